Source: an optimization exercise on an open RTL-to-GDS flow (aim: small area). Production flows keep margins and buffers that such runs may drop.
In this exercise RTL edits were held to simulation tests only and were not proved equivalent to the original.
Order is by start time. A run may have started before the one above it ended, and the first run may already hold edits.
Not every run is shown, and edits may drop behaviour that the tests do not exercise.
No activity file was given, so power comes from the tool's default toggle rates.

[flow/run.sh]
#!/bin/bash
# synth_recipe.tcl (not shown) runs the flow's synth.tcl, then flattens the netlist and writes it again
# the make line also repeats each setting of config.mk as NAME=value (left out here)
make -C /OpenROAD-flow-scripts/flow DESIGN_CONFIG=/design/flow/config.mk WORK_HOME=/design/flow/orfs CLKGATE_MAP_FILE= SYNTH_SCRIPT=/design/flow/synth_recipe.tcl finish
[flow/config.mk]
export PLATFORM = sky130hd
export DESIGN_NAME = sobol_sequence_generator_top
export DESIGN_NICKNAME = sobol_sequence_generator_top
export VERILOG_FILES = /design/flow/design.v
export SDC_FILE = /design/flow/constraint.sdc
export NUM_CORES = 4
export LEC_CHECK = 0
export CAP_MARGIN = 20
export CORE_MARGIN = 2
export CORE_UTILIZATION = 40
export PLACE_DENSITY = 0.6
export SLEW_MARGIN = 20
[flow/constraint.sdc]
create_clock -name core_clock -period 7.0 [get_ports {clk}]
set_input_delay 1.4000 -clock core_clock [delete_from_list [all_inputs] [get_ports {clk}]]
set_output_delay 1.4000 -clock core_clock [all_outputs]
set_load 0.01 [all_outputs]
[flow/design.v]
package sobol_gen_pkg;
  localparam int MAX_DIMS      = 8;
  localparam int FRACTION_BITS = 32;
  localparam int DIMS_W        = 4;
  localparam int CFG_ADDR_W    = 4;
  localparam int CFG_DATA_W    = 32;
  localparam logic [1:0] REG_DIMS    = 2'd0;
  localparam logic [1:0] REG_RUN_LEN = 2'd1;
  localparam logic [1:0] REG_SEEK    = 2'd2;
endpackage
module sobol_gen_cfg (
  input  logic        clk,
  input  logic        rst_n,
  input  logic        wr_en,
  input  logic [1:0]  reg_sel,
  input  logic [31:0] pwdata,
  input  logic [31:0] next_index,
  output logic [31:0] prdata,
  output logic [3:0]  dims,
  output logic [31:0] run_len
);
  always_ff @(posedge clk) begin
    if (!rst_n) begin
      dims    <= 4'd8;
      run_len <= '1;
    end else if (wr_en) begin
      if (reg_sel == sobol_gen_pkg::REG_DIMS)    dims    <= pwdata[3:0];
      if (reg_sel == sobol_gen_pkg::REG_RUN_LEN) run_len <= pwdata;
    end
  end
  always_comb begin
    case (reg_sel)
      sobol_gen_pkg::REG_DIMS:    prdata = {28'b0, dims};
      sobol_gen_pkg::REG_RUN_LEN: prdata = run_len;
      sobol_gen_pkg::REG_SEEK:    prdata = next_index;
      default:                    prdata = '0;
    endcase
  end
endmodule
module sobol_gen_core (
  input  logic [31:0]  u,
  output logic [255:0] w
);
  logic t32;
  logic t33;
  logic t34;
  logic t35;
  logic t36;
  logic t37;
  logic t38;
  logic t39;
  logic t40;
  logic t41;
  logic t42;
  logic t43;
  logic t44;
  logic t45;
  logic t46;
  logic t47;
  logic t48;
  logic t49;
  logic t50;
  logic t51;
  logic t52;
  logic t53;
  logic t54;
  logic t55;
  logic t56;
  logic t57;
  logic t58;
  logic t59;
  logic t60;
  logic t61;
  logic t62;
  logic t63;
  logic t64;
  logic t65;
  logic t66;
  logic t67;
  logic t68;
  logic t69;
  logic t70;
  logic t71;
  logic t72;
  logic t73;
  logic t74;
  logic t75;
  logic t76;
  logic t77;
  logic t78;
  logic t79;
  logic t80;
  logic t81;
  logic t82;
  logic t83;
  logic t84;
  logic t85;
  logic t86;
  logic t87;
  logic t88;
  logic t89;
  logic t90;
  logic t91;
  logic t92;
  logic t93;
  logic t94;
  logic t95;
  logic t96;
  logic t97;
  logic t98;
  logic t99;
  logic t100;
  logic t101;
  logic t102;
  logic t103;
  logic t104;
  logic t105;
  logic t106;
  logic t107;
  logic t108;
  logic t109;
  logic t110;
  logic t111;
  logic t112;
  logic t113;
  logic t114;
  logic t115;
  logic t116;
  logic t117;
  logic t118;
  logic t119;
  logic t120;
  logic t121;
  logic t122;
  logic t123;
  logic t124;
  logic t125;
  logic t126;
  logic t127;
  logic t128;
  logic t129;
  logic t130;
  logic t131;
  logic t132;
  logic t133;
  logic t134;
  logic t135;
  logic t136;
  logic t137;
  logic t138;
  logic t139;
  logic t140;
  logic t141;
  logic t142;
  logic t143;
  logic t144;
  logic t145;
  logic t146;
  logic t147;
  logic t148;
  logic t149;
  logic t150;
  logic t151;
  logic t152;
  logic t153;
  logic t154;
  logic t155;
  logic t156;
  logic t157;
  logic t158;
  logic t159;
  logic t160;
  logic t161;
  logic t162;
  logic t163;
  logic t164;
  logic t165;
  logic t166;
  logic t167;
  logic t168;
  logic t169;
  logic t170;
  logic t171;
  logic t172;
  logic t173;
  logic t174;
  logic t175;
  logic t176;
  logic t177;
  logic t178;
  logic t179;
  logic t180;
  logic t181;
  logic t182;
  logic t183;
  logic t184;
  logic t185;
  logic t186;
  logic t187;
  logic t188;
  logic t189;
  logic t190;
  logic t191;
  logic t192;
  logic t193;
  logic t194;
  logic t195;
  logic t196;
  logic t197;
  logic t198;
  logic t199;
  logic t200;
  logic t201;
  logic t202;
  logic t203;
  logic t204;
  logic t205;
  logic t206;
  logic t207;
  logic t208;
  logic t209;
  logic t210;
  logic t211;
  logic t212;
  logic t213;
  logic t214;
  logic t215;
  logic t216;
  logic t217;
  logic t218;
  logic t219;
  logic t220;
  logic t221;
  logic t222;
  logic t223;
  logic t224;
  logic t225;
  logic t226;
  logic t227;
  logic t228;
  logic t229;
  logic t230;
  logic t231;
  logic t232;
  logic t233;
  logic t234;
  logic t235;
  logic t236;
  logic t237;
  logic t238;
  logic t239;
  logic t240;
  logic t241;
  logic t242;
  logic t243;
  logic t244;
  logic t245;
  logic t246;
  logic t247;
  logic t248;
  logic t249;
  logic t250;
  logic t251;
  logic t252;
  logic t253;
  logic t254;
  logic t255;
  logic t256;
  logic t257;
  logic t258;
  logic t259;
  logic t260;
  logic t261;
  logic t262;
  logic t263;
  logic t264;
  logic t265;
  logic t266;
  logic t267;
  logic t268;
  logic t269;
  logic t270;
  logic t271;
  logic t272;
  logic t273;
  logic t274;
  logic t275;
  logic t276;
  logic t277;
  logic t278;
  logic t279;
  logic t280;
  logic t281;
  logic t282;
  logic t283;
  logic t284;
  logic t285;
  logic t286;
  logic t287;
  logic t288;
  logic t289;
  logic t290;
  logic t291;
  logic t292;
  logic t293;
  logic t294;
  logic t295;
  logic t296;
  logic t297;
  logic t298;
  logic t299;
  logic t300;
  logic t301;
  logic t302;
  logic t303;
  logic t304;
  logic t305;
  logic t306;
  logic t307;
  logic t308;
  logic t309;
  logic t310;
  logic t311;
  logic t312;
  logic t313;
  logic t314;
  logic t315;
  logic t316;
  logic t317;
  logic t318;
  logic t319;
  logic t320;
  logic t321;
  logic t322;
  logic t323;
  logic t324;
  logic t325;
  logic t326;
  logic t327;
  logic t328;
  logic t329;
  logic t330;
  logic t331;
  logic t332;
  logic t333;
  logic t334;
  logic t335;
  logic t336;
  logic t337;
  logic t338;
  logic t339;
  logic t340;
  logic t341;
  logic t342;
  logic t343;
  logic t344;
  logic t345;
  logic t346;
  logic t347;
  logic t348;
  logic t349;
  logic t350;
  logic t351;
  logic t352;
  logic t353;
  logic t354;
  logic t355;
  logic t356;
  logic t357;
  logic t358;
  logic t359;
  logic t360;
  logic t361;
  logic t362;
  logic t363;
  logic t364;
  logic t365;
  logic t366;
  logic t367;
  logic t368;
  logic t369;
  logic t370;
  logic t371;
  logic t372;
  logic t373;
  logic t374;
  logic t375;
  logic t376;
  logic t377;
  logic t378;
  logic t379;
  logic t380;
  logic t381;
  logic t382;
  logic t383;
  logic t384;
  logic t385;
  logic t386;
  logic t387;
  logic t388;
  logic t389;
  logic t390;
  logic t391;
  logic t392;
  logic t393;
  logic t394;
  logic t395;
  logic t396;
  logic t397;
  logic t398;
  logic t399;
  logic t400;
  logic t401;
  logic t402;
  logic t403;
  logic t404;
  logic t405;
  logic t406;
  logic t407;
  logic t408;
  logic t409;
  logic t410;
  logic t411;
  logic t412;
  logic t413;
  logic t414;
  logic t415;
  logic t416;
  logic t417;
  logic t418;
  logic t419;
  logic t420;
  logic t421;
  logic t422;
  logic t423;
  logic t424;
  logic t425;
  logic t426;
  logic t427;
  logic t428;
  logic t429;
  logic t430;
  logic t431;
  logic t432;
  logic t433;
  logic t434;
  logic t435;
  logic t436;
  logic t437;
  logic t438;
  logic t439;
  logic t440;
  logic t441;
  logic t442;
  logic t443;
  logic t444;
  logic t445;
  logic t446;
  logic t447;
  logic t448;
  logic t449;
  logic t450;
  logic t451;
  logic t452;
  logic t453;
  logic t454;
  logic t455;
  logic t456;
  logic t457;
  logic t458;
  logic t459;
  logic t460;
  logic t461;
  logic t462;
  logic t463;
  logic t464;
  logic t465;
  logic t466;
  logic t467;
  logic t468;
  logic t469;
  logic t470;
  logic t471;
  logic t472;
  logic t473;
  logic t474;
  logic t475;
  logic t476;
  logic t477;
  logic t478;
  logic t479;
  logic t480;
  logic t481;
  logic t482;
  logic t483;
  logic t484;
  logic t485;
  logic t486;
  logic t487;
  logic t488;
  logic t489;
  logic t490;
  logic t491;
  logic t492;
  logic t493;
  logic t494;
  logic t495;
  logic t496;
  logic t497;
  logic t498;
  logic t499;
  logic t500;
  logic t501;
  logic t502;
  logic t503;
  logic t504;
  logic t505;
  logic t506;
  logic t507;
  logic t508;
  logic t509;
  logic t510;
  logic t511;
  logic t512;
  logic t513;
  logic t514;
  logic t515;
  logic t516;
  logic t517;
  logic t518;
  logic t519;
  logic t520;
  logic t521;
  logic t522;
  logic t523;
  logic t524;
  logic t525;
  logic t526;
  logic t527;
  logic t528;
  logic t529;
  logic t530;
  logic t531;
  logic t532;
  logic t533;
  logic t534;
  logic t535;
  logic t536;
  logic t537;
  logic t538;
  logic t539;
  logic t540;
  logic t541;
  logic t542;
  logic t543;
  logic t544;
  logic t545;
  logic t546;
  logic t547;
  logic t548;
  logic t549;
  logic t550;
  logic t551;
  logic t552;
  logic t553;
  logic t554;
  logic t555;
  logic t556;
  logic t557;
  logic t558;
  logic t559;
  logic t560;
  logic t561;
  logic t562;
  logic t563;
  logic t564;
  logic t565;
  logic t566;
  logic t567;
  logic t568;
  logic t569;
  logic t570;
  logic t571;
  logic t572;
  logic t573;
  logic t574;
  logic t575;
  logic t576;
  logic t577;
  logic t578;
  logic t579;
  logic t580;
  logic t581;
  logic t582;
  logic t583;
  logic t584;
  logic t585;
  logic t586;
  logic t587;
  logic t588;
  logic t589;
  logic t590;
  logic t591;
  logic t592;
  logic t593;
  logic t594;
  logic t595;
  logic t596;
  logic t597;
  logic t598;
  logic t599;
  logic t600;
  logic t601;
  logic t602;
  logic t603;
  logic t604;
  logic t605;
  logic t606;
  logic t607;
  logic t608;
  logic t609;
  logic t610;
  logic t611;
  assign t32 = u[30] ^ u[31];
  assign t33 = u[22] ^ u[23];
  assign t34 = u[19] ^ u[27];
  assign t35 = u[28] ^ u[29];
  assign t36 = u[18] ^ u[26];
  assign t37 = u[24] ^ u[25];
  assign t38 = u[17] ^ u[21];
  assign t39 = u[14] ^ u[15];
  assign t40 = u[7] ^ u[13];
  assign t41 = u[16] ^ u[20];
  assign t42 = u[29] ^ u[31];
  assign t43 = t34 ^ t36;
  assign t44 = t32 ^ t33;
  assign t45 = u[8] ^ u[11];
  assign t46 = u[10] ^ u[12];
  assign t47 = u[6] ^ u[9];
  assign t48 = u[21] ^ u[22];
  assign t49 = u[4] ^ u[5];
  assign t50 = u[23] ^ u[31];
  assign t51 = u[15] ^ t34;
  assign t52 = u[27] ^ t32;
  assign t53 = u[13] ^ u[25];
  assign t54 = t35 ^ t40;
  assign t55 = u[11] ^ u[23];
  assign t56 = u[14] ^ t36;
  assign t57 = u[26] ^ u[30];
  assign t58 = u[27] ^ u[31];
  assign t59 = u[18] ^ u[30];
  assign t60 = u[28] ^ t37;
  assign t61 = u[12] ^ t39;
  assign t62 = u[9] ^ t38;
  assign t63 = t33 ^ t41;
  assign t64 = u[21] ^ u[23];
  assign t65 = u[20] ^ t45;
  assign t66 = u[19] ^ u[31];
  assign t67 = u[1] ^ u[3];
  assign t68 = u[17] ^ t37;
  assign t69 = u[30] ^ t35;
  assign t70 = t38 ^ t47;
  assign t71 = u[20] ^ t33;
  assign t72 = u[15] ^ t42;
  assign t73 = u[7] ^ u[11];
  assign t74 = u[24] ^ u[28];
  assign t75 = u[27] ^ u[29];
  assign t76 = u[24] ^ t41;
  assign t77 = u[26] ^ t52;
  assign t78 = u[22] ^ t49;
  assign t79 = u[25] ^ t34;
  assign t80 = u[14] ^ u[22];
  assign t81 = u[13] ^ u[16];
  assign t82 = u[29] ^ t32;
  assign t83 = u[10] ^ u[25];
  assign t84 = t43 ^ t44;
  assign t85 = u[4] ^ u[8];
  assign t86 = u[2] ^ t41;
  assign t87 = u[11] ^ u[12];
  assign t88 = t46 ^ t51;
  assign t89 = u[10] ^ t39;
  assign t90 = u[18] ^ u[19];
  assign t91 = u[6] ^ t65;
  assign t92 = u[21] ^ t44;
  assign t93 = t45 ^ t54;
  assign t94 = u[17] ^ t63;
  assign t95 = t35 ^ t37;
  assign t96 = t33 ^ t39;
  assign t97 = u[8] ^ t47;
  assign t98 = u[20] ^ t48;
  assign t99 = u[5] ^ u[9];
  assign t100 = u[12] ^ u[15];
  assign t101 = t32 ^ t35;
  assign t102 = u[19] ^ u[21];
  assign t103 = t38 ^ t56;
  assign t104 = u[18] ^ t39;
  assign t105 = u[5] ^ t40;
  assign t106 = u[27] ^ t42;
  assign t107 = u[26] ^ t32;
  assign t108 = u[0] ^ t67;
  assign t109 = u[4] ^ u[16];
  assign t110 = t55 ^ t62;
  assign t111 = u[26] ^ t35;
  assign t112 = u[29] ^ u[30];
  assign t113 = u[29] ^ t44;
  assign t114 = u[28] ^ t57;
  assign t115 = u[23] ^ t38;
  assign t116 = u[29] ^ t53;
  assign t117 = u[22] ^ t41;
  assign t118 = u[2] ^ t33;
  assign t119 = u[7] ^ t36;
  assign t120 = u[9] ^ t46;
  assign t121 = u[29] ^ t40;
  assign t122 = t70 ^ t93;
  assign t123 = t43 ^ t61;
  assign t124 = u[8] ^ t35;
  assign t125 = u[3] ^ t73;
  assign t126 = t40 ^ t43;
  assign t127 = u[22] ^ t36;
  assign t128 = t35 ^ t58;
  assign t129 = u[14] ^ u[26];
  assign t130 = u[27] ^ t48;
  assign t131 = u[12] ^ t81;
  assign t132 = u[3] ^ u[8];
  assign t133 = t46 ^ t49;
  assign t134 = u[28] ^ t107;
  assign t135 = u[13] ^ t72;
  assign t136 = u[10] ^ t56;
  assign t137 = t64 ^ t99;
  assign t138 = u[6] ^ u[22];
  assign t139 = u[19] ^ t65;
  assign t140 = u[25] ^ t38;
  assign t141 = u[6] ^ t54;
  assign t142 = t43 ^ t53;
  assign t143 = u[12] ^ t49;
  assign t144 = u[19] ^ t62;
  assign t145 = u[20] ^ u[28];
  assign t146 = u[25] ^ t51;
  assign t147 = u[5] ^ u[6];
  assign t148 = u[10] ^ t86;
  assign t149 = u[30] ^ t75;
  assign t150 = u[24] ^ u[29];
  assign t151 = t46 ^ t85;
  assign t152 = u[17] ^ t42;
  assign t153 = u[10] ^ t70;
  assign t154 = t37 ^ t38;
  assign t155 = t66 ^ t74;
  assign t156 = u[20] ^ t35;
  assign t157 = t45 ^ t68;
  assign t158 = t34 ^ t55;
  assign t159 = t37 ^ t123;
  assign t160 = u[18] ^ t47;
  assign t161 = u[8] ^ t145;
  assign t162 = u[3] ^ t64;
  assign t163 = u[11] ^ t89;
  assign t164 = u[11] ^ t72;
  assign t165 = u[16] ^ t59;
  assign t166 = t77 ^ t95;
  assign t167 = u[18] ^ u[20];
  assign t168 = u[0] ^ u[4];
  assign t169 = t54 ^ t87;
  assign t170 = u[16] ^ t155;
  assign t171 = u[23] ^ t76;
  assign t172 = t32 ^ t60;
  assign t173 = u[1] ^ t91;
  assign t174 = u[13] ^ t55;
  assign t175 = u[22] ^ t57;
  assign t176 = t35 ^ t44;
  assign t177 = u[21] ^ t50;
  assign t178 = t53 ^ t164;
  assign t179 = t60 ^ t103;
  assign t180 = u[21] ^ t97;
  assign t181 = u[13] ^ t124;
  assign t182 = t86 ^ t108;
  assign t183 = u[9] ^ u[17];
  assign t184 = u[28] ^ t58;
  assign t185 = t68 ^ t71;
  assign t186 = t66 ^ t94;
  assign t187 = t46 ^ t78;
  assign t188 = t34 ^ t76;
  assign t189 = u[25] ^ t102;
  assign t190 = t33 ^ t83;
  assign t191 = t40 ^ t109;
  assign t192 = u[15] ^ t58;
  assign t193 = u[5] ^ u[15];
  assign t194 = t49 ^ t83;
  assign t195 = u[20] ^ u[22];
  assign t196 = u[13] ^ t61;
  assign t197 = u[9] ^ t51;
  assign t198 = u[25] ^ t106;
  assign t199 = t42 ^ t64;
  assign t200 = t92 ^ t156;
  assign t201 = t34 ^ t50;
  assign t202 = t42 ^ t79;
  assign t203 = t115 ^ t202;
  assign t204 = t38 ^ t41;
  assign t205 = t84 ^ t95;
  assign t206 = t204 ^ t205;
  assign t207 = u[15] ^ u[31];
  assign t208 = t32 ^ t39;
  assign t209 = t101 ^ t196;
  assign t210 = u[11] ^ t192;
  assign t211 = t77 ^ t163;
  assign t212 = u[9] ^ u[27];
  assign t213 = t178 ^ t212;
  assign t214 = u[13] ^ t39;
  assign t215 = t45 ^ t120;
  assign t216 = t166 ^ t214;
  assign t217 = t215 ^ t216;
  assign t218 = u[7] ^ u[15];
  assign t219 = t50 ^ t218;
  assign t220 = u[6] ^ u[7];
  assign t221 = t39 ^ t44;
  assign t222 = t220 ^ t221;
  assign t223 = t64 ^ t72;
  assign t224 = t105 ^ t223;
  assign t225 = u[20] ^ t49;
  assign t226 = t61 ^ t92;
  assign t227 = t141 ^ t225;
  assign t228 = t226 ^ t227;
  assign t229 = t50 ^ t51;
  assign t230 = t125 ^ t229;
  assign t231 = u[2] ^ u[6];
  assign t232 = t84 ^ t89;
  assign t233 = t125 ^ t231;
  assign t234 = t232 ^ t233;
  assign t235 = t42 ^ t67;
  assign t236 = t105 ^ t110;
  assign t237 = t146 ^ t235;
  assign t238 = t236 ^ t237;
  assign t239 = t37 ^ t39;
  assign t240 = t84 ^ t122;
  assign t241 = t133 ^ t182;
  assign t242 = t239 ^ t240;
  assign t243 = t241 ^ t242;
  assign t244 = u[25] ^ t134;
  assign t245 = t37 ^ t149;
  assign t246 = u[27] ^ t50;
  assign t247 = u[25] ^ u[26];
  assign t248 = t75 ^ t92;
  assign t249 = t247 ^ t248;
  assign t250 = t57 ^ t95;
  assign t251 = t98 ^ t250;
  assign t252 = t42 ^ t189;
  assign t253 = u[20] ^ t59;
  assign t254 = t74 ^ t253;
  assign t255 = t52 ^ t60;
  assign t256 = t115 ^ t167;
  assign t257 = t255 ^ t256;
  assign t258 = t34 ^ t57;
  assign t259 = t94 ^ t150;
  assign t260 = t258 ^ t259;
  assign t261 = u[15] ^ u[23];
  assign t262 = u[13] ^ u[21];
  assign t263 = t96 ^ t262;
  assign t264 = u[12] ^ u[13];
  assign t265 = u[14] ^ t98;
  assign t266 = t264 ^ t265;
  assign t267 = u[15] ^ t102;
  assign t268 = t174 ^ t267;
  assign t269 = t46 ^ t80;
  assign t270 = t167 ^ t269;
  assign t271 = u[17] ^ t71;
  assign t272 = t104 ^ t120;
  assign t273 = t271 ^ t272;
  assign t274 = t45 ^ t80;
  assign t275 = t81 ^ t144;
  assign t276 = t274 ^ t275;
  assign t277 = u[19] ^ t50;
  assign t278 = t73 ^ t277;
  assign t279 = u[10] ^ t59;
  assign t280 = t138 ^ t279;
  assign t281 = u[5] ^ t73;
  assign t282 = t90 ^ t113;
  assign t283 = t153 ^ t281;
  assign t284 = t282 ^ t283;
  assign t285 = t41 ^ t59;
  assign t286 = t78 ^ t124;
  assign t287 = t153 ^ t285;
  assign t288 = t286 ^ t287;
  assign t289 = u[3] ^ t75;
  assign t290 = t110 ^ t193;
  assign t291 = t289 ^ t290;
  assign t292 = u[26] ^ u[28];
  assign t293 = t80 ^ t85;
  assign t294 = t148 ^ t292;
  assign t295 = t293 ^ t294;
  assign t296 = u[1] ^ u[2];
  assign t297 = t93 ^ t129;
  assign t298 = t186 ^ t194;
  assign t299 = t296 ^ t297;
  assign t300 = t298 ^ t299;
  assign t301 = t48 ^ t88;
  assign t302 = t108 ^ t160;
  assign t303 = t172 ^ t191;
  assign t304 = t301 ^ t302;
  assign t305 = t303 ^ t304;
  assign t306 = t35 ^ t57;
  assign t307 = u[25] ^ u[27];
  assign t308 = t35 ^ t307;
  assign t309 = u[21] ^ t33;
  assign t310 = u[19] ^ t48;
  assign t311 = u[23] ^ t90;
  assign t312 = u[15] ^ t186;
  assign t313 = u[14] ^ t33;
  assign t314 = t38 ^ t165;
  assign t315 = t313 ^ t314;
  assign t316 = t38 ^ t117;
  assign t317 = t135 ^ t316;
  assign t318 = t35 ^ t64;
  assign t319 = t90 ^ t131;
  assign t320 = t318 ^ t319;
  assign t321 = u[10] ^ t127;
  assign t322 = u[11] ^ t43;
  assign t323 = t62 ^ t190;
  assign t324 = t322 ^ t323;
  assign t325 = u[10] ^ u[24];
  assign t326 = t43 ^ t45;
  assign t327 = t63 ^ t325;
  assign t328 = t326 ^ t327;
  assign t329 = u[15] ^ t119;
  assign t330 = t144 ^ t190;
  assign t331 = t329 ^ t330;
  assign t332 = u[27] ^ t73;
  assign t333 = t104 ^ t138;
  assign t334 = t332 ^ t333;
  assign t335 = t53 ^ t99;
  assign t336 = t158 ^ t335;
  assign t337 = u[24] ^ t127;
  assign t338 = t151 ^ t337;
  assign t339 = u[24] ^ u[31];
  assign t340 = t38 ^ t126;
  assign t341 = t132 ^ t187;
  assign t342 = t339 ^ t340;
  assign t343 = t341 ^ t342;
  assign t344 = u[30] ^ t47;
  assign t345 = t55 ^ t86;
  assign t346 = t142 ^ t143;
  assign t347 = t344 ^ t345;
  assign t348 = t346 ^ t347;
  assign t349 = u[19] ^ t36;
  assign t350 = t67 ^ t72;
  assign t351 = t157 ^ t187;
  assign t352 = t349 ^ t350;
  assign t353 = t351 ^ t352;
  assign t354 = u[25] ^ t54;
  assign t355 = t104 ^ t130;
  assign t356 = t168 ^ t173;
  assign t357 = t354 ^ t355;
  assign t358 = t356 ^ t357;
  assign t359 = t35 ^ t52;
  assign t360 = u[27] ^ t114;
  assign t361 = u[25] ^ t69;
  assign t362 = u[24] ^ t128;
  assign t363 = t48 ^ t112;
  assign t364 = t156 ^ t177;
  assign t365 = u[29] ^ t34;
  assign t366 = t92 ^ t365;
  assign t367 = t36 ^ t69;
  assign t368 = t98 ^ t367;
  assign t369 = u[17] ^ t50;
  assign t370 = t79 ^ t369;
  assign t371 = u[16] ^ t68;
  assign t372 = t84 ^ t371;
  assign t373 = u[15] ^ u[16];
  assign t374 = t36 ^ t113;
  assign t375 = t154 ^ t373;
  assign t376 = t374 ^ t375;
  assign t377 = t39 ^ t48;
  assign t378 = t69 ^ t188;
  assign t379 = t377 ^ t378;
  assign t380 = u[24] ^ t36;
  assign t381 = t44 ^ t81;
  assign t382 = t380 ^ t381;
  assign t383 = t100 ^ t113;
  assign t384 = t140 ^ t383;
  assign t385 = u[11] ^ t51;
  assign t386 = t43 ^ t163;
  assign t387 = t53 ^ t136;
  assign t388 = t183 ^ t387;
  assign t389 = t131 ^ t157;
  assign t390 = t197 ^ t389;
  assign t391 = u[14] ^ u[23];
  assign t392 = t83 ^ t126;
  assign t393 = t183 ^ t391;
  assign t394 = t392 ^ t393;
  assign t395 = t68 ^ t97;
  assign t396 = t127 ^ t131;
  assign t397 = t395 ^ t396;
  assign t398 = t34 ^ t40;
  assign t399 = t137 ^ t398;
  assign t400 = t71 ^ t126;
  assign t401 = t143 ^ t180;
  assign t402 = t400 ^ t401;
  assign t403 = u[3] ^ u[12];
  assign t404 = t66 ^ t78;
  assign t405 = t91 ^ t119;
  assign t406 = t140 ^ t403;
  assign t407 = t404 ^ t405;
  assign t408 = t406 ^ t407;
  assign t409 = u[3] ^ u[4];
  assign t410 = t52 ^ t68;
  assign t411 = t148 ^ t160;
  assign t412 = t174 ^ t409;
  assign t413 = t410 ^ t411;
  assign t414 = t412 ^ t413;
  assign t415 = t43 ^ t78;
  assign t416 = t100 ^ t116;
  assign t417 = t173 ^ t415;
  assign t418 = t416 ^ t417;
  assign t419 = u[0] ^ t66;
  assign t420 = t125 ^ t133;
  assign t421 = t179 ^ t419;
  assign t422 = t420 ^ t421;
  assign t423 = u[28] ^ u[31];
  assign t424 = u[26] ^ t106;
  assign t425 = u[25] ^ t114;
  assign t426 = t32 ^ t74;
  assign t427 = u[23] ^ t42;
  assign t428 = t69 ^ t130;
  assign t429 = u[20] ^ t50;
  assign t430 = t111 ^ t429;
  assign t431 = t79 ^ t176;
  assign t432 = t36 ^ t37;
  assign t433 = t50 ^ t102;
  assign t434 = t432 ^ t433;
  assign t435 = t59 ^ t185;
  assign t436 = u[26] ^ t82;
  assign t437 = t171 ^ t436;
  assign t438 = t39 ^ t77;
  assign t439 = u[14] ^ t57;
  assign t440 = t116 ^ t439;
  assign t441 = t58 ^ t74;
  assign t442 = t100 ^ t441;
  assign t443 = t39 ^ t55;
  assign t444 = t107 ^ t443;
  assign t445 = u[10] ^ u[26];
  assign t446 = t33 ^ t178;
  assign t447 = t445 ^ t446;
  assign t448 = u[14] ^ u[30];
  assign t449 = t48 ^ t60;
  assign t450 = t120 ^ t448;
  assign t451 = t449 ^ t450;
  assign t452 = t61 ^ t77;
  assign t453 = t161 ^ t452;
  assign t454 = u[23] ^ t121;
  assign t455 = t146 ^ t454;
  assign t456 = t33 ^ t141;
  assign t457 = t159 ^ t456;
  assign t458 = u[13] ^ u[27];
  assign t459 = t33 ^ t87;
  assign t460 = t147 ^ t179;
  assign t461 = t458 ^ t459;
  assign t462 = t460 ^ t461;
  assign t463 = u[4] ^ u[26];
  assign t464 = t37 ^ t63;
  assign t465 = t88 ^ t121;
  assign t466 = t463 ^ t464;
  assign t467 = t465 ^ t466;
  assign t468 = u[3] ^ u[24];
  assign t469 = t47 ^ t56;
  assign t470 = t130 ^ t169;
  assign t471 = t468 ^ t469;
  assign t472 = t470 ^ t471;
  assign t473 = u[2] ^ u[7];
  assign t474 = u[10] ^ u[14];
  assign t475 = u[18] ^ u[29];
  assign t476 = t99 ^ t132;
  assign t477 = t185 ^ t473;
  assign t478 = t474 ^ t475;
  assign t479 = t476 ^ t477;
  assign t480 = t478 ^ t479;
  assign t481 = u[1] ^ t40;
  assign t482 = t70 ^ t85;
  assign t483 = t118 ^ t170;
  assign t484 = t481 ^ t482;
  assign t485 = t483 ^ t484;
  assign t486 = u[0] ^ u[30];
  assign t487 = t54 ^ t79;
  assign t488 = t96 ^ t151;
  assign t489 = t486 ^ t487;
  assign t490 = t488 ^ t489;
  assign t491 = u[25] ^ t101;
  assign t492 = u[23] ^ u[25];
  assign t493 = t33 ^ t37;
  assign t494 = u[31] ^ t37;
  assign t495 = t48 ^ t494;
  assign t496 = u[30] ^ t195;
  assign t497 = t71 ^ t112;
  assign t498 = t189 ^ t497;
  assign t499 = u[23] ^ t59;
  assign t500 = t60 ^ t499;
  assign t501 = u[20] ^ t32;
  assign t502 = t34 ^ t154;
  assign t503 = t501 ^ t502;
  assign t504 = u[17] ^ u[30];
  assign t505 = t43 ^ t117;
  assign t506 = t504 ^ t505;
  assign t507 = u[23] ^ t51;
  assign t508 = t43 ^ t96;
  assign t509 = t38 ^ t96;
  assign t510 = t142 ^ t509;
  assign t511 = u[12] ^ t76;
  assign t512 = t58 ^ t76;
  assign t513 = t87 ^ t512;
  assign t514 = t57 ^ t88;
  assign t515 = t171 ^ t514;
  assign t516 = u[9] ^ u[29];
  assign t517 = t63 ^ t159;
  assign t518 = t516 ^ t517;
  assign t519 = u[24] ^ t62;
  assign t520 = t181 ^ t519;
  assign t521 = t110 ^ t121;
  assign t522 = t46 ^ t63;
  assign t523 = t122 ^ t522;
  assign t524 = t88 ^ t94;
  assign t525 = t147 ^ t181;
  assign t526 = t524 ^ t525;
  assign t527 = u[6] ^ u[20];
  assign t528 = t85 ^ t136;
  assign t529 = t527 ^ t528;
  assign t530 = u[19] ^ u[29];
  assign t531 = t56 ^ t91;
  assign t532 = t162 ^ t194;
  assign t533 = t530 ^ t531;
  assign t534 = t532 ^ t533;
  assign t535 = u[24] ^ t118;
  assign t536 = t122 ^ t129;
  assign t537 = t535 ^ t536;
  assign t538 = u[31] ^ t43;
  assign t539 = t67 ^ t80;
  assign t540 = t109 ^ t169;
  assign t541 = t538 ^ t539;
  assign t542 = t540 ^ t541;
  assign t543 = u[17] ^ t44;
  assign t544 = t45 ^ t119;
  assign t545 = t182 ^ t193;
  assign t546 = t543 ^ t544;
  assign t547 = t545 ^ t546;
  assign t548 = u[25] ^ t128;
  assign t549 = u[24] ^ t149;
  assign t550 = u[23] ^ t111;
  assign t551 = u[22] ^ u[25];
  assign t552 = t184 ^ t551;
  assign t553 = u[28] ^ t177;
  assign t554 = t150 ^ t195;
  assign t555 = u[17] ^ u[29];
  assign t556 = u[16] ^ u[28];
  assign t557 = t32 ^ t90;
  assign t558 = t556 ^ t557;
  assign t559 = u[17] ^ u[18];
  assign t560 = t51 ^ t82;
  assign t561 = t559 ^ t560;
  assign t562 = u[19] ^ t129;
  assign t563 = t152 ^ t562;
  assign t564 = u[28] ^ t53;
  assign t565 = t165 ^ t564;
  assign t566 = u[17] ^ u[24];
  assign t567 = t75 ^ t100;
  assign t568 = t566 ^ t567;
  assign t569 = u[17] ^ u[19];
  assign t570 = t55 ^ t59;
  assign t571 = t116 ^ t569;
  assign t572 = t570 ^ t571;
  assign t573 = u[22] ^ t46;
  assign t574 = t56 ^ t170;
  assign t575 = t573 ^ t574;
  assign t576 = u[21] ^ t42;
  assign t577 = t197 ^ t576;
  assign t578 = u[30] ^ t56;
  assign t579 = t161 ^ t578;
  assign t580 = t40 ^ t79;
  assign t581 = t152 ^ t580;
  assign t582 = t42 ^ t61;
  assign t583 = t180 ^ t188;
  assign t584 = t582 ^ t583;
  assign t585 = t52 ^ t54;
  assign t586 = t56 ^ t65;
  assign t587 = t137 ^ t585;
  assign t588 = t586 ^ t587;
  assign t589 = t60 ^ t62;
  assign t590 = t89 ^ t175;
  assign t591 = t191 ^ t589;
  assign t592 = t590 ^ t591;
  assign t593 = t37 ^ t41;
  assign t594 = t75 ^ t97;
  assign t595 = t162 ^ t196;
  assign t596 = t593 ^ t594;
  assign t597 = t595 ^ t596;
  assign t598 = u[26] ^ t61;
  assign t599 = t74 ^ t105;
  assign t600 = t118 ^ t139;
  assign t601 = t598 ^ t599;
  assign t602 = t600 ^ t601;
  assign t603 = t53 ^ t67;
  assign t604 = t69 ^ t103;
  assign t605 = t139 ^ t603;
  assign t606 = t604 ^ t605;
  assign t607 = u[2] ^ u[9];
  assign t608 = t82 ^ t98;
  assign t609 = t123 ^ t168;
  assign t610 = t607 ^ t608;
  assign t611 = t609 ^ t610;
  assign w[0] = u[31];
  assign w[1] = u[30];
  assign w[2] = u[29];
  assign w[3] = u[28];
  assign w[4] = u[27];
  assign w[5] = u[26];
  assign w[6] = u[25];
  assign w[7] = u[24];
  assign w[8] = u[23];
  assign w[9] = u[22];
  assign w[10] = u[21];
  assign w[11] = u[20];
  assign w[12] = u[19];
  assign w[13] = u[18];
  assign w[14] = u[17];
  assign w[15] = u[16];
  assign w[16] = u[15];
  assign w[17] = u[14];
  assign w[18] = u[13];
  assign w[19] = u[12];
  assign w[20] = u[11];
  assign w[21] = u[10];
  assign w[22] = u[9];
  assign w[23] = u[8];
  assign w[24] = u[7];
  assign w[25] = u[6];
  assign w[26] = u[5];
  assign w[27] = u[4];
  assign w[28] = u[3];
  assign w[29] = u[2];
  assign w[30] = u[1];
  assign w[31] = u[0];
  assign w[32] = u[31];
  assign w[33] = t32;
  assign w[34] = t42;
  assign w[35] = t101;
  assign w[36] = t58;
  assign w[37] = t77;
  assign w[38] = t198;
  assign w[39] = t166;
  assign w[40] = t50;
  assign w[41] = t44;
  assign w[42] = t199;
  assign w[43] = t200;
  assign w[44] = t201;
  assign w[45] = t84;
  assign w[46] = t203;
  assign w[47] = t206;
  assign w[48] = t207;
  assign w[49] = t208;
  assign w[50] = t135;
  assign w[51] = t209;
  assign w[52] = t210;
  assign w[53] = t211;
  assign w[54] = t213;
  assign w[55] = t217;
  assign w[56] = t219;
  assign w[57] = t222;
  assign w[58] = t224;
  assign w[59] = t228;
  assign w[60] = t230;
  assign w[61] = t234;
  assign w[62] = t238;
  assign w[63] = t243;
  assign w[64] = u[31];
  assign w[65] = u[30];
  assign w[66] = t82;
  assign w[67] = t69;
  assign w[68] = t106;
  assign w[69] = t114;
  assign w[70] = t244;
  assign w[71] = t245;
  assign w[72] = t246;
  assign w[73] = t175;
  assign w[74] = t249;
  assign w[75] = t251;
  assign w[76] = t252;
  assign w[77] = t254;
  assign w[78] = t257;
  assign w[79] = t260;
  assign w[80] = t261;
  assign w[81] = t80;
  assign w[82] = t263;
  assign w[83] = t266;
  assign w[84] = t268;
  assign w[85] = t270;
  assign w[86] = t273;
  assign w[87] = t276;
  assign w[88] = t278;
  assign w[89] = t280;
  assign w[90] = t284;
  assign w[91] = t288;
  assign w[92] = t291;
  assign w[93] = t295;
  assign w[94] = t300;
  assign w[95] = t305;
  assign w[96] = u[31];
  assign w[97] = t32;
  assign w[98] = u[29];
  assign w[99] = u[28];
  assign w[100] = t128;
  assign w[101] = t306;
  assign w[102] = t308;
  assign w[103] = t172;
  assign w[104] = u[23];
  assign w[105] = u[22];
  assign w[106] = t309;
  assign w[107] = t71;
  assign w[108] = t310;
  assign w[109] = t311;
  assign w[110] = t115;
  assign w[111] = t117;
  assign w[112] = t312;
  assign w[113] = t315;
  assign w[114] = t317;
  assign w[115] = t320;
  assign w[116] = t158;
  assign w[117] = t321;
  assign w[118] = t324;
  assign w[119] = t328;
  assign w[120] = t331;
  assign w[121] = t334;
  assign w[122] = t336;
  assign w[123] = t338;
  assign w[124] = t343;
  assign w[125] = t348;
  assign w[126] = t353;
  assign w[127] = t358;
  assign w[128] = u[31];
  assign w[129] = u[30];
  assign w[130] = t42;
  assign w[131] = t101;
  assign w[132] = t359;
  assign w[133] = t360;
  assign w[134] = t361;
  assign w[135] = t362;
  assign w[136] = t50;
  assign w[137] = t44;
  assign w[138] = t363;
  assign w[139] = t364;
  assign w[140] = t366;
  assign w[141] = t368;
  assign w[142] = t370;
  assign w[143] = t372;
  assign w[144] = t376;
  assign w[145] = t379;
  assign w[146] = t382;
  assign w[147] = t384;
  assign w[148] = t385;
  assign w[149] = t386;
  assign w[150] = t388;
  assign w[151] = t390;
  assign w[152] = t394;
  assign w[153] = t397;
  assign w[154] = t399;
  assign w[155] = t402;
  assign w[156] = t408;
  assign w[157] = t414;
  assign w[158] = t418;
  assign w[159] = t422;
  assign w[160] = u[31];
  assign w[161] = t32;
  assign w[162] = t112;
  assign w[163] = t423;
  assign w[164] = t52;
  assign w[165] = t424;
  assign w[166] = t425;
  assign w[167] = t426;
  assign w[168] = t427;
  assign w[169] = t176;
  assign w[170] = t428;
  assign w[171] = t430;
  assign w[172] = t431;
  assign w[173] = t434;
  assign w[174] = t435;
  assign w[175] = t437;
  assign w[176] = t192;
  assign w[177] = t438;
  assign w[178] = t440;
  assign w[179] = t442;
  assign w[180] = t444;
  assign w[181] = t447;
  assign w[182] = t451;
  assign w[183] = t453;
  assign w[184] = t455;
  assign w[185] = t457;
  assign w[186] = t462;
  assign w[187] = t467;
  assign w[188] = t472;
  assign w[189] = t480;
  assign w[190] = t485;
  assign w[191] = t490;
  assign w[192] = u[31];
  assign w[193] = t32;
  assign w[194] = t82;
  assign w[195] = u[28];
  assign w[196] = t184;
  assign w[197] = t134;
  assign w[198] = t491;
  assign w[199] = t60;
  assign w[200] = t492;
  assign w[201] = t493;
  assign w[202] = t495;
  assign w[203] = t496;
  assign w[204] = t498;
  assign w[205] = t500;
  assign w[206] = t503;
  assign w[207] = t506;
  assign w[208] = t507;
  assign w[209] = t508;
  assign w[210] = t510;
  assign w[211] = t511;
  assign w[212] = t513;
  assign w[213] = t515;
  assign w[214] = t518;
  assign w[215] = t520;
  assign w[216] = t521;
  assign w[217] = t523;
  assign w[218] = t526;
  assign w[219] = t529;
  assign w[220] = t534;
  assign w[221] = t537;
  assign w[222] = t542;
  assign w[223] = t547;
  assign w[224] = u[31];
  assign w[225] = u[30];
  assign w[226] = u[29];
  assign w[227] = u[28];
  assign w[228] = u[27];
  assign w[229] = t111;
  assign w[230] = t548;
  assign w[231] = t549;
  assign w[232] = t550;
  assign w[233] = t552;
  assign w[234] = t553;
  assign w[235] = t554;
  assign w[236] = t66;
  assign w[237] = t59;
  assign w[238] = t555;
  assign w[239] = t558;
  assign w[240] = t561;
  assign w[241] = t563;
  assign w[242] = t565;
  assign w[243] = t568;
  assign w[244] = t572;
  assign w[245] = t575;
  assign w[246] = t577;
  assign w[247] = t579;
  assign w[248] = t581;
  assign w[249] = t584;
  assign w[250] = t588;
  assign w[251] = t592;
  assign w[252] = t597;
  assign w[253] = t602;
  assign w[254] = t606;
  assign w[255] = t611;
endmodule
module sobol_sequence_generator_top #(
  parameter int NUM_DIMS = 8
) (
  input  logic                                 clk,
  input  logic                                 rst_n,
  input  logic                                 in_valid,
  output logic                                 in_stall,
  input  logic                                 in_restart,
  output logic                                 out_valid,
  input  logic                                 out_stall,
  output logic [31:0]                          out_point_index,
  output logic                                 out_last_point,
  output logic [31:0]                          out_coord_0,
  output logic [31:0]                          out_coord_1,
  output logic [31:0]                          out_coord_2,
  output logic [31:0]                          out_coord_3,
  output logic [31:0]                          out_coord_4,
  output logic [31:0]                          out_coord_5,
  output logic [31:0]                          out_coord_6,
  output logic [31:0]                          out_coord_7,
  input  logic                                 psel,
  input  logic                                 penable,
  input  logic                                 pwrite,
  input  logic [sobol_gen_pkg::CFG_ADDR_W-1:0] paddr,
  input  logic [sobol_gen_pkg::CFG_DATA_W-1:0] pwdata,
  output logic [sobol_gen_pkg::CFG_DATA_W-1:0] prdata,
  output logic                                 pready
);
  logic        in_valid_r, out_valid_r, restart_r, lst, seek_p;
  logic [31:0] nidx;
  logic [31:0] xn [8];
  logic [3:0]  dims;
  logic [31:0] run_len;
  logic        load, in_take, clr, stepload, keep, last, wr_en, seek_we;
  logic [32:0] zb;       
  logic [31:0] dec, gray, lsb, u;
  logic [32:0] n1;
  logic [255:0] w;
  assign pready  = 1'b1;
  assign wr_en   = psel & penable & pwrite;
  assign seek_we = wr_en & (paddr[3:2] == sobol_gen_pkg::REG_SEEK);
  sobol_gen_cfg u_cfg (
    .clk        (clk),
    .rst_n      (rst_n),
    .wr_en      (wr_en),
    .reg_sel    (paddr[3:2]),
    .pwdata     (pwdata),
    .next_index (lst ? 32'd0 : nidx),
    .prdata     (prdata),
    .dims       (dims),
    .run_len    (run_len)
  );
  assign load     = in_valid_r & (~out_valid_r | ~out_stall);
  assign in_stall = in_valid_r & ~load;
  assign in_take  = in_valid & ~in_stall;
  assign clr      = restart_r | lst;
  assign stepload = load & ~clr;
  assign keep     = ~(seek_p | (load & clr));
  always_comb begin
    zb[0] = 1'b1;
    for (int i = 0; i < 32; i++) zb[i+1] = zb[i] & ~nidx[i];
  end
  assign dec  = nidx ^ zb[31:0];
  assign lsb  = nidx & zb[31:0];
  assign gray = dec ^ {1'b0, dec[31:1]};
  assign u    = seek_p ? gray : (stepload ? lsb : 32'd0);
  sobol_gen_core u_core (
    .u (u),
    .w (w)
  );
  assign n1   = clr ? 33'd1 : {1'b0, nidx} + 33'd1;
  assign last = n1 >= {1'b0, run_len};
  always_ff @(posedge clk) begin
    if (!rst_n) begin
      in_valid_r  <= 1'b0;
      out_valid_r <= 1'b0;
      lst         <= 1'b1;
      seek_p      <= 1'b0;
    end else begin
      in_valid_r  <= in_take | (in_valid_r & ~load);
      out_valid_r <= load | (out_valid_r & out_stall);
      seek_p      <= seek_we;
      if (seek_we)     lst <= 1'b0;
      else if (seek_p) lst <= zb[32];
      else if (load)   lst <= last;
    end
  end
  always_ff @(posedge clk) begin
    if (in_take) restart_r <= in_restart;
    if (seek_we)   nidx <= pwdata;
    else if (load) nidx <= n1[31:0];
  end
  for (genvar d = 0; d < 8; d++) begin : g_dim
    always_ff @(posedge clk) begin
      xn[d] <= ~((~xn[d] & {32{keep}}) ^ w[32*d +: 32]);
    end
  end
  assign out_valid       = out_valid_r;
  assign out_point_index = dec;
  assign out_last_point  = lst;
  assign out_coord_0     = (dims > 4'd0) ? ~xn[0] : 32'd0;
  assign out_coord_1     = (dims > 4'd1) ? ~xn[1] : 32'd0;
  assign out_coord_2     = (dims > 4'd2) ? ~xn[2] : 32'd0;
  assign out_coord_3     = (dims > 4'd3) ? ~xn[3] : 32'd0;
  assign out_coord_4     = (dims > 4'd4) ? ~xn[4] : 32'd0;
  assign out_coord_5     = (dims > 4'd5) ? ~xn[5] : 32'd0;
  assign out_coord_6     = (dims > 4'd6) ? ~xn[6] : 32'd0;
  assign out_coord_7     = (dims > 4'd7) ? ~xn[7] : 32'd0;
endmodule
==> results of run 1 <==
-- layer usage --
layer  share of wire, %  global-route usage [%]  routed length (um)  up-vias
met5                  0                       0                   0        -
met4                3.6                    9.46                2990        0
met3                7.0                    4.64                5820      139
met2                 47                    48.6               38900      712
met1                 43                    38.6               35600     9064
li1                   -                       -                   -     8792
-- power by group through the flow --
stage / clock, mW / sequential (mW) / combinational [mW]
detailed placement: 0 / 2.72 / 3.16
global route: 2.14 / 2.74 / 3.47
CTS: 2.07 / 2.69 / 3.19
floorplan: 0 / 2.57 / 1.90
global placement: 0 / 2.72 / 3.11
finish: 2.04 / 2.70 / 3.23
-- cell usage after synthesis, types with 13 or more instances --
cell and instances:
xnor2_1 613, nand3_1 27, nor2_1 527, ha_1 90
o21ai_0 19, clkbuf_1 72, xor2_1 244, o211ai_1 33
xnor2_2 13, nand2_1 79, edfxtp_1 33, o31ai_1 25
dfxtp_1 296, a32oi_1 13, a22o_1 29, inv_1 96
buf_2 32, nor2b_1 45, buf_1 26
-- flip-flops by register name, indices dropped and copies added, names as in the netlist --
name	count
xn	256
nidx	32
u_cfg.run_len	32
u_cfg.dims	4
in_valid_r	1
lst	1
out_valid_r	1
restart_r	1
seek_p	1
-- cell type report --
cell class,count,area [um2]
Fill cell,4688,22300
Multi-Input combinational cell,1884,15000
Sequential cell,329,6920
Timing Repair Buffer,637,6000
Clock buffer,61,1180
Tap cell,688,861
Inverter,96,360
Clock inverter,11,75.1
-- critical path: cells and delay by family, from the launching register on --
| kind | cells | cell delay (ns) |
|---|---|---|
| buffers and inverters | 2 | 0.23 |
| AND/OR/NAND/NOR | 1 | 0.16 |
| XOR/XNOR | 1 | 0.18 |
| adder cells (fa/ha/maj) | 28 | 4.52 |
| flip-flops | 1 | 0.38 |
-- worst paths after layout --
path / from / endpoint / slack, ns
worst max register to register: nidx[1] / xn[6][29] / -0.22
worst min register to register: in_valid_r / out_valid_r / 0.51
worst min-delay path: in_valid_r / out_valid_r / 0.51
worst max-delay path: nidx[1] / out_point_index[31] / -0.47
-- metrics by stage --
step           hold slack [ns]  total power [mW]  TNS (ns)  cell area (um2)  instances
6_report                 0.515              7.97     -9.32            30400       3706
5_1_grt                  0.534              8.35    -27.76            30400       3706
4_1_cts                  0.514              7.95     -3.50            29400       3669
3_5_place_dp             0.502              5.88    -17.34            27800       3578
3_3_place_gp             0.478              5.83    -10.97            27800       3578
2_1_floorplan            0.466              4.47   -0.0185            21900       2443
-- logic make-up (layout without fill, tap and decap cells) --
family	after synthesis	count (layout)	share of synthesized area, %
AO/OA/AOI/OAI	173	173	6.36
adder cells (fa/ha/maj)	91	91	5.29
multiplexers	16	16	0.776
buffers and inverters	230	805	4.28
XOR/XNOR	884	884	37.3
flip-flops	329	329	32.2
other	1	1	0.0175
AND/OR/NAND/NOR	719	719	13.8
-- what timing repair did --
item	4_1_cts	5_1_grt
hold endpoints to repair	0	0
gates resized for setup	64	101
setup buffers	19	42
setup endpoints to repair	124	163
gates cloned	0	1
pin swaps	12	42
==> flow_metrics.tcl, run 1 <==
set metrics [dict create \
    outcome "complete, but fails checks" \
    violations "setup timing" \
    synth_top_area_cell "dfxtp_1" \
    drt_first_iter_violations 1352 \
    synth.net_count 2577 \
    clk_latency_ns 0.57 \
    max_stage_delay_ns 0.38 \
    wl_per_cell_um 22.5 \
    cts_tree "done" \
    switchingPower_mw 2.69 \
    timing.hold.worst_path_depth 2 \
    longest_clk_path_bufs 3 \
    timing.final.setup_violations 78 \
    postRouteAntennaNets 0 \
    drcViolationCount 0 \
    grt_pass1_wl_um 122000 \
    power.switching_fraction_pct 33.8 \
    power_leakage_nw 12.0 \
    num_antenna_cells 0 \
    max_cap_viol_count 0 \
    pre_cts_slack_ns -0.423 \
    final_period_minus_worst_setup_slack_ns 7.47 \
    max_slew_margin_pct 24.4 \
    via_count_of_the_first_global_routing_pass 18809 \
    ir_worst_vdd_v 0.000156 \
    gr-usage-all-layers_pct 29.2 \
    critical_path.endpoint_type "primary output" \
    post-dp-hpwl_um 60600 \
    finalCritPeriodShare_pct 107 \
    top_level_ports 368 \
    p_comb_share_pct 40.5 \
    critical_path.slowest_cell "edfxtp_1" \
    timing_worst_setup_path_type "flip-flop to primary output" \
    power.share.sequential_pct 33.9 \
    count_of_standard_cell_rows 84 \
    root_buffer_selected_by_cts "clkbuf_16" \
    fp.dieArea_mm2 0.0555 \
    ys_ff_latch 329 \
    cts_buffers 40 \
    clk_pin_slew_worst_paths_ns 0.06 \
    ys.warnings.count 3 \
    fp.coreArea_mm2 0.0528 \
    gr-total-overflow 0 \
    port-buffer-count 364 \
    final_critical_path_setup_slack_ns -0.473 \
    final_common_cell "xnor2_1" \
    unrepaired_setup_endpoints_after_global_routing "yes" \
    postSynthCellCount 2443 \
    totalWireLength_um 83300 \
    cts.hold.buffers_added 0 \
    grt_start_max_net_pins 82 \
    cts_max_level 2 \
    via_per_inst 5.05 \
    ys_seq_area_share_pct 32.2 \
    rr_worst_depth 42 \
    synth.top_cell.area_share_pct 27.6 \
    synth.lib_cells_used.distinct 57 \
    die_height_um 236 \
    synth.avg_cell_area_um2 8.78 \
    hold_viol 0 \
    initial_utilization_pct 40.7 \
    proportion_of_layout_cells_with_a_drive_suffix_above_1_pct 16.7 \
    crit_path_frequent_cell "ha_4" \
    fin_nets 3122 \
    start_kind "flip-flop" \
    timing.final.max_slew_violations 0 \
    globalplace.congestion 0.915 \
    cp_data_arrival_time_ns 6.07 \
    grt_antenna_before_repair 1 \
    post_synthesis_instance_area_mm2 0.0215 \
    power-per-cell-area_mw_per_mm2 262 \
    p_clk_share_pct 25.6 \
    critical_path_required_ns 5.60 \
    die_x_um 236 \
    synth.area.top_cells "dfxtp_1 28%, xnor2_1 25%, xor2_1 10%" \
    area_growth_syn_to_fin_pct 41.8 \
    async_reset_ff_share_pct 0 \
    cp_max_fo 2 \
    top_flip_flop_cell_by_instance_count_after_synthesis "dfxtp_1" \
    vias 18707 \
    tightestPinTransition_ns 1.13 \
    cts_sinks 329 \
    most-common-layout-cells "576 x xnor2_1, 523 x nor2_1, 356 x clkdlybuf4s50_1, 294 x dfxtp_1, 230 x buf_4" \
    skew_ns 0.0207 \
    layout.core_utilization_pct 57.7 \
    internal_power_mw 5.28 \
    drt_pre_antenna_iters 7 \
    max_freq_mhz 134 \
    hold_path.class "flip-flop to flip-flop" \
    synth_enable_flop_cells 33 \
]
==> run 2, diff against run 1 <==
--- a/flow/design.v
+++ b/flow/design.v
@@ -1495,6 +1495,7 @@
   logic [32:0] zb;       
   logic [31:0] dec, gray, lsb, u;
   logic [32:0] n1;
+  logic [32:0] cy;       
   logic [255:0] w;
   assign pready  = 1'b1;
   assign wr_en   = psel & penable & pwrite;
@@ -1516,9 +1517,14 @@
   assign clr      = restart_r | lst;
   assign stepload = load & ~clr;
   assign keep     = ~(seek_p | (load & clr));
-  always_comb begin
-    zb[0] = 1'b1;
-    for (int i = 0; i < 32; i++) zb[i+1] = zb[i] & ~nidx[i];
+  for (genvar i = 0; i <= 32; i++) begin : g_pfx
+    if (i == 0) begin : g_lo
+      assign zb[i] = 1'b1;
+      assign cy[i] = 1'b1;
+    end else begin : g_hi
+      assign zb[i] = ~|nidx[i-1:0];
+      assign cy[i] = &nidx[i-1:0];
+    end
   end
   assign dec  = nidx ^ zb[31:0];
   assign lsb  = nidx & zb[31:0];
@@ -1528,7 +1534,7 @@
     .u (u),
     .w (w)
   );
-  assign n1   = clr ? 33'd1 : {1'b0, nidx} + 33'd1;
+  assign n1   = clr ? 33'd1 : ({1'b0, nidx} ^ cy);
   assign last = n1 >= {1'b0, run_len};
   always_ff @(posedge clk) begin
     if (!rst_n) begin
==> run 2 against run 1 <==
Against the previous run:
- the run now finishes clean
- clock skew shrank 0.0094 ns
- synthesized area grew 0.45%
- global-route usage shrank 1.0 points
- via count shrank 4.6%
- register-to-register slack gained 0.84 ns
- fmax grew 17%
- non-clock buffer count shrank 186
- sequential power shrank 3%
- worst setup slack gained 1.1 ns
==> flow_metrics.tcl, run 2 <==
set metrics [dict create \
    outcome "complete, no violations" \
    netlist_top_cells_count "566 x xnor2_1, 533 x nor2_1, 296 x dfxtp_1" \
    tightestPinTransition_ns 1.11 \
    final.setup.tns_ns 0 \
    cts_buffers 40 \
    switchingPower_mw 2.53 \
    synth.net_count 2521 \
    totalWireLength_um 79600 \
    longest_clk_path_bufs 3 \
    clk_pin_slew_worst_paths_ns 0.06 \
    ys_seq_area_share_pct 32.1 \
    via_count_of_the_first_global_routing_pass 18002 \
    clk_latency_ns 0.59 \
    hold_path.class "flip-flop to flip-flop" \
    post_placement_cell_count 3419 \
    cts_sinks 329 \
    globalplace.congestion 0.895 \
    synth_simple_gate_area_share_pct 14.6 \
    area_growth_syn_to_fin_pct 28.4 \
    postRouteAntennaNets 0 \
    async_reset_ff_share_pct 0 \
    most-common-layout-cells "565 x xnor2_1, 530 x nor2_1, 364 x clkdlybuf4s50_1, 294 x dfxtp_1, 279 x xor2_1" \
    gr-usage-all-layers_pct 28.2 \
    hold_viol 0 \
    timing.final.setup_violations 0 \
    largestRegisters "xn (256), nidx (32), u_cfg.run_len (32)" \
    max_freq_mhz 157 \
    power.share.sequential_pct 34.3 \
    finish.instance_area_mm2 0.0277 \
    timing_worst_setup_path_type "flip-flop to primary output" \
    fp.coreArea_mm2 0.0535 \
    p_clk_share_pct 29.0 \
    fin_nets 2882 \
    cts.hold.buffers_added 0 \
    post_synthesis_instance_area_mm2 0.0216 \
    dpl_cell_area_mm2 0.0263 \
    initial_utilization_pct 40.3 \
    layout.core_utilization_pct 51.7 \
    port-buffer-count 364 \
    fp.dieArea_mm2 0.0558 \
    proportion_of_layout_cells_with_a_drive_suffix_above_1_pct 8.83 \
    vias 17847 \
    gr-total-overflow 0 \
    synthXorXnorAreaFrac_pct 38.2 \
    synth_comb_area_leader "XOR/XNOR gates" \
    synth.top_cell.area_share_pct 27.5 \
    max_cap_viol_count 0 \
    synth.most_common_cell "xnor2_1" \
    unrepaired_setup_endpoints_after_global_routing "no" \
    post-cts-setup-buffer-count 0 \
    yosys.area_share.adder_pct 4.24 \
    skew_ns 0.0114 \
    critical_path_required_ns 5.60 \
    cts_tree "done" \
    met1Wirelength_um 33900 \
    die_height_um 236 \
    postSynthCellCount 2404 \
    internal_power_mw 5.13 \
    met3RoutedLength_um 6050 \
    synth_top_area_cell "dfxtp_1" \
    drt_pre_antenna_iters 6 \
    via_per_inst 5.11 \
    p_comb_share_pct 36.7 \
    synth.mux.area_fraction_pct 0.633 \
    synth.avg_cell_area_um2 8.97 \
    synth.area.top_cells "dfxtp_1 27%, xnor2_1 23%, xor2_1 11%" \
    ir_worst_vdd_v 0.000164 \
    top_register "xn" \
    synth_enable_flop_cells 33 \
    final_common_cell "xnor2_1" \
    cts_repair_resize_count 0 \
    count_of_standard_cell_rows 85 \
    die_x_um 236 \
    cp_max_fo 5 \
    finalCritPeriodShare_pct 91.2 \
    root_buffer_selected_by_cts "clkbuf_16" \
    top_level_ports 368 \
    power-per-cell-area_mw_per_mm2 277 \
    timing.final.max_slew_violations 0 \
    routed-wl-met2_um 37000 \
    critical_path.endpoint_type "primary output" \
    top_flip_flop_cell_by_instance_count_after_synthesis "dfxtp_1" \
    fin_cells 3492 \
    final_period_minus_worst_setup_slack_ns 6.39 \
    ys.warnings.count 3 \
    cts_max_level 2 \
    cp_data_arrival_time_ns 4.99 \
    drt_first_iter_violations 1340 \
    num_antenna_cells 0 \
    grt_start_max_net_pins 77 \
    max_slew_margin_pct 25.2 \
    start_kind "flip-flop" \
    drcViolationCount 0 \
    synth.lib_cells_used.distinct 65 \
    finalPower_mw 7.66 \
    power.switching_fraction_pct 33.0 \
    fraction_of_the_mapped_netlist_area_in_compound_gates_pct 6.39 \
    largest_reg_flops 256 \
    grt_antenna_before_repair 1 \
    power_leakage_nw 10.9 \
    top_layer_reached_by_signal_wires "met5" \
    ys_ff_latch 329 \
    grt_pass1_wl_um 118000 \
    wl_per_cell_um 22.8 \
    post-dp-hpwl_um 57300 \
]
-- run 2: cell count changes after synthesis, moves of 7 or more --
| cell | change |
|---|---|
| nand2_1 | +22 |
| nand3_1 | -17 |
| inv_1 | -41 |
| nor4_1 | +7 |
| clkbuf_1 | -7 |
| xnor2_1 | -47 |
| xor2_1 | +35 |
| o31ai_1 | -17 |
| and2_1 | +9 |
| xnor2_4 | +11 |
| ha_1 | -17 |
-- run 2: cell families after synthesis --
family | Yosys count
fa+ha+maj | 73
flops | 329
buf+inv | 187
xor+xnor | 884
compound gates | 161
other cells | 1
simple gates | 756
mux | 13
-- run 2: final cells by class --
class	count	area [um2]
Fill cell	5006	25800
Multi-Input combinational cell	1888	14000
Sequential cell	329	6920
Timing Repair Buffer	451	4310
Clock buffer	53	1130
Tap cell	696	871
Clock inverter	20	249
Inverter	55	206
-- run 2: per-stage QoR --
stage / hold slack [ns] / setup slack (ns)
6_report: 0.518 / 0.614
5_1_grt: 0.542 / 0.0711
4_1_cts: 0.521 / 0.527
3_5_place_dp: 0.511 / 0.614
3_3_place_gp: 0.480 / 0.894
2_1_floorplan: 0.465 / 1.88
-- run 2: worst paths after layout --
check,depth (start not counted),slack [ns],from,endpoint
worst max-delay path,12,0.61,nidx[0],out_point_index[21]
worst min-delay path,2,0.52,u_cfg.run_len[0],u_cfg.run_len[0]
worst min register to register,2,0.52,u_cfg.run_len[0],u_cfg.run_len[0]
worst max register to register,18,0.62,nidx[0],xn[5][27]
-- run 2: worst max-delay path, cell delays in order (launching register included) --
cell             delay [ns]
edfxtp_1               0.44
inv_1                  0.17
ha_1                   0.22
or3b_2                 0.51
nor4b_1                0.66
nand4b_1               0.25
nor3_1                 0.41
nand2b_1               0.19
nor2_1                 0.26
nand2_1                0.17
nor4_1                 0.23
ha_1                   0.33
clkdlybuf4s50_1        0.57
-- run 2: power groups by stage --
stage	clock network (mW)	logic, mW	registers, mW
finish	2.22	2.81	2.63
global route	2.33	3.03	2.66
CTS	2.25	2.82	2.62
detailed placement	0	2.80	2.66
global placement	0	2.77	2.65
floorplan	0	1.70	2.51
-- run 2: per-layer routing --
metal	vias up	track usage, %
li1	8366	-
met1	8617	36.3
met2	716	46.5
met3	146	6.17
met4	2	9.82
met5	-	0
==> run 3, diff against run 2 <==
--- a/flow/design.v
+++ b/flow/design.v
@@ -1486,16 +1486,15 @@
   output logic [sobol_gen_pkg::CFG_DATA_W-1:0] prdata,
   output logic                                 pready
 );
-  logic        in_valid_r, out_valid_r, restart_r, lst, seek_p;
-  logic [31:0] nidx;
-  logic [31:0] xn [8];
+  logic        in_valid_r, out_valid_r, restart_r, lst, sk;
+  logic [31:0] idx;
   logic [3:0]  dims;
   logic [31:0] run_len;
-  logic        load, in_take, clr, stepload, keep, last, wr_en, seek_we;
-  logic [32:0] zb;       
-  logic [31:0] dec, gray, lsb, u;
-  logic [32:0] n1;
+  logic        load, in_take, clr, last, wr_en, seek_we, cin;
   logic [32:0] cy;       
+  logic [31:0] nxt;      
+  logic [31:0] n_new;    
+  logic [31:0] gray;
   logic [255:0] w;
   assign pready  = 1'b1;
   assign wr_en   = psel & penable & pwrite;
@@ -1506,7 +1505,7 @@
     .wr_en      (wr_en),
     .reg_sel    (paddr[3:2]),
     .pwdata     (pwdata),
-    .next_index (lst ? 32'd0 : nidx),
+    .next_index (lst ? 32'd0 : nxt),
     .prdata     (prdata),
     .dims       (dims),
     .run_len    (run_len)
@@ -1515,61 +1514,54 @@
   assign in_stall = in_valid_r & ~load;
   assign in_take  = in_valid & ~in_stall;
   assign clr      = restart_r | lst;
-  assign stepload = load & ~clr;
-  assign keep     = ~(seek_p | (load & clr));
-  for (genvar i = 0; i <= 32; i++) begin : g_pfx
+  assign cin      = ~sk;
+  for (genvar i = 0; i <= 32; i++) begin : g_cy
     if (i == 0) begin : g_lo
-      assign zb[i] = 1'b1;
-      assign cy[i] = 1'b1;
+      assign cy[i] = cin;
     end else begin : g_hi
-      assign zb[i] = ~|nidx[i-1:0];
-      assign cy[i] = &nidx[i-1:0];
+      assign cy[i] = cin & (&idx[i-1:0]);
     end
   end
-  assign dec  = nidx ^ zb[31:0];
-  assign lsb  = nidx & zb[31:0];
-  assign gray = dec ^ {1'b0, dec[31:1]};
-  assign u    = seek_p ? gray : (stepload ? lsb : 32'd0);
-  sobol_gen_core u_core (
-    .u (u),
-    .w (w)
-  );
-  assign n1   = clr ? 33'd1 : ({1'b0, nidx} ^ cy);
-  assign last = n1 >= {1'b0, run_len};
+  assign nxt   = idx ^ cy[31:0];
+  assign n_new = clr ? 32'd0 : nxt;
+  assign last  = ({1'b0, n_new} + 33'd1) >= {1'b0, run_len};
   always_ff @(posedge clk) begin
     if (!rst_n) begin
       in_valid_r  <= 1'b0;
       out_valid_r <= 1'b0;
       lst         <= 1'b1;
-      seek_p      <= 1'b0;
+      sk          <= 1'b0;
     end else begin
       in_valid_r  <= in_take | (in_valid_r & ~load);
       out_valid_r <= load | (out_valid_r & out_stall);
-      seek_p      <= seek_we;
-      if (seek_we)     lst <= 1'b0;
-      else if (seek_p) lst <= zb[32];
-      else if (load)   lst <= last;
+      if (seek_we) begin
+        lst <= 1'b0;
+        sk  <= 1'b1;
+      end else if (load) begin
+        lst <= last;
+        sk  <= 1'b0;
+      end
     end
   end
   always_ff @(posedge clk) begin
     if (in_take) restart_r <= in_restart;
-    if (seek_we)   nidx <= pwdata;
-    else if (load) nidx <= n1[31:0];
-  end
-  for (genvar d = 0; d < 8; d++) begin : g_dim
-    always_ff @(posedge clk) begin
-      xn[d] <= ~((~xn[d] & {32{keep}}) ^ w[32*d +: 32]);
-    end
+    if (seek_we)   idx <= pwdata;
+    else if (load) idx <= n_new;
   end
+  assign gray = idx ^ {1'b0, idx[31:1]};
+  sobol_gen_core u_core (
+    .u (gray),
+    .w (w)
+  );
   assign out_valid       = out_valid_r;
-  assign out_point_index = dec;
+  assign out_point_index = idx;
   assign out_last_point  = lst;
-  assign out_coord_0     = (dims > 4'd0) ? ~xn[0] : 32'd0;
-  assign out_coord_1     = (dims > 4'd1) ? ~xn[1] : 32'd0;
-  assign out_coord_2     = (dims > 4'd2) ? ~xn[2] : 32'd0;
-  assign out_coord_3     = (dims > 4'd3) ? ~xn[3] : 32'd0;
-  assign out_coord_4     = (dims > 4'd4) ? ~xn[4] : 32'd0;
-  assign out_coord_5     = (dims > 4'd5) ? ~xn[5] : 32'd0;
-  assign out_coord_6     = (dims > 4'd6) ? ~xn[6] : 32'd0;
-  assign out_coord_7     = (dims > 4'd7) ? ~xn[7] : 32'd0;
+  assign out_coord_0     = (dims > 4'd0) ? w[0*32 +: 32] : 32'd0;
+  assign out_coord_1     = (dims > 4'd1) ? w[1*32 +: 32] : 32'd0;
+  assign out_coord_2     = (dims > 4'd2) ? w[2*32 +: 32] : 32'd0;
+  assign out_coord_3     = (dims > 4'd3) ? w[3*32 +: 32] : 32'd0;
+  assign out_coord_4     = (dims > 4'd4) ? w[4*32 +: 32] : 32'd0;
+  assign out_coord_5     = (dims > 4'd5) ? w[5*32 +: 32] : 32'd0;
+  assign out_coord_6     = (dims > 4'd6) ? w[6*32 +: 32] : 32'd0;
+  assign out_coord_7     = (dims > 4'd7) ? w[7*32 +: 32] : 32'd0;
 endmodule
==> run 3 against run 2 <==
Against the previous run:
- synthesized area down 40%
- clock power shrank 78%
- via count down 28%
- largest cell class unchanged
- worst setup slack improved by 0.57 ns
- flip-flop and latch count fell by 256
- critical endpoint is now out_coord_1[31]
- largest power group unchanged
==> flow_metrics.tcl, run 3 <==
set metrics [dict create \
    outcome "complete, no violations" \
    unrepaired_setup_endpoints_after_global_routing "no" \
    ir_worst_vdd_v 0.000243 \
    timing.final.max_slew_violations 0 \
    via_count_of_the_first_global_routing_pass 12649 \
    vias 12908 \
    cts_buffers 9 \
    max_slew_margin_pct 24.1 \
    cp_data_arrival_time_ns 4.42 \
    clk_pin_slew_worst_paths_ns 0.06 \
    netlist_top_cells_count "471 x xnor2_1, 268 x nor2_1, 154 x xor2_1" \
    top_flip_flop_cell_by_instance_count_after_synthesis "dfxtp_1" \
    cts_sinks 73 \
    synth_enable_flop_cells 33 \
    longest_clk_path_bufs 2 \
    drt_pre_antenna_iters 5 \
    p_comb_share_pct 83.5 \
    globalplace.congestion 0.995 \
    fin_nets 2090 \
    gr-usage-all-layers_pct 32.9 \
    p_clk_share_pct 8.1 \
    grt_start_max_net_pins 57 \
    port-buffer-count 364 \
    final_period_minus_worst_setup_slack_ns 5.82 \
    switchingPower_mw 2.67 \
    final_common_cell "xnor2_1" \
    most-common-layout-cells "465 x xnor2_1, 364 x clkdlybuf4s50_1, 265 x nor2_1, 153 x xor2_1, 123 x nand2_1" \
    start_kind "flip-flop" \
    drcViolationCount 0 \
    cts_max_level 3 \
    rr_worst_depth 16 \
    totalWireLength_um 56800 \
    synth.most_common_cell "xnor2_1" \
    via_per_inst 5.37 \
    synth.area.top_cells "xnor2_1 32%, xor2_1 10%, nor2_1 7.8%" \
    cts.hold.buffers_added 0 \
    power.share.sequential_pct 8.4 \
    hold_viol 0 \
    grt_antenna_before_repair 0 \
    fp.coreArea_mm2 0.0317 \
    synth.net_count 1781 \
    num_antenna_cells 0 \
    timing.hold.worst_path_depth 2 \
    wl_per_cell_um 23.6 \
    initial_utilization_pct 40.8 \
    post_synthesis_instance_area_mm2 0.0129 \
    power.switching_fraction_pct 44.8 \
    root_buffer_selected_by_cts "clkbuf_16" \
    grt_pass1_wl_um 82500 \
    postRouteAntennaNets 0 \
    top_level_ports 368 \
    ys_ff_latch 73 \
    count_of_standard_cell_rows 65 \
    async_reset_ff_share_pct 0 \
    fp.dieArea_mm2 0.0338 \
    area_growth_syn_to_fin_pct 34.8 \
    synth_top_area_cell "xnor2_1" \
    final.setup.tns_ns 0 \
    gr-total-overflow 0 \
    proportion_of_layout_cells_with_a_drive_suffix_above_1_pct 6.54 \
    clk_latency_ns 0.34 \
    ys_seq_area_share_pct 13.9 \
    finalCritPeriodShare_pct 83.1 \
    fin_cells 2404 \
    max_cap_viol_count 0 \
    cp_max_fo 9 \
    post-cts-setup-buffer-count 0 \
    tightestPinTransition_ns 1.13 \
    post_placement_cell_count 2388 \
    power_leakage_nw 6.67 \
    timing_worst_setup_path_type "flip-flop to primary output" \
    die_x_um 184 \
    synth.avg_cell_area_um2 7.66 \
    power-per-cell-area_mw_per_mm2 342 \
    skew_ns 0.00659 \
    cts_repair_resize_count 0 \
    largestRegisters "idx (32), u_cfg.run_len (32), u_cfg.dims (4)" \
    timing.final.setup_violations 0 \
    internal_power_mw 3.29 \
    postSynthCellCount 1688 \
    critical_path.endpoint_type "primary output" \
    hold_path.class "flip-flop to flip-flop" \
    cts_tree "done" \
    max_freq_mhz 172 \
    synth.lib_cells_used.distinct 66 \
    synth.top_cell.area_share_pct 31.9 \
    ys.warnings.count 2 \
    die_height_um 184 \
    drt_first_iter_violations 946 \
    post-dp-hpwl_um 43600 \
    critical_path_required_ns 5.60 \
]
## run 3: cell count changes in the layout (fill, tap and decap cells not counted), sizes merged, moves of 22 or more
cell and change:
nor2 -265, dfxtp -256, xor2 -129, xnor2 -107, clkbuf -43, o21ai +39, buf -33, a22o -25
ha -24, nand2 +22
## run 3: power groups by stage
| stage | logic [mW] | clock network, mW | registers [mW] |
|---|---|---|---|
| 2_1_floorplan | 2.62 | 0 | 0.491 |
| 3_3_place_gp | 4.94 | 0 | 0.507 |
| 3_5_place_dp | 4.95 | 0 | 0.508 |
| 4_1_cts | 4.96 | 0.485 | 0.499 |
| 5_1_grt | 5.25 | 0.501 | 0.503 |
| 6_report | 4.98 | 0.484 | 0.499 |
## run 3: final timing paths
| check | start | end | slack (ns) |
|---|---|---|---|
| setup reg to reg | idx[10] | lst | 1.88 |
| setup / recovery | idx[19] | out_coord_1[31] | 1.18 |
| hold / removal | u_cfg.run_len[8] | u_cfg.run_len[8] | 0.52 |
| hold reg to reg | u_cfg.run_len[8] | u_cfg.run_len[8] | 0.52 |
## run 3: final cells by class
class,instances,area [um2]
Fill cell,3072,14300
Tap cell,402,503
Inverter,49,184
Clock buffer,10,239
Sequential cell,73,1790
Multi-Input combinational cell,1446,10600
Clock inverter,6,66.3
Timing Repair Buffer,418,4070
## run 3: critical path, cell delays in order (launching register included)
cell,delay (ns)
edfxtp_1,0.55
ha_1,0.81
xor2_4,0.59
xor2_4,0.46
xnor2_1,0.29
xnor2_2,0.33
xnor3_1,0.36
nor2_1,0.10
clkdlybuf4s50_1,0.57
## run 3: metal layers
metal / wire (um) / vias to the layer above / GRT usage (%)
met1: 23800 / 6120 / 42.2
met4: 2430 / 0 / 13.9
met5: 0 / - / 0
met2: 26800 / 596 / 55.9
met3: 3830 / 109 / 3.63
li1: - / 6083 / -
## run 3: cells by family after synthesis
logic type	Yosys count	synth area share [%]
other	1	0.0290
DFF	73	13.9
and+or+nand+nor	553	19.5
muxes	22	1.77
buffers and inverters	169	5.24
xor gates and xnor gates	650	46.3
AOI/OAI and AO/OA	168	8.40
adders and majority gates	52	4.97
## run 3: metrics by stage
| stage | util (%) | hold WS, ns | setup WS, ns | area (um2) | total power, mW |
|---|---|---|---|---|---|
| floorplan | - | 0.486 | 2.79 | 12900 | 3.12 |
| global placement | 53.9 | 0.507 | 1.63 | 17100 | 5.45 |
| detailed placement | 54.0 | 0.516 | 1.58 | 17100 | 5.46 |
| CTS | 55.0 | 0.525 | 1.21 | 17400 | 5.95 |
| global route | 55.0 | 0.554 | 1.02 | 17400 | 6.26 |
| finish | 55.0 | 0.523 | 1.18 | 17400 | 5.96 |
==> run 4, diff against run 3 <==
==> flow/flow/run.sh (new file) <==
#!/bin/bash
# The standard layout (standard.sh: ORFS with the standard flow's config), except that
# the port buffers buffer_ports inserts are the smallest buffer, buf_1,
# instead of the tool's default pick. Every port still gets its buffer.
set -euo pipefail
bash standard.sh 'BUFFER_PORTS_ARGS=-buffer_cell sky130_fd_sc_hd__buf_1' finish > orfs_make.log 2>&1
==> flow/standard.sh (new file) <==
#!/bin/bash
# synth_recipe.tcl (not shown) runs the flow's synth.tcl, then flattens the netlist and writes it again
# the make line also repeats each setting of config.mk as NAME=value (left out here)
make -C /OpenROAD-flow-scripts/flow DESIGN_CONFIG=/design/flow/config.mk WORK_HOME=/design/flow/orfs CLKGATE_MAP_FILE= SYNTH_SCRIPT=/design/flow/synth_recipe.tcl "${@:-finish}"
removed: flow/run.sh
==> run 4 against run 3 <==
Against the previous run:
- design area is 14% lower
- total power is 19% lower
- worst setup slack better by 0.21 ns
- clock skew is 0.0014 ns higher
- die area stayed put
- flip-flop and latch count stayed put
- largest cell class unchanged
- via count stayed put
- global-route usage is 0.67 points lower
- critical path depth is 1 higher
- highest routed layer is now met5
==> flow_metrics.tcl, run 4 <==
set metrics [dict create \
    outcome "complete, no violations" \
    final.setup.tns_ns 0 \
    ys.warnings.count 2 \
    gr-total-overflow 0 \
    longest_clk_path_bufs 2 \
    clk_pin_slew_worst_paths_ns 0.06 \
    ys_seq_area_share_pct 13.9 \
    finalCritPeriodShare_pct 80.1 \
    grt_antenna_before_repair 1 \
    synth_top_area_cell "xnor2_1" \
    initial_utilization_pct 40.8 \
    most-common-layout-cells "465 x xnor2_1, 364 x buf_1, 265 x nor2_1, 154 x xor2_1, 123 x nand2_1" \
    synth.top_cell.area_share_pct 31.9 \
    postRouteAntennaNets 0 \
    gr-usage-all-layers_pct 32.2 \
    proportion_of_layout_cells_with_a_drive_suffix_above_1_pct 6.30 \
    p_clk_share_pct 8.8 \
    via_per_inst 5.38 \
    clk_latency_ns 0.34 \
    final_period_minus_worst_setup_slack_ns 5.61 \
    async_reset_ff_share_pct 0 \
    max_stage_delay_ns 0.93 \
    tightestPinTransition_ns 1.21 \
    hold_path.class "flip-flop to flip-flop" \
    post-cts-setup-buffer-count 0 \
    critical_path.cell_chain "ha_1, buf_4, xor2_4, xor2_4, xnor2_1, xnor2_2, xnor3_1, nor2_1, buf_1" \
    critical_path.slowest_cell "edfxtp_1" \
    cts_buffers 9 \
    synth.most_common_cell "xnor2_1" \
    fin_cells 2401 \
    postSynthCellCount 1688 \
    cts_max_level 3 \
    switchingPower_mw 2.61 \
    cp_data_arrival_time_ns 4.21 \
    hold_viol 0 \
    post_synthesis_instance_area_mm2 0.0129 \
    fin_nets 2087 \
    post_placement_cell_count 2385 \
    cp_max_fo 13 \
    port-buffer-count 364 \
    num_antenna_cells 0 \
    via_count_of_the_first_global_routing_pass 12483 \
    internal_power_mw 2.23 \
    cts.hold.buffers_added 0 \
    count_of_standard_cell_rows 65 \
    fp.dieArea_mm2 0.0338 \
    die_x_um 184 \
    ir_worst_vdd_v 0.000190 \
    drcViolationCount 0 \
    cts_tree "done" \
    power.switching_fraction_pct 54.0 \
    power_leakage_nw 5.65 \
    post-dp-hpwl_um 42900 \
    final_common_cell "xnor2_1" \
    vias 12908 \
    max_cap_viol_count 0 \
    crit_path_frequent_cell "xor2_4" \
    power-per-cell-area_mw_per_mm2 321 \
    timing_worst_setup_path_type "flip-flop to primary output" \
    top_flip_flop_cell_by_instance_count_after_synthesis "dfxtp_1" \
    start_kind "flip-flop" \
    skew_ns 0.00797 \
    drt_first_iter_violations 917 \
    fp.coreArea_mm2 0.0317 \
    grt_pass1_wl_um 80400 \
    ys_ff_latch 73 \
    critical_path.endpoint_type "primary output" \
    globalplace.congestion 0.978 \
    cts_sinks 73 \
    grt_start_max_net_pins 52 \
    synth.area.top_cells "xnor2_1 32%, xor2_1 10%, nor2_1 7.8%" \
    path_delay_family "XOR/XNOR gates" \
    synth.avg_cell_area_um2 7.66 \
    area_growth_syn_to_fin_pct 16.6 \
    timing.final.max_slew_violations 0 \
    worst-path-buf-inv 2 \
    critical_path_required_ns 5.60 \
    power.share.sequential_pct 10.4 \
    max_slew_margin_pct 18.8 \
    drt_pre_antenna_iters 5 \
    synth_enable_flop_cells 33 \
    timing.final.setup_violations 0 \
    synth.lib_cells_used.distinct 66 \
    synth.net_count 1781 \
    unrepaired_setup_endpoints_after_global_routing "no" \
    die_height_um 184 \
    netlist_top_cells_count "471 x xnor2_1, 268 x nor2_1, 154 x xor2_1" \
    largestRegisters "idx (32), u_cfg.run_len (32), u_cfg.dims (4)" \
    wl_per_cell_um 23.3 \
    p_comb_share_pct 80.8 \
    cts_repair_resize_count 0 \
    max_freq_mhz 178 \
    top_level_ports 368 \
    root_buffer_selected_by_cts "clkbuf_16" \
    totalWireLength_um 55900 \
    whs_ns 0.524 \
]
-- run 4: cell types whose count changed in the layout (fill, tap and decap cells not counted), sizes merged --
cell and delta:
buf +361, bufinv -1, clkbuf +1, clkdlybuf4s50 -364, clkinvlp +1, inv -1
-- run 4: power groups by stage --
stage / logic [mW] / clock network (mW) / registers [mW]
final: 3.91 / 0.427 / 0.503
after floorplan: 2.62 / 0 / 0.491
after CTS: 3.89 / 0.435 / 0.502
after global routing: 4.18 / 0.451 / 0.506
after detailed placement: 3.88 / 0 / 0.511
after global placement: 3.87 / 0 / 0.510
-- run 4: final timing paths --
check | start | end | slack, ns | depth (start not counted)
worst max-delay path | idx[27] | out_coord_1[31] | 1.39 | 9
worst min-delay path | u_cfg.run_len[0] | u_cfg.run_len[0] | 0.52 | 2
worst max register to register | idx[10] | lst | 1.92 | 16
worst min register to register | u_cfg.run_len[0] | u_cfg.run_len[0] | 0.52 | 2
-- run 4: stage by stage --
step	setup WS, ns	util [%]	total power [mW]	instance area [um2]
floorplan	2.79	-	3.12	12900
global placement	1.82	46.7	4.38	14800
detailed placement	1.78	46.7	4.39	14800
CTS	1.41	47.5	4.82	15100
global route	1.30	47.5	5.14	15100
finish	1.39	47.5	4.84	15100
-- run 4: area by class of cell --
type                            instances  area (um2)
Timing Repair Buffer                  415        1750
Fill cell                            3317       16600
Multi-Input combinational cell       1446       10600
Sequential cell                        73        1790
Tap cell                              402         503
Clock buffer                           11         243
Clock inverter                          5        31.3
Inverter                               49         184
-- run 4: tightest hold or removal path, stage by stage, from the launching register on --
cell and delay, ns:
dfxtp_1 0.33, inv_1 0.05, o211ai_1 0.08
-- run 4: cells by family (layout without fill, tap and decap cells) --
group	Yosys count	after routing	synth area share [%]
xor+xnor	650	650	46.3
fa+ha+maj	52	52	4.97
mux	22	22	1.77
compound gates	168	168	8.40
buf+inv	169	480	5.24
simple gates	553	553	19.5
other cells	1	1	0.0290
flops	73	73	13.9
-- run 4: per-layer routing --
| metal | track usage, % | routed length, um |
|---|---|---|
| met5 | 0 | 18 |
| met4 | 16.2 | 3070 |
| met3 | 3.61 | 3560 |
| met2 | 55.1 | 26200 |
| met1 | 40.0 | 23100 |
==> run 5, diff against run 4 <==
==> flow/flow/run.sh (replaced) <==
#!/bin/bash
# The standard layout (standard.sh: ORFS with the standard flow's config), except that
# the port buffers buffer_ports inserts are the smallest buffer, buf_1,
# instead of the tool's default pick. Every port still gets its buffer.
# After global routing, cells on paths with slack are downsized (RECOVER_POWER).
set -euo pipefail
bash standard.sh 'BUFFER_PORTS_ARGS=-buffer_cell sky130_fd_sc_hd__buf_1' RECOVER_POWER=100 finish > orfs_make.log 2>&1
==> run 5 against run 4 <==
Against the previous run:
- first-iteration DRC count rose by 4.0%
- global-route usage did not move
- now fails the layout checks on capacitance limit, slew limit
- clock power rose by 0.9%
- sequential power barely moved
- synthesized area did not move
==> flow_metrics.tcl, run 5 <==
set metrics [dict create \
    wl_per_cell_um 23.3 \
    p_clk_share_pct 9.0 \
    cp_max_fo 12 \
    netlist_top_cells_count "471 x xnor2_1, 268 x nor2_1, 154 x xor2_1" \
    finalPower_mw 4.82 \
    async_reset_ff_share_pct 0 \
    synth.lib_cells_used.distinct 66 \
    synth.top_cell.area_share_pct 31.9 \
    switchingPower_mw 2.61 \
    initial_utilization_pct 40.8 \
    cts.hold.buffers_added 0 \
    critical_path.endpoint_type "primary output" \
    finalCritPeriodShare_pct 89.3 \
    timing_worst_setup_path_type "flip-flop to primary output" \
    max_freq_mhz 160 \
    post-cts-setup-buffer-count 0 \
    fin_nets 2087 \
    gr-total-overflow 0 \
    postRouteAntennaNets 0 \
    power_leakage_nw 5.51 \
    vias 12913 \
    internal_power_mw 2.21 \
    top_flip_flop_cell_by_instance_count_after_synthesis "dfxtp_1" \
    crit-reg2reg-launch "idx[10]" \
    clk_latency_ns 0.34 \
    synth_top_area_cell "xnor2_1" \
    area_growth_syn_to_fin_pct 14.9 \
    cts_buffers 9 \
    count_of_standard_cell_rows 65 \
    final_period_minus_worst_setup_slack_ns 6.25 \
    cts_repair_resize_count 0 \
    outcome "complete, but fails checks" \
    via_count_of_the_first_global_routing_pass 12483 \
    power.switching_fraction_pct 54.2 \
    largestRegisters "idx (32), u_cfg.run_len (32), u_cfg.dims (4)" \
    synth.net_count 1781 \
    p_comb_share_pct 80.6 \
    ys_ff_latch 73 \
    cp_data_arrival_time_ns 4.85 \
    ys_seq_area_share_pct 13.9 \
    grt_most_used_layer "met2" \
    ir_worst_vdd_v 0.000190 \
    grt_start_max_net_pins 52 \
    violations "capacitance limit, slew limit" \
    port-buffer-count 364 \
    die_height_um 184 \
    start_kind "flip-flop" \
    cts_sinks 73 \
    postSynthCellCount 1688 \
    tightestPinTransition_ns 3.37 \
    grt_antenna_before_repair 1 \
    gr-usage-all-layers_pct 32.2 \
    num_antenna_cells 0 \
    top_level_ports 368 \
    hold_viol 0 \
    critical_path_required_ns 5.60 \
    hold_path.class "flip-flop to flip-flop" \
    max_cap_viol_count 12 \
    cts_tree "done" \
    via_per_inst 5.38 \
    longest_clk_path_bufs 2 \
    synth.most_common_cell "xnor2_1" \
    drcViolationCount 0 \
    skew_ns 0.00760 \
    fp.dieArea_mm2 0.0338 \
    ys.warnings.count 2 \
    multi_input_gate_area_in_the_final_layout_mm2 0.0104 \
    max_slew_margin_pct -126 \
    startpoint "idx[10]" \
    drt_pre_antenna_iters 5 \
    clk_pin_slew_worst_paths_ns 0.06 \
    die_x_um 184 \
    grt_pass1_wl_um 80400 \
    whs_ns 0.524 \
    root_buffer_selected_by_cts "clkbuf_16" \
    post-dp-hpwl_um 42900 \
    power-per-cell-area_mw_per_mm2 324 \
    synth.area.top_cells "xnor2_1 32%, xor2_1 10%, nor2_1 7.8%" \
    final-seq-area_mm2 0.00179 \
    totalWireLength_um 56000 \
    grtUsageMet2_pct 55.1 \
    synth.avg_cell_area_um2 7.66 \
    synth_enable_flop_cells 33 \
    met3_usage_pct 3.61 \
    cts_max_level 3 \
    post_synthesis_instance_area_mm2 0.0129 \
    final.setup.tns_ns 0 \
    met1_global_route_usage_pct 40.0 \
    unrepaired_setup_endpoints_after_global_routing "no" \
    most-common-layout-cells "474 x xnor2_1, 362 x buf_1, 267 x nor2_1, 154 x xor2_1, 123 x nand2_1" \
    final_common_cell "xnor2_1" \
    fp.coreArea_mm2 0.0317 \
    worstHoldStart "u_cfg.run_len[0]" \
    globalplace.congestion 0.978 \
    num-fill-cells 3353 \
    drt_first_iter_violations 954 \
    timing.final.max_slew_violations 330 \
    power.share.sequential_pct 10.4 \
    timing.final.setup_violations 0 \
    proportion_of_layout_cells_with_a_drive_suffix_above_1_pct 4.05 \
]
run 5: path summary, 6_finish.rpt:
kind | end | slack (ns) | cells past startpoint
worst min-delay path | u_cfg.run_len[0] | 0.52 | 2
worst max-delay path | out_coord_5[31] | 0.75 | 8
worst min register to register | u_cfg.run_len[0] | 0.52 | 2
worst max register to register | lst | 1.93 | 16
run 5: area by class of cell:
type,instances,area share [%]
Clock inverter,5,0.211
Clock buffer,11,1.63
Timing Repair Buffer,415,11.2
Tap cell,402,3.39
Multi-Input combinational cell,1446,70.3
Inverter,49,1.24
Sequential cell,73,12.1
run 5: per-stage QoR:
stage,utilization [%],std cells,setup slack [ns],cell area (um2)
6_report,46.8,2401,0.751,14900
5_1_grt,46.8,2401,0.664,14900
4_1_cts,47.5,2401,1.41,15100
3_5_place_dp,46.7,2385,1.78,14800
3_3_place_gp,46.7,2385,1.82,14800
2_1_floorplan,-,1688,2.79,12900
run 5: power by group through the flow:
stage / clock network [mW] / logic [mW] / registers [mW]
2_1_floorplan: 0 / 2.62 / 0.491
3_3_place_gp: 0 / 3.87 / 0.510
3_5_place_dp: 0 / 3.88 / 0.511
4_1_cts: 0.435 / 3.89 / 0.502
5_1_grt: 0.451 / 4.16 / 0.506
6_report: 0.431 / 3.88 / 0.503
run 5: critical path: stages (launching register included):
cell	delay, ns
edfxtp_1	0.62
ha_1	0.72
xnor2_1	1.64
xor2_1	0.30
xnor2_1	0.46
xnor2_1	0.13
xnor2_1	0.31
nor2_1	0.07
buf_1	0.23
run 5: cell families (layout without fill, tap and decap cells):
kind of cell | Yosys count | after routing | share of synthesized area [%]
compound gates | 168 | 168 | 8.40
xor+xnor | 650 | 650 | 46.3
fa+ha+maj | 52 | 52 | 4.97
buf+inv | 169 | 480 | 5.24
flops | 73 | 73 | 13.9
mux | 22 | 22 | 1.77
other cells | 1 | 1 | 0.0290
simple gates | 553 | 553 | 19.5
run 5: metal layers:
layer / part of all wire (%) / vias up / wire [um]
met3: 6.5 / 136 / 3620
li1: - / 6066 / -
met4: 5.2 / 2 / 2900
met5: 0.032 / - / 18
met1: 41 / 6066 / 23200
met2: 47 / 643 / 26300
==> run 6, diff against run 5 <==
==> flow/flow/run.sh (replaced) <==
#!/bin/bash
# The standard layout (standard.sh: ORFS with the standard flow's config), except that
# the port buffers buffer_ports inserts are the smallest buffer, buf_1,
# instead of the tool's default pick. Every port still gets its buffer.
set -euo pipefail
bash standard.sh 'BUFFER_PORTS_ARGS=-buffer_cell sky130_fd_sc_hd__buf_1' finish > orfs_make.log 2>&1
--- a/flow/config.mk
+++ b/flow/config.mk
@@ -8,5 +8,6 @@
 export CAP_MARGIN = 20
 export CORE_MARGIN = 2
 export CORE_UTILIZATION = 40
+export CTS_BUF_LIST = sky130_fd_sc_hd__clkbuf_8
 export PLACE_DENSITY = 0.6
 export SLEW_MARGIN = 20
==> run 6 against run 5 <==
Against the previous run:
- now clean on timing, DRC and antenna
- flip-flop and latch count stayed put
- total power decreased by 2.1%
- sequential share of layout area decreased by 0.092 points
- first-iteration DRC count fell by 12%
- die area stayed put
- global-route usage about the same
- synthesized cell count unchanged
- critical endpoint is now out_coord_1[31]
- largest cell class unchanged
- largest power group unchanged
==> flow_metrics.tcl, run 6 <==
set metrics [dict create \
    synth.most_common_cell "xnor2_1" \
    die_x_um 184 \
    dpl_cell_area_mm2 0.0148 \
    longest_clk_path_bufs 2 \
    cp_data_arrival_time_ns 4.25 \
    grt_start_max_net_pins 52 \
    tightestPinTransition_ns 1.22 \
    die_height_um 184 \
    pre_cts_slack_ns 1.78 \
    finalPower_mw 4.72 \
    ys_seq_area_share_pct 13.9 \
    port-buffer-count 364 \
    met1_global_route_usage_pct 40.0 \
    wl_per_cell_um 23.3 \
    cts_buffers 9 \
    clk_pin_slew_worst_paths_ns 0.08 \
    top_flip_flop_cell_by_instance_count_after_synthesis "dfxtp_1" \
    critical_path_required_ns 5.60 \
    timing_worst_setup_path_type "flip-flop to primary output" \
    start_kind "flip-flop" \
    globalplace.congestion 0.978 \
    via_count_of_the_first_global_routing_pass 12478 \
    synth.top_cell.area_share_pct 31.9 \
    synth.lib_cells_used.distinct 66 \
    root_buffer_selected_by_cts "clkbuf_8" \
    final_period_minus_worst_setup_slack_ns 5.65 \
    hold_viol 0 \
    vias 12815 \
    drcViolationCount 0 \
    unrepaired_setup_endpoints_after_global_routing "no" \
    finish.instance_area_mm2 0.0150 \
    outcome "complete, no violations" \
    cts_max_level 3 \
    netlist_top_cells_count "471 x xnor2_1, 268 x nor2_1, 154 x xor2_1" \
    synth.avg_cell_area_um2 7.66 \
    skew_ns 0.0172 \
    ir_worst_vdd_v 0.000190 \
    critical_path.endpoint_type "primary output" \
    via_per_inst 5.34 \
    initial_utilization_pct 40.8 \
    final.setup.tns_ns 0 \
    final_critical_path_setup_slack_ns 1.35 \
    synth.net_count 1781 \
    postRouteAntennaNets 0 \
    ys_ff_latch 73 \
    synth_enable_flop_cells 33 \
    grtUsageMet2_pct 55.1 \
    largestRegisters "idx (32), u_cfg.run_len (32), u_cfg.dims (4)" \
    finalCritPeriodShare_pct 80.8 \
    max_cap_viol_count 0 \
    top_level_ports 368 \
    async_reset_ff_share_pct 0 \
    drt_pre_antenna_iters 5 \
    grt_pass1_wl_um 80300 \
    grt_antenna_before_repair 1 \
    fin_nets 2087 \
    totalWireLength_um 56000 \
    area_growth_syn_to_fin_pct 15.8 \
    max_freq_mhz 177 \
    grt_most_used_layer "met2" \
    clk_latency_ns 0.36 \
    count_of_standard_cell_rows 65 \
    ys.warnings.count 2 \
    num_antenna_cells 0 \
    gr-usage-all-layers_pct 32.2 \
    cts_repair_resize_count 0 \
    gr-total-overflow 0 \
    power_leakage_nw 5.61 \
    proportion_of_layout_cells_with_a_drive_suffix_above_1_pct 6.30 \
    most-common-layout-cells "465 x xnor2_1, 364 x buf_1, 265 x nor2_1, 154 x xor2_1, 123 x nand2_1" \
    postSynthCellCount 1688 \
    whs_ns 0.527 \
    cts.hold.buffers_added 0 \
    fp.coreArea_mm2 0.0317 \
    cts_tree "done" \
    fp.dieArea_mm2 0.0338 \
    met3_usage_pct 3.61 \
    cp_max_fo 13 \
    post_synthesis_instance_area_mm2 0.0129 \
    synth.area.top_cells "xnor2_1 32%, xor2_1 10%, nor2_1 7.8%" \
    post-cts-setup-buffer-count 0 \
    drt_first_iter_violations 835 \
    timing.final.max_slew_violations 0 \
    cts_sinks 73 \
    timing.final.setup_violations 0 \
    max_slew_margin_pct 18.2 \
    hold_path.class "flip-flop to flip-flop" \
    post-dp-hpwl_um 42900 \
    power-per-cell-area_mw_per_mm2 315 \
    synth_top_area_cell "xnor2_1" \
    final_common_cell "xnor2_1" \
]
## run 6: power by group
group	switching, mW	internal, mW
logic	2.40	1.51
registers	0.0392	0.463
clock network	0.168	0.136
## run 6: metrics by stage
stage,cells,utilization [%]
after floorplan,1688,-
after global placement,2385,46.7
after detailed placement,2385,46.7
after CTS,2401,47.2
after global routing,2401,47.2
final,2401,47.2
## run 6: cell families (layout without fill, tap and decap cells)
| group | count (synthesis) | count (layout) | synth area share [%] |
|---|---|---|---|
| adder cells (fa/ha/maj) | 52 | 52 | 4.97 |
| AO/OA/AOI/OAI | 168 | 168 | 8.40 |
| XOR/XNOR | 650 | 650 | 46.3 |
| flip-flops | 73 | 73 | 13.9 |
| other | 1 | 1 | 0.0290 |
| multiplexers | 22 | 22 | 1.77 |
| buffers and inverters | 169 | 480 | 5.24 |
| AND/OR/NAND/NOR | 553 | 553 | 19.5 |
## run 6: final cells by class
type | count | area (um2)
Clock buffer | 10 | 138
Timing Repair Buffer | 415 | 1750
Fill cell | 3327 | 16700
Multi-Input combinational cell | 1446 | 10600
Sequential cell | 73 | 1790
Clock inverter | 6 | 35.0
Inverter | 49 | 184
Tap cell | 402 | 503
## run 6: worst paths after layout
kind | startpoint | end | slack [ns] | cells after the start
setup / recovery | idx[27] | out_coord_1[31] | 1.35 | 9
hold / removal | u_cfg.run_len[22] | u_cfg.run_len[22] | 0.53 | 2
setup reg to reg | idx[10] | lst | 1.91 | 16
hold reg to reg | u_cfg.run_len[22] | u_cfg.run_len[22] | 0.53 | 2
## run 6: worst max-delay path, stage by stage, from the launching register on
cell	delay (ns)
edfxtp_1	0.92
ha_1	0.37
buf_4	0.25
xor2_4	0.57
xor2_4	0.29
xnor2_1	0.58
xnor2_2	0.23
xnor3_1	0.36
nor2_1	0.13
buf_1	0.17
## run 6: layer usage
layer	share of wire, %	vias up	wire (um)
li1	-	6075	-
met1	41	5993	23100
met2	47	614	26300
met3	6.3	131	3550
met4	5.3	2	2960
met5	0.032	-	18
==> run 7, diff against run 6 <==
--- a/flow/config.mk
+++ b/flow/config.mk
@@ -5,9 +5,8 @@
 export SDC_FILE = /design/flow/constraint.sdc
 export NUM_CORES = 4
 export LEC_CHECK = 0
-export CAP_MARGIN = 20
+export CAP_MARGIN = 0
 export CORE_MARGIN = 2
 export CORE_UTILIZATION = 40
-export CTS_BUF_LIST = sky130_fd_sc_hd__clkbuf_8
 export PLACE_DENSITY = 0.6
-export SLEW_MARGIN = 20
+export SLEW_MARGIN = 0
==> run 7 against run 6 <==
Against the previous run:
- worst hold slack got worse by 0.0036 ns
- total power rose by 2.6%
- synthesized area did not move
- fmax rose by 0.80%
- clock skew fell by 0.0093 ns
- die area did not move
- wire length barely moved
- via count rose by 0.73%
- non-clock buffer count did not move
- first-iteration DRC count rose by 9.8%
==> flow_metrics.tcl, run 7 <==
set metrics [dict create \
    largestRegisters "idx (32), u_cfg.run_len (32), u_cfg.dims (4)" \
    critical_path.endpoint_type "primary output" \
    drt_pre_antenna_iters 5 \
    cts_buffers 9 \
    post_synthesis_instance_area_mm2 0.0129 \
    timing.final.max_slew_violations 0 \
    max_slew_margin_pct 18.8 \
    cp_data_arrival_time_ns 4.21 \
    longest_clk_path_bufs 2 \
    max_freq_mhz 178 \
    timing.final.setup_violations 0 \
    drt_first_iter_violations 917 \
    end_point_of_the_worst_hold_path "u_cfg.run_len[0]" \
    post-dp-hpwl_um 42900 \
    synth.net_count 1781 \
    vias 12908 \
    rr_worst_depth 16 \
    worst-r2r-setup-slack_ns 1.92 \
    crit-reg2reg-launch "idx[10]" \
    final-seq-area_mm2 0.00179 \
    via_per_inst 5.38 \
    cp_max_fo 13 \
    initial_utilization_pct 40.8 \
    start_kind "flip-flop" \
    cts.hold.buffers_added 0 \
    synth.area.top_cells "xnor2_1 32%, xor2_1 10%, nor2_1 7.8%" \
    async_reset_ff_share_pct 0 \
    die_height_um 184 \
    fin_nets 2087 \
    max_stage_delay_ns 0.93 \
    cts_sinks 73 \
    fp.dieArea_mm2 0.0338 \
    wl_per_cell_um 23.3 \
    gr-total-overflow 0 \
    cts_tree "done" \
    via_count_of_the_first_global_routing_pass 12483 \
    die_x_um 184 \
    crit_path_frequent_cell "xor2_4" \
    synth_enable_flop_cells 33 \
    synth.top_cell.area_share_pct 31.9 \
    critical_path.cell_chain "ha_1, buf_4, xor2_4, xor2_4, xnor2_1, xnor2_2, xnor3_1, nor2_1, buf_1" \
    ys_ff_latch 73 \
    power_leakage_nw 5.65 \
    cts_repair_resize_count 0 \
    proportion_of_layout_cells_with_a_drive_suffix_above_1_pct 6.30 \
    grt_pass1_wl_um 80400 \
    clk_pin_slew_worst_paths_ns 0.06 \
    area_growth_syn_to_fin_pct 16.6 \
    ys.warnings.count 2 \
    count_of_standard_cell_rows 65 \
    unrepaired_setup_endpoints_after_global_routing "no" \
    grt_start_max_net_pins 52 \
    outcome "complete, no violations" \
    top_flip_flop_cell_by_instance_count_after_synthesis "dfxtp_1" \
    critical_path.slowest_cell "edfxtp_1" \
    hold_path.class "flip-flop to flip-flop" \
    tightestPinTransition_ns 1.21 \
    power-per-cell-area_mw_per_mm2 321 \
    ys_seq_area_share_pct 13.9 \
    post-cts-setup-buffer-count 0 \
    port-buffer-count 364 \
    final.setup.tns_ns 0 \
    ir_worst_vdd_v 0.000190 \
    globalplace.congestion 0.978 \
    gr-usage-all-layers_pct 32.2 \
    synth.most_common_cell "xnor2_1" \
    most-common-layout-cells "465 x xnor2_1, 364 x buf_1, 265 x nor2_1, 154 x xor2_1, 123 x nand2_1" \
    synth.lib_cells_used.distinct 66 \
    drcViolationCount 0 \
    top_level_ports 368 \
    num-fill-cells 3317 \
    num_antenna_cells 0 \
    whs_ns 0.524 \
    grt_antenna_before_repair 1 \
    totalWireLength_um 55900 \
    worstHoldStart "u_cfg.run_len[0]" \
    timing_worst_setup_path_type "flip-flop to primary output" \
    timing.hold.worst_path_depth 2 \
    root_buffer_selected_by_cts "clkbuf_16" \
    fp.coreArea_mm2 0.0317 \
    multi_input_gate_area_in_the_final_layout_mm2 0.0106 \
    finalCritPeriodShare_pct 80.1 \
    synth.avg_cell_area_um2 7.66 \
    netlist_top_cells_count "471 x xnor2_1, 268 x nor2_1, 154 x xor2_1" \
    clk_latency_ns 0.34 \
    final_common_cell "xnor2_1" \
    hold_viol 0 \
    postRouteAntennaNets 0 \
    final_period_minus_worst_setup_slack_ns 5.61 \
    max_cap_viol_count 0 \
    skew_ns 0.00797 \
    postSynthCellCount 1688 \
    worstReg2RegEnd "lst" \
    cts_max_level 3 \
    critical_path_required_ns 5.60 \
    synth_top_area_cell "xnor2_1" \
]
## run 7: cell count changes in the layout (fill, tap and decap cells not counted), sizes merged
cell and delta:
inv -1, clkbuf +1
## run 7: worst max path at each step
| stage | to | cells past startpoint | startpoint | slack [ns] |
|---|---|---|---|---|
| 2_1_floorplan | out_coord_1[31] | 8 | idx[19] | 2.79 |
| 3_3_place_gp | out_coord_1[31] | 9 | idx[27] | 1.82 |
| 3_5_place_dp | out_coord_1[31] | 9 | idx[27] | 1.78 |
| 4_1_cts | out_coord_1[31] | 9 | idx[27] | 1.41 |
| 5_1_grt | out_coord_1[31] | 9 | idx[27] | 1.30 |
| 6_report | out_coord_1[31] | 9 | idx[27] | 1.39 |
## run 7: cell type report
class | instances | share of cell area, %
inverters | 49 | 1.22
clock buffers | 11 | 1.61
multi-input cells | 1446 | 70.1
well taps | 402 | 3.34
clock inverters | 5 | 0.208
flip-flops and latches | 73 | 11.9
repair buffers | 415 | 11.6
## run 7: per-stage QoR
stage | setup slack (ns) | area [um2] | utilization, % | total power, mW | std cells
2_1_floorplan | 2.79 | 12900 | - | 3.12 | 1688
3_3_place_gp | 1.82 | 14800 | 46.7 | 4.38 | 2385
3_5_place_dp | 1.78 | 14800 | 46.7 | 4.39 | 2385
4_1_cts | 1.41 | 15100 | 47.5 | 4.82 | 2401
5_1_grt | 1.30 | 15100 | 47.5 | 5.14 | 2401
6_report | 1.39 | 15100 | 47.5 | 4.84 | 2401
## run 7: kinds of logic (layout without fill, tap and decap cells)
kind of cell / Yosys count / count (layout) / share of synthesized area [%]
AOI/OAI and AO/OA: 168 / 168 / 8.40
and+or+nand+nor: 553 / 553 / 19.5
muxes: 22 / 22 / 1.77
other: 1 / 1 / 0.0290
adders and majority gates: 52 / 52 / 4.97
DFF: 73 / 73 / 13.9
xor gates and xnor gates: 650 / 650 / 46.3
buffers and inverters: 169 / 480 / 5.24
## run 7: report_power, final
part | internal [mW] | total [mW] | switching, mW | leakage (nW)
Combinational | 1.51 | 3.91 | 2.39 | 4.87
Sequential | 0.464 | 0.503 | 0.0393 | 0.647
Clock | 0.248 | 0.427 | 0.179 | 0.135
Total | 2.23 | 4.84 | 2.61 | 5.65
## run 7: critical path, delay by kind of cell, from the launching register on
| family | cells | cell delay (ns) |
|---|---|---|
| XOR/XNOR | 5 | 1.98 |
| adder cells (fa/ha/maj) | 1 | 0.38 |
| buffers and inverters | 2 | 0.42 |
| flip-flops | 1 | 0.93 |
| AND/OR/NAND/NOR | 1 | 0.13 |
## run 7: per-layer routing
metal	wire, um	vias up	share of wire (%)	GRT usage [%]
met5	18	-	0.032	0
met4	3070	2	5.5	16.2
met3	3560	146	6.4	3.61
met2	26200	632	47	55.1
met1	23100	6046	41	40.0
li1	-	6082	-	-
==> run 8, diff against run 7 <==
==> flow/design.v (replaced) <==
package sobol_gen_pkg;
  localparam int MAX_DIMS      = 8;
  localparam int FRACTION_BITS = 32;
  localparam int DIMS_W        = 4;
  localparam int CFG_ADDR_W    = 4;
  localparam int CFG_DATA_W    = 32;
  localparam logic [1:0] REG_DIMS    = 2'd0;
  localparam logic [1:0] REG_RUN_LEN = 2'd1;
  localparam logic [1:0] REG_SEEK    = 2'd2;
endpackage
module sobol_gen_cfg (
  input  logic        clk,
  input  logic        rst_n,
  input  logic        wr_en,
  input  logic [1:0]  reg_sel,
  input  logic [31:0] pwdata,
  input  logic [31:0] next_index,
  output logic [31:0] prdata,
  output logic [3:0]  dims,
  output logic [31:0] run_len
);
  always_ff @(posedge clk) begin
    if (!rst_n) begin
      dims    <= 4'd8;
      run_len <= '1;
    end else if (wr_en) begin
      if (reg_sel == sobol_gen_pkg::REG_DIMS)    dims    <= pwdata[3:0];
      if (reg_sel == sobol_gen_pkg::REG_RUN_LEN) run_len <= pwdata;
    end
  end
  always_comb begin
    case (reg_sel)
      sobol_gen_pkg::REG_DIMS:    prdata = {28'b0, dims};
      sobol_gen_pkg::REG_RUN_LEN: prdata = run_len;
      sobol_gen_pkg::REG_SEEK:    prdata = next_index;
      default:                    prdata = '0;
    endcase
  end
endmodule
module sobol_gen_core (
  input  logic [31:0]  u,
  output logic [255:0] w
);
  logic t32;
  logic t33;
  logic t34;
  logic t35;
  logic t36;
  logic t37;
  logic t38;
  logic t39;
  logic t40;
  logic t41;
  logic t42;
  logic t43;
  logic t44;
  logic t45;
  logic t46;
  logic t47;
  logic t48;
  logic t49;
  logic t50;
  logic t51;
  logic t52;
  logic t53;
  logic t54;
  logic t55;
  logic t56;
  logic t57;
  logic t58;
  logic t59;
  logic t60;
  logic t61;
  logic t62;
  logic t63;
  logic t64;
  logic t65;
  logic t66;
  logic t67;
  logic t68;
  logic t69;
  logic t70;
  logic t71;
  logic t72;
  logic t73;
  logic t74;
  logic t75;
  logic t76;
  logic t77;
  logic t78;
  logic t79;
  logic t80;
  logic t81;
  logic t82;
  logic t83;
  logic t84;
  logic t85;
  logic t86;
  logic t87;
  logic t88;
  logic t89;
  logic t90;
  logic t91;
  logic t92;
  logic t93;
  logic t94;
  logic t95;
  logic t96;
  logic t97;
  logic t98;
  logic t99;
  logic t100;
  logic t101;
  logic t102;
  logic t103;
  logic t104;
  logic t105;
  logic t106;
  logic t107;
  logic t108;
  logic t109;
  logic t110;
  logic t111;
  logic t112;
  logic t113;
  logic t114;
  logic t115;
  logic t116;
  logic t117;
  logic t118;
  logic t119;
  logic t120;
  logic t121;
  logic t122;
  logic t123;
  logic t124;
  logic t125;
  logic t126;
  logic t127;
  logic t128;
  logic t129;
  logic t130;
  logic t131;
  logic t132;
  logic t133;
  logic t134;
  logic t135;
  logic t136;
  logic t137;
  logic t138;
  logic t139;
  logic t140;
  logic t141;
  logic t142;
  logic t143;
  logic t144;
  logic t145;
  logic t146;
  logic t147;
  logic t148;
  logic t149;
  logic t150;
  logic t151;
  logic t152;
  logic t153;
  logic t154;
  logic t155;
  logic t156;
  logic t157;
  logic t158;
  logic t159;
  logic t160;
  logic t161;
  logic t162;
  logic t163;
  logic t164;
  logic t165;
  logic t166;
  logic t167;
  logic t168;
  logic t169;
  logic t170;
  logic t171;
  logic t172;
  logic t173;
  logic t174;
  logic t175;
  logic t176;
  logic t177;
  logic t178;
  logic t179;
  logic t180;
  logic t181;
  logic t182;
  logic t183;
  logic t184;
  logic t185;
  logic t186;
  logic t187;
  logic t188;
  logic t189;
  logic t190;
  logic t191;
  logic t192;
  logic t193;
  logic t194;
  logic t195;
  logic t196;
  logic t197;
  logic t198;
  logic t199;
  logic t200;
  logic t201;
  logic t202;
  logic t203;
  logic t204;
  logic t205;
  logic t206;
  logic t207;
  logic t208;
  logic t209;
  logic t210;
  logic t211;
  logic t212;
  logic t213;
  logic t214;
  logic t215;
  logic t216;
  logic t217;
  logic t218;
  logic t219;
  logic t220;
  logic t221;
  logic t222;
  logic t223;
  logic t224;
  logic t225;
  logic t226;
  logic t227;
  logic t228;
  logic t229;
  logic t230;
  logic t231;
  logic t232;
  logic t233;
  logic t234;
  logic t235;
  logic t236;
  logic t237;
  logic t238;
  logic t239;
  logic t240;
  logic t241;
  logic t242;
  logic t243;
  logic t244;
  logic t245;
  logic t246;
  logic t247;
  logic t248;
  logic t249;
  logic t250;
  logic t251;
  logic t252;
  logic t253;
  logic t254;
  logic t255;
  logic t256;
  logic t257;
  logic t258;
  logic t259;
  logic t260;
  logic t261;
  logic t262;
  logic t263;
  logic t264;
  logic t265;
  logic t266;
  logic t267;
  logic t268;
  logic t269;
  logic t270;
  logic t271;
  logic t272;
  logic t273;
  logic t274;
  logic t275;
  logic t276;
  logic t277;
  logic t278;
  logic t279;
  logic t280;
  logic t281;
  logic t282;
  logic t283;
  logic t284;
  logic t285;
  logic t286;
  logic t287;
  logic t288;
  logic t289;
  logic t290;
  logic t291;
  logic t292;
  logic t293;
  logic t294;
  logic t295;
  logic t296;
  logic t297;
  logic t298;
  logic t299;
  logic t300;
  logic t301;
  logic t302;
  logic t303;
  logic t304;
  logic t305;
  logic t306;
  logic t307;
  logic t308;
  logic t309;
  logic t310;
  logic t311;
  logic t312;
  logic t313;
  logic t314;
  logic t315;
  logic t316;
  logic t317;
  logic t318;
  logic t319;
  logic t320;
  logic t321;
  logic t322;
  logic t323;
  logic t324;
  logic t325;
  logic t326;
  logic t327;
  logic t328;
  logic t329;
  logic t330;
  logic t331;
  logic t332;
  logic t333;
  logic t334;
  logic t335;
  logic t336;
  logic t337;
  logic t338;
  logic t339;
  logic t340;
  logic t341;
  logic t342;
  logic t343;
  logic t344;
  logic t345;
  logic t346;
  logic t347;
  logic t348;
  logic t349;
  logic t350;
  logic t351;
  logic t352;
  logic t353;
  logic t354;
  logic t355;
  logic t356;
  logic t357;
  logic t358;
  logic t359;
  logic t360;
  logic t361;
  logic t362;
  logic t363;
  logic t364;
  logic t365;
  logic t366;
  logic t367;
  logic t368;
  logic t369;
  logic t370;
  logic t371;
  logic t372;
  logic t373;
  logic t374;
  logic t375;
  logic t376;
  logic t377;
  logic t378;
  logic t379;
  logic t380;
  logic t381;
  logic t382;
  logic t383;
  logic t384;
  logic t385;
  logic t386;
  logic t387;
  logic t388;
  logic t389;
  logic t390;
  logic t391;
  logic t392;
  logic t393;
  logic t394;
  logic t395;
  logic t396;
  logic t397;
  logic t398;
  logic t399;
  logic t400;
  logic t401;
  logic t402;
  logic t403;
  logic t404;
  logic t405;
  logic t406;
  logic t407;
  logic t408;
  logic t409;
  logic t410;
  logic t411;
  logic t412;
  logic t413;
  logic t414;
  logic t415;
  logic t416;
  logic t417;
  logic t418;
  logic t419;
  logic t420;
  logic t421;
  logic t422;
  logic t423;
  logic t424;
  logic t425;
  logic t426;
  logic t427;
  logic t428;
  logic t429;
  logic t430;
  logic t431;
  logic t432;
  logic t433;
  logic t434;
  logic t435;
  logic t436;
  logic t437;
  logic t438;
  logic t439;
  logic t440;
  logic t441;
  logic t442;
  logic t443;
  logic t444;
  logic t445;
  logic t446;
  logic t447;
  logic t448;
  logic t449;
  logic t450;
  logic t451;
  logic t452;
  logic t453;
  logic t454;
  logic t455;
  logic t456;
  logic t457;
  logic t458;
  logic t459;
  logic t460;
  logic t461;
  logic t462;
  logic t463;
  logic t464;
  logic t465;
  logic t466;
  logic t467;
  logic t468;
  logic t469;
  logic t470;
  logic t471;
  logic t472;
  logic t473;
  logic t474;
  logic t475;
  logic t476;
  logic t477;
  logic t478;
  logic t479;
  logic t480;
  logic t481;
  logic t482;
  logic t483;
  logic t484;
  logic t485;
  logic t486;
  logic t487;
  logic t488;
  logic t489;
  logic t490;
  logic t491;
  logic t492;
  logic t493;
  logic t494;
  logic t495;
  logic t496;
  logic t497;
  logic t498;
  logic t499;
  logic t500;
  logic t501;
  logic t502;
  logic t503;
  logic t504;
  logic t505;
  logic t506;
  logic t507;
  logic t508;
  logic t509;
  logic t510;
  logic t511;
  logic t512;
  logic t513;
  logic t514;
  logic t515;
  logic t516;
  logic t517;
  logic t518;
  logic t519;
  logic t520;
  logic t521;
  logic t522;
  logic t523;
  logic t524;
  logic t525;
  logic t526;
  logic t527;
  logic t528;
  logic t529;
  logic t530;
  logic t531;
  logic t532;
  logic t533;
  logic t534;
  logic t535;
  logic t536;
  logic t537;
  logic t538;
  logic t539;
  logic t540;
  logic t541;
  logic t542;
  logic t543;
  logic t544;
  logic t545;
  logic t546;
  logic t547;
  logic t548;
  logic t549;
  logic t550;
  logic t551;
  logic t552;
  logic t553;
  logic t554;
  logic t555;
  logic t556;
  logic t557;
  logic t558;
  logic t559;
  logic t560;
  logic t561;
  logic t562;
  logic t563;
  logic t564;
  logic t565;
  logic t566;
  logic t567;
  logic t568;
  logic t569;
  logic t570;
  logic t571;
  logic t572;
  logic t573;
  logic t574;
  logic t575;
  logic t576;
  logic t577;
  logic t578;
  logic t579;
  logic t580;
  logic t581;
  logic t582;
  logic t583;
  logic t584;
  logic t585;
  logic t586;
  logic t587;
  logic t588;
  logic t589;
  assign t32 = u[29] ^ u[31];
  assign t33 = u[22] ^ u[23];
  assign t34 = u[19] ^ u[27];
  assign t35 = u[18] ^ u[26];
  assign t36 = u[28] ^ u[30];
  assign t37 = u[24] ^ u[25];
  assign t38 = u[17] ^ u[21];
  assign t39 = u[14] ^ u[15];
  assign t40 = u[9] ^ u[13];
  assign t41 = u[16] ^ u[20];
  assign t42 = u[7] ^ u[11];
  assign t43 = t34 ^ t35;
  assign t44 = u[30] ^ t33;
  assign t45 = u[8] ^ u[12];
  assign t46 = u[4] ^ u[10];
  assign t47 = u[27] ^ u[31];
  assign t48 = t32 ^ t36;
  assign t49 = u[21] ^ u[22];
  assign t50 = u[25] ^ t32;
  assign t51 = u[15] ^ t34;
  assign t52 = u[14] ^ t35;
  assign t53 = u[5] ^ u[6];
  assign t54 = u[29] ^ t36;
  assign t55 = u[28] ^ u[29];
  assign t56 = t33 ^ t39;
  assign t57 = u[21] ^ u[23];
  assign t58 = t38 ^ t40;
  assign t59 = u[12] ^ u[13];
  assign t60 = u[19] ^ u[31];
  assign t61 = u[3] ^ t42;
  assign t62 = u[26] ^ u[30];
  assign t63 = u[24] ^ t41;
  assign t64 = u[13] ^ u[25];
  assign t65 = u[17] ^ u[18];
  assign t66 = u[11] ^ u[23];
  assign t67 = u[18] ^ t36;
  assign t68 = u[4] ^ u[20];
  assign t69 = u[22] ^ t45;
  assign t70 = u[8] ^ u[20];
  assign t71 = u[10] ^ u[11];
  assign t72 = t41 ^ t46;
  assign t73 = t37 ^ t38;
  assign t74 = u[26] ^ t36;
  assign t75 = u[31] ^ t44;
  assign t76 = u[9] ^ t38;
  assign t77 = u[10] ^ u[12];
  assign t78 = u[27] ^ u[29];
  assign t79 = u[11] ^ u[15];
  assign t80 = u[7] ^ t33;
  assign t81 = u[3] ^ t37;
  assign t82 = t52 ^ t70;
  assign t83 = u[24] ^ u[28];
  assign t84 = u[6] ^ t40;
  assign t85 = t43 ^ t56;
  assign t86 = u[2] ^ t72;
  assign t87 = u[23] ^ t51;
  assign t88 = t49 ^ t54;
  assign t89 = u[6] ^ t42;
  assign t90 = u[27] ^ t50;
  assign t91 = u[27] ^ t48;
  assign t92 = u[5] ^ u[13];
  assign t93 = u[26] ^ t37;
  assign t94 = t33 ^ t41;
  assign t95 = u[15] ^ t32;
  assign t96 = t53 ^ t68;
  assign t97 = u[14] ^ u[26];
  assign t98 = u[25] ^ t40;
  assign t99 = u[14] ^ u[22];
  assign t100 = u[1] ^ t58;
  assign t101 = u[8] ^ t55;
  assign t102 = u[19] ^ u[29];
  assign t103 = u[16] ^ t35;
  assign t104 = u[30] ^ t65;
  assign t105 = u[23] ^ u[31];
  assign t106 = t37 ^ t85;
  assign t107 = u[10] ^ u[17];
  assign t108 = u[19] ^ t32;
  assign t109 = u[12] ^ u[15];
  assign t110 = u[18] ^ u[22];
  assign t111 = u[30] ^ t43;
  assign t112 = u[0] ^ t61;
  assign t113 = t46 ^ t69;
  assign t114 = u[17] ^ t34;
  assign t115 = t47 ^ t62;
  assign t116 = u[17] ^ t37;
  assign t117 = u[16] ^ t67;
  assign t118 = u[9] ^ t32;
  assign t119 = t81 ^ t84;
  assign t120 = t39 ^ t45;
  assign t121 = u[21] ^ t44;
  assign t122 = u[7] ^ t46;
  assign t123 = u[23] ^ t32;
  assign t124 = u[0] ^ t49;
  assign t125 = u[1] ^ u[17];
  assign t126 = t43 ^ t75;
  assign t127 = t33 ^ t48;
  assign t128 = u[29] ^ t64;
  assign t129 = t33 ^ t71;
  assign t130 = u[22] ^ t41;
  assign t131 = u[5] ^ t57;
  assign t132 = u[2] ^ t39;
  assign t133 = u[6] ^ u[10];
  assign t134 = u[23] ^ t67;
  assign t135 = u[28] ^ t73;
  assign t136 = u[27] ^ t89;
  assign t137 = t54 ^ t64;
  assign t138 = t45 ^ t55;
  assign t139 = t60 ^ t83;
  assign t140 = t32 ^ t57;
  assign t141 = t33 ^ t97;
  assign t142 = u[18] ^ u[19];
  assign t143 = u[23] ^ t38;
  assign t144 = u[12] ^ t41;
  assign t145 = u[16] ^ t59;
  assign t146 = u[12] ^ t63;
  assign t147 = u[7] ^ t92;
  assign t148 = u[16] ^ t116;
  assign t149 = t40 ^ t131;
  assign t150 = u[3] ^ t82;
  assign t151 = t66 ^ t98;
  assign t152 = u[30] ^ u[31];
  assign t153 = t39 ^ t115;
  assign t154 = u[2] ^ u[4];
  assign t155 = u[16] ^ u[22];
  assign t156 = t34 ^ t63;
  assign t157 = u[1] ^ t124;
  assign t158 = t91 ^ t93;
  assign t159 = t58 ^ t89;
  assign t160 = u[25] ^ t74;
  assign t161 = u[24] ^ t113;
  assign t162 = t69 ^ t96;
  assign t163 = u[24] ^ t101;
  assign t164 = u[20] ^ u[28];
  assign t165 = u[19] ^ t92;
  assign t166 = t35 ^ t125;
  assign t167 = u[28] ^ t47;
  assign t168 = u[29] ^ t80;
  assign t169 = u[25] ^ t102;
  assign t170 = t48 ^ t59;
  assign t171 = t36 ^ t37;
  assign t172 = u[1] ^ t43;
  assign t173 = u[20] ^ t47;
  assign t174 = u[5] ^ u[15];
  assign t175 = u[25] ^ t76;
  assign t176 = u[27] ^ t32;
  assign t177 = u[8] ^ t86;
  assign t178 = u[11] ^ t150;
  assign t179 = u[20] ^ t56;
  assign t180 = u[12] ^ t52;
  assign t181 = t98 ^ t107;
  assign t182 = u[20] ^ t88;
  assign t183 = t61 ^ t87;
  assign t184 = u[9] ^ t65;
  assign t185 = u[13] ^ t50;
  assign t186 = t94 ^ t138;
  assign t187 = u[6] ^ u[7];
  assign t188 = u[11] ^ t51;
  assign t189 = u[10] ^ t35;
  assign t190 = u[8] ^ u[16];
  assign t191 = u[21] ^ t118;
  assign t192 = u[5] ^ t81;
  assign t193 = t53 ^ t76;
  assign t194 = t42 ^ t165;
  assign t195 = u[14] ^ t49;
  assign t196 = u[23] ^ t42;
  assign t197 = t38 ^ t44;
  assign t198 = t62 ^ t63;
  assign t199 = u[24] ^ t78;
  assign t200 = u[20] ^ u[22];
  assign t201 = u[21] ^ t96;
  assign t202 = u[26] ^ t55;
  assign t203 = u[28] ^ t177;
  assign t204 = t43 ^ t129;
  assign t205 = u[13] ^ t95;
  assign t206 = t66 ^ t104;
  assign t207 = t40 ^ t45;
  assign t208 = t39 ^ t136;
  assign t209 = t35 ^ t60;
  assign t210 = t108 ^ t166;
  assign t211 = t86 ^ t206;
  assign t212 = t49 ^ t55;
  assign t213 = t50 ^ t203;
  assign t214 = t95 ^ t103;
  assign t215 = t39 ^ t155;
  assign t216 = t44 ^ t214;
  assign t217 = t107 ^ t186;
  assign t218 = t175 ^ t204;
  assign t219 = u[15] ^ u[31];
  assign t220 = t34 ^ t151;
  assign t221 = u[8] ^ t75;
  assign t222 = u[19] ^ t175;
  assign t223 = t64 ^ t101;
  assign t224 = u[15] ^ t189;
  assign t225 = u[19] ^ t58;
  assign t226 = u[14] ^ u[16];
  assign t227 = t52 ^ t155;
  assign t228 = t38 ^ t161;
  assign t229 = u[31] ^ t66;
  assign t230 = u[26] ^ t114;
  assign t231 = t121 ^ t169;
  assign t232 = t112 ^ t174;
  assign t233 = u[14] ^ t181;
  assign t234 = u[29] ^ t63;
  assign t235 = u[11] ^ t53;
  assign t236 = t38 ^ t130;
  assign t237 = t141 ^ t159;
  assign t238 = t119 ^ t211;
  assign t239 = t119 ^ t122;
  assign t240 = u[29] ^ t58;
  assign t241 = t33 ^ t59;
  assign t242 = t64 ^ t102;
  assign t243 = u[7] ^ t87;
  assign t244 = u[24] ^ t61;
  assign t245 = u[27] ^ t135;
  assign t246 = t51 ^ t217;
  assign t247 = t179 ^ t184;
  assign t248 = t113 ^ t210;
  assign t249 = t74 ^ t122;
  assign t250 = t139 ^ t190;
  assign t251 = t46 ^ t112;
  assign t252 = t71 ^ t158;
  assign t253 = u[19] ^ t79;
  assign t254 = u[5] ^ t251;
  assign t255 = u[23] ^ t47;
  assign t256 = u[22] ^ t167;
  assign t257 = u[26] ^ t90;
  assign t258 = u[31] ^ t117;
  assign t259 = u[2] ^ t41;
  assign t260 = t34 ^ t45;
  assign t261 = t42 ^ t44;
  assign t262 = t47 ^ t238;
  assign t263 = t95 ^ t147;
  assign t264 = t215 ^ t249;
  assign t265 = t34 ^ t152;
  assign t266 = t53 ^ t57;
  assign t267 = t40 ^ t120;
  assign t268 = t35 ^ t161;
  assign t269 = t46 ^ t178;
  assign t270 = t106 ^ t187;
  assign t271 = t190 ^ t225;
  assign t272 = t45 ^ t83;
  assign t273 = u[4] ^ t61;
  assign t274 = t38 ^ t137;
  assign t275 = t60 ^ t94;
  assign t276 = t51 ^ t93;
  assign t277 = t34 ^ t105;
  assign t278 = t69 ^ t116;
  assign t279 = t37 ^ t58;
  assign t280 = t170 ^ t201;
  assign t281 = t79 ^ t192;
  assign t282 = t60 ^ t117;
  assign t283 = u[11] ^ t146;
  assign t284 = u[13] ^ t53;
  assign t285 = t72 ^ t193;
  assign t286 = t121 ^ t257;
  assign t287 = t126 ^ t133;
  assign t288 = t73 ^ t173;
  assign t289 = t126 ^ t148;
  assign t290 = t155 ^ t234;
  assign t291 = t100 ^ t183;
  assign t292 = t40 ^ t90;
  assign t293 = u[6] ^ t120;
  assign t294 = u[18] ^ t68;
  assign t295 = u[27] ^ t88;
  assign t296 = u[6] ^ t80;
  assign t297 = t57 ^ t253;
  assign t298 = u[12] ^ t124;
  assign t299 = t57 ^ t119;
  assign t300 = t74 ^ t120;
  assign t301 = u[31] ^ t160;
  assign t302 = t266 ^ t269;
  assign t303 = u[18] ^ u[30];
  assign t304 = t179 ^ t272;
  assign t305 = t83 ^ t152;
  assign t306 = t108 ^ t193;
  assign t307 = t80 ^ t201;
  assign t308 = t63 ^ t204;
  assign t309 = u[20] ^ t59;
  assign t310 = t32 ^ t104;
  assign t311 = u[13] ^ t103;
  assign t312 = u[10] ^ t186;
  assign t313 = t77 ^ t247;
  assign t314 = t157 ^ t239;
  assign t315 = t55 ^ t57;
  assign t316 = t221 ^ t259;
  assign t317 = u[21] ^ t33;
  assign t318 = t54 ^ t285;
  assign t319 = u[25] ^ t209;
  assign t320 = t77 ^ t195;
  assign t321 = t82 ^ t149;
  assign t322 = t111 ^ t298;
  assign t323 = t38 ^ t64;
  assign t324 = u[17] ^ u[29];
  assign t325 = u[28] ^ t99;
  assign t326 = t60 ^ t196;
  assign t327 = t264 ^ t279;
  assign t328 = t51 ^ t191;
  assign t329 = u[30] ^ t199;
  assign t330 = u[17] ^ t275;
  assign t331 = u[31] ^ t37;
  assign t332 = t80 ^ t222;
  assign t333 = u[15] ^ t47;
  assign t334 = t44 ^ t234;
  assign t335 = t100 ^ t106;
  assign t336 = u[2] ^ u[14];
  assign t337 = u[9] ^ t106;
  assign t338 = u[29] ^ u[30];
  assign t339 = t68 ^ t132;
  assign t340 = u[0] ^ t137;
  assign t341 = u[31] ^ t43;
  assign t342 = t79 ^ t128;
  assign t343 = t75 ^ t231;
  assign t344 = t75 ^ t311;
  assign t345 = u[19] ^ t178;
  assign t346 = t100 ^ t296;
  assign t347 = t248 ^ t281;
  assign t348 = u[30] ^ t47;
  assign t349 = t142 ^ t315;
  assign t350 = t48 ^ t94;
  assign t351 = u[14] ^ t62;
  assign t352 = t147 ^ t341;
  assign t353 = t168 ^ t276;
  assign t354 = t180 ^ t244;
  assign t355 = u[17] ^ t130;
  assign t356 = t50 ^ t143;
  assign t357 = t171 ^ t320;
  assign t358 = u[25] ^ t329;
  assign t359 = t212 ^ t354;
  assign t360 = t163 ^ t237;
  assign t361 = t32 ^ t172;
  assign t362 = t156 ^ t293;
  assign t363 = u[28] ^ t90;
  assign t364 = t53 ^ t86;
  assign t365 = u[25] ^ t256;
  assign t366 = t192 ^ t336;
  assign t367 = t77 ^ t99;
  assign t368 = t37 ^ t44;
  assign t369 = t41 ^ t78;
  assign t370 = t120 ^ t299;
  assign t371 = t70 ^ t184;
  assign t372 = t194 ^ t213;
  assign t373 = u[10] ^ t168;
  assign t374 = t123 ^ t198;
  assign t375 = t188 ^ t207;
  assign t376 = t65 ^ t368;
  assign t377 = t53 ^ t111;
  assign t378 = u[31] ^ t183;
  assign t379 = t141 ^ t372;
  assign t380 = t42 ^ t321;
  assign t381 = u[26] ^ t185;
  assign t382 = t230 ^ t334;
  assign t383 = u[1] ^ t345;
  assign t384 = t51 ^ t310;
  assign t385 = u[24] ^ t344;
  assign t386 = t325 ^ t361;
  assign t387 = u[13] ^ t56;
  assign t388 = t197 ^ t226;
  assign t389 = t250 ^ t346;
  assign t390 = t253 ^ t326;
  assign t391 = t47 ^ t55;
  assign t392 = t145 ^ t349;
  assign t393 = t61 ^ t162;
  assign t394 = t34 ^ t149;
  assign t395 = u[30] ^ t133;
  assign t396 = u[2] ^ u[26];
  assign t397 = t105 ^ t182;
  assign t398 = t207 ^ t307;
  assign t399 = u[8] ^ t318;
  assign t400 = u[25] ^ t114;
  assign t401 = t33 ^ t37;
  assign t402 = t88 ^ t156;
  assign t403 = t60 ^ t254;
  assign t404 = t159 ^ t312;
  assign t405 = t261 ^ t306;
  assign t406 = u[20] ^ t376;
  assign t407 = t84 ^ t359;
  assign t408 = t371 ^ t373;
  assign t409 = u[15] ^ t129;
  assign t410 = u[25] ^ t127;
  assign t411 = t50 ^ t291;
  assign t412 = t335 ^ t364;
  assign t413 = t224 ^ t332;
  assign t414 = t93 ^ t182;
  assign t415 = t34 ^ t356;
  assign t416 = t157 ^ t294;
  assign t417 = t135 ^ t403;
  assign t418 = u[23] ^ t43;
  assign t419 = t59 ^ t353;
  assign t420 = u[27] ^ t407;
  assign t421 = u[26] ^ t123;
  assign t422 = t381 ^ t409;
  assign t423 = t34 ^ t121;
  assign t424 = t56 ^ t340;
  assign t425 = u[19] ^ t49;
  assign t426 = t76 ^ t174;
  assign t427 = t109 ^ t197;
  assign t428 = t228 ^ t352;
  assign t429 = t274 ^ t383;
  assign t430 = t128 ^ t243;
  assign t431 = u[30] ^ t200;
  assign t432 = t206 ^ t242;
  assign t433 = t85 ^ t323;
  assign t434 = u[17] ^ t108;
  assign t435 = t39 ^ t75;
  assign t436 = u[17] ^ t109;
  assign t437 = t241 ^ t245;
  assign t438 = u[3] ^ t78;
  assign t439 = u[20] ^ t265;
  assign t440 = t56 ^ t280;
  assign t441 = t148 ^ t375;
  assign t442 = t73 ^ t439;
  assign t443 = u[23] ^ u[25];
  assign t444 = t132 ^ t287;
  assign t445 = u[2] ^ t360;
  assign t446 = t59 ^ t270;
  assign t447 = t208 ^ t223;
  assign t448 = u[31] ^ t74;
  assign t449 = t83 ^ t109;
  assign t450 = t151 ^ t154;
  assign t451 = t49 ^ t331;
  assign t452 = u[23] ^ t142;
  assign t453 = t45 ^ t412;
  assign t454 = u[12] ^ t258;
  assign t455 = t38 ^ t393;
  assign t456 = u[20] ^ t231;
  assign t457 = t118 ^ t322;
  assign t458 = t61 ^ t444;
  assign t459 = u[28] ^ t37;
  assign t460 = t426 ^ t438;
  assign t461 = t73 ^ t216;
  assign t462 = u[20] ^ t33;
  assign t463 = t47 ^ t449;
  assign t464 = t114 ^ t185;
  assign t465 = t50 ^ t427;
  assign t466 = t34 ^ t66;
  assign t467 = t196 ^ t240;
  assign t468 = u[23] ^ t202;
  assign t469 = u[7] ^ t440;
  assign t470 = u[22] ^ t62;
  assign t471 = t64 ^ t117;
  assign t472 = t145 ^ t273;
  assign t473 = t166 ^ t316;
  assign t474 = t377 ^ t450;
  assign t475 = t232 ^ t473;
  assign t476 = u[22] ^ t189;
  assign t477 = t73 ^ t350;
  assign t478 = t122 ^ t260;
  assign t479 = t194 ^ t396;
  assign t480 = t47 ^ t79;
  assign t481 = t46 ^ t82;
  assign t482 = t252 ^ t267;
  assign t483 = u[18] ^ t405;
  assign t484 = t386 ^ t472;
  assign t485 = u[18] ^ t388;
  assign t486 = t37 ^ t209;
  assign t487 = t233 ^ t418;
  assign t488 = u[13] ^ t297;
  assign t489 = t246 ^ t284;
  assign t490 = t72 ^ t419;
  assign t491 = u[5] ^ t220;
  assign t492 = t319 ^ t455;
  assign t493 = t187 ^ t435;
  assign t494 = u[22] ^ t203;
  assign t495 = u[6] ^ t481;
  assign t496 = t110 ^ t208;
  assign t497 = t366 ^ t408;
  assign t498 = t314 ^ t454;
  assign t499 = t144 ^ t474;
  assign t500 = t77 ^ t87;
  assign t501 = t162 ^ t172;
  assign t502 = u[7] ^ t487;
  assign t503 = t39 ^ t229;
  assign t504 = u[15] ^ u[23];
  assign t505 = t235 ^ t437;
  assign t506 = u[31] ^ t171;
  assign t507 = t173 ^ t300;
  assign t508 = t51 ^ t498;
  assign t509 = t79 ^ t292;
  assign t510 = u[29] ^ t337;
  assign t511 = t77 ^ t139;
  assign t512 = u[25] ^ t54;
  assign t513 = t205 ^ t236;
  assign t514 = t339 ^ t457;
  assign t515 = t50 ^ t167;
  assign t516 = u[26] ^ t54;
  assign t517 = t84 ^ t103;
  assign t518 = t195 ^ t309;
  assign t519 = t66 ^ t460;
  assign t520 = t52 ^ t505;
  assign t521 = t342 ^ t501;
  assign t522 = t97 ^ t434;
  assign t523 = t83 ^ t176;
  assign t524 = u[30] ^ t32;
  assign t525 = t52 ^ t181;
  assign t526 = u[28] ^ u[31];
  assign t527 = t34 ^ t410;
  assign t528 = t55 ^ t446;
  assign t529 = t169 ^ t302;
  assign t530 = t43 ^ t477;
  assign t531 = t48 ^ t453;
  assign t532 = t424 ^ t478;
  assign t533 = t278 ^ t517;
  assign t534 = t97 ^ t494;
  assign t535 = u[10] ^ t483;
  assign t536 = t57 ^ t486;
  assign t537 = t32 ^ t423;
  assign t538 = t57 ^ t263;
  assign t539 = u[7] ^ t464;
  assign t540 = t39 ^ t402;
  assign t541 = t63 ^ t117;
  assign t542 = u[27] ^ t74;
  assign t543 = t71 ^ t153;
  assign t544 = u[15] ^ t330;
  assign t545 = t43 ^ t398;
  assign t546 = u[18] ^ t367;
  assign t547 = t36 ^ t82;
  assign t548 = t128 ^ t351;
  assign t549 = t369 ^ t370;
  assign t550 = t85 ^ t129;
  assign t551 = u[28] ^ t88;
  assign t552 = t227 ^ t511;
  assign t553 = u[5] ^ t411;
  assign t554 = t55 ^ t140;
  assign t555 = t37 ^ t134;
  assign t556 = t110 ^ t399;
  assign t557 = u[11] ^ t271;
  assign t558 = t56 ^ t75;
  assign t559 = u[9] ^ t357;
  assign t560 = t112 ^ t531;
  assign t561 = t416 ^ t447;
  assign t562 = t125 ^ t379;
  assign t563 = t198 ^ t500;
  assign t564 = t140 ^ t164;
  assign t565 = t39 ^ t170;
  assign t566 = t191 ^ t362;
  assign t567 = t47 ^ t283;
  assign t568 = t35 ^ t182;
  assign t569 = t105 ^ t400;
  assign t570 = t164 ^ t421;
  assign t571 = t304 ^ t479;
  assign t572 = t144 ^ t510;
  assign t573 = t62 ^ t503;
  assign t574 = t180 ^ t417;
  assign t575 = t134 ^ t288;
  assign t576 = u[20] ^ t546;
  assign t577 = t91 ^ t380;
  assign t578 = u[25] ^ t48;
  assign t579 = t199 ^ t436;
  assign t580 = t154 ^ t389;
  assign t581 = u[21] ^ t387;
  assign t582 = t110 ^ t395;
  assign t583 = u[3] ^ t428;
  assign t584 = u[7] ^ t394;
  assign t585 = t74 ^ t91;
  assign t586 = t58 ^ t163;
  assign t587 = u[8] ^ t308;
  assign t588 = t99 ^ t557;
  assign t589 = t111 ^ t355;
  assign w[0] = u[31];
  assign w[1] = u[30];
  assign w[2] = u[29];
  assign w[3] = u[28];
  assign w[4] = u[27];
  assign w[5] = u[26];
  assign w[6] = u[25];
  assign w[7] = u[24];
  assign w[8] = u[23];
  assign w[9] = u[22];
  assign w[10] = u[21];
  assign w[11] = u[20];
  assign w[12] = u[19];
  assign w[13] = u[18];
  assign w[14] = u[17];
  assign w[15] = u[16];
  assign w[16] = u[15];
  assign w[17] = u[14];
  assign w[18] = u[13];
  assign w[19] = u[12];
  assign w[20] = u[11];
  assign w[21] = u[10];
  assign w[22] = u[9];
  assign w[23] = u[8];
  assign w[24] = u[7];
  assign w[25] = u[6];
  assign w[26] = u[5];
  assign w[27] = u[4];
  assign w[28] = u[3];
  assign w[29] = u[2];
  assign w[30] = u[1];
  assign w[31] = u[0];
  assign w[32] = u[31];
  assign w[33] = t152;
  assign w[34] = t32;
  assign w[35] = t48;
  assign w[36] = t47;
  assign w[37] = t115;
  assign w[38] = t90;
  assign w[39] = t158;
  assign w[40] = t105;
  assign w[41] = t75;
  assign w[42] = t140;
  assign w[43] = t397;
  assign w[44] = t277;
  assign w[45] = t126;
  assign w[46] = t415;
  assign w[47] = t530;
  assign w[48] = t219;
  assign w[49] = t558;
  assign w[50] = t205;
  assign w[51] = t565;
  assign w[52] = t480;
  assign w[53] = t543;
  assign w[54] = t509;
  assign w[55] = t482;
  assign w[56] = t390;
  assign w[57] = t493;
  assign w[58] = t538;
  assign w[59] = t469;
  assign w[60] = t378;
  assign w[61] = t458;
  assign w[62] = t553;
  assign w[63] = t560;
  assign w[64] = u[31];
  assign w[65] = u[30];
  assign w[66] = t524;
  assign w[67] = t54;
  assign w[68] = t176;
  assign w[69] = t74;
  assign w[70] = t301;
  assign w[71] = t358;
  assign w[72] = t255;
  assign w[73] = t470;
  assign w[74] = t286;
  assign w[75] = t414;
  assign w[76] = t343;
  assign w[77] = t541;
  assign w[78] = t575;
  assign w[79] = t382;
  assign w[80] = t504;
  assign w[81] = t99;
  assign w[82] = t581;
  assign w[83] = t518;
  assign w[84] = t488;
  assign w[85] = t576;
  assign w[86] = t313;
  assign w[87] = t588;
  assign w[88] = t326;
  assign w[89] = t582;
  assign w[90] = t535;
  assign w[91] = t556;
  assign w[92] = t519;
  assign w[93] = t534;
  assign w[94] = t562;
  assign w[95] = t508;
  assign w[96] = u[31];
  assign w[97] = t152;
  assign w[98] = u[29];
  assign w[99] = u[28];
  assign w[100] = t391;
  assign w[101] = t516;
  assign w[102] = t515;
  assign w[103] = t506;
  assign w[104] = u[23];
  assign w[105] = u[22];
  assign w[106] = t317;
  assign w[107] = t462;
  assign w[108] = t425;
  assign w[109] = t452;
  assign w[110] = t143;
  assign w[111] = t130;
  assign w[112] = t544;
  assign w[113] = t485;
  assign w[114] = t513;
  assign w[115] = t392;
  assign w[116] = t466;
  assign w[117] = t476;
  assign w[118] = t218;
  assign w[119] = t587;
  assign w[120] = t413;
  assign w[121] = t496;
  assign w[122] = t491;
  assign w[123] = t268;
  assign w[124] = t583;
  assign w[125] = t499;
  assign w[126] = t347;
  assign w[127] = t561;
  assign w[128] = u[31];
  assign w[129] = u[30];
  assign w[130] = t32;
  assign w[131] = t48;
  assign w[132] = t91;
  assign w[133] = t542;
  assign w[134] = t512;
  assign w[135] = t523;
  assign w[136] = t105;
  assign w[137] = t75;
  assign w[138] = t551;
  assign w[139] = t564;
  assign w[140] = t537;
  assign w[141] = t568;
  assign w[142] = t569;
  assign w[143] = t289;
  assign w[144] = t461;
  assign w[145] = t540;
  assign w[146] = t385;
  assign w[147] = t465;
  assign w[148] = t188;
  assign w[149] = t550;
  assign w[150] = t525;
  assign w[151] = t441;
  assign w[152] = t502;
  assign w[153] = t533;
  assign w[154] = t584;
  assign w[155] = t545;
  assign w[156] = t492;
  assign w[157] = t262;
  assign w[158] = t521;
  assign w[159] = t574;
  assign w[160] = u[31];
  assign w[161] = t152;
  assign w[162] = t338;
  assign w[163] = t526;
  assign w[164] = t348;
  assign w[165] = t585;
  assign w[166] = t160;
  assign w[167] = t305;
  assign w[168] = t123;
  assign w[169] = t127;
  assign w[170] = t295;
  assign w[171] = t570;
  assign w[172] = t527;
  assign w[173] = t536;
  assign w[174] = t406;
  assign w[175] = t374;
  assign w[176] = t333;
  assign w[177] = t153;
  assign w[178] = t548;
  assign w[179] = t463;
  assign w[180] = t573;
  assign w[181] = t422;
  assign w[182] = t559;
  assign w[183] = t507;
  assign w[184] = t430;
  assign w[185] = t528;
  assign w[186] = t520;
  assign w[187] = t490;
  assign w[188] = t420;
  assign w[189] = t497;
  assign w[190] = t580;
  assign w[191] = t532;
  assign w[192] = u[31];
  assign w[193] = t152;
  assign w[194] = t524;
  assign w[195] = u[28];
  assign w[196] = t167;
  assign w[197] = t448;
  assign w[198] = t578;
  assign w[199] = t459;
  assign w[200] = t443;
  assign w[201] = t401;
  assign w[202] = t451;
  assign w[203] = t431;
  assign w[204] = t456;
  assign w[205] = t555;
  assign w[206] = t442;
  assign w[207] = t589;
  assign w[208] = t87;
  assign w[209] = t85;
  assign w[210] = t433;
  assign w[211] = t146;
  assign w[212] = t567;
  assign w[213] = t563;
  assign w[214] = t572;
  assign w[215] = t586;
  assign w[216] = t467;
  assign w[217] = t404;
  assign w[218] = t489;
  assign w[219] = t495;
  assign w[220] = t529;
  assign w[221] = t445;
  assign w[222] = t484;
  assign w[223] = t475;
  assign w[224] = u[31];
  assign w[225] = u[30];
  assign w[226] = u[29];
  assign w[227] = u[28];
  assign w[228] = u[27];
  assign w[229] = t202;
  assign w[230] = t363;
  assign w[231] = t329;
  assign w[232] = t468;
  assign w[233] = t365;
  assign w[234] = t554;
  assign w[235] = t290;
  assign w[236] = t60;
  assign w[237] = t303;
  assign w[238] = t324;
  assign w[239] = t282;
  assign w[240] = t384;
  assign w[241] = t522;
  assign w[242] = t471;
  assign w[243] = t579;
  assign w[244] = t432;
  assign w[245] = t552;
  assign w[246] = t328;
  assign w[247] = t547;
  assign w[248] = t539;
  assign w[249] = t566;
  assign w[250] = t577;
  assign w[251] = t327;
  assign w[252] = t549;
  assign w[253] = t571;
  assign w[254] = t429;
  assign w[255] = t514;
endmodule
module sobol_sequence_generator_top #(
  parameter int NUM_DIMS = 8
) (
  input  logic                                 clk,
  input  logic                                 rst_n,
  input  logic                                 in_valid,
  output logic                                 in_stall,
  input  logic                                 in_restart,
  output logic                                 out_valid,
  input  logic                                 out_stall,
  output logic [31:0]                          out_point_index,
  output logic                                 out_last_point,
  output logic [31:0]                          out_coord_0,
  output logic [31:0]                          out_coord_1,
  output logic [31:0]                          out_coord_2,
  output logic [31:0]                          out_coord_3,
  output logic [31:0]                          out_coord_4,
  output logic [31:0]                          out_coord_5,
  output logic [31:0]                          out_coord_6,
  output logic [31:0]                          out_coord_7,
  input  logic                                 psel,
  input  logic                                 penable,
  input  logic                                 pwrite,
  input  logic [sobol_gen_pkg::CFG_ADDR_W-1:0] paddr,
  input  logic [sobol_gen_pkg::CFG_DATA_W-1:0] pwdata,
  output logic [sobol_gen_pkg::CFG_DATA_W-1:0] prdata,
  output logic                                 pready
);
  logic        in_valid_r, out_valid_r, restart_r, lst, sk;
  logic [31:0] idx;
  logic [3:0]  dims;
  logic [31:0] run_len;
  logic        load, in_take, clr, last, wr_en, seek_we, cin;
  logic [32:0] cy;       
  logic [31:0] nxt;      
  logic [31:0] n_new;    
  logic [31:0] gray;
  logic [255:0] w;
  logic [31:0] csa_s;
  logic [32:0] csa_c, csa_sum;
  assign pready  = 1'b1;
  assign wr_en   = psel & penable & pwrite;
  assign seek_we = wr_en & (paddr[3:2] == sobol_gen_pkg::REG_SEEK);
  sobol_gen_cfg u_cfg (
    .clk        (clk),
    .rst_n      (rst_n),
    .wr_en      (wr_en),
    .reg_sel    (paddr[3:2]),
    .pwdata     (pwdata),
    .next_index (lst ? 32'd0 : nxt),
    .prdata     (prdata),
    .dims       (dims),
    .run_len    (run_len)
  );
  assign load     = in_valid_r & (~out_valid_r | ~out_stall);
  assign in_stall = in_valid_r & ~load;
  assign in_take  = in_valid & ~in_stall;
  assign clr      = restart_r | lst;
  assign cin      = ~sk;
  for (genvar i = 0; i <= 32; i++) begin : g_cy
    if (i == 0) begin : g_lo
      assign cy[i] = cin;
    end else begin : g_hi
      assign cy[i] = cin & (&idx[i-1:0]);
    end
  end
  assign nxt   = idx ^ cy[31:0];
  assign n_new = clr ? 32'd0 : nxt;
  always_comb begin
    for (int i = 0; i < 32; i++) begin
      if (i == 1) csa_s[i] = ~(n_new[i] ^ ~run_len[i]);
      else        csa_s[i] = n_new[i] ^ ~run_len[i];
    end
    csa_c[0] = 1'b0;
    for (int i = 0; i < 32; i++) begin
      if (i == 1) csa_c[i+1] = n_new[i] | ~run_len[i];
      else        csa_c[i+1] = n_new[i] & ~run_len[i];
    end
  end
  assign csa_sum = {1'b0, csa_s} + {1'b0, csa_c[31:0]};
  assign last    = csa_sum[32] | csa_c[32];
  always_ff @(posedge clk) begin
    if (!rst_n) begin
      in_valid_r  <= 1'b0;
      out_valid_r <= 1'b0;
      lst         <= 1'b1;
      sk          <= 1'b0;
    end else begin
      in_valid_r  <= in_take | (in_valid_r & ~load);
      out_valid_r <= load | (out_valid_r & out_stall);
      if (seek_we) begin
        lst <= 1'b0;
        sk  <= 1'b1;
      end else if (load) begin
        lst <= last;
        sk  <= 1'b0;
      end
    end
  end
  always_ff @(posedge clk) begin
    if (in_take) restart_r <= in_restart;
    if (seek_we)   idx <= pwdata;
    else if (load) idx <= n_new;
  end
  assign gray = idx ^ {1'b0, idx[31:1]};
  sobol_gen_core u_core (
    .u (gray),
    .w (w)
  );
  assign out_valid       = out_valid_r;
  assign out_point_index = idx;
  assign out_last_point  = lst;
  assign out_coord_0     = (dims > 4'd0) ? w[0*32 +: 32] : 32'd0;
  assign out_coord_1     = (dims > 4'd1) ? w[1*32 +: 32] : 32'd0;
  assign out_coord_2     = (dims > 4'd2) ? w[2*32 +: 32] : 32'd0;
  assign out_coord_3     = (dims > 4'd3) ? w[3*32 +: 32] : 32'd0;
  assign out_coord_4     = (dims > 4'd4) ? w[4*32 +: 32] : 32'd0;
  assign out_coord_5     = (dims > 4'd5) ? w[5*32 +: 32] : 32'd0;
  assign out_coord_6     = (dims > 4'd6) ? w[6*32 +: 32] : 32'd0;
  assign out_coord_7     = (dims > 4'd7) ? w[7*32 +: 32] : 32'd0;
endmodule
--- a/flow/config.mk
+++ b/flow/config.mk
@@ -5,8 +5,9 @@
 export SDC_FILE = /design/flow/constraint.sdc
 export NUM_CORES = 4
 export LEC_CHECK = 0
-export CAP_MARGIN = 0
+export CAP_MARGIN = 20
 export CORE_MARGIN = 2
 export CORE_UTILIZATION = 40
+export CTS_BUF_LIST = sky130_fd_sc_hd__clkbuf_8
 export PLACE_DENSITY = 0.6
-export SLEW_MARGIN = 0
+export SLEW_MARGIN = 20
==> run 8 against run 7 <==
Against the previous run:
- synthesized area down 7.8%
- total power is 7.8% higher
- worst setup slack improved by 0.24 ns
- wire length fell by 9.6%
- critical endpoint is now out_coord_7[6]
- largest cell class unchanged
- highest routed layer unchanged
==> flow_metrics.tcl, run 8 <==
set metrics [dict create \
    clk_pin_slew_worst_paths_ns 0.09 \
    via_count_of_the_first_global_routing_pass 11214 \
    area_growth_syn_to_fin_pct 18.2 \
    unrepaired_setup_endpoints_after_global_routing "no" \
    ys.warnings.count 2 \
    max_freq_mhz 186 \
    timing.final.max_slew_violations 0 \
    cts_buffers 9 \
    gr-usage-all-layers_pct 31.4 \
    drcViolationCount 0 \
    cts.hold.buffers_added 0 \
    totalWireLength_um 50600 \
    cts_max_level 3 \
    synth.avg_cell_area_um2 7.91 \
    cp_max_fo 7 \
    critical_path.endpoint_type "primary output" \
    power-per-cell-area_mw_per_mm2 370 \
    post_synthesis_instance_area_mm2 0.0119 \
    postRouteAntennaNets 0 \
    cts_repair_resize_count 0 \
    start_kind "flip-flop" \
    initial_utilization_pct 40.4 \
    post_placement_cell_count 2205 \
    max_cap_viol_count 0 \
    final_common_cell "xnor2_1" \
    async_reset_ff_share_pct 0 \
    skew_ns 0.0136 \
    proportion_of_layout_cells_with_a_drive_suffix_above_1_pct 6.77 \
    final_period_minus_worst_setup_slack_ns 5.37 \
    synth.most_common_cell "xnor2_1" \
    post-cts-setup-buffer-count 0 \
    port-buffer-count 364 \
    synth.lib_cells_used.distinct 46 \
    ys_ff_latch 73 \
    p_clk_share_pct 8.5 \
    worst-r2r-setup-slack_ns 2.37 \
    final.setup.tns_ns 0 \
    grt_pass1_wl_um 72000 \
    synth.net_count 1628 \
    p_comb_share_pct 82.0 \
    timing.hold.worst_path_depth 2 \
    worstHoldStart "u_cfg.run_len[0]" \
    via_per_inst 5.24 \
    power.share.sequential_pct 9.5 \
    largestRegisters "idx (32), u_cfg.run_len (32), u_cfg.dims (4)" \
    startpoint "idx[27]" \
    top_flip_flop_cell_by_instance_count_after_synthesis "dfxtp_1" \
    fp.dieArea_mm2 0.0312 \
    rr_worst_depth 15 \
    drt_first_iter_violations 760 \
    synth_enable_flop_cells 33 \
    count_of_standard_cell_rows 63 \
    synth_top_area_cell "xnor2_1" \
    gr-total-overflow 0 \
    post-dp-hpwl_um 38700 \
    fin_cells 2221 \
    critical_path_required_ns 5.60 \
    synth.top_cell.area_share_pct 32.0 \
    switchingPower_mw 2.81 \
    finalCritPeriodShare_pct 76.7 \
    root_buffer_selected_by_cts "clkbuf_8" \
    cts_tree "done" \
    finish.instance_area_mm2 0.0141 \
    power.switching_fraction_pct 54.0 \
    ir_worst_vdd_v 0.000161 \
    vias 11636 \
    grt_start_max_net_pins 63 \
    num-fill-cells 3135 \
    finalPower_mw 5.21 \
    grt_antenna_before_repair 2 \
    ys_seq_area_share_pct 15.0 \
    longest_clk_path_bufs 2 \
    top_level_ports 368 \
    max_slew_margin_pct 25.5 \
    outcome "complete, no violations" \
    fin_nets 1947 \
    cts_sinks 73 \
    dpl_cell_area_mm2 0.0138 \
    crit-reg2reg-launch "idx[6]" \
    timing_worst_setup_path_type "flip-flop to primary output" \
    globalplace.congestion 0.929 \
    cp_data_arrival_time_ns 3.97 \
    synth.area.top_cells "xnor2_1 32%, xor2_1 11%, edfxtp_1 8.3%" \
    power_leakage_nw 5.54 \
    timing.final.setup_violations 0 \
    drt_pre_antenna_iters 6 \
    netlist_top_cells_count "436 x xnor2_1, 262 x nor2_1, 143 x xor2_1" \
    die_x_um 177 \
    wl_per_cell_um 22.8 \
    clk_latency_ns 0.37 \
    die_height_um 177 \
    internal_power_mw 2.40 \
    fp.coreArea_mm2 0.0295 \
    tightestPinTransition_ns 1.11 \
    hold_viol 0 \
    hold_path.class "flip-flop to flip-flop" \
    postSynthCellCount 1507 \
    num_antenna_cells 0 \
    most-common-layout-cells "428 x xnor2_1, 364 x buf_1, 258 x nor2_1, 142 x xor2_1, 115 x nand2_1" \
]
==> run 8: cell types whose count changed after synthesis, moves of 11 or more <==
cell / change
nor3_1: -15
xnor2_1: -35
xor2_1: -11
o21ai_0: -21
nand4_1: -17
o31ai_1: +22
ha_1: +28
==> run 8: power groups by stage <==
stage                     clock network, mW  logic (mW)  registers, mW
after floorplan                           0        2.88          0.497
after global placement                    0        4.26          0.507
after detailed placement                  0        4.26          0.507
after CTS                             0.447        4.27          0.498
after global routing                  0.461        4.59          0.501
final                                 0.442        4.27          0.498
==> run 8: through the flow <==
step                      hold slack, ns  utilization, %  worst slack (ns)
final                              0.508            47.8              1.63
after CTS                          0.514            47.8              1.68
after global placement             0.485            46.9              2.10
after global routing               0.543            47.8              1.49
after floorplan                    0.461               -              2.71
after detailed placement           0.499            46.9              2.10
==> run 8: worst paths after layout <==
kind	to
setup reg to reg	lst
setup / recovery	out_coord_7[6]
hold reg to reg	u_cfg.run_len[0]
hold / removal	u_cfg.run_len[0]
==> run 8: kinds of logic after synthesis <==
logic type / after synthesis / share of synthesized area [%]
xor gates and xnor gates: 613 / 47.9
adders and majority gates: 77 / 8.08
buffers and inverters: 139 / 4.60
AOI/OAI and AO/OA: 133 / 7.26
DFF: 73 / 15.0
and+or+nand+nor: 461 / 16.2
other: 1 / 0.0315
muxes: 10 / 0.861
==> run 8: critical path, cell delays in order (launching register included) <==
cell and delay, ns:
edfxtp_1 0.56, xnor2_2 0.75, xnor2_2 0.30, xor2_1 0.67, xor2_1 0.73, xnor2_1 0.24
and2_1 0.17, buf_1 0.18
==> run 8: cell type report <==
cell class / count / area [um2] / share of cell area (%)
Timing Repair Buffer: 407 / 1690 / 12.0
Clock buffer: 9 / 124 / 0.879
Tap cell: 390 / 488 / 3.46
Inverter: 40 / 150 / 1.07
Sequential cell: 73 / 1790 / 12.7
Multi-Input combinational cell: 1295 / 9710 / 68.9
Clock inverter: 7 / 133 / 0.942
==> run 8: layer usage <==
metal  vias up  track usage [%]  routed length (um)
li1       5427                -                   -
met1      5551             38.4               20600
met4         4             15.3                2450
met5         -                0                  26
met3       112             5.30                3580
met2       542             53.5               23900
==> run 9, diff against run 8 <==
--- a/flow/config.mk
+++ b/flow/config.mk
@@ -7,7 +7,7 @@
 export LEC_CHECK = 0
 export CAP_MARGIN = 20
 export CORE_MARGIN = 2
-export CORE_UTILIZATION = 40
+export CORE_UTILIZATION = 65
 export CTS_BUF_LIST = sky130_fd_sc_hd__clkbuf_8
-export PLACE_DENSITY = 0.6
+export PLACE_DENSITY = 0.8
 export SLEW_MARGIN = 20
==> run 9 against run 8 <==
Against the previous run:
- global-route usage is 13 points higher
- largest cell class unchanged
- clock-buffer cell count unchanged
- non-clock buffer count decreased by 8
- first-iteration DRC count is 48% higher
- highest routed layer is now met4
- flip-flop and latch count unchanged
==> flow_metrics.tcl, run 9 <==
set metrics [dict create \
    port-buffer-count 364 \
    critical_path.cell_chain "ha_1, xnor2_2, xor2_1, xor2_1, xor2_1, xnor2_1, nor2_1, buf_1" \
    synth.net_count 1628 \
    cts_tree "done" \
    largestRegisters "idx (32), u_cfg.run_len (32), u_cfg.dims (4)" \
    clk_latency_ns 0.35 \
    power-per-cell-area_mw_per_mm2 365 \
    vias 11975 \
    timing.final.max_slew_violations 0 \
    ys_ff_latch 73 \
    synth.area.top_cells "xnor2_1 32%, xor2_1 11%, edfxtp_1 8.3%" \
    hold_viol 0 \
    grt_start_max_net_pins 64 \
    ys.warnings.count 2 \
    count_of_standard_cell_rows 49 \
    synth_top_area_cell "xnor2_1" \
    drcViolationCount 0 \
    critical_path.slowest_cell "xor2_1" \
    cp_data_arrival_time_ns 4.15 \
    longest_clk_path_bufs 2 \
    grt_antenna_before_repair 0 \
    cts_max_level 3 \
    power_leakage_nw 5.46 \
    path_delay_family "XOR/XNOR gates" \
    post-dp-hpwl_um 33300 \
    most-common-layout-cells "431 x xnor2_1, 364 x buf_1, 258 x nor2_1, 142 x xor2_1, 115 x nand2_1" \
    post_synthesis_instance_area_mm2 0.0119 \
    timing.final.setup_violations 0 \
    skew_ns 0.00892 \
    post-cts-setup-buffer-count 0 \
    hold_path.class "flip-flop to flip-flop" \
    cts_sinks 73 \
    area_growth_syn_to_fin_pct 15.3 \
    totalWireLength_um 44300 \
    top_flip_flop_cell_by_instance_count_after_synthesis "dfxtp_1" \
    proportion_of_layout_cells_with_a_drive_suffix_above_1_pct 6.03 \
    initial_utilization_pct 66.4 \
    die_x_um 139 \
    unrepaired_setup_endpoints_after_global_routing "no" \
    gr-usage-all-layers_pct 44.2 \
    postRouteAntennaNets 0 \
    num_antenna_cells 0 \
    max_cap_viol_count 0 \
    synth_enable_flop_cells 33 \
    cts_buffers 9 \
    synth.most_common_cell "xnor2_1" \
    cp_max_fo 12 \
    via_per_inst 5.84 \
    finalPower_mw 5.02 \
    final_period_minus_worst_setup_slack_ns 5.55 \
    clk_pin_slew_worst_paths_ns 0.08 \
    die_height_um 139 \
    ys_seq_area_share_pct 15.0 \
    grt_pass1_wl_um 66600 \
    globalplace.congestion 1.04 \
    netlist_top_cells_count "436 x xnor2_1, 262 x nor2_1, 143 x xor2_1" \
    crit_path_frequent_cell "xor2_1" \
    start_kind "flip-flop" \
    root_buffer_selected_by_cts "clkbuf_8" \
    drt_pre_antenna_iters 5 \
    max_stage_delay_ns 0.76 \
    critical_path_required_ns 5.60 \
    final.setup.tns_ns 0 \
    drt_first_iter_violations 1121 \
    tightestPinTransition_ns 1.20 \
    critical_path.endpoint_type "primary output" \
    ir_worst_vdd_v 0.000400 \
    gr-total-overflow 0 \
    fp.coreArea_mm2 0.0180 \
    cts.hold.buffers_added 0 \
    fin_nets 1939 \
    synth.top_cell.area_share_pct 32.0 \
    max_slew_margin_pct 19.3 \
    synth.lib_cells_used.distinct 46 \
    finalCritPeriodShare_pct 79.2 \
    num-fill-cells 1410 \
    final_common_cell "xnor2_1" \
    wl_per_cell_um 21.6 \
    top_level_ports 368 \
    cts_repair_resize_count 0 \
    postSynthCellCount 1507 \
    via_count_of_the_first_global_routing_pass 11669 \
    worst-path-buf-inv 1 \
    max_freq_mhz 180 \
    synth.avg_cell_area_um2 7.91 \
    outcome "complete, no violations" \
    fp.dieArea_mm2 0.0194 \
    async_reset_ff_share_pct 0 \
    timing_worst_setup_path_type "flip-flop to primary output" \
    final-seq-area_mm2 0.00179 \
    multi_input_gate_area_in_the_final_layout_mm2 0.00968 \
]
## run 9: worst paths after layout
| kind | start | endpoint | slack, ns | depth (start not counted) |
|---|---|---|---|---|
| setup / recovery | idx[16] | out_coord_6[21] | 1.45 | 8 |
| hold / removal | u_cfg.run_len[0] | u_cfg.run_len[0] | 0.51 | 2 |
| setup reg to reg | idx[12] | lst | 2.53 | 16 |
| hold reg to reg | u_cfg.run_len[0] | u_cfg.run_len[0] | 0.51 | 2 |
## run 9: cells by family (layout without fill, tap and decap cells)
kind of cell | Yosys count | in the layout | share of synthesized area [%]
multiplexers | 10 | 10 | 0.861
other | 1 | 1 | 0.0315
AND/OR/NAND/NOR | 461 | 461 | 16.2
flip-flops | 73 | 73 | 15.0
buffers and inverters | 139 | 455 | 4.60
AO/OA/AOI/OAI | 133 | 133 | 7.26
adder cells (fa/ha/maj) | 77 | 77 | 8.08
XOR/XNOR | 613 | 613 | 47.9
## run 9: final cells by class
class / count / area share (%)
Sequential cell: 73 / 13.0
Multi-Input combinational cell: 1295 / 70.5
Timing Repair Buffer: 399 / 11.9
Clock inverter: 7 / 0.574
Clock buffer: 9 / 0.901
Tap cell: 229 / 2.09
Inverter: 40 / 1.09
## run 9: per-stage QoR
| stage | setup WS, ns | instance area [um2] | hold WS [ns] | utilization (%) | std cells |
|---|---|---|---|---|---|
| after floorplan | 2.71 | 11900 | 0.461 | - | 1507 |
| after detailed placement | 1.94 | 13500 | 0.495 | 75.3 | 2036 |
| final | 1.45 | 13700 | 0.506 | 76.5 | 2052 |
| after global routing | 1.38 | 13700 | 0.540 | 76.5 | 2052 |
| after global placement | 2.00 | 13500 | 0.485 | 75.3 | 2036 |
| after CTS | 1.54 | 13700 | 0.507 | 76.4 | 2052 |
## run 9: report_power, final
group          switching (mW)  leakage, nW  internal [mW]  total [mW]
sequential             0.0333        0.647          0.465       0.499
combinational            2.52         4.71           1.66        4.18
clock                   0.150        0.108          0.195       0.344
total                    2.71         5.46           2.32        5.02
## run 9: per-layer routing
| layer | share of wire (%) | routed length (um) | GRT usage (%) | vias up |
|---|---|---|---|---|
| met2 | 47 | 20600 | 71.9 | 828 |
| met1 | 36 | 16200 | 53.2 | 5527 |
| met4 | 6.8 | 3020 | 31.4 | 0 |
| met3 | 10 | 4500 | 7.02 | 199 |
| met5 | 0 | 0 | 0 | - |
| li1 | - | - | - | 5421 |
## run 9: tightest hold or removal path, cell delays in order (launching register included)
cell,delay (ns)
dfxtp_1,0.33
nand2_1,0.06
nand3_1,0.07
==> run 10, diff against run 9 <==
==> flow/flow/run.sh (replaced) <==
#!/bin/bash
# The standard layout (standard.sh: ORFS with the standard flow's config), with two changes:
# - the port buffers buffer_ports inserts are the smallest buffer, buf_1,
#   instead of the tool's default pick; every port still gets its buffer;
# - after synthesis, flow/downsize.tcl swaps each upsized combinational cell
#   for its family's smallest size (same function); the flow's own repair
#   steps then resize or buffer what slew, capacitance and timing need.
# Registers are untouched: the netlist keeps the standard synthesis's flops.
set -euo pipefail
bash standard.sh 'BUFFER_PORTS_ARGS=-buffer_cell sky130_fd_sc_hd__buf_1' \
  "POST_SYNTH_TCL=$(pwd)/flow/downsize.tcl" finish > orfs_make.log 2>&1
==> flow/flow/downsize.tcl (new file) <==
# Swap every combinational cell that synthesis upsized for its family's
# smallest size; the flow's repair steps then size up or buffer only what
# slew, capacitance and timing need.
set ds_map [dict create \
  sky130_fd_sc_hd__a2111o_2 sky130_fd_sc_hd__a2111o_1 \
  sky130_fd_sc_hd__a2111o_4 sky130_fd_sc_hd__a2111o_1 \
  sky130_fd_sc_hd__a2111oi_1 sky130_fd_sc_hd__a2111oi_0 \
  sky130_fd_sc_hd__a2111oi_2 sky130_fd_sc_hd__a2111oi_0 \
  sky130_fd_sc_hd__a2111oi_4 sky130_fd_sc_hd__a2111oi_0 \
  sky130_fd_sc_hd__a211o_2 sky130_fd_sc_hd__a211o_1 \
  sky130_fd_sc_hd__a211o_4 sky130_fd_sc_hd__a211o_1 \
  sky130_fd_sc_hd__a211oi_2 sky130_fd_sc_hd__a211oi_1 \
  sky130_fd_sc_hd__a211oi_4 sky130_fd_sc_hd__a211oi_1 \
  sky130_fd_sc_hd__a21bo_4 sky130_fd_sc_hd__a21bo_1 \
  sky130_fd_sc_hd__a21boi_2 sky130_fd_sc_hd__a21boi_0 \
  sky130_fd_sc_hd__a21boi_4 sky130_fd_sc_hd__a21boi_0 \
  sky130_fd_sc_hd__a21o_2 sky130_fd_sc_hd__a21o_1 \
  sky130_fd_sc_hd__a21o_4 sky130_fd_sc_hd__a21o_1 \
  sky130_fd_sc_hd__a21oi_2 sky130_fd_sc_hd__a21oi_1 \
  sky130_fd_sc_hd__a21oi_4 sky130_fd_sc_hd__a21oi_1 \
  sky130_fd_sc_hd__a221o_2 sky130_fd_sc_hd__a221o_1 \
  sky130_fd_sc_hd__a221o_4 sky130_fd_sc_hd__a221o_1 \
  sky130_fd_sc_hd__a221oi_2 sky130_fd_sc_hd__a221oi_1 \
  sky130_fd_sc_hd__a221oi_4 sky130_fd_sc_hd__a221oi_1 \
  sky130_fd_sc_hd__a22o_2 sky130_fd_sc_hd__a22o_1 \
  sky130_fd_sc_hd__a22o_4 sky130_fd_sc_hd__a22o_1 \
  sky130_fd_sc_hd__a22oi_2 sky130_fd_sc_hd__a22oi_1 \
  sky130_fd_sc_hd__a22oi_4 sky130_fd_sc_hd__a22oi_1 \
  sky130_fd_sc_hd__a2bb2o_2 sky130_fd_sc_hd__a2bb2o_1 \
  sky130_fd_sc_hd__a2bb2o_4 sky130_fd_sc_hd__a2bb2o_1 \
  sky130_fd_sc_hd__a2bb2oi_2 sky130_fd_sc_hd__a2bb2oi_1 \
  sky130_fd_sc_hd__a2bb2oi_4 sky130_fd_sc_hd__a2bb2oi_1 \
  sky130_fd_sc_hd__a311o_2 sky130_fd_sc_hd__a311o_1 \
  sky130_fd_sc_hd__a311o_4 sky130_fd_sc_hd__a311o_1 \
  sky130_fd_sc_hd__a311oi_2 sky130_fd_sc_hd__a311oi_1 \
  sky130_fd_sc_hd__a311oi_4 sky130_fd_sc_hd__a311oi_1 \
  sky130_fd_sc_hd__a31o_4 sky130_fd_sc_hd__a31o_1 \
  sky130_fd_sc_hd__a31oi_2 sky130_fd_sc_hd__a31oi_1 \
  sky130_fd_sc_hd__a31oi_4 sky130_fd_sc_hd__a31oi_1 \
  sky130_fd_sc_hd__a32o_2 sky130_fd_sc_hd__a32o_1 \
  sky130_fd_sc_hd__a32o_4 sky130_fd_sc_hd__a32o_1 \
  sky130_fd_sc_hd__a32oi_2 sky130_fd_sc_hd__a32oi_1 \
  sky130_fd_sc_hd__a32oi_4 sky130_fd_sc_hd__a32oi_1 \
  sky130_fd_sc_hd__a41o_2 sky130_fd_sc_hd__a41o_1 \
  sky130_fd_sc_hd__a41o_4 sky130_fd_sc_hd__a41o_1 \
  sky130_fd_sc_hd__a41oi_2 sky130_fd_sc_hd__a41oi_1 \
  sky130_fd_sc_hd__a41oi_4 sky130_fd_sc_hd__a41oi_1 \
  sky130_fd_sc_hd__and2_2 sky130_fd_sc_hd__and2_0 \
  sky130_fd_sc_hd__and2_4 sky130_fd_sc_hd__and2_0 \
  sky130_fd_sc_hd__and2b_2 sky130_fd_sc_hd__and2b_1 \
  sky130_fd_sc_hd__and2b_4 sky130_fd_sc_hd__and2b_1 \
  sky130_fd_sc_hd__and3_2 sky130_fd_sc_hd__and3_1 \
  sky130_fd_sc_hd__and3_4 sky130_fd_sc_hd__and3_1 \
  sky130_fd_sc_hd__and3b_2 sky130_fd_sc_hd__and3b_1 \
  sky130_fd_sc_hd__and3b_4 sky130_fd_sc_hd__and3b_1 \
  sky130_fd_sc_hd__and4_2 sky130_fd_sc_hd__and4_1 \
  sky130_fd_sc_hd__and4_4 sky130_fd_sc_hd__and4_1 \
  sky130_fd_sc_hd__and4b_2 sky130_fd_sc_hd__and4b_1 \
  sky130_fd_sc_hd__and4b_4 sky130_fd_sc_hd__and4b_1 \
  sky130_fd_sc_hd__and4bb_4 sky130_fd_sc_hd__and4bb_1 \
  sky130_fd_sc_hd__buf_6 sky130_fd_sc_hd__buf_2 \
  sky130_fd_sc_hd__buf_8 sky130_fd_sc_hd__buf_2 \
  sky130_fd_sc_hd__buf_12 sky130_fd_sc_hd__buf_2 \
  sky130_fd_sc_hd__buf_16 sky130_fd_sc_hd__buf_2 \
  sky130_fd_sc_hd__bufbuf_16 sky130_fd_sc_hd__bufbuf_8 \
  sky130_fd_sc_hd__bufinv_16 sky130_fd_sc_hd__bufinv_8 \
  sky130_fd_sc_hd__clkbuf_2 sky130_fd_sc_hd__clkbuf_1 \
  sky130_fd_sc_hd__clkbuf_4 sky130_fd_sc_hd__clkbuf_1 \
  sky130_fd_sc_hd__clkbuf_8 sky130_fd_sc_hd__clkbuf_1 \
  sky130_fd_sc_hd__clkbuf_16 sky130_fd_sc_hd__clkbuf_1 \
  sky130_fd_sc_hd__clkdlybuf4s15_2 sky130_fd_sc_hd__clkdlybuf4s15_1 \
  sky130_fd_sc_hd__clkdlybuf4s50_2 sky130_fd_sc_hd__clkdlybuf4s50_1 \
  sky130_fd_sc_hd__clkinv_2 sky130_fd_sc_hd__clkinv_1 \
  sky130_fd_sc_hd__clkinv_4 sky130_fd_sc_hd__clkinv_1 \
  sky130_fd_sc_hd__clkinv_8 sky130_fd_sc_hd__clkinv_1 \
  sky130_fd_sc_hd__clkinv_16 sky130_fd_sc_hd__clkinv_1 \
  sky130_fd_sc_hd__clkinvlp_4 sky130_fd_sc_hd__clkinvlp_2 \
  sky130_fd_sc_hd__ebufn_2 sky130_fd_sc_hd__ebufn_1 \
  sky130_fd_sc_hd__ebufn_4 sky130_fd_sc_hd__ebufn_1 \
  sky130_fd_sc_hd__ebufn_8 sky130_fd_sc_hd__ebufn_1 \
  sky130_fd_sc_hd__einvn_1 sky130_fd_sc_hd__einvn_0 \
  sky130_fd_sc_hd__einvn_2 sky130_fd_sc_hd__einvn_0 \
  sky130_fd_sc_hd__einvn_4 sky130_fd_sc_hd__einvn_0 \
  sky130_fd_sc_hd__einvn_8 sky130_fd_sc_hd__einvn_0 \
  sky130_fd_sc_hd__einvp_2 sky130_fd_sc_hd__einvp_1 \
  sky130_fd_sc_hd__einvp_4 sky130_fd_sc_hd__einvp_1 \
  sky130_fd_sc_hd__einvp_8 sky130_fd_sc_hd__einvp_1 \
  sky130_fd_sc_hd__fa_2 sky130_fd_sc_hd__fa_1 \
  sky130_fd_sc_hd__fa_4 sky130_fd_sc_hd__fa_1 \
  sky130_fd_sc_hd__ha_2 sky130_fd_sc_hd__ha_1 \
  sky130_fd_sc_hd__ha_4 sky130_fd_sc_hd__ha_1 \
  sky130_fd_sc_hd__inv_4 sky130_fd_sc_hd__inv_1 \
  sky130_fd_sc_hd__inv_6 sky130_fd_sc_hd__inv_1 \
  sky130_fd_sc_hd__inv_8 sky130_fd_sc_hd__inv_1 \
  sky130_fd_sc_hd__inv_12 sky130_fd_sc_hd__inv_1 \
  sky130_fd_sc_hd__inv_16 sky130_fd_sc_hd__inv_1 \
  sky130_fd_sc_hd__maj3_2 sky130_fd_sc_hd__maj3_1 \
  sky130_fd_sc_hd__maj3_4 sky130_fd_sc_hd__maj3_1 \
  sky130_fd_sc_hd__mux2_4 sky130_fd_sc_hd__mux2_1 \
  sky130_fd_sc_hd__mux2_8 sky130_fd_sc_hd__mux2_1 \
  sky130_fd_sc_hd__mux4_4 sky130_fd_sc_hd__mux4_2 \
  sky130_fd_sc_hd__mux4_1 sky130_fd_sc_hd__mux4_2 \
  sky130_fd_sc_hd__nand2_2 sky130_fd_sc_hd__nand2_1 \
  sky130_fd_sc_hd__nand2_4 sky130_fd_sc_hd__nand2_1 \
  sky130_fd_sc_hd__nand2_8 sky130_fd_sc_hd__nand2_1 \
  sky130_fd_sc_hd__nand2b_2 sky130_fd_sc_hd__nand2b_1 \
  sky130_fd_sc_hd__nand2b_4 sky130_fd_sc_hd__nand2b_1 \
  sky130_fd_sc_hd__nand3_2 sky130_fd_sc_hd__nand3_1 \
  sky130_fd_sc_hd__nand3_4 sky130_fd_sc_hd__nand3_1 \
  sky130_fd_sc_hd__nand3b_2 sky130_fd_sc_hd__nand3b_1 \
  sky130_fd_sc_hd__nand3b_4 sky130_fd_sc_hd__nand3b_1 \
  sky130_fd_sc_hd__nand4_2 sky130_fd_sc_hd__nand4_1 \
  sky130_fd_sc_hd__nand4_4 sky130_fd_sc_hd__nand4_1 \
  sky130_fd_sc_hd__nand4b_2 sky130_fd_sc_hd__nand4b_1 \
  sky130_fd_sc_hd__nand4b_4 sky130_fd_sc_hd__nand4b_1 \
  sky130_fd_sc_hd__nand4bb_2 sky130_fd_sc_hd__nand4bb_1 \
  sky130_fd_sc_hd__nand4bb_4 sky130_fd_sc_hd__nand4bb_1 \
  sky130_fd_sc_hd__nor2_2 sky130_fd_sc_hd__nor2_1 \
  sky130_fd_sc_hd__nor2_4 sky130_fd_sc_hd__nor2_1 \
  sky130_fd_sc_hd__nor2_8 sky130_fd_sc_hd__nor2_1 \
  sky130_fd_sc_hd__nor2b_2 sky130_fd_sc_hd__nor2b_1 \
  sky130_fd_sc_hd__nor2b_4 sky130_fd_sc_hd__nor2b_1 \
  sky130_fd_sc_hd__nor3_2 sky130_fd_sc_hd__nor3_1 \
  sky130_fd_sc_hd__nor3_4 sky130_fd_sc_hd__nor3_1 \
  sky130_fd_sc_hd__nor3b_2 sky130_fd_sc_hd__nor3b_1 \
  sky130_fd_sc_hd__nor3b_4 sky130_fd_sc_hd__nor3b_1 \
  sky130_fd_sc_hd__nor4_2 sky130_fd_sc_hd__nor4_1 \
  sky130_fd_sc_hd__nor4_4 sky130_fd_sc_hd__nor4_1 \
  sky130_fd_sc_hd__nor4b_2 sky130_fd_sc_hd__nor4b_1 \
  sky130_fd_sc_hd__nor4b_4 sky130_fd_sc_hd__nor4b_1 \
  sky130_fd_sc_hd__nor4bb_2 sky130_fd_sc_hd__nor4bb_1 \
  sky130_fd_sc_hd__nor4bb_4 sky130_fd_sc_hd__nor4bb_1 \
  sky130_fd_sc_hd__o2111a_2 sky130_fd_sc_hd__o2111a_1 \
  sky130_fd_sc_hd__o2111a_4 sky130_fd_sc_hd__o2111a_1 \
  sky130_fd_sc_hd__o2111ai_2 sky130_fd_sc_hd__o2111ai_1 \
  sky130_fd_sc_hd__o2111ai_4 sky130_fd_sc_hd__o2111ai_1 \
  sky130_fd_sc_hd__o211a_4 sky130_fd_sc_hd__o211a_1 \
  sky130_fd_sc_hd__o211ai_2 sky130_fd_sc_hd__o211ai_1 \
  sky130_fd_sc_hd__o211ai_4 sky130_fd_sc_hd__o211ai_1 \
  sky130_fd_sc_hd__o21a_2 sky130_fd_sc_hd__o21a_1 \
  sky130_fd_sc_hd__o21a_4 sky130_fd_sc_hd__o21a_1 \
  sky130_fd_sc_hd__o21ai_2 sky130_fd_sc_hd__o21ai_0 \
  sky130_fd_sc_hd__o21ai_4 sky130_fd_sc_hd__o21ai_0 \
  sky130_fd_sc_hd__o21ba_4 sky130_fd_sc_hd__o21ba_1 \
  sky130_fd_sc_hd__o21bai_2 sky130_fd_sc_hd__o21bai_1 \
  sky130_fd_sc_hd__o21bai_4 sky130_fd_sc_hd__o21bai_1 \
  sky130_fd_sc_hd__o221a_4 sky130_fd_sc_hd__o221a_1 \
  sky130_fd_sc_hd__o221ai_2 sky130_fd_sc_hd__o221ai_1 \
  sky130_fd_sc_hd__o221ai_4 sky130_fd_sc_hd__o221ai_1 \
  sky130_fd_sc_hd__o22a_2 sky130_fd_sc_hd__o22a_1 \
  sky130_fd_sc_hd__o22a_4 sky130_fd_sc_hd__o22a_1 \
  sky130_fd_sc_hd__o22ai_2 sky130_fd_sc_hd__o22ai_1 \
  sky130_fd_sc_hd__o22ai_4 sky130_fd_sc_hd__o22ai_1 \
  sky130_fd_sc_hd__o2bb2a_2 sky130_fd_sc_hd__o2bb2a_1 \
  sky130_fd_sc_hd__o2bb2a_4 sky130_fd_sc_hd__o2bb2a_1 \
  sky130_fd_sc_hd__o2bb2ai_2 sky130_fd_sc_hd__o2bb2ai_1 \
  sky130_fd_sc_hd__o2bb2ai_4 sky130_fd_sc_hd__o2bb2ai_1 \
  sky130_fd_sc_hd__o311a_2 sky130_fd_sc_hd__o311a_1 \
  sky130_fd_sc_hd__o311a_4 sky130_fd_sc_hd__o311a_1 \
  sky130_fd_sc_hd__o311ai_2 sky130_fd_sc_hd__o311ai_0 \
  sky130_fd_sc_hd__o311ai_4 sky130_fd_sc_hd__o311ai_0 \
  sky130_fd_sc_hd__o31a_2 sky130_fd_sc_hd__o31a_1 \
  sky130_fd_sc_hd__o31a_4 sky130_fd_sc_hd__o31a_1 \
  sky130_fd_sc_hd__o31ai_2 sky130_fd_sc_hd__o31ai_1 \
  sky130_fd_sc_hd__o31ai_4 sky130_fd_sc_hd__o31ai_1 \
  sky130_fd_sc_hd__o32a_2 sky130_fd_sc_hd__o32a_1 \
  sky130_fd_sc_hd__o32a_4 sky130_fd_sc_hd__o32a_1 \
  sky130_fd_sc_hd__o32ai_2 sky130_fd_sc_hd__o32ai_1 \
  sky130_fd_sc_hd__o32ai_4 sky130_fd_sc_hd__o32ai_1 \
  sky130_fd_sc_hd__o41a_2 sky130_fd_sc_hd__o41a_1 \
  sky130_fd_sc_hd__o41a_4 sky130_fd_sc_hd__o41a_1 \
  sky130_fd_sc_hd__o41ai_2 sky130_fd_sc_hd__o41ai_1 \
  sky130_fd_sc_hd__o41ai_4 sky130_fd_sc_hd__o41ai_1 \
  sky130_fd_sc_hd__or2_4 sky130_fd_sc_hd__or2_0 \
  sky130_fd_sc_hd__or2b_2 sky130_fd_sc_hd__or2b_1 \
  sky130_fd_sc_hd__or2b_4 sky130_fd_sc_hd__or2b_1 \
  sky130_fd_sc_hd__or3_2 sky130_fd_sc_hd__or3_1 \
  sky130_fd_sc_hd__or3_4 sky130_fd_sc_hd__or3_1 \
  sky130_fd_sc_hd__or3b_4 sky130_fd_sc_hd__or3b_1 \
  sky130_fd_sc_hd__or4_2 sky130_fd_sc_hd__or4_1 \
  sky130_fd_sc_hd__or4_4 sky130_fd_sc_hd__or4_1 \
  sky130_fd_sc_hd__or4b_4 sky130_fd_sc_hd__or4b_1 \
  sky130_fd_sc_hd__or4bb_2 sky130_fd_sc_hd__or4bb_1 \
  sky130_fd_sc_hd__or4bb_4 sky130_fd_sc_hd__or4bb_1 \
  sky130_fd_sc_hd__sdlclkp_2 sky130_fd_sc_hd__sdlclkp_1 \
  sky130_fd_sc_hd__sdlclkp_4 sky130_fd_sc_hd__sdlclkp_1 \
  sky130_fd_sc_hd__xnor2_2 sky130_fd_sc_hd__xnor2_1 \
  sky130_fd_sc_hd__xnor2_4 sky130_fd_sc_hd__xnor2_1 \
  sky130_fd_sc_hd__xnor3_2 sky130_fd_sc_hd__xnor3_1 \
  sky130_fd_sc_hd__xnor3_4 sky130_fd_sc_hd__xnor3_1 \
  sky130_fd_sc_hd__xor2_2 sky130_fd_sc_hd__xor2_1 \
  sky130_fd_sc_hd__xor2_4 sky130_fd_sc_hd__xor2_1 \
  sky130_fd_sc_hd__xor3_2 sky130_fd_sc_hd__xor3_1 \
  sky130_fd_sc_hd__xor3_4 sky130_fd_sc_hd__xor3_1 \
]
set ds_count 0
foreach inst [[ord::get_db_block] getInsts] {
  set m [[$inst getMaster] getName]
  if { [dict exists $ds_map $m] } {
    replace_cell [$inst getName] [dict get $ds_map $m]
    incr ds_count
  }
}
puts "downsize.tcl: swapped $ds_count cells for their smallest size"
==> run 10 against run 9 <==
Against the previous run:
- clock skew hardly changed
- first-iteration DRC count is 1.2% higher
- combinational power hardly changed
==> flow_metrics.tcl, run 10 <==
set metrics [dict create \
    fin_nets 1956 \
    critical_path_required_ns 5.60 \
    vias 12322 \
    max_stage_delay_ns 0.98 \
    fp.dieArea_mm2 0.0189 \
    timing_worst_setup_path_type "flip-flop to primary output" \
    largestRegisters "idx (32), u_cfg.run_len (32), u_cfg.dims (4)" \
    die_height_um 138 \
    unrepaired_setup_endpoints_after_global_routing "no" \
    ir_worst_vdd_v 0.000402 \
    clk_latency_ns 0.36 \
    finalCritPeriodShare_pct 80.5 \
    via_count_of_the_first_global_routing_pass 11091 \
    top_level_ports 368 \
    whs_ns 0.525 \
    grt_start_max_net_pins 64 \
    drt_first_iter_violations 1135 \
    max_freq_mhz 177 \
    cp_max_fo 11 \
    dpl_cell_area_mm2 0.0134 \
    worst-path-buf-inv 2 \
    longest_clk_path_bufs 2 \
    gr-usage-all-layers_pct 45.4 \
    gr-total-overflow 0 \
    synth.avg_cell_area_um2 7.69 \
    postSynthCellCount 1507 \
    critical_path.slowest_cell "ha_1" \
    end_point_of_the_worst_hold_path "u_cfg.run_len[2]" \
    worstReg2RegEnd "lst" \
    timing.hold.worst_path_depth 2 \
    drcViolationCount 0 \
    cts_sinks 73 \
    count_of_standard_cell_rows 48 \
    num-fill-cells 1316 \
    fin_cells 2065 \
    skew_ns 0.00879 \
    hold_path.class "flip-flop to flip-flop" \
    final_common_cell "xnor2_1" \
    critical_path.cell_chain "ha_1, xor2_1, buf_4, xor2_1, xnor2_1, xnor2_1, xnor2_1, nor2_1, buf_1" \
    tightestPinTransition_ns 1.19 \
    path_delay_family "XOR/XNOR gates" \
    crit-reg2reg-launch "idx[1]" \
    power_leakage_nw 5.40 \
    start_kind "flip-flop" \
    via_per_inst 5.97 \
    num_antenna_cells 0 \
    finish.instance_area_mm2 0.0135 \
    cp_data_arrival_time_ns 4.24 \
    switchingPower_mw 2.72 \
    initial_utilization_pct 66.8 \
    power.switching_fraction_pct 54.7 \
    root_buffer_selected_by_cts "clkbuf_8" \
    power.share.sequential_pct 10.0 \
    port-buffer-count 364 \
    ys.warnings.count 2 \
    timing.final.max_slew_violations 0 \
    power-per-cell-area_mw_per_mm2 368 \
    fp.coreArea_mm2 0.0174 \
    post_synthesis_instance_area_mm2 0.0116 \
    postRouteAntennaNets 0 \
    outcome "complete, no violations" \
    cts_tree "done" \
    final.setup.tns_ns 0 \
    p_clk_share_pct 5.8 \
    post-cts-setup-buffer-count 0 \
    area_growth_syn_to_fin_pct 16.7 \
    layout.core_utilization_pct 77.9 \
    max_slew_margin_pct 20.3 \
    p_comb_share_pct 84.3 \
    worst-r2r-setup-slack_ns 2.43 \
    final_period_minus_worst_setup_slack_ns 5.64 \
    timing.final.setup_violations 0 \
    drt_pre_antenna_iters 5 \
    cts_max_level 3 \
    cts_buffers 9 \
    post_placement_cell_count 2049 \
    startpoint "idx[26]" \
    globalplace.congestion 1.04 \
    clk_pin_slew_worst_paths_ns 0.07 \
    rr_worst_depth 17 \
    internal_power_mw 2.25 \
    wl_per_cell_um 21.9 \
    totalWireLength_um 45200 \
    max_cap_viol_count 0 \
    proportion_of_layout_cells_with_a_drive_suffix_above_1_pct 5.33 \
    die_x_um 138 \
    cts.hold.buffers_added 0 \
    hold_viol 0 \
    grt_pass1_wl_um 63800 \
    worstHoldStart "u_cfg.run_len[2]" \
    most-common-layout-cells "449 x xnor2_1, 364 x buf_1, 258 x nor2_1, 153 x xor2_1, 115 x nand2_1" \
    crit_path_frequent_cell "xnor2_1" \
    synth.net_count 1628 \
    cts_repair_resize_count 0 \
    post-dp-hpwl_um 34600 \
    critical_path.endpoint_type "primary output" \
    grt_antenna_before_repair 1 \
]
## run 10: changes by cell type in the layout (fill, tap and decap cells not counted), sizes merged
| cell | previous run | this run |
|---|---|---|
| buf | 399 | 416 |
| bufinv | 2 | 0 |
| clkbuf | 9 | 10 |
| clkinvlp | 0 | 1 |
## run 10: area by class of cell
class | instances | area [um2] | area share, %
multi-input combinational | 1295 | 9380 | 69.4
sequential | 73 | 1790 | 13.2
timing repair buffer | 416 | 1760 | 13.0
tap | 225 | 282 | 2.08
inverter | 40 | 150 | 1.11
clock buffer | 10 | 138 | 1.02
clock inverter | 6 | 26.3 | 0.194
## run 10: metal layers
| layer | part of all wire (%) | track usage (%) |
|---|---|---|
| met3 | 11 | 11.2 |
| met1 | 35 | 52.4 |
| met5 | 0.029 | 0 |
| met2 | 45 | 72.5 |
| met4 | 8.5 | 34.4 |
## run 10: how the worst max path moves through the flow
stage / slack [ns] / endpoint / depth (start not counted)
6_report: 1.36 / out_coord_6[22] / 9
5_1_grt: 1.32 / out_coord_5[25] / 9
4_1_cts: 1.52 / out_coord_6[22] / 9
3_5_place_dp: 1.91 / out_coord_6[22] / 9
3_3_place_gp: 1.99 / out_coord_1[31] / 9
2_1_floorplan: 2.10 / out_coord_1[31] / 8
## run 10: worst reg2reg max path, delay by kind of cell (launching register included)
family / cells / cell delay, ns
XOR/XNOR: 1 / 0.31
adder cells (fa/ha/maj): 3 / 0.79
AO/OA/AOI/OAI: 5 / 0.93
AND/OR/NAND/NOR: 8 / 1.99
flip-flops: 1 / 0.45
## run 10: power groups by stage
stage / combinational (mW) / clock (mW) / sequential (mW)
finish: 4.19 / 0.287 / 0.496
global route: 4.47 / 0.302 / 0.498
CTS: 4.13 / 0.286 / 0.495
detailed placement: 4.12 / 0 / 0.504
global placement: 4.08 / 0 / 0.503
floorplan: 2.83 / 0 / 0.495
## run 10: metrics by stage
step / setup WS [ns] / total power, mW
final: 1.36 / 4.97
after global routing: 1.32 / 5.27
after CTS: 1.52 / 4.91
after detailed placement: 1.91 / 4.63
after global placement: 1.99 / 4.58
after floorplan: 2.10 / 3.33
==> run 11, diff against run 10 <==
--- a/flow/config.mk
+++ b/flow/config.mk
@@ -9,5 +9,7 @@
 export CORE_MARGIN = 2
 export CORE_UTILIZATION = 65
 export CTS_BUF_LIST = sky130_fd_sc_hd__clkbuf_8
+export CTS_CLUSTER_DIAMETER = 150
+export CTS_CLUSTER_SIZE = 40
 export PLACE_DENSITY = 0.8
 export SLEW_MARGIN = 20
==> run 11 against run 10 <==
Against the previous run:
- still clean
- clock power about the same
- sequential share of layout area unchanged
- clock-buffer cell count unchanged
- first-iteration DRC count unchanged
- design area unchanged
- die area unchanged
- critical path depth stayed put
- fmax stayed put
- clock skew did not move
- largest power group unchanged
==> flow_metrics.tcl, run 11 <==
set metrics [dict create \
    outcome "complete, no violations" \
    cts.hold.buffers_added 0 \
    drt_pre_antenna_iters 5 \
    cp_max_fo 11 \
    grt_pass1_wl_um 63800 \
    finalCritPeriodShare_pct 80.5 \
    ir_worst_vdd_v 0.000402 \
    hold_path.class "flip-flop to flip-flop" \
    timing.hold.worst_path_depth 2 \
    grt_antenna_before_repair 1 \
    critical_path_required_ns 5.60 \
    final_critical_path_setup_slack_ns 1.36 \
    cts_repair_resize_count 0 \
    critical_path.endpoint_type "primary output" \
    critical_path.slowest_cell "ha_1" \
    postRouteAntennaNets 0 \
    cts_sinks 73 \
    final-seq-area_mm2 0.00179 \
    whs_ns 0.525 \
    final_period_minus_worst_setup_slack_ns 5.64 \
    cts_tree "done" \
    unrepaired_setup_endpoints_after_global_routing "no" \
    crit-reg2reg-launch "idx[1]" \
    totalWireLength_um 45200 \
    rr_worst_depth 17 \
    synth.avg_cell_area_um2 7.69 \
    longest_clk_path_bufs 2 \
    fin_nets 1956 \
    cts_max_level 3 \
    dpl_cell_area_mm2 0.0134 \
    skew_ns 0.00879 \
    timing.final.setup_violations 0 \
    drt_first_iter_violations 1135 \
    max_stage_delay_ns 0.98 \
    gr-usage-all-layers_pct 45.4 \
    die_x_um 138 \
    finish.instance_area_mm2 0.0135 \
    die_height_um 138 \
    fp.coreArea_mm2 0.0174 \
    max_slew_margin_pct 20.3 \
    post-dp-hpwl_um 34600 \
    proportion_of_layout_cells_with_a_drive_suffix_above_1_pct 5.33 \
    timing.final.max_slew_violations 0 \
    top_level_ports 368 \
    fp.dieArea_mm2 0.0189 \
    wl_per_cell_um 21.9 \
    grt_start_max_net_pins 64 \
    synth.net_count 1628 \
    hold_viol 0 \
    globalplace.congestion 1.04 \
    gr-total-overflow 0 \
    cp_data_arrival_time_ns 4.24 \
    clk_latency_ns 0.36 \
    critical_path.cell_chain "ha_1, xor2_1, buf_4, xor2_1, xnor2_1, xnor2_1, xnor2_1, nor2_1, buf_1" \
    pre_cts_slack_ns 1.91 \
    worst-r2r-setup-slack_ns 2.43 \
    postSynthCellCount 1507 \
    largestRegisters "idx (32), u_cfg.run_len (32), u_cfg.dims (4)" \
    num_antenna_cells 0 \
    path_delay_family "XOR/XNOR gates" \
    post_synthesis_instance_area_mm2 0.0116 \
    cts_buffers 9 \
    finalPower_mw 4.97 \
    multi_input_gate_area_in_the_final_layout_mm2 0.00938 \
    max_freq_mhz 177 \
    final_common_cell "xnor2_1" \
    via_count_of_the_first_global_routing_pass 11091 \
    root_buffer_selected_by_cts "clkbuf_8" \
    start_kind "flip-flop" \
    initial_utilization_pct 66.8 \
    startpoint "idx[26]" \
    fin_cells 2065 \
    power_leakage_nw 5.40 \
    worst-path-buf-inv 2 \
    num-fill-cells 1316 \
    end_point_of_the_worst_hold_path "u_cfg.run_len[2]" \
    worstHoldStart "u_cfg.run_len[2]" \
    clk_pin_slew_worst_paths_ns 0.07 \
    count_of_standard_cell_rows 48 \
    ys.warnings.count 2 \
    via_per_inst 5.97 \
    layout.core_utilization_pct 77.9 \
    crit_path_frequent_cell "xnor2_1" \
    port-buffer-count 364 \
    power-per-cell-area_mw_per_mm2 368 \
    final.setup.tns_ns 0 \
    post-cts-setup-buffer-count 0 \
    worstReg2RegEnd "lst" \
    drcViolationCount 0 \
    most-common-layout-cells "449 x xnor2_1, 364 x buf_1, 258 x nor2_1, 153 x xor2_1, 115 x nand2_1" \
    max_cap_viol_count 0 \
    vias 12322 \
    post_placement_cell_count 2049 \
    timing_worst_setup_path_type "flip-flop to primary output" \
    tightestPinTransition_ns 1.19 \
    area_growth_syn_to_fin_pct 16.7 \
]
==> run 11: worst register-to-register path, cell delays in order (launching register included) <==
cell and delay, ns:
edfxtp_1 0.45, ha_1 0.21, and3b_1 0.35, nand4_1 0.23, nor3_1 0.70, and3_1 0.34, nand2_1 0.09, xnor2_1 0.31
nor2_1 0.10, ha_1 0.29, ha_1 0.29, a21oi_1 0.15, nor2b_1 0.06, o21ai_0 0.17, o211ai_1 0.18, nor2_1 0.12
o21ai_0 0.15, o221a_2 0.28
==> run 11: final cells by class <==
| type | count | share of cell area [%] |
|---|---|---|
| Clock buffer | 10 | 1.02 |
| Clock inverter | 6 | 0.194 |
| Inverter | 40 | 1.11 |
| Multi-Input combinational cell | 1295 | 69.4 |
| Sequential cell | 73 | 13.2 |
| Tap cell | 225 | 2.08 |
| Timing Repair Buffer | 416 | 13.0 |
==> run 11: worst max-delay path by stage <==
stage                            to  depth (start not counted)
floorplan           out_coord_1[31]                          8
global placement    out_coord_1[31]                          9
detailed placement  out_coord_6[22]                          9
CTS                 out_coord_6[22]                          9
global route        out_coord_5[25]                          9
finish              out_coord_6[22]                          9
==> run 11: where the power goes <==
group          internal (mW)  leakage (nW)  switching (mW)
logic                   1.66          4.67            2.53
clock network          0.132        0.0874           0.155
registers              0.465         0.647          0.0306
total                   2.25          5.40            2.72
==> run 11: routing by layer <==
metal	wire length [um]	part of all wire [%]	track usage (%)	vias to the layer above
met4	3830	8.5	34.4	2
li1	-	-	-	5451
met1	15800	35	52.4	5714
met3	5170	11	11.2	275
met5	13	0.029	0	-
met2	20400	45	72.5	880
==> run 12, diff against run 11 <==
--- a/flow/config.mk
+++ b/flow/config.mk
@@ -7,9 +7,7 @@
 export LEC_CHECK = 0
 export CAP_MARGIN = 20
 export CORE_MARGIN = 2
-export CORE_UTILIZATION = 65
+export CORE_UTILIZATION = 80
 export CTS_BUF_LIST = sky130_fd_sc_hd__clkbuf_8
-export CTS_CLUSTER_DIAMETER = 150
-export CTS_CLUSTER_SIZE = 40
-export PLACE_DENSITY = 0.8
+export PLACE_DENSITY = 0.9
 export SLEW_MARGIN = 20
==> run 12 against run 11 <==
Against the previous run:
- the flow now stops in global routing (5_1_grt)
- synthesized cell count unchanged
- synthesized area is the same
==> flow_metrics.tcl, run 12 <==
set metrics [dict create \
    port-buffer-count 364 \
    synth.avg_cell_area_um2 7.69 \
    cts_buffers 9 \
    die_x_um 124 \
    via_count_of_the_first_global_routing_pass 15464 \
    postSynthCellCount 1507 \
    top_level_ports 368 \
    globalplace.congestion 1.14 \
    cts_max_level 3 \
    initial_utilization_pct 82.6 \
    post_synthesis_instance_area_mm2 0.0116 \
    post-cts-setup-buffer-count 0 \
    grt_pass1_wl_um 94900 \
    failed_stage "global routing (5_1_grt)" \
    gr-total-overflow 12 \
    post-dp-hpwl_um 36400 \
    longest_clk_path_bufs 2 \
    grt_start_max_net_pins 64 \
    error_message "[ERROR GRT-0116] Global routing finished with congestion. Check the congestion regions in the DRC Viewer." \
    cts.hold.buffers_added 0 \
    ys.warnings.count 2 \
    post_placement_cell_count 1996 \
    outcome "aborted with a tool error" \
    count_of_standard_cell_rows 43 \
    gr-usage-all-layers_pct 79.5 \
    synth.net_count 1628 \
    root_buffer_selected_by_cts "clkbuf_8" \
    cts_repair_resize_count 0 \
    die_height_um 124 \
]
## run 12: power groups by stage
| stage | combinational, mW | sequential, mW | clock [mW] |
|---|---|---|---|
| after CTS | 4.28 | 0.496 | 0.380 |
| after detailed placement | 4.20 | 0.503 | 0 |
| after global placement | 4.00 | 0.501 | 0 |
| after floorplan | 2.83 | 0.495 | 0 |
## run 12: metrics by stage
| stage | hold slack, ns | setup slack, ns | area (um2) |
|---|---|---|---|
| after floorplan | 0.461 | 2.10 | 11600 |
| after global placement | 0.483 | 2.06 | 13200 |
| after detailed placement | 0.492 | 1.87 | 13200 |
| after CTS | 0.518 | 1.45 | 13500 |
## run 12: worst max-delay path by stage
stage	depth (start not counted)	end	slack, ns	startpoint
after floorplan	8	out_coord_1[31]	2.10	idx[22]
after global placement	9	out_coord_1[31]	2.06	idx[14]
after detailed placement	9	out_coord_1[31]	1.87	idx[14]
after CTS	9	out_coord_1[31]	1.45	idx[14]
## run 12: per-layer routing
metal / overflow / GRT usage (%)
met5: 0 / 21.2
met4: 6 / 81.4
met3: 0 / 65.3
met2: 6 / 96.0
met1: 0 / 78.5
==> run 13, diff against run 12 <==
==> flow/flow/run.sh (replaced) <==
#!/bin/bash
# The standard layout (standard.sh: ORFS with the standard flow's config), with two changes:
# - the port buffers buffer_ports inserts are the smallest buffer, buf_1,
#   instead of the tool's default pick; every port still gets its buffer;
# - after synthesis, flow/downsize.tcl removes the buffers synthesis inserted
#   and swaps each upsized combinational cell for its family's smallest size
#   (same function); the flow's own repair steps then resize or buffer what
#   slew, capacitance and timing need.
# Registers are untouched: the netlist keeps the standard synthesis's flops.
set -euo pipefail
bash standard.sh 'BUFFER_PORTS_ARGS=-buffer_cell sky130_fd_sc_hd__buf_1' \
  "POST_SYNTH_TCL=$(pwd)/flow/downsize.tcl" finish > orfs_make.log 2>&1
--- a/flow/flow/downsize.tcl
+++ b/flow/flow/downsize.tcl
@@ -1,4 +1,5 @@
-# Swap every combinational cell that synthesis upsized for its family's
+# Remove the buffers synthesis inserted (placement-time repair re-buffers
+# what needs it), then swap every combinational cell that synthesis upsized for its family's
 # smallest size; the flow's repair steps then size up or buffer only what
 # slew, capacitance and timing need.
 set ds_map [dict create \
@@ -193,6 +194,7 @@
   sky130_fd_sc_hd__xor3_2 sky130_fd_sc_hd__xor3_1 \
   sky130_fd_sc_hd__xor3_4 sky130_fd_sc_hd__xor3_1 \
 ]
+remove_buffers
 set ds_count 0
 foreach inst [[ord::get_db_block] getInsts] {
   set m [[$inst getMaster] getName]
--- a/flow/config.mk
+++ b/flow/config.mk
@@ -7,7 +7,8 @@
 export LEC_CHECK = 0
 export CAP_MARGIN = 20
 export CORE_MARGIN = 2
-export CORE_UTILIZATION = 80
+export CORE_UTILIZATION = 65
 export CTS_BUF_LIST = sky130_fd_sc_hd__clkbuf_8
-export PLACE_DENSITY = 0.9
+export GPL_TIMING_DRIVEN = 0
+export PLACE_DENSITY = 0.8
 export SLEW_MARGIN = 20
==> run 13 against run 12 <==
Against the previous run:
- the run now finishes clean
- synthesized area down 3.4%
- synthesized cell count shrank 6.6%
==> flow_metrics.tcl, run 13 <==
set metrics [dict create \
    outcome "complete, no violations" \
    tightestPinTransition_ns 1.20 \
    crit-reg2reg-launch "idx[2]" \
    num_antenna_cells 0 \
    globalplace.congestion 1.02 \
    skew_ns 0.0121 \
    port-buffer-count 364 \
    cts_repair_resize_count 0 \
    critical_path.slowest_cell "ha_1" \
    post_synthesis_instance_area_mm2 0.0112 \
    worst-r2r-setup-slack_ns 2.37 \
    rr_worst_depth 17 \
    totalWireLength_um 47100 \
    synth.avg_cell_area_um2 7.95 \
    initial_utilization_pct 67.0 \
    cts_buffers 9 \
    postRouteAntennaNets 0 \
    count_of_standard_cell_rows 47 \
    cts.hold.buffers_added 0 \
    cp_data_arrival_time_ns 4.94 \
    whs_ns 0.525 \
    gr-total-overflow 0 \
    final_period_minus_worst_setup_slack_ns 6.34 \
    finalPower_mw 5.15 \
    via_count_of_the_first_global_routing_pass 11983 \
    root_buffer_selected_by_cts "clkbuf_8" \
    worstSetupEndpoint "out_coord_7[26]" \
    finalCritPeriodShare_pct 90.6 \
    vias 12657 \
    hold_viol 0 \
    post-cts-setup-buffer-count 0 \
    hold_path.class "flip-flop to flip-flop" \
    drcViolationCount 0 \
    final_common_cell "xnor2_1" \
    largestRegisters "idx (32), u_cfg.run_len (32), u_cfg.dims (4)" \
    unrepaired_setup_endpoints_after_global_routing "no" \
    gr-usage-all-layers_pct 49.7 \
    pre_cts_slack_ns 1.31 \
    max_cap_viol_count 0 \
    synth.net_count 1529 \
    max_freq_mhz 158 \
    fp.dieArea_mm2 0.0183 \
    fin_nets 1935 \
    post-dp-hpwl_um 35900 \
    die_height_um 135 \
    cts_tree "done" \
    wl_per_cell_um 23.1 \
    crit_path_frequent_cell "xnor2_1" \
    num-fill-cells 1121 \
    critical_path_required_ns 5.60 \
    timing_worst_setup_path_type "flip-flop to primary output" \
    critical_path.cell_chain "ha_1, xor2_2, xnor2_1, xnor2_1, xnor2_1, xnor2_1, and2_1, buf_1" \
    critical_path.endpoint_type "primary output" \
    cts_max_level 3 \
    start_kind "flip-flop" \
    via_per_inst 6.21 \
    top_level_ports 368 \
    proportion_of_layout_cells_with_a_drive_suffix_above_1_pct 5.83 \
    die_x_um 135 \
    most-common-layout-cells "433 x xnor2_1, 363 x buf_1, 258 x nor2_1, 147 x xor2_1, 114 x nand2_1" \
    cts_sinks 73 \
    timing.final.setup_violations 0 \
    ir_worst_vdd_v 0.000453 \
    fp.coreArea_mm2 0.0167 \
    area_growth_syn_to_fin_pct 24.4 \
    max_stage_delay_ns 0.99 \
    startpoint "idx[26]" \
    max_slew_margin_pct 19.3 \
    ys.warnings.count 2 \
    timing.final.max_slew_violations 0 \
    final_critical_path_setup_slack_ns 0.659 \
    grt_antenna_before_repair 0 \
    worstReg2RegEnd "lst" \
    drt_first_iter_violations 1502 \
    power_leakage_nw 5.53 \
    grt_start_max_net_pins 60 \
    clk_latency_ns 0.37 \
    longest_clk_path_bufs 2 \
    cp_max_fo 11 \
    grt_pass1_wl_um 68700 \
    power-per-cell-area_mw_per_mm2 370 \
    clk_pin_slew_worst_paths_ns 0.08 \
    drt_pre_antenna_iters 6 \
    postSynthCellCount 1408 \
]
-- run 13: per-stage QoR --
step	area [um2]	setup TNS, ns	std cells	util (%)
after floorplan	11200	0	1408	-
after global placement	12800	-8.21	1992	76.9
after detailed placement	13700	0	2023	81.9
after CTS	13900	0	2039	83.3
after global routing	13900	0	2039	83.4
final	13900	0	2039	83.4
-- run 13: area by class of cell --
type | instances | area [um2] | area share (%)
Clock buffer | 11 | 151 | 1.09
Clock inverter | 5 | 77.6 | 0.557
Inverter | 40 | 150 | 1.08
Multi-Input combinational cell | 1295 | 9590 | 68.9
Sequential cell | 73 | 1790 | 12.9
Tap cell | 220 | 275 | 1.98
Timing Repair Buffer | 395 | 1890 | 13.6
-- run 13: how the worst min path moves through the flow --
stage | from | end | slack (ns) | cells past startpoint
after detailed placement | u_cfg.run_len[23] | u_cfg.run_len[23] | 0.51 | 2
after global placement | u_cfg.run_len[1] | u_cfg.run_len[1] | 0.50 | 2
after global routing | u_cfg.run_len[25] | u_cfg.run_len[25] | 0.54 | 2
final | u_cfg.run_len[23] | u_cfg.run_len[23] | 0.52 | 2
after CTS | u_cfg.run_len[23] | u_cfg.run_len[23] | 0.53 | 2
after floorplan | u_cfg.run_len[0] | u_cfg.run_len[0] | 0.46 | 2
-- run 13: where the power goes --
part	leakage [nW]	switching [mW]	internal, mW
Clock	0.115	0.170	0.219
Combinational	4.77	2.61	1.65
Sequential	0.647	0.0357	0.465
-- run 13: per-layer routing --
layer / up-vias / global-route usage, % / routed length, um
li1: 5406 / - / -
met1: 5700 / 56.6 / 15600
met2: 1174 / 78.5 / 20800
met3: 377 / 12.2 / 5920
met4: 0 / 41.8 / 4880
met5: - / 0 / 0
-- run 13: worst max-delay path: cells and delay by family, from the launching register on --
| kind | cells | cell delay (ns) |
|---|---|---|
| flops | 1 | 0.60 |
| xor+xnor | 5 | 2.63 |
| buf+inv | 1 | 0.16 |
| fa+ha+maj | 1 | 0.99 |
| simple gates | 1 | 0.18 |
==> run 14, diff against run 13 <==
==> flow/flow/run.sh (replaced) <==
#!/bin/bash
# The standard layout (standard.sh: ORFS with the standard flow's config), with these changes:
# - the port buffers buffer_ports inserts are the smallest buffer, buf_1,
#   instead of the tool's default pick; every port still gets its buffer;
# - after synthesis, flow/downsize.tcl swaps each upsized combinational cell
#   for its family's smallest size (same function); the flow's own repair
#   steps then resize or buffer what slew, capacitance and timing need;
# - during placement (flow/smallbuf.tcl) repair buffers only with buf_1/buf_2;
# - clock tree synthesis without dummy loads.
# Registers are untouched: the netlist keeps the standard synthesis's flops.
set -euo pipefail
bash standard.sh 'BUFFER_PORTS_ARGS=-buffer_cell sky130_fd_sc_hd__buf_1' \
  "POST_SYNTH_TCL=$(pwd)/flow/downsize.tcl" \
  "PRE_GLOBAL_PLACE_TCL=$(pwd)/flow/smallbuf.tcl" \
  "PRE_RESIZE_TCL=$(pwd)/flow/smallbuf.tcl" \
  'CTS_ARGS=-sink_clustering_enable -repair_clock_nets -buf_list sky130_fd_sc_hd__clkbuf_8 -dont_use_dummy_load' \
  finish > orfs_make.log 2>&1
--- a/flow/flow/downsize.tcl
+++ b/flow/flow/downsize.tcl
@@ -1,5 +1,4 @@
-# Remove the buffers synthesis inserted (placement-time repair re-buffers
-# what needs it), then swap every combinational cell that synthesis upsized for its family's
+# Swap every combinational cell that synthesis upsized for its family's
 # smallest size; the flow's repair steps then size up or buffer only what
 # slew, capacitance and timing need.
 set ds_map [dict create \
@@ -194,7 +193,6 @@
   sky130_fd_sc_hd__xor3_2 sky130_fd_sc_hd__xor3_1 \
   sky130_fd_sc_hd__xor3_4 sky130_fd_sc_hd__xor3_1 \
 ]
-remove_buffers
 set ds_count 0
 foreach inst [[ord::get_db_block] getInsts] {
   set m [[$inst getMaster] getName]
==> flow/flow/smallbuf.tcl (new file) <==
set_dont_use {sky130_fd_sc_hd__buf_4 sky130_fd_sc_hd__buf_6 sky130_fd_sc_hd__buf_8 sky130_fd_sc_hd__buf_12 sky130_fd_sc_hd__buf_16}
--- a/flow/config.mk
+++ b/flow/config.mk
@@ -9,6 +9,5 @@
 export CORE_MARGIN = 2
 export CORE_UTILIZATION = 65
 export CTS_BUF_LIST = sky130_fd_sc_hd__clkbuf_8
-export GPL_TIMING_DRIVEN = 0
 export PLACE_DENSITY = 0.8
 export SLEW_MARGIN = 20
==> run 14 against run 13 <==
Against the previous run:
- via count is 3.2% lower
- clock-buffer cell count is 2 lower
- flip-flop and latch count stayed put
- sequential share of layout area is 0.35 points higher
- first-iteration DRC count is 32% lower
- synthesized cell count is 7.0% higher
- still clean
- non-clock buffer count is 18 higher
- fmax is 15% higher
==> flow_metrics.tcl, run 14 <==
set metrics [dict create \
    outcome "complete, no violations" \
    timing.final.max_slew_violations 0 \
    synth.avg_cell_area_um2 7.69 \
    wl_per_cell_um 22.2 \
    via_count_of_the_first_global_routing_pass 11381 \
    finalPower_mw 4.91 \
    grt_start_max_net_pins 54 \
    area_growth_syn_to_fin_pct 16.9 \
    crit-reg2reg-launch "idx[1]" \
    globalplace.congestion 1.03 \
    root_buffer_selected_by_cts "clkbuf_8" \
    timing.final.setup_violations 0 \
    critical_path.cell_chain "ha_1, xnor2_1, xnor2_1, xnor2_1, xnor2_1, xnor3_1, xnor2_1, nor2_1, buf_1" \
    via_per_inst 5.96 \
    critical_path.slowest_cell "xnor2_1" \
    power.share.sequential_pct 10.1 \
    layout.core_utilization_pct 78.1 \
    post-dp-hpwl_um 35400 \
    crit_path_frequent_cell "xnor2_1" \
    clk_latency_ns 0.35 \
    switchingPower_mw 2.69 \
    internal_power_mw 2.22 \
    path_delay_family "XOR/XNOR gates" \
    tightestPinTransition_ns 1.16 \
    max_cap_viol_count 0 \
    power.switching_fraction_pct 54.9 \
    max_stage_delay_ns 0.85 \
    clk_pin_slew_worst_paths_ns 0.07 \
    grt_antenna_before_repair 0 \
    final_common_cell "xnor2_1" \
    cts.hold.buffers_added 0 \
    die_height_um 138 \
    cp_data_arrival_time_ns 4.13 \
    unrepaired_setup_endpoints_after_global_routing "no" \
    pre_cts_slack_ns 1.93 \
    final_period_minus_worst_setup_slack_ns 5.53 \
    ys.warnings.count 2 \
    power_leakage_nw 5.43 \
    top_level_ports 368 \
    count_of_standard_cell_rows 48 \
    proportion_of_layout_cells_with_a_drive_suffix_above_1_pct 3.17 \
    post_placement_cell_count 2045 \
    cts_sinks 73 \
    gr-usage-all-layers_pct 46.2 \
    p_comb_share_pct 84.7 \
    fp.coreArea_mm2 0.0174 \
    final.setup.tns_ns 0 \
    postRouteAntennaNets 0 \
    most-common-layout-cells "446 x xnor2_1, 364 x buf_1, 258 x nor2_1, 153 x xor2_1, 114 x nand2_1" \
    final_critical_path_setup_slack_ns 1.47 \
    cts_tree "done" \
    cts_max_level 3 \
    synth.net_count 1628 \
    num_antenna_cells 0 \
    critical_path_required_ns 5.60 \
    max_slew_margin_pct 21.8 \
    cp_max_fo 10 \
    post_synthesis_instance_area_mm2 0.0116 \
    timing_worst_setup_path_type "flip-flop to primary output" \
    worst-r2r-setup-slack_ns 2.29 \
    max_freq_mhz 181 \
    start_kind "flip-flop" \
    initial_utilization_pct 66.8 \
    critical_path.endpoint_type "primary output" \
    fin_cells 2055 \
    p_clk_share_pct 5.2 \
    power-per-cell-area_mw_per_mm2 362 \
    hold_viol 0 \
    gr-total-overflow 0 \
    worst-path-buf-inv 1 \
    largestRegisters "idx (32), u_cfg.run_len (32), u_cfg.dims (4)" \
    fin_nets 1953 \
    fp.dieArea_mm2 0.0189 \
    drt_pre_antenna_iters 5 \
    vias 12246 \
    post-cts-setup-buffer-count 0 \
    skew_ns 0.00823 \
    finalCritPeriodShare_pct 79.0 \
    cts_buffers 9 \
    longest_clk_path_bufs 2 \
    cts_repair_resize_count 0 \
    drcViolationCount 0 \
    ir_worst_vdd_v 0.000403 \
    totalWireLength_um 45600 \
    hold_path.class "flip-flop to flip-flop" \
    startpoint "idx[10]" \
    grt_pass1_wl_um 64600 \
    drt_first_iter_violations 1016 \
    worstHoldStart "u_cfg.run_len[0]" \
    postSynthCellCount 1507 \
    die_x_um 138 \
    port-buffer-count 364 \
]
==> run 14: area by class of cell <==
class | count | area [um2]
inverters | 40 | 150
fillers | 1295 | 3800
clock buffers | 9 | 124
well taps | 225 | 282
flip-flops and latches | 73 | 1790
repair buffers | 413 | 1800
multi-input cells | 1295 | 9410
==> run 14: worst reg2reg max path, stage by stage, from the launching register on <==
cell and delay [ns]:
edfxtp_1 0.45, ha_1 0.19, and3b_1 0.36, nand4_1 0.24, nor3_1 0.74, and3_1 0.34, nand2_1 0.09, xnor2_1 0.31
nor2_1 0.12, ha_1 0.33, ha_1 0.29, a21oi_1 0.17, nor2b_1 0.06, o21ai_0 0.15, o211ai_1 0.20, nor2_1 0.14
o21ai_0 0.15, o221a_2 0.27
==> run 14: through the flow <==
step | area [um2] | hold slack, ns
final | 13600 | 0.511
after detailed placement | 13400 | 0.493
after CTS | 13500 | 0.505
after floorplan | 11600 | 0.461
after global placement | 13400 | 0.482
after global routing | 13600 | 0.520
==> run 14: final timing paths <==
| check | end | depth (start not counted) |
|---|---|---|
| max | out_coord_1[31] | 9 |
| min | u_cfg.run_len[0] | 2 |
| max reg2reg | lst | 17 |
| min reg2reg | u_cfg.run_len[0] | 2 |
==> run 14: layer usage <==
metal | up-vias | track usage [%] | share of wire (%)
met5 | - | 0 | 0
met4 | 0 | 36.2 | 8.6
met3 | 279 | 10.1 | 11
met2 | 913 | 73.4 | 45
met1 | 5625 | 53.9 | 36
li1 | 5429 | - | -
==> run 14: power groups by stage <==
stage / registers [mW] / logic (mW) / clock network (mW)
floorplan: 0.495 / 2.83 / 0
global placement: 0.504 / 4.06 / 0
detailed placement: 0.505 / 4.10 / 0
CTS: 0.496 / 4.10 / 0.251
global route: 0.499 / 4.44 / 0.266
finish: 0.497 / 4.16 / 0.254
==> run 15, diff against run 14 <==
--- a/flow/flow/run.sh
+++ b/flow/flow/run.sh
@@ -5,7 +5,8 @@
 # - after synthesis, flow/downsize.tcl swaps each upsized combinational cell
 #   for its family's smallest size (same function); the flow's own repair
 #   steps then resize or buffer what slew, capacitance and timing need;
-# - during placement (flow/smallbuf.tcl) repair buffers only with buf_1/buf_2;
+# - during placement (flow/smallbuf.tcl) repair buffers only with buf_1/buf_2
+#   (or clkbuf_1/clkbuf_2), not larger buffers or delay cells;
 # - clock tree synthesis without dummy loads.
 # Registers are untouched: the netlist keeps the standard synthesis's flops.
 set -euo pipefail
==> flow/flow/smallbuf.tcl (replaced) <==
set_dont_use [get_lib_cells {sky130_fd_sc_hd__buf_4 sky130_fd_sc_hd__buf_6 sky130_fd_sc_hd__buf_8 sky130_fd_sc_hd__buf_12 sky130_fd_sc_hd__buf_16 sky130_fd_sc_hd__clkbuf_4 sky130_fd_sc_hd__clkbuf_8 sky130_fd_sc_hd__clkbuf_16 sky130_fd_sc_hd__dlygate4sd* sky130_fd_sc_hd__dlymetal6s* sky130_fd_sc_hd__clkdlybuf4s* sky130_fd_sc_hd__bufbuf_* sky130_fd_sc_hd__bufinv_*}]
==> run 15 against run 14 <==
Against the previous run:
- still clean on timing, DRC and antenna
- total power about the same
- clock power about the same
- core utilization decreased by 1.1 points
- sequential power about the same
- worst hold slack got worse by 0.0025 ns
- critical path depth decreased by 1
- first-iteration DRC count increased by 24%
- cell count increased by 0.58%
- critical path type unchanged
- highest routed layer unchanged
==> flow_metrics.tcl, run 15 <==
set metrics [dict create \
    via_count_of_the_first_global_routing_pass 10959 \
    synth.net_count 1628 \
    count_of_standard_cell_rows 48 \
    vias 12147 \
    largestRegisters "idx (32), u_cfg.run_len (32), u_cfg.dims (4)" \
    power.switching_fraction_pct 55.2 \
    p_comb_share_pct 84.8 \
    max_freq_mhz 171 \
    hold_viol 0 \
    finalCritPeriodShare_pct 83.4 \
    fin_nets 1965 \
    power-per-cell-area_mw_per_mm2 367 \
    finalPower_mw 4.91 \
    proportion_of_layout_cells_with_a_drive_suffix_above_1_pct 3.31 \
    timing.final.max_slew_violations 0 \
    final.setup.tns_ns 0 \
    most-common-layout-cells "444 x xnor2_1, 413 x buf_1, 258 x nor2_1, 153 x xor2_1, 115 x nand2_1" \
    timing_worst_setup_path_type "flip-flop to primary output" \
    clk_latency_ns 0.36 \
    ys.warnings.count 2 \
    synth.avg_cell_area_um2 7.69 \
    die_height_um 138 \
    clk_pin_slew_worst_paths_ns 0.07 \
    num_antenna_cells 0 \
    postSynthCellCount 1507 \
    final_critical_path_setup_slack_ns 1.16 \
    worst-r2r-setup-slack_ns 2.20 \
    post-cts-setup-buffer-count 0 \
    num-fill-cells 1331 \
    final_period_minus_worst_setup_slack_ns 5.84 \
    crit_path_frequent_cell "xnor2_1" \
    globalplace.congestion 1.06 \
    power.share.sequential_pct 10.1 \
    fp.coreArea_mm2 0.0174 \
    whs_ns 0.508 \
    gr-usage-all-layers_pct 46.1 \
    drt_first_iter_violations 1260 \
    internal_power_mw 2.20 \
    cp_max_fo 11 \
    wl_per_cell_um 21.9 \
    post_placement_cell_count 2058 \
    port-buffer-count 364 \
    hold_path.class "flip-flop to flip-flop" \
    tightestPinTransition_ns 1.12 \
    skew_ns 0.0183 \
    cp_data_arrival_time_ns 4.44 \
    start_kind "flip-flop" \
    switchingPower_mw 2.71 \
    cts_sinks 73 \
    cts_buffers 9 \
    p_clk_share_pct 5.1 \
    via_per_inst 5.88 \
    critical_path_required_ns 5.60 \
    worst-path-buf-inv 1 \
    ir_worst_vdd_v 0.000418 \
    longest_clk_path_bufs 2 \
    power_leakage_nw 5.27 \
    die_x_um 138 \
    area_growth_syn_to_fin_pct 15.4 \
    fin_cells 2067 \
    outcome "complete, no violations" \
    critical_path.endpoint_type "primary output" \
    grt_start_max_net_pins 40 \
    cts_tree "done" \
    totalWireLength_um 45200 \
    postRouteAntennaNets 0 \
    gr-total-overflow 0 \
    post_synthesis_instance_area_mm2 0.0116 \
    fp.dieArea_mm2 0.0189 \
    initial_utilization_pct 66.8 \
    root_buffer_selected_by_cts "clkbuf_8" \
    unrepaired_setup_endpoints_after_global_routing "no" \
    final_common_cell "xnor2_1" \
    grt_pass1_wl_um 64300 \
    critical_path.cell_chain "ha_1, xor2_1, xnor2_1, xnor2_1, xnor2_1, xnor2_1, and2_1, buf_1" \
    cts.hold.buffers_added 0 \
    pre_cts_slack_ns 1.68 \
    top_level_ports 368 \
    timing.final.setup_violations 0 \
    cts_repair_resize_count 0 \
    path_delay_family "XOR/XNOR gates" \
    max_slew_margin_pct 24.8 \
    max_stage_delay_ns 0.91 \
    cts_max_level 3 \
    post-dp-hpwl_um 35700 \
    critical_path.slowest_cell "ha_1" \
    max_cap_viol_count 0 \
    drcViolationCount 0 \
    drt_pre_antenna_iters 7 \
    grt_antenna_before_repair 0 \
]
-- run 15: power by group through the flow --
stage	Clock, mW	Combinational (mW)	Sequential (mW)
4_1_cts	0.252	4.10	0.493
5_1_grt	0.270	4.46	0.496
3_3_place_gp	0	4.05	0.502
3_5_place_dp	0	4.09	0.503
6_report	0.253	4.17	0.495
2_1_floorplan	0	2.83	0.495
-- run 15: area by class of cell --
class | count | area, um2 | share of cell area (%)
Inverter | 40 | 150 | 1.12
Multi-Input combinational cell | 1295 | 9420 | 70.4
Timing Repair Buffer | 425 | 1610 | 12.0
Tap cell | 225 | 282 | 2.10
Clock buffer | 9 | 124 | 0.926
Sequential cell | 73 | 1790 | 13.4
-- run 15: metrics by stage --
| stage | utilization, % | instance area, um2 |
|---|---|---|
| after floorplan | - | 11600 |
| after global placement | 76.1 | 13200 |
| after detailed placement | 76.2 | 13200 |
| after CTS | 76.9 | 13300 |
| after global routing | 77.1 | 13400 |
| final | 77.1 | 13400 |
-- run 15: metal layers --
metal  up-vias  share of wire (%)  track usage, %
met2       900                 45            70.6
met4         0                7.9            35.9
met5         -                  0               0
li1       5448                  -               -
met3       236                 12            11.4
met1      5563                 36            55.2
-- run 15: worst paths after layout --
kind / depth (start not counted) / from / to
worst max-delay path: 8 / idx[26] / out_coord_7[26]
worst min-delay path: 2 / u_cfg.run_len[1] / u_cfg.run_len[1]
worst max register to register: 15 / idx[8] / lst
worst min register to register: 2 / u_cfg.run_len[1] / u_cfg.run_len[1]
-- run 15: worst register-to-register path, delay by kind of cell, from the launching register on --
kind | cells | cell delay, ns
xor gates and xnor gates | 1 | 0.37
DFF | 1 | 0.54
and+or+nand+nor | 8 | 2.34
adders and majority gates | 3 | 0.70
AOI/OAI and AO/OA | 3 | 0.74
--- run 16: outline of the changes from run 15 ---
flow/design.v: 1537 -> 1533 lines; modules unchanged: 0
  sobol_gen_cfg: edited, 29 -> 31 lines
  sobol_gen_core: edited, 1377 -> 1373 lines, shown in part
  sobol_sequence_generator_top: edited, 121 -> 119 lines, not shown
==> module sobol_gen_cfg as of run 16 <==
module sobol_gen_cfg (
  input  logic        clk,
  input  logic        rst_n,
  input  logic        wr_en,
  input  logic [1:0]  reg_sel,
  input  logic [31:0] pwdata,
  input  logic [31:0] next_index,
  output logic [31:0] prdata,
  output logic [3:0]  dims,
  output logic [31:0] run_len
);
  logic [31:0] run_len_n;
  assign run_len = ~run_len_n;
  always_ff @(posedge clk) begin
    if (!rst_n) begin
      dims      <= 4'd8;
      run_len_n <= '0;
    end else if (wr_en) begin
      if (reg_sel == sobol_gen_pkg::REG_DIMS)    dims      <= pwdata[3:0];
      if (reg_sel == sobol_gen_pkg::REG_RUN_LEN) run_len_n <= ~pwdata;
    end
  end
  always_comb begin
    case (reg_sel)
      sobol_gen_pkg::REG_DIMS:    prdata = {28'b0, dims};
      sobol_gen_pkg::REG_RUN_LEN: prdata = run_len;
      sobol_gen_pkg::REG_SEEK:    prdata = next_index;
      default:                    prdata = '0;
    endcase
  end
endmodule
==> module sobol_gen_core as of run 16, first 70 of 1373 lines <==
module sobol_gen_core (
  input  logic [31:0]  n,
  output logic [255:0] w
);
  logic t32;
  logic t33;
  logic t34;
  logic t35;
  logic t36;
  logic t37;
  logic t38;
  logic t39;
  logic t40;
  logic t41;
  logic t42;
  logic t43;
  logic t44;
  logic t45;
  logic t46;
  logic t47;
  logic t48;
  logic t49;
  logic t50;
  logic t51;
  logic t52;
  logic t53;
  logic t54;
  logic t55;
  logic t56;
  logic t57;
  logic t58;
  logic t59;
  logic t60;
  logic t61;
  logic t62;
  logic t63;
  logic t64;
  logic t65;
  logic t66;
  logic t67;
  logic t68;
  logic t69;
  logic t70;
  logic t71;
  logic t72;
  logic t73;
  logic t74;
  logic t75;
  logic t76;
  logic t77;
  logic t78;
  logic t79;
  logic t80;
  logic t81;
  logic t82;
  logic t83;
  logic t84;
  logic t85;
  logic t86;
  logic t87;
  logic t88;
  logic t89;
  logic t90;
  logic t91;
  logic t92;
  logic t93;
  logic t94;
  logic t95;
  logic t96;
  logic t97;
==> run 16 against run 15 <==
Against the previous run:
- total power down 6.9%
- largest cell class unchanged
- flip-flop and latch count unchanged
- first-iteration DRC count is 17% lower
- cell count fell by 6.0%
- combinational power down 8.4%
- core utilization down 0.45 points
- sequential power up 0.8%
- non-clock buffer count fell by 15
- wire length down 6.2%
- highest routed layer is now met5
==> flow_metrics.tcl, run 16 <==
set metrics [dict create \
    outcome "complete, no violations" \
    postRouteAntennaNets 0 \
    proportion_of_layout_cells_with_a_drive_suffix_above_1_pct 2.15 \
    count_of_standard_cell_rows 47 \
    start_kind "flip-flop" \
    via_count_of_the_first_global_routing_pass 10577 \
    skew_ns 0.0137 \
    cts_buffers 9 \
    tightestPinTransition_ns 1.20 \
    port-buffer-count 364 \
    rr_worst_depth 8 \
    final_critical_path_setup_slack_ns 1.23 \
    gr-usage-all-layers_pct 44.6 \
    timing.final.setup_violations 0 \
    vias 11704 \
    max_slew_margin_pct 20.2 \
    worst-r2r-setup-slack_ns 3.87 \
    cp_data_arrival_time_ns 4.37 \
    top_layer_reached_by_signal_wires "met5" \
    grt_antenna_before_repair 1 \
    post_synthesis_instance_area_mm2 0.0110 \
    clk_pin_slew_worst_paths_ns 0.07 \
    top_level_ports 368 \
    pre_cts_slack_ns 1.77 \
    drt_first_iter_violations 1051 \
    longest_clk_path_bufs 2 \
    power.share.sequential_pct 10.9 \
    power-per-cell-area_mw_per_mm2 360 \
    final.setup.tns_ns 0 \
    num_antenna_cells 0 \
    wl_per_cell_um 21.8 \
    initial_utilization_pct 66.6 \
    largestRegisters "idx (32), u_cfg.run_len_n (32), u_cfg.dims (4)" \
    hold_viol 0 \
    worstReg2RegEnd "idx[30]" \
    finish.instance_area_mm2 0.0127 \
    grt_start_max_net_pins 47 \
    ys.warnings.count 2 \
    drcViolationCount 0 \
    routed-wl-met2_um 19900 \
    synth.net_count 1519 \
    whs_ns 0.524 \
    worstHoldStart "in_valid_r" \
    critical_path_required_ns 5.60 \
    area_growth_syn_to_fin_pct 15.1 \
    die_x_um 134 \
    cts_repair_resize_count 0 \
    final_period_minus_worst_setup_slack_ns 5.77 \
    p_comb_share_pct 83.5 \
    p_clk_share_pct 5.6 \
    synth.avg_cell_area_um2 7.91 \
    met3RoutedLength_um 4490 \
    postSynthCellCount 1396 \
    dpl_cell_area_mm2 0.0126 \
    unrepaired_setup_endpoints_after_global_routing "no" \
    fp.coreArea_mm2 0.0166 \
    via_per_inst 6.02 \
    final_common_cell "buf_1" \
    post-dp-hpwl_um 33000 \
    globalplace.congestion 1.05 \
    fin_nets 1849 \
    gr-total-overflow 0 \
    switchingPower_mw 2.52 \
    cts_sinks 73 \
    post_placement_cell_count 1935 \
    fin_cells 1944 \
    max_cap_viol_count 0 \
    drt_pre_antenna_iters 6 \
    post-cts-setup-buffer-count 0 \
    cts_max_level 3 \
    die_height_um 134 \
    critical_path.endpoint_type "primary output" \
    timing.final.max_slew_violations 0 \
    crit-reg2reg-launch "idx[3]" \
    totalWireLength_um 42400 \
    clk_latency_ns 0.35 \
    power.switching_fraction_pct 55.1 \
    hold_path.class "flip-flop to flip-flop" \
    finalCritPeriodShare_pct 82.4 \
    cts.hold.buffers_added 0 \
    end_point_of_the_worst_hold_path "out_valid_r" \
    cts_tree "done" \
    timing_worst_setup_path_type "flip-flop to primary output" \
    fp.dieArea_mm2 0.0180 \
    grt_pass1_wl_um 61300 \
    ir_worst_vdd_v 0.000397 \
    most-common-layout-cells "405 x buf_1, 391 x xnor2_1, 229 x nor2_1, 170 x xor2_1, 93 x nand2_1" \
    internal_power_mw 2.05 \
    timing.hold.worst_path_depth 2 \
    met1Wirelength_um 15300 \
    root_buffer_selected_by_cts "clkbuf_8" \
    power_leakage_nw 5.07 \
    max_freq_mhz 173 \
    cp_max_fo 14 \
]
==> run 16: power by group through the flow <==
stage / clock network, mW / registers, mW / logic (mW)
3_3_place_gp: 0 / 0.506 / 3.74
6_report: 0.255 / 0.499 / 3.82
4_1_cts: 0.253 / 0.498 / 3.77
2_1_floorplan: 0 / 0.495 / 2.62
5_1_grt: 0.268 / 0.500 / 4.05
3_5_place_dp: 0 / 0.507 / 3.76
==> run 16: worst max-delay path, stage by stage (launching register included) <==
cell      delay, ns
edfxtp_1       0.68
ha_1           0.86
xnor2_1        0.24
xor2_1         0.89
xnor2_1        0.34
xnor2_1        0.23
xnor2_1        0.32
xnor2_1        0.11
nor2_1         0.16
buf_1          0.18
==> run 16: worst max-delay path by stage <==
stage	startpoint	to	slack [ns]
6_report	idx[26]	out_coord_6[31]	1.23
5_1_grt	idx[26]	out_coord_4[15]	1.23
4_1_cts	idx[26]	out_coord_6[31]	1.38
3_5_place_dp	idx[26]	out_coord_6[31]	1.77
3_3_place_gp	idx[26]	out_coord_4[28]	1.84
2_1_floorplan	idx[14]	out_coord_5[26]	2.53
==> run 16: through the flow <==
stage,utilization (%),power (mW)
2_1_floorplan,-,3.11
3_3_place_gp,75.9,4.24
3_5_place_dp,75.9,4.27
4_1_cts,76.6,4.52
5_1_grt,76.6,4.82
6_report,76.6,4.58
==> run 16: area by class of cell <==
cell class                      instances  area (um2)
Timing Repair Buffer                  410        1550
Tap cell                              220         275
Inverter                               19        71.3
Multi-Input combinational cell       1213        8900
Clock buffer                            9         124
Fill cell                            1368        3880
Sequential cell                        73        1790
==> run 16: layer usage <==
metal	track usage [%]	vias up
li1	-	5159
met1	53.8	5465
met2	74.3	885
met3	7.90	193
met4	26.5	2
met5	0	-
==> run 17, diff against run 16 <==
--- a/flow/flow/run.sh
+++ b/flow/flow/run.sh
@@ -14,5 +14,5 @@
   "POST_SYNTH_TCL=$(pwd)/flow/downsize.tcl" \
   "PRE_GLOBAL_PLACE_TCL=$(pwd)/flow/smallbuf.tcl" \
   "PRE_RESIZE_TCL=$(pwd)/flow/smallbuf.tcl" \
-  'CTS_ARGS=-sink_clustering_enable -repair_clock_nets -buf_list sky130_fd_sc_hd__clkbuf_8 -dont_use_dummy_load' \
+  'CTS_ARGS=-sink_clustering_enable -repair_clock_nets -buf_list sky130_fd_sc_hd__clkbuf_8 -sink_clustering_size 30 -sink_clustering_max_diameter 250 -dont_use_dummy_load' \
   finish > orfs_make.log 2>&1
==> run 17 against run 16 <==
Against the previous run:
- wire length is the same
- worst hold slack is the same
- critical endpoint unchanged
- total power is the same
==> flow_metrics.tcl, run 17 <==
set metrics [dict create \
    gr-total-overflow 0 \
    via_per_inst 6.02 \
    drt_first_iter_violations 1051 \
    num-fill-cells 1368 \
    wl_per_cell_um 21.8 \
    hold_viol 0 \
    post-cts-setup-buffer-count 0 \
    grt_pass1_wl_um 61300 \
    final.setup.tns_ns 0 \
    rr_worst_depth 8 \
    totalWireLength_um 42400 \
    postRouteAntennaNets 0 \
    initial_utilization_pct 66.6 \
    hold_path.class "flip-flop to flip-flop" \
    power.share.sequential_pct 10.9 \
    synth.avg_cell_area_um2 7.91 \
    max_freq_mhz 173 \
    vias 11704 \
    whs_ns 0.524 \
    switchingPower_mw 2.52 \
    fp.coreArea_mm2 0.0166 \
    worst-r2r-setup-slack_ns 3.87 \
    max_cap_viol_count 0 \
    cts_tree "done" \
    root_buffer_selected_by_cts "clkbuf_8" \
    worstReg2RegEnd "idx[30]" \
    drcViolationCount 0 \
    most-common-layout-cells "405 x buf_1, 391 x xnor2_1, 229 x nor2_1, 170 x xor2_1, 93 x nand2_1" \
    post_synthesis_instance_area_mm2 0.0110 \
    final_period_minus_worst_setup_slack_ns 5.77 \
    tightestPinTransition_ns 1.20 \
    worstSetupEndpoint "out_coord_6[31]" \
    cp_data_arrival_time_ns 4.37 \
    grt_antenna_before_repair 1 \
    globalplace.congestion 1.05 \
    power_leakage_nw 5.07 \
    count_of_standard_cell_rows 47 \
    crit_path_frequent_cell "xnor2_1" \
    timing.final.setup_violations 0 \
    startpoint "idx[26]" \
    critical_path_required_ns 5.60 \
    port-buffer-count 364 \
    critical_path.slowest_cell "xor2_1" \
    cts.hold.buffers_added 0 \
    die_x_um 134 \
    timing.final.max_slew_violations 0 \
    proportion_of_layout_cells_with_a_drive_suffix_above_1_pct 2.15 \
    top_level_ports 368 \
    worstHoldStart "in_valid_r" \
    ys.warnings.count 2 \
    timing_worst_setup_path_type "flip-flop to primary output" \
    critical_path.cell_chain "ha_1, xnor2_1, xor2_1, xnor2_1, xnor2_1, xnor2_1, xnor2_1, nor2_1, buf_1" \
    num_antenna_cells 0 \
    synth.net_count 1519 \
    unrepaired_setup_endpoints_after_global_routing "no" \
    grt_start_max_net_pins 47 \
    postSynthCellCount 1396 \
    max_slew_margin_pct 20.2 \
    ir_worst_vdd_v 0.000397 \
    post-dp-hpwl_um 33000 \
    fp.dieArea_mm2 0.0180 \
    clk_pin_slew_worst_paths_ns 0.07 \
    critical_path.endpoint_type "primary output" \
    gr-usage-all-layers_pct 44.6 \
    area_growth_syn_to_fin_pct 15.1 \
    path_delay_family "XOR/XNOR gates" \
    fin_nets 1849 \
    power.switching_fraction_pct 55.1 \
    cp_max_fo 14 \
    die_height_um 134 \
    internal_power_mw 2.05 \
    cts_max_level 3 \
    start_kind "flip-flop" \
    max_stage_delay_ns 0.89 \
    outcome "complete, no violations" \
    longest_clk_path_bufs 2 \
    layout.core_utilization_pct 76.6 \
    via_count_of_the_first_global_routing_pass 10577 \
    worst-path-buf-inv 1 \
    clk_latency_ns 0.35 \
    final_common_cell "buf_1" \
    p_clk_share_pct 5.6 \
    cts_buffers 9 \
    skew_ns 0.0137 \
    drt_pre_antenna_iters 6 \
    crit-reg2reg-launch "idx[3]" \
    largestRegisters "idx (32), u_cfg.run_len_n (32), u_cfg.dims (4)" \
    cts_repair_resize_count 0 \
    p_comb_share_pct 83.5 \
    cts_sinks 73 \
    worstSetupPathDepth 9 \
    power-per-cell-area_mw_per_mm2 360 \
    finalCritPeriodShare_pct 82.4 \
]
-- run 17: routing by layer --
layer | share of wire (%) | track usage [%]
met5 | 0.038 | 0
met1 | 36 | 53.8
met4 | 6.3 | 26.5
met2 | 47 | 74.3
met3 | 11 | 7.90
-- run 17: worst min path at each step --
stage | cells after the start | to | slack, ns
final | 2 | out_valid_r | 0.52
after global routing | 2 | out_valid_r | 0.58
after CTS | 2 | out_valid_r | 0.52
after detailed placement | 2 | out_valid_r | 0.51
after global placement | 2 | out_valid_r | 0.49
after floorplan | 2 | out_valid_r | 0.47
-- run 17: power by group through the flow --
stage / sequential (mW) / clock, mW / combinational, mW
global route: 0.500 / 0.268 / 4.05
CTS: 0.498 / 0.253 / 3.77
detailed placement: 0.507 / 0 / 3.76
finish: 0.499 / 0.255 / 3.82
floorplan: 0.495 / 0 / 2.62
global placement: 0.506 / 0 / 3.74
-- run 17: cell type report --
| cell class | instances | area, um2 | share of cell area (%) |
|---|---|---|---|
| sequential | 73 | 1790 | 14.1 |
| tap | 220 | 275 | 2.17 |
| inverter | 19 | 71.3 | 0.561 |
| timing repair buffer | 410 | 1550 | 12.2 |
| multi-input combinational | 1213 | 8900 | 70.0 |
| clock buffer | 9 | 124 | 0.975 |
-- run 17: worst register-to-register path: cells and delay by family (launching register included) --
family	cells	cell delay, ns
and+or+nand+nor	5	1.61
xor gates and xnor gates	1	0.30
adders and majority gates	1	0.27
DFF	1	0.52
AOI/OAI and AO/OA	1	0.15
-- run 17: per-stage QoR --
stage | cell area, um2 | power [mW] | worst slack, ns | instances
2_1_floorplan | 11000 | 3.11 | 2.53 | 1396
3_3_place_gp | 12600 | 4.24 | 1.84 | 1935
3_5_place_dp | 12600 | 4.27 | 1.77 | 1935
4_1_cts | 12700 | 4.52 | 1.38 | 1944
5_1_grt | 12700 | 4.82 | 1.23 | 1944
6_report | 12700 | 4.58 | 1.23 | 1944
==> run 18, diff against run 17 <==
--- a/flow/flow/run.sh
+++ b/flow/flow/run.sh
@@ -14,5 +14,5 @@
   "POST_SYNTH_TCL=$(pwd)/flow/downsize.tcl" \
   "PRE_GLOBAL_PLACE_TCL=$(pwd)/flow/smallbuf.tcl" \
   "PRE_RESIZE_TCL=$(pwd)/flow/smallbuf.tcl" \
-  'CTS_ARGS=-sink_clustering_enable -repair_clock_nets -buf_list sky130_fd_sc_hd__clkbuf_8 -sink_clustering_size 30 -sink_clustering_max_diameter 250 -dont_use_dummy_load' \
+  'CTS_ARGS=-sink_clustering_enable -repair_clock_nets -buf_list sky130_fd_sc_hd__clkbuf_8 -dont_use_dummy_load' \
   finish > orfs_make.log 2>&1
--- a/flow/config.mk
+++ b/flow/config.mk
@@ -7,7 +7,7 @@
 export LEC_CHECK = 0
 export CAP_MARGIN = 20
 export CORE_MARGIN = 2
-export CORE_UTILIZATION = 65
+export CORE_UTILIZATION = 70
 export CTS_BUF_LIST = sky130_fd_sc_hd__clkbuf_8
-export PLACE_DENSITY = 0.8
+export PLACE_DENSITY = 0.85
 export SLEW_MARGIN = 20
==> run 18 against run 17 <==
Against the previous run:
- design area about the same
- synthesized area is the same
- first-iteration DRC count rose by 29%
- flip-flop and latch count unchanged
- register-to-register slack improved by 0.05 ns
==> flow_metrics.tcl, run 18 <==
set metrics [dict create \
    power.share.sequential_pct 10.8 \
    timing.final.max_slew_violations 0 \
    top_level_ports 368 \
    via_count_of_the_first_global_routing_pass 11072 \
    startpoint "idx[26]" \
    path_delay_family "XOR/XNOR gates" \
    postSynthCellCount 1396 \
    drt_pre_antenna_iters 6 \
    gr-usage-all-layers_pct 49.4 \
    cts_sinks 73 \
    start_kind "flip-flop" \
    final_period_minus_worst_setup_slack_ns 5.77 \
    fin_nets 1850 \
    p_comb_share_pct 83.6 \
    worstHoldStart "in_valid_r" \
    pre_cts_slack_ns 1.71 \
    num_antenna_cells 0 \
    finalPower_mw 4.62 \
    via_per_inst 6.28 \
    grt_start_max_net_pins 42 \
    final_critical_path_setup_slack_ns 1.23 \
    cts_buffers 9 \
    post_placement_cell_count 1926 \
    p_clk_share_pct 5.6 \
    area_growth_syn_to_fin_pct 15.1 \
    cp_data_arrival_time_ns 4.37 \
    critical_path.endpoint_type "primary output" \
    longest_clk_path_bufs 2 \
    drt_first_iter_violations 1355 \
    cts_max_level 3 \
    proportion_of_layout_cells_with_a_drive_suffix_above_1_pct 2.26 \
    drcViolationCount 0 \
    cts_repair_resize_count 0 \
    tightestPinTransition_ns 1.17 \
    power.switching_fraction_pct 55.5 \
    unrepaired_setup_endpoints_after_global_routing "no" \
    ir_worst_vdd_v 0.000369 \
    wl_per_cell_um 22.7 \
    max_slew_margin_pct 21.7 \
    fp.coreArea_mm2 0.0153 \
    cts.hold.buffers_added 0 \
    fin_cells 1936 \
    count_of_standard_cell_rows 45 \
    gr-total-overflow 0 \
    critical_path.slowest_cell "ha_1" \
    ys.warnings.count 2 \
    cp_max_fo 14 \
    final-seq-area_mm2 0.00179 \
    initial_utilization_pct 72.1 \
    totalWireLength_um 44000 \
    postRouteAntennaNets 0 \
    post_synthesis_instance_area_mm2 0.0110 \
    layout.core_utilization_pct 83.0 \
    timing_worst_setup_path_type "flip-flop to primary output" \
    root_buffer_selected_by_cts "clkbuf_8" \
    max_freq_mhz 173 \
    switchingPower_mw 2.56 \
    final_common_cell "buf_1" \
    post-cts-setup-buffer-count 0 \
    port-buffer-count 364 \
    timing.final.setup_violations 0 \
    power-per-cell-area_mw_per_mm2 363 \
    hold_viol 0 \
    multi_input_gate_area_in_the_final_layout_mm2 0.00890 \
    power_leakage_nw 5.08 \
    crit_path_frequent_cell "xor2_1" \
    die_height_um 130 \
    most-common-layout-cells "405 x buf_1, 390 x xnor2_1, 229 x nor2_1, 171 x xor2_1, 92 x nand2_1" \
    grt_antenna_before_repair 0 \
    critical_path.cell_chain "ha_1, xnor2_1, xor2_1, xor2_1, xor2_1, xor2_1, xnor2_1, nor2_1, buf_1" \
    worst-path-buf-inv 1 \
    critical_path_required_ns 5.60 \
    clk_latency_ns 0.37 \
    synth.avg_cell_area_um2 7.91 \
    internal_power_mw 2.05 \
    max_cap_viol_count 0 \
    clk_pin_slew_worst_paths_ns 0.07 \
    skew_ns 0.0233 \
    die_x_um 130 \
    num-fill-cells 966 \
    synth.net_count 1519 \
    grt_pass1_wl_um 62400 \
    largestRegisters "idx (32), u_cfg.run_len_n (32), u_cfg.dims (4)" \
    vias 12160 \
    post-dp-hpwl_um 33700 \
    hold_path.class "flip-flop to flip-flop" \
    fp.dieArea_mm2 0.0168 \
    finalCritPeriodShare_pct 82.5 \
    final.setup.tns_ns 0 \
    globalplace.congestion 1.09 \
    crit-reg2reg-launch "idx[0]" \
    max_stage_delay_ns 0.84 \
    outcome "complete, no violations" \
    cts_tree "done" \
]
-- run 18: through the flow --
step                instance area (um2)  hold WS [ns]
global route                      12700         0.576
finish                            12700         0.557
CTS                               12700         0.553
detailed placement                12600         0.540
global placement                  12600         0.493
floorplan                         11000         0.473
-- run 18: final cells by class --
type                    count  area share (%)
clock buffers               9           0.975
flip-flops and latches     73            14.1
well taps                 211            2.08
multi-input cells        1213            70.0
inverters                  19           0.561
repair buffers            411            12.3
-- run 18: final timing paths --
| check | end | slack, ns | depth (start not counted) |
|---|---|---|---|
| worst max register to register | idx[31] | 3.92 | 8 |
| worst min-delay path | out_valid_r | 0.56 | 2 |
| worst max-delay path | out_coord_4[15] | 1.23 | 9 |
| worst min register to register | out_valid_r | 0.56 | 2 |
-- run 18: power groups by stage --
stage / Clock [mW] / Combinational (mW) / Sequential, mW
after global routing: 0.263 / 4.10 / 0.501
after detailed placement: 0 / 3.77 / 0.507
after CTS: 0.252 / 3.78 / 0.498
after floorplan: 0 / 2.62 / 0.495
final: 0.258 / 3.86 / 0.500
after global placement: 0 / 3.72 / 0.506
-- run 18: worst reg2reg max path, stage by stage, from the launching register on --
cell,delay (ns)
edfxtp_1,0.56
ha_1,0.24
nand3b_1,0.14
nor3_1,0.51
and3_1,0.49
and3_1,0.30
nand3_1,0.12
xnor2_1,0.29
o21ai_0,0.14
-- run 18: layer usage --
layer	track usage, %	part of all wire [%]
met2	81.4	45
met5	0	0
met3	8.26	12
met1	57.2	34
met4	38.2	9.3
==> run 19, diff against run 18 <==
--- a/flow/flow/run.sh
+++ b/flow/flow/run.sh
@@ -14,5 +14,5 @@
   "POST_SYNTH_TCL=$(pwd)/flow/downsize.tcl" \
   "PRE_GLOBAL_PLACE_TCL=$(pwd)/flow/smallbuf.tcl" \
   "PRE_RESIZE_TCL=$(pwd)/flow/smallbuf.tcl" \
-  'CTS_ARGS=-sink_clustering_enable -repair_clock_nets -buf_list sky130_fd_sc_hd__clkbuf_8 -dont_use_dummy_load' \
+  'CTS_ARGS=-sink_clustering_enable -repair_clock_nets -buf_list sky130_fd_sc_hd__clkbuf_16 -root_buf sky130_fd_sc_hd__clkbuf_16 -dont_use_dummy_load' \
   finish > orfs_make.log 2>&1
--- a/flow/config.mk
+++ b/flow/config.mk
@@ -7,7 +7,7 @@
 export LEC_CHECK = 0
 export CAP_MARGIN = 20
 export CORE_MARGIN = 2
-export CORE_UTILIZATION = 70
+export CORE_UTILIZATION = 65
 export CTS_BUF_LIST = sky130_fd_sc_hd__clkbuf_8
-export PLACE_DENSITY = 0.85
+export PLACE_DENSITY = 0.8
 export SLEW_MARGIN = 20
==> run 19 against run 18 <==
Against the previous run:
- register-to-register slack worse by 0.06 ns
- worst setup slack better by 0.066 ns
- die area is 7.4% higher
- clock power is 48% higher
- total power is 1.7% higher
- largest cell class unchanged
- combinational power is 1% lower
- first-iteration DRC count is 17% lower
- critical path depth is 1 lower
- flip-flop and latch count stayed put
- core utilization is 5.8 points lower
==> flow_metrics.tcl, run 19 <==
set metrics [dict create \
    finalCritPeriodShare_pct 81.5 \
    cts_sinks 73 \
    cts_repair_resize_count 0 \
    post_synthesis_instance_area_mm2 0.0110 \
    ir_worst_vdd_v 0.000397 \
    globalplace.congestion 1.05 \
    initial_utilization_pct 66.6 \
    gr-usage-all-layers_pct 45.3 \
    max_slew_margin_pct 18.7 \
    fp.coreArea_mm2 0.0166 \
    drt_pre_antenna_iters 6 \
    wl_per_cell_um 22.0 \
    critical_path.slowest_cell "buf_1" \
    max_stage_delay_ns 0.84 \
    skew_ns 0.0127 \
    power-per-cell-area_mw_per_mm2 367 \
    count_of_standard_cell_rows 47 \
    drt_first_iter_violations 1121 \
    most-common-layout-cells "405 x buf_1, 391 x xnor2_1, 229 x nor2_1, 170 x xor2_1, 93 x nand2_1" \
    outcome "complete, no violations" \
    fp.dieArea_mm2 0.0180 \
    post-dp-hpwl_um 33000 \
    die_x_um 134 \
    num_antenna_cells 0 \
    synth.net_count 1519 \
    finalPower_mw 4.70 \
    final_period_minus_worst_setup_slack_ns 5.71 \
    vias 11680 \
    critical_path.endpoint_type "primary output" \
    clk_pin_slew_worst_paths_ns 0.05 \
    port-buffer-count 364 \
    cts_tree "done" \
    totalWireLength_um 42800 \
    cp_data_arrival_time_ns 4.31 \
    start_kind "flip-flop" \
    hold_path.class "flip-flop to flip-flop" \
    post-cts-setup-buffer-count 0 \
    die_height_um 134 \
    unrepaired_setup_endpoints_after_global_routing "no" \
    max_freq_mhz 175 \
    via_count_of_the_first_global_routing_pass 10609 \
    critical_path_required_ns 5.60 \
    critical_path.cell_chain "xnor2_2, xnor2_1, buf_1, xnor2_1, xnor2_1, xnor2_1, mux2i_1, buf_1" \
    top_level_ports 368 \
    synth.avg_cell_area_um2 7.91 \
    gr-total-overflow 0 \
    tightestPinTransition_ns 1.22 \
    fin_nets 1849 \
    root_buffer_selected_by_cts "clkbuf_16" \
    proportion_of_layout_cells_with_a_drive_suffix_above_1_pct 2.15 \
    via_per_inst 6.01 \
    cp_max_fo 12 \
    final.setup.tns_ns 0 \
    drcViolationCount 0 \
    timing.final.setup_violations 0 \
    hold_viol 0 \
    timing_worst_setup_path_type "flip-flop to primary output" \
    crit_path_frequent_cell "xnor2_1" \
    grt_antenna_before_repair 1 \
    timing.final.max_slew_violations 0 \
    largestRegisters "idx (32), u_cfg.run_len_n (32), u_cfg.dims (4)" \
    power_leakage_nw 5.11 \
    postRouteAntennaNets 0 \
    clk_latency_ns 0.34 \
    grt_pass1_wl_um 62000 \
    ys.warnings.count 2 \
    cts_buffers 9 \
    grt_start_max_net_pins 47 \
    cts.hold.buffers_added 0 \
    longest_clk_path_bufs 2 \
    postSynthCellCount 1396 \
    max_cap_viol_count 0 \
    cts_max_level 3 \
    final_common_cell "buf_1" \
    area_growth_syn_to_fin_pct 16.0 \
]
-- run 19: final timing paths --
check | end | depth (start not counted) | start | slack, ns
setup reg to reg | idx[29] | 8 | idx[3] | 3.86
hold / removal | out_valid_r | 2 | in_valid_r | 0.53
hold reg to reg | out_valid_r | 2 | in_valid_r | 0.53
setup / recovery | out_coord_7[26] | 8 | idx[28] | 1.29
-- run 19: stage by stage --
stage | area (um2) | std cells | hold WS (ns) | utilization (%) | worst slack (ns)
floorplan | 11000 | 1396 | 0.473 | - | 2.53
global placement | 12600 | 1935 | 0.495 | 75.9 | 1.84
detailed placement | 12600 | 1935 | 0.507 | 75.9 | 1.77
CTS | 12800 | 1944 | 0.521 | 77.2 | 1.40
global route | 12800 | 1944 | 0.581 | 77.2 | 1.25
finish | 12800 | 1944 | 0.527 | 77.2 | 1.29
-- run 19: report_power, final --
group | internal, mW | total (mW) | switching, mW
clock | 0.225 | 0.381 | 0.156
combinational | 1.47 | 3.82 | 2.34
sequential | 0.464 | 0.500 | 0.0357
total | 2.16 | 4.70 | 2.53
-- run 19: layout make-up --
cell class	count	area, um2
clock buffers	9	225
flip-flops and latches	73	1790
repair buffers	410	1550
well taps	220	275
multi-input cells	1213	8900
inverters	19	71.3
fillers	1342	3780
-- run 19: critical path, delay by kind of cell (launching register included) --
| kind | cells | cell delay, ns |
|---|---|---|
| buffers and inverters | 2 | 1.01 |
| xor gates and xnor gates | 5 | 2.09 |
| muxes | 1 | 0.21 |
| DFF | 1 | 0.66 |
-- run 19: routing by layer --
metal  routed length [um]  vias up  share of wire, %  GRT usage, %
li1                     -     5165                 -             -
met1                15600     5447                37          54.9
met2                20200      876                47          75.9
met3                 4250      192               9.9          6.95
met4                 2720        0               6.4          26.8
met5                    0        -                 0             0
==> run 20, diff against run 19 <==
--- a/flow/flow/run.sh
+++ b/flow/flow/run.sh
@@ -14,5 +14,5 @@
   "POST_SYNTH_TCL=$(pwd)/flow/downsize.tcl" \
   "PRE_GLOBAL_PLACE_TCL=$(pwd)/flow/smallbuf.tcl" \
   "PRE_RESIZE_TCL=$(pwd)/flow/smallbuf.tcl" \
-  'CTS_ARGS=-sink_clustering_enable -repair_clock_nets -buf_list sky130_fd_sc_hd__clkbuf_16 -root_buf sky130_fd_sc_hd__clkbuf_16 -dont_use_dummy_load' \
+  'CTS_ARGS=-sink_clustering_enable -repair_clock_nets -buf_list sky130_fd_sc_hd__clkbuf_8 -sink_buffer_max_cap_derate 1.0 -dont_use_dummy_load' \
   finish > orfs_make.log 2>&1
==> run 20 against run 19 <==
Against the previous run:
- still clean on timing, DRC and antenna
- global-route usage fell by 0.68 points
- critical path depth grew 1
- first-iteration DRC count down 6.2%
- sequential share of layout area up 0.11 points
- clock power is 33% lower
- worst hold slack worse by 0.0028 ns
- clock skew up 0.0011 ns
- die area unchanged
- sequential power barely moved
- critical endpoint is now out_coord_6[31]
- largest cell class unchanged
==> flow_metrics.tcl, run 20 <==
set metrics [dict create \
    outcome "complete, no violations" \
    vias 11704 \
    max_slew_margin_pct 20.2 \
    timing.hold.worst_path_depth 2 \
    postSynthCellCount 1396 \
    timing.final.setup_violations 0 \
    worstHoldStart "in_valid_r" \
    rr_worst_depth 8 \
    crit_path_frequent_cell "xnor2_1" \
    postRouteAntennaNets 0 \
    drt_pre_antenna_iters 6 \
    critical_path.endpoint_type "primary output" \
    gr-usage-all-layers_pct 44.6 \
    cp_max_fo 14 \
    cts_repair_resize_count 0 \
    skew_ns 0.0137 \
    hold_viol 0 \
    timing_worst_setup_path_type "flip-flop to primary output" \
    post-cts-setup-buffer-count 0 \
    unrepaired_setup_endpoints_after_global_routing "no" \
    cts.hold.buffers_added 0 \
    max_stage_delay_ns 0.89 \
    final.setup.tns_ns 0 \
    cp_data_arrival_time_ns 4.37 \
    cts_tree "done" \
    root_buffer_selected_by_cts "clkbuf_8" \
    power_leakage_nw 5.07 \
    synth.avg_cell_area_um2 7.91 \
    start_kind "flip-flop" \
    post-dp-hpwl_um 33000 \
    critical_path.cell_chain "ha_1, xnor2_1, xor2_1, xnor2_1, xnor2_1, xnor2_1, xnor2_1, nor2_1, buf_1" \
    hold_path.class "flip-flop to flip-flop" \
    die_height_um 134 \
    timing.final.max_slew_violations 0 \
    critical_path.slowest_cell "xor2_1" \
    initial_utilization_pct 66.6 \
    fp.dieArea_mm2 0.0180 \
    port-buffer-count 364 \
    fin_nets 1849 \
    post_synthesis_instance_area_mm2 0.0110 \
    largestRegisters "idx (32), u_cfg.run_len_n (32), u_cfg.dims (4)" \
    worst-r2r-setup-slack_ns 3.87 \
    area_growth_syn_to_fin_pct 15.1 \
    num_antenna_cells 0 \
    max_freq_mhz 173 \
    count_of_standard_cell_rows 47 \
    tightestPinTransition_ns 1.20 \
    final_period_minus_worst_setup_slack_ns 5.77 \
    end_point_of_the_worst_hold_path "out_valid_r" \
    grt_pass1_wl_um 61300 \
    final_common_cell "buf_1" \
    cts_buffers 9 \
    wl_per_cell_um 21.8 \
    most-common-layout-cells "405 x buf_1, 391 x xnor2_1, 229 x nor2_1, 170 x xor2_1, 93 x nand2_1" \
    max_cap_viol_count 0 \
    drt_first_iter_violations 1051 \
    fp.coreArea_mm2 0.0166 \
    ir_worst_vdd_v 0.000397 \
    totalWireLength_um 42400 \
    synth.net_count 1519 \
    proportion_of_layout_cells_with_a_drive_suffix_above_1_pct 2.15 \
    gr-total-overflow 0 \
    finalCritPeriodShare_pct 82.4 \
    power-per-cell-area_mw_per_mm2 360 \
    drcViolationCount 0 \
    via_per_inst 6.02 \
    ys.warnings.count 2 \
    crit-reg2reg-launch "idx[3]" \
    finalPower_mw 4.58 \
    longest_clk_path_bufs 2 \
    die_x_um 134 \
    clk_pin_slew_worst_paths_ns 0.07 \
    clk_latency_ns 0.35 \
    grt_start_max_net_pins 47 \
    worstReg2RegEnd "idx[30]" \
    via_count_of_the_first_global_routing_pass 10577 \
    grt_antenna_before_repair 1 \
    cts_sinks 73 \
    top_level_ports 368 \
    worst-path-buf-inv 1 \
    path_delay_family "XOR/XNOR gates" \
    critical_path_required_ns 5.60 \
    globalplace.congestion 1.05 \
    cts_max_level 3 \
]
[run 20: changes by cell type in the layout (fill, tap and decap cells not counted)]
cell	before	now
clkbuf_8	0	9
clkbuf_16	9	0
[run 20: metal layers]
metal  up-vias  routed length [um]  part of all wire (%)  track usage [%]
li1       5159                   -                     -                -
met1      5465               15300                    36             53.8
met2       885               19900                    47             74.3
met3       193                4490                    11             7.90
met4         2                2670                   6.3             26.5
met5         -                  16                 0.038                0
[run 20: worst max-delay path by stage]
stage                        from              end  slack (ns)  cells past startpoint
after floorplan           idx[14]  out_coord_5[26]        2.53                      9
after global placement    idx[26]  out_coord_4[28]        1.84                     10
after detailed placement  idx[26]  out_coord_6[31]        1.77                      9
after CTS                 idx[26]  out_coord_6[31]        1.38                      9
after global routing      idx[26]  out_coord_4[15]        1.23                      9
final                     idx[26]  out_coord_6[31]        1.23                      9
[run 20: final cells by class]
cell class	count	area, um2
Multi-Input combinational cell	1213	8900
Fill cell	1368	3880
Sequential cell	73	1790
Timing Repair Buffer	410	1550
Tap cell	220	275
Clock buffer	9	124
Inverter	19	71.3
[run 20: worst min-delay path, cell delays in order, from the launching register on]
cell	delay, ns
dfxtp_1	0.35
a21oi_1	0.05
nor2b_1	0.09
[run 20: power breakdown]
| group | switching, mW | internal, mW |
|---|---|---|
| Sequential | 0.0357 | 0.463 |
| Combinational | 2.35 | 1.47 |
| Clock | 0.140 | 0.115 |
| Total | 2.52 | 2.05 |
[run 20: metrics by stage]
step | utilization (%) | worst slack (ns) | instances | hold slack (ns) | area (um2)
detailed placement | 75.9 | 1.77 | 1935 | 0.507 | 12600
global route | 76.6 | 1.23 | 1944 | 0.584 | 12700
floorplan | - | 2.53 | 1396 | 0.473 | 11000
global placement | 75.9 | 1.84 | 1935 | 0.495 | 12600
finish | 76.6 | 1.23 | 1944 | 0.524 | 12700
CTS | 76.6 | 1.38 | 1944 | 0.524 | 12700
--- run 21: outline of the changes from run 20 ---
flow/design.v: 1533 -> 1517 lines; modules unchanged: 2
  sobol_gen_core: edited, 1373 -> 1357 lines, shown in part
==> module sobol_gen_core as of run 21, first 91 of 1357 lines <==
module sobol_gen_core (
  input  logic [31:0]  n,
  output logic [255:0] w
);
  logic t32;
  logic t33;
  logic t34;
  logic t35;
  logic t36;
  logic t37;
  logic t38;
  logic t39;
  logic t40;
  logic t41;
  logic t42;
  logic t43;
  logic t44;
  logic t45;
  logic t46;
  logic t47;
  logic t48;
  logic t49;
  logic t50;
  logic t51;
  logic t52;
  logic t53;
  logic t54;
  logic t55;
  logic t56;
  logic t57;
  logic t58;
  logic t59;
  logic t60;
  logic t61;
  logic t62;
  logic t63;
  logic t64;
  logic t65;
  logic t66;
  logic t67;
  logic t68;
  logic t69;
  logic t70;
  logic t71;
  logic t72;
  logic t73;
  logic t74;
  logic t75;
  logic t76;
  logic t77;
  logic t78;
  logic t79;
  logic t80;
  logic t81;
  logic t82;
  logic t83;
  logic t84;
  logic t85;
  logic t86;
  logic t87;
  logic t88;
  logic t89;
  logic t90;
  logic t91;
  logic t92;
  logic t93;
  logic t94;
  logic t95;
  logic t96;
  logic t97;
  logic t98;
  logic t99;
  logic t100;
  logic t101;
  logic t102;
  logic t103;
  logic t104;
  logic t105;
  logic t106;
  logic t107;
  logic t108;
  logic t109;
  logic t110;
  logic t111;
  logic t112;
  logic t113;
  logic t114;
  logic t115;
  logic t116;
  logic t117;
  logic t118;
--- a/flow/flow/run.sh
+++ b/flow/flow/run.sh
@@ -14,5 +14,5 @@
   "POST_SYNTH_TCL=$(pwd)/flow/downsize.tcl" \
   "PRE_GLOBAL_PLACE_TCL=$(pwd)/flow/smallbuf.tcl" \
   "PRE_RESIZE_TCL=$(pwd)/flow/smallbuf.tcl" \
-  'CTS_ARGS=-sink_clustering_enable -repair_clock_nets -buf_list sky130_fd_sc_hd__clkbuf_8 -sink_buffer_max_cap_derate 1.0 -dont_use_dummy_load' \
+  'CTS_ARGS=-sink_clustering_enable -repair_clock_nets -buf_list sky130_fd_sc_hd__clkbuf_8 -dont_use_dummy_load' \
   finish > orfs_make.log 2>&1
==> run 21 against run 20 <==
Against the previous run:
- sequential power about the same
- flip-flop and latch count unchanged
- sequential share of layout area about the same
- register-to-register slack better by 0.06 ns
- total power up 0.94%
- design area about the same
- cell count down 0.26%
- critical path type unchanged
==> flow_metrics.tcl, run 21 <==
set metrics [dict create \
    largestRegisters "idx (32), u_cfg.run_len_n (32), u_cfg.dims (4)" \
    most-common-layout-cells "413 x buf_1, 400 x xnor2_1, 227 x nor2_1, 145 x xor2_1, 81 x nand2_1" \
    drt_first_iter_violations 1092 \
    grt_start_max_net_pins 45 \
    post_synthesis_instance_area_mm2 0.0110 \
    cts_max_level 3 \
    met3_usage_pct 8.28 \
    end_point_of_the_worst_hold_path "out_valid_r" \
    unrepaired_setup_endpoints_after_global_routing "no" \
    fp.coreArea_mm2 0.0165 \
    finalCritPeriodShare_pct 77.5 \
    wl_per_cell_um 21.6 \
    worstHoldStart "in_valid_r" \
    area_growth_syn_to_fin_pct 15.9 \
    ys.warnings.count 2 \
    grt_pass1_wl_um 61600 \
    postRouteAntennaNets 0 \
    crit-reg2reg-launch "idx[2]" \
    final_period_minus_worst_setup_slack_ns 5.43 \
    totalWireLength_um 41900 \
    p_clk_share_pct 5.6 \
    dpl_cell_area_mm2 0.0126 \
    outcome "complete, no violations" \
    final_critical_path_setup_slack_ns 1.57 \
    post_placement_cell_count 1930 \
    p_comb_share_pct 83.7 \
    worst-r2r-setup-slack_ns 3.93 \
    met1_global_route_usage_pct 53.9 \
    count_of_standard_cell_rows 47 \
    die_x_um 134 \
    ir_worst_vdd_v 0.000434 \
    worstReg2RegEnd "idx[31]" \
    cp_data_arrival_time_ns 4.03 \
    max_slew_margin_pct 22.3 \
    power.share.sequential_pct 10.8 \
    critical_path_required_ns 5.60 \
    grtUsageMet2_pct 74.0 \
    pre_cts_slack_ns 1.73 \
    cts_tree "done" \
    drcViolationCount 0 \
    clk_latency_ns 0.36 \
    finalPower_mw 4.62 \
    initial_utilization_pct 66.3 \
    synth.avg_cell_area_um2 7.97 \
    num-fill-cells 1297 \
    grt_most_used_layer "met2" \
    cts.hold.buffers_added 0 \
    hold_viol 0 \
    port-buffer-count 364 \
    postSynthCellCount 1376 \
    switchingPower_mw 2.52 \
    top_level_ports 368 \
    proportion_of_layout_cells_with_a_drive_suffix_above_1_pct 2.39 \
    die_height_um 134 \
    via_count_of_the_first_global_routing_pass 10887 \
    power.switching_fraction_pct 54.7 \
    fp.dieArea_mm2 0.0179 \
    grt_antenna_before_repair 0 \
    via_per_inst 6.03 \
    start_kind "flip-flop" \
    post-cts-setup-buffer-count 0 \
    power_leakage_nw 5.03 \
    skew_ns 0.0120 \
    max_cap_viol_count 0 \
    gr-total-overflow 0 \
    num_antenna_cells 0 \
    timing_worst_setup_path_type "flip-flop to primary output" \
    internal_power_mw 2.09 \
    tightestPinTransition_ns 1.17 \
    max_freq_mhz 184 \
    cp_max_fo 9 \
    rr_worst_depth 8 \
    timing.final.max_slew_violations 0 \
    vias 11684 \
    critical_path.endpoint_type "primary output" \
    cts_repair_resize_count 0 \
    final_common_cell "buf_1" \
    finish.instance_area_mm2 0.0127 \
    clk_pin_slew_worst_paths_ns 0.07 \
    final.setup.tns_ns 0 \
    drt_pre_antenna_iters 6 \
    synth.net_count 1499 \
    globalplace.congestion 1.02 \
    timing.final.setup_violations 0 \
    hold_path.class "flip-flop to flip-flop" \
    root_buffer_selected_by_cts "clkbuf_8" \
    cts_sinks 73 \
    gr-usage-all-layers_pct 44.5 \
    power-per-cell-area_mw_per_mm2 363 \
    fin_nets 1844 \
    fin_cells 1939 \
    timing.hold.worst_path_depth 2 \
    post-dp-hpwl_um 32300 \
    longest_clk_path_bufs 2 \
    cts_buffers 9 \
]
## run 21: area by class of cell
| type | instances | area [um2] | share of cell area, % |
|---|---|---|---|
| clock buffers | 9 | 124 | 0.975 |
| inverters | 16 | 60.1 | 0.473 |
| multi-input cells | 1201 | 8870 | 69.8 |
| flip-flops and latches | 73 | 1790 | 14.1 |
| well taps | 220 | 275 | 2.17 |
| repair buffers | 420 | 1590 | 12.5 |
## run 21: worst max-delay path: stages (launching register included)
cell      delay [ns]
edfxtp_1        0.60
ha_1            0.47
xor2_1          0.75
xnor2_1         0.49
xnor2_1         0.27
xnor2_1         0.48
xnor2_1         0.16
xnor2_1         0.16
nor2_1          0.12
buf_1           0.17
## run 21: metrics by stage
stage | hold WS, ns | utilization (%)
floorplan | 0.473 | -
global placement | 0.485 | 76.0
detailed placement | 0.500 | 76.0
CTS | 0.518 | 76.8
global route | 0.549 | 76.9
finish | 0.524 | 76.9
## run 21: how the worst max path moves through the flow
| stage | slack, ns | startpoint | to | cells past startpoint |
|---|---|---|---|---|
| after floorplan | 2.36 | idx[20] | out_coord_5[27] | 8 |
| after global placement | 1.81 | idx[30] | out_coord_6[29] | 8 |
| after detailed placement | 1.73 | idx[30] | out_coord_6[29] | 8 |
| after CTS | 1.35 | idx[30] | out_coord_6[29] | 8 |
| after global routing | 1.42 | idx[24] | out_coord_5[28] | 9 |
| final | 1.57 | idx[24] | out_coord_5[28] | 9 |
## run 21: per-layer routing
layer	up-vias	wire, um
li1	5158	-
met1	5410	15200
met5	-	0
met4	0	2510
met3	187	4860
met2	929	19300
## run 21: power groups by stage
stage | clock, mW | sequential (mW) | combinational, mW
global placement | 0 | 0.504 | 3.78
finish | 0.256 | 0.497 | 3.87
detailed placement | 0 | 0.504 | 3.81
CTS | 0.255 | 0.495 | 3.82
floorplan | 0 | 0.495 | 2.67
global route | 0.272 | 0.498 | 4.12
==> run 22, diff against run 21 <==
--- a/flow/flow/run.sh
+++ b/flow/flow/run.sh
@@ -7,10 +7,12 @@
 #   steps then resize or buffer what slew, capacitance and timing need;
 # - during placement (flow/smallbuf.tcl) repair buffers only with buf_1/buf_2
 #   (or clkbuf_1/clkbuf_2), not larger buffers or delay cells;
-# - clock tree synthesis without dummy loads.
+# - clock tree synthesis without dummy loads;
+# - timing-driven global placement does not keep its intermediate repair
+#   (GPL_KEEP_OVERFLOW=0); the placement repair step fixes what is needed.
 # Registers are untouched: the netlist keeps the standard synthesis's flops.
 set -euo pipefail
-bash standard.sh 'BUFFER_PORTS_ARGS=-buffer_cell sky130_fd_sc_hd__buf_1' \
+GPL_KEEP_OVERFLOW=0 bash standard.sh 'BUFFER_PORTS_ARGS=-buffer_cell sky130_fd_sc_hd__buf_1' \
   "POST_SYNTH_TCL=$(pwd)/flow/downsize.tcl" \
   "PRE_GLOBAL_PLACE_TCL=$(pwd)/flow/smallbuf.tcl" \
   "PRE_RESIZE_TCL=$(pwd)/flow/smallbuf.tcl" \
==> run 22 against run 21 <==
Against the previous run:
- clock skew rose by 0.011 ns
- wire length fell by 3.0%
- design area rose by 0.32%
- worst hold slack improved by 0.0046 ns
- total power barely moved
- register-to-register slack got worse by 0.28 ns
- flip-flop and latch count did not move
- worst setup slack got worse by 0.93 ns
- critical path depth did not move
- clock power rose by 2%
- critical endpoint is now out_coord_6[31]
==> flow_metrics.tcl, run 22 <==
set metrics [dict create \
    power-per-cell-area_mw_per_mm2 362 \
    fp.dieArea_mm2 0.0179 \
    timing.hold.worst_path_depth 2 \
    proportion_of_layout_cells_with_a_drive_suffix_above_1_pct 4.45 \
    count_of_standard_cell_rows 47 \
    vias 11343 \
    crit_path_frequent_cell "xnor2_1" \
    max_stage_delay_ns 1.05 \
    worstSetupEndpoint "out_coord_6[31]" \
    largestRegisters "idx (32), u_cfg.run_len_n (32), u_cfg.dims (4)" \
    cts_repair_resize_count 0 \
    top_level_ports 368 \
    max_freq_mhz 157 \
    met1_global_route_usage_pct 55.1 \
    met3_usage_pct 7.11 \
    critical_path.cell_chain "ha_1, xor2_1, xnor2_1, xnor2_1, xnor2_1, xnor2_1, xnor2_1, nor2_1, buf_1" \
    num_antenna_cells 0 \
    finish.instance_area_mm2 0.0127 \
    power_leakage_nw 5.11 \
    max_cap_viol_count 0 \
    start_kind "flip-flop" \
    rr_worst_depth 8 \
    longest_clk_path_bufs 2 \
    timing.final.max_slew_violations 0 \
    wl_per_cell_um 21.3 \
    worst-r2r-setup-slack_ns 3.65 \
    synth.avg_cell_area_um2 7.97 \
    final_period_minus_worst_setup_slack_ns 6.36 \
    drt_first_iter_violations 1126 \
    via_count_of_the_first_global_routing_pass 10451 \
    totalWireLength_um 40600 \
    postRouteAntennaNets 0 \
    via_per_inst 5.95 \
    grtUsageMet2_pct 71.1 \
    grt_start_max_net_pins 41 \
    tightestPinTransition_ns 1.23 \
    drt_pre_antenna_iters 5 \
    post_synthesis_instance_area_mm2 0.0110 \
    gr-usage-all-layers_pct 43.3 \
    critical_path_required_ns 5.60 \
    globalplace.congestion 1.00 \
    timing_worst_setup_path_type "flip-flop to primary output" \
    cts.hold.buffers_added 0 \
    ir_worst_vdd_v 0.000371 \
    cp_max_fo 15 \
    layout.core_utilization_pct 77.1 \
    startpoint "idx[22]" \
    critical_path.slowest_cell "ha_1" \
    cts_sinks 73 \
    post-cts-setup-buffer-count 0 \
    outcome "complete, no violations" \
    max_slew_margin_pct 17.3 \
    drcViolationCount 0 \
    post-dp-hpwl_um 30900 \
    final_common_cell "xnor2_1" \
    grt_antenna_before_repair 0 \
    crit-reg2reg-launch "idx[3]" \
    final.setup.tns_ns 0 \
    postSynthCellCount 1376 \
    cp_data_arrival_time_ns 4.96 \
    initial_utilization_pct 66.3 \
    cts_buffers 9 \
    unrepaired_setup_endpoints_after_global_routing "no" \
    worstSetupPathDepth 9 \
    hold_viol 0 \
    skew_ns 0.0227 \
    clk_pin_slew_worst_paths_ns 0.08 \
    gr-total-overflow 0 \
    fin_nets 1812 \
    grt_most_used_layer "met2" \
    dpl_cell_area_mm2 0.0126 \
    area_growth_syn_to_fin_pct 16.3 \
    synth.net_count 1499 \
    cts_tree "done" \
    worst-path-buf-inv 1 \
    most-common-layout-cells "389 x xnor2_1, 363 x buf_1, 227 x nor2_1, 145 x xor2_1, 81 x nand2_1" \
    finalCritPeriodShare_pct 90.8 \
    hold_path.class "flip-flop to flip-flop" \
    critical_path.endpoint_type "primary output" \
    timing.final.setup_violations 0 \
    worstHoldStart "u_cfg.run_len_n[0]" \
    die_height_um 134 \
    whs_ns 0.529 \
    ys.warnings.count 2 \
    worstReg2RegEnd "idx[31]" \
    root_buffer_selected_by_cts "clkbuf_8" \
    grt_pass1_wl_um 60100 \
    port-buffer-count 364 \
    path_delay_family "XOR/XNOR gates" \
    fp.coreArea_mm2 0.0165 \
    die_x_um 134 \
    clk_latency_ns 0.37 \
    cts_max_level 3 \
]
[run 22: layer usage]
metal	share of wire, %	vias to the layer above
li1	-	5100
met1	38	5266
met5	0	-
met3	10	172
met4	5.7	0
met2	46	805
[run 22: how the worst min path moves through the flow]
stage and endpoint:
2_1_floorplan out_valid_r, 3_5_place_dp out_valid_r, 3_3_place_gp out_valid_r, 6_report u_cfg.run_len_n[0], 4_1_cts out_valid_r, 5_1_grt u_cfg.run_len_n[0]
[run 22: power breakdown]
| part | internal (mW) | leakage [nW] | switching (mW) |
|---|---|---|---|
| Sequential | 0.463 | 0.646 | 0.0339 |
| Clock | 0.115 | 0.0647 | 0.146 |
| Combinational | 1.52 | 4.40 | 2.34 |
[run 22: stage by stage]
step	setup slack, ns	total power, mW	instances
after floorplan	2.36	3.16	1376
after global placement	-1.15	4.25	1874
after detailed placement	1.26	4.30	1898
after CTS	0.851	4.56	1907
after global routing	0.567	4.90	1907
final	0.642	4.62	1907
[run 22: final cells by class]
type | instances | area [um2]
sequential | 73 | 1790
tap | 220 | 275
clock buffer | 9 | 124
inverter | 16 | 60.1
multi-input combinational | 1201 | 9010
fill | 1346 | 3780
timing repair buffer | 388 | 1490
[run 22: worst reg2reg max path, stage by stage, from the launching register on]
cell,delay (ns)
edfxtp_1,0.51
ha_1,0.29
nand3b_1,0.19
nor3_2,0.68
and3_1,0.51
and3_1,0.31
nand3_1,0.14
xnor2_1,0.29
o21ai_0,0.15
==> run 23, diff against run 22 <==
==> flow/design.v: back to that of run 16 <==
==> flow/flow/run.sh (replaced) <==
#!/bin/bash
# The standard layout (standard.sh: ORFS with the standard flow's config), with these changes:
# - the port buffers buffer_ports inserts are the smallest buffer, buf_1,
#   instead of the tool's default pick; every port still gets its buffer;
# - after synthesis, flow/downsize.tcl swaps each upsized combinational cell
#   for its family's smallest size (same function) and splits each
#   three-input XOR cell into two two-input XORs (smaller); the flow's own
#   repair steps then resize or buffer what slew, capacitance and timing need;
# - during placement (flow/smallbuf.tcl) repair buffers only with buf_1/buf_2
#   (or clkbuf_1/clkbuf_2), not larger buffers or delay cells;
# - clock tree synthesis without dummy loads.
# Registers are untouched: the netlist keeps the standard synthesis's flops.
set -euo pipefail
bash standard.sh 'BUFFER_PORTS_ARGS=-buffer_cell sky130_fd_sc_hd__buf_1' \
  "POST_SYNTH_TCL=$(pwd)/flow/downsize.tcl" \
  "PRE_GLOBAL_PLACE_TCL=$(pwd)/flow/smallbuf.tcl" \
  "PRE_RESIZE_TCL=$(pwd)/flow/smallbuf.tcl" \
  'CTS_ARGS=-sink_clustering_enable -repair_clock_nets -buf_list sky130_fd_sc_hd__clkbuf_8 -dont_use_dummy_load' \
  finish > orfs_make.log 2>&1
--- a/flow/flow/downsize.tcl
+++ b/flow/flow/downsize.tcl
@@ -202,3 +202,37 @@
   }
 }
 puts "downsize.tcl: swapped $ds_count cells for their smallest size"
+# Split each three-input XOR/XNOR cell (23.8 um2) into two two-input ones
+# (17.5 um2): X = A ^ B ^ C becomes t = A ^ B, X = t ^ C (xnor3: X = ~(t ^ C)).
+set ds_db [ord::get_db]
+set ds_block [ord::get_db_block]
+set ds_xor2 [$ds_db findMaster sky130_fd_sc_hd__xor2_1]
+set ds_xnor2 [$ds_db findMaster sky130_fd_sc_hd__xnor2_1]
+set ds_split 0
+foreach inst [$ds_block getInsts] {
+  set m [[$inst getMaster] getName]
+  if { ![string match sky130_fd_sc_hd__xor3_* $m] && ![string match sky130_fd_sc_hd__xnor3_* $m] } { continue }
+  set na [[$inst findITerm A] getNet]
+  set nb [[$inst findITerm B] getNet]
+  set nc [[$inst findITerm C] getNet]
+  set nx [[$inst findITerm X] getNet]
+  set name [$inst getName]
+  set t [odb::dbNet_create $ds_block "${name}_s3t"]
+  set i1 [odb::dbInst_create $ds_block $ds_xor2 "${name}_s3a"]
+  if { [string match *xnor3* $m] } {
+    set i2 [odb::dbInst_create $ds_block $ds_xnor2 "${name}_s3b"]
+    set o2 Y
+  } else {
+    set i2 [odb::dbInst_create $ds_block $ds_xor2 "${name}_s3b"]
+    set o2 X
+  }
+  odb::dbInst_destroy $inst
+  [$i1 findITerm A] connect $na
+  [$i1 findITerm B] connect $nb
+  [$i1 findITerm X] connect $t
+  [$i2 findITerm A] connect $t
+  [$i2 findITerm B] connect $nc
+  [$i2 findITerm $o2] connect $nx
+  incr ds_split
+}
+puts "split3.tcl: split $ds_split three-input XOR cells"
==> run 23 against run 22 <==
Against the previous run:
- highest routed layer unchanged
- via count rose by 3.1%
- global-route usage is 2.3 points higher
- critical endpoint is now out_coord_5[28]
- clock-buffer cell count did not move
- die area is 0.60% higher
- worst setup slack better by 0.59 ns
- synthesized area up 0.62%
==> flow_metrics.tcl, run 23 <==
set metrics [dict create \
    die_x_um 134 \
    timing_worst_setup_path_type "flip-flop to primary output" \
    worstReg2RegEnd "idx[31]" \
    postSynthCellCount 1398 \
    hold_viol 0 \
    fp.dieArea_mm2 0.0180 \
    grt_antenna_before_repair 0 \
    max_slew_margin_pct 19.0 \
    fp.coreArea_mm2 0.0166 \
    timing.final.setup_violations 0 \
    power_leakage_nw 5.06 \
    port-buffer-count 364 \
    crit-reg2reg-launch "idx[2]" \
    finish.instance_area_mm2 0.0127 \
    synth.net_count 1521 \
    start_kind "flip-flop" \
    max_cap_viol_count 0 \
    cts_repair_resize_count 0 \
    via_per_inst 5.99 \
    dpl_cell_area_mm2 0.0126 \
    worstSetupEndpoint "out_coord_5[28]" \
    timing.final.max_slew_violations 0 \
    cts_max_level 3 \
    cts_sinks 73 \
    totalWireLength_um 43200 \
    clk_latency_ns 0.37 \
    max_freq_mhz 173 \
    finalCritPeriodShare_pct 82.4 \
    area_growth_syn_to_fin_pct 15.3 \
    power-per-cell-area_mw_per_mm2 361 \
    initial_utilization_pct 66.5 \
    cts_buffers 9 \
    cts.hold.buffers_added 0 \
    grt_pass1_wl_um 62600 \
    unrepaired_setup_endpoints_after_global_routing "no" \
    drcViolationCount 0 \
    most-common-layout-cells "408 x buf_1, 394 x xnor2_1, 229 x nor2_1, 173 x xor2_1, 92 x nand2_1" \
    count_of_standard_cell_rows 47 \
    proportion_of_layout_cells_with_a_drive_suffix_above_1_pct 2.25 \
    vias 11693 \
    via_count_of_the_first_global_routing_pass 10937 \
    cp_data_arrival_time_ns 4.37 \
    num-fill-cells 1316 \
    num_antenna_cells 0 \
    post_synthesis_instance_area_mm2 0.0110 \
    final_period_minus_worst_setup_slack_ns 5.77 \
    cp_max_fo 9 \
    critical_path_required_ns 5.60 \
    cts_tree "done" \
    hold_path.class "flip-flop to flip-flop" \
    worst-r2r-setup-slack_ns 3.94 \
    globalplace.congestion 1.05 \
    grt_start_max_net_pins 34 \
    top_level_ports 368 \
    gr-usage-all-layers_pct 45.6 \
    outcome "complete, no violations" \
    rr_worst_depth 8 \
    synth.avg_cell_area_um2 7.89 \
    startpoint "idx[23]" \
    post-dp-hpwl_um 33200 \
    root_buffer_selected_by_cts "clkbuf_8" \
    critical_path.endpoint_type "primary output" \
    postRouteAntennaNets 0 \
    post-cts-setup-buffer-count 0 \
    final_common_cell "buf_1" \
    final.setup.tns_ns 0 \
    fin_nets 1857 \
    clk_pin_slew_worst_paths_ns 0.08 \
    gr-total-overflow 0 \
    skew_ns 0.0183 \
    wl_per_cell_um 22.1 \
    longest_clk_path_bufs 2 \
    timing.hold.worst_path_depth 2 \
    drt_first_iter_violations 1283 \
    tightestPinTransition_ns 1.21 \
    die_height_um 134 \
    ys.warnings.count 2 \
    largestRegisters "idx (32), u_cfg.run_len_n (32), u_cfg.dims (4)" \
    ir_worst_vdd_v 0.000414 \
    drt_pre_antenna_iters 6 \
]
-- run 23: final cells by class --
class | count | area, um2 | area share (%)
clock buffer | 9 | 124 | 0.974
inverter | 19 | 71.3 | 0.561
multi-input combinational | 1215 | 8880 | 69.8
sequential | 73 | 1790 | 14.1
tap | 220 | 275 | 2.17
timing repair buffer | 416 | 1570 | 12.4
-- run 23: stage by stage --
stage | instances | power, mW | setup slack, ns | hold WS [ns] | util (%)
2_1_floorplan | 1398 | 3.11 | 2.50 | 0.473 | -
3_3_place_gp | 1942 | 4.24 | 1.79 | 0.497 | 75.8
3_5_place_dp | 1943 | 4.28 | 1.74 | 0.516 | 75.9
4_1_cts | 1952 | 4.53 | 1.34 | 0.527 | 76.6
5_1_grt | 1952 | 4.84 | 1.11 | 0.576 | 76.7
6_report | 1952 | 4.59 | 1.23 | 0.525 | 76.7
-- run 23: where the power goes --
group / internal, mW / switching [mW] / leakage, nW
combinational: 1.47 / 2.36 / 4.35
clock: 0.115 / 0.146 / 0.0647
sequential: 0.463 / 0.0362 / 0.645
-- run 23: how the worst min path moves through the flow --
stage,from,end,slack (ns)
floorplan,in_valid_r,out_valid_r,0.47
global placement,in_valid_r,out_valid_r,0.50
detailed placement,in_valid_r,out_valid_r,0.52
CTS,in_valid_r,out_valid_r,0.53
global route,in_valid_r,out_valid_r,0.58
finish,in_valid_r,out_valid_r,0.53
-- run 23: routing by layer --
metal  track usage (%)  up-vias  share of wire [%]
met5                 0        -                  0
li1                  -     5192                  -
met2              74.3      912                 46
met3              9.22      214                 11
met1              54.4     5375                 36
met4              30.4        0                7.3
-- run 23: critical path, stage by stage, from the launching register on --
cell	delay, ns
edfxtp_1	0.58
ha_1	0.72
xor2_1	0.15
xnor2_1	0.40
xor2_1	0.76
xor2_1	0.38
xor2_1	0.33
xor2_1	0.30
xnor2_1	0.17
nor2_1	0.05
buf_1	0.16
==> run 24: too many edits to list; what changed since run 23 <==
flow/design.v: 1533 -> 1485 lines; modules unchanged: 2
  sobol_gen_core: edited, 1373 -> 1325 lines, not shown
--- a/flow/flow/run.sh
+++ b/flow/flow/run.sh
@@ -3,9 +3,8 @@
 # - the port buffers buffer_ports inserts are the smallest buffer, buf_1,
 #   instead of the tool's default pick; every port still gets its buffer;
 # - after synthesis, flow/downsize.tcl swaps each upsized combinational cell
-#   for its family's smallest size (same function) and splits each
-#   three-input XOR cell into two two-input XORs (smaller); the flow's own
-#   repair steps then resize or buffer what slew, capacitance and timing need;
+#   for its family's smallest size (same function); the flow's own repair
+#   steps then resize or buffer what slew, capacitance and timing need;
 # - during placement (flow/smallbuf.tcl) repair buffers only with buf_1/buf_2
 #   (or clkbuf_1/clkbuf_2), not larger buffers or delay cells;
 # - clock tree synthesis without dummy loads.
--- a/flow/flow/downsize.tcl
+++ b/flow/flow/downsize.tcl
@@ -202,37 +202,3 @@
   }
 }
 puts "downsize.tcl: swapped $ds_count cells for their smallest size"
-# Split each three-input XOR/XNOR cell (23.8 um2) into two two-input ones
-# (17.5 um2): X = A ^ B ^ C becomes t = A ^ B, X = t ^ C (xnor3: X = ~(t ^ C)).
-set ds_db [ord::get_db]
-set ds_block [ord::get_db_block]
-set ds_xor2 [$ds_db findMaster sky130_fd_sc_hd__xor2_1]
-set ds_xnor2 [$ds_db findMaster sky130_fd_sc_hd__xnor2_1]
-set ds_split 0
-foreach inst [$ds_block getInsts] {
-  set m [[$inst getMaster] getName]
-  if { ![string match sky130_fd_sc_hd__xor3_* $m] && ![string match sky130_fd_sc_hd__xnor3_* $m] } { continue }
-  set na [[$inst findITerm A] getNet]
-  set nb [[$inst findITerm B] getNet]
-  set nc [[$inst findITerm C] getNet]
-  set nx [[$inst findITerm X] getNet]
-  set name [$inst getName]
-  set t [odb::dbNet_create $ds_block "${name}_s3t"]
-  set i1 [odb::dbInst_create $ds_block $ds_xor2 "${name}_s3a"]
-  if { [string match *xnor3* $m] } {
-    set i2 [odb::dbInst_create $ds_block $ds_xnor2 "${name}_s3b"]
-    set o2 Y
-  } else {
-    set i2 [odb::dbInst_create $ds_block $ds_xor2 "${name}_s3b"]
-    set o2 X
-  }
-  odb::dbInst_destroy $inst
-  [$i1 findITerm A] connect $na
-  [$i1 findITerm B] connect $nb
-  [$i1 findITerm X] connect $t
-  [$i2 findITerm A] connect $t
-  [$i2 findITerm B] connect $nc
-  [$i2 findITerm $o2] connect $nx
-  incr ds_split
-}
-puts "split3.tcl: split $ds_split three-input XOR cells"
==> run 24 against run 23 <==
Against the previous run:
- die area decreased by 1.3%
- wire length rose by 1.0%
- cell count fell by 1.1%
- fmax is 0.39% higher
- critical endpoint is now out_coord_1[27]
- global-route usage rose by 1.1 points
- design area decreased by 1.2%
- highest routed layer unchanged
- synthesized area shrank 1.4%
==> flow_metrics.tcl, run 24 <==
set metrics [dict create \
    cts.hold.buffers_added 0 \
    grt_pass1_wl_um 63700 \
    post-dp-hpwl_um 33900 \
    most-common-layout-cells "408 x buf_1, 383 x xnor2_1, 220 x nor2_1, 151 x xor2_1, 95 x nand2_1" \
    drcViolationCount 0 \
    drt_first_iter_violations 1220 \
    cts_sinks 73 \
    die_height_um 133 \
    clk_latency_ns 0.37 \
    globalplace.congestion 1.05 \
    initial_utilization_pct 66.1 \
    synth.avg_cell_area_um2 7.89 \
    finalCritPeriodShare_pct 82.1 \
    top_layer_reached_by_signal_wires "met4" \
    dpl_cell_area_mm2 0.0124 \
    cts_tree "done" \
    gr-usage-all-layers_pct 46.7 \
    met1Wirelength_um 15200 \
    cts_buffers 9 \
    top_level_ports 368 \
    postSynthCellCount 1379 \
    fin_nets 1836 \
    port-buffer-count 364 \
    finalPower_mw 4.55 \
    largestRegisters "idx (32), u_cfg.run_len_n (32), u_cfg.dims (4)" \
    max_stage_delay_ns 0.89 \
    final_period_minus_worst_setup_slack_ns 5.75 \
    totalWireLength_um 43600 \
    critical_path.cell_chain "xnor2_2, xor2_1, buf_2, xor2_1, xor2_1, xnor2_1, xnor2_1, nor2_1, buf_1" \
    crit_path_frequent_cell "xor2_1" \
    longest_clk_path_bufs 2 \
    power-per-cell-area_mw_per_mm2 362 \
    final.setup.tns_ns 0 \
    tightestPinTransition_ns 1.14 \
    cts_max_level 3 \
    critical_path.slowest_cell "xor2_1" \
    synth.net_count 1502 \
    ys.warnings.count 2 \
    hold_path.class "flip-flop to flip-flop" \
    finish.instance_area_mm2 0.0126 \
    wl_per_cell_um 22.6 \
    via_count_of_the_first_global_routing_pass 10988 \
    unrepaired_setup_endpoints_after_global_routing "no" \
    drt_pre_antenna_iters 7 \
    vias 11887 \
    area_growth_syn_to_fin_pct 15.5 \
    clk_pin_slew_worst_paths_ns 0.07 \
    num_antenna_cells 0 \
    power_leakage_nw 4.98 \
    proportion_of_layout_cells_with_a_drive_suffix_above_1_pct 2.34 \
    timing_worst_setup_path_type "flip-flop to primary output" \
    max_cap_viol_count 0 \
    ir_worst_vdd_v 0.000448 \
    grt_antenna_before_repair 0 \
    final_common_cell "buf_1" \
    critical_path.endpoint_type "primary output" \
    gr-total-overflow 0 \
    outcome "complete, no violations" \
    fp.dieArea_mm2 0.0178 \
    hold_viol 0 \
    grt_start_max_net_pins 40 \
    routed-wl-met2_um 20700 \
    max_freq_mhz 174 \
    count_of_standard_cell_rows 47 \
    post_synthesis_instance_area_mm2 0.0109 \
    timing.final.max_slew_violations 0 \
    die_x_um 133 \
    root_buffer_selected_by_cts "clkbuf_8" \
    postRouteAntennaNets 0 \
    skew_ns 0.0174 \
    cp_max_fo 9 \
    post-cts-setup-buffer-count 0 \
    start_kind "flip-flop" \
    fp.coreArea_mm2 0.0165 \
    critical_path_required_ns 5.60 \
    cp_data_arrival_time_ns 4.35 \
    max_slew_margin_pct 23.5 \
    met3RoutedLength_um 5010 \
    timing.final.setup_violations 0 \
    via_per_inst 6.16 \
    cts_repair_resize_count 0 \
]
[run 24: metrics by stage]
stage	worst slack [ns]	utilization (%)	instances	hold WS [ns]
final	1.25	76.3	1931	0.534
after global routing	1.22	76.3	1931	0.558
after CTS	1.28	76.2	1931	0.529
after detailed placement	1.67	75.4	1922	0.504
after global placement	1.74	75.4	1922	0.496
after floorplan	2.37	-	1379	0.473
[run 24: where the power goes]
part	total (mW)	switching, mW	internal, mW
Sequential	0.503	0.0396	0.463
Clock	0.255	0.140	0.115
Combinational	3.79	2.32	1.47
[run 24: worst paths after layout]
| kind | start | to | slack, ns | cells after the start |
|---|---|---|---|---|
| max | idx[29] | out_coord_1[27] | 1.25 | 9 |
| max reg2reg | idx[2] | idx[31] | 3.71 | 9 |
| min reg2reg | in_valid_r | out_valid_r | 0.53 | 2 |
| min | in_valid_r | out_valid_r | 0.53 | 2 |
[run 24: layout make-up]
type                    count  area [um2]
well taps                 220         275
inverters                  13        48.8
multi-input cells        1203        8770
fillers                  1209        3900
flip-flops and latches     73        1790
repair buffers            413        1560
clock buffers               9         124
[run 24: critical path: cells and delay by family (launching register included)]
family,cells,cell delay [ns]
simple gates,1,0.07
flops,1,0.61
xor+xnor,6,2.77
buf+inv,2,0.51
[run 24: layer usage]
| layer | up-vias | track usage [%] |
|---|---|---|
| li1 | 5136 | - |
| met1 | 5503 | 55.8 |
| met2 | 1009 | 80.1 |
| met3 | 239 | 7.84 |
| met4 | 0 | 25.5 |
| met5 | - | 0 |
## Run 25: large edit since run 24, in outline
flow/design.v: 1485 -> 1449 lines; modules unchanged: 2
  sobol_gen_core: edited, 1325 -> 1289 lines, shown in part
==> module sobol_gen_core, changes in run 25, first 77 of 1437 lines <==
@@ -205,6 +205,7 @@
   logic t232;
   logic t233;
   logic t234;
+  logic t235;
   logic t236;
   logic t237;
   logic t238;
@@ -515,25 +516,6 @@
   logic t543;
   logic t544;
   logic t545;
-  logic t546;
-  logic t547;
-  logic t548;
-  logic t549;
-  logic t550;
-  logic t551;
-  logic t552;
-  logic t553;
-  logic t554;
-  logic t555;
-  logic t556;
-  logic t557;
-  logic t558;
-  logic t559;
-  logic t560;
-  logic t561;
-  logic t562;
-  logic t563;
-  logic t564;
   assign t32 = n[0] ^ n[1];
   assign t33 = n[1] ^ n[2];
   assign t34 = n[2] ^ n[3];
@@ -565,507 +547,489 @@
   assign t60 = n[28] ^ n[29];
   assign t61 = n[29] ^ n[30];
   assign t62 = n[30] ^ n[31];
-  assign t63 = t51 ^ t55;
+  assign t63 = t51 ^ t59;
   assign t64 = t50 ^ t54;
-  assign t65 = n[31] ^ t59;
+  assign t65 = n[31] ^ t55;
   assign t66 = t53 ^ t61;
   assign t67 = t46 ^ t58;
   assign t68 = t45 ^ t57;
   assign t69 = t44 ^ t56;
   assign t70 = t52 ^ t62;
-  assign t71 = t47 ^ t59;
+  assign t71 = t47 ^ t63;
   assign t72 = t41 ^ t49;
   assign t73 = t39 ^ t43;
-  assign t74 = t58 ^ t64;
-  assign t75 = n[31] ^ t55;
-  assign t76 = t38 ^ t40;
-  assign t77 = t48 ^ t60;
-  assign t78 = t36 ^ t42;
-  assign t79 = t47 ^ t65;
-  assign t80 = t56 ^ t57;
-  assign t81 = t61 ^ t68;
-  assign t82 = t52 ^ t54;
-  assign t83 = t63 ^ t71;
-  assign t84 = t48 ^ t69;
-  assign t85 = t60 ^ t66;
-  assign t86 = t50 ^ t67;
-  assign t87 = t54 ^ t62;
-  assign t88 = t37 ^ t63;
-  assign t89 = t49 ^ t53;
-  assign t90 = t47 ^ t75;
-  assign t91 = t64 ^ t67;
-  assign t92 = t52 ^ t76;
-  assign t93 = t55 ^ t72;
-  assign t94 = t45 ^ t53;
-  assign t95 = t35 ^ t73;
-  assign t96 = n[31] ^ t51;
-  assign t97 = t60 ^ t69;
-  assign t98 = t46 ^ t64;
==> run 25 against run 24 <==
Against the previous run:
- worst hold slack worse by 0.0021 ns
- synthesized cell count is 0.94% lower
- critical path depth stayed put
- worst setup slack worse by 0.23 ns
- clock-buffer cell count is the same
- total power shrank 0.86%
- largest power group unchanged
==> flow_metrics.tcl, run 25 <==
set metrics [dict create \
    outcome "complete, no violations" \
    clk_pin_slew_worst_paths_ns 0.07 \
    finish.instance_area_mm2 0.0124 \
    grt_pass1_wl_um 60600 \
    max_slew_margin_pct 22.3 \
    power_leakage_nw 4.90 \
    largestRegisters "idx (32), u_cfg.run_len_n (32), u_cfg.dims (4)" \
    initial_utilization_pct 65.7 \
    critical_path.endpoint_type "primary output" \
    postSynthCellCount 1366 \
    timing_worst_setup_path_type "flip-flop to primary output" \
    final_common_cell "buf_1" \
    unrepaired_setup_endpoints_after_global_routing "no" \
    rr_worst_depth 9 \
    critical_path.slowest_cell "ha_1" \
    drt_first_iter_violations 1227 \
    root_buffer_selected_by_cts "clkbuf_8" \
    hold_path.class "flip-flop to flip-flop" \
    startpoint "idx[27]" \
    vias 11460 \
    count_of_standard_cell_rows 47 \
    synth.net_count 1489 \
    start_kind "flip-flop" \
    cts_repair_resize_count 0 \
    longest_clk_path_bufs 2 \
    die_height_um 133 \
    cp_max_fo 12 \
    cts_buffers 9 \
    totalWireLength_um 41500 \
    clk_latency_ns 0.36 \
    globalplace.congestion 1.05 \
    num_antenna_cells 0 \
    cp_data_arrival_time_ns 4.57 \
    post-dp-hpwl_um 32000 \
    die_x_um 133 \
    final_period_minus_worst_setup_slack_ns 5.97 \
    grt_antenna_before_repair 0 \
    most-common-layout-cells "410 x buf_1, 391 x xnor2_1, 219 x nor2_1, 129 x xor2_1, 91 x nand2_1" \
    critical_path_required_ns 5.60 \
    cts_tree "done" \
    ir_worst_vdd_v 0.000329 \
    ys.warnings.count 2 \
    critical_path.cell_chain "ha_1, xor2_1, buf_1, xnor2_1, xnor2_1, xnor3_1, nor3_1, a21o_1, buf_1" \
    fp.dieArea_mm2 0.0176 \
    max_cap_viol_count 0 \
    proportion_of_layout_cells_with_a_drive_suffix_above_1_pct 2.06 \
    grt_start_max_net_pins 38 \
    via_count_of_the_first_global_routing_pass 10367 \
    via_per_inst 5.97 \
    worstSetupEndpoint "out_coord_7[31]" \
    final.setup.tns_ns 0 \
    synth.avg_cell_area_um2 7.89 \
    port-buffer-count 364 \
    post_synthesis_instance_area_mm2 0.0108 \
    grt_most_used_layer "met2" \
    gr-usage-all-layers_pct 44.7 \
    timing.final.setup_violations 0 \
    crit-reg2reg-launch "idx[8]" \
    skew_ns 0.0205 \
    post-cts-setup-buffer-count 0 \
    postRouteAntennaNets 0 \
    worst-r2r-setup-slack_ns 3.55 \
    cts_max_level 3 \
    met1_global_route_usage_pct 56.0 \
    worstReg2RegEnd "idx[30]" \
    max_freq_mhz 167 \
    timing.final.max_slew_violations 0 \
    gr-total-overflow 0 \
    fin_nets 1824 \
    met3_usage_pct 7.13 \
    dpl_cell_area_mm2 0.0123 \
    area_growth_syn_to_fin_pct 15.4 \
    drt_pre_antenna_iters 7 \
    top_level_ports 368 \
    cts.hold.buffers_added 0 \
    max_stage_delay_ns 0.95 \
    fp.coreArea_mm2 0.0164 \
    drcViolationCount 0 \
    wl_per_cell_um 21.6 \
    power-per-cell-area_mw_per_mm2 362 \
    tightestPinTransition_ns 1.17 \
    finalCritPeriodShare_pct 85.3 \
    hold_viol 0 \
    num-fill-cells 1350 \
    cts_sinks 73 \
    grtUsageMet2_pct 73.5 \
]
==> run 25: cell types whose count changed in the layout (fill, tap and decap cells not counted), moves of 4 or more <==
| cell | change |
|---|---|
| a21oi_1 | -4 |
| xor2_1 | -22 |
| inv_1 | +5 |
| nor3_1 | +4 |
| nor2b_1 | +4 |
| nand2_1 | -4 |
| xnor2_1 | +8 |
==> run 25: layout make-up <==
cell class                      instances  area (um2)  share of cell area, %
Clock buffer                            9         124                  0.996
Inverter                               19        71.3                  0.573
Multi-Input combinational cell       1184        8620                   69.3
Sequential cell                        73        1790                   14.4
Tap cell                              220         275                   2.21
Timing Repair Buffer                  414        1560                   12.5
==> run 25: where the power goes <==
| group | total [mW] | switching, mW | internal, mW |
|---|---|---|---|
| clock | 0.257 | 0.142 | 0.115 |
| combinational | 3.75 | 2.28 | 1.47 |
| sequential | 0.503 | 0.0397 | 0.463 |
| total | 4.51 | 2.46 | 2.05 |
==> run 25: how the worst min path moves through the flow <==
stage                       end  cells after the start        from
detailed placement  out_valid_r                      2  in_valid_r
global route        out_valid_r                      2  in_valid_r
floorplan           out_valid_r                      2  in_valid_r
global placement    out_valid_r                      2  in_valid_r
finish              out_valid_r                      2  in_valid_r
CTS                 out_valid_r                      2  in_valid_r
==> run 25: critical path: cells and delay by family (launching register included) <==
kind	cells	cell delay (ns)
AND/OR/NAND/NOR	1	0.15
XOR/XNOR	4	1.29
flip-flops	1	0.68
buffers and inverters	2	1.03
AO/OA/AOI/OAI	1	0.11
adder cells (fa/ha/maj)	1	0.95
==> run 25: per-layer routing <==
metal	routed length, um	up-vias
met3	4110	186
met1	15600	5342
li1	-	5091
met4	2500	0
met5	0	-
met2	19300	841
==> run 25: metrics by stage <==
| step | hold slack [ns] | total power [mW] | cells | worst slack, ns | util (%) |
|---|---|---|---|---|---|
| final | 0.532 | 4.51 | 1919 | 1.03 | 75.8 |
| after global routing | 0.564 | 4.75 | 1919 | 0.969 | 75.8 |
| after CTS | 0.530 | 4.46 | 1919 | 1.26 | 75.7 |
| after detailed placement | 0.503 | 4.20 | 1910 | 1.65 | 75.0 |
| after global placement | 0.491 | 4.17 | 1910 | 1.70 | 75.0 |
| after floorplan | 0.473 | 3.08 | 1366 | 2.35 | - |
==> run 26, diff against run 25 <==
==> flow/design.v (replaced) <==
package sobol_gen_pkg;
  localparam int MAX_DIMS      = 8;
  localparam int FRACTION_BITS = 32;
  localparam int DIMS_W        = 4;
  localparam int CFG_ADDR_W    = 4;
  localparam int CFG_DATA_W    = 32;
  localparam logic [1:0] REG_DIMS    = 2'd0;
  localparam logic [1:0] REG_RUN_LEN = 2'd1;
  localparam logic [1:0] REG_SEEK    = 2'd2;
endpackage
module sobol_gen_cfg (
  input  logic        clk,
  input  logic        rst_n,
  input  logic        wr_en,
  input  logic [1:0]  reg_sel,
  input  logic [31:0] pwdata,
  input  logic [31:0] next_index,
  output logic [31:0] prdata,
  output logic [3:0]  dims,
  output logic [31:0] run_len
);
  logic [31:0] run_len_n;
  assign run_len = ~run_len_n;
  always_ff @(posedge clk) begin
    if (!rst_n) begin
      dims      <= 4'd8;
      run_len_n <= '0;
    end else if (wr_en) begin
      if (reg_sel == sobol_gen_pkg::REG_DIMS)    dims      <= pwdata[3:0];
      if (reg_sel == sobol_gen_pkg::REG_RUN_LEN) run_len_n <= ~pwdata;
    end
  end
  always_comb begin
    case (reg_sel)
      sobol_gen_pkg::REG_DIMS:    prdata = {28'b0, dims};
      sobol_gen_pkg::REG_RUN_LEN: prdata = run_len;
      sobol_gen_pkg::REG_SEEK:    prdata = next_index;
      default:                    prdata = '0;
    endcase
  end
endmodule
module sobol_gen_core (
  input  logic [31:0]  n,
  output logic [255:0] w
);
  logic t32;
  logic t33;
  logic t34;
  logic t35;
  logic t36;
  logic t37;
  logic t38;
  logic t39;
  logic t40;
  logic t41;
  logic t42;
  logic t43;
  logic t44;
  logic t45;
  logic t46;
  logic t47;
  logic t48;
  logic t49;
  logic t50;
  logic t51;
  logic t52;
  logic t53;
  logic t54;
  logic t55;
  logic t56;
  logic t57;
  logic t58;
  logic t59;
  logic t60;
  logic t61;
  logic t62;
  logic t63;
  logic t64;
  logic t65;
  logic t66;
  logic t67;
  logic t68;
  logic t69;
  logic t70;
  logic t71;
  logic t72;
  logic t73;
  logic t74;
  logic t75;
  logic t76;
  logic t77;
  logic t78;
  logic t79;
  logic t80;
  logic t81;
  logic t82;
  logic t83;
  logic t84;
  logic t85;
  logic t86;
  logic t87;
  logic t88;
  logic t89;
  logic t90;
  logic t91;
  logic t92;
  logic t93;
  logic t94;
  logic t95;
  logic t96;
  logic t97;
  logic t98;
  logic t99;
  logic t100;
  logic t101;
  logic t102;
  logic t103;
  logic t104;
  logic t105;
  logic t106;
  logic t107;
  logic t108;
  logic t109;
  logic t110;
  logic t111;
  logic t112;
  logic t113;
  logic t114;
  logic t115;
  logic t116;
  logic t117;
  logic t118;
  logic t119;
  logic t120;
  logic t121;
  logic t122;
  logic t123;
  logic t124;
  logic t125;
  logic t126;
  logic t127;
  logic t128;
  logic t129;
  logic t130;
  logic t131;
  logic t132;
  logic t133;
  logic t134;
  logic t135;
  logic t136;
  logic t137;
  logic t138;
  logic t139;
  logic t140;
  logic t141;
  logic t142;
  logic t143;
  logic t144;
  logic t145;
  logic t146;
  logic t147;
  logic t148;
  logic t149;
  logic t150;
  logic t151;
  logic t152;
  logic t153;
  logic t154;
  logic t155;
  logic t156;
  logic t157;
  logic t158;
  logic t159;
  logic t160;
  logic t161;
  logic t162;
  logic t163;
  logic t164;
  logic t165;
  logic t166;
  logic t167;
  logic t168;
  logic t169;
  logic t170;
  logic t171;
  logic t172;
  logic t173;
  logic t174;
  logic t175;
  logic t176;
  logic t177;
  logic t178;
  logic t179;
  logic t180;
  logic t181;
  logic t182;
  logic t183;
  logic t184;
  logic t185;
  logic t187;
  logic t188;
  logic t189;
  logic t190;
  logic t191;
  logic t192;
  logic t193;
  logic t194;
  logic t195;
  logic t196;
  logic t197;
  logic t198;
  logic t199;
  logic t201;
  logic t202;
  logic t203;
  logic t204;
  logic t205;
  logic t206;
  logic t207;
  logic t208;
  logic t209;
  logic t210;
  logic t211;
  logic t212;
  logic t213;
  logic t214;
  logic t215;
  logic t216;
  logic t217;
  logic t218;
  logic t219;
  logic t220;
  logic t221;
  logic t222;
  logic t223;
  logic t224;
  logic t225;
  logic t226;
  logic t227;
  logic t228;
  logic t229;
  logic t230;
  logic t231;
  logic t232;
  logic t233;
  logic t234;
  logic t235;
  logic t236;
  logic t237;
  logic t238;
  logic t239;
  logic t240;
  logic t241;
  logic t242;
  logic t243;
  logic t244;
  logic t245;
  logic t246;
  logic t247;
  logic t248;
  logic t249;
  logic t250;
  logic t251;
  logic t252;
  logic t253;
  logic t254;
  logic t255;
  logic t256;
  logic t257;
  logic t258;
  logic t259;
  logic t260;
  logic t261;
  logic t262;
  logic t263;
  logic t264;
  logic t265;
  logic t266;
  logic t267;
  logic t268;
  logic t269;
  logic t270;
  logic t271;
  logic t272;
  logic t273;
  logic t274;
  logic t275;
  logic t276;
  logic t277;
  logic t278;
  logic t279;
  logic t280;
  logic t281;
  logic t282;
  logic t283;
  logic t284;
  logic t285;
  logic t286;
  logic t287;
  logic t288;
  logic t289;
  logic t290;
  logic t291;
  logic t292;
  logic t293;
  logic t294;
  logic t295;
  logic t296;
  logic t297;
  logic t298;
  logic t299;
  logic t300;
  logic t301;
  logic t302;
  logic t303;
  logic t304;
  logic t305;
  logic t306;
  logic t307;
  logic t308;
  logic t309;
  logic t310;
  logic t311;
  logic t312;
  logic t313;
  logic t314;
  logic t315;
  logic t316;
  logic t317;
  logic t318;
  logic t319;
  logic t320;
  logic t321;
  logic t322;
  logic t323;
  logic t324;
  logic t325;
  logic t326;
  logic t327;
  logic t328;
  logic t329;
  logic t330;
  logic t331;
  logic t332;
  logic t333;
  logic t334;
  logic t335;
  logic t336;
  logic t337;
  logic t338;
  logic t339;
  logic t340;
  logic t341;
  logic t342;
  logic t343;
  logic t344;
  logic t345;
  logic t346;
  logic t347;
  logic t348;
  logic t349;
  logic t350;
  logic t351;
  logic t352;
  logic t353;
  logic t354;
  logic t355;
  logic t356;
  logic t357;
  logic t358;
  logic t359;
  logic t360;
  logic t361;
  logic t362;
  logic t363;
  logic t364;
  logic t365;
  logic t366;
  logic t367;
  logic t368;
  logic t369;
  logic t370;
  logic t371;
  logic t372;
  logic t373;
  logic t374;
  logic t375;
  logic t376;
  logic t377;
  logic t378;
  logic t379;
  logic t380;
  logic t381;
  logic t382;
  logic t383;
  logic t384;
  logic t385;
  logic t386;
  logic t387;
  logic t388;
  logic t389;
  logic t390;
  logic t391;
  logic t392;
  logic t393;
  logic t394;
  logic t395;
  logic t396;
  logic t397;
  logic t398;
  logic t399;
  logic t400;
  logic t401;
  logic t402;
  logic t403;
  logic t404;
  logic t405;
  logic t406;
  logic t407;
  logic t408;
  logic t409;
  logic t410;
  logic t411;
  logic t412;
  logic t413;
  logic t414;
  logic t415;
  logic t416;
  logic t417;
  logic t418;
  logic t419;
  logic t420;
  logic t421;
  logic t422;
  logic t423;
  logic t424;
  logic t425;
  logic t426;
  logic t427;
  logic t428;
  logic t429;
  logic t430;
  logic t431;
  logic t432;
  logic t433;
  logic t434;
  logic t435;
  logic t436;
  logic t437;
  logic t438;
  logic t439;
  logic t440;
  logic t441;
  logic t442;
  logic t443;
  logic t444;
  logic t445;
  logic t446;
  logic t447;
  logic t448;
  logic t449;
  logic t450;
  logic t451;
  logic t452;
  logic t453;
  logic t454;
  logic t455;
  logic t456;
  logic t457;
  logic t458;
  logic t459;
  logic t460;
  logic t461;
  logic t462;
  logic t463;
  logic t464;
  logic t465;
  logic t466;
  logic t467;
  logic t468;
  logic t469;
  logic t470;
  logic t471;
  logic t472;
  logic t473;
  logic t474;
  logic t475;
  logic t476;
  logic t477;
  logic t478;
  logic t479;
  logic t480;
  logic t481;
  logic t482;
  logic t483;
  logic t484;
  logic t485;
  logic t486;
  logic t487;
  logic t488;
  logic t489;
  logic t490;
  logic t491;
  logic t492;
  logic t493;
  logic t494;
  logic t495;
  logic t496;
  logic t497;
  logic t498;
  logic t499;
  logic t500;
  logic t501;
  logic t502;
  logic t503;
  logic t504;
  logic t505;
  logic t506;
  logic t507;
  logic t508;
  logic t509;
  logic t510;
  logic t511;
  logic t512;
  logic t513;
  logic t514;
  logic t515;
  logic t516;
  logic t517;
  logic t518;
  logic t519;
  logic t520;
  logic t521;
  logic t522;
  logic t523;
  logic t524;
  logic t525;
  logic t526;
  logic t527;
  logic t528;
  logic t529;
  logic t530;
  logic t531;
  logic t532;
  logic t533;
  logic t534;
  logic t535;
  logic t536;
  logic t537;
  logic t538;
  logic t539;
  logic t540;
  logic t541;
  logic t542;
  logic t543;
  logic t544;
  logic t545;
  assign t32 = n[0] ^ n[1];
  assign t33 = n[1] ^ n[2];
  assign t34 = n[2] ^ n[3];
  assign t35 = n[3] ^ n[4];
  assign t36 = n[4] ^ n[5];
  assign t37 = n[5] ^ n[6];
  assign t38 = n[6] ^ n[7];
  assign t39 = n[7] ^ n[8];
  assign t40 = n[8] ^ n[9];
  assign t41 = n[9] ^ n[10];
  assign t42 = n[10] ^ n[11];
  assign t43 = n[11] ^ n[12];
  assign t44 = n[12] ^ n[13];
  assign t45 = n[13] ^ n[14];
  assign t46 = n[14] ^ n[15];
  assign t47 = n[15] ^ n[16];
  assign t48 = n[16] ^ n[17];
  assign t49 = n[17] ^ n[18];
  assign t50 = n[18] ^ n[19];
  assign t51 = n[19] ^ n[20];
  assign t52 = n[20] ^ n[21];
  assign t53 = n[21] ^ n[22];
  assign t54 = n[22] ^ n[23];
  assign t55 = n[23] ^ n[24];
  assign t56 = n[24] ^ n[25];
  assign t57 = n[25] ^ n[26];
  assign t58 = n[26] ^ n[27];
  assign t59 = n[27] ^ n[28];
  assign t60 = n[28] ^ n[29];
  assign t61 = n[29] ^ n[30];
  assign t62 = n[30] ^ n[31];
  assign t63 = t51 ^ t55;
  assign t64 = t50 ^ t54;
  assign t65 = n[31] ^ t59;
  assign t66 = t53 ^ t61;
  assign t67 = t46 ^ t58;
  assign t68 = t45 ^ t57;
  assign t69 = t44 ^ t56;
  assign t70 = t52 ^ t62;
  assign t71 = t47 ^ t59;
  assign t72 = t41 ^ t49;
  assign t73 = n[31] ^ t55;
  assign t74 = t58 ^ t64;
  assign t75 = t39 ^ t43;
  assign t76 = t38 ^ t40;
  assign t77 = t48 ^ t60;
  assign t78 = t47 ^ t65;
  assign t79 = t36 ^ t42;
  assign t80 = t52 ^ t54;
  assign t81 = t49 ^ t61;
  assign t82 = t63 ^ t71;
  assign t83 = t50 ^ t67;
  assign t84 = t60 ^ t66;
  assign t85 = t35 ^ t37;
  assign t86 = t64 ^ t67;
  assign t87 = t47 ^ t73;
  assign t88 = t48 ^ t69;
  assign t89 = t43 ^ t68;
  assign t90 = t39 ^ t68;
  assign t91 = t54 ^ t62;
  assign t92 = t59 ^ t63;
  assign t93 = t36 ^ t44;
  assign t94 = t37 ^ t45;
  assign t95 = t55 ^ t72;
  assign t96 = t56 ^ t70;
  assign t97 = t52 ^ t76;
  assign t98 = t49 ^ t57;
  assign t99 = t63 ^ t66;
  assign t100 = t51 ^ t53;
  assign t101 = t45 ^ t75;
  assign t102 = t40 ^ t79;
  assign t103 = t51 ^ t71;
  assign t104 = n[31] ^ t75;
  assign t105 = t42 ^ t72;
  assign t106 = t58 ^ t61;
  assign t107 = t48 ^ t74;
  assign t108 = t41 ^ t78;
  assign t109 = t60 ^ t69;
  assign t110 = t40 ^ t70;
  assign t111 = t46 ^ t64;
  assign t112 = t52 ^ t88;
  assign t113 = t74 ^ t97;
  assign t114 = t66 ^ t95;
  assign t115 = t51 ^ t108;
  assign t116 = t34 ^ t75;
  assign t117 = t41 ^ t92;
  assign t118 = t79 ^ t90;
  assign t119 = t33 ^ t35;
  assign t120 = t74 ^ t102;
  assign t121 = t82 ^ t90;
  assign t122 = t57 ^ t99;
  assign t123 = n[31] ^ t51;
  assign t124 = t66 ^ t115;
  assign t125 = t93 ^ t113;
  assign t126 = t33 ^ t85;
  assign t127 = t54 ^ t70;
  assign t128 = t83 ^ t110;
  assign t129 = t38 ^ t64;
  assign t130 = t35 ^ t38;
  assign t131 = t47 ^ t63;
  assign t132 = t39 ^ t53;
  assign t133 = t85 ^ t100;
  assign t134 = t34 ^ t95;
  assign t135 = t65 ^ t98;
  assign t136 = t34 ^ t77;
  assign t137 = t53 ^ t55;
  assign t138 = t62 ^ t129;
  assign t139 = t61 ^ t121;
  assign t140 = t42 ^ t111;
  assign t141 = t44 ^ t77;
  assign t142 = t45 ^ t56;
  assign t143 = t67 ^ t80;
  assign t144 = t55 ^ t65;
  assign t145 = t61 ^ t65;
  assign t146 = t43 ^ t92;
  assign t147 = t56 ^ t61;
  assign t148 = t50 ^ t89;
  assign t149 = t37 ^ t89;
  assign t150 = t40 ^ t72;
  assign t151 = t69 ^ t120;
  assign t152 = t62 ^ t67;
  assign t153 = t39 ^ t87;
  assign t154 = t52 ^ t140;
  assign t155 = t48 ^ t96;
  assign t156 = t79 ^ t83;
  assign t157 = t69 ^ t77;
  assign t158 = t72 ^ t76;
  assign t159 = t76 ^ t141;
  assign t160 = t41 ^ t57;
  assign t161 = t38 ^ t109;
  assign t162 = t63 ^ t104;
  assign t163 = t74 ^ t105;
  assign t164 = t136 ^ t143;
  assign t165 = t43 ^ t78;
  assign t166 = t59 ^ t84;
  assign t167 = t70 ^ t93;
  assign t168 = t42 ^ t86;
  assign t169 = t46 ^ t54;
  assign t170 = n[21] ^ t73;
  assign t171 = t33 ^ t36;
  assign t172 = t86 ^ t101;
  assign t173 = t50 ^ t62;
  assign t174 = t82 ^ t86;
  assign t175 = t49 ^ t137;
  assign t176 = t71 ^ t111;
  assign t177 = t68 ^ t75;
  assign t178 = n[12] ^ n[28];
  assign t179 = t44 ^ t60;
  assign t180 = t117 ^ t132;
  assign t181 = t80 ^ t159;
  assign t182 = t81 ^ t123;
  assign t183 = n[16] ^ n[24];
  assign t184 = t42 ^ t82;
  assign t185 = t86 ^ t161;
  assign t187 = t62 ^ t63;
  assign t188 = t60 ^ t106;
  assign t189 = n[28] ^ n[31];
  assign t190 = t57 ^ t163;
  assign t191 = t88 ^ t97;
  assign t192 = t131 ^ t132;
  assign t193 = t66 ^ t91;
  assign t194 = t77 ^ t173;
  assign t195 = t51 ^ t119;
  assign t196 = t98 ^ t104;
  assign t197 = n[31] ^ t60;
  assign t198 = t101 ^ t114;
  assign t199 = t46 ^ t191;
  assign t201 = t94 ^ t153;
  assign t202 = n[25] ^ t58;
  assign t203 = t102 ^ t164;
  assign t204 = n[27] ^ t62;
  assign t205 = t133 ^ t196;
  assign t206 = n[16] ^ t52;
  assign t207 = t43 ^ t103;
  assign t208 = t54 ^ t63;
  assign t209 = t83 ^ t105;
  assign t210 = t44 ^ t154;
  assign t211 = n[24] ^ n[28];
  assign t212 = t43 ^ t85;
  assign t213 = t56 ^ t60;
  assign t214 = t34 ^ t167;
  assign t215 = t84 ^ t128;
  assign t216 = t97 ^ t156;
  assign t217 = t94 ^ t180;
  assign t218 = t77 ^ t172;
  assign t219 = t49 ^ t195;
  assign t220 = t45 ^ t145;
  assign t221 = t101 ^ t192;
  assign t222 = t100 ^ t108;
  assign t223 = t69 ^ t130;
  assign t224 = t119 ^ t138;
  assign t225 = t152 ^ t165;
  assign t226 = t88 ^ t103;
  assign t227 = t136 ^ t171;
  assign t228 = t79 ^ t130;
  assign t229 = t55 ^ t96;
  assign t230 = t67 ^ t179;
  assign t231 = t35 ^ t199;
  assign t232 = t170 ^ t188;
  assign t233 = t133 ^ t135;
  assign t234 = t107 ^ t116;
  assign t235 = n[13] ^ t170;
  assign t236 = t98 ^ t229;
  assign t237 = t78 ^ t130;
  assign t238 = t52 ^ t84;
  assign t239 = t55 ^ t80;
  assign t240 = t32 ^ t205;
  assign t241 = t99 ^ t135;
  assign t242 = t146 ^ t190;
  assign t243 = t37 ^ t104;
  assign t244 = t47 ^ t182;
  assign t245 = t61 ^ t125;
  assign t246 = t68 ^ t203;
  assign t247 = t62 ^ t73;
  assign t248 = t58 ^ t148;
  assign t249 = t162 ^ t183;
  assign t250 = n[20] ^ t74;
  assign t251 = t116 ^ t131;
  assign t252 = t89 ^ t226;
  assign t253 = t86 ^ t124;
  assign t254 = t40 ^ t251;
  assign t255 = t32 ^ t139;
  assign t256 = t117 ^ t214;
  assign t257 = t81 ^ t148;
  assign t258 = n[16] ^ n[30];
  assign t259 = t48 ^ t100;
  assign t260 = t126 ^ t244;
  assign t261 = n[31] ^ t142;
  assign t262 = t81 ^ t250;
  assign t263 = t95 ^ t210;
  assign t264 = t120 ^ t146;
  assign t265 = t50 ^ t96;
  assign t266 = t175 ^ t185;
  assign t267 = t38 ^ t256;
  assign t268 = t32 ^ t177;
  assign t269 = t62 ^ t202;
  assign t270 = t120 ^ t255;
  assign t271 = t41 ^ t144;
  assign t272 = t60 ^ t103;
  assign t273 = t74 ^ t145;
  assign t274 = n[22] ^ t273;
  assign t275 = t94 ^ t254;
  assign t276 = t91 ^ t106;
  assign t277 = t94 ^ t271;
  assign t278 = t156 ^ t240;
  assign t279 = t44 ^ t98;
  assign t280 = t80 ^ t147;
  assign t281 = n[26] ^ t170;
  assign t282 = t168 ^ t237;
  assign t283 = t45 ^ t169;
  assign t284 = t118 ^ t157;
  assign t285 = t99 ^ t235;
  assign t286 = t45 ^ t99;
  assign t287 = t87 ^ t163;
  assign t288 = n[26] ^ n[29];
  assign t289 = t155 ^ t228;
  assign t290 = t53 ^ t242;
  assign t291 = n[15] ^ t73;
  assign t292 = t132 ^ t158;
  assign t293 = n[28] ^ t147;
  assign t294 = t85 ^ t154;
  assign t295 = t65 ^ t99;
  assign t296 = t57 ^ t134;
  assign t297 = t61 ^ t73;
  assign t298 = t75 ^ t215;
  assign t299 = t65 ^ t263;
  assign t300 = t172 ^ t223;
  assign t301 = t69 ^ t71;
  assign t302 = t32 ^ t49;
  assign t303 = n[20] ^ t211;
  assign t304 = t277 ^ t298;
  assign t305 = t61 ^ t108;
  assign t306 = t92 ^ t209;
  assign t307 = t187 ^ t257;
  assign t308 = t83 ^ t98;
  assign t309 = t63 ^ t135;
  assign t310 = t125 ^ t201;
  assign t311 = t68 ^ t209;
  assign t312 = n[21] ^ n[24];
  assign t313 = t65 ^ t112;
  assign t314 = t43 ^ t260;
  assign t315 = t134 ^ t289;
  assign t316 = t42 ^ t138;
  assign t317 = t222 ^ t224;
  assign t318 = n[28] ^ t57;
  assign t319 = t112 ^ t160;
  assign t320 = t43 ^ t259;
  assign t321 = n[8] ^ t183;
  assign t322 = t180 ^ t285;
  assign t323 = t84 ^ t97;
  assign t324 = t112 ^ t264;
  assign t325 = t204 ^ t293;
  assign t326 = t88 ^ t184;
  assign t327 = t73 ^ t238;
  assign t328 = t208 ^ t261;
  assign t329 = t61 ^ t319;
  assign t330 = t57 ^ t213;
  assign t331 = t68 ^ t152;
  assign t332 = t75 ^ t176;
  assign t333 = t64 ^ t170;
  assign t334 = t122 ^ t195;
  assign t335 = t181 ^ t184;
  assign t336 = t107 ^ t175;
  assign t337 = t142 ^ t247;
  assign t338 = n[18] ^ t322;
  assign t339 = n[25] ^ t145;
  assign t340 = t39 ^ t296;
  assign t341 = t122 ^ t212;
  assign t342 = t50 ^ t141;
  assign t343 = n[15] ^ n[23];
  assign t344 = t81 ^ t121;
  assign t345 = t43 ^ t313;
  assign t346 = t89 ^ t215;
  assign t347 = t90 ^ t233;
  assign t348 = t48 ^ t80;
  assign t349 = n[31] ^ t61;
  assign t350 = t110 ^ t302;
  assign t351 = t111 ^ t156;
  assign t352 = t116 ^ t282;
  assign t353 = t47 ^ t55;
  assign t354 = t198 ^ t231;
  assign t355 = t41 ^ t287;
  assign t356 = t176 ^ t193;
  assign t357 = t78 ^ t354;
  assign t358 = t90 ^ t306;
  assign t359 = t59 ^ t149;
  assign t360 = n[20] ^ t144;
  assign t361 = t164 ^ t191;
  assign t362 = n[12] ^ n[20];
  assign t363 = t70 ^ t117;
  assign t364 = t103 ^ t245;
  assign t365 = t128 ^ t153;
  assign t366 = t111 ^ t285;
  assign t367 = n[25] ^ t276;
  assign t368 = n[20] ^ t232;
  assign t369 = t268 ^ t323;
  assign t370 = t126 ^ t350;
  assign t371 = t227 ^ t292;
  assign t372 = t78 ^ t230;
  assign t373 = n[31] ^ t47;
  assign t374 = t71 ^ t173;
  assign t375 = t44 ^ t361;
  assign t376 = t187 ^ t352;
  assign t377 = t83 ^ t207;
  assign t378 = t55 ^ t188;
  assign t379 = t58 ^ t91;
  assign t380 = t70 ^ t74;
  assign t381 = t58 ^ t326;
  assign t382 = t91 ^ t166;
  assign t383 = t123 ^ t168;
  assign t384 = t57 ^ t293;
  assign t385 = t123 ^ t194;
  assign t386 = t66 ^ t201;
  assign t387 = t93 ^ t145;
  assign t388 = t87 ^ t152;
  assign t389 = t125 ^ t217;
  assign t390 = t48 ^ t248;
  assign t391 = t63 ^ t281;
  assign t392 = n[30] ^ t92;
  assign t393 = t216 ^ t341;
  assign t394 = n[26] ^ t145;
  assign t395 = n[22] ^ t211;
  assign t396 = t73 ^ t106;
  assign t397 = t84 ^ t142;
  assign t398 = t63 ^ t65;
  assign t399 = n[21] ^ t183;
  assign t400 = t32 ^ t253;
  assign t401 = t42 ^ t198;
  assign t402 = t33 ^ t149;
  assign t403 = t173 ^ t230;
  assign t404 = t87 ^ t193;
  assign t405 = t32 ^ t317;
  assign t406 = n[15] ^ t333;
  assign t407 = n[14] ^ t258;
  assign t408 = n[16] ^ t178;
  assign t409 = t205 ^ t246;
  assign t410 = t41 ^ t300;
  assign t411 = t60 ^ t65;
  assign t412 = t73 ^ t122;
  assign t413 = t124 ^ t199;
  assign t414 = t181 ^ t401;
  assign t415 = t68 ^ t72;
  assign t416 = t269 ^ t293;
  assign t417 = t143 ^ t275;
  assign t418 = t67 ^ t182;
  assign t419 = t126 ^ t160;
  assign t420 = t65 ^ t148;
  assign t421 = t42 ^ t377;
  assign t422 = t84 ^ t380;
  assign t423 = t155 ^ t396;
  assign t424 = t150 ^ t283;
  assign t425 = t109 ^ t417;
  assign t426 = t74 ^ t392;
  assign t427 = t202 ^ t208;
  assign t428 = t95 ^ t107;
  assign t429 = t157 ^ t383;
  assign t430 = t35 ^ t82;
  assign t431 = t219 ^ t346;
  assign t432 = t61 ^ t331;
  assign t433 = t68 ^ t194;
  assign t434 = t109 ^ t278;
  assign t435 = t65 ^ t106;
  assign t436 = t190 ^ t192;
  assign t437 = t99 ^ t105;
  assign t438 = t171 ^ t369;
  assign t439 = t113 ^ t415;
  assign t440 = t52 ^ t310;
  assign t441 = t73 ^ t91;
  assign t442 = n[27] ^ t188;
  assign t443 = t60 ^ t265;
  assign t444 = t70 ^ t381;
  assign t445 = t71 ^ t212;
  assign t446 = t214 ^ t400;
  assign t447 = t106 ^ t318;
  assign t448 = t91 ^ t295;
  assign t449 = t363 ^ t428;
  assign t450 = t174 ^ t329;
  assign t451 = t138 ^ t243;
  assign t452 = t64 ^ t236;
  assign t453 = t66 ^ t73;
  assign t454 = t147 ^ t340;
  assign t455 = t74 ^ t391;
  assign t456 = t55 ^ t57;
  assign t457 = t286 ^ t342;
  assign t458 = t42 ^ t225;
  assign t459 = t87 ^ t234;
  assign t460 = t50 ^ t63;
  assign t461 = t218 ^ t387;
  assign t462 = n[4] ^ t178;
  assign t463 = t137 ^ t197;
  assign t464 = t43 ^ t388;
  assign t465 = t61 ^ t62;
  assign t466 = t150 ^ t397;
  assign t467 = t114 ^ t445;
  assign t468 = t291 ^ t308;
  assign t469 = t47 ^ t263;
  assign t470 = t198 ^ t419;
  assign t471 = t79 ^ t338;
  assign t472 = t107 ^ t337;
  assign t473 = n[13] ^ t399;
  assign t474 = t112 ^ t178;
  assign t475 = t37 ^ t267;
  assign t476 = t390 ^ t475;
  assign t477 = t100 ^ t135;
  assign t478 = t104 ^ t430;
  assign t479 = t81 ^ t335;
  assign t480 = t42 ^ t74;
  assign t481 = t206 ^ t272;
  assign t482 = t78 ^ t109;
  assign t483 = t57 ^ t189;
  assign t484 = t284 ^ t405;
  assign t485 = t110 ^ t372;
  assign t486 = t57 ^ t314;
  assign t487 = t266 ^ t359;
  assign t488 = t78 ^ t152;
  assign t489 = t40 ^ t454;
  assign t490 = t54 ^ t100;
  assign t491 = t81 ^ t135;
  assign t492 = t115 ^ t470;
  assign t493 = t176 ^ t438;
  assign t494 = t437 ^ t451;
  assign t495 = t62 ^ t288;
  assign t496 = t334 ^ t409;
  assign t497 = t320 ^ t424;
  assign t498 = t196 ^ t357;
  assign t499 = t151 ^ t486;
  assign t500 = t81 ^ t301;
  assign t501 = t249 ^ t462;
  assign t502 = t112 ^ t139;
  assign t503 = t182 ^ t374;
  assign t504 = n[30] ^ t202;
  assign t505 = n[21] ^ t213;
  assign t506 = t195 ^ t461;
  assign t507 = t93 ^ t324;
  assign t508 = n[30] ^ t59;
  assign t509 = t117 ^ t149;
  assign t510 = t370 ^ t459;
  assign t511 = t351 ^ t502;
  assign t512 = t71 ^ t220;
  assign t513 = n[14] ^ t202;
  assign t514 = t262 ^ t299;
  assign t515 = t364 ^ t402;
  assign t516 = n[26] ^ t65;
  assign t517 = t125 ^ t205;
  assign t518 = t89 ^ t305;
  assign t519 = t38 ^ t332;
  assign t520 = n[28] ^ t106;
  assign t521 = t315 ^ t420;
  assign t522 = n[22] ^ n[26];
  assign t523 = t166 ^ t410;
  assign t524 = t113 ^ t365;
  assign t525 = t151 ^ t347;
  assign t526 = t198 ^ t375;
  assign t527 = t294 ^ t489;
  assign t528 = t343 ^ t362;
  assign t529 = t56 ^ t204;
  assign t530 = t94 ^ t479;
  assign t531 = t122 ^ t127;
  assign t532 = t279 ^ t404;
  assign t533 = t112 ^ t439;
  assign t534 = t257 ^ t355;
  assign t535 = t96 ^ t477;
  assign t536 = t84 ^ t206;
  assign t537 = t60 ^ t128;
  assign t538 = t356 ^ t513;
  assign t539 = t139 ^ t185;
  assign t540 = t150 ^ t252;
  assign t541 = t215 ^ t440;
  assign t542 = t152 ^ t336;
  assign t543 = t328 ^ t371;
  assign t544 = t270 ^ t403;
  assign t545 = t87 ^ t344;
  assign w[0] = n[31];
  assign w[1] = t62;
  assign w[2] = t61;
  assign w[3] = t60;
  assign w[4] = t59;
  assign w[5] = t58;
  assign w[6] = t57;
  assign w[7] = t56;
  assign w[8] = t55;
  assign w[9] = t54;
  assign w[10] = t53;
  assign w[11] = t52;
  assign w[12] = t51;
  assign w[13] = t50;
  assign w[14] = t49;
  assign w[15] = t48;
  assign w[16] = t47;
  assign w[17] = t46;
  assign w[18] = t45;
  assign w[19] = t44;
  assign w[20] = t43;
  assign w[21] = t42;
  assign w[22] = t41;
  assign w[23] = t40;
  assign w[24] = t39;
  assign w[25] = t38;
  assign w[26] = t37;
  assign w[27] = t36;
  assign w[28] = t35;
  assign w[29] = t34;
  assign w[30] = t33;
  assign w[31] = t32;
  assign w[32] = n[31];
  assign w[33] = n[30];
  assign w[34] = t349;
  assign w[35] = n[28];
  assign w[36] = t65;
  assign w[37] = t442;
  assign w[38] = t491;
  assign w[39] = n[24];
  assign w[40] = t73;
  assign w[41] = t441;
  assign w[42] = t453;
  assign w[43] = t303;
  assign w[44] = t398;
  assign w[45] = t426;
  assign w[46] = t241;
  assign w[47] = n[16];
  assign w[48] = t373;
  assign w[49] = t407;
  assign w[50] = t512;
  assign w[51] = t408;
  assign w[52] = t165;
  assign w[53] = t458;
  assign w[54] = t518;
  assign w[55] = t321;
  assign w[56] = t153;
  assign w[57] = t524;
  assign w[58] = t386;
  assign w[59] = t541;
  assign w[60] = t478;
  assign w[61] = t376;
  assign w[62] = t492;
  assign w[63] = n[0];
  assign w[64] = n[31];
  assign w[65] = t62;
  assign w[66] = n[29];
  assign w[67] = t189;
  assign w[68] = t145;
  assign w[69] = t394;
  assign w[70] = t447;
  assign w[71] = t416;
  assign w[72] = t144;
  assign w[73] = t379;
  assign w[74] = t505;
  assign w[75] = t360;
  assign w[76] = t412;
  assign w[77] = t443;
  assign w[78] = t262;
  assign w[79] = t538;
  assign w[80] = t353;
  assign w[81] = t169;
  assign w[82] = t473;
  assign w[83] = t528;
  assign w[84] = t221;
  assign w[85] = t210;
  assign w[86] = t469;
  assign w[87] = t497;
  assign w[88] = t162;
  assign w[89] = t316;
  assign w[90] = t494;
  assign w[91] = t501;
  assign w[92] = t467;
  assign w[93] = t203;
  assign w[94] = t496;
  assign w[95] = t484;
  assign w[96] = n[31];
  assign w[97] = n[30];
  assign w[98] = t61;
  assign w[99] = t60;
  assign w[100] = t204;
  assign w[101] = t516;
  assign w[102] = t504;
  assign w[103] = t384;
  assign w[104] = t55;
  assign w[105] = t54;
  assign w[106] = t312;
  assign w[107] = t239;
  assign w[108] = t490;
  assign w[109] = t460;
  assign w[110] = t175;
  assign w[111] = t348;
  assign w[112] = t406;
  assign w[113] = t542;
  assign w[114] = t366;
  assign w[115] = t457;
  assign w[116] = t146;
  assign w[117] = t480;
  assign w[118] = t290;
  assign w[119] = t507;
  assign w[120] = t436;
  assign w[121] = t519;
  assign w[122] = t509;
  assign w[123] = t151;
  assign w[124] = t525;
  assign w[125] = t476;
  assign w[126] = t499;
  assign w[127] = t493;
  assign w[128] = n[31];
  assign w[129] = t62;
  assign w[130] = t349;
  assign w[131] = n[28];
  assign w[132] = n[27];
  assign w[133] = t495;
  assign w[134] = t483;
  assign w[135] = t529;
  assign w[136] = t73;
  assign w[137] = t441;
  assign w[138] = t193;
  assign w[139] = t327;
  assign w[140] = t448;
  assign w[141] = t422;
  assign w[142] = t309;
  assign w[143] = t536;
  assign w[144] = t481;
  assign w[145] = t468;
  assign w[146] = t472;
  assign w[147] = t532;
  assign w[148] = t207;
  assign w[149] = t421;
  assign w[150] = t311;
  assign w[151] = t540;
  assign w[152] = t358;
  assign w[153] = t533;
  assign w[154] = t217;
  assign w[155] = t389;
  assign w[156] = t517;
  assign w[157] = t521;
  assign w[158] = t515;
  assign w[159] = t434;
  assign w[160] = n[31];
  assign w[161] = n[30];
  assign w[162] = t465;
  assign w[163] = t197;
  assign w[164] = t508;
  assign w[165] = t435;
  assign w[166] = t339;
  assign w[167] = t293;
  assign w[168] = t297;
  assign w[169] = t395;
  assign w[170] = t382;
  assign w[171] = t368;
  assign w[172] = t427;
  assign w[173] = t455;
  assign w[174] = t452;
  assign w[175] = t423;
  assign w[176] = t78;
  assign w[177] = t488;
  assign w[178] = t432;
  assign w[179] = t482;
  assign w[180] = t464;
  assign w[181] = t534;
  assign w[182] = t514;
  assign w[183] = t485;
  assign w[184] = t139;
  assign w[185] = t539;
  assign w[186] = t487;
  assign w[187] = t511;
  assign w[188] = t523;
  assign w[189] = t527;
  assign w[190] = t543;
  assign w[191] = t544;
  assign w[192] = n[31];
  assign w[193] = n[30];
  assign w[194] = n[29];
  assign w[195] = t60;
  assign w[196] = t411;
  assign w[197] = t520;
  assign w[198] = t318;
  assign w[199] = t330;
  assign w[200] = t456;
  assign w[201] = t522;
  assign w[202] = t281;
  assign w[203] = t127;
  assign w[204] = t531;
  assign w[205] = t274;
  assign w[206] = t535;
  assign w[207] = t449;
  assign w[208] = t82;
  assign w[209] = t174;
  assign w[210] = t474;
  assign w[211] = t112;
  assign w[212] = t345;
  assign w[213] = t444;
  assign w[214] = t450;
  assign w[215] = t466;
  assign w[216] = t198;
  assign w[217] = t414;
  assign w[218] = t530;
  assign w[219] = t216;
  assign w[220] = t393;
  assign w[221] = t526;
  assign w[222] = t506;
  assign w[223] = t510;
  assign w[224] = n[31];
  assign w[225] = t62;
  assign w[226] = t61;
  assign w[227] = t60;
  assign w[228] = t59;
  assign w[229] = t188;
  assign w[230] = t269;
  assign w[231] = t325;
  assign w[232] = t378;
  assign w[233] = t367;
  assign w[234] = t463;
  assign w[235] = t280;
  assign w[236] = t123;
  assign w[237] = t173;
  assign w[238] = t81;
  assign w[239] = t385;
  assign w[240] = t503;
  assign w[241] = t418;
  assign w[242] = t433;
  assign w[243] = t500;
  assign w[244] = t307;
  assign w[245] = t429;
  assign w[246] = t124;
  assign w[247] = t537;
  assign w[248] = t545;
  assign w[249] = t413;
  assign w[250] = t304;
  assign w[251] = t471;
  assign w[252] = t498;
  assign w[253] = t425;
  assign w[254] = t431;
  assign w[255] = t446;
endmodule
module sobol_sequence_generator_top #(
  parameter int NUM_DIMS = 8
) (
  input  logic                                 clk,
  input  logic                                 rst_n,
  input  logic                                 in_valid,
  output logic                                 in_stall,
  input  logic                                 in_restart,
  output logic                                 out_valid,
  input  logic                                 out_stall,
  output logic [31:0]                          out_point_index,
  output logic                                 out_last_point,
  output logic [31:0]                          out_coord_0,
  output logic [31:0]                          out_coord_1,
  output logic [31:0]                          out_coord_2,
  output logic [31:0]                          out_coord_3,
  output logic [31:0]                          out_coord_4,
  output logic [31:0]                          out_coord_5,
  output logic [31:0]                          out_coord_6,
  output logic [31:0]                          out_coord_7,
  input  logic                                 psel,
  input  logic                                 penable,
  input  logic                                 pwrite,
  input  logic [sobol_gen_pkg::CFG_ADDR_W-1:0] paddr,
  input  logic [sobol_gen_pkg::CFG_DATA_W-1:0] pwdata,
  output logic [sobol_gen_pkg::CFG_DATA_W-1:0] prdata,
  output logic                                 pready
);
  logic        in_valid_r, out_valid_r, restart_r, lst, sk;
  logic [31:0] idx;
  logic [3:0]  dims;
  logic [31:0] run_len;
  logic        load, in_take, clr, last, wr_en, seek_we, cin;
  logic [32:0] cy;       
  logic [31:0] nxt;      
  logic [31:0] n_new;    
  logic [255:0] w;
  logic [31:0] csa_s;
  logic [32:0] csa_c, csa_sum;
  assign pready  = 1'b1;
  assign wr_en   = psel & penable & pwrite;
  assign seek_we = wr_en & (paddr[3:2] == sobol_gen_pkg::REG_SEEK);
  sobol_gen_cfg u_cfg (
    .clk        (clk),
    .rst_n      (rst_n),
    .wr_en      (wr_en),
    .reg_sel    (paddr[3:2]),
    .pwdata     (pwdata),
    .next_index (lst ? 32'd0 : nxt),
    .prdata     (prdata),
    .dims       (dims),
    .run_len    (run_len)
  );
  assign load     = in_valid_r & (~out_valid_r | ~out_stall);
  assign in_stall = in_valid_r & ~load;
  assign in_take  = in_valid & ~in_stall;
  assign clr      = restart_r | lst;
  assign cin      = ~sk;
  for (genvar i = 0; i <= 32; i++) begin : g_cy
    if (i == 0) begin : g_lo
      assign cy[i] = cin;
    end else begin : g_hi
      assign cy[i] = cin & (&idx[i-1:0]);
    end
  end
  assign nxt   = idx ^ cy[31:0];
  assign n_new = clr ? 32'd0 : nxt;
  always_comb begin
    for (int i = 0; i < 32; i++) begin
      if (i == 1) csa_s[i] = ~(idx[i] ^ ~run_len[i]);
      else        csa_s[i] = idx[i] ^ ~run_len[i];
    end
    csa_c[0] = 1'b0;
    for (int i = 0; i < 32; i++) begin
      if (i == 1) csa_c[i+1] = idx[i] | ~run_len[i];
      else        csa_c[i+1] = idx[i] & ~run_len[i];
    end
  end
  assign csa_sum = {1'b0, csa_s} + {1'b0, csa_c[31:0]} + {32'd0, cin};
  assign last    = clr ? ~|run_len[31:1] : (csa_sum[32] | csa_c[32]);
  always_ff @(posedge clk) begin
    if (!rst_n) begin
      in_valid_r  <= 1'b0;
      out_valid_r <= 1'b0;
      lst         <= 1'b1;
      sk          <= 1'b0;
    end else begin
      in_valid_r  <= in_take | (in_valid_r & ~load);
      out_valid_r <= load | (out_valid_r & out_stall);
      if (seek_we) begin
        lst <= 1'b0;
        sk  <= 1'b1;
      end else if (load) begin
        lst <= last;
        sk  <= 1'b0;
      end
    end
  end
  always_ff @(posedge clk) begin
    if (in_take) restart_r <= in_restart;
    if (seek_we)   idx <= pwdata;
    else if (load) idx <= n_new;
  end
  sobol_gen_core u_core (
    .n (idx),
    .w (w)
  );
  assign out_valid       = out_valid_r;
  assign out_point_index = idx;
  assign out_last_point  = lst;
  assign out_coord_0     = (dims > 4'd0) ? w[0*32 +: 32] : 32'd0;
  assign out_coord_1     = (dims > 4'd1) ? w[1*32 +: 32] : 32'd0;
  assign out_coord_2     = (dims > 4'd2) ? w[2*32 +: 32] : 32'd0;
  assign out_coord_3     = (dims > 4'd3) ? w[3*32 +: 32] : 32'd0;
  assign out_coord_4     = (dims > 4'd4) ? w[4*32 +: 32] : 32'd0;
  assign out_coord_5     = (dims > 4'd5) ? w[5*32 +: 32] : 32'd0;
  assign out_coord_6     = (dims > 4'd6) ? w[6*32 +: 32] : 32'd0;
  assign out_coord_7     = (dims > 4'd7) ? w[7*32 +: 32] : 32'd0;
endmodule
==> run 26 against run 25 <==
Against the previous run:
- largest cell class unchanged
- via count grew 1.8%
- clock skew down 0.00078 ns
- highest routed layer unchanged
- synthesized cell count up 0.29%
- critical endpoint is now out_coord_1[27]
- wire length is 2.7% higher
- sequential power is essentially flat
- cell count fell by 0.31%
- still clean
==> flow_metrics.tcl, run 26 <==
set metrics [dict create \
    outcome "complete, no violations" \
    cts_repair_resize_count 0 \
    drt_pre_antenna_iters 6 \
    final_common_cell "buf_1" \
    critical_path.slowest_cell "ha_1" \
    power.switching_fraction_pct 55.0 \
    p_clk_share_pct 5.6 \
    globalplace.congestion 1.11 \
    critical_path.endpoint_type "primary output" \
    cts_max_level 3 \
    die_x_um 132 \
    grt_antenna_before_repair 0 \
    totalWireLength_um 42600 \
    post_placement_cell_count 1901 \
    start_kind "flip-flop" \
    cp_data_arrival_time_ns 4.41 \
    longest_clk_path_bufs 2 \
    grt_pass1_wl_um 63100 \
    fin_nets 1820 \
    clk_pin_slew_worst_paths_ns 0.07 \
    count_of_standard_cell_rows 46 \
    skew_ns 0.0197 \
    drt_first_iter_violations 1374 \
    cts_sinks 73 \
    power-per-cell-area_mw_per_mm2 371 \
    fp.coreArea_mm2 0.0160 \
    final.setup.tns_ns 0 \
    timing_worst_setup_path_type "flip-flop to primary output" \
    multi_input_gate_area_in_the_final_layout_mm2 0.00858 \
    proportion_of_layout_cells_with_a_drive_suffix_above_1_pct 2.71 \
    p_comb_share_pct 83.5 \
    final_period_minus_worst_setup_slack_ns 5.81 \
    cts.hold.buffers_added 0 \
    grt_start_max_net_pins 41 \
    clk_latency_ns 0.36 \
    largestRegisters "idx (32), u_cfg.run_len_n (32), u_cfg.dims (4)" \
    internal_power_mw 2.06 \
    timing.final.max_slew_violations 0 \
    crit_path_frequent_cell "xnor2_1" \
    final-seq-area_mm2 0.00179 \
    gr-usage-all-layers_pct 46.4 \
    power_leakage_nw 4.54 \
    ir_worst_vdd_v 0.000366 \
    gr-total-overflow 0 \
    post_synthesis_instance_area_mm2 0.0107 \
    most-common-layout-cells "402 x buf_1, 374 x xnor2_1, 261 x nor2_1, 138 x xor2_1, 79 x ha_1" \
    max_cap_viol_count 0 \
    hold_path.class "flip-flop to flip-flop" \
    rr_worst_depth 10 \
    fp.dieArea_mm2 0.0175 \
    max_freq_mhz 172 \
    synth.avg_cell_area_um2 7.83 \
    num-fill-cells 1313 \
    switchingPower_mw 2.53 \
    post-dp-hpwl_um 33000 \
    timing.final.setup_violations 0 \
    vias 11672 \
    synth.net_count 1493 \
    post-cts-setup-buffer-count 0 \
    power.share.sequential_pct 11.0 \
    timing.hold.worst_path_depth 2 \
    max_slew_margin_pct 19.4 \
    area_growth_syn_to_fin_pct 15.3 \
    die_height_um 132 \
    fin_cells 1913 \
    initial_utilization_pct 67.0 \
    unrepaired_setup_endpoints_after_global_routing "no" \
    worst-r2r-setup-slack_ns 3.68 \
    cp_max_fo 12 \
    hold_viol 0 \
    ys.warnings.count 2 \
    via_count_of_the_first_global_routing_pass 11053 \
    drcViolationCount 0 \
    cts_tree "done" \
    postRouteAntennaNets 0 \
    critical_path_required_ns 5.60 \
    finalCritPeriodShare_pct 82.9 \
    port-buffer-count 364 \
    wl_per_cell_um 22.3 \
    root_buffer_selected_by_cts "clkbuf_8" \
    via_per_inst 6.10 \
    cts_buffers 9 \
    postSynthCellCount 1370 \
    top_level_ports 368 \
    max_stage_delay_ns 0.93 \
    critical_path.cell_chain "ha_1, xnor3_1, xnor2_1, xor2_1, xnor2_1, xnor2_1, xnor2_1, nor2_1, buf_1" \
    tightestPinTransition_ns 1.20 \
]
==> run 26: cell types whose count changed in the layout (fill, tap and decap cells not counted), sizes merged, moves of 4 or more <==
cell / change
o211a: -29
buf: -7
nor2: +42
or2: +6
xor2: +10
nor2b: -13
a21o: -4
a211oi: +30
xnor2: -16
nand2: -24
a21oi: +11
inv: -4
==> run 26: metal layers <==
metal	GRT usage [%]	part of all wire (%)	vias up
li1	-	-	5112
met5	0	0	-
met2	76.1	46	949
met3	7.93	11	242
met4	30.8	7.3	0
met1	56.1	35	5369
==> run 26: area by class of cell <==
type                       instances  area share, %
clock buffer                       9           1.00
inverter                          13          0.395
timing repair buffer             409           12.5
sequential                        73           14.5
antenna                            2         0.0405
tap                              216           2.19
multi-input combinational       1191           69.4
==> run 26: final timing paths <==
check              from              end
min reg2reg  in_valid_r      out_valid_r
max reg2reg     idx[27]              lst
min          in_valid_r      out_valid_r
max             idx[26]  out_coord_1[27]
==> run 26: power by group through the flow <==
stage          logic [mW]  clock network (mW)  registers, mW
3_3_place_gp         3.73                   0          0.510
5_1_grt              4.07               0.266          0.505
6_report             3.83               0.255          0.504
2_1_floorplan        2.62                   0          0.494
3_5_place_dp         3.77                   0          0.511
4_1_cts              3.78               0.253          0.502
==> run 26: worst max-delay path: cells and delay by family, from the launching register on <==
kind | cells | cell delay (ns)
AND/OR/NAND/NOR | 1 | 0.09
adder cells (fa/ha/maj) | 1 | 0.93
XOR/XNOR | 6 | 2.16
buffers and inverters | 1 | 0.16
flip-flops | 1 | 0.69
==> run 26: through the flow <==
| step | power [mW] | setup WS, ns | area, um2 | hold WS [ns] | util (%) |
|---|---|---|---|---|---|
| 2_1_floorplan | 3.12 | 2.26 | 10700 | 0.451 | - |
| 3_3_place_gp | 4.24 | 1.75 | 12200 | 0.476 | 76.2 |
| 3_5_place_dp | 4.28 | 1.70 | 12200 | 0.502 | 76.3 |
| 4_1_cts | 4.53 | 1.30 | 12300 | 0.518 | 77.1 |
| 5_1_grt | 4.84 | 1.14 | 12400 | 0.556 | 77.3 |
| 6_report | 4.59 | 1.19 | 12400 | 0.528 | 77.3 |
==> run 27, diff against run 26 <==
==> flow/design.v (replaced) <==
package sobol_gen_pkg;
  localparam int MAX_DIMS      = 8;
  localparam int FRACTION_BITS = 32;
  localparam int DIMS_W        = 4;
  localparam int CFG_ADDR_W    = 4;
  localparam int CFG_DATA_W    = 32;
  localparam logic [1:0] REG_DIMS    = 2'd0;
  localparam logic [1:0] REG_RUN_LEN = 2'd1;
  localparam logic [1:0] REG_SEEK    = 2'd2;
endpackage
module sobol_gen_cfg (
  input  logic        clk,
  input  logic        rst_n,
  input  logic        wr_en,
  input  logic [1:0]  reg_sel,
  input  logic [31:0] pwdata,
  input  logic [31:0] next_index,
  output logic [31:0] prdata,
  output logic [3:0]  dims,
  output logic [31:0] run_len
);
  logic [31:0] run_len_n;
  assign run_len = ~run_len_n;
  always_ff @(posedge clk) begin
    if (!rst_n) begin
      dims      <= 4'd8;
      run_len_n <= '0;
    end else if (wr_en) begin
      if (reg_sel == sobol_gen_pkg::REG_DIMS)    dims      <= pwdata[3:0];
      if (reg_sel == sobol_gen_pkg::REG_RUN_LEN) run_len_n <= ~pwdata;
    end
  end
  always_comb begin
    case (reg_sel)
      sobol_gen_pkg::REG_DIMS:    prdata = {28'b0, dims};
      sobol_gen_pkg::REG_RUN_LEN: prdata = run_len;
      sobol_gen_pkg::REG_SEEK:    prdata = next_index;
      default:                    prdata = '0;
    endcase
  end
endmodule
module sobol_gen_core (
  input  logic [31:0]  n,
  output logic [255:0] w
);
  logic t32;
  logic t33;
  logic t34;
  logic t35;
  logic t36;
  logic t37;
  logic t38;
  logic t39;
  logic t40;
  logic t41;
  logic t42;
  logic t43;
  logic t44;
  logic t45;
  logic t46;
  logic t47;
  logic t48;
  logic t49;
  logic t50;
  logic t51;
  logic t52;
  logic t53;
  logic t54;
  logic t55;
  logic t56;
  logic t57;
  logic t58;
  logic t59;
  logic t60;
  logic t61;
  logic t62;
  logic t63;
  logic t64;
  logic t65;
  logic t66;
  logic t67;
  logic t68;
  logic t69;
  logic t70;
  logic t71;
  logic t72;
  logic t73;
  logic t74;
  logic t75;
  logic t76;
  logic t77;
  logic t78;
  logic t79;
  logic t80;
  logic t81;
  logic t82;
  logic t83;
  logic t84;
  logic t85;
  logic t86;
  logic t87;
  logic t88;
  logic t89;
  logic t90;
  logic t91;
  logic t92;
  logic t93;
  logic t94;
  logic t95;
  logic t96;
  logic t97;
  logic t98;
  logic t99;
  logic t100;
  logic t101;
  logic t102;
  logic t103;
  logic t104;
  logic t105;
  logic t106;
  logic t107;
  logic t108;
  logic t109;
  logic t110;
  logic t111;
  logic t112;
  logic t113;
  logic t114;
  logic t115;
  logic t116;
  logic t117;
  logic t118;
  logic t119;
  logic t120;
  logic t121;
  logic t122;
  logic t123;
  logic t124;
  logic t125;
  logic t126;
  logic t127;
  logic t128;
  logic t129;
  logic t130;
  logic t131;
  logic t132;
  logic t133;
  logic t134;
  logic t135;
  logic t136;
  logic t137;
  logic t138;
  logic t139;
  logic t140;
  logic t141;
  logic t142;
  logic t143;
  logic t144;
  logic t145;
  logic t146;
  logic t147;
  logic t148;
  logic t149;
  logic t150;
  logic t151;
  logic t152;
  logic t153;
  logic t154;
  logic t155;
  logic t156;
  logic t157;
  logic t158;
  logic t159;
  logic t160;
  logic t161;
  logic t162;
  logic t163;
  logic t164;
  logic t165;
  logic t166;
  logic t167;
  logic t168;
  logic t169;
  logic t170;
  logic t171;
  logic t172;
  logic t173;
  logic t174;
  logic t175;
  logic t176;
  logic t177;
  logic t178;
  logic t179;
  logic t180;
  logic t181;
  logic t182;
  logic t183;
  logic t184;
  logic t185;
  logic t186;
  logic t187;
  logic t188;
  logic t189;
  logic t190;
  logic t191;
  logic t192;
  logic t193;
  logic t194;
  logic t195;
  logic t196;
  logic t197;
  logic t198;
  logic t199;
  logic t200;
  logic t201;
  logic t202;
  logic t203;
  logic t204;
  logic t205;
  logic t206;
  logic t207;
  logic t208;
  logic t209;
  logic t210;
  logic t211;
  logic t212;
  logic t213;
  logic t214;
  logic t215;
  logic t216;
  logic t217;
  logic t218;
  logic t219;
  logic t220;
  logic t221;
  logic t222;
  logic t223;
  logic t224;
  logic t225;
  logic t226;
  logic t227;
  logic t228;
  logic t229;
  logic t230;
  logic t231;
  logic t232;
  logic t233;
  logic t234;
  logic t235;
  logic t236;
  logic t237;
  logic t238;
  logic t239;
  logic t240;
  logic t241;
  logic t242;
  logic t243;
  logic t244;
  logic t245;
  logic t246;
  logic t247;
  logic t248;
  logic t249;
  logic t250;
  logic t251;
  logic t252;
  logic t253;
  logic t254;
  logic t255;
  logic t256;
  logic t257;
  logic t258;
  logic t259;
  logic t260;
  logic t261;
  logic t262;
  logic t263;
  logic t264;
  logic t265;
  logic t266;
  logic t267;
  logic t268;
  logic t269;
  logic t270;
  logic t271;
  logic t272;
  logic t273;
  logic t274;
  logic t275;
  logic t276;
  logic t277;
  logic t278;
  logic t279;
  logic t280;
  logic t281;
  logic t282;
  logic t283;
  logic t284;
  logic t285;
  logic t286;
  logic t287;
  logic t288;
  logic t289;
  logic t290;
  logic t291;
  logic t292;
  logic t293;
  logic t294;
  logic t295;
  logic t296;
  logic t297;
  logic t298;
  logic t299;
  logic t300;
  logic t301;
  logic t302;
  logic t303;
  logic t304;
  logic t305;
  logic t306;
  logic t307;
  logic t308;
  logic t309;
  logic t310;
  logic t311;
  logic t312;
  logic t313;
  logic t314;
  logic t315;
  logic t316;
  logic t317;
  logic t318;
  logic t319;
  logic t320;
  logic t321;
  logic t322;
  logic t323;
  logic t324;
  logic t325;
  logic t326;
  logic t327;
  logic t328;
  logic t329;
  logic t330;
  logic t331;
  logic t332;
  logic t333;
  logic t334;
  logic t335;
  logic t336;
  logic t337;
  logic t338;
  logic t339;
  logic t340;
  logic t341;
  logic t342;
  logic t343;
  logic t344;
  logic t345;
  logic t346;
  logic t347;
  logic t348;
  logic t349;
  logic t350;
  logic t351;
  logic t352;
  logic t353;
  logic t354;
  logic t355;
  logic t356;
  logic t357;
  logic t358;
  logic t359;
  logic t360;
  logic t361;
  logic t362;
  logic t363;
  logic t364;
  logic t365;
  logic t366;
  logic t367;
  logic t368;
  logic t369;
  logic t370;
  logic t371;
  logic t372;
  logic t373;
  logic t374;
  logic t375;
  logic t376;
  logic t377;
  logic t378;
  logic t379;
  logic t380;
  logic t381;
  logic t382;
  logic t383;
  logic t384;
  logic t385;
  logic t386;
  logic t387;
  logic t388;
  logic t389;
  logic t390;
  logic t391;
  logic t392;
  logic t393;
  logic t394;
  logic t395;
  logic t396;
  logic t397;
  logic t398;
  logic t399;
  logic t400;
  logic t401;
  logic t402;
  logic t403;
  logic t404;
  logic t405;
  logic t406;
  logic t407;
  logic t408;
  logic t409;
  logic t410;
  logic t411;
  logic t412;
  logic t413;
  logic t414;
  logic t415;
  logic t416;
  logic t417;
  logic t418;
  logic t419;
  logic t420;
  logic t421;
  logic t422;
  logic t423;
  logic t424;
  logic t425;
  logic t426;
  logic t427;
  logic t428;
  logic t429;
  logic t430;
  logic t431;
  logic t432;
  logic t433;
  logic t434;
  logic t435;
  logic t436;
  logic t437;
  logic t438;
  logic t439;
  logic t440;
  logic t441;
  logic t442;
  logic t443;
  logic t444;
  logic t445;
  logic t446;
  logic t447;
  logic t448;
  logic t449;
  logic t450;
  logic t451;
  logic t452;
  logic t453;
  logic t455;
  logic t456;
  logic t458;
  logic t459;
  logic t460;
  logic t461;
  logic t462;
  logic t463;
  logic t464;
  logic t465;
  logic t466;
  logic t467;
  logic t468;
  logic t469;
  logic t470;
  logic t471;
  logic t472;
  logic t473;
  logic t474;
  logic t475;
  logic t476;
  logic t477;
  logic t478;
  logic t479;
  logic t480;
  logic t481;
  logic t482;
  logic t483;
  logic t484;
  logic t485;
  logic t486;
  logic t487;
  logic t488;
  logic t489;
  logic t490;
  logic t491;
  logic t492;
  logic t493;
  logic t494;
  logic t495;
  logic t496;
  logic t497;
  logic t498;
  logic t499;
  logic t500;
  logic t501;
  logic t502;
  logic t503;
  logic t504;
  logic t505;
  logic t506;
  logic t507;
  logic t508;
  logic t509;
  logic t510;
  logic t511;
  logic t512;
  logic t513;
  logic t514;
  logic t515;
  logic t516;
  logic t517;
  logic t518;
  logic t519;
  logic t520;
  logic t521;
  logic t522;
  logic t523;
  logic t524;
  logic t525;
  logic t526;
  assign t32 = n[0] ^ n[1];
  assign t33 = n[1] ^ n[2];
  assign t34 = n[2] ^ n[3];
  assign t35 = n[3] ^ n[4];
  assign t36 = n[4] ^ n[5];
  assign t37 = n[5] ^ n[6];
  assign t38 = n[6] ^ n[7];
  assign t39 = n[7] ^ n[8];
  assign t40 = n[8] ^ n[9];
  assign t41 = n[9] ^ n[10];
  assign t42 = n[10] ^ n[11];
  assign t43 = n[11] ^ n[12];
  assign t44 = n[12] ^ n[13];
  assign t45 = n[13] ^ n[14];
  assign t46 = n[14] ^ n[15];
  assign t47 = n[15] ^ n[16];
  assign t48 = n[16] ^ n[17];
  assign t49 = n[17] ^ n[18];
  assign t50 = n[18] ^ n[19];
  assign t51 = n[19] ^ n[20];
  assign t52 = n[20] ^ n[21];
  assign t53 = n[21] ^ n[22];
  assign t54 = n[22] ^ n[23];
  assign t55 = n[23] ^ n[24];
  assign t56 = n[24] ^ n[25];
  assign t57 = n[25] ^ n[26];
  assign t58 = n[26] ^ n[27];
  assign t59 = n[27] ^ n[28];
  assign t60 = n[28] ^ n[29];
  assign t61 = n[29] ^ n[30];
  assign t62 = n[30] ^ n[31];
  assign t63 = t51 ^ t55;
  assign t64 = t50 ^ t54;
  assign t65 = n[31] ^ t59;
  assign t66 = t53 ^ t61;
  assign t67 = t46 ^ t58;
  assign t68 = t45 ^ t57;
  assign t69 = t48 ^ t52;
  assign t70 = t44 ^ t56;
  assign t71 = t47 ^ t59;
  assign t72 = t60 ^ t62;
  assign t73 = t41 ^ t49;
  assign t74 = n[31] ^ t55;
  assign t75 = t58 ^ t64;
  assign t76 = t39 ^ t43;
  assign t77 = t47 ^ t65;
  assign t78 = t36 ^ t40;
  assign t79 = t42 ^ t67;
  assign t80 = t49 ^ t62;
  assign t81 = t61 ^ t68;
  assign t82 = t37 ^ t63;
  assign t83 = t47 ^ t74;
  assign t84 = t45 ^ t66;
  assign t85 = t54 ^ t69;
  assign t86 = t56 ^ t57;
  assign t87 = t38 ^ t64;
  assign t88 = t44 ^ t52;
  assign t89 = t35 ^ t76;
  assign t90 = t43 ^ t51;
  assign t91 = t42 ^ t73;
  assign t92 = t54 ^ t62;
  assign t93 = t60 ^ t70;
  assign t94 = t43 ^ t59;
  assign t95 = t52 ^ t66;
  assign t96 = t51 ^ t53;
  assign t97 = t42 ^ t70;
  assign t98 = t75 ^ t78;
  assign t99 = t50 ^ t72;
  assign t100 = t63 ^ t71;
  assign t101 = t58 ^ t61;
  assign t102 = t48 ^ t68;
  assign t103 = t38 ^ t40;
  assign t104 = t63 ^ t65;
  assign t105 = n[31] ^ t57;
  assign t106 = t51 ^ t66;
  assign t107 = t41 ^ t77;
  assign t108 = t39 ^ t81;
  assign t109 = t50 ^ t79;
  assign t110 = t61 ^ t65;
  assign t111 = t56 ^ t60;
  assign t112 = t45 ^ t53;
  assign t113 = t37 ^ t49;
  assign t114 = t69 ^ t70;
  assign t115 = t46 ^ t54;
  assign t116 = t71 ^ t90;
  assign t117 = t40 ^ t67;
  assign t118 = t60 ^ t74;
  assign t119 = n[12] ^ n[28];
  assign t120 = t73 ^ t84;
  assign t121 = t52 ^ t99;
  assign t122 = t62 ^ t67;
  assign t123 = t58 ^ t62;
  assign t124 = t55 ^ t76;
  assign t125 = t43 ^ t81;
  assign t126 = t38 ^ t88;
  assign t127 = t77 ^ t89;
  assign t128 = t49 ^ t61;
  assign t129 = t35 ^ t55;
  assign t130 = t60 ^ t85;
  assign t131 = t41 ^ t82;
  assign t132 = t53 ^ t55;
  assign t133 = n[31] ^ t76;
  assign t134 = t68 ^ t94;
  assign t135 = t52 ^ t54;
  assign t136 = t68 ^ t73;
  assign t137 = t62 ^ t87;
  assign t138 = t46 ^ t71;
  assign t139 = t39 ^ t83;
  assign t140 = t100 ^ t108;
  assign t141 = t63 ^ t75;
  assign t142 = t37 ^ t84;
  assign t143 = t33 ^ t34;
  assign t144 = t96 ^ t113;
  assign t145 = t35 ^ t97;
  assign t146 = t32 ^ t36;
  assign t147 = t67 ^ t87;
  assign t148 = t93 ^ t147;
  assign t149 = t38 ^ t78;
  assign t150 = t50 ^ t63;
  assign t151 = t73 ^ t102;
  assign t152 = t39 ^ t59;
  assign t153 = t48 ^ t64;
  assign t154 = t72 ^ t115;
  assign t155 = t98 ^ t126;
  assign t156 = t53 ^ t57;
  assign t157 = n[31] ^ t51;
  assign t158 = t106 ^ t107;
  assign t159 = n[29] ^ t65;
  assign t160 = t60 ^ t101;
  assign t161 = n[24] ^ n[28];
  assign t162 = t52 ^ t118;
  assign t163 = n[16] ^ n[24];
  assign t164 = t111 ^ t120;
  assign t165 = n[21] ^ t74;
  assign t166 = t131 ^ t152;
  assign t167 = t47 ^ t105;
  assign t168 = t112 ^ t166;
  assign t169 = t87 ^ t138;
  assign t170 = t66 ^ t92;
  assign t171 = t43 ^ t65;
  assign t172 = t56 ^ t72;
  assign t173 = t60 ^ t95;
  assign t174 = n[26] ^ t165;
  assign t175 = n[16] ^ n[30];
  assign t176 = t109 ^ t149;
  assign t177 = t112 ^ t115;
  assign t178 = t47 ^ t55;
  assign t179 = t71 ^ t128;
  assign t180 = t66 ^ t91;
  assign t181 = t139 ^ t142;
  assign t182 = t72 ^ t87;
  assign t183 = t34 ^ t79;
  assign t184 = t78 ^ t130;
  assign t185 = t43 ^ t77;
  assign t186 = t66 ^ t129;
  assign t187 = t64 ^ t88;
  assign t188 = t39 ^ t47;
  assign t189 = t46 ^ t91;
  assign t190 = t84 ^ t130;
  assign t191 = t91 ^ t156;
  assign t192 = t141 ^ t191;
  assign t193 = t63 ^ t127;
  assign t194 = t34 ^ t69;
  assign t195 = t48 ^ t73;
  assign t196 = t82 ^ t133;
  assign t197 = t33 ^ t145;
  assign t198 = t37 ^ t40;
  assign t199 = t38 ^ t50;
  assign t200 = t131 ^ t134;
  assign t201 = t76 ^ t169;
  assign t202 = t45 ^ t82;
  assign t203 = t194 ^ t199;
  assign t204 = t33 ^ t68;
  assign t205 = t99 ^ t102;
  assign t206 = t105 ^ t144;
  assign t207 = t89 ^ t206;
  assign t208 = t70 ^ t151;
  assign t209 = t35 ^ t95;
  assign t210 = t36 ^ t44;
  assign t211 = t44 ^ t103;
  assign t212 = t55 ^ t160;
  assign t213 = t117 ^ t121;
  assign t214 = t120 ^ t202;
  assign t215 = t97 ^ t98;
  assign t216 = t32 ^ t78;
  assign t217 = t103 ^ t114;
  assign t218 = t62 ^ t75;
  assign t219 = n[25] ^ t101;
  assign t220 = t187 ^ t189;
  assign t221 = t104 ^ t156;
  assign t222 = t99 ^ t175;
  assign t223 = t62 ^ t79;
  assign t224 = n[25] ^ t59;
  assign t225 = t137 ^ t180;
  assign t226 = t127 ^ t204;
  assign t227 = t75 ^ t128;
  assign t228 = t137 ^ t183;
  assign t229 = t64 ^ t165;
  assign t230 = t187 ^ t190;
  assign t231 = t94 ^ t112;
  assign t232 = t116 ^ t208;
  assign t233 = t49 ^ t104;
  assign t234 = t35 ^ t116;
  assign t235 = t152 ^ t177;
  assign t236 = n[15] ^ t162;
  assign t237 = t75 ^ t103;
  assign t238 = n[22] ^ t159;
  assign t239 = t190 ^ t205;
  assign t240 = t48 ^ t99;
  assign t241 = n[24] ^ t165;
  assign t242 = t153 ^ t212;
  assign t243 = t134 ^ t207;
  assign t244 = t80 ^ t125;
  assign t245 = t43 ^ t83;
  assign t246 = n[25] ^ t50;
  assign t247 = t49 ^ t83;
  assign t248 = t150 ^ t159;
  assign t249 = t55 ^ t99;
  assign t250 = t128 ^ t157;
  assign t251 = t56 ^ t61;
  assign t252 = t46 ^ t158;
  assign t253 = n[20] ^ t161;
  assign t254 = t104 ^ t218;
  assign t255 = n[31] ^ t47;
  assign t256 = t74 ^ t92;
  assign t257 = t65 ^ t123;
  assign t258 = t38 ^ t139;
  assign t259 = t92 ^ t258;
  assign t260 = t185 ^ t223;
  assign t261 = t178 ^ t220;
  assign t262 = t107 ^ t125;
  assign t263 = t81 ^ t167;
  assign t264 = n[8] ^ t163;
  assign t265 = t46 ^ t259;
  assign t266 = n[31] ^ t61;
  assign t267 = t128 ^ t221;
  assign t268 = t150 ^ t263;
  assign t269 = t214 ^ t226;
  assign t270 = t58 ^ t92;
  assign t271 = t57 ^ t110;
  assign t272 = t36 ^ t154;
  assign t273 = t181 ^ t272;
  assign t274 = n[14] ^ t175;
  assign t275 = t105 ^ t106;
  assign t276 = t61 ^ t224;
  assign t277 = t126 ^ t273;
  assign t278 = t90 ^ t195;
  assign t279 = t40 ^ t278;
  assign t280 = n[16] ^ t119;
  assign t281 = n[28] ^ n[31];
  assign t282 = n[19] ^ t104;
  assign t283 = t227 ^ t282;
  assign t284 = t58 ^ t72;
  assign t285 = t73 ^ t220;
  assign t286 = n[20] ^ t227;
  assign t287 = t100 ^ t231;
  assign t288 = n[27] ^ t286;
  assign t289 = t193 ^ t228;
  assign t290 = t86 ^ t159;
  assign t291 = t55 ^ t65;
  assign t292 = t81 ^ t196;
  assign t293 = n[21] ^ t111;
  assign t294 = t66 ^ t74;
  assign t295 = t49 ^ t143;
  assign t296 = t177 ^ t178;
  assign t297 = t56 ^ t121;
  assign t298 = t88 ^ t177;
  assign t299 = t156 ^ t222;
  assign t300 = t177 ^ t279;
  assign t301 = t54 ^ t225;
  assign t302 = t184 ^ t301;
  assign t303 = t39 ^ t146;
  assign t304 = t42 ^ t137;
  assign t305 = t182 ^ t197;
  assign t306 = t292 ^ t295;
  assign t307 = t79 ^ t184;
  assign t308 = t63 ^ t133;
  assign t309 = t49 ^ t132;
  assign t310 = t96 ^ t303;
  assign t311 = t183 ^ t184;
  assign t312 = t46 ^ t80;
  assign t313 = t140 ^ t148;
  assign t314 = t153 ^ t312;
  assign t315 = t237 ^ t307;
  assign t316 = t107 ^ t305;
  assign t317 = t310 ^ t316;
  assign t318 = t306 ^ t307;
  assign t319 = t37 ^ t302;
  assign t320 = n[26] ^ t65;
  assign t321 = t54 ^ t96;
  assign t322 = n[27] ^ t62;
  assign t323 = t105 ^ t172;
  assign t324 = t102 ^ t317;
  assign t325 = n[21] ^ n[24];
  assign t326 = t61 ^ t197;
  assign t327 = t132 ^ t314;
  assign t328 = t280 ^ t327;
  assign t329 = t175 ^ t294;
  assign t330 = t163 ^ t268;
  assign t331 = t55 ^ t135;
  assign t332 = t232 ^ t261;
  assign t333 = t68 ^ t332;
  assign t334 = t214 ^ t234;
  assign t335 = t63 ^ t230;
  assign t336 = t63 ^ t94;
  assign t337 = t42 ^ t75;
  assign t338 = n[29] ^ t219;
  assign t339 = t200 ^ t210;
  assign t340 = t123 ^ t339;
  assign t341 = t215 ^ t243;
  assign t342 = t117 ^ t333;
  assign t343 = t196 ^ t225;
  assign t344 = t188 ^ t192;
  assign t345 = t90 ^ t326;
  assign t346 = t159 ^ t160;
  assign t347 = t204 ^ t216;
  assign t348 = t173 ^ t347;
  assign t349 = t167 ^ t345;
  assign t350 = t98 ^ t113;
  assign t351 = t57 ^ t233;
  assign t352 = n[15] ^ t229;
  assign t353 = t325 ^ t351;
  assign t354 = t138 ^ t172;
  assign t355 = t85 ^ t354;
  assign t356 = t104 ^ t170;
  assign t357 = t94 ^ t192;
  assign t358 = t208 ^ t237;
  assign t359 = t203 ^ t340;
  assign t360 = t95 ^ t118;
  assign t361 = n[16] ^ t173;
  assign t362 = t110 ^ t111;
  assign t363 = t173 ^ t218;
  assign t364 = t201 ^ t348;
  assign t365 = t109 ^ t116;
  assign t366 = t62 ^ t203;
  assign t367 = n[28] ^ t105;
  assign t368 = t106 ^ t355;
  assign t369 = t40 ^ t232;
  assign t370 = t205 ^ t238;
  assign t371 = t192 ^ t235;
  assign t372 = t36 ^ t366;
  assign t373 = t349 ^ t350;
  assign t374 = t68 ^ t91;
  assign t375 = t109 ^ t136;
  assign t376 = t155 ^ t207;
  assign t377 = t129 ^ t372;
  assign t378 = t37 ^ t155;
  assign t379 = t374 ^ t377;
  assign t380 = t171 ^ t379;
  assign t381 = t104 ^ t236;
  assign t382 = t33 ^ t378;
  assign t383 = t81 ^ t382;
  assign t384 = t146 ^ t207;
  assign t385 = t93 ^ t109;
  assign t386 = n[30] ^ t59;
  assign t387 = t116 ^ t383;
  assign t388 = t205 ^ t328;
  assign t389 = t384 ^ t385;
  assign t390 = n[22] ^ t161;
  assign t391 = t61 ^ t74;
  assign t392 = n[30] ^ t111;
  assign t393 = t101 ^ t162;
  assign t394 = t155 ^ t168;
  assign t395 = t72 ^ t88;
  assign t396 = t117 ^ t395;
  assign t397 = n[25] ^ t110;
  assign t398 = t61 ^ t62;
  assign t399 = n[31] ^ t60;
  assign t400 = t222 ^ t353;
  assign t401 = n[26] ^ t72;
  assign t402 = t56 ^ t380;
  assign t403 = t81 ^ t122;
  assign t404 = t115 ^ t125;
  assign t405 = t79 ^ t83;
  assign t406 = n[27] ^ t241;
  assign t407 = t141 ^ t246;
  assign t408 = t141 ^ t174;
  assign t409 = t52 ^ t61;
  assign t410 = t404 ^ t405;
  assign t411 = t313 ^ t315;
  assign t412 = t170 ^ t288;
  assign t413 = t34 ^ t189;
  assign t414 = t122 ^ t245;
  assign t415 = t129 ^ t413;
  assign t416 = t120 ^ t207;
  assign t417 = t313 ^ t416;
  assign t418 = t220 ^ t283;
  assign t419 = t134 ^ t148;
  assign t420 = t113 ^ t132;
  assign t421 = t181 ^ t417;
  assign t422 = t77 ^ t396;
  assign t423 = t77 ^ t122;
  assign t424 = t419 ^ t420;
  assign t425 = t39 ^ t415;
  assign t426 = t86 ^ t409;
  assign t427 = t64 ^ t425;
  assign t428 = t198 ^ t427;
  assign t429 = t426 ^ t428;
  assign t430 = t39 ^ t143;
  assign t431 = t149 ^ t430;
  assign t432 = t54 ^ t431;
  assign t433 = t77 ^ t93;
  assign t434 = t112 ^ t195;
  assign t435 = t121 ^ t140;
  assign t436 = t285 ^ t435;
  assign t437 = t432 ^ t434;
  assign t438 = n[31] ^ t437;
  assign t439 = t63 ^ t111;
  assign t440 = t150 ^ t239;
  assign t441 = t438 ^ t439;
  assign t442 = n[28] ^ t101;
  assign t443 = t216 ^ t436;
  assign t444 = t57 ^ t209;
  assign t445 = t60 ^ t86;
  assign t446 = t55 ^ t57;
  assign t447 = n[28] ^ t57;
  assign t448 = t97 ^ t123;
  assign t449 = t69 ^ t448;
  assign t450 = t86 ^ t249;
  assign t451 = t60 ^ t65;
  assign t452 = t114 ^ t119;
  assign t453 = t100 ^ t449;
  assign t455 = n[16] ^ t242;
  assign t456 = t120 ^ t124;
  assign t458 = t52 ^ t92;
  assign t459 = t114 ^ t171;
  assign t460 = t323 ^ t329;
  assign t461 = t91 ^ t190;
  assign t462 = t211 ^ t461;
  assign t463 = t124 ^ t462;
  assign t464 = t179 ^ t214;
  assign t465 = t114 ^ t183;
  assign t466 = t40 ^ t164;
  assign t467 = t43 ^ t176;
  assign t468 = t82 ^ t444;
  assign t469 = t33 ^ t89;
  assign t470 = t467 ^ t468;
  assign t471 = n[22] ^ n[26];
  assign t472 = t52 ^ t176;
  assign t473 = t138 ^ t141;
  assign t474 = t45 ^ t153;
  assign t475 = t462 ^ t464;
  assign t476 = t110 ^ t474;
  assign t477 = t60 ^ t469;
  assign t478 = t463 ^ t465;
  assign t479 = t476 ^ t477;
  assign t480 = t119 ^ t120;
  assign t481 = t67 ^ t479;
  assign t482 = t210 ^ t481;
  assign t483 = t69 ^ t80;
  assign t484 = t143 ^ t483;
  assign t485 = t198 ^ t484;
  assign t486 = t32 ^ t75;
  assign t487 = t83 ^ t486;
  assign t488 = t89 ^ t485;
  assign t489 = t51 ^ t482;
  assign t490 = t56 ^ t159;
  assign t491 = t435 ^ t482;
  assign t492 = t78 ^ t491;
  assign t493 = t92 ^ t219;
  assign t494 = t53 ^ t118;
  assign t495 = t93 ^ t153;
  assign t496 = t79 ^ t157;
  assign t497 = t135 ^ t251;
  assign t498 = t39 ^ t213;
  assign t499 = t200 ^ t498;
  assign t500 = t41 ^ t186;
  assign t501 = t70 ^ t179;
  assign t502 = t275 ^ t499;
  assign t503 = t157 ^ t240;
  assign t504 = t395 ^ t411;
  assign t505 = t247 ^ t504;
  assign t506 = t150 ^ t244;
  assign t507 = t140 ^ t247;
  assign t508 = t487 ^ t488;
  assign t509 = t50 ^ t62;
  assign t510 = t138 ^ t500;
  assign t511 = t217 ^ t510;
  assign t512 = t126 ^ t214;
  assign t513 = t178 ^ t512;
  assign t514 = t252 ^ t505;
  assign t515 = t247 ^ t248;
  assign t516 = n[25] ^ t123;
  assign t517 = t328 ^ t492;
  assign t518 = t217 ^ t252;
  assign t519 = t478 ^ t513;
  assign t520 = t495 ^ t496;
  assign t521 = t34 ^ t146;
  assign t522 = t122 ^ t187;
  assign t523 = t521 ^ t522;
  assign t524 = t68 ^ t511;
  assign t525 = t158 ^ t523;
  assign t526 = t67 ^ t250;
  assign w[0] = n[31];
  assign w[1] = t62;
  assign w[2] = t61;
  assign w[3] = t60;
  assign w[4] = t59;
  assign w[5] = t58;
  assign w[6] = t57;
  assign w[7] = t56;
  assign w[8] = t55;
  assign w[9] = t54;
  assign w[10] = t53;
  assign w[11] = t52;
  assign w[12] = t51;
  assign w[13] = t50;
  assign w[14] = t49;
  assign w[15] = t48;
  assign w[16] = t47;
  assign w[17] = t46;
  assign w[18] = t45;
  assign w[19] = t44;
  assign w[20] = t43;
  assign w[21] = t42;
  assign w[22] = t41;
  assign w[23] = t40;
  assign w[24] = t39;
  assign w[25] = t38;
  assign w[26] = t37;
  assign w[27] = t36;
  assign w[28] = t35;
  assign w[29] = t34;
  assign w[30] = t33;
  assign w[31] = t32;
  assign w[32] = n[31];
  assign w[33] = n[30];
  assign w[34] = t266;
  assign w[35] = n[28];
  assign w[36] = t65;
  assign w[37] = t257;
  assign w[38] = t271;
  assign w[39] = n[24];
  assign w[40] = t74;
  assign w[41] = t256;
  assign w[42] = t294;
  assign w[43] = t253;
  assign w[44] = t104;
  assign w[45] = t254;
  assign w[46] = t267;
  assign w[47] = n[16];
  assign w[48] = t255;
  assign w[49] = t274;
  assign w[50] = t263;
  assign w[51] = t280;
  assign w[52] = t185;
  assign w[53] = t260;
  assign w[54] = t262;
  assign w[55] = t264;
  assign w[56] = t139;
  assign w[57] = t265;
  assign w[58] = t181;
  assign w[59] = t277;
  assign w[60] = t193;
  assign w[61] = t289;
  assign w[62] = t269;
  assign w[63] = n[0];
  assign w[64] = n[31];
  assign w[65] = t62;
  assign w[66] = n[29];
  assign w[67] = t281;
  assign w[68] = t110;
  assign w[69] = t284;
  assign w[70] = t276;
  assign w[71] = t290;
  assign w[72] = t291;
  assign w[73] = t270;
  assign w[74] = t293;
  assign w[75] = t282;
  assign w[76] = t275;
  assign w[77] = t297;
  assign w[78] = t286;
  assign w[79] = t299;
  assign w[80] = t178;
  assign w[81] = t115;
  assign w[82] = t296;
  assign w[83] = t298;
  assign w[84] = t287;
  assign w[85] = t285;
  assign w[86] = t261;
  assign w[87] = t300;
  assign w[88] = t308;
  assign w[89] = t304;
  assign w[90] = t343;
  assign w[91] = t319;
  assign w[92] = t334;
  assign w[93] = t311;
  assign w[94] = t318;
  assign w[95] = t324;
  assign w[96] = n[31];
  assign w[97] = n[30];
  assign w[98] = t61;
  assign w[99] = t60;
  assign w[100] = t322;
  assign w[101] = t320;
  assign w[102] = t338;
  assign w[103] = t323;
  assign w[104] = t55;
  assign w[105] = t54;
  assign w[106] = t325;
  assign w[107] = t331;
  assign w[108] = t321;
  assign w[109] = t150;
  assign w[110] = t309;
  assign w[111] = t85;
  assign w[112] = t352;
  assign w[113] = t327;
  assign w[114] = t330;
  assign w[115] = t335;
  assign w[116] = t336;
  assign w[117] = t337;
  assign w[118] = t357;
  assign w[119] = t342;
  assign w[120] = t344;
  assign w[121] = t201;
  assign w[122] = t200;
  assign w[123] = t215;
  assign w[124] = t341;
  assign w[125] = t359;
  assign w[126] = t373;
  assign w[127] = t364;
  assign w[128] = n[31];
  assign w[129] = t62;
  assign w[130] = t266;
  assign w[131] = n[28];
  assign w[132] = n[27];
  assign w[133] = t346;
  assign w[134] = t367;
  assign w[135] = t362;
  assign w[136] = t74;
  assign w[137] = t256;
  assign w[138] = t170;
  assign w[139] = t360;
  assign w[140] = t356;
  assign w[141] = t363;
  assign w[142] = t351;
  assign w[143] = t361;
  assign w[144] = t381;
  assign w[145] = t368;
  assign w[146] = t370;
  assign w[147] = t388;
  assign w[148] = t116;
  assign w[149] = t365;
  assign w[150] = t375;
  assign w[151] = t369;
  assign w[152] = t371;
  assign w[153] = t358;
  assign w[154] = t168;
  assign w[155] = t394;
  assign w[156] = t376;
  assign w[157] = t402;
  assign w[158] = t387;
  assign w[159] = t389;
  assign w[160] = n[31];
  assign w[161] = n[30];
  assign w[162] = t398;
  assign w[163] = t399;
  assign w[164] = t386;
  assign w[165] = t401;
  assign w[166] = t397;
  assign w[167] = t392;
  assign w[168] = t391;
  assign w[169] = t390;
  assign w[170] = t406;
  assign w[171] = t393;
  assign w[172] = t407;
  assign w[173] = t408;
  assign w[174] = t412;
  assign w[175] = t400;
  assign w[176] = t77;
  assign w[177] = t423;
  assign w[178] = t403;
  assign w[179] = t433;
  assign w[180] = t414;
  assign w[181] = t410;
  assign w[182] = t418;
  assign w[183] = t422;
  assign w[184] = t140;
  assign w[185] = t313;
  assign w[186] = t424;
  assign w[187] = t411;
  assign w[188] = t421;
  assign w[189] = t429;
  assign w[190] = t441;
  assign w[191] = t443;
  assign w[192] = n[31];
  assign w[193] = n[30];
  assign w[194] = n[29];
  assign w[195] = t60;
  assign w[196] = t451;
  assign w[197] = t442;
  assign w[198] = t447;
  assign w[199] = t445;
  assign w[200] = t446;
  assign w[201] = t471;
  assign w[202] = t174;
  assign w[203] = t458;
  assign w[204] = t440;
  assign w[205] = t450;
  assign w[206] = t455;
  assign w[207] = t460;
  assign w[208] = t100;
  assign w[209] = t473;
  assign w[210] = t452;
  assign w[211] = t114;
  assign w[212] = t459;
  assign w[213] = t453;
  assign w[214] = t480;
  assign w[215] = t466;
  assign w[216] = t456;
  assign w[217] = t463;
  assign w[218] = t475;
  assign w[219] = t472;
  assign w[220] = t470;
  assign w[221] = t478;
  assign w[222] = t489;
  assign w[223] = t508;
  assign w[224] = n[31];
  assign w[225] = t62;
  assign w[226] = t61;
  assign w[227] = t60;
  assign w[228] = t59;
  assign w[229] = t160;
  assign w[230] = t516;
  assign w[231] = t490;
  assign w[232] = t212;
  assign w[233] = t493;
  assign w[234] = t494;
  assign w[235] = t497;
  assign w[236] = t157;
  assign w[237] = t509;
  assign w[238] = t128;
  assign w[239] = t503;
  assign w[240] = t515;
  assign w[241] = t526;
  assign w[242] = t205;
  assign w[243] = t501;
  assign w[244] = t506;
  assign w[245] = t520;
  assign w[246] = t158;
  assign w[247] = t213;
  assign w[248] = t507;
  assign w[249] = t518;
  assign w[250] = t502;
  assign w[251] = t514;
  assign w[252] = t524;
  assign w[253] = t519;
  assign w[254] = t517;
  assign w[255] = t525;
endmodule
module sobol_sequence_generator_top #(
  parameter int NUM_DIMS = 8
) (
  input  logic                                 clk,
  input  logic                                 rst_n,
  input  logic                                 in_valid,
  output logic                                 in_stall,
  input  logic                                 in_restart,
  output logic                                 out_valid,
  input  logic                                 out_stall,
  output logic [31:0]                          out_point_index,
  output logic                                 out_last_point,
  output logic [31:0]                          out_coord_0,
  output logic [31:0]                          out_coord_1,
  output logic [31:0]                          out_coord_2,
  output logic [31:0]                          out_coord_3,
  output logic [31:0]                          out_coord_4,
  output logic [31:0]                          out_coord_5,
  output logic [31:0]                          out_coord_6,
  output logic [31:0]                          out_coord_7,
  input  logic                                 psel,
  input  logic                                 penable,
  input  logic                                 pwrite,
  input  logic [sobol_gen_pkg::CFG_ADDR_W-1:0] paddr,
  input  logic [sobol_gen_pkg::CFG_DATA_W-1:0] pwdata,
  output logic [sobol_gen_pkg::CFG_DATA_W-1:0] prdata,
  output logic                                 pready
);
  logic        in_valid_r, out_valid_r, restart_r, lst, sk;
  logic [31:0] idx;
  logic [3:0]  dims;
  logic [31:0] run_len;
  logic        load, in_take, clr, last, wr_en, seek_we, cin;
  logic [32:0] cy;       
  logic [31:0] nxt;      
  logic [31:0] n_new;    
  logic [255:0] w;
  logic [31:0] csa_s;
  logic [32:0] csa_c, csa_sum;
  assign pready  = 1'b1;
  assign wr_en   = psel & penable & pwrite;
  assign seek_we = wr_en & (paddr[3:2] == sobol_gen_pkg::REG_SEEK);
  sobol_gen_cfg u_cfg (
    .clk        (clk),
    .rst_n      (rst_n),
    .wr_en      (wr_en),
    .reg_sel    (paddr[3:2]),
    .pwdata     (pwdata),
    .next_index (lst ? 32'd0 : nxt),
    .prdata     (prdata),
    .dims       (dims),
    .run_len    (run_len)
  );
  assign load     = in_valid_r & (~out_valid_r | ~out_stall);
  assign in_stall = in_valid_r & ~load;
  assign in_take  = in_valid & ~in_stall;
  assign clr      = restart_r | lst;
  assign cin      = ~sk;
  for (genvar i = 0; i <= 32; i++) begin : g_cy
    if (i == 0) begin : g_lo
      assign cy[i] = cin;
    end else begin : g_hi
      assign cy[i] = cin & (&idx[i-1:0]);
    end
  end
  assign nxt   = idx ^ cy[31:0];
  assign n_new = clr ? 32'd0 : nxt;
  always_comb begin
    for (int i = 0; i < 32; i++) begin
      if (i == 1) csa_s[i] = ~(idx[i] ^ ~run_len[i]);
      else        csa_s[i] = idx[i] ^ ~run_len[i];
    end
    csa_c[0] = 1'b0;
    for (int i = 0; i < 32; i++) begin
      if (i == 1) csa_c[i+1] = idx[i] | ~run_len[i];
      else        csa_c[i+1] = idx[i] & ~run_len[i];
    end
  end
  assign csa_sum = {1'b0, csa_s} + {1'b0, csa_c[31:0]} + {32'd0, cin};
  assign last    = clr ? ~|run_len[31:1] : (csa_sum[32] | csa_c[32]);
  always_ff @(posedge clk) begin
    if (!rst_n) begin
      in_valid_r  <= 1'b0;
      out_valid_r <= 1'b0;
      lst         <= 1'b1;
      sk          <= 1'b0;
    end else begin
      in_valid_r  <= in_take | (in_valid_r & ~load);
      out_valid_r <= load | (out_valid_r & out_stall);
      if (seek_we) begin
        lst <= 1'b0;
        sk  <= 1'b1;
      end else if (load) begin
        lst <= last;
        sk  <= 1'b0;
      end
    end
  end
  always_ff @(posedge clk) begin
    if (in_take) restart_r <= in_restart;
    if (seek_we)   idx <= pwdata;
    else if (load) idx <= n_new;
  end
  sobol_gen_core u_core (
    .n (idx),
    .w (w)
  );
  assign out_valid       = out_valid_r;
  assign out_point_index = idx;
  assign out_last_point  = lst;
  assign out_coord_0     = (dims > 4'd0) ? w[0*32 +: 32] : 32'd0;
  assign out_coord_1     = (dims > 4'd1) ? w[1*32 +: 32] : 32'd0;
  assign out_coord_2     = (dims > 4'd2) ? w[2*32 +: 32] : 32'd0;
  assign out_coord_3     = (dims > 4'd3) ? w[3*32 +: 32] : 32'd0;
  assign out_coord_4     = (dims > 4'd4) ? w[4*32 +: 32] : 32'd0;
  assign out_coord_5     = (dims > 4'd5) ? w[5*32 +: 32] : 32'd0;
  assign out_coord_6     = (dims > 4'd6) ? w[6*32 +: 32] : 32'd0;
  assign out_coord_7     = (dims > 4'd7) ? w[7*32 +: 32] : 32'd0;
endmodule
==> run 27 against run 26 <==
Against the previous run:
- first-iteration DRC count is 2.0% lower
- die area is 1.1% lower
- combinational power is 9.1% higher
- clock-buffer cell count did not move
- fmax is 0.34% higher
- sequential share of layout area increased by 0.11 points
- synthesized cell count shrank 1.8%
- design area fell by 0.76%
- cell count is 0.99% lower
==> flow_metrics.tcl, run 27 <==
set metrics [dict create \
    drt_first_iter_violations 1347 \
    ir_worst_vdd_v 0.000666 \
    fp.coreArea_mm2 0.0159 \
    skew_ns 0.0133 \
    cp_max_fo 10 \
    cts_sinks 73 \
    timing_worst_setup_path_type "flip-flop to primary output" \
    final_period_minus_worst_setup_slack_ns 5.79 \
    totalWireLength_um 41700 \
    fin_nets 1803 \
    hold_viol 0 \
    switchingPower_mw 2.75 \
    timing.final.setup_violations 0 \
    crit_path_frequent_cell "xnor2_1" \
    port-buffer-count 364 \
    power.switching_fraction_pct 55.7 \
    final_common_cell "buf_1" \
    p_clk_share_pct 5.2 \
    worstReg2RegEnd "idx[31]" \
    post_placement_cell_count 1885 \
    critical_path.endpoint_type "primary output" \
    area_growth_syn_to_fin_pct 15.7 \
    ys.warnings.count 2 \
    start_kind "flip-flop" \
    rr_worst_depth 9 \
    clk_pin_slew_worst_paths_ns 0.07 \
    post-dp-hpwl_um 32700 \
    layout.core_utilization_pct 77.0 \
    worstSetupEndpoint "out_coord_6[31]" \
    cts_repair_resize_count 0 \
    synth.net_count 1468 \
    final.setup.tns_ns 0 \
    max_slew_margin_pct 29.2 \
    crit-reg2reg-launch "idx[3]" \
    via_count_of_the_first_global_routing_pass 10670 \
    critical_path.slowest_cell "ha_1" \
    post-cts-setup-buffer-count 0 \
    power-per-cell-area_mw_per_mm2 403 \
    path_delay_family "XOR/XNOR gates" \
    max_stage_delay_ns 0.76 \
    internal_power_mw 2.19 \
    initial_utilization_pct 66.5 \
    power.share.sequential_pct 10.3 \
    fin_cells 1894 \
    vias 11463 \
    postSynthCellCount 1345 \
    worst-r2r-setup-slack_ns 3.73 \
    count_of_standard_cell_rows 46 \
    fp.dieArea_mm2 0.0174 \
    critical_path_required_ns 5.60 \
    globalplace.congestion 1.02 \
    die_x_um 132 \
    p_comb_share_pct 84.5 \
    tightestPinTransition_ns 1.06 \
    worstSetupPathDepth 9 \
    die_height_um 132 \
    longest_clk_path_bufs 2 \
    cts_tree "done" \
    gr-usage-all-layers_pct 45.9 \
    unrepaired_setup_endpoints_after_global_routing "no" \
    timing.final.max_slew_violations 0 \
    max_freq_mhz 173 \
    drt_pre_antenna_iters 8 \
    gr-total-overflow 0 \
    root_buffer_selected_by_cts "clkbuf_8" \
    clk_latency_ns 0.36 \
    critical_path.cell_chain "ha_1, xor2_1, xnor2_1, xnor2_1, xnor2_1, xnor2_1, xnor2_1, nor2b_1, buf_1" \
    finalCritPeriodShare_pct 82.7 \
    grt_pass1_wl_um 61900 \
    most-common-layout-cells "410 x buf_1, 382 x xnor2_1, 231 x nor2_1, 128 x xor2_1, 91 x nand2_1" \
    drcViolationCount 0 \
    grt_antenna_before_repair 0 \
    timing.hold.worst_path_depth 2 \
    hold_path.class "flip-flop to flip-flop" \
    worst-path-buf-inv 1 \
    grt_start_max_net_pins 32 \
    postRouteAntennaNets 0 \
    finalPower_mw 4.94 \
    num_antenna_cells 0 \
    synth.avg_cell_area_um2 7.89 \
    num-fill-cells 1259 \
    via_per_inst 6.05 \
    largestRegisters "idx (32), u_cfg.run_len_n (32), u_cfg.dims (4)" \
    cts_max_level 3 \
    wl_per_cell_um 22.0 \
    cp_data_arrival_time_ns 4.39 \
    proportion_of_layout_cells_with_a_drive_suffix_above_1_pct 2.21 \
    cts.hold.buffers_added 0 \
    cts_buffers 9 \
    max_cap_viol_count 0 \
    outcome "complete, no violations" \
    power_leakage_nw 4.85 \
    startpoint "idx[22]" \
    top_level_ports 368 \
    post_synthesis_instance_area_mm2 0.0106 \
]
[run 27: final cells by class]
cell class                      count  area [um2]  share of cell area, %
Clock buffer                        9         124                   1.01
Inverter                           14        52.6                  0.428
Multi-Input combinational cell   1167        8470                   69.0
Sequential cell                    73        1790                   14.6
Tap cell                          216         270                   2.20
Timing Repair Buffer              415        1560                   12.7
[run 27: worst min path at each step]
stage | startpoint | to | slack, ns
after floorplan | in_valid_r | out_valid_r | 0.47
after global placement | in_valid_r | out_valid_r | 0.50
after detailed placement | in_valid_r | out_valid_r | 0.52
after CTS | in_valid_r | out_valid_r | 0.55
after global routing | u_cfg.run_len_n[28] | u_cfg.run_len_n[28] | 0.59
final | in_valid_r | out_valid_r | 0.55
[run 27: metrics by stage]
stage	worst slack (ns)	hold slack [ns]	area, um2
after floorplan	2.45	0.473	10600
after global placement	1.73	0.495	12100
after detailed placement	1.71	0.518	12100
after CTS	1.31	0.551	12300
after global routing	1.07	0.585	12300
final	1.21	0.554	12300
[run 27: worst min-delay path, delay by kind of cell (launching register included)]
family / cells / cell delay [ns]
simple gates: 1 / 0.10
flops: 1 / 0.35
compound gates: 1 / 0.05
[run 27: per-layer routing]
metal / part of all wire, % / vias to the layer above / global-route usage, %
met2: 46 / 931 / 76.2
li1: - / 5015 / -
met1: 36 / 5279 / 56.9
met5: 0 / - / 0
met3: 11 / 238 / 6.77
met4: 7.0 / 0 / 26.5
[run 27: power groups by stage]
stage	Sequential (mW)	Clock, mW	Combinational, mW
2_1_floorplan	0.498	0	2.85
3_3_place_gp	0.512	0	4.07
3_5_place_dp	0.513	0	4.11
4_1_cts	0.504	0.255	4.12
5_1_grt	0.508	0.270	4.43
6_report	0.507	0.257	4.18
==> run 28, diff against run 27 <==
==> flow/design.v (replaced) <==
package sobol_gen_pkg;
  localparam int MAX_DIMS      = 8;
  localparam int FRACTION_BITS = 32;
  localparam int DIMS_W        = 4;
  localparam int CFG_ADDR_W    = 4;
  localparam int CFG_DATA_W    = 32;
  localparam logic [1:0] REG_DIMS    = 2'd0;
  localparam logic [1:0] REG_RUN_LEN = 2'd1;
  localparam logic [1:0] REG_SEEK    = 2'd2;
endpackage
module sobol_gen_cfg (
  input  logic        clk,
  input  logic        rst_n,
  input  logic        wr_en,
  input  logic [1:0]  reg_sel,
  input  logic [31:0] pwdata,
  input  logic [31:0] next_index,
  output logic [31:0] prdata,
  output logic [3:0]  dims,
  output logic [31:0] run_len
);
  logic [31:0] run_len_n;
  assign run_len = ~run_len_n;
  always_ff @(posedge clk) begin
    if (!rst_n) begin
      dims      <= 4'd8;
      run_len_n <= '0;
    end else if (wr_en) begin
      if (reg_sel == sobol_gen_pkg::REG_DIMS)    dims      <= pwdata[3:0];
      if (reg_sel == sobol_gen_pkg::REG_RUN_LEN) run_len_n <= ~pwdata;
    end
  end
  always_comb begin
    case (reg_sel)
      sobol_gen_pkg::REG_DIMS:    prdata = {28'b0, dims};
      sobol_gen_pkg::REG_RUN_LEN: prdata = run_len;
      sobol_gen_pkg::REG_SEEK:    prdata = next_index;
      default:                    prdata = '0;
    endcase
  end
endmodule
module sobol_gen_core (
  input  logic [31:0]  n,
  output logic [255:0] w
);
  logic t32;
  logic t33;
  logic t34;
  logic t35;
  logic t36;
  logic t37;
  logic t38;
  logic t39;
  logic t40;
  logic t41;
  logic t42;
  logic t43;
  logic t44;
  logic t45;
  logic t46;
  logic t47;
  logic t48;
  logic t49;
  logic t50;
  logic t51;
  logic t52;
  logic t53;
  logic t54;
  logic t55;
  logic t56;
  logic t57;
  logic t58;
  logic t59;
  logic t60;
  logic t61;
  logic t62;
  logic t63;
  logic t64;
  logic t65;
  logic t66;
  logic t67;
  logic t68;
  logic t69;
  logic t70;
  logic t71;
  logic t72;
  logic t73;
  logic t74;
  logic t75;
  logic t76;
  logic t77;
  logic t78;
  logic t79;
  logic t80;
  logic t81;
  logic t82;
  logic t83;
  logic t84;
  logic t85;
  logic t86;
  logic t87;
  logic t88;
  logic t89;
  logic t90;
  logic t91;
  logic t92;
  logic t93;
  logic t94;
  logic t95;
  logic t96;
  logic t97;
  logic t98;
  logic t99;
  logic t100;
  logic t101;
  logic t102;
  logic t103;
  logic t104;
  logic t105;
  logic t106;
  logic t107;
  logic t108;
  logic t109;
  logic t110;
  logic t111;
  logic t112;
  logic t113;
  logic t114;
  logic t115;
  logic t116;
  logic t117;
  logic t118;
  logic t119;
  logic t120;
  logic t121;
  logic t122;
  logic t123;
  logic t124;
  logic t125;
  logic t126;
  logic t127;
  logic t128;
  logic t129;
  logic t130;
  logic t131;
  logic t132;
  logic t133;
  logic t134;
  logic t135;
  logic t136;
  logic t137;
  logic t138;
  logic t139;
  logic t140;
  logic t141;
  logic t142;
  logic t143;
  logic t144;
  logic t145;
  logic t146;
  logic t147;
  logic t148;
  logic t149;
  logic t150;
  logic t151;
  logic t152;
  logic t153;
  logic t154;
  logic t155;
  logic t156;
  logic t157;
  logic t158;
  logic t159;
  logic t160;
  logic t161;
  logic t162;
  logic t163;
  logic t164;
  logic t165;
  logic t166;
  logic t167;
  logic t168;
  logic t169;
  logic t170;
  logic t171;
  logic t172;
  logic t173;
  logic t174;
  logic t175;
  logic t176;
  logic t177;
  logic t178;
  logic t179;
  logic t180;
  logic t181;
  logic t182;
  logic t183;
  logic t184;
  logic t185;
  logic t186;
  logic t187;
  logic t188;
  logic t189;
  logic t190;
  logic t191;
  logic t192;
  logic t193;
  logic t194;
  logic t195;
  logic t196;
  logic t197;
  logic t198;
  logic t199;
  logic t200;
  logic t201;
  logic t202;
  logic t203;
  logic t204;
  logic t205;
  logic t206;
  logic t207;
  logic t208;
  logic t209;
  logic t210;
  logic t211;
  logic t212;
  logic t213;
  logic t214;
  logic t215;
  logic t216;
  logic t217;
  logic t218;
  logic t219;
  logic t220;
  logic t221;
  logic t222;
  logic t223;
  logic t224;
  logic t225;
  logic t226;
  logic t227;
  logic t228;
  logic t229;
  logic t230;
  logic t231;
  logic t232;
  logic t233;
  logic t234;
  logic t235;
  logic t236;
  logic t237;
  logic t238;
  logic t239;
  logic t240;
  logic t241;
  logic t242;
  logic t243;
  logic t244;
  logic t245;
  logic t246;
  logic t247;
  logic t248;
  logic t249;
  logic t250;
  logic t251;
  logic t252;
  logic t253;
  logic t254;
  logic t255;
  logic t256;
  logic t257;
  logic t258;
  logic t259;
  logic t260;
  logic t261;
  logic t262;
  logic t263;
  logic t264;
  logic t265;
  logic t266;
  logic t267;
  logic t268;
  logic t269;
  logic t270;
  logic t271;
  logic t272;
  logic t273;
  logic t274;
  logic t275;
  logic t276;
  logic t277;
  logic t278;
  logic t279;
  logic t280;
  logic t281;
  logic t282;
  logic t283;
  logic t284;
  logic t285;
  logic t286;
  logic t287;
  logic t288;
  logic t289;
  logic t290;
  logic t291;
  logic t292;
  logic t293;
  logic t294;
  logic t295;
  logic t296;
  logic t297;
  logic t298;
  logic t299;
  logic t300;
  logic t301;
  logic t302;
  logic t303;
  logic t304;
  logic t305;
  logic t306;
  logic t307;
  logic t308;
  logic t309;
  logic t310;
  logic t311;
  logic t312;
  logic t313;
  logic t314;
  logic t315;
  logic t316;
  logic t317;
  logic t318;
  logic t319;
  logic t320;
  logic t321;
  logic t322;
  logic t323;
  logic t324;
  logic t325;
  logic t326;
  logic t327;
  logic t328;
  logic t329;
  logic t330;
  logic t331;
  logic t332;
  logic t333;
  logic t334;
  logic t335;
  logic t336;
  logic t337;
  logic t338;
  logic t339;
  logic t340;
  logic t341;
  logic t342;
  logic t343;
  logic t344;
  logic t345;
  logic t346;
  logic t347;
  logic t348;
  logic t349;
  logic t350;
  logic t351;
  logic t352;
  logic t353;
  logic t354;
  logic t355;
  logic t356;
  logic t357;
  logic t358;
  logic t359;
  logic t360;
  logic t361;
  logic t362;
  logic t363;
  logic t364;
  logic t365;
  logic t366;
  logic t367;
  logic t368;
  logic t369;
  logic t370;
  logic t371;
  logic t372;
  logic t373;
  logic t374;
  logic t375;
  logic t376;
  logic t377;
  logic t378;
  logic t379;
  logic t380;
  logic t381;
  logic t382;
  logic t383;
  logic t384;
  logic t385;
  logic t386;
  logic t387;
  logic t388;
  logic t389;
  logic t390;
  logic t391;
  logic t392;
  logic t393;
  logic t394;
  logic t395;
  logic t396;
  logic t397;
  logic t398;
  logic t399;
  logic t400;
  logic t401;
  logic t402;
  logic t403;
  logic t404;
  logic t405;
  logic t406;
  logic t407;
  logic t408;
  logic t409;
  logic t410;
  logic t411;
  logic t412;
  logic t413;
  logic t414;
  logic t415;
  logic t416;
  logic t417;
  logic t418;
  logic t419;
  logic t420;
  logic t421;
  logic t422;
  logic t423;
  logic t424;
  logic t425;
  logic t426;
  logic t427;
  logic t428;
  logic t429;
  logic t430;
  logic t431;
  logic t432;
  logic t433;
  logic t434;
  logic t435;
  logic t436;
  logic t437;
  logic t438;
  logic t439;
  logic t440;
  logic t441;
  logic t442;
  logic t443;
  logic t444;
  logic t445;
  logic t446;
  logic t447;
  logic t448;
  logic t449;
  logic t450;
  logic t451;
  logic t452;
  logic t453;
  logic t454;
  logic t455;
  logic t456;
  logic t457;
  logic t458;
  logic t459;
  logic t460;
  logic t461;
  logic t462;
  logic t463;
  logic t464;
  logic t465;
  logic t466;
  logic t467;
  logic t468;
  logic t469;
  logic t470;
  logic t471;
  logic t472;
  logic t473;
  logic t474;
  logic t475;
  logic t476;
  logic t477;
  logic t478;
  logic t479;
  logic t480;
  logic t481;
  logic t482;
  logic t483;
  logic t484;
  logic t485;
  logic t486;
  logic t487;
  logic t488;
  logic t489;
  logic t490;
  logic t491;
  logic t492;
  logic t493;
  logic t494;
  logic t495;
  logic t496;
  logic t497;
  logic t498;
  logic t499;
  logic t500;
  logic t501;
  logic t502;
  logic t503;
  logic t504;
  logic t505;
  logic t506;
  logic t507;
  logic t508;
  logic t509;
  logic t510;
  logic t511;
  logic t512;
  logic t513;
  logic t514;
  logic t515;
  logic t516;
  logic t517;
  logic t518;
  logic t519;
  logic t520;
  logic t521;
  logic t522;
  logic t523;
  logic t524;
  logic t525;
  logic t526;
  logic t527;
  logic t528;
  logic t529;
  logic t530;
  assign t32 = n[0] ^ n[1];
  assign t33 = n[1] ^ n[2];
  assign t34 = n[2] ^ n[3];
  assign t35 = n[3] ^ n[4];
  assign t36 = n[4] ^ n[5];
  assign t37 = n[5] ^ n[6];
  assign t38 = n[6] ^ n[7];
  assign t39 = n[7] ^ n[8];
  assign t40 = n[8] ^ n[9];
  assign t41 = n[9] ^ n[10];
  assign t42 = n[10] ^ n[11];
  assign t43 = n[11] ^ n[12];
  assign t44 = n[12] ^ n[13];
  assign t45 = n[13] ^ n[14];
  assign t46 = n[14] ^ n[15];
  assign t47 = n[15] ^ n[16];
  assign t48 = n[16] ^ n[17];
  assign t49 = n[17] ^ n[18];
  assign t50 = n[18] ^ n[19];
  assign t51 = n[19] ^ n[20];
  assign t52 = n[20] ^ n[21];
  assign t53 = n[21] ^ n[22];
  assign t54 = n[22] ^ n[23];
  assign t55 = n[23] ^ n[24];
  assign t56 = n[24] ^ n[25];
  assign t57 = n[25] ^ n[26];
  assign t58 = n[26] ^ n[27];
  assign t59 = n[27] ^ n[28];
  assign t60 = n[28] ^ n[29];
  assign t61 = n[29] ^ n[30];
  assign t62 = n[30] ^ n[31];
  assign t63 = t51 ^ t55;
  assign t64 = t50 ^ t54;
  assign t65 = n[31] ^ t59;
  assign t66 = t53 ^ t61;
  assign t67 = t46 ^ t58;
  assign t68 = t49 ^ t57;
  assign t69 = t48 ^ t52;
  assign t70 = t39 ^ t45;
  assign t71 = t44 ^ t56;
  assign t72 = t47 ^ t59;
  assign t73 = t60 ^ t62;
  assign t74 = n[31] ^ t55;
  assign t75 = t58 ^ t64;
  assign t76 = t43 ^ t63;
  assign t77 = t47 ^ t65;
  assign t78 = t36 ^ t42;
  assign t79 = t41 ^ t66;
  assign t80 = t38 ^ t40;
  assign t81 = t57 ^ t61;
  assign t82 = t43 ^ t51;
  assign t83 = t56 ^ t62;
  assign t84 = t60 ^ t67;
  assign t85 = t54 ^ t69;
  assign t86 = t47 ^ t74;
  assign t87 = t63 ^ t72;
  assign t88 = t35 ^ t37;
  assign t89 = t41 ^ t53;
  assign t90 = t49 ^ t55;
  assign t91 = t44 ^ t52;
  assign t92 = t50 ^ t67;
  assign t93 = t38 ^ t64;
  assign t94 = t54 ^ t62;
  assign t95 = t41 ^ t45;
  assign t96 = t37 ^ t70;
  assign t97 = t69 ^ t71;
  assign t98 = t58 ^ t61;
  assign t99 = t63 ^ t65;
  assign t100 = t42 ^ t62;
  assign t101 = t43 ^ t79;
  assign t102 = t71 ^ t78;
  assign t103 = n[31] ^ t61;
  assign t104 = t40 ^ t75;
  assign t105 = t81 ^ t87;
  assign t106 = t52 ^ t66;
  assign t107 = t56 ^ t60;
  assign t108 = t67 ^ t77;
  assign t109 = t71 ^ t84;
  assign t110 = t61 ^ t65;
  assign t111 = t36 ^ t91;
  assign t112 = t39 ^ t76;
  assign t113 = t33 ^ t70;
  assign t114 = t68 ^ t75;
  assign t115 = t46 ^ t54;
  assign t116 = t70 ^ t101;
  assign t117 = t52 ^ t55;
  assign t118 = t59 ^ t76;
  assign t119 = t46 ^ t64;
  assign t120 = t66 ^ t86;
  assign t121 = t40 ^ t73;
  assign t122 = t60 ^ t106;
  assign t123 = t60 ^ t98;
  assign t124 = t68 ^ t82;
  assign t125 = t70 ^ t105;
  assign t126 = t59 ^ t63;
  assign t127 = t45 ^ t48;
  assign t128 = t51 ^ t53;
  assign t129 = t77 ^ t79;
  assign t130 = t39 ^ t88;
  assign t131 = t34 ^ t40;
  assign t132 = n[31] ^ t51;
  assign t133 = t93 ^ t109;
  assign t134 = t92 ^ t121;
  assign t135 = t42 ^ t119;
  assign t136 = t45 ^ t47;
  assign t137 = t102 ^ t104;
  assign t138 = t72 ^ t80;
  assign t139 = t34 ^ t69;
  assign t140 = t68 ^ t76;
  assign t141 = t57 ^ t73;
  assign t142 = t54 ^ t56;
  assign t143 = t93 ^ t112;
  assign t144 = t37 ^ t45;
  assign t145 = t50 ^ t62;
  assign t146 = t49 ^ t79;
  assign t147 = t68 ^ t92;
  assign t148 = t44 ^ t60;
  assign t149 = t48 ^ t89;
  assign t150 = t43 ^ t86;
  assign t151 = t90 ^ t116;
  assign t152 = t49 ^ t61;
  assign t153 = t42 ^ t89;
  assign t154 = t78 ^ t80;
  assign t155 = t36 ^ t113;
  assign t156 = n[24] ^ n[28];
  assign t157 = n[12] ^ n[28];
  assign t158 = n[25] ^ t58;
  assign t159 = t66 ^ t99;
  assign t160 = n[16] ^ n[24];
  assign t161 = t42 ^ t147;
  assign t162 = t35 ^ t77;
  assign t163 = t72 ^ t124;
  assign t164 = n[15] ^ t74;
  assign t165 = t50 ^ t127;
  assign t166 = t89 ^ t96;
  assign t167 = t114 ^ t153;
  assign t168 = t43 ^ t65;
  assign t169 = t92 ^ t154;
  assign t170 = n[21] ^ n[26];
  assign t171 = t62 ^ t67;
  assign t172 = t54 ^ t63;
  assign t173 = t45 ^ t146;
  assign t174 = t100 ^ t108;
  assign t175 = t45 ^ t81;
  assign t176 = t57 ^ t107;
  assign t177 = t96 ^ t120;
  assign t178 = t43 ^ t77;
  assign t179 = t83 ^ t98;
  assign t180 = t39 ^ t86;
  assign t181 = t84 ^ t85;
  assign t182 = t131 ^ t181;
  assign t183 = t95 ^ t139;
  assign t184 = t41 ^ t135;
  assign t185 = t48 ^ t95;
  assign t186 = t53 ^ t90;
  assign t187 = t32 ^ t102;
  assign t188 = t37 ^ t146;
  assign t189 = t37 ^ t118;
  assign t190 = t57 ^ t189;
  assign t191 = t126 ^ t166;
  assign t192 = t75 ^ t111;
  assign t193 = t53 ^ t130;
  assign t194 = t35 ^ t55;
  assign t195 = t80 ^ t114;
  assign t196 = t71 ^ t185;
  assign t197 = t38 ^ t183;
  assign t198 = t78 ^ t182;
  assign t199 = t88 ^ t137;
  assign t200 = t68 ^ t78;
  assign t201 = t59 ^ t133;
  assign t202 = t33 ^ t103;
  assign t203 = t85 ^ t148;
  assign t204 = t42 ^ t80;
  assign t205 = t203 ^ t204;
  assign t206 = t62 ^ t108;
  assign t207 = t55 ^ t123;
  assign t208 = t34 ^ t80;
  assign t209 = t68 ^ t117;
  assign t210 = n[31] ^ t193;
  assign t211 = t51 ^ t129;
  assign t212 = t48 ^ t64;
  assign t213 = t80 ^ t192;
  assign t214 = t57 ^ t138;
  assign t215 = t46 ^ t97;
  assign t216 = t68 ^ t120;
  assign t217 = t59 ^ t61;
  assign t218 = t124 ^ t210;
  assign t219 = t62 ^ t75;
  assign t220 = t46 ^ t87;
  assign t221 = t95 ^ t178;
  assign t222 = t59 ^ t81;
  assign t223 = t52 ^ t145;
  assign t224 = n[20] ^ t81;
  assign t225 = t177 ^ t213;
  assign t226 = n[13] ^ t160;
  assign t227 = n[21] ^ t164;
  assign t228 = t53 ^ t136;
  assign t229 = t44 ^ t94;
  assign t230 = n[14] ^ n[30];
  assign t231 = t132 ^ t167;
  assign t232 = t75 ^ t170;
  assign t233 = t57 ^ t132;
  assign t234 = t199 ^ t216;
  assign t235 = t122 ^ t159;
  assign t236 = t64 ^ t207;
  assign t237 = t83 ^ t209;
  assign t238 = t108 ^ t121;
  assign t239 = t40 ^ t163;
  assign t240 = t52 ^ t123;
  assign t241 = t60 ^ t74;
  assign t242 = t40 ^ t173;
  assign t243 = t67 ^ t152;
  assign t244 = n[22] ^ t75;
  assign t245 = t122 ^ t141;
  assign t246 = t35 ^ t116;
  assign t247 = t71 ^ t72;
  assign t248 = t86 ^ t125;
  assign t249 = n[15] ^ t120;
  assign t250 = t52 ^ t142;
  assign t251 = t211 ^ t215;
  assign t252 = t81 ^ t94;
  assign t253 = t74 ^ t179;
  assign t254 = n[16] ^ t230;
  assign t255 = t65 ^ t81;
  assign t256 = t68 ^ t159;
  assign t257 = n[27] ^ t123;
  assign t258 = t103 ^ t136;
  assign t259 = t66 ^ t74;
  assign t260 = n[31] ^ t47;
  assign t261 = n[8] ^ t160;
  assign t262 = t74 ^ t94;
  assign t263 = t81 ^ t221;
  assign t264 = t38 ^ t180;
  assign t265 = t94 ^ t264;
  assign t266 = t112 ^ t162;
  assign t267 = t46 ^ t265;
  assign t268 = t134 ^ t225;
  assign t269 = t34 ^ t143;
  assign t270 = t35 ^ t174;
  assign t271 = t99 ^ t219;
  assign t272 = n[20] ^ t156;
  assign t273 = t65 ^ t117;
  assign t274 = t152 ^ t160;
  assign t275 = t88 ^ t113;
  assign t276 = t140 ^ t275;
  assign t277 = n[21] ^ t107;
  assign t278 = t127 ^ t203;
  assign t279 = t269 ^ t270;
  assign t280 = t83 ^ t222;
  assign t281 = t43 ^ t174;
  assign t282 = t49 ^ t85;
  assign t283 = t179 ^ t282;
  assign t284 = t53 ^ t258;
  assign t285 = n[16] ^ t157;
  assign t286 = t129 ^ t276;
  assign t287 = t58 ^ t73;
  assign t288 = t113 ^ t286;
  assign t289 = t58 ^ t94;
  assign t290 = n[12] ^ n[23];
  assign t291 = n[15] ^ n[20];
  assign t292 = t55 ^ t65;
  assign t293 = t47 ^ t90;
  assign t294 = t184 ^ t293;
  assign t295 = t126 ^ t283;
  assign t296 = t114 ^ t224;
  assign t297 = t240 ^ t242;
  assign t298 = t82 ^ t181;
  assign t299 = n[25] ^ t217;
  assign t300 = t47 ^ t55;
  assign t301 = t76 ^ t228;
  assign t302 = n[21] ^ t226;
  assign t303 = n[28] ^ n[31];
  assign t304 = n[31] ^ t100;
  assign t305 = t188 ^ t304;
  assign t306 = n[19] ^ t99;
  assign t307 = t66 ^ t233;
  assign t308 = t107 ^ t223;
  assign t309 = n[31] ^ t112;
  assign t310 = t290 ^ t291;
  assign t311 = t93 ^ t100;
  assign t312 = t91 ^ t294;
  assign t313 = t77 ^ t312;
  assign t314 = t140 ^ t198;
  assign t315 = t96 ^ t202;
  assign t316 = t91 ^ t135;
  assign t317 = t297 ^ t298;
  assign t318 = t169 ^ t188;
  assign t319 = t62 ^ t318;
  assign t320 = t143 ^ t305;
  assign t321 = t149 ^ t187;
  assign t322 = t113 ^ t321;
  assign t323 = n[30] ^ t158;
  assign t324 = t181 ^ t319;
  assign t325 = t162 ^ t322;
  assign t326 = t54 ^ t128;
  assign t327 = t51 ^ t325;
  assign t328 = t93 ^ t141;
  assign t329 = n[22] ^ t323;
  assign t330 = t233 ^ t288;
  assign t331 = t64 ^ t227;
  assign t332 = t314 ^ t315;
  assign t333 = t118 ^ t167;
  assign t334 = t42 ^ t75;
  assign t335 = n[30] ^ t176;
  assign t336 = t118 ^ t137;
  assign t337 = t48 ^ t111;
  assign t338 = t52 ^ t134;
  assign t339 = t218 ^ t315;
  assign t340 = t48 ^ t62;
  assign t341 = t119 ^ t340;
  assign t342 = n[27] ^ t62;
  assign t343 = t110 ^ t291;
  assign t344 = t336 ^ t337;
  assign t345 = t50 ^ t63;
  assign t346 = t58 ^ t190;
  assign t347 = t44 ^ t346;
  assign t348 = t327 ^ t328;
  assign t349 = n[26] ^ t65;
  assign t350 = t274 ^ t278;
  assign t351 = t145 ^ t197;
  assign t352 = t36 ^ t351;
  assign t353 = t143 ^ t220;
  assign t354 = t32 ^ t43;
  assign t355 = t119 ^ t155;
  assign t356 = n[21] ^ n[24];
  assign t357 = t95 ^ t190;
  assign t358 = t47 ^ t199;
  assign t359 = t124 ^ t358;
  assign t360 = n[27] ^ t83;
  assign t361 = t347 ^ t352;
  assign t362 = t73 ^ t81;
  assign t363 = t354 ^ t355;
  assign t364 = t214 ^ t363;
  assign t365 = t122 ^ t364;
  assign t366 = t94 ^ t159;
  assign t367 = n[16] ^ t122;
  assign t368 = t54 ^ t117;
  assign t369 = t68 ^ t99;
  assign t370 = t74 ^ t122;
  assign t371 = t202 ^ t359;
  assign t372 = t126 ^ t161;
  assign t373 = t281 ^ t372;
  assign t374 = t41 ^ t70;
  assign t375 = t66 ^ t94;
  assign t376 = t125 ^ t234;
  assign t377 = t161 ^ t163;
  assign t378 = n[26] ^ t103;
  assign t379 = t83 ^ t197;
  assign t380 = t216 ^ t229;
  assign t381 = t95 ^ t161;
  assign t382 = t122 ^ t219;
  assign t383 = t282 ^ t284;
  assign t384 = t165 ^ t329;
  assign t385 = n[26] ^ t73;
  assign t386 = t180 ^ t231;
  assign t387 = t168 ^ t379;
  assign t388 = t195 ^ t196;
  assign t389 = t200 ^ t387;
  assign t390 = t194 ^ t389;
  assign t391 = t196 ^ t239;
  assign t392 = t79 ^ t225;
  assign t393 = t315 ^ t357;
  assign t394 = t191 ^ t213;
  assign t395 = t72 ^ t82;
  assign t396 = t186 ^ t341;
  assign t397 = t213 ^ t218;
  assign t398 = t50 ^ t187;
  assign t399 = t84 ^ t398;
  assign t400 = t61 ^ t62;
  assign t401 = t64 ^ t237;
  assign t402 = t150 ^ t167;
  assign t403 = t173 ^ t402;
  assign t404 = t272 ^ t273;
  assign t405 = n[30] ^ t107;
  assign t406 = t218 ^ t399;
  assign t407 = t131 ^ t184;
  assign t408 = t58 ^ t102;
  assign t409 = t125 ^ t408;
  assign t410 = t164 ^ t235;
  assign t411 = n[31] ^ t60;
  assign t412 = t74 ^ t240;
  assign t413 = t61 ^ t74;
  assign t414 = t171 ^ t175;
  assign t415 = t296 ^ t313;
  assign t416 = t108 ^ t109;
  assign t417 = t132 ^ t232;
  assign t418 = t392 ^ t393;
  assign t419 = t69 ^ t253;
  assign t420 = t150 ^ t171;
  assign t421 = t128 ^ t201;
  assign t422 = t144 ^ t421;
  assign t423 = n[31] ^ t155;
  assign t424 = n[30] ^ t59;
  assign t425 = t130 ^ t407;
  assign t426 = t237 ^ t400;
  assign t427 = n[22] ^ t156;
  assign t428 = t158 ^ t172;
  assign t429 = n[25] ^ t110;
  assign t430 = t85 ^ t409;
  assign t431 = t147 ^ t164;
  assign t432 = t172 ^ t423;
  assign t433 = t372 ^ t374;
  assign t434 = t107 ^ t208;
  assign t435 = t91 ^ t238;
  assign t436 = t50 ^ t403;
  assign t437 = t425 ^ t426;
  assign t438 = t201 ^ t246;
  assign t439 = t50 ^ t390;
  assign t440 = t83 ^ t104;
  assign t441 = t125 ^ t440;
  assign t442 = t149 ^ t434;
  assign t443 = t432 ^ t442;
  assign t444 = t52 ^ t94;
  assign t445 = t125 ^ t133;
  assign t446 = t399 ^ t441;
  assign t447 = t74 ^ t170;
  assign t448 = t140 ^ t422;
  assign t449 = t57 ^ t88;
  assign t450 = n[22] ^ n[26];
  assign t451 = n[28] ^ t98;
  assign t452 = t110 ^ t244;
  assign t453 = t60 ^ t65;
  assign t454 = t75 ^ t220;
  assign t455 = t151 ^ t205;
  assign t456 = t97 ^ t168;
  assign t457 = t97 ^ t157;
  assign t458 = t87 ^ t144;
  assign t459 = t152 ^ t458;
  assign t460 = t58 ^ t97;
  assign t461 = t100 ^ t460;
  assign t462 = n[28] ^ t57;
  assign t463 = t172 ^ t245;
  assign t464 = t176 ^ t249;
  assign t465 = t84 ^ t151;
  assign t466 = t208 ^ t465;
  assign t467 = t55 ^ t57;
  assign t468 = t107 ^ t242;
  assign t469 = t87 ^ t461;
  assign t470 = t76 ^ t106;
  assign t471 = t169 ^ t449;
  assign t472 = t155 ^ t212;
  assign t473 = t84 ^ t472;
  assign t474 = n[17] ^ t236;
  assign t475 = t32 ^ t33;
  assign t476 = t139 ^ t150;
  assign t477 = t82 ^ t473;
  assign t478 = t49 ^ t443;
  assign t479 = t35 ^ t477;
  assign t480 = t44 ^ t110;
  assign t481 = t157 ^ t173;
  assign t482 = t142 ^ t466;
  assign t483 = t470 ^ t471;
  assign t484 = t205 ^ t459;
  assign t485 = t62 ^ t130;
  assign t486 = t475 ^ t476;
  assign t487 = t61 ^ t250;
  assign t488 = t52 ^ t169;
  assign t489 = t49 ^ t485;
  assign t490 = t486 ^ t489;
  assign t491 = t83 ^ t217;
  assign t492 = t340 ^ t343;
  assign t493 = t152 ^ t247;
  assign t494 = t258 ^ t373;
  assign t495 = t42 ^ t132;
  assign t496 = t109 ^ t212;
  assign t497 = t104 ^ t490;
  assign t498 = t132 ^ t243;
  assign t499 = t272 ^ t274;
  assign t500 = t53 ^ t241;
  assign t501 = t495 ^ t496;
  assign t502 = t134 ^ t273;
  assign t503 = t96 ^ t101;
  assign t504 = t479 ^ t480;
  assign t505 = t49 ^ t248;
  assign t506 = t149 ^ t200;
  assign t507 = t70 ^ t506;
  assign t508 = t73 ^ t507;
  assign t509 = t502 ^ t503;
  assign t510 = t141 ^ t165;
  assign t511 = t142 ^ t508;
  assign t512 = t47 ^ t511;
  assign t513 = t194 ^ t214;
  assign t514 = t182 ^ t196;
  assign t515 = t166 ^ t301;
  assign t516 = t32 ^ t111;
  assign t517 = t45 ^ t79;
  assign t518 = t215 ^ t513;
  assign t519 = t62 ^ t158;
  assign t520 = t514 ^ t515;
  assign t521 = n[27] ^ t252;
  assign t522 = t80 ^ t251;
  assign t523 = t34 ^ t516;
  assign t524 = t338 ^ t339;
  assign t525 = t67 ^ t512;
  assign t526 = t79 ^ t206;
  assign t527 = t64 ^ t523;
  assign t528 = t526 ^ t527;
  assign t529 = t517 ^ t518;
  assign t530 = t51 ^ t528;
  assign w[0] = n[31];
  assign w[1] = t62;
  assign w[2] = t61;
  assign w[3] = t60;
  assign w[4] = t59;
  assign w[5] = t58;
  assign w[6] = t57;
  assign w[7] = t56;
  assign w[8] = t55;
  assign w[9] = t54;
  assign w[10] = t53;
  assign w[11] = t52;
  assign w[12] = t51;
  assign w[13] = t50;
  assign w[14] = t49;
  assign w[15] = t48;
  assign w[16] = t47;
  assign w[17] = t46;
  assign w[18] = t45;
  assign w[19] = t44;
  assign w[20] = t43;
  assign w[21] = t42;
  assign w[22] = t41;
  assign w[23] = t40;
  assign w[24] = t39;
  assign w[25] = t38;
  assign w[26] = t37;
  assign w[27] = t36;
  assign w[28] = t35;
  assign w[29] = t34;
  assign w[30] = t33;
  assign w[31] = t32;
  assign w[32] = n[31];
  assign w[33] = n[30];
  assign w[34] = t103;
  assign w[35] = n[28];
  assign w[36] = t65;
  assign w[37] = t257;
  assign w[38] = t255;
  assign w[39] = n[24];
  assign w[40] = t74;
  assign w[41] = t262;
  assign w[42] = t259;
  assign w[43] = t272;
  assign w[44] = t99;
  assign w[45] = t271;
  assign w[46] = t256;
  assign w[47] = n[16];
  assign w[48] = t260;
  assign w[49] = t254;
  assign w[50] = t258;
  assign w[51] = t285;
  assign w[52] = t178;
  assign w[53] = t281;
  assign w[54] = t263;
  assign w[55] = t261;
  assign w[56] = t180;
  assign w[57] = t267;
  assign w[58] = t177;
  assign w[59] = t268;
  assign w[60] = t266;
  assign w[61] = t279;
  assign w[62] = t286;
  assign w[63] = n[0];
  assign w[64] = n[31];
  assign w[65] = t62;
  assign w[66] = n[29];
  assign w[67] = t303;
  assign w[68] = t110;
  assign w[69] = t287;
  assign w[70] = t299;
  assign w[71] = t280;
  assign w[72] = t292;
  assign w[73] = t289;
  assign w[74] = t277;
  assign w[75] = t306;
  assign w[76] = t307;
  assign w[77] = t308;
  assign w[78] = t296;
  assign w[79] = t295;
  assign w[80] = t300;
  assign w[81] = t115;
  assign w[82] = t302;
  assign w[83] = t310;
  assign w[84] = t301;
  assign w[85] = t316;
  assign w[86] = t312;
  assign w[87] = t317;
  assign w[88] = t309;
  assign w[89] = t311;
  assign w[90] = t320;
  assign w[91] = t324;
  assign w[92] = t330;
  assign w[93] = t198;
  assign w[94] = t332;
  assign w[95] = t348;
  assign w[96] = n[31];
  assign w[97] = n[30];
  assign w[98] = t61;
  assign w[99] = t60;
  assign w[100] = t342;
  assign w[101] = t349;
  assign w[102] = t323;
  assign w[103] = t335;
  assign w[104] = t55;
  assign w[105] = t54;
  assign w[106] = t356;
  assign w[107] = t368;
  assign w[108] = t326;
  assign w[109] = t345;
  assign w[110] = t186;
  assign w[111] = t85;
  assign w[112] = t331;
  assign w[113] = t396;
  assign w[114] = t383;
  assign w[115] = t350;
  assign w[116] = t118;
  assign w[117] = t334;
  assign w[118] = t333;
  assign w[119] = t344;
  assign w[120] = t386;
  assign w[121] = t353;
  assign w[122] = t357;
  assign w[123] = t137;
  assign w[124] = t376;
  assign w[125] = t361;
  assign w[126] = t371;
  assign w[127] = t365;
  assign w[128] = n[31];
  assign w[129] = t62;
  assign w[130] = t103;
  assign w[131] = n[28];
  assign w[132] = n[27];
  assign w[133] = t378;
  assign w[134] = t362;
  assign w[135] = t360;
  assign w[136] = t74;
  assign w[137] = t262;
  assign w[138] = t375;
  assign w[139] = t370;
  assign w[140] = t366;
  assign w[141] = t382;
  assign w[142] = t369;
  assign w[143] = t367;
  assign w[144] = t410;
  assign w[145] = t431;
  assign w[146] = t384;
  assign w[147] = t380;
  assign w[148] = t395;
  assign w[149] = t377;
  assign w[150] = t381;
  assign w[151] = t391;
  assign w[152] = t433;
  assign w[153] = t388;
  assign w[154] = t191;
  assign w[155] = t394;
  assign w[156] = t397;
  assign w[157] = t439;
  assign w[158] = t418;
  assign w[159] = t406;
  assign w[160] = n[31];
  assign w[161] = n[30];
  assign w[162] = t400;
  assign w[163] = t411;
  assign w[164] = t424;
  assign w[165] = t385;
  assign w[166] = t429;
  assign w[167] = t405;
  assign w[168] = t413;
  assign w[169] = t427;
  assign w[170] = t404;
  assign w[171] = t412;
  assign w[172] = t428;
  assign w[173] = t417;
  assign w[174] = t401;
  assign w[175] = t419;
  assign w[176] = t77;
  assign w[177] = t206;
  assign w[178] = t414;
  assign w[179] = t416;
  assign w[180] = t420;
  assign w[181] = t436;
  assign w[182] = t415;
  assign w[183] = t435;
  assign w[184] = t125;
  assign w[185] = t445;
  assign w[186] = t448;
  assign w[187] = t430;
  assign w[188] = t438;
  assign w[189] = t437;
  assign w[190] = t478;
  assign w[191] = t446;
  assign w[192] = n[31];
  assign w[193] = n[30];
  assign w[194] = n[29];
  assign w[195] = t60;
  assign w[196] = t453;
  assign w[197] = t451;
  assign w[198] = t462;
  assign w[199] = t176;
  assign w[200] = t467;
  assign w[201] = t450;
  assign w[202] = t447;
  assign w[203] = t444;
  assign w[204] = t463;
  assign w[205] = t452;
  assign w[206] = t474;
  assign w[207] = t464;
  assign w[208] = t87;
  assign w[209] = t454;
  assign w[210] = t457;
  assign w[211] = t97;
  assign w[212] = t456;
  assign w[213] = t469;
  assign w[214] = t481;
  assign w[215] = t468;
  assign w[216] = t151;
  assign w[217] = t455;
  assign w[218] = t484;
  assign w[219] = t488;
  assign w[220] = t483;
  assign w[221] = t482;
  assign w[222] = t504;
  assign w[223] = t497;
  assign w[224] = n[31];
  assign w[225] = t62;
  assign w[226] = t61;
  assign w[227] = t60;
  assign w[228] = t59;
  assign w[229] = t123;
  assign w[230] = t519;
  assign w[231] = t491;
  assign w[232] = t207;
  assign w[233] = t521;
  assign w[234] = t500;
  assign w[235] = t487;
  assign w[236] = t132;
  assign w[237] = t145;
  assign w[238] = t152;
  assign w[239] = t499;
  assign w[240] = t492;
  assign w[241] = t498;
  assign w[242] = t510;
  assign w[243] = t493;
  assign w[244] = t494;
  assign w[245] = t501;
  assign w[246] = t211;
  assign w[247] = t338;
  assign w[248] = t505;
  assign w[249] = t522;
  assign w[250] = t509;
  assign w[251] = t525;
  assign w[252] = t529;
  assign w[253] = t520;
  assign w[254] = t524;
  assign w[255] = t530;
endmodule
module sobol_sequence_generator_top #(
  parameter int NUM_DIMS = 8
) (
  input  logic                                 clk,
  input  logic                                 rst_n,
  input  logic                                 in_valid,
  output logic                                 in_stall,
  input  logic                                 in_restart,
  output logic                                 out_valid,
  input  logic                                 out_stall,
  output logic [31:0]                          out_point_index,
  output logic                                 out_last_point,
  output logic [31:0]                          out_coord_0,
  output logic [31:0]                          out_coord_1,
  output logic [31:0]                          out_coord_2,
  output logic [31:0]                          out_coord_3,
  output logic [31:0]                          out_coord_4,
  output logic [31:0]                          out_coord_5,
  output logic [31:0]                          out_coord_6,
  output logic [31:0]                          out_coord_7,
  input  logic                                 psel,
  input  logic                                 penable,
  input  logic                                 pwrite,
  input  logic [sobol_gen_pkg::CFG_ADDR_W-1:0] paddr,
  input  logic [sobol_gen_pkg::CFG_DATA_W-1:0] pwdata,
  output logic [sobol_gen_pkg::CFG_DATA_W-1:0] prdata,
  output logic                                 pready
);
  logic        in_valid_r, out_valid_r, restart_r, lst, sk;
  logic [31:0] idx;
  logic [3:0]  dims;
  logic [31:0] run_len;
  logic        load, in_take, clr, last, wr_en, seek_we, cin;
  logic [32:0] cy;       
  logic [31:0] nxt;      
  logic [31:0] n_new;    
  logic [255:0] w;
  logic [31:0] csa_s;
  logic [32:0] csa_c, csa_sum;
  assign pready  = 1'b1;
  assign wr_en   = psel & penable & pwrite;
  assign seek_we = wr_en & (paddr[3:2] == sobol_gen_pkg::REG_SEEK);
  sobol_gen_cfg u_cfg (
    .clk        (clk),
    .rst_n      (rst_n),
    .wr_en      (wr_en),
    .reg_sel    (paddr[3:2]),
    .pwdata     (pwdata),
    .next_index (lst ? 32'd0 : nxt),
    .prdata     (prdata),
    .dims       (dims),
    .run_len    (run_len)
  );
  assign load     = in_valid_r & (~out_valid_r | ~out_stall);
  assign in_stall = in_valid_r & ~load;
  assign in_take  = in_valid & ~in_stall;
  assign clr      = restart_r | lst;
  assign cin      = ~sk;
  for (genvar i = 0; i <= 32; i++) begin : g_cy
    if (i == 0) begin : g_lo
      assign cy[i] = cin;
    end else begin : g_hi
      assign cy[i] = cin & (&idx[i-1:0]);
    end
  end
  assign nxt   = idx ^ cy[31:0];
  assign n_new = clr ? 32'd0 : nxt;
  always_comb begin
    for (int i = 0; i < 32; i++) begin
      if (i == 1) csa_s[i] = ~(idx[i] ^ ~run_len[i]);
      else        csa_s[i] = idx[i] ^ ~run_len[i];
    end
    csa_c[0] = 1'b0;
    for (int i = 0; i < 32; i++) begin
      if (i == 1) csa_c[i+1] = idx[i] | ~run_len[i];
      else        csa_c[i+1] = idx[i] & ~run_len[i];
    end
  end
  assign csa_sum = {1'b0, csa_s} + {1'b0, csa_c[31:0]} + {32'd0, cin};
  assign last    = clr ? ~|run_len[31:1] : (csa_sum[32] | csa_c[32]);
  always_ff @(posedge clk) begin
    if (!rst_n) begin
      in_valid_r  <= 1'b0;
      out_valid_r <= 1'b0;
      lst         <= 1'b1;
      sk          <= 1'b0;
    end else begin
      in_valid_r  <= in_take | (in_valid_r & ~load);
      out_valid_r <= load | (out_valid_r & out_stall);
      if (seek_we) begin
        lst <= 1'b0;
        sk  <= 1'b1;
      end else if (load) begin
        lst <= last;
        sk  <= 1'b0;
      end
    end
  end
  always_ff @(posedge clk) begin
    if (in_take) restart_r <= in_restart;
    if (seek_we)   idx <= pwdata;
    else if (load) idx <= n_new;
  end
  sobol_gen_core u_core (
    .n (idx),
    .w (w)
  );
  assign out_valid       = out_valid_r;
  assign out_point_index = idx;
  assign out_last_point  = lst;
  assign out_coord_0     = (dims > 4'd0) ? w[0*32 +: 32] : 32'd0;
  assign out_coord_1     = (dims > 4'd1) ? w[1*32 +: 32] : 32'd0;
  assign out_coord_2     = (dims > 4'd2) ? w[2*32 +: 32] : 32'd0;
  assign out_coord_3     = (dims > 4'd3) ? w[3*32 +: 32] : 32'd0;
  assign out_coord_4     = (dims > 4'd4) ? w[4*32 +: 32] : 32'd0;
  assign out_coord_5     = (dims > 4'd5) ? w[5*32 +: 32] : 32'd0;
  assign out_coord_6     = (dims > 4'd6) ? w[6*32 +: 32] : 32'd0;
  assign out_coord_7     = (dims > 4'd7) ? w[7*32 +: 32] : 32'd0;
endmodule
==> run 28 against run 27 <==
Against the previous run:
- combinational power down 7.2%
- synthesized cell count is 0.22% higher
- global-route usage is 1.7 points higher
- worst setup slack got worse by 0.16 ns
- highest routed layer unchanged
==> flow_metrics.tcl, run 28 <==
set metrics [dict create \
    unrepaired_setup_endpoints_after_global_routing "no" \
    internal_power_mw 2.08 \
    cts_sinks 73 \
    timing.final.setup_violations 0 \
    cts_buffers 9 \
    gr-usage-all-layers_pct 47.6 \
    rr_worst_depth 9 \
    cts_repair_resize_count 0 \
    power.share.sequential_pct 10.8 \
    crit-reg2reg-launch "idx[1]" \
    max_freq_mhz 168 \
    gr-total-overflow 0 \
    top_layer_reached_by_signal_wires "met4" \
    via_per_inst 6.16 \
    power-per-cell-area_mw_per_mm2 379 \
    initial_utilization_pct 66.6 \
    proportion_of_layout_cells_with_a_drive_suffix_above_1_pct 2.32 \
    cts_max_level 3 \
    power_leakage_nw 4.55 \
    wl_per_cell_um 22.7 \
    totalWireLength_um 43100 \
    final_common_cell "buf_1" \
    postRouteAntennaNets 0 \
    fin_cells 1898 \
    final-seq-area_mm2 0.00179 \
    layout.core_utilization_pct 77.0 \
    max_slew_margin_pct 17.7 \
    num_antenna_cells 0 \
    switchingPower_mw 2.56 \
    postSynthCellCount 1348 \
    die_x_um 132 \
    post_synthesis_instance_area_mm2 0.0106 \
    most-common-layout-cells "408 x buf_1, 377 x xnor2_1, 267 x nor2_1, 150 x xor2_1, 79 x ha_1" \
    hold_path.class "flip-flop to flip-flop" \
    final_period_minus_worst_setup_slack_ns 5.95 \
    met1Wirelength_um 15400 \
    worstHoldStart "in_valid_r" \
    hold_viol 0 \
    ir_worst_vdd_v 0.000458 \
    p_comb_share_pct 83.6 \
    skew_ns 0.0152 \
    power.switching_fraction_pct 55.2 \
    fp.coreArea_mm2 0.0159 \
    critical_path_required_ns 5.60 \
    root_buffer_selected_by_cts "clkbuf_8" \
    timing.final.max_slew_violations 0 \
    finalCritPeriodShare_pct 84.9 \
    met3RoutedLength_um 4670 \
    clk_latency_ns 0.37 \
    via_count_of_the_first_global_routing_pass 10997 \
    final.setup.tns_ns 0 \
    start_kind "flip-flop" \
    cp_max_fo 11 \
    tightestPinTransition_ns 1.23 \
    globalplace.congestion 1.12 \
    cts.hold.buffers_added 0 \
    synth.net_count 1471 \
    count_of_standard_cell_rows 46 \
    routed-wl-met2_um 20400 \
    fp.dieArea_mm2 0.0173 \
    critical_path.endpoint_type "primary output" \
    port-buffer-count 364 \
    num-fill-cells 1148 \
    clk_pin_slew_worst_paths_ns 0.07 \
    drt_first_iter_violations 1289 \
    p_clk_share_pct 5.6 \
    worstReg2RegEnd "idx[27]" \
    timing.hold.worst_path_depth 2 \
    timing_worst_setup_path_type "flip-flop to primary output" \
    end_point_of_the_worst_hold_path "out_valid_r" \
    longest_clk_path_bufs 2 \
    cts_tree "done" \
    post-dp-hpwl_um 33500 \
    multi_input_gate_area_in_the_final_layout_mm2 0.00844 \
    max_cap_viol_count 0 \
    drcViolationCount 0 \
    cp_data_arrival_time_ns 4.55 \
    fin_nets 1807 \
    vias 11699 \
    ys.warnings.count 2 \
    worst-r2r-setup-slack_ns 3.51 \
    grt_antenna_before_repair 0 \
    top_level_ports 368 \
    area_growth_syn_to_fin_pct 15.7 \
    post_placement_cell_count 1889 \
    synth.avg_cell_area_um2 7.85 \
    grt_pass1_wl_um 64300 \
    largestRegisters "idx (32), u_cfg.run_len_n (32), u_cfg.dims (4)" \
    outcome "complete, no violations" \
    die_height_um 132 \
    drt_pre_antenna_iters 6 \
    grt_start_max_net_pins 32 \
    post-cts-setup-buffer-count 0 \
]
-- run 28: power groups by stage --
stage / clock network (mW) / logic [mW] / registers (mW)
after floorplan: 0 / 2.66 / 0.495
after CTS: 0.253 / 3.83 / 0.500
final: 0.259 / 3.88 / 0.502
after detailed placement: 0 / 3.82 / 0.509
after global placement: 0 / 3.77 / 0.508
after global routing: 0.268 / 4.11 / 0.503
-- run 28: per-layer routing --
| metal | vias up | GRT usage, % |
|---|---|---|
| li1 | 5030 | - |
| met1 | 5424 | 56.5 |
| met2 | 1019 | 80.5 |
| met3 | 226 | 9.41 |
| met4 | 0 | 26.3 |
| met5 | - | 0 |
-- run 28: layout make-up --
| type | count | share of cell area, % |
|---|---|---|
| multi-input combinational | 1173 | 69.0 |
| tap | 216 | 2.21 |
| sequential | 73 | 14.6 |
| clock buffer | 9 | 1.01 |
| inverter | 14 | 0.429 |
| timing repair buffer | 413 | 12.7 |
-- run 28: worst max path at each step --
stage,cells past startpoint,to,slack (ns),from
after floorplan,9,out_coord_6[29],2.27,idx[30]
after global placement,9,out_coord_2[30],1.63,idx[26]
after detailed placement,9,out_coord_2[30],1.59,idx[26]
after CTS,9,out_coord_2[30],1.20,idx[26]
after global routing,9,out_coord_2[30],0.99,idx[26]
final,9,out_coord_2[30],1.05,idx[26]
-- run 28: worst max-delay path: stages, from the launching register on --
cell and delay, ns:
edfxtp_1 0.67, ha_1 0.90, xor2_1 0.72, xnor2_1 0.31, xnor2_1 0.56, xnor2_1 0.26
xnor2_1 0.36, xnor2_1 0.13, nor2_1 0.09, buf_1 0.17
-- run 28: through the flow --
step / hold slack (ns) / setup slack [ns] / total power, mW / cell area (um2)
2_1_floorplan: 0.451 / 2.27 / 3.15 / 10600
3_3_place_gp: 0.464 / 1.63 / 4.28 / 12100
3_5_place_dp: 0.485 / 1.59 / 4.33 / 12100
4_1_cts: 0.509 / 1.20 / 4.58 / 12200
5_1_grt: 0.550 / 0.990 / 4.89 / 12200
6_report: 0.507 / 1.05 / 4.64 / 12200
==> run 29, diff against run 28 <==
--- a/flow/flow/run.sh
+++ b/flow/flow/run.sh
@@ -3,8 +3,9 @@
 # - the port buffers buffer_ports inserts are the smallest buffer, buf_1,
 #   instead of the tool's default pick; every port still gets its buffer;
 # - after synthesis, flow/downsize.tcl swaps each upsized combinational cell
-#   for its family's smallest size (same function); the flow's own repair
-#   steps then resize or buffer what slew, capacitance and timing need;
+#   for its family's smallest size (same function) and splits each
+#   three-input XOR cell into two two-input XORs (smaller); the flow's own
+#   repair steps then resize or buffer what slew, capacitance and timing need;
 # - during placement (flow/smallbuf.tcl) repair buffers only with buf_1/buf_2
 #   (or clkbuf_1/clkbuf_2), not larger buffers or delay cells;
 # - clock tree synthesis without dummy loads.
--- a/flow/flow/downsize.tcl
+++ b/flow/flow/downsize.tcl
@@ -202,3 +202,37 @@
   }
 }
 puts "downsize.tcl: swapped $ds_count cells for their smallest size"
+# Split each three-input XOR/XNOR cell (23.8 um2) into two two-input ones
+# (17.5 um2): X = A ^ B ^ C becomes t = A ^ B, X = t ^ C (xnor3: X = ~(t ^ C)).
+set ds_db [ord::get_db]
+set ds_block [ord::get_db_block]
+set ds_xor2 [$ds_db findMaster sky130_fd_sc_hd__xor2_1]
+set ds_xnor2 [$ds_db findMaster sky130_fd_sc_hd__xnor2_1]
+set ds_split 0
+foreach inst [$ds_block getInsts] {
+  set m [[$inst getMaster] getName]
+  if { ![string match sky130_fd_sc_hd__xor3_* $m] && ![string match sky130_fd_sc_hd__xnor3_* $m] } { continue }
+  set na [[$inst findITerm A] getNet]
+  set nb [[$inst findITerm B] getNet]
+  set nc [[$inst findITerm C] getNet]
+  set nx [[$inst findITerm X] getNet]
+  set name [$inst getName]
+  set t [odb::dbNet_create $ds_block "${name}_s3t"]
+  set i1 [odb::dbInst_create $ds_block $ds_xor2 "${name}_s3a"]
+  if { [string match *xnor3* $m] } {
+    set i2 [odb::dbInst_create $ds_block $ds_xnor2 "${name}_s3b"]
+    set o2 Y
+  } else {
+    set i2 [odb::dbInst_create $ds_block $ds_xor2 "${name}_s3b"]
+    set o2 X
+  }
+  odb::dbInst_destroy $inst
+  [$i1 findITerm A] connect $na
+  [$i1 findITerm B] connect $nb
+  [$i1 findITerm X] connect $t
+  [$i2 findITerm A] connect $t
+  [$i2 findITerm B] connect $nc
+  [$i2 findITerm $o2] connect $nx
+  incr ds_split
+}
+puts "split3.tcl: split $ds_split three-input XOR cells"
==> run 29 against run 28 <==
Against the previous run:
- largest power group unchanged
- fmax stayed put
- clock-buffer cell count stayed put
- sequential power hardly changed
- register-to-register slack hardly changed
==> flow_metrics.tcl, run 29 <==
set metrics [dict create \
    cts_repair_resize_count 0 \
    switchingPower_mw 2.56 \
    outcome "complete, no violations" \
    rr_worst_depth 9 \
    vias 11699 \
    cp_max_fo 11 \
    power_leakage_nw 4.55 \
    wl_per_cell_um 22.7 \
    worstHoldStart "in_valid_r" \
    final_period_minus_worst_setup_slack_ns 5.95 \
    count_of_standard_cell_rows 46 \
    globalplace.congestion 1.12 \
    worstReg2RegEnd "idx[27]" \
    largestRegisters "idx (32), u_cfg.run_len_n (32), u_cfg.dims (4)" \
    grt_antenna_before_repair 0 \
    power.switching_fraction_pct 55.2 \
    via_count_of_the_first_global_routing_pass 10997 \
    end_point_of_the_worst_hold_path "out_valid_r" \
    num_antenna_cells 0 \
    unrepaired_setup_endpoints_after_global_routing "no" \
    fin_nets 1807 \
    top_level_ports 368 \
    cts_max_level 3 \
    p_comb_share_pct 83.6 \
    final-seq-area_mm2 0.00179 \
    clk_pin_slew_worst_paths_ns 0.07 \
    hold_path.class "flip-flop to flip-flop" \
    grt_start_max_net_pins 32 \
    pre_cts_slack_ns 1.59 \
    timing.final.setup_violations 0 \
    critical_path.endpoint_type "primary output" \
    gr-total-overflow 0 \
    max_freq_mhz 168 \
    synth.net_count 1471 \
    grt_pass1_wl_um 64300 \
    longest_clk_path_bufs 2 \
    crit-reg2reg-launch "idx[1]" \
    die_height_um 132 \
    max_cap_viol_count 0 \
    synth.avg_cell_area_um2 7.85 \
    totalWireLength_um 43100 \
    port-buffer-count 364 \
    power-per-cell-area_mw_per_mm2 379 \
    drt_pre_antenna_iters 6 \
    cp_data_arrival_time_ns 4.55 \
    fp.dieArea_mm2 0.0173 \
    cts.hold.buffers_added 0 \
    ir_worst_vdd_v 0.000458 \
    hold_viol 0 \
    drcViolationCount 0 \
    final.setup.tns_ns 0 \
    ys.warnings.count 2 \
    area_growth_syn_to_fin_pct 15.7 \
    postRouteAntennaNets 0 \
    finalPower_mw 4.64 \
    die_x_um 132 \
    critical_path_required_ns 5.60 \
    most-common-layout-cells "408 x buf_1, 377 x xnor2_1, 267 x nor2_1, 150 x xor2_1, 79 x ha_1" \
    initial_utilization_pct 66.6 \
    cts_buffers 9 \
    finish.instance_area_mm2 0.0122 \
    post_synthesis_instance_area_mm2 0.0106 \
    internal_power_mw 2.08 \
    worst-r2r-setup-slack_ns 3.51 \
    cts_tree "done" \
    root_buffer_selected_by_cts "clkbuf_8" \
    final_common_cell "buf_1" \
    clk_latency_ns 0.37 \
    num-fill-cells 1148 \
    drt_first_iter_violations 1289 \
    finalCritPeriodShare_pct 84.9 \
    gr-usage-all-layers_pct 47.6 \
    skew_ns 0.0152 \
    dpl_cell_area_mm2 0.0121 \
    post-cts-setup-buffer-count 0 \
    max_slew_margin_pct 17.7 \
    fp.coreArea_mm2 0.0159 \
    timing_worst_setup_path_type "flip-flop to primary output" \
    timing.hold.worst_path_depth 2 \
    start_kind "flip-flop" \
    postSynthCellCount 1348 \
    p_clk_share_pct 5.6 \
    via_per_inst 6.16 \
    proportion_of_layout_cells_with_a_drive_suffix_above_1_pct 2.32 \
    tightestPinTransition_ns 1.23 \
    multi_input_gate_area_in_the_final_layout_mm2 0.00844 \
    cts_sinks 73 \
    post-dp-hpwl_um 33500 \
    timing.final.max_slew_violations 0 \
    final_critical_path_setup_slack_ns 1.05 \
    power.share.sequential_pct 10.8 \
]
[run 29: cell counts in the layout (fill, tap and decap cells not counted)]
No cell type changed its count.
[run 29: power by group through the flow]
stage	clock network, mW	logic (mW)	registers (mW)
final	0.259	3.88	0.502
after CTS	0.253	3.83	0.500
after global placement	0	3.77	0.508
after detailed placement	0	3.82	0.509
after floorplan	0	2.66	0.495
after global routing	0.268	4.11	0.503
[run 29: layer usage]
metal	part of all wire [%]	wire length, um	vias up	global-route usage [%]
li1	-	-	5030	-
met1	36	15400	5424	56.5
met2	47	20400	1019	80.5
met3	11	4670	226	9.41
met4	6.2	2660	0	26.3
met5	0	0	-	0
[run 29: how the worst max path moves through the flow]
stage                           end  startpoint  slack, ns  cells after the start
floorplan           out_coord_6[29]     idx[30]       2.27                      9
global placement    out_coord_2[30]     idx[26]       1.63                      9
detailed placement  out_coord_2[30]     idx[26]       1.59                      9
CTS                 out_coord_2[30]     idx[26]       1.20                      9
global route        out_coord_2[30]     idx[26]       0.99                      9
finish              out_coord_2[30]     idx[26]       1.05                      9
[run 29: critical path, cell delays in order, from the launching register on]
cell and delay [ns]:
edfxtp_1 0.67, ha_1 0.90, xor2_1 0.72, xnor2_1 0.31, xnor2_1 0.56, xnor2_1 0.26, xnor2_1 0.36, xnor2_1 0.13
nor2_1 0.09, buf_1 0.17
[run 29: area by class of cell]
class	instances	area share, %
multi-input combinational	1173	69.0
clock buffer	9	1.01
sequential	73	14.6
inverter	14	0.429
timing repair buffer	413	12.7
tap	216	2.21
[run 29: through the flow]
stage,utilization (%),std cells,hold WS (ns)
after detailed placement,76.2,1889,0.485
after CTS,76.9,1898,0.509
final,77.0,1898,0.507
after global routing,77.0,1898,0.550
after global placement,76.2,1889,0.464
after floorplan,-,1348,0.451
--- run 30: outline of the changes from run 29 ---
flow/design.v: 1419 -> 1409 lines; modules unchanged: 2
  sobol_gen_core: edited, 1259 -> 1249 lines, not shown
--- a/flow/flow/run.sh
+++ b/flow/flow/run.sh
@@ -3,9 +3,8 @@
 # - the port buffers buffer_ports inserts are the smallest buffer, buf_1,
 #   instead of the tool's default pick; every port still gets its buffer;
 # - after synthesis, flow/downsize.tcl swaps each upsized combinational cell
-#   for its family's smallest size (same function) and splits each
-#   three-input XOR cell into two two-input XORs (smaller); the flow's own
-#   repair steps then resize or buffer what slew, capacitance and timing need;
+#   for its family's smallest size (same function); the flow's own repair
+#   steps then resize or buffer what slew, capacitance and timing need;
 # - during placement (flow/smallbuf.tcl) repair buffers only with buf_1/buf_2
 #   (or clkbuf_1/clkbuf_2), not larger buffers or delay cells;
 # - clock tree synthesis without dummy loads.
--- a/flow/flow/downsize.tcl
+++ b/flow/flow/downsize.tcl
@@ -202,37 +202,3 @@
   }
 }
 puts "downsize.tcl: swapped $ds_count cells for their smallest size"
-# Split each three-input XOR/XNOR cell (23.8 um2) into two two-input ones
-# (17.5 um2): X = A ^ B ^ C becomes t = A ^ B, X = t ^ C (xnor3: X = ~(t ^ C)).
-set ds_db [ord::get_db]
-set ds_block [ord::get_db_block]
-set ds_xor2 [$ds_db findMaster sky130_fd_sc_hd__xor2_1]
-set ds_xnor2 [$ds_db findMaster sky130_fd_sc_hd__xnor2_1]
-set ds_split 0
-foreach inst [$ds_block getInsts] {
-  set m [[$inst getMaster] getName]
-  if { ![string match sky130_fd_sc_hd__xor3_* $m] && ![string match sky130_fd_sc_hd__xnor3_* $m] } { continue }
-  set na [[$inst findITerm A] getNet]
-  set nb [[$inst findITerm B] getNet]
-  set nc [[$inst findITerm C] getNet]
-  set nx [[$inst findITerm X] getNet]
-  set name [$inst getName]
-  set t [odb::dbNet_create $ds_block "${name}_s3t"]
-  set i1 [odb::dbInst_create $ds_block $ds_xor2 "${name}_s3a"]
-  if { [string match *xnor3* $m] } {
-    set i2 [odb::dbInst_create $ds_block $ds_xnor2 "${name}_s3b"]
-    set o2 Y
-  } else {
-    set i2 [odb::dbInst_create $ds_block $ds_xor2 "${name}_s3b"]
-    set o2 X
-  }
-  odb::dbInst_destroy $inst
-  [$i1 findITerm A] connect $na
-  [$i1 findITerm B] connect $nb
-  [$i1 findITerm X] connect $t
-  [$i2 findITerm A] connect $t
-  [$i2 findITerm B] connect $nc
-  [$i2 findITerm $o2] connect $nx
-  incr ds_split
-}
-puts "split3.tcl: split $ds_split three-input XOR cells"
==> run 30 against run 29 <==
Against the previous run:
- total power rose by 0.18%
- die area fell by 0.63%
- sequential share of layout area rose by 0.11 points
- combinational power barely moved
- via count fell by 1.5%
- largest power group unchanged
- first-iteration DRC count fell by 4.8%
- cell count fell by 0.58%
- global-route usage rose by 0.44 points
- clock power barely moved
- clock skew barely moved
- critical path type unchanged
- sequential power rose by 1%
- highest routed layer unchanged
- critical endpoint is now out_coord_5[15]
- design area fell by 0.75%
==> flow_metrics.tcl, run 30 <==
set metrics [dict create \
    outcome "complete, no violations" \
    most-common-layout-cells "410 x buf_1, 362 x xnor2_1, 269 x nor2_1, 152 x xor2_1, 79 x ha_1" \
    p_comb_share_pct 83.6 \
    largestRegisters "idx (32), u_cfg.run_len_n (32), u_cfg.dims (4)" \
    p_clk_share_pct 5.5 \
    drcViolationCount 0 \
    port-buffer-count 364 \
    count_of_standard_cell_rows 46 \
    worst-path-buf-inv 2 \
    critical_path.cell_chain "ha_1, clkinv_1, xnor2_1, xnor2_1, xnor2_1, xnor2_1, xnor2_1, nor2_1, buf_1" \
    cts_repair_resize_count 0 \
    fp.dieArea_mm2 0.0172 \
    initial_utilization_pct 66.4 \
    die_height_um 131 \
    crit-reg2reg-launch "idx[6]" \
    crit_path_frequent_cell "xnor2_1" \
    timing_worst_setup_path_type "flip-flop to primary output" \
    worstSetupPathDepth 9 \
    cts_tree "done" \
    totalWireLength_um 43000 \
    path_delay_family "XOR/XNOR gates" \
    finish.instance_area_mm2 0.0121 \
    fp.coreArea_mm2 0.0158 \
    hold_viol 0 \
    worst-r2r-setup-slack_ns 3.31 \
    num_antenna_cells 0 \
    timing.hold.worst_path_depth 2 \
    globalplace.congestion 1.02 \
    internal_power_mw 2.09 \
    startpoint "idx[28]" \
    post_synthesis_instance_area_mm2 0.0105 \
    power-per-cell-area_mw_per_mm2 383 \
    cp_max_fo 17 \
    switchingPower_mw 2.56 \
    power.share.sequential_pct 10.9 \
    dpl_cell_area_mm2 0.0120 \
    longest_clk_path_bufs 2 \
    proportion_of_layout_cells_with_a_drive_suffix_above_1_pct 1.86 \
    postRouteAntennaNets 0 \
    cts.hold.buffers_added 0 \
    drt_first_iter_violations 1227 \
    gr-total-overflow 0 \
    critical_path.slowest_cell "xnor2_1" \
    grt_start_max_net_pins 44 \
    timing.final.setup_violations 0 \
    max_stage_delay_ns 1.03 \
    power_leakage_nw 4.49 \
    ir_worst_vdd_v 0.000659 \
    cts_buffers 9 \
    rr_worst_depth 9 \
    clk_latency_ns 0.37 \
    ys.warnings.count 2 \
    via_count_of_the_first_global_routing_pass 10890 \
    timing.final.max_slew_violations 0 \
    cts_max_level 3 \
    postSynthCellCount 1339 \
    via_per_inst 6.10 \
    die_x_um 131 \
    top_level_ports 368 \
    synth.net_count 1462 \
    vias 11518 \
    worstReg2RegEnd "idx[31]" \
    critical_path.endpoint_type "primary output" \
    fin_nets 1796 \
    final-seq-area_mm2 0.00179 \
    unrepaired_setup_endpoints_after_global_routing "no" \
    final_common_cell "buf_1" \
    cts_sinks 73 \
    area_growth_syn_to_fin_pct 15.6 \
    finalCritPeriodShare_pct 84.8 \
    post-cts-setup-buffer-count 0 \
    grt_pass1_wl_um 64000 \
    max_cap_viol_count 0 \
    skew_ns 0.0149 \
    root_buffer_selected_by_cts "clkbuf_8" \
    power.switching_fraction_pct 55.1 \
    final.setup.tns_ns 0 \
    multi_input_gate_area_in_the_final_layout_mm2 0.00835 \
    finalPower_mw 4.65 \
    whs_ns 0.496 \
    post-dp-hpwl_um 33500 \
    cp_data_arrival_time_ns 4.53 \
    clk_pin_slew_worst_paths_ns 0.07 \
    worstSetupEndpoint "out_coord_5[15]" \
    start_kind "flip-flop" \
    post_placement_cell_count 1878 \
    max_slew_margin_pct 22.2 \
    wl_per_cell_um 22.8 \
    max_freq_mhz 169 \
    synth.avg_cell_area_um2 7.85 \
    grt_antenna_before_repair 0 \
    fin_cells 1887 \
    critical_path_required_ns 5.60 \
    hold_path.class "flip-flop to flip-flop" \
    tightestPinTransition_ns 1.16 \
    num-fill-cells 1171 \
    gr-usage-all-layers_pct 48.0 \
    final_period_minus_worst_setup_slack_ns 5.93 \
    drt_pre_antenna_iters 6 \
]
## run 30: worst min-delay path by stage
| stage | startpoint | slack, ns | end |
|---|---|---|---|
| floorplan | in_valid_r | 0.45 | out_valid_r |
| global placement | in_valid_r | 0.47 | out_valid_r |
| detailed placement | in_valid_r | 0.48 | out_valid_r |
| CTS | in_valid_r | 0.50 | out_valid_r |
| global route | in_valid_r | 0.56 | out_valid_r |
| finish | in_valid_r | 0.50 | out_valid_r |
## run 30: power groups by stage
stage / combinational, mW / clock, mW / sequential, mW
2_1_floorplan: 2.66 / 0 / 0.494
3_3_place_gp: 3.79 / 0 / 0.514
3_5_place_dp: 3.84 / 0 / 0.514
4_1_cts: 3.84 / 0.254 / 0.505
5_1_grt: 4.14 / 0.266 / 0.508
6_report: 3.89 / 0.258 / 0.507
## run 30: layer usage
metal | track usage, % | up-vias | wire length [um]
met5 | 0 | - | 0
met4 | 29.5 | 0 | 3060
met3 | 8.45 | 231 | 4770
met2 | 79.6 | 997 | 20100
met1 | 58.0 | 5289 | 15100
li1 | - | 5001 | -
## run 30: final cells by class
| cell class | instances | area share (%) |
|---|---|---|
| clock buffers | 9 | 1.02 |
| inverters | 14 | 0.433 |
| repair buffers | 414 | 12.8 |
| multi-input cells | 1161 | 68.7 |
| flip-flops and latches | 73 | 14.7 |
| well taps | 216 | 2.22 |
## run 30: stage by stage
stage               setup slack [ns]  util [%]
CTS                             1.29      76.7
floorplan                       2.02         -
finish                          1.07      76.8
detailed placement              1.68      75.9
global route                   0.963      76.8
global placement                1.78      75.9
## run 30: worst register-to-register path: cells and delay by family (launching register included)
family / cells / cell delay [ns]
AOI/OAI and AO/OA: 1 / 0.18
xor gates and xnor gates: 1 / 0.37
adders and majority gates: 1 / 0.33
DFF: 1 / 0.61
and+or+nand+nor: 6 / 1.90

## what the ideal ports hide
In the flow no input, the clock included, has a driving cell. The finished layouts below were timed again as built, in two steps.
Step 1, drivers: a clkbuf_16 drives clk and a buf_2 each remaining input, both assumed.
Step 2 also shifts input and output timing later by t, the mid clock arrival at the registers, as if the neighbouring blocks saw the same clock.
Slacks: no drivers / after step 1 / after step 2; pairs: no drivers / after step 1.
run | shift t [ns] | setup slack, ns | worst hold slack (ns) | worst slew at a driven data input, ns | cell pins on the clock port's net
run 1 | 0.619 | -0.473 / -0.532 / -0.218 | 0.515 / 0.515 / 0.515 | 0.04 | 1
run 2 | 0.637 | 0.614 / 0.558 / 0.615 | 0.518 / 0.518 / 0.518 | 0.04 | 1
run 3 | 0.377 | 1.182 / 1.142 / 1.519 | 0.523 / 0.523 / 0.523 | 0.05 | 1
run 4 | 0.371 | 1.392 / 1.353 / 1.724 | 0.524 / 0.524 / 0.524 | 0.04 | 1
run 5 | 0.370 | 0.751 / 0.714 / 0.678 | 0.524 / 0.524 / 0.524 | 0.04 | 1
run 6 | 0.387 | 1.347 / 1.313 / 1.699 | 0.527 / 0.527 / 0.527 | 0.04 | 1
run 7 | 0.371 | 1.392 / 1.353 / 1.724 | 0.524 / 0.524 / 0.524 | 0.04 | 1
run 8 | 0.397 | 1.632 / 1.597 / 1.994 | 0.508 / 0.508 / 0.508 | 0.07 | 1
run 9 | 0.385 | 1.453 / 1.419 / 1.803 | 0.506 / 0.506 / 0.506 | 0.04 | 1
run 10 | 0.389 | 1.365 / 1.330 / 1.718 | 0.525 / 0.525 / 0.525 | 0.04 | 1
run 11 | 0.389 | 1.365 / 1.330 / 1.718 | 0.525 / 0.525 / 0.525 | 0.04 | 1
run 13 | 0.401 | 0.659 / 0.621 / 1.022 | 0.525 / 0.525 / 0.525 | 0.06 | 1
run 14 | 0.378 | 1.473 / 1.443 / 1.820 | 0.511 / 0.511 / 0.511 | 0.04 | 1
run 15 | 0.383 | 1.160 / 1.126 / 1.508 | 0.508 / 0.508 / 0.508 | 0.04 | 1
run 16 | 0.380 | 1.233 / 1.197 / 1.576 | 0.524 / 0.524 / 0.524 | 0.05 | 1
run 17 | 0.380 | 1.233 / 1.197 / 1.576 | 0.524 / 0.524 / 0.524 | 0.05 | 1
run 18 | 0.390 | 1.226 / 1.190 / 1.580 | 0.557 / 0.557 / 0.557 | 0.06 | 1
run 19 | 0.374 | 1.292 / 1.251 / 1.625 | 0.527 / 0.527 / 0.527 | 0.06 | 1
run 20 | 0.380 | 1.233 / 1.197 / 1.576 | 0.524 / 0.524 / 0.524 | 0.05 | 1
run 21 | 0.383 | 1.574 / 1.542 / 1.925 | 0.524 / 0.524 / 0.524 | 0.05 | 1
run 22 | 0.394 | 0.642 / 0.607 / 1.001 | 0.529 / 0.529 / 0.529 | 0.07 | 1
run 23 | 0.396 | 1.230 / 1.195 / 1.590 | 0.525 / 0.525 / 0.525 | 0.06 | 1
run 24 | 0.398 | 1.252 / 1.212 / 1.610 | 0.534 / 0.534 / 0.534 | 0.05 | 1
run 25 | 0.386 | 1.027 / 0.991 / 1.377 | 0.532 / 0.532 / 0.532 | 0.05 | 1
run 26 | 0.384 | 1.194 / 1.162 / 1.546 | 0.528 / 0.528 / 0.528 | 0.05 | 1
run 27 | 0.389 | 1.214 / 1.181 / 1.569 | 0.554 / 0.554 / 0.554 | 0.05 | 1
run 28 | 0.395 | 1.054 / 1.021 / 1.416 | 0.507 / 0.507 / 0.507 | 0.06 | 1
run 29 | 0.395 | 1.054 / 1.021 / 1.416 | 0.507 / 0.507 / 0.507 | 0.06 | 1
run 30 | 0.396 | 1.066 / 1.029 / 1.424 | 0.496 / 0.496 / 0.496 | 0.06 | 1
For run 5, which loses most, drivers alone change the setup slack by -0.037 ns; drivers and shift together by -0.073 ns.
